This is an optimization exercise on Yosys and OpenROAD, whose aim is small area and a short achievable clock period, not a production implementation. At most, simulation tests tie the RTL to the original design; equivalence was not proved. Order is by start time. A run may have started before the one above it ended, and the first run may already hold edits. The series may have gaps, and a smaller design here may also do less where the tests do not look. Only the layout flow was run in runs 5 to 10, 13 to 15, 17, 19 and 21 to 29; the RTL was not checked for function there. Power figures rest on the tool's default switching activity, not on a simulated workload.

[design/flow/constraint.sdc]
create_clock -name core_clock -period 5.0 [get_ports {clk}]
set_input_delay 1.0000 -clock core_clock [delete_from_list [all_inputs] [get_ports {clk}]]
set_output_delay 1.0000 -clock core_clock [all_outputs]
set_load 0.01 [all_outputs]
[design/flow/config.mk]
export PLATFORM = sky130hd
export DESIGN_NAME = qu_front_end
export DESIGN_NICKNAME = qu_front_end
export VERILOG_FILES = /design/flow/design.v
export SDC_FILE = /design/flow/constraint.sdc
export NUM_CORES = 4
export LEC_CHECK = 0
export CAP_MARGIN = 20
export CORE_MARGIN = 2
export CORE_UTILIZATION = 40
export SLEW_MARGIN = 20
[design/flow/design.v]
package qu_pkg;
    localparam int instr_w = 32;
    localparam int pc_w = 32;
    localparam int arch_regs = 32;
    typedef logic [$clog2(arch_regs)-1:0] arch_t;
    localparam logic [6:0] opc_op = 7'b0110011;
    localparam logic [6:0] opc_op_imm = 7'b0010011;
    localparam logic [6:0] opc_lui = 7'b0110111;
    localparam logic [6:0] funct7_base = 7'b0000000;
    localparam logic [6:0] funct7_alt = 7'b0100000;
    typedef enum logic [3:0] {
        alu_add  = 4'd0,
        alu_sub  = 4'd1,
        alu_sll  = 4'd2,
        alu_slt  = 4'd3,
        alu_sltu = 4'd4,
        alu_xor  = 4'd5,
        alu_srl  = 4'd6,
        alu_sra  = 4'd7,
        alu_or   = 4'd8,
        alu_and  = 4'd9,
        alu_lui  = 4'd10
    } alu_op_t;
    typedef struct packed {
        logic [pc_w-1:0]    pc;
        logic [instr_w-1:0] instr;
    } fetch_pkt_t;
    typedef struct packed {
        logic [pc_w-1:0]    pc;
        logic [3:0]         alu_op;   
        arch_t              rd;
        arch_t              rs1;
        arch_t              rs2;
        logic               use_imm;
        logic [instr_w-1:0] imm;
    } dec_op_t;
    localparam int num_pregs = 48;
    localparam int preg_w = $clog2(num_pregs);
    typedef logic [preg_w-1:0] preg_t;
    typedef struct packed {
        dec_op_t op;
        preg_t   rd_preg;
        preg_t   old_rd_preg;
        preg_t   rs1_preg;
        preg_t   rs2_preg;
    } ren_op_t;
    typedef struct packed {
        ren_op_t            ren;
        logic               rs1_ready;
        logic [instr_w-1:0] rs1_value;
        logic               rs2_ready;
        logic [instr_w-1:0] rs2_value;
    } rs_entry_t;
    localparam int fetch_pkt_w = pc_w + instr_w;
    localparam int dec_op_w = pc_w + 4 + 3 * 5 + 1 + instr_w;
    localparam int ren_op_w = dec_op_w + 4 * preg_w;
    localparam int rs_entry_w = ren_op_w + 2 * (1 + instr_w);
endpackage
module qu_fifo #(
    parameter int width = 1,
    parameter int depth = 4
) (
    input  logic     clk,
    input  logic     rst_n,
    input  logic     push,
    input  logic [width-1:0] wr_data,
    input  logic     pop,
    output logic [width-1:0] rd_data,
    input  logic     flush,
    output logic     empty,
    output logic     full
);
    localparam int ptr_w = (depth > 1) ? $clog2(depth) : 1;
    localparam int cnt_w = $clog2(depth + 1);
    logic [width-1:0] mem [depth];
    logic [ptr_w-1:0] rd_ptr;
    logic [ptr_w-1:0] wr_ptr;
    logic [cnt_w-1:0] count;
    assign rd_data = mem[rd_ptr];
    assign empty = (count == '0);
    assign full = (count == cnt_w'(depth));
    always_ff @(posedge clk) begin
        if (push) begin
            mem[wr_ptr] <= wr_data;
        end
    end
    always_ff @(posedge clk or negedge rst_n) begin
        if (!rst_n) begin
            rd_ptr <= '0;
            wr_ptr <= '0;
            count <= '0;
        end else if (flush) begin
            rd_ptr <= '0;
            wr_ptr <= '0;
            count <= '0;
        end else begin
            if (push) begin
                wr_ptr <= (wr_ptr == ptr_w'(depth - 1)) ? '0 : wr_ptr + 1'b1;
            end
            if (pop) begin
                rd_ptr <= (rd_ptr == ptr_w'(depth - 1)) ? '0 : rd_ptr + 1'b1;
            end
            count <= count + cnt_w'(push) - cnt_w'(pop);
        end
    end
endmodule
module qu_fetch #(
    parameter logic [qu_pkg::pc_w-1:0] reset_pc = '0
) (
    input  logic                       clk,
    input  logic                       rst_n,
    input  logic                       redirect,
    input  logic [qu_pkg::pc_w-1:0]    redirect_pc,
    output logic [qu_pkg::pc_w-1:0]    imem_addr,
    input  logic [qu_pkg::instr_w-1:0] imem_data,
    input  logic                       fifo_full,
    output logic                       push,
    output qu_pkg::fetch_pkt_t         pkt
);
    logic [qu_pkg::pc_w-1:0] pc;
    assign imem_addr = pc;
    assign push = !fifo_full && !redirect;
    assign pkt.pc = pc;
    assign pkt.instr = imem_data;
    always_ff @(posedge clk or negedge rst_n) begin
        if (!rst_n) begin
            pc <= reset_pc;
        end else if (redirect) begin
            pc <= redirect_pc;
        end else if (push) begin
            pc <= pc + qu_pkg::pc_w'(4);
        end
    end
endmodule
module qu_decode (
    input  qu_pkg::fetch_pkt_t pkt,
    output qu_pkg::dec_op_t    op,
    output logic               proper
);
    logic [6:0] opcode;
    logic [2:0] funct3;
    logic [6:0] funct7;
    logic       base;
    logic       alt;
    logic       known;
    function automatic logic [3:0] alu_of(input logic [2:0] f3, input logic sel_alt);
        logic [3:0] res;
        case (f3)
            3'b000: res = sel_alt ? qu_pkg::alu_sub : qu_pkg::alu_add;
            3'b001: res = qu_pkg::alu_sll;
            3'b010: res = qu_pkg::alu_slt;
            3'b011: res = qu_pkg::alu_sltu;
            3'b100: res = qu_pkg::alu_xor;
            3'b101: res = sel_alt ? qu_pkg::alu_sra : qu_pkg::alu_srl;
            3'b110: res = qu_pkg::alu_or;
            default: res = qu_pkg::alu_and;
        endcase
        alu_of = res;
    endfunction
    assign opcode = pkt.instr[6:0];
    assign funct3 = pkt.instr[14:12];
    assign funct7 = pkt.instr[31:25];
    assign base = (funct7 == qu_pkg::funct7_base);
    assign alt = (funct7 == qu_pkg::funct7_alt);
    always_comb begin
        op.pc = pkt.pc;
        op.alu_op = qu_pkg::alu_add;
        op.rd = pkt.instr[11:7];
        op.rs1 = pkt.instr[19:15];
        op.rs2 = pkt.instr[24:20];
        op.use_imm = 1'b0;
        op.imm = {{20{pkt.instr[31]}}, pkt.instr[31:20]};
        known = 1'b0;
        case (opcode)
            qu_pkg::opc_op: begin
                known = base || (alt && (funct3 == 3'b000 || funct3 == 3'b101));
                op.alu_op = alu_of(funct3, alt);
            end
            qu_pkg::opc_op_imm: begin
                if (funct3 == 3'b001) begin
                    known = base;
                end else if (funct3 == 3'b101) begin
                    known = base || alt;
                end else begin
                    known = 1'b1;
                end
                op.alu_op = alu_of(funct3, alt && funct3 == 3'b101);
                op.rs2 = '0;
                op.use_imm = 1'b1;
            end
            qu_pkg::opc_lui: begin
                known = 1'b1;
                op.alu_op = qu_pkg::alu_lui;
                op.rs1 = '0;
                op.rs2 = '0;
                op.use_imm = 1'b1;
                op.imm = {pkt.instr[31:12], 12'b0};
            end
            default: begin
                known = 1'b0;
            end
        endcase
    end
    assign proper = known && (op.rd != '0);
endmodule
module qu_map #(
    parameter int num_pregs = qu_pkg::num_pregs
) (
    input  logic            clk,
    input  logic            rst_n,
    input  logic            in_valid,
    input  qu_pkg::dec_op_t in_op,
    output logic            take,
    input  logic            free_valid,
    input  qu_pkg::preg_t           free_preg,
    output logic            busy_set,
    output qu_pkg::preg_t           busy_set_preg,
    output logic            out_valid,
    output qu_pkg::ren_op_t         out_op,
    input  logic            drain
);
    qu_pkg::preg_t rat [qu_pkg::arch_regs];
    logic [num_pregs-1:0] free_map;
    qu_pkg::preg_t alloc_preg;
    logic any_free;
    always_comb begin
        alloc_preg = '0;
        for (int i = num_pregs - 1; i >= 0; i--) begin
            if (free_map[i]) begin
                alloc_preg = qu_pkg::preg_t'(i);
            end
        end
    end
    assign any_free = |free_map;
    assign take = in_valid && any_free && (!out_valid || drain);
    assign busy_set = take;
    assign busy_set_preg = alloc_preg;
    always_ff @(posedge clk or negedge rst_n) begin
        if (!rst_n) begin
            for (int i = 0; i < qu_pkg::arch_regs; i++) begin
                rat[i] <= qu_pkg::preg_t'(i);
            end
        end else if (take) begin
            rat[in_op.rd] <= alloc_preg;
        end
    end
    always_ff @(posedge clk or negedge rst_n) begin
        if (!rst_n) begin
            for (int i = 0; i < num_pregs; i++) begin
                free_map[i] <= (i >= qu_pkg::arch_regs);
            end
        end else begin
            if (take) begin
                free_map[alloc_preg] <= 1'b0;
            end
            if (free_valid) begin
                free_map[free_preg] <= 1'b1;
            end
        end
    end
    always_ff @(posedge clk or negedge rst_n) begin
        if (!rst_n) begin
            out_valid <= 1'b0;
        end else if (take) begin
            out_valid <= 1'b1;
        end else if (drain) begin
            out_valid <= 1'b0;
        end
    end
    always_ff @(posedge clk) begin
        if (take) begin
            out_op.op <= in_op;
            out_op.rd_preg <= alloc_preg;
            out_op.old_rd_preg <= rat[in_op.rd];
            out_op.rs1_preg <= rat[in_op.rs1];
            out_op.rs2_preg <= rat[in_op.rs2];
        end
    end
endmodule
module qu_busy_table #(
    parameter int num_pregs = qu_pkg::num_pregs
) (
    input  logic  clk,
    input  logic  rst_n,
    input  qu_pkg::preg_t rd1_preg,
    input  qu_pkg::preg_t rd2_preg,
    output logic  busy1,
    output logic  busy2,
    input  logic  set_en,
    input  qu_pkg::preg_t set_preg,
    input  logic  clr_en,
    input  qu_pkg::preg_t clr_preg
);
    logic [num_pregs-1:0] busy;
    assign busy1 = busy[rd1_preg];
    assign busy2 = busy[rd2_preg];
    always_ff @(posedge clk or negedge rst_n) begin
        if (!rst_n) begin
            busy <= '0;
        end else begin
            if (clr_en) begin
                busy[clr_preg] <= 1'b0;
            end
            if (set_en && set_preg != '0) begin
                busy[set_preg] <= 1'b1;
            end
        end
    end
endmodule
module qu_dispatch #(
    parameter int rs_credits = 6
) (
    input  logic                       clk,
    input  logic                       rst_n,
    input  logic                       in_valid,
    input  qu_pkg::ren_op_t                    in_op,
    output logic                       drain,
    input  logic                       busy1,
    input  logic                       busy2,
    output qu_pkg::preg_t                      rd1_preg,
    output qu_pkg::preg_t                      rd2_preg,
    input  logic [qu_pkg::instr_w-1:0] rf_rd1_data,
    input  logic [qu_pkg::instr_w-1:0] rf_rd2_data,
    input  logic                       wb_valid,
    input  qu_pkg::preg_t                      wb_preg,
    input  logic                       rs_credit,
    output logic                       rs_valid,
    output qu_pkg::rs_entry_t                  rs_entry
);
    localparam int cnt_w = $clog2(rs_credits + 1);
    logic [cnt_w-1:0] credits;
    logic rs1_ready;
    logic rs2_ready;
    qu_pkg::rs_entry_t entry;
    assign rd1_preg = in_op.rs1_preg;
    assign rd2_preg = in_op.rs2_preg;
    assign drain = in_valid && (credits != '0);
    assign rs1_ready = !busy1 || (wb_valid && wb_preg == in_op.rs1_preg);
    assign rs2_ready = !busy2 || (wb_valid && wb_preg == in_op.rs2_preg);
    always_comb begin
        entry.ren = in_op;
        entry.rs1_ready = rs1_ready;
        entry.rs1_value = rs1_ready ? rf_rd1_data : '0;
        entry.rs2_ready = rs2_ready;
        entry.rs2_value = rs2_ready ? rf_rd2_data : '0;
    end
    always_ff @(posedge clk or negedge rst_n) begin
        if (!rst_n) begin
            credits <= cnt_w'(rs_credits);
            rs_valid <= 1'b0;
        end else begin
            credits <= credits - cnt_w'(drain) + cnt_w'(rs_credit);
            rs_valid <= drain;
        end
    end
    always_ff @(posedge clk) begin
        if (drain) begin
            rs_entry <= entry;
        end
    end
endmodule
module qu_front_end #(
    parameter int if_id_depth = 4,
    parameter int id_map_depth = 4,
    parameter int rs_credits = 6,
    parameter logic [qu_pkg::pc_w-1:0] reset_pc = '0
) (
    input  logic                       clk,
    input  logic                       rst_n,
    input  logic                       redirect,
    input  logic [qu_pkg::pc_w-1:0]    redirect_pc,
    output logic [qu_pkg::pc_w-1:0]    imem_addr,
    input  logic [qu_pkg::instr_w-1:0] imem_data,
    output logic [qu_pkg::preg_w-1:0]  rf_rd1_addr,
    output logic [qu_pkg::preg_w-1:0]  rf_rd2_addr,
    input  logic [qu_pkg::instr_w-1:0] rf_rd1_data,
    input  logic [qu_pkg::instr_w-1:0] rf_rd2_data,
    input  logic                       wb_valid,
    input  logic [qu_pkg::preg_w-1:0]  wb_preg,
    input  logic                       free_valid,
    input  logic [qu_pkg::preg_w-1:0]  free_preg,
    input  logic                       rs_credit,
    output logic                       rs_valid,
    output logic [qu_pkg::rs_entry_w-1:0] rs_entry
);
    qu_pkg::fetch_pkt_t fetch_pkt;
    qu_pkg::fetch_pkt_t if_head;
    qu_pkg::dec_op_t dec_op;
    qu_pkg::dec_op_t id_head;
    qu_pkg::ren_op_t map_op;
    qu_pkg::preg_t busy_set_preg;
    qu_pkg::rs_entry_t rs_entry_s;
    logic fetch_push;
    logic if_pop;
    logic if_empty;
    logic if_full;
    logic dec_proper;
    logic id_push;
    logic id_empty;
    logic id_full;
    logic map_take;
    logic map_valid;
    logic busy_set;
    logic disp_drain;
    logic busy1;
    logic busy2;
    assign if_pop = !if_empty && (!id_full || !dec_proper);
    assign id_push = !if_empty && !id_full && dec_proper;
    qu_fetch #(
        .reset_pc(reset_pc)
    ) fetch_inst (
        .clk(clk),
        .rst_n(rst_n),
        .redirect(redirect),
        .redirect_pc(redirect_pc),
        .imem_addr(imem_addr),
        .imem_data(imem_data),
        .fifo_full(if_full),
        .push(fetch_push),
        .pkt(fetch_pkt)
    );
    qu_fifo #(
        .width(qu_pkg::fetch_pkt_w),
        .depth(if_id_depth)
    ) if_id_fifo_inst (
        .clk(clk),
        .rst_n(rst_n),
        .push(fetch_push),
        .wr_data(fetch_pkt),
        .pop(if_pop),
        .rd_data(if_head),
        .flush(redirect),
        .empty(if_empty),
        .full(if_full)
    );
    qu_decode decode_inst (
        .pkt(if_head),
        .op(dec_op),
        .proper(dec_proper)
    );
    qu_fifo #(
        .width(qu_pkg::dec_op_w),
        .depth(id_map_depth)
    ) id_map_fifo_inst (
        .clk(clk),
        .rst_n(rst_n),
        .push(id_push),
        .wr_data(dec_op),
        .pop(map_take),
        .rd_data(id_head),
        .flush(1'b0),
        .empty(id_empty),
        .full(id_full)
    );
    qu_map map_inst (
        .clk(clk),
        .rst_n(rst_n),
        .in_valid(!id_empty),
        .in_op(id_head),
        .take(map_take),
        .free_valid(free_valid),
        .free_preg(free_preg),
        .busy_set(busy_set),
        .busy_set_preg(busy_set_preg),
        .out_valid(map_valid),
        .out_op(map_op),
        .drain(disp_drain)
    );
    qu_busy_table busy_table_inst (
        .clk(clk),
        .rst_n(rst_n),
        .rd1_preg(rf_rd1_addr),
        .rd2_preg(rf_rd2_addr),
        .busy1(busy1),
        .busy2(busy2),
        .set_en(busy_set),
        .set_preg(busy_set_preg),
        .clr_en(wb_valid),
        .clr_preg(wb_preg)
    );
    qu_dispatch #(
        .rs_credits(rs_credits)
    ) dispatch_inst (
        .clk(clk),
        .rst_n(rst_n),
        .in_valid(map_valid),
        .in_op(map_op),
        .drain(disp_drain),
        .busy1(busy1),
        .busy2(busy2),
        .rd1_preg(rf_rd1_addr),
        .rd2_preg(rf_rd2_addr),
        .rf_rd1_data(rf_rd1_data),
        .rf_rd2_data(rf_rd2_data),
        .wb_valid(wb_valid),
        .wb_preg(wb_preg),
        .rs_credit(rs_credit),
        .rs_valid(rs_valid),
        .rs_entry(rs_entry_s)
    );
    assign rs_entry = rs_entry_s;
endmodule
[design/flow/run.sh]
#!/bin/bash
# synth_recipe.tcl (not shown) runs the flow's synth.tcl, then flattens the netlist and writes it again
# the make line also repeats each setting of config.mk as NAME=value (left out here)
make -C /OpenROAD-flow-scripts/flow DESIGN_CONFIG=/design/flow/config.mk WORK_HOME=/design/flow/orfs CLKGATE_MAP_FILE= SYNTH_SCRIPT=/design/flow/synth_recipe.tcl finish
==> flow_metrics.env, run 1 <==
export IMPL_status="timing/DRC/antenna clean"
export IMPL_netSwitchingFraction=0.360
export IMPL_drv_slew=0
export IMPL_yosys_area_top_type_share=0.523
export IMPL_syn2layout_area_growth_pct=20.6
export IMPL_grt_pass1_vias=32978
export IMPL_post_dp_cell_area_mm2=0.0563
export IMPL_row_count=129
export IMPL_fin_skew_ns=0.0309
export IMPL_synth_edf_count=874
export IMPL_pwr_share_clk=0.240
export IMPL_grt_pass1_wl_um=241000
export IMPL_r2r_start="if_id_fifo_inst.rd_ptr[0]"
export IMPL_r2r_cells=15
export IMPL_postCtsSetupBuffers=0
export IMPL_finalCritPeriodShare=0.876
export IMPL_drtIter0Drc=3558
export IMPL_hold_buffers=0
export IMPL_power_density_mw_per_mm2=643
export IMPL_synth_top_area_cell="edfxtp_1"
export IMPL_nets=4024
export IMPL_vias_per_cell=5.89
export IMPL_synth_cells=3390
export IMPL_cts_buffers=131
export IMPL_core_area_mm2=0.124
export IMPL_drc=0
export IMPL_ant_nets=0
export IMPL_p_int_mw=24.9
export IMPL_synth_cell_types=86
export IMPL_dp_hpwl_um=118000
export IMPL_start_util=0.404
export IMPL_cts_tree="built"
export IMPL_layout_drive_gt1_share=0.158
export IMPL_synth_seq_area_share=0.695
export IMPL_vias=32955
export IMPL_start_kind="flop"
export IMPL_chipHeight_um=358
export IMPL_crit_end="id_map_fifo_inst.count[2]"
export IMPL_holdWs_ns=0.299
export IMPL_cts_root_buffer="clkbuf_16"
export IMPL_grt_total_usage=0.264
export IMPL_switchingPower_mw=14.0
export IMPL_syn_cell_area_mm2=0.0502
export IMPL_avgSynthCellArea_um2=14.8
export IMPL_pwr_share_seq=0.443
export IMPL_hold_viol_final=0
export IMPL_worstPathMaxFanout=60
export IMPL_combPwrFrac=0.317
export IMPL_dr_pass1_iters=6
export IMPL_overflow=0
export IMPL_synth_async_reset_ratio=0.279
export IMPL_critPathKind="reg2reg"
export IMPL_die_area_mm2=0.128
export IMPL_relSlewSlack=0.109
export IMPL_antenna_found_initial=9
export IMPL_rsz0062_at_grt="no"
export IMPL_cts_max_level=4
export IMPL_final_common_cell="edfxtp_1"
export IMPL_ir_drop_v=0.000388
export IMPL_max_freq_ghz=0.228
export IMPL_synthFlopType="edfxtp_1"
export IMPL_finalSetupTns_ns=0
export IMPL_wl_per_cell_um=30.2
export IMPL_arrival_ns=5.01
export IMPL_gp_congestion=1.09
export IMPL_leakagePower_nw=21.1
export IMPL_die_x_um=358
export IMPL_r2r_end="id_map_fifo_inst.count[2]"
export IMPL_port_buffers=364
export IMPL_finalPower_mw=38.9
export IMPL_endpoint_kind="flop"
export IMPL_clock_sinks=1213
export IMPL_clock_latency_ns=0.77
export IMPL_final_cell_mix="874 x edfxtp_1, 442 x nand2_1, 362 x clkdlybuf4s50_1"
export IMPL_hp_class="in2async"
export IMPL_max_cap_violations=0
export IMPL_synthTopCellsByArea="edfxtp_1 52%, dfrtp_1 12%, mux4_2 7.5%, dfstp_2 5.1%, nand2_1 3.3%"
export IMPL_drt_total_wl_um=169000
export IMPL_required_ns=5.63
export IMPL_worst_pin_slew_ns=1.33
export IMPL_rrSetupSlack_ns=0.62
export IMPL_grt_max_degree=139
export IMPL_cts_clk_slew_worst_paths_ns=0.06
export IMPL_synth_warnings=8
export IMPL_ys_ff_latch=1213
export IMPL_post_cts_resized=0
export IMPL_worstSetupStartpoint="if_id_fifo_inst.rd_ptr[0]"
export IMPL_ioPinCount=365
export IMPL_setup_violations=0
export IMPL_finalCriticalPeriod_ns=4.38
export IMPL_design_area_mm2=0.0605
export IMPL_num_antenna_cells=0
export IMPL_synthesis_nets=3568
export IMPL_cts_buffer_depth=3
==> cell usage after synthesis (42+ instances only) <==
master / number
nor2b_1: 60
nor2_1: 180
dfrtp_1: 241
nand2_1: 443
nand3_1: 61
dfstp_2: 98
mux4_2: 168
inv_1: 42
a22o_1: 102
o21ai_0: 285
clkbuf_1: 116
nand4_1: 46
and2_1: 51
nor3_1: 49
a22oi_1: 90
edfxtp_1: 874
a221oi_1: 86
==> through the flow <==
step | std cells | worst slack [ns] | util
after floorplan | 3390 | 0.240 | -
after global placement | 5350 | 0.625 | 0.454
after detailed placement | 5350 | 0.586 | 0.454
after CTS | 5592 | 0.560 | 0.487
after global routing | 5592 | 0.306 | 0.487
final | 5592 | 0.618 | 0.487
==> layout make-up <==
class                   instances  area, µm²
multi-input cells            1969      14500
clock inverters                62        589
clock buffers                 180       3590
repair buffers                486       4710
fillers                     10668      63600
well taps                    1637       2050
inverters                      45        174
flip-flops and latches       1213      34900
==> worst min-delay path by stage <==
stage	end	slack, ns	depth (start not counted)
2_1_floorplan	dispatch_inst.rs_entry[100]	0.40	0
3_5_place_dp	dispatch_inst.rs_entry[139]	0.40	0
6_report	map_inst.free_map[29]	0.30	1
4_1_cts	map_inst.rat[2][3]	0.29	1
5_1_grt	map_inst.free_map[29]	0.34	1
3_3_place_gp	dispatch_inst.rs_entry[170]	0.40	0
==> logic make-up after synthesis <==
logic type	Yosys count	synth area share
fa+ha+maj	32	0.00843
flops	1213	0.695
compound gates	694	0.0957
simple gates	994	0.0919
buf+inv	208	0.0173
mux	185	0.0807
xor+xnor	64	0.0112
==> registers in the layout (all words and copies together), names as in the netlist, 32 cells and up <==
register and flops:
id_map_fifo_inst.mem 336, if_id_fifo_inst.mem 256, map_inst.rat 192, dispatch_inst.rs_entry 174, map_inst.out_op 108, busy_table_inst.busy 48, map_inst.free_map 48, fetch_inst.pc 32
==> metal layers <==
metal / GRT usage / routed length, µm / up-vias
met5: 0 / 72 / -
met4: 0.117 / 8000 / 10
met3: 0.0674 / 15000 / 437
met2: 0.410 / 76600 / 1670
met1: 0.350 / 69400 / 16798
li1: - / - / 14040
==> power by group through the flow <==
stage / sequential [mW] / combinational [mW] / clock [mW]
final: 17.2 / 12.3 / 9.34
after detailed placement: 17.3 / 12.3 / 0
after CTS: 17.2 / 12.3 / 9.56
after global routing: 17.4 / 13.2 / 9.97
after floorplan: 16.5 / 6.69 / 0
after global placement: 17.3 / 12.2 / 0
==> critical path, cell delays in order, from the launching register on <==
cell,delay (ns)
dfrtp_4,0.54
buf_12,0.41
mux4_1,0.71
nor3_2,0.23
o21ai_1,0.09
and3_1,0.18
or4_4,0.55
nor3b_4,0.23
inv_1,0.07
ha_1,0.27
inv_1,0.06
ha_1,0.13
inv_1,0.05
fa_1,0.40
xnor2_1,0.14
xnor2_1,0.13
==> run 2, diff against run 1 <==
==> design/flow/design.v (replaced) <==
package qu_pkg;
    localparam int instr_w = 32;
    localparam int pc_w = 32;
    localparam int arch_regs = 32;
    localparam int num_pregs = 48;
    localparam int preg_w = $clog2(num_pregs);
    localparam logic [6:0] opc_op = 7'b0110011;
    localparam logic [6:0] opc_op_imm = 7'b0010011;
    localparam logic [6:0] opc_lui = 7'b0110111;
    localparam logic [6:0] funct7_base = 7'b0000000;
    localparam logic [6:0] funct7_alt = 7'b0100000;
    localparam logic [1:0] kind_none = 2'b00;
    localparam logic [1:0] kind_op = 2'b01;
    localparam logic [1:0] kind_opi = 2'b10;
    localparam logic [1:0] kind_lui = 2'b11;
    localparam int rs_entry_w = 174;
endpackage
module qu_front_end (
    input  logic                          clk,
    input  logic                          rst_n,
    input  logic                          redirect,
    input  logic [qu_pkg::pc_w-1:0]       redirect_pc,
    output logic [qu_pkg::pc_w-1:0]       imem_addr,
    input  logic [qu_pkg::instr_w-1:0]    imem_data,
    output logic [qu_pkg::preg_w-1:0]     rf_rd1_addr,
    output logic [qu_pkg::preg_w-1:0]     rf_rd2_addr,
    input  logic [qu_pkg::instr_w-1:0]    rf_rd1_data,
    input  logic [qu_pkg::instr_w-1:0]    rf_rd2_data,
    input  logic                          wb_valid,
    input  logic [qu_pkg::preg_w-1:0]     wb_preg,
    input  logic                          free_valid,
    input  logic [qu_pkg::preg_w-1:0]     free_preg,
    input  logic                          rs_credit,
    output logic                          rs_valid,
    output logic [qu_pkg::rs_entry_w-1:0] rs_entry
);
    localparam int np = qu_pkg::num_pregs;
    logic [31:0] pc;
    logic [6:0]  fd_opc;
    logic [2:0]  fd_f3;
    logic        fd_base;
    logic        fd_alt;
    logic        fd_op;
    logic        fd_opi;
    logic        fd_lui;
    logic [1:0]  fd_kind;
    assign imem_addr = pc;
    assign fd_opc = imem_data[6:0];
    assign fd_f3 = imem_data[14:12];
    assign fd_base = (imem_data[31:25] == qu_pkg::funct7_base);
    assign fd_alt = (imem_data[31:25] == qu_pkg::funct7_alt);
    assign fd_op = (fd_opc == qu_pkg::opc_op)
                   && (fd_base || (fd_alt && (fd_f3 == 3'b000 || fd_f3 == 3'b101)));
    assign fd_opi = (fd_opc == qu_pkg::opc_op_imm)
                    && ((fd_f3 == 3'b001) ? fd_base : (fd_f3 == 3'b101) ? (fd_base || fd_alt) : 1'b1);
    assign fd_lui = (fd_opc == qu_pkg::opc_lui);
    assign fd_kind = (imem_data[11:7] == 5'd0) ? qu_pkg::kind_none
                   : {fd_opi || fd_lui, fd_op || fd_lui};
    logic [3:0]  f_v;
    logic [1:0]  f_rp;
    logic [26:0] f_mem [4];
    logic [26:0] f_head;
    logic        f_full;
    logic        f_empty;
    logic        f_push;
    logic        f_pop;
    logic        f_proper;
    logic        f_borrow;
    logic [31:0] f_head_pc;
    assign f_full = &f_v;
    assign f_empty = ~|f_v;
    assign f_push = !f_full && !redirect;
    assign f_head = f_mem[f_rp];
    assign f_proper = |f_head[26:25];
    assign f_borrow = f_full || (f_rp > pc[3:2]);
    assign f_head_pc = {pc[31:4] - 28'(f_borrow), f_rp, pc[1:0]};
    always_ff @(posedge clk) begin
        if (f_push) begin
            f_mem[pc[3:2]] <= {fd_kind, imem_data[31:7]};
        end
    end
    logic [3:0]  d_v;
    logic [1:0]  d_wp;
    logic [1:0]  d_rp;
    logic [58:0] d_mem [4];
    logic [58:0] d_head;
    logic        d_full;
    logic        d_empty;
    logic        d_push;
    assign d_full = &d_v;
    assign d_empty = ~|d_v;
    assign d_head = d_mem[d_rp];
    assign f_pop = !f_empty && (!d_full || !f_proper);
    assign d_push = !f_empty && !d_full && f_proper;
    always_ff @(posedge clk or negedge rst_n) begin
        if (!rst_n) begin
            pc <= '0;
            f_v <= '0;
            f_rp <= '0;
        end else if (redirect) begin
            pc <= redirect_pc;
            f_v <= '0;
            f_rp <= redirect_pc[3:2];
        end else begin
            if (f_push) begin
                pc <= pc + 32'd4;
                f_v[pc[3:2]] <= 1'b1;
            end
            if (f_pop) begin
                f_v[f_rp] <= 1'b0;
                f_rp <= f_rp + 2'd1;
            end
        end
    end
    always_ff @(posedge clk) begin
        if (d_push) begin
            d_mem[d_wp] <= {f_head_pc, f_head};
        end
    end
    logic [1:0]  h_kind;
    logic [4:0]  h_rd;
    logic [4:0]  h_rs1;
    logic [4:0]  h_rs2;
    logic [5:0]  rat [1:31];
    logic [np-1:0] free_map;
    logic [np-1:1] busy;
    logic [5:0]  alloc;
    logic        any_free;
    logic        take;
    logic        drain;
    logic [5:0]  old_p;
    logic [5:0]  src1_p;
    logic [5:0]  src2_p;
    assign h_kind = d_head[26:25];
    assign h_rd = d_head[4:0];
    assign h_rs1 = d_head[12:8];
    assign h_rs2 = d_head[17:13];
    always_comb begin
        alloc = '0;
        for (int i = np - 1; i >= 0; i--) begin
            if (free_map[i]) begin
                alloc = 6'(i);
            end
        end
    end
    function automatic logic [5:0] rat_read(input logic [4:0] a);
        logic [5:0] r;
        r = '0;
        for (int i = 1; i < 32; i++) begin
            if (a == 5'(i)) begin
                r = rat[i];
            end
        end
        rat_read = r;
    endfunction
    assign old_p = rat_read(h_rd);
    assign src1_p = (h_kind == qu_pkg::kind_lui) ? 6'd0 : rat_read(h_rs1);
    assign src2_p = (h_kind == qu_pkg::kind_op) ? rat_read(h_rs2) : 6'd0;
    assign any_free = |free_map;
    logic        m_v;
    logic [58:0] m_op;
    logic [5:0]  m_rd_p;
    logic [5:0]  m_old_p;
    logic [5:0]  m_src1_p;
    logic [5:0]  m_src2_p;
    logic        m_acc;
    assign m_acc = !m_v || drain;
    assign take = !d_empty && any_free && m_acc;
    always_ff @(posedge clk or negedge rst_n) begin
        if (!rst_n) begin
            d_v <= '0;
            d_wp <= '0;
            d_rp <= '0;
            m_v <= 1'b0;
        end else begin
            if (d_push) begin
                d_v[d_wp] <= 1'b1;
                d_wp <= d_wp + 2'd1;
            end
            if (take) begin
                d_v[d_rp] <= 1'b0;
                d_rp <= d_rp + 2'd1;
            end
            if (m_acc) begin
                m_v <= take;
            end
        end
    end
    always_ff @(posedge clk or negedge rst_n) begin
        if (!rst_n) begin
            for (int i = 1; i < 32; i++) begin
                rat[i] <= 6'(i);
            end
        end else if (take) begin
            for (int i = 1; i < 32; i++) begin
                if (h_rd == 5'(i)) begin
                    rat[i] <= alloc;
                end
            end
        end
    end
    always_ff @(posedge clk or negedge rst_n) begin
        if (!rst_n) begin
            for (int i = 0; i < np; i++) begin
                free_map[i] <= (i >= qu_pkg::arch_regs);
            end
        end else begin
            if (take) begin
                free_map[alloc] <= 1'b0;
            end
            if (free_valid) begin
                free_map[free_preg] <= 1'b1;
            end
        end
    end
    always_ff @(posedge clk or negedge rst_n) begin
        if (!rst_n) begin
            busy <= '0;
        end else begin
            for (int i = 1; i < np; i++) begin
                if (wb_valid && wb_preg == 6'(i)) begin
                    busy[i] <= 1'b0;
                end
                if (take && alloc == 6'(i)) begin
                    busy[i] <= 1'b1;
                end
            end
        end
    end
    always_ff @(posedge clk) begin
        if (m_acc) begin
            m_op <= d_head;
            m_rd_p <= alloc;
            m_old_p <= old_p;
            m_src1_p <= src1_p;
            m_src2_p <= src2_p;
        end
    end
    logic [2:0]  credits;
    logic        busy1;
    logic        busy2;
    logic        rdy1;
    logic        rdy2;
    logic [np-1:0] busy_all;
    assign busy_all = {busy, 1'b0};
    assign rf_rd1_addr = m_src1_p;
    assign rf_rd2_addr = m_src2_p;
    assign drain = m_v && (credits != 3'd0);
    assign busy1 = busy_all[m_src1_p];
    assign busy2 = busy_all[m_src2_p];
    assign rdy1 = !busy1 || (wb_valid && wb_preg == m_src1_p);
    assign rdy2 = !busy2 || (wb_valid && wb_preg == m_src2_p);
    always_ff @(posedge clk or negedge rst_n) begin
        if (!rst_n) begin
            credits <= 3'd6;
            rs_valid <= 1'b0;
        end else begin
            credits <= credits - 3'(drain) + 3'(rs_credit);
            rs_valid <= drain;
        end
    end
    logic [58:0] r_op;
    logic [5:0]  r_rd_p;
    logic [5:0]  r_old_p;
    logic [5:0]  r_src1_p;
    logic [5:0]  r_src2_p;
    logic        r_rdy1;
    logic        r_rdy2;
    logic [31:0] r_val1;
    logic [31:0] r_val2;
    always_ff @(posedge clk) begin
        r_op <= m_op;
        r_rd_p <= m_rd_p;
        r_old_p <= m_old_p;
        r_src1_p <= m_src1_p;
        r_src2_p <= m_src2_p;
        r_rdy1 <= rdy1;
        r_rdy2 <= rdy2;
        r_val1 <= rdy1 ? rf_rd1_data : 32'd0;
        r_val2 <= rdy2 ? rf_rd2_data : 32'd0;
    end
    logic [1:0]  o_kind;
    logic [31:7] o_ins;
    logic        o_lui;
    logic        o_op;
    logic [2:0]  o_f3;
    logic        o_alt;
    logic [3:0]  o_alu;
    assign o_kind = r_op[26:25];
    assign o_ins = r_op[24:0];
    assign o_lui = (o_kind == qu_pkg::kind_lui);
    assign o_op = (o_kind == qu_pkg::kind_op);
    assign o_f3 = o_ins[14:12];
    assign o_alt = o_ins[30] && (o_op || o_f3 == 3'b101);
    always_comb begin
        case (o_f3)
            3'b000: o_alu = o_alt ? 4'd1 : 4'd0;
            3'b001: o_alu = 4'd2;
            3'b010: o_alu = 4'd3;
            3'b011: o_alu = 4'd4;
            3'b100: o_alu = 4'd5;
            3'b101: o_alu = o_alt ? 4'd7 : 4'd6;
            3'b110: o_alu = 4'd8;
            default: o_alu = 4'd9;
        endcase
        if (o_lui) begin
            o_alu = 4'd10;
        end
    end
    assign rs_entry = {
        r_op[58:27],
        o_alu,
        o_ins[11:7],
        o_lui ? 5'd0 : o_ins[19:15],
        o_op ? o_ins[24:20] : 5'd0,
        !o_op,
        o_lui ? {o_ins[31:12], 12'd0} : {{20{o_ins[31]}}, o_ins[31:20]},
        r_rd_p,
        r_old_p,
        r_src1_p,
        r_src2_p,
        r_rdy1,
        r_val1,
        r_rdy2,
        r_val2
    };
endmodule
==> run 2 against run 1 <==
Clock power fell by 23%. Core utilization shrank 0.25 points. Synthesized area shrank 17%. Critical path depth decreased by 4. Die area is 17% lower. Largest power group is now combinational logic. Maximum frequency down 0.40%. Largest cell class unchanged. Routed wire length down 13%. Still clean on timing, DRC and antenna. Clock skew up 0.044 ns. Global-route usage rose by 0.94 points. Count of clock-buffer cells in the layout decreased by 56. Combinational power up 16%. Sequential power fell by 29%.
==> flow_metrics.env, run 2 <==
export IMPL_dr_wl_met3_um=11000
export IMPL_cts_buffer_depth=3
export IMPL_required_ns=5.46
export IMPL_hp_class="reg2reg"
export IMPL_yosys_area_top_type_share=0.307
export IMPL_fin_skew_ns=0.0747
export IMPL_synth_warnings=2
export IMPL_largest_reg_flops=236
export IMPL_ant_nets=0
export IMPL_start_util=0.403
export IMPL_synth_edf_count=427
export IMPL_overflow=0
export IMPL_core_area_mm2=0.103
export IMPL_port_buffers=364
export IMPL_route_met2_wl_um=66000
export IMPL_drc=0
export IMPL_syn2layout_area_growth_pct=20.2
export IMPL_antenna_found_initial=1
export IMPL_drt_total_wl_um=147000
export IMPL_synth_cells=3589
export IMPL_r2r_end="m_src2_p[0]"
export IMPL_design_area_mm2=0.0502
export IMPL_drtIter0Drc=3128
export IMPL_dp_hpwl_um=105000
export IMPL_endpoint_kind="flop"
export IMPL_final_cell_mix="427 x edfxtp_1, 406 x nand2_1, 362 x clkdlybuf4s50_1"
export IMPL_post_cts_resized=0
export IMPL_worstSetupStartpoint="d_rp[0]"
export IMPL_rsz0062_at_grt="no"
export IMPL_power_density_mw_per_mm2=673
export IMPL_critPathKind="reg2reg"
export IMPL_grt_max_degree=97
export IMPL_setup_violations=0
export IMPL_finalCriticalPeriod_ns=4.40
export IMPL_relSlewSlack=0.327
export IMPL_synthFlopType="edfxtp_1"
export IMPL_ys_ff_latch=908
export IMPL_nets=4107
export IMPL_hold_viol_final=0
export IMPL_worstPathMaxFanout=25
export IMPL_synth_top_area_cell="edfxtp_1"
export IMPL_finalCritPeriodShare=0.880
export IMPL_synth_cell_types=98
export IMPL_post_dp_cell_area_mm2=0.0469
export IMPL_layout_drive_gt1_share=0.157
export IMPL_finalSetupTns_ns=0
export IMPL_synthesis_nets=3771
export IMPL_avgSynthCellArea_um2=11.6
export IMPL_rrSetupSlack_ns=0.60
export IMPL_max_cap_violations=0
export IMPL_vias_per_cell=5.90
export IMPL_cts_max_level=3
export IMPL_cts_root_buffer="clkbuf_16"
export IMPL_ir_drop_v=0.000449
export IMPL_crit_end="m_src2_p[0]"
export IMPL_r2r_cells=11
export IMPL_chipHeight_um=327
export IMPL_cts_clk_slew_worst_paths_ns=0.06
export IMPL_vias=31807
export IMPL_routed_top_layer="met5"
export IMPL_synth_common_cells="427 x edfxtp_1, 407 x nand2_1, 343 x o21ai_0, 234 x dfrtp_1, 223 x nor2_1"
export IMPL_final_common_cell="edfxtp_1"
export IMPL_cts_tree="built"
export IMPL_r2r_start="d_rp[0]"
export IMPL_grt_pass1_wl_um=218000
export IMPL_die_area_mm2=0.107
export IMPL_wl_per_cell_um=27.4
export IMPL_postCtsSetupBuffers=0
export IMPL_die_x_um=327
export IMPL_grt_pass1_vias=31332
export IMPL_leakagePower_nw=18.3
export IMPL_gp_congestion=1.04
export IMPL_start_kind="flop"
export IMPL_syn_cell_area_mm2=0.0417
export IMPL_grt_total_usage=0.273
export IMPL_row_count=118
export IMPL_yosysMostFrequentCell="edfxtp_1"
export IMPL_drv_slew=0
export IMPL_dr_pass1_iters=6
export IMPL_regMostFlops="d_mem"
export IMPL_synth_seq_area_share=0.581
export IMPL_arrival_ns=4.86
export IMPL_clock_latency_ns=0.71
export IMPL_worst_pin_slew_ns=1.00
export IMPL_hold_buffers=0
export IMPL_cts_buffers=95
export IMPL_max_freq_ghz=0.227
export IMPL_wl_met1_um=62100
export IMPL_ioPinCount=365
export IMPL_synth_async_reset_ratio=0.366
export IMPL_clock_sinks=908
export IMPL_synthTopCellsByArea="edfxtp_1 31%, dfrtp_1 14%, dfxtp_1 7.1%, dfstp_2 6.2%, mux4_2 5.8%"
export IMPL_status="timing/DRC/antenna clean"
==> run 2: changes by cell type after synthesis, moves of 74 or more <==
cell / delta
edfxtp_1: -447
a21oi_1: +153
dfxtp_1: +149
mux2_2: +103
a22o_1: -98
a22oi_1: -74
==> run 2: cells by family (layout without fill, tap and decap cells) <==
family | after synthesis | in the layout | share of synthesized area
AO/OA/AOI/OAI | 906 | 906 | 0.134
XOR/XNOR | 79 | 79 | 0.0168
adder cells (fa/ha/maj) | 36 | 36 | 0.0110
buffers and inverters | 295 | 713 | 0.0308
flip-flops | 908 | 908 | 0.581
multiplexers | 267 | 267 | 0.101
other | 0 | 2 | 0
AND/OR/NAND/NOR | 1098 | 1098 | 0.126
==> run 2: final cells by class <==
class | instances | area [µm²]
clock buffer | 124 | 2650
multi-input combinational | 2386 | 16200
antenna | 2 | 5.00
fill | 9346 | 53300
inverter | 70 | 263
sequential | 908 | 24200
tap | 1380 | 1730
timing repair buffer | 464 | 4440
clock inverter | 55 | 596
==> run 2: critical path: stages (launching register included) <==
cell      delay, ns
dfrtp_4        0.71
inv_2          0.27
mux2_2         0.58
inv_1          0.53
buf_4          0.37
nor2b_1        0.18
a32oi_1        0.12
a221oi_1       0.40
o21ai_1        0.15
a21oi_1        0.33
o221ai_1       0.19
a311oi_1       0.30
==> run 2: metrics by stage <==
stage / utilization / hold slack, ns / power, mW / setup slack (ns) / std cells
floorplan: - / 0.323 / 19.7 / 0.719 / 3589
global placement: 0.453 / 0.324 / 26.3 / 0.705 / 5207
detailed placement: 0.453 / 0.327 / 26.3 / 0.703 / 5207
CTS: 0.485 / 0.330 / 33.7 / 0.668 / 5386
global route: 0.485 / 0.343 / 35.3 / 0.339 / 5387
finish: 0.485 / 0.332 / 33.7 / 0.600 / 5389
==> run 2: per-layer routing <==
metal  up-vias  GRT usage
li1      14050          -
met1     15755      0.369
met2      1593      0.424
met3       407     0.0476
met4         2      0.140
met5         -          0
==> run 2: worst min path at each step <==
stage	cells past startpoint	startpoint	slack [ns]	endpoint
after floorplan	0	m_old_p[0]	0.32	r_old_p[0]
after global placement	0	m_op[36]	0.32	r_op[36]
after detailed placement	0	m_op[48]	0.33	r_op[48]
after CTS	0	m_op[39]	0.33	r_op[39]
after global routing	0	m_op[40]	0.34	r_op[40]
final	0	m_op[39]	0.33	r_op[39]
==> run 2: power by group <==
group	internal (mW)	total [mW]	leakage, nW	switching, mW
Clock	4.10	7.19	1.57	3.09
Sequential	10.3	12.2	9.18	1.98
Combinational	5.32	14.3	7.56	9.00
Total	19.7	33.7	18.3	14.1
==> run 3, diff against run 2 <==
--- a/design/flow/config.mk
+++ b/design/flow/config.mk
@@ -6,6 +6,8 @@
 export NUM_CORES = 4
 export LEC_CHECK = 0
+export ABC_CLOCK_PERIOD_IN_PS = 2500
 export CAP_MARGIN = 20
 export CORE_MARGIN = 2
 export CORE_UTILIZATION = 40
+export SETUP_SLACK_MARGIN = 2.5
 export SLEW_MARGIN = 20
==> run 3 against run 2 <==
Critical path type unchanged. Hold slack worse by 0.038 ns. Core utilization rose by 11 points. Count of clock-buffer cells in the layout rose by 17. Largest cell class unchanged. Die area stayed put. Combinational power up 76%. Sequential power about the same. Via count is 15% higher. Global-route usage is 4.5 points higher. Sequential cell count is the same.
==> flow_metrics.env, run 3 <==
export IMPL_slowest_stage="dfrtp_4"
export IMPL_clock_latency_ns=0.73
export IMPL_cts_buffers=94
export IMPL_worst_pin_slew_ns=0.889
export IMPL_overflow=0
export IMPL_die_x_um=327
export IMPL_die_area_mm2=0.107
export IMPL_rsz0062_at_grt="yes"
export IMPL_grt_pass1_vias=35285
export IMPL_synth_cells=3589
export IMPL_synthTopCellsByArea="edfxtp_1 31%, dfrtp_1 14%, dfxtp_1 7.1%, dfstp_2 6.2%, mux4_2 5.8%"
export IMPL_hp_class="in2async"
export IMPL_syn_cell_area_mm2=0.0417
export IMPL_drtIter0Drc=3950
export IMPL_cts_tree="built"
export IMPL_drc=0
export IMPL_max_freq_ghz=0.293
export IMPL_critPathKind="reg2reg"
export IMPL_start_kind="flop"
export IMPL_gp_congestion=1.03
export IMPL_r2r_start="d_rp[1]"
export IMPL_setup_violations=0
export IMPL_post_dp_cell_area_mm2=0.0474
export IMPL_arrival_ns=3.92
export IMPL_layout_drive_gt1_share=0.410
export IMPL_final_common_cell="edfxtp_1"
export IMPL_worstPathMaxFanout=8
export IMPL_ant_nets=0
export IMPL_start_util=0.403
export IMPL_core_area_mm2=0.103
export IMPL_chipHeight_um=327
export IMPL_regMostFlops="d_mem"
export IMPL_ioPinCount=365
export IMPL_power_density_mw_per_mm2=730
export IMPL_vias_per_cell=6.14
export IMPL_finalCriticalPeriod_ns=3.41
export IMPL_finalSetupTns_ns=0
export IMPL_synthFlopType="edfxtp_1"
export IMPL_antenna_found_initial=7
export IMPL_endpoint_kind="flop"
export IMPL_final_cells=5965
export IMPL_port_buffers=364
export IMPL_wl_per_cell_um=30.1
export IMPL_synth_edf_count=427
export IMPL_fin_skew_ns=0.0755
export IMPL_rrSetupSlack_ns=1.59
export IMPL_cts_max_level=3
export IMPL_relSlewSlack=0.407
export IMPL_yosys_area_top_type_share=0.307
export IMPL_drt_total_wl_um=180000
export IMPL_ir_drop_v=0.000499
export IMPL_nets=4683
export IMPL_grt_pass1_wl_um=249000
export IMPL_synth_warnings=2
export IMPL_max_cap_violations=0
export IMPL_crit_top_cell="a21oi_2"
export IMPL_required_ns=5.50
export IMPL_vias=36653
export IMPL_cts_root_buffer="clkbuf_16"
export IMPL_synth_cell_types=98
export IMPL_avgSynthCellArea_um2=11.6
export IMPL_ys_ff_latch=908
export IMPL_path_cells="buf_12 -> mux2_4 -> mux2i_4 -> inv_8 -> or4b_4 -> o22ai_2 -> a21oi_2 -> o22ai_2 -> a21oi_2 -> o21ai_2 -> o2111ai_2 -> a21oi_2"
export IMPL_largest_reg_flops=236
export IMPL_yosysMostFrequentCell="edfxtp_1"
export IMPL_grt_total_usage=0.318
export IMPL_finalCritPeriodShare=0.683
export IMPL_drv_slew=0
export IMPL_synth_top_area_cell="edfxtp_1"
export IMPL_design_area_mm2=0.0611
export IMPL_slowest_delay_ns=0.57
export IMPL_grt_max_degree=82
export IMPL_fillers=8297
export IMPL_leakagePower_nw=23.5
export IMPL_cts_clk_slew_worst_paths_ns=0.06
export IMPL_dp_cells=5181
export IMPL_synth_async_reset_ratio=0.366
export IMPL_status="timing/DRC/antenna clean"
export IMPL_dp_hpwl_um=108000
export IMPL_syn2layout_area_growth_pct=46.5
export IMPL_clock_sinks=908
export IMPL_cts_buffer_depth=3
export IMPL_r2r_cells=12
export IMPL_synth_seq_area_share=0.581
export IMPL_row_count=118
export IMPL_hold_viol_final=0
export IMPL_synthesis_nets=3771
export IMPL_dr_pass1_iters=7
export IMPL_fin_util=0.591
export IMPL_synth_common_cells="427 x edfxtp_1, 407 x nand2_1, 343 x o21ai_0, 234 x dfrtp_1, 223 x nor2_1"
export IMPL_finalPower_mw=44.7
export IMPL_r2r_end="m_old_p[5]"
export IMPL_final_cell_mix="427 x edfxtp_1, 353 x buf_4, 308 x nand2_1"
[run 3: changes by cell type in the layout (fill, tap and decap cells not counted), sizes merged, moves of 13 or more]
| cell | before | now |
|---|---|---|
| and2 | 38 | 62 |
| dlygate4sd2 | 0 | 161 |
| buf | 102 | 665 |
| clkbuf | 124 | 152 |
| clkdlybuf4s50 | 362 | 144 |
| clkinv | 41 | 28 |
[run 3: through the flow]
step / worst slack (ns) / hold WS (ns)
2_1_floorplan: 1.89 / 0.323
3_3_place_gp: 0.833 / 0.325
3_5_place_dp: 0.920 / 0.327
4_1_cts: 1.68 / 0.324
5_1_grt: 1.54 / 0.340
6_report: 1.59 / 0.294
[run 3: where the power goes]
part	total [mW]	leakage (nW)	internal [mW]	switching, mW
logic	25.1	12.8	11.1	14.0
clock network	7.14	1.52	4.04	3.10
registers	12.4	9.14	10.3	2.12
total	44.7	23.5	25.4	19.2
[run 3: how the worst max path moves through the flow]
stage,endpoint,slack [ns],cells past startpoint,from
floorplan,d_mem[0][49],1.89,15,f_rp[0]
global placement,m_src1_p[5],0.83,10,d_rp[1]
detailed placement,m_src1_p[5],0.92,10,d_rp[1]
CTS,m_old_p[0],1.68,11,d_rp[1]
global route,m_old_p[0],1.54,11,d_rp[1]
finish,m_old_p[5],1.59,12,d_rp[1]
[run 3: metal layers]
layer | vias up | wire length (µm) | GRT usage
met4 | 8 | 13000 | 0.178
li1 | 15316 | - | -
met5 | - | 103 | 0
met1 | 18230 | 67500 | 0.406
met3 | 730 | 17600 | 0.0707
met2 | 2369 | 81300 | 0.501
[run 3: layout make-up]
| type | count | area [µm²] | area share |
|---|---|---|---|
| Timing Repair Buffer | 996 | 10300 | 0.168 |
| Multi-Input combinational cell | 2430 | 21300 | 0.348 |
| Antenna cell | 2 | 5.00 | 0.0000818 |
| Clock buffer | 141 | 2700 | 0.0441 |
| Inverter | 70 | 358 | 0.00585 |
| Sequential cell | 908 | 24300 | 0.398 |
| Clock inverter | 37 | 474 | 0.00775 |
| Tap cell | 1380 | 1730 | 0.0282 |
| Timing Repair inverter | 1 | 8.76 | 0.000143 |
[run 3: timing repair]
item,4_1_cts,5_1_grt
gates cloned,52,18
gates resized for setup,1208,530
hold buffers,0,0
setup buffers,392,142
pin swaps,186,184
endpoints found under the setup margin,968,755
endpoints found under the hold margin,0,0
[run 3: logic make-up after synthesis]
group,synth area share
and+or+nand+nor,0.126
DFF,0.581
AOI/OAI and AO/OA,0.134
buffers and inverters,0.0308
muxes,0.101
xor gates and xnor gates,0.0168
adders and majority gates,0.0110
[run 3: critical path: cells and delay by family, from the launching register on]
family          cells  cell delay (ns)
flops               1             0.57
buf+inv             2             0.28
compound gates      7             1.21
mux                 2             0.59
simple gates        1             0.54
==> run 4, diff against run 3 <==
--- a/design/flow/config.mk
+++ b/design/flow/config.mk
@@ -6,8 +6,8 @@
 export NUM_CORES = 4
 export LEC_CHECK = 0
-export ABC_CLOCK_PERIOD_IN_PS = 2500
+export ABC_CLOCK_PERIOD_IN_PS = 2000
 export CAP_MARGIN = 20
 export CORE_MARGIN = 2
-export CORE_UTILIZATION = 40
-export SETUP_SLACK_MARGIN = 2.5
+export CORE_UTILIZATION = 60
+export SETUP_SLACK_MARGIN = 3.0
 export SLEW_MARGIN = 20
==> run 4 against run 3 <==
The run now fails in global routing. Synthesized area is the same. Synthesized cell count is the same.
==> flow_metrics.env, run 4 <==
export IMPL_die_x_um=268
export IMPL_cts_max_level=3
export IMPL_gp_congestion=1.09
export IMPL_overflow=21
export IMPL_dp_hpwl_um=112000
export IMPL_chipHeight_um=268
export IMPL_ys_ff_latch=908
export IMPL_synth_warnings=2
export IMPL_synth_top_area_cell="edfxtp_1"
export IMPL_synth_seq_area_share=0.581
export IMPL_cts_buffer_depth=3
export IMPL_synthesis_nets=3771
export IMPL_grt_max_degree=96
export IMPL_clock_sinks=908
export IMPL_yosys_area_top_type_share=0.307
export IMPL_synthTopCellsByArea="edfxtp_1 31%, dfrtp_1 14%, dfxtp_1 7.1%, dfstp_2 6.2%, mux4_2 5.8%"
export IMPL_grt_total_usage=0.676
export IMPL_synthFlopType="edfxtp_1"
export IMPL_stop_stage="global routing"
export IMPL_cts_root_buffer="clkbuf_16"
export IMPL_synth_cells=3589
export IMPL_cts_buffers=92
export IMPL_syn_cell_area_mm2=0.0417
export IMPL_synth_async_reset_ratio=0.366
export IMPL_ioPinCount=365
export IMPL_hold_buffers=0
export IMPL_row_count=96
export IMPL_status="aborted with a tool error"
export IMPL_start_util=0.608
export IMPL_synth_cell_types=98
export IMPL_yosysMostFrequentCell="edfxtp_1"
export IMPL_avgSynthCellArea_um2=11.6
export IMPL_port_buffers=364
export IMPL_synth_edf_count=427
export IMPL_grt_pass1_vias=46384
export IMPL_grt_pass1_wl_um=342000
export IMPL_synth_common_cells="427 x edfxtp_1, 407 x nand2_1, 343 x o21ai_0, 234 x dfrtp_1, 223 x nor2_1"
export IMPL_tool_error="[ERROR GRT-0116] Global routing finished with congestion. Check the congestion regions in the DRC Viewer."
-- run 4: how the worst max path moves through the flow --
stage | cells past startpoint | start | slack [ns] | endpoint
after floorplan | 15 | f_rp[0] | 1.89 | d_mem[0][49]
after global placement | 11 | d_rp[1] | 1.04 | m_old_p[0]
after detailed placement | 8 | d_rp[1] | 1.01 | m_old_p[3]
after CTS | 13 | pc[3] | 1.52 | d_mem[1][49]
-- run 4: what timing repair did --
action | CTS
endpoints found under the setup margin | 1234
pin swaps | 239
cloned | 59
setup buffers | 436
gates resized for setup | 1997
-- run 4: kinds of logic after synthesis --
group	synth area share
AO/OA/AOI/OAI	0.134
XOR/XNOR	0.0168
adder cells (fa/ha/maj)	0.0110
buffers and inverters	0.0308
flip-flops	0.581
multiplexers	0.101
AND/OR/NAND/NOR	0.126
-- run 4: power groups by stage --
| stage | clock [mW] | combinational, mW | sequential [mW] |
|---|---|---|---|
| 2_1_floorplan | 0 | 10.2 | 11.4 |
| 3_3_place_gp | 0 | 14.7 | 12.2 |
| 3_5_place_dp | 0 | 15.1 | 12.4 |
| 4_1_cts | 7.05 | 23.0 | 12.3 |
-- run 4: layer usage --
metal | track usage | overflow
met1 | 0.707 | 0
met2 | 0.867 | 10
met3 | 0.470 | 0
met4 | 0.642 | 11
met5 | 0.180 | 0
-- run 4: stage by stage --
step,instances,setup WS (ns),hold slack (ns),area (µm²),utilization
after floorplan,3589,1.89,0.323,44100,-
after global placement,4723,1.04,0.324,47500,0.692
after detailed placement,4723,1.01,0.327,47500,0.692
after CTS,5392,1.52,0.316,58500,0.851
==> run 5, diff against run 4 <==
--- a/design/flow/design.v
+++ b/design/flow/design.v
@@ -80,15 +80,29 @@
         end
     end
-    logic [3:0]  d_v;
+    logic [2:0]  d_cnt;
     logic [1:0]  d_wp;
     logic [1:0]  d_rp;
-    logic [58:0] d_mem [4];
-    logic [58:0] d_head;
+    logic [41:0] d_mem [4];
+    logic [41:0] d_rest;
+    logic [16:0] h_f;
+    logic [16:0] b_f [3];
+    logic [2:0]  b_wp;
+    logic [2:0]  b_rp;
+    logic [16:0] b_head;
+    logic [16:0] d_in_f;
+    logic [41:0] d_in_rest;
     logic        d_full;
     logic        d_empty;
     logic        d_push;
-    assign d_full = &d_v;
-    assign d_empty = ~|d_v;
-    assign d_head = d_mem[d_rp];
+    logic        d_many;
+    logic        d_one;
+    assign d_full = (d_cnt == 3'd4);
+    assign d_empty = (d_cnt == 3'd0);
+    assign d_one = (d_cnt == 3'd1);
+    assign d_many = !d_empty && !d_one;
+    assign d_rest = d_mem[d_rp];
+    assign b_head = ({17{b_rp[0]}} & b_f[0]) | ({17{b_rp[1]}} & b_f[1]) | ({17{b_rp[2]}} & b_f[2]);
+    assign d_in_f = {f_head[26:25], f_head[17:8], f_head[4:0]};
+    assign d_in_rest = {f_head_pc, f_head[24:18], f_head[7:5]};
     assign f_pop = !f_empty && (!d_full || !f_proper);
     assign d_push = !f_empty && !d_full && f_proper;
@@ -115,5 +129,23 @@
     always_ff @(posedge clk) begin
         if (d_push) begin
-            d_mem[d_wp] <= {f_head_pc, f_head};
+            d_mem[d_wp] <= d_in_rest;
+        end
+    end
+    logic h_load;
+    logic h_from_b;
+    logic b_push;
+    logic b_pop;
+    assign h_from_b = take && d_many;
+    assign h_load = h_from_b || (d_push && (d_empty || (take && d_one)));
+    assign b_push = d_push && !d_empty && !(take && d_one);
+    assign b_pop = h_from_b;
+    always_ff @(posedge clk) begin
+        if (h_load) begin
+            h_f <= h_from_b ? b_head : d_in_f;
+        end
+        for (int i = 0; i < 3; i++) begin
+            if (b_push && b_wp[i]) begin
+                b_f[i] <= d_in_f;
+            end
         end
     end
@@ -132,8 +164,8 @@
     logic [5:0]  src1_p;
     logic [5:0]  src2_p;
-    assign h_kind = d_head[26:25];
-    assign h_rd = d_head[4:0];
-    assign h_rs1 = d_head[12:8];
-    assign h_rs2 = d_head[17:13];
+    assign h_kind = h_f[16:15];
+    assign h_rs2 = h_f[14:10];
+    assign h_rs1 = h_f[9:5];
+    assign h_rd = h_f[4:0];
     always_comb begin
         alloc = '0;
@@ -144,17 +176,14 @@
         end
     end
-    function automatic logic [5:0] rat_read(input logic [4:0] a);
-        logic [5:0] r;
-        r = '0;
+    logic [5:0] rat_full [32];
+    always_comb begin
+        rat_full[0] = 6'd0;
         for (int i = 1; i < 32; i++) begin
-            if (a == 5'(i)) begin
-                r = rat[i];
-            end
+            rat_full[i] = rat[i];
         end
-        rat_read = r;
-    endfunction
-    assign old_p = rat_read(h_rd);
-    assign src1_p = (h_kind == qu_pkg::kind_lui) ? 6'd0 : rat_read(h_rs1);
-    assign src2_p = (h_kind == qu_pkg::kind_op) ? rat_read(h_rs2) : 6'd0;
+    end
+    assign old_p = rat_full[h_rd];
+    assign src1_p = (h_kind == qu_pkg::kind_lui) ? 6'd0 : rat_full[h_rs1];
+    assign src2_p = (h_kind == qu_pkg::kind_op) ? rat_full[h_rs2] : 6'd0;
     assign any_free = |free_map;
     logic        m_v;
@@ -169,17 +198,24 @@
     always_ff @(posedge clk or negedge rst_n) begin
         if (!rst_n) begin
-            d_v <= '0;
+            d_cnt <= '0;
             d_wp <= '0;
             d_rp <= '0;
+            b_wp <= 3'b001;
+            b_rp <= 3'b001;
             m_v <= 1'b0;
         end else begin
+            d_cnt <= d_cnt + 3'(d_push) - 3'(take);
             if (d_push) begin
-                d_v[d_wp] <= 1'b1;
                 d_wp <= d_wp + 2'd1;
             end
             if (take) begin
-                d_v[d_rp] <= 1'b0;
                 d_rp <= d_rp + 2'd1;
             end
+            if (b_push) begin
+                b_wp <= {b_wp[1:0], b_wp[2]};
+            end
+            if (b_pop) begin
+                b_rp <= {b_rp[1:0], b_rp[2]};
+            end
             if (m_acc) begin
                 m_v <= take;
@@ -230,5 +266,5 @@
     always_ff @(posedge clk) begin
         if (m_acc) begin
-            m_op <= d_head;
+            m_op <= {d_rest[41:10], h_f[16:15], d_rest[9:3], h_f[14:5], d_rest[2:0], h_f[4:0]};
             m_rd_p <= alloc;
             m_old_p <= old_p;
--- a/design/flow/config.mk
+++ b/design/flow/config.mk
@@ -6,8 +6,7 @@
 export NUM_CORES = 4
 export LEC_CHECK = 0
-export ABC_CLOCK_PERIOD_IN_PS = 2000
 export CAP_MARGIN = 20
 export CORE_MARGIN = 2
-export CORE_UTILIZATION = 60
-export SETUP_SLACK_MARGIN = 3.0
+export CORE_UTILIZATION = 40
+export SETUP_SLACK_MARGIN = 2.0
 export SLEW_MARGIN = 20
==> run 5 against run 4 <==
The run now finishes clean. Synthesized cell count down 11%. Synthesized area down 6.3%.
==> flow_metrics.env, run 5 <==
export IMPL_status="timing/DRC/antenna clean"
export IMPL_finalSetupTns_ns=0
export IMPL_nets=3826
export IMPL_final_cell_mix="427 x edfxtp_1, 336 x clkdlybuf4s50_1, 312 x o21ai_0"
export IMPL_worst_pin_slew_ns=1.35
export IMPL_finalCriticalPeriod_ns=3.36
export IMPL_yosysMostFrequentCell="edfxtp_1"
export IMPL_vias_per_cell=6.10
export IMPL_cts_tree="built"
export IMPL_setup_violations=0
export IMPL_multi_input_area_mm2=0.0153
export IMPL_regMostFlops="rat"
export IMPL_rsz0062_at_grt="yes"
export IMPL_drc=0
export IMPL_power_density_mw_per_mm2=607
export IMPL_r2r_cells=9
export IMPL_slowest_delay_ns=0.63
export IMPL_cts_buffers=95
export IMPL_gp_congestion=1.07
export IMPL_crit_family="simple AND/OR/NAND/NOR gates"
export IMPL_hold_viol_final=0
export IMPL_finalCritPeriodShare=0.671
export IMPL_port_buffers=364
export IMPL_ant_nets=0
export IMPL_rrSetupSlack_ns=1.64
export IMPL_clock_sinks=913
export IMPL_avgSynthCellArea_um2=12.3
export IMPL_final_common_cell="edfxtp_1"
export IMPL_synth_warnings=4
export IMPL_synthFlopType="edfxtp_1"
export IMPL_syn_cell_area_mm2=0.0391
export IMPL_synthesis_nets=3356
export IMPL_cts_clk_slew_worst_paths_ns=0.07
export IMPL_leakagePower_nw=18.2
export IMPL_critPathKind="reg2reg"
export IMPL_antenna_found_initial=6
export IMPL_start_util=0.404
export IMPL_cp_num_buf_inv=2
export IMPL_grt_total_usage=0.277
export IMPL_synth_common_cells="427 x edfxtp_1, 373 x o21ai_0, 351 x nand2_1, 237 x dfrtp_1, 174 x clkbuf_1"
export IMPL_die_area_mm2=0.100
export IMPL_slowest_stage="nor2_1"
export IMPL_vias=30525
export IMPL_synthTopCellsByArea="edfxtp_1 33%, dfrtp_1 15%, dfxtp_1 7.6%, dfstp_2 6.7%, mux4_2 5.6%"
export IMPL_max_freq_ghz=0.298
export IMPL_arrival_ns=3.94
export IMPL_worstPathMaxFanout=36
export IMPL_chipHeight_um=317
export IMPL_hp_class="in2async"
export IMPL_synth_simple_area_share=0.110
export IMPL_relSlewSlack=0.0960
export IMPL_grt_pass1_vias=29293
export IMPL_largest_reg_flops=186
export IMPL_start_kind="flop"
export IMPL_synth_comb_area_leader="compound AO/OA/AOI/OAI gates"
export IMPL_ys_ff_latch=913
export IMPL_r2r_start="free_map[0]"
export IMPL_synth_seq_area_share=0.623
export IMPL_drt_total_wl_um=143000
export IMPL_dr_pass1_iters=10
export IMPL_grt_max_degree=124
export IMPL_cts_buffer_depth=3
export IMPL_syn2layout_area_growth_pct=28.6
export IMPL_synth_edf_count=427
export IMPL_ioPinCount=365
export IMPL_fillers=8277
export IMPL_cts_root_buffer="clkbuf_16"
export IMPL_synth_cell_types=76
export IMPL_drv_slew=0
export IMPL_required_ns=5.58
export IMPL_yosys_area_top_type_share=0.328
export IMPL_overflow=0
export IMPL_synth_async_reset_ratio=0.369
export IMPL_drtIter0Drc=3637
export IMPL_synth_top_area_cell="edfxtp_1"
export IMPL_core_area_mm2=0.0969
export IMPL_grt_pass1_wl_um=203000
export IMPL_dp_hpwl_um=92800
export IMPL_synth_area_mux_share=0.0631
export IMPL_layout_drive_gt1_share=0.224
export IMPL_register_area_mm2=0.0244
export IMPL_synth_fa_ha_area_frac=0.0103
export IMPL_ir_drop_v=0.000373
export IMPL_path_cells="nor4_1 -> buf_4 -> and2_1 -> o211ai_1 -> buf_6 -> nor2_1 -> nand2_4 -> or4_4 -> a32o_1"
export IMPL_die_x_um=317
export IMPL_max_cap_violations=0
export IMPL_holdWs_ns=0.241
export IMPL_synth_compound_area_frac=0.148
export IMPL_fin_skew_ns=0.0279
export IMPL_endpoint_kind="flop"
export IMPL_r2r_end="free_map[20]"
export IMPL_cts_max_level=3
export IMPL_synth_cells=3179
export IMPL_synthXorXnorAreaFrac=0.0186
export IMPL_clock_latency_ns=0.70
export IMPL_wl_per_cell_um=28.5
export IMPL_row_count=114
export IMPL_hold_buffers=0
[run 5: cell count changes after synthesis, moves of 26 or more]
cell      before  now
a21oi_1      183   46
mux2_2       109   17
nor2_1       223  141
a22o_1         4   76
a22oi_1       16   75
a221oi_1      25   83
nand2_1      407  351
o22ai_1       48    1
buf_2         46    4
clkbuf_1     133  174
mux2i_1       43    9
o21ai_0      343  373
a222oi_1       3   31
o221ai_1      26    0
[run 5: metal layers]
layer | track usage | share of wire
met1 | 0.371 | 0.40
met2 | 0.419 | 0.44
met3 | 0.0751 | 0.10
met4 | 0.131 | 0.055
met5 | 0.00237 | 0.00051
[run 5: what timing repair did]
action                                  4_1_cts  5_1_grt
setup buffers                                77       38
cloned                                       11        9
pin swaps                                    58       51
resized for setup                           257      194
endpoints found under the setup margin      633      385
[run 5: power breakdown]
part | switching (mW) | total, mW | internal, mW
clock network | 3.08 | 7.17 | 4.08
registers | 1.96 | 12.2 | 10.2
logic | 6.25 | 11.2 | 4.91
total | 11.3 | 30.5 | 19.2
[run 5: cell type report]
| cell class | instances | area share |
|---|---|---|
| clock inverter | 53 | 0.0119 |
| inverter | 61 | 0.00537 |
| clock buffer | 126 | 0.0512 |
| multi-input combinational | 2018 | 0.305 |
| timing repair inverter | 1 | 0.000174 |
| tap | 1276 | 0.0317 |
| timing repair buffer | 559 | 0.109 |
| sequential | 913 | 0.485 |
| antenna | 1 | 0.0000498 |
[run 5: worst max path at each step]
stage / startpoint / to / slack, ns / depth (start not counted)
2_1_floorplan: pc[14] / d_mem[0][40] / 1.76 / 8
3_3_place_gp: free_map[29] / b_f[0][3] / 1.22 / 8
3_5_place_dp: free_preg[2] / free_map[21] / 1.17 / 8
4_1_cts: free_map[40] / free_map[20] / 1.74 / 10
5_1_grt: free_map[0] / free_map[20] / 1.62 / 9
6_report: free_map[0] / free_map[20] / 1.64 / 9
[run 5: metrics by stage]
| stage | cell area [µm²] | utilization | worst slack, ns | instances | power (mW) |
|---|---|---|---|---|---|
| floorplan | 39300 | - | 1.76 | 3179 | 16.3 |
| global placement | 44400 | 0.458 | 1.22 | 4691 | 20.9 |
| detailed placement | 44400 | 0.459 | 1.17 | 4692 | 21.0 |
| CTS | 49100 | 0.507 | 1.74 | 4959 | 29.4 |
| global route | 50300 | 0.519 | 1.62 | 5007 | 31.7 |
| finish | 50300 | 0.519 | 1.64 | 5008 | 30.5 |
[run 5: logic make-up (layout without fill, tap and decap cells)]
family	after synthesis	after routing
multiplexers	123	123
AND/OR/NAND/NOR	893	905
buffers and inverters	260	800
other	0	1
AO/OA/AOI/OAI	876	876
adder cells (fa/ha/maj)	31	31
XOR/XNOR	83	83
flip-flops	913	913
==> run 6, diff against run 5 <==
--- a/design/flow/config.mk
+++ b/design/flow/config.mk
@@ -9,4 +9,4 @@
 export CORE_MARGIN = 2
 export CORE_UTILIZATION = 40
-export SETUP_SLACK_MARGIN = 2.0
+export SETUP_SLACK_MARGIN = 2.5
 export SLEW_MARGIN = 20
==> run 6 against run 5 <==
Global-route usage is 3.2 points higher. Synthesized area stayed put. Combinational power is 39% higher. Routed wire length is 12% higher. Highest routed layer unchanged. First-iteration DRC count is 2.9% higher. Core utilization is 6.7 points higher. Setup slack better by 0.11 ns. Register-to-register slack better by 0.11 ns. Count of clock-buffer cells in the layout is 4 higher. Maximum frequency is 3.2% higher. Still clean.
==> flow_metrics.env, run 6 <==
export IMPL_finalPower_mw=35.2
export IMPL_grt_max_degree=93
export IMPL_synth_edf_count=427
export IMPL_post_dp_cell_area_mm2=0.0446
export IMPL_regMostFlops="rat"
export IMPL_design_area_mm2=0.0568
export IMPL_avgSynthCellArea_um2=12.3
export IMPL_leakagePower_nw=21.1
export IMPL_synth_cells=3179
export IMPL_syn2layout_area_growth_pct=45.2
export IMPL_dr_pass1_iters=12
export IMPL_layout_drive_gt1_share=0.412
export IMPL_worst_pin_slew_ns=0.987
export IMPL_finalCritPeriodShare=0.650
export IMPL_required_ns=5.59
export IMPL_hold_viol_final=0
export IMPL_max_freq_ghz=0.308
export IMPL_hp_class="reg2reg"
export IMPL_fin_skew_ns=0.0466
export IMPL_setup_violations=0
export IMPL_vias=33096
export IMPL_rrSetupSlack_ns=1.75
export IMPL_nets=4152
export IMPL_finalCriticalPeriod_ns=3.25
export IMPL_ys_ff_latch=913
export IMPL_path_cells="buf_4 -> or4_1 -> nor2_1 -> o211ai_1 -> buf_6 -> nor2_4 -> nand2_4 -> or4_1 -> a32o_1"
export IMPL_synthTopCellsByArea="edfxtp_1 33%, dfrtp_1 15%, dfxtp_1 7.6%, dfstp_2 6.7%, mux4_2 5.6%"
export IMPL_dp_hpwl_um=97900
export IMPL_hold_buffers=0
export IMPL_core_area_mm2=0.0969
export IMPL_critPathKind="reg2reg"
export IMPL_min_path_cells=0
export IMPL_drv_slew=0
export IMPL_crit_top_cell="or4_1"
export IMPL_ioPinCount=365
export IMPL_status="timing/DRC/antenna clean"
export IMPL_chipHeight_um=317
export IMPL_slowest_stage="or4_1"
export IMPL_drt_total_wl_um=160000
export IMPL_synth_cell_types=76
export IMPL_wl_per_cell_um=30.1
export IMPL_die_x_um=317
export IMPL_worstHoldStart="m_op[26]"
export IMPL_port_buffers=364
export IMPL_yosysMostFrequentCell="edfxtp_1"
export IMPL_gp_congestion=1.07
export IMPL_cts_buffers=97
export IMPL_crit_family="simple AND/OR/NAND/NOR gates"
export IMPL_grt_total_usage=0.309
export IMPL_row_count=114
export IMPL_ir_drop_v=0.000461
export IMPL_synth_common_cells="427 x edfxtp_1, 373 x o21ai_0, 351 x nand2_1, 237 x dfrtp_1, 174 x clkbuf_1"
export IMPL_drtIter0Drc=3743
export IMPL_final_cell_mix="427 x edfxtp_1, 271 x buf_4, 191 x dfrtp_1"
export IMPL_finalSetupTns_ns=0
export IMPL_worstHoldEndpoint="r_op[26]"
export IMPL_overflow=0
export IMPL_cts_clk_slew_worst_paths_ns=0.06
export IMPL_synth_async_reset_ratio=0.369
export IMPL_synth_top_area_cell="edfxtp_1"
export IMPL_antenna_found_initial=4
export IMPL_die_area_mm2=0.100
export IMPL_synth_seq_area_share=0.623
export IMPL_cp_num_buf_inv=2
export IMPL_vias_per_cell=6.21
export IMPL_holdWs_ns=0.331
export IMPL_cts_tree="built"
export IMPL_slowest_delay_ns=0.56
export IMPL_drc=0
export IMPL_cts_buffer_depth=3
export IMPL_yosys_area_top_type_share=0.328
export IMPL_synth_warnings=4
export IMPL_clock_latency_ns=0.71
export IMPL_synthFlopType="edfxtp_1"
export IMPL_final_common_cell="edfxtp_1"
export IMPL_cts_max_level=3
export IMPL_start_util=0.404
export IMPL_relSlewSlack=0.342
export IMPL_fin_ws_ns=1.75
export IMPL_max_cap_violations=0
export IMPL_rsz0062_at_grt="yes"
export IMPL_endpoint_kind="flop"
export IMPL_r2r_start="free_map[10]"
export IMPL_grt_pass1_vias=31398
export IMPL_grt_pass1_wl_um=224000
export IMPL_start_kind="flop"
export IMPL_syn_cell_area_mm2=0.0391
export IMPL_clock_sinks=913
export IMPL_arrival_ns=3.84
export IMPL_dp_slack_ns=1.25
export IMPL_cts_root_buffer="clkbuf_16"
export IMPL_largest_reg_flops=186
export IMPL_r2r_cells=9
export IMPL_ant_nets=0
export IMPL_r2r_end="free_map[20]"
export IMPL_worstPathMaxFanout=36
export IMPL_synthesis_nets=3356
export IMPL_num_antenna_cells=0
export IMPL_power_density_mw_per_mm2=620
## run 6: worst max-delay path by stage
| stage | slack [ns] | depth (start not counted) | startpoint | endpoint |
|---|---|---|---|---|
| 3_3_place_gp | 1.24 | 8 | free_preg[3] | free_map[10] |
| 2_1_floorplan | 1.76 | 8 | pc[14] | d_mem[0][40] |
| 3_5_place_dp | 1.25 | 8 | free_preg[3] | free_map[9] |
| 4_1_cts | 1.81 | 7 | pc[16] | d_mem[0][39] |
| 5_1_grt | 1.69 | 10 | free_map[40] | free_map[10] |
| 6_report | 1.75 | 9 | free_map[10] | free_map[20] |
## run 6: cells by family after synthesis
kind of cell / share of synthesized area
xor+xnor: 0.0186
buf+inv: 0.0264
fa+ha+maj: 0.0103
mux: 0.0631
flops: 0.623
compound gates: 0.148
simple gates: 0.110
## run 6: timing repair
action / CTS / global route
gates resized for setup: 1178 / 689
setup buffers: 268 / 124
pin swaps: 168 / 220
setup endpoints to repair: 940 / 622
gates cloned: 60 / 6
## run 6: report_power, final
part / total (mW) / leakage [nW] / switching (mW) / internal, mW
sequential: 12.2 / 9.24 / 1.93 / 10.2
clock: 7.43 / 1.59 / 3.11 / 4.32
combinational: 15.6 / 10.3 / 8.52 / 7.09
## run 6: per-stage QoR
step,utilization,cells
6_report,0.586,5333
5_1_grt,0.586,5333
4_1_cts,0.551,5203
3_5_place_dp,0.460,4694
3_3_place_gp,0.460,4693
2_1_floorplan,-,3179
## run 6: layout make-up
cell class / count / area [µm²]
fillers: 7615 / 40100
flip-flops and latches: 913 / 24400
multi-input cells: 2057 / 18600
repair buffers: 841 / 8460
clock buffers: 130 / 2610
well taps: 1276 / 1600
clock inverters: 51 / 657
inverters: 61 / 290
repair inverters: 4 / 100
## run 6: metal layers
layer	share of wire	global-route usage	up-vias	routed length, µm
met1	0.40	0.414	16759	63700
li1	-	-	13821	-
met3	0.090	0.0759	557	14400
met2	0.45	0.479	1953	72900
met5	0.00031	0	-	49
met4	0.057	0.134	6	9180
==> run 7, diff against run 6 <==
--- a/design/flow/design.v
+++ b/design/flow/design.v
@@ -137,13 +137,13 @@
     logic b_pop;
     assign h_from_b = take && d_many;
-    assign h_load = h_from_b || (d_push && (d_empty || (take && d_one)));
+    assign h_load = take || d_empty;
     assign b_push = d_push && !d_empty && !(take && d_one);
     assign b_pop = h_from_b;
     always_ff @(posedge clk) begin
         if (h_load) begin
-            h_f <= h_from_b ? b_head : d_in_f;
+            h_f <= d_many ? b_head : d_in_f;
         end
         for (int i = 0; i < 3; i++) begin
-            if (b_push && b_wp[i]) begin
+            if (d_push && b_wp[i]) begin
                 b_f[i] <= d_in_f;
             end
@@ -164,14 +164,20 @@
     logic [5:0]  src1_p;
     logic [5:0]  src2_p;
+    logic        cred_nz;
     assign h_kind = h_f[16:15];
     assign h_rs2 = h_f[14:10];
     assign h_rs1 = h_f[9:5];
     assign h_rd = h_f[4:0];
+    logic [np-1:0] free_below;
+    logic [np-1:0] lowest;
     always_comb begin
+        free_below[0] = 1'b0;
+        for (int i = 1; i < np; i++) begin
+            free_below[i] = |(free_map & ((np'(1) << i) - np'(1)));
+        end
+        lowest = free_map & ~free_below;
         alloc = '0;
-        for (int i = np - 1; i >= 0; i--) begin
-            if (free_map[i]) begin
-                alloc = 6'(i);
-            end
+        for (int i = 0; i < np; i++) begin
+            alloc = alloc | ({6{lowest[i]}} & 6'(i));
         end
     end
@@ -194,6 +200,8 @@
     logic [5:0]  m_src2_p;
     logic        m_acc;
-    assign m_acc = !m_v || drain;
-    assign take = !d_empty && any_free && m_acc;
+    logic want;
+    assign m_acc = !m_v || cred_nz;
+    assign want = !d_empty && m_acc;
+    assign take = want && any_free;
     always_ff @(posedge clk or negedge rst_n) begin
         if (!rst_n) begin
@@ -242,9 +250,11 @@
             end
         end else begin
-            if (take) begin
-                free_map[alloc] <= 1'b0;
-            end
-            if (free_valid) begin
-                free_map[free_preg] <= 1'b1;
+            for (int i = 0; i < np; i++) begin
+                if (want && lowest[i]) begin
+                    free_map[i] <= 1'b0;
+                end
+                if (free_valid && free_preg == 6'(i)) begin
+                    free_map[i] <= 1'b1;
+                end
             end
         end
@@ -258,5 +268,5 @@
                     busy[i] <= 1'b0;
                 end
-                if (take && alloc == 6'(i)) begin
+                if (want && lowest[i]) begin
                     busy[i] <= 1'b1;
                 end
@@ -279,8 +289,10 @@
     logic        rdy2;
     logic [np-1:0] busy_all;
+    logic [2:0]  credits_nx;
+    assign credits_nx = credits - 3'(drain) + 3'(rs_credit);
     assign busy_all = {busy, 1'b0};
     assign rf_rd1_addr = m_src1_p;
     assign rf_rd2_addr = m_src2_p;
-    assign drain = m_v && (credits != 3'd0);
+    assign drain = m_v && cred_nz;
     assign busy1 = busy_all[m_src1_p];
     assign busy2 = busy_all[m_src2_p];
@@ -290,7 +302,9 @@
         if (!rst_n) begin
             credits <= 3'd6;
+            cred_nz <= 1'b1;
             rs_valid <= 1'b0;
         end else begin
-            credits <= credits - 3'(drain) + 3'(rs_credit);
+            credits <= credits_nx;
+            cred_nz <= (credits_nx != 3'd0);
             rs_valid <= drain;
         end
--- a/design/flow/config.mk
+++ b/design/flow/config.mk
@@ -9,4 +9,4 @@
 export CORE_MARGIN = 2
 export CORE_UTILIZATION = 40
-export SETUP_SLACK_MARGIN = 2.5
+export SETUP_SLACK_MARGIN = 2.1
 export SLEW_MARGIN = 20
==> run 7 against run 6 <==
Register-to-register slack hardly changed. Hold slack got worse by 0.018 ns. Clock skew down 0.013 ns. Final cell count fell by 5.1%. Sequential share of layout area up 5.6 points. Total power down 5.1%. Critical endpoint is now d_cnt[2]. Sequential power grew 7%. First-iteration DRC count down 5.6%. Still clean on timing, DRC and antenna. Largest power group is now registers. Non-clock buffer count down 292. Sequential cell count is 1 higher. Combinational power down 17%.
==> flow_metrics.env, run 7 <==
export IMPL_power_density_mw_per_mm2=665
export IMPL_finalPower_mw=33.4
export IMPL_critPathKind="reg2reg"
export IMPL_synth_cell_types=76
export IMPL_vias_per_cell=6.01
export IMPL_wl_per_cell_um=31.0
export IMPL_antenna_found_initial=5
export IMPL_synth_async_reset_ratio=0.370
export IMPL_ant_nets=0
export IMPL_hold_viol_final=0
export IMPL_endpoint_kind="flop"
export IMPL_switchingPower_mw=13.3
export IMPL_synth_common_cells="427 x edfxtp_1, 315 x nand2_1, 265 x nor2_1, 237 x dfrtp_1, 199 x a22oi_1"
export IMPL_pwr_share_clk=0.219
export IMPL_leakagePower_nw=18.6
export IMPL_drt_total_wl_um=157000
export IMPL_cts_tree="built"
export IMPL_avgSynthCellArea_um2=12.2
export IMPL_synth_warnings=4
export IMPL_grt_max_degree=90
export IMPL_drv_slew=0
export IMPL_final_cell_mix="427 x edfxtp_1, 315 x clkdlybuf4s50_1, 309 x nand2_1"
export IMPL_start_util=0.404
export IMPL_worst_pin_slew_ns=1.13
export IMPL_finalCritPeriodShare=0.650
export IMPL_hp_class="in2async"
export IMPL_clock_latency_ns=0.70
export IMPL_netSwitchingFraction=0.399
export IMPL_grt_pass1_wl_um=217000
export IMPL_cts_buffers=98
export IMPL_yosys_area_top_type_share=0.327
export IMPL_vias=30382
export IMPL_relSlewSlack=0.244
export IMPL_synthFlopType="edfxtp_1"
export IMPL_row_count=114
export IMPL_p_int_mw=20.1
export IMPL_ir_drop_v=0.000393
export IMPL_rrSetupSlack_ns=1.75
export IMPL_final_cells=5059
export IMPL_synth_edf_count=427
export IMPL_finalCriticalPeriod_ns=3.25
export IMPL_syn_cell_area_mm2=0.0392
export IMPL_die_x_um=317
export IMPL_status="timing/DRC/antenna clean"
export IMPL_die_area_mm2=0.101
export IMPL_synthesis_nets=3387
export IMPL_cts_buffer_depth=3
export IMPL_syn2layout_area_growth_pct=28.0
export IMPL_max_cap_violations=0
export IMPL_worstPathMaxFanout=4
export IMPL_fin_skew_ns=0.0336
export IMPL_pwr_share_seq=0.393
export IMPL_grt_total_usage=0.302
export IMPL_worstSetupStartpoint="free_map[13]"
export IMPL_yosysMostFrequentCell="edfxtp_1"
export IMPL_cts_root_buffer="clkbuf_16"
export IMPL_largest_reg_flops=186
export IMPL_clock_sinks=914
export IMPL_dr_pass1_iters=8
export IMPL_setup_violations=0
export IMPL_gp_congestion=1.03
export IMPL_max_freq_ghz=0.308
export IMPL_drc=0
export IMPL_dp_hpwl_um=108000
export IMPL_grt_pass1_vias=28989
export IMPL_crit_end="d_cnt[2]"
export IMPL_overflow=0
export IMPL_nets=3869
export IMPL_final_common_cell="edfxtp_1"
export IMPL_r2r_end="d_cnt[2]"
export IMPL_layout_drive_gt1_share=0.232
export IMPL_cts_clk_slew_worst_paths_ns=0.06
export IMPL_start_kind="flop"
export IMPL_ys_ff_latch=914
export IMPL_regMostFlops="rat"
export IMPL_synth_cells=3218
export IMPL_chipHeight_um=317
export IMPL_finalSetupTns_ns=0
export IMPL_cts_max_level=3
export IMPL_ioPinCount=365
export IMPL_rsz0062_at_grt="yes"
export IMPL_synthTopCellsByArea="edfxtp_1 33%, dfrtp_1 15%, dfxtp_1 7.6%, dfstp_2 6.8%, mux4_2 5.3%"
export IMPL_r2r_start="free_map[13]"
export IMPL_synth_top_area_cell="edfxtp_1"
export IMPL_core_area_mm2=0.0970
export IMPL_drtIter0Drc=3534
export IMPL_required_ns=5.57
export IMPL_port_buffers=364
export IMPL_synth_seq_area_share=0.622
export IMPL_combPwrFrac=0.388
export IMPL_arrival_ns=3.82
export IMPL_r2r_cells=13
export IMPL_fillers=8530
export IMPL_dp_cells=4756
==> run 7: worst min path at each step <==
stage / startpoint / slack (ns) / to
after floorplan: m_old_p[0] / 0.32 / r_old_p[0]
after global placement: m_op[31] / 0.32 / r_op[31]
after detailed placement: m_op[3] / 0.33 / r_op[3]
after CTS: m_op[1] / 0.32 / r_op[1]
after global routing: m_old_p[3] / 0.33 / r_old_p[3]
final: rst_n / 0.31 / rat[10][0]
==> run 7: layout make-up <==
class,instances,area (µm²),share of cell area
tap,1276,1600,0.0318
sequential,914,24400,0.487
antenna,1,2.50,0.0000498
multi-input combinational,2088,15400,0.306
clock buffer,131,2740,0.0546
clock inverter,51,502,0.00999
inverter,49,191,0.00381
timing repair buffer,549,5380,0.107
==> run 7: per-stage QoR <==
stage | cell area, µm² | setup WS (ns) | util | hold WS, ns
6_report | 50200 | 1.75 | 0.518 | 0.313
3_3_place_gp | 44600 | 1.38 | 0.460 | 0.324
2_1_floorplan | 39400 | 1.67 | - | 0.323
3_5_place_dp | 44700 | 1.36 | 0.461 | 0.327
5_1_grt | 50200 | 1.65 | 0.518 | 0.331
4_1_cts | 48900 | 1.78 | 0.504 | 0.317
==> run 7: critical path, cell delays in order, from the launching register on <==
cell and delay [ns]:
dfrtp_2 0.42, nor4_4 0.40, nand4_1 0.14, buf_4 0.18, or4_4 0.56, o21ai_4 0.29
inv_2 0.10, ha_4 0.22, inv_2 0.06, ha_4 0.12, inv_2 0.03, fa_2 0.35
xnor2_2 0.15, xnor2_1 0.12
==> run 7: repair_timing <==
action | in CTS | in global routing
hold buffers | 0 | 0
pin swaps | 20 | 17
gates resized for setup | 178 | 261
setup buffers | 59 | 41
endpoints found under the setup margin | 589 | 313
cloned | 9 | 11
==> run 7: layer usage <==
layer | wire, µm | up-vias | track usage
li1 | - | 13103 | -
met1 | 67500 | 15254 | 0.435
met2 | 67800 | 1702 | 0.446
met3 | 15900 | 319 | 0.0710
met4 | 5880 | 4 | 0.106
met5 | 22 | - | 0
==> run 7: power by group through the flow <==
stage / Sequential, mW / Combinational (mW) / Clock (mW)
after detailed placement: 13.3 / 10.3 / 0
after global placement: 13.3 / 10.1 / 0
final: 13.1 / 13.0 / 7.30
after CTS: 13.0 / 11.2 / 7.44
after floorplan: 12.0 / 5.76 / 0
after global routing: 13.2 / 13.6 / 7.73
==> run 7: cells by family (layout without fill, tap and decap cells) <==
logic type      after synthesis  after routing  synth area share
xor+xnor                     73             73            0.0163
mux                         126            126            0.0622
other cells                   0              1                 0
flops                       914            914             0.622
compound gates              799            800             0.137
simple gates               1055           1066             0.131
fa+ha+maj                    23             23           0.00772
buf+inv                     228            780            0.0241
==> run 8, diff against run 7 <==
--- a/design/flow/config.mk
+++ b/design/flow/config.mk
@@ -9,4 +9,4 @@
 export CORE_MARGIN = 2
 export CORE_UTILIZATION = 40
-export SETUP_SLACK_MARGIN = 2.1
+export SETUP_SLACK_MARGIN = 2.5
 export SLEW_MARGIN = 20
==> run 8 against run 7 <==
Sequential share of layout area down 2.5 points. Largest cell class unchanged. Largest power group is now combinational logic. Sequential cell count unchanged. Highest routed layer unchanged. Die area is the same.
==> flow_metrics.env, run 8 <==
export IMPL_finalPower_mw=34.0
export IMPL_drt_total_wl_um=159000
export IMPL_setup_violations=0
export IMPL_vias_per_cell=6.00
export IMPL_grt_total_usage=0.310
export IMPL_drc=0
export IMPL_arrival_ns=3.68
export IMPL_critPathKind="reg2reg"
export IMPL_avgSynthCellArea_um2=12.2
export IMPL_regMostFlops="rat"
export IMPL_die_area_mm2=0.101
export IMPL_dp_hpwl_um=107000
export IMPL_r2r_end="m_rd_p[2]"
export IMPL_cts_tree="built"
export IMPL_fin_ws_ns=1.87
export IMPL_fillers=8313
export IMPL_dp_slack_ns=1.37
export IMPL_start_util=0.404
export IMPL_fin_util=0.547
export IMPL_clock_sinks=914
export IMPL_cts_root_buffer="clkbuf_16"
export IMPL_synthFlopType="edfxtp_1"
export IMPL_synthTopCellsByArea="edfxtp_1 33%, dfrtp_1 15%, dfxtp_1 7.6%, dfstp_2 6.8%, mux4_2 5.3%"
export IMPL_synth_common_cells="427 x edfxtp_1, 315 x nand2_1, 265 x nor2_1, 237 x dfrtp_1, 199 x a22oi_1"
export IMPL_rsz0062_at_grt="yes"
export IMPL_worstSetupStartpoint="free_map[11]"
export IMPL_drtIter0Drc=3773
export IMPL_synth_cells=3218
export IMPL_dp_cells=4749
export IMPL_grt_pass1_vias=30264
export IMPL_grt_pass1_wl_um=224000
export IMPL_power_density_mw_per_mm2=641
export IMPL_relSlewSlack=0.196
export IMPL_wl_per_cell_um=30.5
export IMPL_die_x_um=317
export IMPL_hp_class="in2async"
export IMPL_port_buffers=364
export IMPL_final_common_cell="edfxtp_1"
export IMPL_synth_async_reset_ratio=0.370
export IMPL_cts_max_level=3
export IMPL_ir_drop_v=0.000729
export IMPL_ant_nets=0
export IMPL_core_area_mm2=0.0970
export IMPL_multi_input_area_mm2=0.0168
export IMPL_endpoint_kind="flop"
export IMPL_ys_ff_latch=914
export IMPL_synth_cell_types=76
export IMPL_yosys_area_top_type_share=0.327
export IMPL_max_cap_violations=0
export IMPL_max_freq_ghz=0.320
export IMPL_clock_latency_ns=0.70
export IMPL_drv_slew=0
export IMPL_largest_reg_flops=186
export IMPL_synth_top_area_cell="edfxtp_1"
export IMPL_finalSetupTns_ns=0
export IMPL_required_ns=5.55
export IMPL_yosysMostFrequentCell="edfxtp_1"
export IMPL_worst_pin_slew_ns=1.20
export IMPL_synthesis_nets=3387
export IMPL_layout_drive_gt1_share=0.327
export IMPL_synth_seq_area_share=0.622
export IMPL_syn2layout_area_growth_pct=35.2
export IMPL_ioPinCount=365
export IMPL_fin_skew_ns=0.0335
export IMPL_hold_viol_final=0
export IMPL_worstPathMaxFanout=8
export IMPL_dr_pass1_iters=6
export IMPL_finalCriticalPeriod_ns=3.13
export IMPL_syn_cell_area_mm2=0.0392
export IMPL_gp_congestion=1.04
export IMPL_rrSetupSlack_ns=1.87
export IMPL_chipHeight_um=317
export IMPL_vias=31400
export IMPL_register_area_mm2=0.0245
export IMPL_cts_buffer_depth=3
export IMPL_final_cell_mix="427 x edfxtp_1, 292 x nand2_1, 236 x buf_4"
export IMPL_nets=4043
export IMPL_leakagePower_nw=20.1
export IMPL_final_cells=5235
export IMPL_start_kind="flop"
export IMPL_synth_warnings=4
export IMPL_status="timing/DRC/antenna clean"
export IMPL_row_count=114
export IMPL_cts_clk_slew_worst_paths_ns=0.06
export IMPL_synth_edf_count=427
export IMPL_cts_buffers=96
export IMPL_overflow=0
export IMPL_antenna_found_initial=2
export IMPL_r2r_start="free_map[11]"
export IMPL_grt_max_degree=84
export IMPL_r2r_cells=12
export IMPL_finalCritPeriodShare=0.626
## run 8: cell counts after synthesis
No cell type changed its count.
## run 8: per-stage QoR
stage / hold slack [ns] / instance area, µm²
after floorplan: 0.323 / 40000
after global placement: 0.324 / 45100
after detailed placement: 0.328 / 45100
after CTS: 0.319 / 51400
after global routing: 0.347 / 53000
final: 0.318 / 53000
## run 8: how the worst max path moves through the flow
| stage | to | slack, ns | cells past startpoint |
|---|---|---|---|
| after floorplan | d_mem[0][41] | 1.67 | 16 |
| after global placement | m_src2_p[5] | 1.34 | 7 |
| after detailed placement | d_cnt[2] | 1.37 | 12 |
| after CTS | d_cnt[2] | 1.92 | 12 |
| after global routing | rat[24][2] | 1.76 | 12 |
| final | m_rd_p[2] | 1.87 | 12 |
## run 8: per-layer routing
metal,GRT usage,wire (µm)
met1,0.438,67300
met2,0.468,70100
met4,0.112,6570
met3,0.0734,15500
met5,0,12
## run 8: cell type report
class,instances,area share
Antenna cell,1,0.0000472
Clock buffer,154,0.0550
Clock inverter,28,0.00533
Inverter,49,0.00356
Multi-Input combinational cell,2096,0.316
Sequential cell,914,0.462
Tap cell,1276,0.0301
Timing Repair Buffer,717,0.128
## run 8: kinds of logic after synthesis
kind of cell             share of synthesized area
AND/OR/NAND/NOR                              0.131
flip-flops                                   0.622
AO/OA/AOI/OAI                                0.137
buffers and inverters                       0.0241
multiplexers                                0.0622
XOR/XNOR                                    0.0163
adder cells (fa/ha/maj)                    0.00772
## run 8: report_power, final
part           total, mW  switching [mW]  internal, mW
clock network       7.21            3.04          4.17
logic               13.7            8.10          5.57
registers           13.1            2.47          10.6
## run 8: timing repair
item | 4_1_cts | 5_1_grt
endpoints found under the hold margin | 0 | 0
setup endpoints to repair | 931 | 645
hold buffers | 0 | 0
setup buffers | 190 | 82
resized for setup | 832 | 265
pin swaps | 108 | 126
gates cloned | 26 | 5
## run 8: critical path, cell delays in order, from the launching register on
cell and delay [ns]:
dfrtp_2 0.45, nor4_4 0.36, nand4_1 0.25, or4_4 0.61, buf_6 0.14, buf_6 0.10, buf_8 0.12, buf_16 0.14
o211ai_1 0.29, nor4_4 0.15, buf_4 0.18, buf_12 0.15, inv_1 0.06
==> run 9, diff against run 8 <==
--- a/design/flow/design.v
+++ b/design/flow/design.v
@@ -67,5 +67,4 @@
     logic        f_proper;
     logic        f_borrow;
-    logic [31:0] f_head_pc;
     assign f_full = &f_v;
     assign f_empty = ~|f_v;
@@ -74,5 +73,4 @@
     assign f_proper = |f_head[26:25];
     assign f_borrow = f_full || (f_rp > pc[3:2]);
-    assign f_head_pc = {pc[31:4] - 28'(f_borrow), f_rp, pc[1:0]};
     always_ff @(posedge clk) begin
         if (f_push) begin
@@ -80,31 +78,4 @@
         end
     end
-    logic [2:0]  d_cnt;
-    logic [1:0]  d_wp;
-    logic [1:0]  d_rp;
-    logic [41:0] d_mem [4];
-    logic [41:0] d_rest;
-    logic [16:0] h_f;
-    logic [16:0] b_f [3];
-    logic [2:0]  b_wp;
-    logic [2:0]  b_rp;
-    logic [16:0] b_head;
-    logic [16:0] d_in_f;
-    logic [41:0] d_in_rest;
-    logic        d_full;
-    logic        d_empty;
-    logic        d_push;
-    logic        d_many;
-    logic        d_one;
-    assign d_full = (d_cnt == 3'd4);
-    assign d_empty = (d_cnt == 3'd0);
-    assign d_one = (d_cnt == 3'd1);
-    assign d_many = !d_empty && !d_one;
-    assign d_rest = d_mem[d_rp];
-    assign b_head = ({17{b_rp[0]}} & b_f[0]) | ({17{b_rp[1]}} & b_f[1]) | ({17{b_rp[2]}} & b_f[2]);
-    assign d_in_f = {f_head[26:25], f_head[17:8], f_head[4:0]};
-    assign d_in_rest = {f_head_pc, f_head[24:18], f_head[7:5]};
-    assign f_pop = !f_empty && (!d_full || !f_proper);
-    assign d_push = !f_empty && !d_full && f_proper;
     always_ff @(posedge clk or negedge rst_n) begin
         if (!rst_n) begin
@@ -127,4 +98,32 @@
         end
     end
+    logic [3:0]  d_t;        
+    logic [1:0]  d_wp;
+    logic [1:0]  d_rp;
+    logic [42:0] d_mem [4];
+    logic [42:0] d_rest;
+    logic [16:0] h_f;
+    logic [16:0] b_f [3];
+    logic [2:0]  b_wp;
+    logic [2:0]  b_rp;
+    logic [16:0] b_head;
+    logic [16:0] d_in_f;
+    logic [42:0] d_in_rest;
+    logic        d_full;
+    logic        d_empty;
+    logic        d_push;
+    logic        d_many;
+    logic        d_one;
+    logic        take;
+    assign d_full = d_t[3];
+    assign d_empty = !d_t[0];
+    assign d_one = d_t[0] && !d_t[1];
+    assign d_many = d_t[1];
+    assign d_rest = d_mem[d_rp];
+    assign b_head = ({17{b_rp[0]}} & b_f[0]) | ({17{b_rp[1]}} & b_f[1]) | ({17{b_rp[2]}} & b_f[2]);
+    assign d_in_f = {f_head[26:25], f_head[17:8], f_head[4:0]};
+    assign d_in_rest = {pc[31:4], f_borrow, f_rp, pc[1:0], f_head[24:18], f_head[7:5]};
+    assign f_pop = !f_empty && (!d_full || !f_proper);
+    assign d_push = !f_empty && !d_full && f_proper;
     always_ff @(posedge clk) begin
         if (d_push) begin
@@ -133,11 +132,9 @@
     end
     logic h_load;
-    logic h_from_b;
     logic b_push;
     logic b_pop;
-    assign h_from_b = take && d_many;
     assign h_load = take || d_empty;
     assign b_push = d_push && !d_empty && !(take && d_one);
-    assign b_pop = h_from_b;
+    assign b_pop = take && d_many;
     always_ff @(posedge clk) begin
         if (h_load) begin
@@ -155,20 +152,22 @@
     logic [4:0]  h_rs2;
     logic [5:0]  rat [1:31];
+    logic [5:0]  rat_full [32];
     logic [np-1:0] free_map;
     logic [np-1:1] busy;
-    logic [5:0]  alloc;
+    logic [np-1:0] free_below;
+    logic [np-1:0] lowest;
+    logic        more_free;
     logic        any_free;
-    logic        take;
+    logic [5:0]  alloc;
+    logic        want;
     logic        drain;
+    logic        cred_nz;
     logic [5:0]  old_p;
     logic [5:0]  src1_p;
     logic [5:0]  src2_p;
-    logic        cred_nz;
     assign h_kind = h_f[16:15];
     assign h_rs2 = h_f[14:10];
     assign h_rs1 = h_f[9:5];
     assign h_rd = h_f[4:0];
-    logic [np-1:0] free_below;
-    logic [np-1:0] lowest;
     always_comb begin
         free_below[0] = 1'b0;
@@ -177,4 +176,5 @@
         end
         lowest = free_map & ~free_below;
+        more_free = |(free_map & free_below);
         alloc = '0;
         for (int i = 0; i < np; i++) begin
@@ -182,5 +182,4 @@
         end
     end
-    logic [5:0] rat_full [32];
     always_comb begin
         rat_full[0] = 6'd0;
@@ -192,7 +191,6 @@
     assign src1_p = (h_kind == qu_pkg::kind_lui) ? 6'd0 : rat_full[h_rs1];
     assign src2_p = (h_kind == qu_pkg::kind_op) ? rat_full[h_rs2] : 6'd0;
-    assign any_free = |free_map;
     logic        m_v;
-    logic [58:0] m_op;
+    logic [59:0] m_op;
     logic [5:0]  m_rd_p;
     logic [5:0]  m_old_p;
@@ -200,5 +198,4 @@
     logic [5:0]  m_src2_p;
     logic        m_acc;
-    logic want;
     assign m_acc = !m_v || cred_nz;
     assign want = !d_empty && m_acc;
@@ -206,5 +203,5 @@
     always_ff @(posedge clk or negedge rst_n) begin
         if (!rst_n) begin
-            d_cnt <= '0;
+            d_t <= '0;
             d_wp <= '0;
             d_rp <= '0;
@@ -213,5 +210,9 @@
             m_v <= 1'b0;
         end else begin
-            d_cnt <= d_cnt + 3'(d_push) - 3'(take);
+            if (d_push && !take) begin
+                d_t <= {d_t[2:0], 1'b1};
+            end else if (take && !d_push) begin
+                d_t <= {1'b0, d_t[3:1]};
+            end
             if (d_push) begin
                 d_wp <= d_wp + 2'd1;
@@ -249,4 +250,5 @@
                 free_map[i] <= (i >= qu_pkg::arch_regs);
             end
+            any_free <= 1'b1;
         end else begin
             for (int i = 0; i < np; i++) begin
@@ -258,4 +260,5 @@
                 end
             end
+            any_free <= free_valid || (want ? more_free : any_free);
         end
     end
@@ -276,5 +279,5 @@
     always_ff @(posedge clk) begin
         if (m_acc) begin
-            m_op <= {d_rest[41:10], h_f[16:15], d_rest[9:3], h_f[14:5], d_rest[2:0], h_f[4:0]};
+            m_op <= {d_rest[42:10], h_f[16:15], d_rest[9:3], h_f[14:5], d_rest[2:0], h_f[4:0]};
             m_rd_p <= alloc;
             m_old_p <= old_p;
@@ -284,4 +287,5 @@
     end
     logic [2:0]  credits;
+    logic [2:0]  credits_nx;
     logic        busy1;
     logic        busy2;
@@ -289,6 +293,4 @@
     logic        rdy2;
     logic [np-1:0] busy_all;
-    logic [2:0]  credits_nx;
-    assign credits_nx = credits - 3'(drain) + 3'(rs_credit);
     assign busy_all = {busy, 1'b0};
     assign rf_rd1_addr = m_src1_p;
@@ -297,4 +299,5 @@
     assign busy1 = busy_all[m_src1_p];
     assign busy2 = busy_all[m_src2_p];
+    assign credits_nx = credits - 3'(drain) + 3'(rs_credit);
     assign rdy1 = !busy1 || (wb_valid && wb_preg == m_src1_p);
     assign rdy2 = !busy2 || (wb_valid && wb_preg == m_src2_p);
@@ -310,68 +313,56 @@
         end
     end
-    logic [58:0] r_op;
-    logic [5:0]  r_rd_p;
-    logic [5:0]  r_old_p;
-    logic [5:0]  r_src1_p;
-    logic [5:0]  r_src2_p;
-    logic        r_rdy1;
-    logic        r_rdy2;
-    logic [31:0] r_val1;
-    logic [31:0] r_val2;
-    always_ff @(posedge clk) begin
-        r_op <= m_op;
-        r_rd_p <= m_rd_p;
-        r_old_p <= m_old_p;
-        r_src1_p <= m_src1_p;
-        r_src2_p <= m_src2_p;
-        r_rdy1 <= rdy1;
-        r_rdy2 <= rdy2;
-        r_val1 <= rdy1 ? rf_rd1_data : 32'd0;
-        r_val2 <= rdy2 ? rf_rd2_data : 32'd0;
-    end
-    logic [1:0]  o_kind;
-    logic [31:7] o_ins;
-    logic        o_lui;
-    logic        o_op;
-    logic [2:0]  o_f3;
-    logic        o_alt;
-    logic [3:0]  o_alu;
-    assign o_kind = r_op[26:25];
-    assign o_ins = r_op[24:0];
-    assign o_lui = (o_kind == qu_pkg::kind_lui);
-    assign o_op = (o_kind == qu_pkg::kind_op);
-    assign o_f3 = o_ins[14:12];
-    assign o_alt = o_ins[30] && (o_op || o_f3 == 3'b101);
+    logic [27:0] e_pc_hi;
+    logic        e_borrow;
+    logic [31:0] e_pc;
+    logic [1:0]  e_kind;
+    logic [31:7] e_ins;
+    logic        e_lui;
+    logic        e_op;
+    logic [2:0]  e_f3;
+    logic        e_alt;
+    logic [3:0]  e_alu;
+    assign e_pc_hi = m_op[59:32];
+    assign e_borrow = m_op[31];
+    assign e_pc = {e_pc_hi - 28'(e_borrow), m_op[30:27]};
+    assign e_kind = m_op[26:25];
+    assign e_ins = m_op[24:0];
+    assign e_lui = (e_kind == qu_pkg::kind_lui);
+    assign e_op = (e_kind == qu_pkg::kind_op);
+    assign e_f3 = e_ins[14:12];
+    assign e_alt = e_ins[30] && (e_op || e_f3 == 3'b101);
     always_comb begin
-        case (o_f3)
-            3'b000: o_alu = o_alt ? 4'd1 : 4'd0;
-            3'b001: o_alu = 4'd2;
-            3'b010: o_alu = 4'd3;
-            3'b011: o_alu = 4'd4;
-            3'b100: o_alu = 4'd5;
-            3'b101: o_alu = o_alt ? 4'd7 : 4'd6;
-            3'b110: o_alu = 4'd8;
-            default: o_alu = 4'd9;
+        case (e_f3)
+            3'b000: e_alu = e_alt ? 4'd1 : 4'd0;
+            3'b001: e_alu = 4'd2;
+            3'b010: e_alu = 4'd3;
+            3'b011: e_alu = 4'd4;
+            3'b100: e_alu = 4'd5;
+            3'b101: e_alu = e_alt ? 4'd7 : 4'd6;
+            3'b110: e_alu = 4'd8;
+            default: e_alu = 4'd9;
         endcase
-        if (o_lui) begin
-            o_alu = 4'd10;
+        if (e_lui) begin
+            e_alu = 4'd10;
         end
     end
-    assign rs_entry = {
-        r_op[58:27],
-        o_alu,
-        o_ins[11:7],
-        o_lui ? 5'd0 : o_ins[19:15],
-        o_op ? o_ins[24:20] : 5'd0,
-        !o_op,
-        o_lui ? {o_ins[31:12], 12'd0} : {{20{o_ins[31]}}, o_ins[31:20]},
-        r_rd_p,
-        r_old_p,
-        r_src1_p,
-        r_src2_p,
-        r_rdy1,
-        r_val1,
-        r_rdy2,
-        r_val2
-    };
+    always_ff @(posedge clk) begin
+        rs_entry <= {
+            e_pc,
+            e_alu,
+            e_ins[11:7],
+            e_lui ? 5'd0 : e_ins[19:15],
+            e_op ? e_ins[24:20] : 5'd0,
+            !e_op,
+            e_lui ? {e_ins[31:12], 12'd0} : {{20{e_ins[31]}}, e_ins[31:20]},
+            m_rd_p,
+            m_old_p,
+            m_src1_p,
+            m_src2_p,
+            rdy1,
+            rdy1 ? rf_rd1_data : 32'd0,
+            rdy2,
+            rdy2 ? rf_rd2_data : 32'd0
+        };
+    end
 endmodule
==> design/flow/flow/run.sh (new file) <==
#!/bin/bash
# Standard layout, with the port buffers made from buf_2 cells instead of
# the buffer that buffer_ports picks by default.
set -euo pipefail
echo "export BUFFER_PORTS_ARGS = -buffer_cell sky130_fd_sc_hd__buf_2" >> config.mk
bash standard.sh > standard_flow.log 2>&1
==> design/flow/standard.sh (new file) <==
#!/bin/bash
# synth_recipe.tcl (not shown) runs the flow's synth.tcl, then flattens the netlist and writes it again
# the make line also repeats each setting of config.mk as NAME=value (left out here)
make -C /OpenROAD-flow-scripts/flow DESIGN_CONFIG=/design/flow/config.mk WORK_HOME=/design/flow/orfs CLKGATE_MAP_FILE= SYNTH_SCRIPT=/design/flow/synth_recipe.tcl "${@:-finish}"
--- a/design/flow/config.mk
+++ b/design/flow/config.mk
@@ -11,2 +11,3 @@
 export SETUP_SLACK_MARGIN = 2.5
 export SLEW_MARGIN = 20
+export BUFFER_PORTS_ARGS = -buffer_cell sky130_fd_sc_hd__buf_2
removed: design/flow/run.sh
==> run 9 against run 8 <==
Highest routed layer is now met4. Register-to-register slack better by 0.20 ns. Largest power group unchanged. Die area is 3.1% higher. Count of clock-buffer cells in the layout is 15 lower. Critical endpoint is now rat[23][2]. Still clean. Sequential cell count is 32 higher. Final cell count is 0.74% higher. Via count is 2.0% higher. Critical path depth is 1 higher. Sequential power is 3% lower. Maximum frequency is 6.7% higher.
==> flow_metrics.env, run 9 <==
export IMPL_synthTopCellsByArea="edfxtp_1 32%, dfrtp_1 15%, dfxtp_1 8.6%, dfstp_2 6.6%, mux4_2 5.6%"
export IMPL_finalPower_mw=33.7
export IMPL_chipHeight_um=322
export IMPL_synth_common_cells="432 x edfxtp_1, 351 x nand2_1, 256 x o21ai_0, 238 x dfrtp_1, 215 x nor2_1"
export IMPL_max_cap_violations=0
export IMPL_finalCritPeriodShare=0.586
export IMPL_slowest_delay_ns=0.43
export IMPL_fin_skew_ns=0.0397
export IMPL_largest_reg_flops=186
export IMPL_grt_total_usage=0.270
export IMPL_synth_seq_area_share=0.620
export IMPL_worstSetupStartpoint="free_map[1]"
export IMPL_cts_clk_slew_worst_paths_ns=0.06
export IMPL_drv_slew=0
export IMPL_r2r_start="free_map[1]"
export IMPL_avgSynthCellArea_um2=12.2
export IMPL_status="timing/DRC/antenna clean"
export IMPL_antenna_found_initial=3
export IMPL_arrival_ns=3.55
export IMPL_synth_cells=3303
export IMPL_yosysMostFrequentCell="edfxtp_1"
export IMPL_start_util=0.404
export IMPL_synth_async_reset_ratio=0.359
export IMPL_dp_hpwl_um=95000
export IMPL_port_buffers=364
export IMPL_vias_per_cell=6.07
export IMPL_core_area_mm2=0.100
export IMPL_overflow=0
export IMPL_syn_cell_area_mm2=0.0404
export IMPL_synth_cell_types=88
export IMPL_leakagePower_nw=19.9
export IMPL_cts_root_buffer="clkbuf_16"
export IMPL_drt_total_wl_um=146000
export IMPL_nets=4055
export IMPL_worst_pin_slew_ns=1.21
export IMPL_cts_buffer_depth=3
export IMPL_final_cell_mix="432 x edfxtp_1, 363 x buf_2, 340 x nand2_1"
export IMPL_vias=32020
export IMPL_row_count=116
export IMPL_final_cells=5274
export IMPL_required_ns=5.62
export IMPL_setup_violations=0
export IMPL_synth_top_area_cell="edfxtp_1"
export IMPL_cts_tree="built"
export IMPL_rrSetupSlack_ns=2.07
export IMPL_synthFlopType="edfxtp_1"
export IMPL_yosys_area_top_type_share=0.321
export IMPL_dp_cells=4822
export IMPL_cts_buffers=99
export IMPL_grt_pass1_wl_um=207000
export IMPL_cts_max_level=3
export IMPL_r2r_cells=13
export IMPL_ant_nets=0
export IMPL_max_freq_ghz=0.341
export IMPL_die_area_mm2=0.104
export IMPL_syn2layout_area_growth_pct=28.1
export IMPL_critPathKind="reg2reg"
export IMPL_slowest_stage="dfrtp_2"
export IMPL_rsz0062_at_grt="yes"
export IMPL_hp_class="reg2reg"
export IMPL_final_common_cell="edfxtp_1"
export IMPL_r2r_end="rat[23][2]"
export IMPL_drc=0
export IMPL_ys_ff_latch=946
export IMPL_synth_warnings=4
export IMPL_drtIter0Drc=4343
export IMPL_crit_top_cell="buf_6"
export IMPL_gp_congestion=1.02
export IMPL_holdWs_ns=0.339
export IMPL_dp_slack_ns=1.56
export IMPL_die_x_um=322
export IMPL_grt_pass1_vias=30688
export IMPL_endpoint_kind="flop"
export IMPL_finalCriticalPeriod_ns=2.93
export IMPL_path_cells="nor4_4 -> buf_4 -> nand4_4 -> or3_4 -> buf_6 -> buf_6 -> a2111oi_4 -> a211o_1 -> nor3_4 -> buf_4 -> buf_6 -> buf_12 -> a21oi_1"
export IMPL_ir_drop_v=0.000457
export IMPL_clock_sinks=946
export IMPL_synthesis_nets=3470
export IMPL_ioPinCount=365
export IMPL_power_density_mw_per_mm2=649
export IMPL_synth_edf_count=432
export IMPL_finalSetupTns_ns=0
export IMPL_layout_drive_gt1_share=0.375
export IMPL_wl_per_cell_um=27.7
export IMPL_hold_viol_final=0
export IMPL_fin_ws_ns=2.07
export IMPL_dr_pass1_iters=7
export IMPL_clock_latency_ns=0.71
export IMPL_relSlewSlack=0.189
export IMPL_worstPathMaxFanout=8
export IMPL_grt_max_degree=111
export IMPL_crit_end="rat[23][2]"
export IMPL_start_kind="flop"
export IMPL_regMostFlops="rat"
-- run 9: cell count changes in the layout (fill, tap and decap cells not counted), sizes merged, moves of 29 or more --
| cell | change |
|---|---|
| o21ai | +64 |
| and2 | -34 |
| dlygate4sd2 | -157 |
| a221oi | +49 |
| clkdlybuf4s50 | -142 |
| a22oi | -104 |
| nand2 | +34 |
| nor2 | -50 |
| nor2b | +38 |
| a21boi | -29 |
| buf | +280 |
-- run 9: per-stage QoR --
| stage | instance area (µm²) | utilization |
|---|---|---|
| 3_3_place_gp | 43800 | 0.437 |
| 3_5_place_dp | 43800 | 0.437 |
| 2_1_floorplan | 40700 | - |
| 5_1_grt | 51800 | 0.517 |
| 4_1_cts | 50100 | 0.500 |
| 6_report | 51800 | 0.517 |
-- run 9: power by group --
| part | internal, mW | switching [mW] | leakage [nW] | total (mW) |
|---|---|---|---|---|
| Sequential | 10.6 | 2.03 | 9.61 | 12.7 |
| Clock | 4.55 | 3.18 | 1.67 | 7.73 |
| Combinational | 5.53 | 7.72 | 8.59 | 13.3 |
-- run 9: worst max-delay path, delay by kind of cell, from the launching register on --
kind | cells | cell delay [ns]
flip-flops | 1 | 0.43
AO/OA/AOI/OAI | 3 | 0.60
AND/OR/NAND/NOR | 4 | 0.92
buffers and inverters | 6 | 0.87
-- run 9: cells by family after synthesis --
logic type                 share of synthesized area
AOI/OAI and AO/OA                              0.133
xor gates and xnor gates                      0.0152
adders and majority gates                    0.00743
buffers and inverters                         0.0277
DFF                                            0.620
muxes                                         0.0708
and+or+nand+nor                                0.125
-- run 9: cell type report --
cell class,count,area (µm²)
Clock inverter,48,646
Multi-Input combinational cell,2104,16300
Tap cell,1298,1620
Clock buffer,139,2820
Sequential cell,946,25100
Timing Repair Buffer,688,5090
Fill cell,8646,48300
Inverter,49,211
Antenna cell,2,5.00
-- run 9: per-layer routing --
| metal | up-vias | global-route usage | part of all wire |
|---|---|---|---|
| li1 | 13668 | - | - |
| met1 | 15774 | 0.355 | 0.39 |
| met2 | 1988 | 0.416 | 0.44 |
| met3 | 590 | 0.0651 | 0.10 |
| met4 | 0 | 0.143 | 0.065 |
| met5 | - | 0 | 0 |
-- run 9: worst min-delay path by stage --
stage	slack, ns	to	from	cells past startpoint
finish	0.34	rs_entry[89]	m_rd_p[5]	0
global route	0.34	rs_entry[81]	m_old_p[3]	0
CTS	0.34	rs_entry[89]	m_rd_p[5]	0
detailed placement	0.33	rs_entry[144]	m_op[29]	0
global placement	0.33	rs_entry[144]	m_op[29]	0
floorplan	0.32	rs_entry[133]	m_op[0]	0
-- run 9: timing repair --
action,in CTS,in global routing
hold buffers,0,0
gates resized for setup,373,238
pin swaps,78,92
hold endpoints to repair,0,0
setup buffers,147,90
endpoints found under the setup margin,625,414
cloned,17,9
==> run 10, diff against run 9 <==
==> design/flow/run.sh (new file) <==
#!/bin/bash
# synth_recipe.tcl (not shown) runs the flow's synth.tcl, then flattens the netlist and writes it again
# the make line also repeats each setting of config.mk as NAME=value (left out here)
make -C /OpenROAD-flow-scripts/flow DESIGN_CONFIG=/design/flow/config.mk WORK_HOME=/design/flow/orfs CLKGATE_MAP_FILE= SYNTH_SCRIPT=/design/flow/synth_recipe.tcl finish
--- a/design/flow/config.mk
+++ b/design/flow/config.mk
@@ -11,3 +11,2 @@
 export SETUP_SLACK_MARGIN = 2.5
 export SLEW_MARGIN = 20
-export BUFFER_PORTS_ARGS = -buffer_cell sky130_fd_sc_hd__buf_2
removed: design/flow/flow/run.sh
removed: design/flow/standard.sh
==> run 10 against run 9 <==
Still clean. Core utilization is 1.6 points higher. Final cell count is 0.47% higher. Total power increased by 0.13%. Clock power shrank 0.5%. Synthesized area did not move. First-iteration DRC count decreased by 8.3%.
==> flow_metrics.env, run 10 <==
export IMPL_crit_end="any_free"
export IMPL_ys_ff_latch=946
export IMPL_wl_per_cell_um=27.4
export IMPL_register_area_mm2=0.0252
export IMPL_synth_comb_area_leader="compound AO/OA/AOI/OAI gates"
export IMPL_cts_buffer_depth=3
export IMPL_cts_max_level=3
export IMPL_synthesis_nets=3470
export IMPL_gp_congestion=1.05
export IMPL_cts_tree="built"
export IMPL_rsz0062_at_grt="yes"
export IMPL_chipHeight_um=322
export IMPL_synth_top_area_cell="edfxtp_1"
export IMPL_fin_skew_ns=0.0413
export IMPL_ant_nets=0
export IMPL_synthXorXnorAreaFrac=0.0152
export IMPL_vias_per_cell=6.00
export IMPL_relSlewSlack=0.191
export IMPL_drt_total_wl_um=145000
export IMPL_dp_cells=4816
export IMPL_drc=0
export IMPL_max_freq_ghz=0.348
export IMPL_largest_reg_flops=186
export IMPL_grt_total_usage=0.272
export IMPL_p_int_mw=20.9
export IMPL_antenna_found_initial=6
export IMPL_cts_buffers=98
export IMPL_syn_cell_area_mm2=0.0404
export IMPL_ir_drop_v=0.000396
export IMPL_leakagePower_nw=20.3
export IMPL_max_cap_violations=0
export IMPL_overflow=0
export IMPL_regMostFlops="rat"
export IMPL_finalSetupTns_ns=0
export IMPL_synthFlopType="edfxtp_1"
export IMPL_clock_sinks=946
export IMPL_yosys_area_top_type_share=0.321
export IMPL_pwr_share_seq=0.373
export IMPL_hold_buffers=0
export IMPL_port_buffers=364
export IMPL_dr_pass1_iters=8
export IMPL_finalCriticalPeriod_ns=2.87
export IMPL_die_area_mm2=0.104
export IMPL_rrSetupSlack_ns=2.13
export IMPL_arrival_ns=3.47
export IMPL_avgSynthCellArea_um2=12.2
export IMPL_grt_pass1_vias=30915
export IMPL_synth_seq_area_share=0.620
export IMPL_start_util=0.404
export IMPL_core_area_mm2=0.100
export IMPL_status="timing/DRC/antenna clean"
export IMPL_worstPathMaxFanout=3
export IMPL_switchingPower_mw=12.8
export IMPL_grt_max_degree=104
export IMPL_required_ns=5.61
export IMPL_syn2layout_area_growth_pct=32.1
export IMPL_grt_pass1_wl_um=209000
export IMPL_yosysMostFrequentCell="edfxtp_1"
export IMPL_synth_area_mux_share=0.0708
export IMPL_final_common_cell="edfxtp_1"
export IMPL_worst_pin_slew_ns=1.20
export IMPL_r2r_cells=7
export IMPL_synth_simple_area_share=0.125
export IMPL_finalCritPeriodShare=0.574
export IMPL_dp_hpwl_um=94200
export IMPL_final_cells=5299
export IMPL_synth_compound_area_frac=0.133
export IMPL_fillers=8533
export IMPL_synthTopCellsByArea="edfxtp_1 32%, dfrtp_1 15%, dfxtp_1 8.6%, dfstp_2 6.6%, mux4_2 5.6%"
export IMPL_synth_common_cells="432 x edfxtp_1, 351 x nand2_1, 256 x o21ai_0, 238 x dfrtp_1, 215 x nor2_1"
export IMPL_drtIter0Drc=3983
export IMPL_cts_root_buffer="clkbuf_16"
export IMPL_ioPinCount=365
export IMPL_synth_cells=3303
export IMPL_synth_edf_count=432
export IMPL_start_kind="flop"
export IMPL_cts_clk_slew_worst_paths_ns=0.06
export IMPL_r2r_start="free_map[20]"
export IMPL_power_density_mw_per_mm2=631
export IMPL_die_x_um=322
export IMPL_row_count=116
export IMPL_r2r_end="any_free"
export IMPL_critPathKind="reg2reg"
export IMPL_hp_class="in2async"
export IMPL_synth_cell_types=88
export IMPL_synth_fa_ha_area_frac=0.00743
export IMPL_hold_viol_final=0
export IMPL_drv_slew=0
export IMPL_worstSetupStartpoint="free_map[20]"
export IMPL_vias=31792
export IMPL_nets=4081
export IMPL_setup_violations=0
export IMPL_multi_input_area_mm2=0.0162
export IMPL_layout_drive_gt1_share=0.295
export IMPL_combPwrFrac=0.398
export IMPL_final_cell_mix="432 x edfxtp_1, 339 x nand2_1, 262 x buf_4"
export IMPL_netSwitchingFraction=0.379
export IMPL_synth_warnings=4
export IMPL_pwr_share_clk=0.228
export IMPL_clock_latency_ns=0.72
export IMPL_endpoint_kind="flop"
export IMPL_synth_async_reset_ratio=0.359
==> run 10: cell types whose count changed in the layout (fill, tap and decap cells not counted), sizes merged, moves of 2 or more <==
cell and delta:
bufinv -2, inv +2, clkdlybuf4s15 +7, buf -330
dlygate4sd2 +206, o21a +2, clkbuf -10, clkinv +12
clkdlybuf4s50 +143, clkinvlp -5
==> run 10: how the worst min path moves through the flow <==
| stage | depth (start not counted) | from | end |
|---|---|---|---|
| global route | 0 | m_op[0] | rs_entry[133] |
| floorplan | 0 | m_op[0] | rs_entry[133] |
| global placement | 0 | m_op[30] | rs_entry[145] |
| detailed placement | 0 | m_op[29] | rs_entry[144] |
| CTS | 0 | m_rd_p[1] | rs_entry[85] |
| finish | 1 | rst_n | rat[7][5] |
==> run 10: cell families after synthesis <==
| group | Yosys count |
|---|---|
| flops | 946 |
| mux | 156 |
| xor+xnor | 70 |
| fa+ha+maj | 24 |
| buf+inv | 260 |
| simple gates | 1033 |
| compound gates | 814 |
==> run 10: worst max-delay path, cell delays in order (launching register included) <==
cell and delay, ns:
dfrtp_2 0.43, or4_4 0.57, or2_4 0.28, or4_4 0.53
a2111o_1 0.41, nor4_2 0.28, and4_1 0.22, a31oi_1 0.07
==> run 10: per-stage QoR <==
step	setup WS (ns)	power (mW)	area, µm²	hold slack [ns]	util
global placement	1.64	22.3	45500	0.325	0.455
floorplan	2.29	17.4	40700	0.323	-
CTS	2.18	32.8	52100	0.329	0.520
global route	2.11	34.9	53400	0.350	0.533
finish	2.13	33.7	53400	0.307	0.533
detailed placement	1.68	22.3	45600	0.328	0.455
==> run 10: timing repair <==
item / in CTS / in global routing
setup endpoints to repair: 808 / 377
resized for setup: 643 / 195
setup buffers: 209 / 61
pin swaps: 73 / 74
cloned: 19 / 7
==> run 10: layout make-up <==
| cell class | count | area share |
|---|---|---|
| Inverter | 49 | 0.00370 |
| Tap cell | 1298 | 0.0304 |
| Clock buffer | 131 | 0.0531 |
| Multi-Input combinational cell | 2107 | 0.303 |
| Sequential cell | 946 | 0.471 |
| Timing Repair Buffer | 712 | 0.126 |
| Clock inverter | 55 | 0.0119 |
| Antenna cell | 1 | 0.0000468 |
==> run 10: power groups by stage <==
stage | clock network [mW] | logic, mW | registers, mW
after global routing | 8.14 | 14.0 | 12.7
final | 7.69 | 13.4 | 12.6
after CTS | 7.84 | 12.5 | 12.5
after detailed placement | 0 | 9.27 | 13.0
after floorplan | 0 | 5.32 | 12.1
after global placement | 0 | 9.24 | 13.0
==> run 10: metal layers <==
metal,up-vias,global-route usage,share of wire
met2,1921,0.422,0.45
met1,15616,0.358,0.40
met3,543,0.0676,0.096
met5,-,0,0.00024
li1,13708,-,-
met4,4,0.131,0.059
==> run 11, diff against run 10 <==
--- a/design/flow/design.v
+++ b/design/flow/design.v
@@ -176,5 +176,4 @@
         end
         lowest = free_map & ~free_below;
-        more_free = |(free_map & free_below);
         alloc = '0;
         for (int i = 0; i < np; i++) begin
@@ -182,4 +181,27 @@
         end
     end
+    logic [23:0] fa1, ft1;
+    logic [11:0] fa2, ft2;
+    logic [5:0]  fa3, ft3;
+    logic [2:0]  fa4, ft4;
+    always_comb begin
+        for (int j = 0; j < 24; j++) begin
+            fa1[j] = free_map[2*j] | free_map[2*j+1];
+            ft1[j] = free_map[2*j] & free_map[2*j+1];
+        end
+        for (int j = 0; j < 12; j++) begin
+            fa2[j] = fa1[2*j] | fa1[2*j+1];
+            ft2[j] = ft1[2*j] | ft1[2*j+1] | (fa1[2*j] & fa1[2*j+1]);
+        end
+        for (int j = 0; j < 6; j++) begin
+            fa3[j] = fa2[2*j] | fa2[2*j+1];
+            ft3[j] = ft2[2*j] | ft2[2*j+1] | (fa2[2*j] & fa2[2*j+1]);
+        end
+        for (int j = 0; j < 3; j++) begin
+            fa4[j] = fa3[2*j] | fa3[2*j+1];
+            ft4[j] = ft3[2*j] | ft3[2*j+1] | (fa3[2*j] & fa3[2*j+1]);
+        end
+        more_free = |ft4 || (fa4[0] && fa4[1]) || (fa4[0] && fa4[2]) || (fa4[1] && fa4[2]);
+    end
     always_comb begin
         rat_full[0] = 6'd0;
@@ -188,7 +210,16 @@
         end
     end
-    assign old_p = rat_full[h_rd];
-    assign src1_p = (h_kind == qu_pkg::kind_lui) ? 6'd0 : rat_full[h_rs1];
-    assign src2_p = (h_kind == qu_pkg::kind_op) ? rat_full[h_rs2] : 6'd0;
+    logic        took;
+    logic [4:0]  p_rd;
+    logic [5:0]  p_preg;
+    logic        byp_rd;
+    logic        byp_rs1;
+    logic        byp_rs2;
+    assign byp_rd = took && (p_rd == h_rd);
+    assign byp_rs1 = took && (p_rd == h_rs1);
+    assign byp_rs2 = took && (p_rd == h_rs2);
+    assign old_p = byp_rd ? p_preg : rat_full[h_rd];
+    assign src1_p = (h_kind == qu_pkg::kind_lui) ? 6'd0 : byp_rs1 ? p_preg : rat_full[h_rs1];
+    assign src2_p = (h_kind == qu_pkg::kind_op) ? (byp_rs2 ? p_preg : rat_full[h_rs2]) : 6'd0;
     logic        m_v;
     logic [59:0] m_op;
@@ -198,4 +229,6 @@
     logic [5:0]  m_src2_p;
     logic        m_acc;
+    assign p_rd = m_op[4:0];
+    assign p_preg = m_rd_p;
     assign m_acc = !m_v || cred_nz;
     assign want = !d_empty && m_acc;
@@ -209,5 +242,7 @@
             b_rp <= 3'b001;
             m_v <= 1'b0;
+            took <= 1'b0;
         end else begin
+            took <= take;
             if (d_push && !take) begin
                 d_t <= {d_t[2:0], 1'b1};
@@ -237,8 +272,8 @@
                 rat[i] <= 6'(i);
             end
-        end else if (take) begin
+        end else if (took) begin
             for (int i = 1; i < 32; i++) begin
-                if (h_rd == 5'(i)) begin
-                    rat[i] <= alloc;
+                if (p_rd == 5'(i)) begin
+                    rat[i] <= p_preg;
                 end
             end
==> design/flow/flow/run.sh (new file) <==
#!/bin/bash
# Standard layout, with the port buffers made from buf_2 cells instead of
# the buffer that buffer_ports picks by default.
set -euo pipefail
echo "export BUFFER_PORTS_ARGS = -buffer_cell sky130_fd_sc_hd__buf_2" >> config.mk
bash standard.sh > standard_flow.log 2>&1
==> design/flow/standard.sh (new file) <==
#!/bin/bash
# synth_recipe.tcl (not shown) runs the flow's synth.tcl, then flattens the netlist and writes it again
# the make line also repeats each setting of config.mk as NAME=value (left out here)
make -C /OpenROAD-flow-scripts/flow DESIGN_CONFIG=/design/flow/config.mk WORK_HOME=/design/flow/orfs CLKGATE_MAP_FILE= SYNTH_SCRIPT=/design/flow/synth_recipe.tcl "${@:-finish}"
--- a/design/flow/config.mk
+++ b/design/flow/config.mk
@@ -11,2 +11,3 @@
 export SETUP_SLACK_MARGIN = 2.5
 export SLEW_MARGIN = 20
+export BUFFER_PORTS_ARGS = -buffer_cell sky130_fd_sc_hd__buf_2
removed: design/flow/run.sh
==> run 11 against run 10 <==
Still clean on timing, DRC and antenna. Sequential power increased by 6%. Hold slack worse by 0.0034 ns. Design area shrank 2.3%. Final cell count barely moved. First-iteration DRC count fell by 5.1%. Via count is 2.3% higher.
==> flow_metrics.env, run 11 <==
export IMPL_hp_class="reg2reg"
export IMPL_max_cap_violations=0
export IMPL_hold_viol_final=0
export IMPL_largest_reg_flops=186
export IMPL_layout_drive_gt1_share=0.370
export IMPL_ioPinCount=365
export IMPL_endpoint_kind="flop"
export IMPL_clock_sinks=947
export IMPL_synthTopCellsByArea="edfxtp_1 31%, dfrtp_1 14%, dfxtp_1 8.2%, dfstp_2 6.3%, mux2_2 5.9%"
export IMPL_grt_pass1_wl_um=247000
export IMPL_ir_drop_v=0.000399
export IMPL_clock_latency_ns=0.72
export IMPL_worstHoldStart="m_old_p[4]"
export IMPL_fin_skew_ns=0.0778
export IMPL_cts_clk_slew_worst_paths_ns=0.06
export IMPL_synthFlopType="edfxtp_1"
export IMPL_chipHeight_um=329
export IMPL_synth_top_area_cell="edfxtp_1"
export IMPL_critPathKind="reg2reg"
export IMPL_leakagePower_nw=20.6
export IMPL_grt_use_met2=0.474
export IMPL_syn_cell_area_mm2=0.0422
export IMPL_vias=32510
export IMPL_hold_buffers=0
export IMPL_final_cells=5301
export IMPL_worstSetupStartpoint="h_f[4]"
export IMPL_ant_nets=0
export IMPL_holdWs_ns=0.304
export IMPL_yosysMostFrequentCell="edfxtp_1"
export IMPL_cts_root_buffer="clkbuf_16"
export IMPL_ys_ff_latch=947
export IMPL_final_cell_mix="432 x edfxtp_1, 363 x buf_2, 229 x nand2_1"
export IMPL_port_buffers=364
export IMPL_relSlewSlack=0.322
export IMPL_setup_violations=0
export IMPL_power_density_mw_per_mm2=615
export IMPL_die_area_mm2=0.108
export IMPL_vias_per_cell=6.13
export IMPL_synth_common_cells="432 x edfxtp_1, 239 x dfrtp_1, 236 x nand2_1, 221 x mux2_2, 181 x clkbuf_1"
export IMPL_rsz0062_at_grt="yes"
export IMPL_start_util=0.402
export IMPL_status="timing/DRC/antenna clean"
export IMPL_gp_congestion=1.07
export IMPL_cts_buffer_depth=3
export IMPL_cts_max_level=3
export IMPL_cts_buffers=98
export IMPL_dr_pass1_iters=5
export IMPL_regMostFlops="rat"
export IMPL_worstPathMaxFanout=7
export IMPL_met1_usage=0.448
export IMPL_post_dp_cell_area_mm2=0.0455
export IMPL_nets=3985
export IMPL_drt_total_wl_um=179000
export IMPL_grt_max_degree=100
export IMPL_fin_ws_ns=2.29
export IMPL_start_kind="flop"
export IMPL_required_ns=5.42
export IMPL_die_x_um=329
export IMPL_antenna_found_initial=11
export IMPL_finalSetupTns_ns=0
export IMPL_drv_slew=0
export IMPL_synth_async_reset_ratio=0.360
export IMPL_grt_util_met3=0.0766
export IMPL_arrival_ns=3.13
export IMPL_avgSynthCellArea_um2=12.6
export IMPL_synth_cells=3344
export IMPL_fin_util=0.497
export IMPL_synth_edf_count=432
export IMPL_worst_pin_slew_ns=1.01
export IMPL_grt_pass1_vias=31277
export IMPL_dp_hpwl_um=127000
export IMPL_syn2layout_area_growth_pct=23.6
export IMPL_synth_cell_types=82
export IMPL_max_freq_ghz=0.369
export IMPL_cts_tree="built"
export IMPL_dp_cells=4933
export IMPL_yosys_area_top_type_share=0.307
export IMPL_finalCriticalPeriod_ns=2.71
export IMPL_design_area_mm2=0.0522
export IMPL_synthesis_nets=3511
export IMPL_synth_warnings=4
export IMPL_row_count=119
export IMPL_core_area_mm2=0.105
export IMPL_synth_seq_area_share=0.595
export IMPL_wl_per_cell_um=33.7
export IMPL_grt_total_usage=0.323
export IMPL_r2r_start="h_f[4]"
export IMPL_overflow=0
export IMPL_finalPower_mw=32.1
export IMPL_drc=0
export IMPL_finalCritPeriodShare=0.543
export IMPL_drtIter0Drc=3780
export IMPL_dp_slack_ns=1.41
export IMPL_final_common_cell="edfxtp_1"
export IMPL_grt_busiest_layer="met2"
-- run 11: cell types whose count changed in the layout (fill, tap and decap cells not counted), sizes merged, moves of 63 or more --
cell,change
nor2,-63
buf,+264
dlygate4sd2,-206
nand2,-115
clkdlybuf4s50,-143
o21ai,-143
mux2,+190
and2,+72
a21oi,-68
-- run 11: cell families after synthesis --
family                   after synthesis  synth area share
multiplexers                         370             0.121
flip-flops                           947             0.595
buffers and inverters                298            0.0295
AND/OR/NAND/NOR                     1030             0.131
AO/OA/AOI/OAI                        591            0.0990
adder cells (fa/ha/maj)               21           0.00640
XOR/XNOR                              87            0.0180
-- run 11: cell type report --
class	count	area, µm²
Antenna cell	6	15.0
Clock buffer	143	2920
Clock inverter	43	519
Fill cell	9289	52800
Inverter	44	165
Multi-Input combinational cell	2106	17200
Sequential cell	947	25200
Tap cell	1391	1740
Timing Repair Buffer	621	4520
-- run 11: worst max-delay path: stages (launching register included) --
cell	delay (ns)
edfxtp_1	0.34
buf_6	0.16
buf_12	0.14
buf_6	0.11
nor2_2	0.10
and3_4	0.22
a22o_1	0.23
or4_4	0.57
a2111oi_4	0.43
o21ai_1	0.13
-- run 11: path summary, 6_finish.rpt --
| check | endpoint | slack (ns) | cells past startpoint |
|---|---|---|---|
| setup / recovery | m_old_p[3] | 2.29 | 9 |
| hold / removal | rs_entry[82] | 0.30 | 0 |
| setup reg to reg | m_old_p[3] | 2.29 | 9 |
| hold reg to reg | rs_entry[82] | 0.30 | 0 |
| max in group asynchronous | free_map[17] | 3.53 | 2 |
| min in group asynchronous | rat[18][3] | 0.37 | 1 |
-- run 11: power by group --
group          internal [mW]  switching, mW
Clock                   4.42           3.22
Combinational           4.79           6.39
Sequential              10.5           2.79
-- run 11: repair_timing --
item	CTS	global route
endpoints found under the setup margin	454	182
gates cloned	11	6
pin swaps	40	62
endpoints found under the hold margin	0	0
setup buffers	100	58
gates resized for setup	215	157
-- run 11: metal layers --
layer,wire length (µm),up-vias
li1,-,13668
met3,16800,431
met2,76300,1804
met5,95,-
met1,75600,16591
met4,9770,16
==> run 12, diff against run 11 <==
--- a/design/flow/config.mk
+++ b/design/flow/config.mk
@@ -9,4 +9,6 @@
 export CORE_MARGIN = 2
 export CORE_UTILIZATION = 40
+export CTS_CLUSTER_DIAMETER = 100
+export CTS_CLUSTER_SIZE = 22
 export SETUP_SLACK_MARGIN = 2.5
 export SLEW_MARGIN = 20
==> run 12 against run 11 <==
Still clean. Sequential cell count unchanged. Register-to-register slack got worse by 0.02 ns. Sequential power hardly changed. Setup slack got worse by 0.024 ns. Non-clock buffer count up 10. Routed wire length is 0.68% lower. Sequential share of layout area rose by 1.8 points. Total power is 9.4% lower. Final cell count decreased by 1.5%.
==> flow_metrics.env, run 12 <==
export IMPL_vias_per_cell=6.20
export IMPL_dr_wl_met3_um=17200
export IMPL_vias=32346
export IMPL_avgSynthCellArea_um2=12.6
export IMPL_drt_total_wl_um=177000
export IMPL_relSlewSlack=0.308
export IMPL_row_count=119
export IMPL_route_met2_wl_um=75900
export IMPL_setup_violations=0
export IMPL_cts_tree="built"
export IMPL_grt_pass1_wl_um=245000
export IMPL_fin_util=0.480
export IMPL_regMostFlops="rat"
export IMPL_cts_root_buffer="clkbuf_16"
export IMPL_clock_sinks=947
export IMPL_drc=0
export IMPL_clock_latency_ns=0.71
export IMPL_synthesis_nets=3511
export IMPL_cts_clk_slew_worst_paths_ns=0.09
export IMPL_pwr_share_seq=0.456
export IMPL_cts_buffer_depth=3
export IMPL_yosysMostFrequentCell="edfxtp_1"
export IMPL_ys_ff_latch=947
export IMPL_endpoint_kind="flop"
export IMPL_synthTopCellsByArea="edfxtp_1 31%, dfrtp_1 14%, dfxtp_1 8.2%, dfstp_2 6.3%, mux2_2 5.9%"
export IMPL_ir_drop_v=0.000402
export IMPL_gp_congestion=1.07
export IMPL_finalPower_mw=29.1
export IMPL_p_int_mw=17.3
export IMPL_finalCriticalPeriod_ns=2.74
export IMPL_nets=3949
export IMPL_finalSetupTns_ns=0
export IMPL_synth_edf_count=432
export IMPL_synth_warnings=4
export IMPL_dr_pass1_iters=6
export IMPL_cts_buffers=51
export IMPL_arrival_ns=3.16
export IMPL_status="timing/DRC/antenna clean"
export IMPL_max_cap_violations=0
export IMPL_synthFlopType="edfxtp_1"
export IMPL_final_cells=5220
export IMPL_synth_cells=3344
export IMPL_synth_common_cells="432 x edfxtp_1, 239 x dfrtp_1, 236 x nand2_1, 221 x mux2_2, 181 x clkbuf_1"
export IMPL_antenna_found_initial=11
export IMPL_routed_top_layer="met5"
export IMPL_worst_pin_slew_ns=1.03
export IMPL_final_common_cell="edfxtp_1"
export IMPL_syn_cell_area_mm2=0.0422
export IMPL_grt_total_usage=0.321
export IMPL_pwr_share_clk=0.160
export IMPL_chipHeight_um=329
export IMPL_yosys_area_top_type_share=0.307
export IMPL_hold_buffers=0
export IMPL_dp_hpwl_um=127000
export IMPL_holdWs_ns=0.346
export IMPL_start_kind="flop"
export IMPL_wl_per_cell_um=34.0
export IMPL_overflow=0
export IMPL_netSwitchingFraction=0.405
export IMPL_ant_nets=0
export IMPL_critPathKind="reg2reg"
export IMPL_core_area_mm2=0.105
export IMPL_layout_drive_gt1_share=0.356
export IMPL_fin_skew_ns=0.0511
export IMPL_dp_cells=4933
export IMPL_wl_met1_um=74200
export IMPL_leakagePower_nw=19.7
export IMPL_switchingPower_mw=11.8
export IMPL_port_buffers=364
export IMPL_synth_seq_area_share=0.595
export IMPL_die_x_um=329
export IMPL_combPwrFrac=0.384
export IMPL_die_area_mm2=0.108
export IMPL_worstPathMaxFanout=19
export IMPL_finalCritPeriodShare=0.547
export IMPL_max_freq_ghz=0.365
export IMPL_ioPinCount=365
export IMPL_largest_reg_flops=186
export IMPL_final_cell_mix="432 x edfxtp_1, 364 x buf_2, 232 x nand2_1"
export IMPL_required_ns=5.43
export IMPL_start_util=0.402
export IMPL_drv_slew=0
export IMPL_hold_viol_final=0
export IMPL_grt_max_degree=100
export IMPL_synth_cell_types=82
export IMPL_power_density_mw_per_mm2=578
export IMPL_syn2layout_area_growth_pct=19.2
export IMPL_hp_class="reg2reg"
export IMPL_synth_async_reset_ratio=0.360
export IMPL_drtIter0Drc=3739
export IMPL_cts_max_level=2
export IMPL_grt_pass1_vias=30745
export IMPL_synth_top_area_cell="edfxtp_1"
export IMPL_rsz0062_at_grt="yes"
run 12: worst max-delay path, cell delays in order, from the launching register on:
cell and delay, ns:
edfxtp_1 0.42, buf_6 0.28, mux2i_1 0.61, nor3_1 0.10, a41oi_1 0.28, o2111ai_1 0.23
a2111oi_4 0.41, o21ai_1 0.13
run 12: logic make-up (layout without fill, tap and decap cells):
kind of cell,count (synthesis),count (layout),synth area share
other,0,4,0
buffers and inverters,298,771,0.0295
multiplexers,370,370,0.121
AND/OR/NAND/NOR,1030,1036,0.131
flip-flops,947,947,0.595
adder cells (fa/ha/maj),21,21,0.00640
AO/OA/AOI/OAI,591,593,0.0990
XOR/XNOR,87,87,0.0180
run 12: worst paths after layout:
path,start,to,slack [ns],cells past startpoint
worst max-delay path,h_f[1],m_old_p[3],2.26,7
worst min-delay path,m_op[28],rs_entry[143],0.35,0
worst max register to register,h_f[1],m_old_p[3],2.26,7
worst min register to register,m_op[28],rs_entry[143],0.35,0
max in group asynchronous,rst_n,busy[35],3.53,2
min in group asynchronous,rst_n,rat[18][3],0.37,1
run 12: timing repair:
item / CTS / global route
resized for setup: 200 / 163
setup endpoints to repair: 447 / 211
endpoints found under the hold margin: 0 / 0
setup buffers: 104 / 64
pin swaps: 36 / 51
gates cloned: 13 / 5
run 12: cell type report:
cell class | count | area, µm²
Antenna cell | 4 | 10.0
Tap cell | 1391 | 1740
Sequential cell | 947 | 25200
Fill cell | 9474 | 54600
Inverter | 44 | 165
Timing Repair Buffer | 631 | 4500
Clock inverter | 9 | 136
Multi-Input combinational cell | 2107 | 17200
Clock buffer | 87 | 1440
run 12: per-layer routing:
metal | vias to the layer above | GRT usage
met2 | 1817 | 0.475
met1 | 16585 | 0.450
met4 | 10 | 0.153
met3 | 400 | 0.0688
met5 | - | 0
li1 | 13534 | -
run 12: metrics by stage:
stage | area, µm² | setup slack [ns]
CTS | 49000 | 2.29
floorplan | 42300 | 2.52
global route | 50300 | 2.27
finish | 50400 | 2.26
detailed placement | 45500 | 1.41
global placement | 45500 | 1.42
run 12: power by group through the flow:
stage	sequential (mW)	combinational [mW]	clock (mW)
4_1_cts	13.2	10.0	4.78
3_5_place_dp	13.6	8.32	0
5_1_grt	13.3	11.7	5.05
2_1_floorplan	11.8	5.20	0
3_3_place_gp	13.6	8.34	0
6_report	13.3	11.2	4.66
==> run 13, diff against run 12 <==
--- a/design/flow/design.v
+++ b/design/flow/design.v
@@ -72,9 +72,15 @@
     assign f_head = f_mem[f_rp];
     assign f_proper = |f_head[26:25];
+    logic [27:0] pc_dec;
+    logic [31:0] f_head_pc;
     assign f_borrow = f_full || (f_rp > pc[3:2]);
+    assign f_head_pc = {f_borrow ? pc_dec : pc[31:4], f_rp, pc[1:0]};
     always_ff @(posedge clk) begin
         if (f_push) begin
             f_mem[pc[3:2]] <= {fd_kind, imem_data[31:7]};
         end
+        if (f_push && pc[3:2] == 2'b11) begin
+            pc_dec <= pc[31:4];
+        end
     end
     always_ff @(posedge clk or negedge rst_n) begin
@@ -101,6 +107,6 @@
     logic [1:0]  d_wp;
     logic [1:0]  d_rp;
-    logic [42:0] d_mem [4];
-    logic [42:0] d_rest;
+    logic [41:0] d_mem [4];
+    logic [41:0] d_rest;
     logic [16:0] h_f;
     logic [16:0] b_f [3];
@@ -109,5 +115,5 @@
     logic [16:0] b_head;
     logic [16:0] d_in_f;
-    logic [42:0] d_in_rest;
+    logic [41:0] d_in_rest;
     logic        d_full;
     logic        d_empty;
@@ -123,5 +129,5 @@
     assign b_head = ({17{b_rp[0]}} & b_f[0]) | ({17{b_rp[1]}} & b_f[1]) | ({17{b_rp[2]}} & b_f[2]);
     assign d_in_f = {f_head[26:25], f_head[17:8], f_head[4:0]};
-    assign d_in_rest = {pc[31:4], f_borrow, f_rp, pc[1:0], f_head[24:18], f_head[7:5]};
+    assign d_in_rest = {f_head_pc, f_head[24:18], f_head[7:5]};
     assign f_pop = !f_empty && (!d_full || !f_proper);
     assign d_push = !f_empty && !d_full && f_proper;
@@ -139,5 +145,5 @@
     always_ff @(posedge clk) begin
         if (h_load) begin
-            h_f <= d_many ? b_head : d_in_f;
+            h_f <= h_next;
         end
         for (int i = 0; i < 3; i++) begin
@@ -213,15 +219,22 @@
     logic [4:0]  p_rd;
     logic [5:0]  p_preg;
-    logic        byp_rd;
     logic        byp_rs1;
     logic        byp_rs2;
-    assign byp_rd = took && (p_rd == h_rd);
-    assign byp_rs1 = took && (p_rd == h_rs1);
-    assign byp_rs2 = took && (p_rd == h_rs2);
-    assign old_p = byp_rd ? p_preg : rat_full[h_rd];
+    logic [16:0] h_next;
+    assign h_next = d_many ? b_head : d_in_f;
+    always_ff @(posedge clk or negedge rst_n) begin
+        if (!rst_n) begin
+            byp_rs1 <= 1'b0;
+            byp_rs2 <= 1'b0;
+        end else begin
+            byp_rs1 <= take && (h_next[9:5] == h_rd);
+            byp_rs2 <= take && (h_next[14:10] == h_rd);
+        end
+    end
     assign src1_p = (h_kind == qu_pkg::kind_lui) ? 6'd0 : byp_rs1 ? p_preg : rat_full[h_rs1];
     assign src2_p = (h_kind == qu_pkg::kind_op) ? (byp_rs2 ? p_preg : rat_full[h_rs2]) : 6'd0;
+    assign old_p = rat_full[p_rd];
     logic        m_v;
-    logic [59:0] m_op;
+    logic [58:0] m_op;
     logic [5:0]  m_rd_p;
     logic [5:0]  m_old_p;
@@ -313,8 +326,12 @@
     end
     always_ff @(posedge clk) begin
+        if (took) begin
+            m_old_p <= old_p;
+        end
+    end
+    always_ff @(posedge clk) begin
         if (m_acc) begin
-            m_op <= {d_rest[42:10], h_f[16:15], d_rest[9:3], h_f[14:5], d_rest[2:0], h_f[4:0]};
+            m_op <= {d_rest[41:10], h_f[16:15], d_rest[9:3], h_f[14:5], d_rest[2:0], h_f[4:0]};
             m_rd_p <= alloc;
-            m_old_p <= old_p;
             m_src1_p <= src1_p;
             m_src2_p <= src2_p;
@@ -348,6 +365,4 @@
         end
     end
-    logic [27:0] e_pc_hi;
-    logic        e_borrow;
     logic [31:0] e_pc;
     logic [1:0]  e_kind;
@@ -358,7 +373,5 @@
     logic        e_alt;
     logic [3:0]  e_alu;
-    assign e_pc_hi = m_op[59:32];
-    assign e_borrow = m_op[31];
-    assign e_pc = {e_pc_hi - 28'(e_borrow), m_op[30:27]};
+    assign e_pc = m_op[58:27];
     assign e_kind = m_op[26:25];
     assign e_ins = m_op[24:0];
@@ -392,5 +405,5 @@
             e_lui ? {e_ins[31:12], 12'd0} : {{20{e_ins[31]}}, e_ins[31:20]},
             m_rd_p,
-            m_old_p,
+            took ? old_p : m_old_p,
             m_src1_p,
             m_src2_p,
--- a/design/flow/config.mk
+++ b/design/flow/config.mk
@@ -11,5 +11,5 @@
 export CTS_CLUSTER_DIAMETER = 100
 export CTS_CLUSTER_SIZE = 22
-export SETUP_SLACK_MARGIN = 2.5
+export SETUP_SLACK_MARGIN = 2.6
 export SLEW_MARGIN = 20
 export BUFFER_PORTS_ARGS = -buffer_cell sky130_fd_sc_hd__buf_2
==> run 13 against run 12 <==
Still clean on timing, DRC and antenna. Non-clock buffer count rose by 55. Die area is 0.53% lower. Register-to-register slack gained 0.20 ns. Final cell count is essentially flat. Combinational power is 6% higher. Critical path depth grew 2. Clock skew grew 0.0061 ns. Total power rose by 2.2%. Sequential share of layout area up 0.34 points. Clock power rose by 3%. Largest cell class unchanged.
==> flow_metrics.env, run 13 <==
export IMPL_r2r_cells=9
export IMPL_netSwitchingFraction=0.401
export IMPL_port_buffers=364
export IMPL_fin_ws_ns=2.47
export IMPL_finalSetupTns_ns=0
export IMPL_avgSynthCellArea_um2=13.0
export IMPL_crit_top_cell="buf_6"
export IMPL_overflow=0
export IMPL_synth_warnings=4
export IMPL_cts_buffer_depth=3
export IMPL_rsz0062_at_grt="yes"
export IMPL_chipHeight_um=328
export IMPL_setup_violations=0
export IMPL_required_ns=5.42
export IMPL_core_area_mm2=0.104
export IMPL_hold_buffers=0
export IMPL_endpoint_kind="flop"
export IMPL_wl_per_cell_um=35.9
export IMPL_grt_pass1_vias=31007
export IMPL_slowest_delay_ns=0.49
export IMPL_dp_slack_ns=1.48
export IMPL_path_cells="buf_6 -> buf_12 -> buf_6 -> nand2b_4 -> nor2_2 -> a22o_1 -> nor4_4 -> nand3_1 -> or4_1"
export IMPL_row_count=118
export IMPL_regMostFlops="rat"
export IMPL_antenna_found_initial=15
export IMPL_status="timing/DRC/antenna clean"
export IMPL_yosysMostFrequentCell="edfxtp_1"
export IMPL_final_cell_mix="455 x edfxtp_1, 356 x buf_2, 238 x mux2_2"
export IMPL_layout_drive_gt1_share=0.400
export IMPL_die_x_um=328
export IMPL_grt_total_usage=0.341
export IMPL_worstPathMaxFanout=7
export IMPL_synthesis_nets=3392
export IMPL_yosys_area_top_type_share=0.325
export IMPL_hp_class="in2async"
export IMPL_critPathKind="reg2reg"
export IMPL_synth_top_area_cell="edfxtp_1"
export IMPL_drc=0
export IMPL_r2r_end="m_old_p[2]"
export IMPL_start_util=0.405
export IMPL_slowest_stage="edfxtp_1"
export IMPL_gp_congestion=1.10
export IMPL_synth_common_cells="455 x edfxtp_1, 242 x mux2_2, 241 x dfrtp_1, 240 x nand2_1, 199 x nor2_1"
export IMPL_ant_nets=0
export IMPL_grt_max_degree=103
export IMPL_p_int_mw=17.8
export IMPL_start_kind="flop"
export IMPL_crit_family="simple AND/OR/NAND/NOR gates"
export IMPL_syn_cell_area_mm2=0.0420
export IMPL_vias_per_cell=6.16
export IMPL_drv_slew=0
export IMPL_cts_clk_slew_worst_paths_ns=0.09
export IMPL_switchingPower_mw=11.9
export IMPL_max_freq_ghz=0.395
export IMPL_synth_async_reset_ratio=0.355
export IMPL_nets=3953
export IMPL_synthFlopType="edfxtp_1"
export IMPL_ir_drop_v=0.000460
export IMPL_worst_pin_slew_ns=1.08
export IMPL_ys_ff_latch=966
export IMPL_hold_viol_final=0
export IMPL_r2r_start="m_op[4]"
export IMPL_max_cap_violations=0
export IMPL_arrival_ns=2.95
export IMPL_relSlewSlack=0.278
export IMPL_drt_total_wl_um=187000
export IMPL_fin_skew_ns=0.0573
export IMPL_grt_pass1_wl_um=255000
export IMPL_holdWs_ns=0.281
export IMPL_dr_pass1_iters=6
export IMPL_pwr_share_seq=0.440
export IMPL_combPwrFrac=0.399
export IMPL_vias=32123
export IMPL_clock_sinks=966
export IMPL_final_cells=5219
export IMPL_cts_tree="built"
export IMPL_power_density_mw_per_mm2=580
export IMPL_drtIter0Drc=3613
export IMPL_synthTopCellsByArea="edfxtp_1 33%, dfrtp_1 14%, dfxtp_1 8.0%, mux2_2 6.5%, dfstp_2 6.4%"
export IMPL_ioPinCount=365
export IMPL_synth_seq_area_share=0.613
export IMPL_dp_cells=4869
export IMPL_die_area_mm2=0.108
export IMPL_dp_hpwl_um=132000
export IMPL_synth_cells=3227
export IMPL_clock_latency_ns=0.73
export IMPL_synth_cell_types=88
export IMPL_syn2layout_area_growth_pct=22.1
export IMPL_finalCriticalPeriod_ns=2.53
export IMPL_largest_reg_flops=186
export IMPL_final_common_cell="edfxtp_1"
export IMPL_cts_max_level=2
export IMPL_finalCritPeriodShare=0.507
export IMPL_rrSetupSlack_ns=2.47
export IMPL_leakagePower_nw=19.8
export IMPL_cts_buffers=52
export IMPL_cts_root_buffer="clkbuf_16"
export IMPL_cp_num_buf_inv=3
export IMPL_pwr_share_clk=0.161
export IMPL_synth_edf_count=455
## run 13: per-layer routing
layer | GRT usage | routed length [µm] | vias up
li1 | - | - | 13438
met3 | 0.0775 | 17100 | 437
met4 | 0.177 | 11800 | 14
met1 | 0.466 | 77500 | 16433
met2 | 0.509 | 81000 | 1801
met5 | 0 | 103 | -
## run 13: power by group through the flow
| stage | combinational, mW | sequential [mW] | clock (mW) |
|---|---|---|---|
| after global placement | 8.44 | 13.5 | 0 |
| after detailed placement | 8.37 | 13.5 | 0 |
| after CTS | 10.9 | 13.0 | 4.89 |
| after global routing | 12.3 | 13.1 | 5.15 |
| final | 11.9 | 13.1 | 4.79 |
| after floorplan | 5.01 | 11.9 | 0 |
## run 13: layout make-up
cell class | instances | area [µm²]
Multi-Input combinational cell | 2032 | 16900
Clock buffer | 90 | 1470
Clock inverter | 8 | 159
Tap cell | 1380 | 1730
Sequential cell | 966 | 25800
Antenna cell | 7 | 17.5
Fill cell | 9208 | 52500
Timing Repair Buffer | 686 | 4990
Inverter | 50 | 191
## run 13: cells by family (layout without fill, tap and decap cells)
family	Yosys count	count (layout)	synth area share
DFF	966	966	0.613
and+or+nand+nor	955	961	0.119
AOI/OAI and AO/OA	610	614	0.103
muxes	370	370	0.122
buffers and inverters	239	834	0.0232
xor gates and xnor gates	66	66	0.0138
adders and majority gates	21	21	0.00631
other	0	7	0
## run 13: timing repair
| item | CTS | global route |
|---|---|---|
| resized for setup | 320 | 156 |
| cloned | 15 | 4 |
| endpoints found under the setup margin | 750 | 310 |
| setup buffers | 170 | 56 |
| hold endpoints to repair | 0 | 0 |
| pin swaps | 84 | 86 |
## run 13: metrics by stage
step	area, µm²	util	total power [mW]
6_report	51300	0.494	29.7
5_1_grt	51300	0.494	30.6
4_1_cts	50100	0.483	28.8
3_5_place_dp	45600	0.439	21.9
3_3_place_gp	45500	0.439	22.0
2_1_floorplan	42100	-	17.0
## run 13: how the worst max path moves through the flow
stage / start / to / slack (ns) / depth (start not counted)
after floorplan: cred_nz / b_wp[1] / 2.60 / 7
after global placement: h_f[14] / m_src2_p[5] / 1.04 / 6
after detailed placement: m_src1_p[0] / rs_entry[61] / 1.48 / 6
after CTS: m_op[4] / m_old_p[2] / 2.42 / 9
after global routing: m_op[4] / m_old_p[2] / 2.42 / 9
final: m_op[4] / m_old_p[2] / 2.47 / 9
==> run 14, diff against run 13 <==
--- a/design/flow/config.mk
+++ b/design/flow/config.mk
@@ -11,5 +11,5 @@
 export CTS_CLUSTER_DIAMETER = 100
 export CTS_CLUSTER_SIZE = 22
-export SETUP_SLACK_MARGIN = 2.6
+export SETUP_SLACK_MARGIN = 2.9
 export SLEW_MARGIN = 20
 export BUFFER_PORTS_ARGS = -buffer_cell sky130_fd_sc_hd__buf_2
==> run 14 against run 13 <==
Core utilization is 3.2 points higher. Count of clock-buffer cells in the layout stayed put. Critical endpoint unchanged. Non-clock buffer count is 98 higher. First-iteration DRC count grew 9.5%. Total power up 3.8%. Sequential share of layout area is 2.8 points lower. Highest routed layer unchanged. Clock skew decreased by 0.027 ns. Synthesized cell count stayed put. Synthesized area is the same.
==> flow_metrics.env, run 14 <==
export IMPL_start_util=0.405
export IMPL_chipHeight_um=328
export IMPL_setup_violations=0
export IMPL_regMostFlops="rat"
export IMPL_power_density_mw_per_mm2=566
export IMPL_drv_slew=0
export IMPL_switchingPower_mw=12.3
export IMPL_cts_clk_slew_worst_paths_ns=0.09
export IMPL_combPwrFrac=0.413
export IMPL_netSwitchingFraction=0.397
export IMPL_ys_ff_latch=966
export IMPL_largest_reg_flops=186
export IMPL_cts_buffer_depth=3
export IMPL_endpoint_kind="flop"
export IMPL_synthFlopType="edfxtp_1"
export IMPL_yosysMostFrequentCell="edfxtp_1"
export IMPL_ant_nets=0
export IMPL_synthTopCellsByArea="edfxtp_1 33%, dfrtp_1 14%, dfxtp_1 8.0%, mux2_2 6.5%, dfstp_2 6.4%"
export IMPL_pwr_share_clk=0.155
export IMPL_vias=33070
export IMPL_synth_warnings=4
export IMPL_post_dp_cell_area_mm2=0.0458
export IMPL_start_kind="flop"
export IMPL_dp_hpwl_um=129000
export IMPL_gp_congestion=1.14
export IMPL_synth_edf_count=455
export IMPL_finalCriticalPeriod_ns=2.49
export IMPL_crit_family="simple AND/OR/NAND/NOR gates"
export IMPL_leakagePower_nw=21.2
export IMPL_nets=4077
export IMPL_grt_max_degree=87
export IMPL_fin_skew_ns=0.0305
export IMPL_avgSynthCellArea_um2=13.0
export IMPL_synthesis_nets=3392
export IMPL_synth_seq_area_share=0.613
export IMPL_relSlewSlack=0.278
export IMPL_ioPinCount=365
export IMPL_critPathKind="reg2reg"
export IMPL_design_area_mm2=0.0546
export IMPL_final_cell_mix="455 x edfxtp_1, 272 x buf_4, 231 x buf_2"
export IMPL_die_area_mm2=0.108
export IMPL_grt_pass1_wl_um=257000
export IMPL_overflow=0
export IMPL_synth_top_area_cell="edfxtp_1"
export IMPL_syn_cell_area_mm2=0.0420
export IMPL_yosys_area_top_type_share=0.325
export IMPL_status="timing/DRC/antenna clean"
export IMPL_required_ns=5.43
export IMPL_clock_sinks=966
export IMPL_arrival_ns=2.92
export IMPL_worst_pin_slew_ns=1.07
export IMPL_syn2layout_area_growth_pct=29.9
export IMPL_hold_viol_final=0
export IMPL_path_cells="buf_6 -> buf_4 -> nor3b_2 -> a221oi_2 -> a21oi_2 -> or4_4"
export IMPL_grt_pass1_vias=31788
export IMPL_final_common_cell="edfxtp_1"
export IMPL_grt_total_usage=0.342
export IMPL_max_cap_violations=0
export IMPL_clock_latency_ns=0.70
export IMPL_synth_cells=3227
export IMPL_slowest_delay_ns=0.56
export IMPL_drt_total_wl_um=188000
export IMPL_cts_root_buffer="clkbuf_16"
export IMPL_finalSetupTns_ns=0
export IMPL_rsz0062_at_grt="yes"
export IMPL_synth_async_reset_ratio=0.355
export IMPL_synth_common_cells="455 x edfxtp_1, 242 x mux2_2, 241 x dfrtp_1, 240 x nand2_1, 199 x nor2_1"
export IMPL_ir_drop_v=0.000383
export IMPL_synth_cell_types=88
export IMPL_cp_num_buf_inv=2
export IMPL_fin_util=0.526
export IMPL_p_int_mw=18.6
export IMPL_row_count=118
export IMPL_hold_buffers=0
export IMPL_slowest_stage="edfxtp_1"
export IMPL_port_buffers=364
export IMPL_antenna_found_initial=9
export IMPL_cts_buffers=52
export IMPL_max_freq_ghz=0.402
export IMPL_hp_class="in2async"
export IMPL_cts_max_level=2
export IMPL_die_x_um=328
export IMPL_dr_pass1_iters=6
export IMPL_core_area_mm2=0.104
export IMPL_worstPathMaxFanout=10
export IMPL_layout_drive_gt1_share=0.480
export IMPL_cts_tree="built"
export IMPL_wl_per_cell_um=35.2
export IMPL_drtIter0Drc=3956
export IMPL_drc=0
export IMPL_pwr_share_seq=0.432
export IMPL_finalCritPeriodShare=0.498
export IMPL_vias_per_cell=6.19
-- run 14: cell counts after synthesis --
Identical to the previous run, type by type.
-- run 14: cell type report --
type | instances | area [µm²]
antenna | 8 | 20.0
clock buffer | 90 | 1480
clock inverter | 8 | 131
fill | 8831 | 49200
inverter | 50 | 211
multi-input combinational | 2058 | 18300
sequential | 966 | 25900
tap | 1380 | 1730
timing repair buffer | 784 | 6790
-- run 14: power by group through the flow --
stage / Clock [mW] / Combinational [mW] / Sequential [mW]
after CTS: 4.90 / 11.4 / 13.1
after detailed placement: 0 / 8.28 / 13.5
final: 4.80 / 12.8 / 13.3
after global routing: 5.16 / 13.3 / 13.3
after floorplan: 0 / 5.20 / 12.0
after global placement: 0 / 8.29 / 13.6
-- run 14: cell families (layout without fill, tap and decap cells) --
group                    count (synthesis)  in the layout  share of synthesized area
AO/OA/AOI/OAI                          610            612                      0.103
adder cells (fa/ha/maj)                 21             21                    0.00631
XOR/XNOR                                66             66                     0.0138
flip-flops                             966            966                      0.613
buffers and inverters                  239            932                     0.0232
AND/OR/NAND/NOR                        955            989                      0.119
multiplexers                           370            370                      0.122
other                                    0              8                          0
-- run 14: path summary, 6_finish.rpt --
check,slack (ns),cells past startpoint,startpoint,endpoint
min in group core_clock,0.34,0,m_op[57],rs_entry[172]
min,0.23,1,rst_n,pc[19]
max reg2reg,2.51,6,m_op[1],m_old_p[2]
max in group asynchronous,3.72,2,rst_n,rat[24][4]
max,2.51,6,m_op[1],m_old_p[2]
min reg2reg,0.34,0,m_op[57],rs_entry[172]
-- run 14: layer usage --
layer | routed length (µm) | global-route usage | up-vias
li1 | - | - | 13729
met1 | 76700 | 0.469 | 17017
met2 | 81200 | 0.508 | 1900
met3 | 18500 | 0.0800 | 420
met4 | 12000 | 0.172 | 4
met5 | 29 | 0 | -
-- run 14: what timing repair did --
| action | CTS | global route |
|---|---|---|
| setup buffers | 239 | 94 |
| gates resized for setup | 670 | 357 |
| endpoints found under the setup margin | 1196 | 865 |
| pin swaps | 117 | 124 |
| cloned | 40 | 1 |
-- run 14: worst register-to-register path: stages, from the launching register on --
cell and delay (ns):
edfxtp_1 0.56, buf_6 0.20, buf_4 0.18, nor3b_2 0.20
a221oi_2 0.45, a21oi_2 0.09, or4_4 0.55
-- run 14: metrics by stage --
stage / std cells / total power [mW] / setup slack (ns) / hold slack (ns)
3_3_place_gp: 4863 / 21.9 / 1.23 / 0.325
3_5_place_dp: 4864 / 21.8 / 1.32 / 0.328
4_1_cts: 5241 / 29.4 / 2.50 / 0.253
5_1_grt: 5340 / 31.8 / 2.50 / 0.270
2_1_floorplan: 3227 / 17.2 / 2.62 / 0.323
6_report: 5344 / 30.9 / 2.51 / 0.233
==> run 15, diff against run 14 <==
--- a/design/flow/config.mk
+++ b/design/flow/config.mk
@@ -8,8 +8,8 @@
 export CAP_MARGIN = 20
 export CORE_MARGIN = 2
-export CORE_UTILIZATION = 40
+export CORE_UTILIZATION = 52
 export CTS_CLUSTER_DIAMETER = 100
 export CTS_CLUSTER_SIZE = 22
-export SETUP_SLACK_MARGIN = 2.9
+export SETUP_SLACK_MARGIN = 2.6
 export SLEW_MARGIN = 20
 export BUFFER_PORTS_ARGS = -buffer_cell sky130_fd_sc_hd__buf_2
==> run 15 against run 14 <==
Core utilization grew 8.8 points. Routed wire length fell by 1.0%. Register-to-register slack worse by 0.03 ns. Synthesized area unchanged. Design area decreased by 9.7%. Largest cell class unchanged. Combinational power is 16% lower. Still clean on timing, DRC and antenna. Die area shrank 23%. Total power down 6.6%.
==> flow_metrics.env, run 15 <==
export IMPL_required_ns=5.52
export IMPL_fillers=5975
export IMPL_fin_util=0.613
export IMPL_multi_input_area_mm2=0.0164
export IMPL_r2r_cells=5
export IMPL_core_area_mm2=0.0803
export IMPL_synth_top_area_cell="edfxtp_1"
export IMPL_vias=33972
export IMPL_synth_warnings=4
export IMPL_port_buffers=364
export IMPL_ant_nets=0
export IMPL_finalPower_mw=28.8
export IMPL_cts_root_buffer="clkbuf_16"
export IMPL_dp_cells=4521
export IMPL_setup_violations=0
export IMPL_gp_congestion=1.22
export IMPL_start_kind="flop"
export IMPL_overflow=0
export IMPL_grt_pass1_wl_um=251000
export IMPL_synth_common_cells="455 x edfxtp_1, 242 x mux2_2, 241 x dfrtp_1, 240 x nand2_1, 199 x nor2_1"
export IMPL_finalSetupTns_ns=0
export IMPL_fin_skew_ns=0.0253
export IMPL_ys_ff_latch=966
export IMPL_cts_clk_slew_worst_paths_ns=0.09
export IMPL_grt_max_degree=101
export IMPL_fin_ws_ns=2.48
export IMPL_cts_buffers=52
export IMPL_p_int_mw=17.0
export IMPL_finalCriticalPeriod_ns=2.52
export IMPL_cts_buffer_depth=3
export IMPL_holdWs_ns=0.311
export IMPL_drt_total_wl_um=186000
export IMPL_synth_cell_types=88
export IMPL_pwr_share_seq=0.463
export IMPL_start_util=0.523
export IMPL_post_dp_cell_area_mm2=0.0449
export IMPL_critPathKind="reg2reg"
export IMPL_layout_drive_gt1_share=0.360
export IMPL_hold_buffers=0
export IMPL_antenna_found_initial=24
export IMPL_synth_cells=3227
export IMPL_max_cap_violations=0
export IMPL_finalCritPeriodShare=0.504
export IMPL_arrival_ns=3.04
export IMPL_leakagePower_nw=19.0
export IMPL_worstSetupStartpoint="f_mem[0][25]"
export IMPL_hp_class="in2async"
export IMPL_max_freq_ghz=0.397
export IMPL_r2r_start="f_mem[0][25]"
export IMPL_die_area_mm2=0.0831
export IMPL_switchingPower_mw=11.8
export IMPL_nets=3855
export IMPL_synth_async_reset_ratio=0.355
export IMPL_worstPathMaxFanout=7
export IMPL_yosysMostFrequentCell="edfxtp_1"
export IMPL_pwr_share_clk=0.166
export IMPL_ir_drop_v=0.000506
export IMPL_combPwrFrac=0.371
export IMPL_yosys_area_top_type_share=0.325
export IMPL_synth_seq_area_share=0.613
export IMPL_synthesis_nets=3392
export IMPL_avgSynthCellArea_um2=13.0
export IMPL_netSwitchingFraction=0.410
export IMPL_final_common_cell="edfxtp_1"
export IMPL_grt_pass1_vias=32060
export IMPL_ioPinCount=365
export IMPL_drtIter0Drc=4655
export IMPL_status="timing/DRC/antenna clean"
export IMPL_rsz0062_at_grt="yes"
export IMPL_wl_per_cell_um=38.8
export IMPL_die_x_um=288
export IMPL_hold_viol_final=0
export IMPL_clock_sinks=966
export IMPL_design_area_mm2=0.0492
export IMPL_vias_per_cell=7.06
export IMPL_dp_slack_ns=1.43
export IMPL_syn2layout_area_growth_pct=17.2
export IMPL_largest_reg_flops=186
export IMPL_regMostFlops="rat"
export IMPL_worst_pin_slew_ns=1.28
export IMPL_synth_edf_count=455
export IMPL_synthFlopType="edfxtp_1"
export IMPL_endpoint_kind="flop"
export IMPL_synthTopCellsByArea="edfxtp_1 33%, dfrtp_1 14%, dfxtp_1 8.0%, mux2_2 6.5%, dfstp_2 6.4%"
export IMPL_cts_max_level=2
export IMPL_chipHeight_um=288
export IMPL_power_density_mw_per_mm2=586
export IMPL_syn_cell_area_mm2=0.0420
export IMPL_cts_tree="built"
export IMPL_drv_slew=0
export IMPL_grt_total_usage=0.435
export IMPL_dp_hpwl_um=126000
export IMPL_dr_pass1_iters=6
export IMPL_clock_latency_ns=0.66
export IMPL_row_count=104
export IMPL_final_cell_mix="455 x edfxtp_1, 360 x buf_2, 241 x mux2_2"
export IMPL_drc=0
export IMPL_relSlewSlack=0.138
export IMPL_register_area_mm2=0.0258
export IMPL_final_cells=4811
-- run 15: layout make-up --
type	count	share of cell area
diodes	17	0.000864
clock buffers	88	0.0298
clock inverters	10	0.00295
inverters	50	0.00381
multi-input cells	2033	0.333
flip-flops and latches	966	0.523
well taps	1060	0.0269
repair buffers	587	0.0799
-- run 15: final timing paths --
path,to,slack (ns)
worst max-delay path,f_rp[0],2.48
worst min-delay path,free_map[15],0.31
worst max register to register,f_rp[0],2.48
worst min register to register,rs_entry[153],0.35
max in group asynchronous,pc[29],3.40
min in group core_clock,rs_entry[153],0.35
-- run 15: routing by layer --
metal | global-route usage | vias to the layer above | wire length [µm] | share of wire
li1 | - | 13240 | - | -
met1 | 0.566 | 17041 | 67000 | 0.36
met2 | 0.639 | 3000 | 80800 | 0.43
met3 | 0.151 | 671 | 24700 | 0.13
met4 | 0.239 | 20 | 13600 | 0.073
met5 | 0 | - | 263 | 0.0014
-- run 15: what timing repair did --
| action | in CTS | in global routing |
|---|---|---|
| setup endpoints to repair | 725 | 382 |
| cloned | 9 | 8 |
| pin swaps | 47 | 41 |
| resized for setup | 168 | 130 |
| endpoints found under the hold margin | 0 | 0 |
| setup buffers | 110 | 48 |
-- run 15: power groups by stage --
stage          Sequential [mW]  Combinational (mW)  Clock [mW]
6_report                  13.4                10.7        4.79
3_5_place_dp              13.6                8.09           0
3_3_place_gp              13.5                7.94           0
2_1_floorplan             11.9                5.01           0
4_1_cts                   13.1                9.77        4.78
5_1_grt                   13.3                11.0        5.04
-- run 15: cell families (layout without fill, tap and decap cells) --
family	Yosys count	after routing	synth area share
muxes	370	370	0.122
buffers and inverters	239	735	0.0232
DFF	966	966	0.613
and+or+nand+nor	955	960	0.119
AOI/OAI and AO/OA	610	616	0.103
xor gates and xnor gates	66	66	0.0138
adders and majority gates	21	21	0.00631
other	0	17	0
-- run 15: worst max-delay path: stages (launching register included) --
cell,delay (ns)
edfxtp_1,0.47
mux4_2,0.55
or2_1,0.32
a21oi_2,0.50
xnor2_1,0.18
o21ai_1,0.35
==> run 16, diff against run 15 <==
--- a/design/flow/design.v
+++ b/design/flow/design.v
@@ -217,5 +217,4 @@
     end
     logic        took;
-    logic [4:0]  p_rd;
     logic [5:0]  p_preg;
     logic        byp_rs1;
@@ -234,5 +233,20 @@
     assign src1_p = (h_kind == qu_pkg::kind_lui) ? 6'd0 : byp_rs1 ? p_preg : rat_full[h_rs1];
     assign src2_p = (h_kind == qu_pkg::kind_op) ? (byp_rs2 ? p_preg : rat_full[h_rs2]) : 6'd0;
-    assign old_p = rat_full[p_rd];
+    logic [31:1] m_rd_oh;
+    always_comb begin
+        old_p = '0;
+        for (int i = 1; i < 32; i++) begin
+            old_p = old_p | ({6{m_rd_oh[i]}} & rat[i]);
+        end
+    end
+    always_ff @(posedge clk or negedge rst_n) begin
+        if (!rst_n) begin
+            m_rd_oh <= '0;
+        end else begin
+            for (int i = 1; i < 32; i++) begin
+                m_rd_oh[i] <= take && (h_rd == 5'(i));
+            end
+        end
+    end
     logic        m_v;
     logic [58:0] m_op;
@@ -242,5 +256,4 @@
     logic [5:0]  m_src2_p;
     logic        m_acc;
-    assign p_rd = m_op[4:0];
     assign p_preg = m_rd_p;
     assign m_acc = !m_v || cred_nz;
@@ -285,7 +298,7 @@
                 rat[i] <= 6'(i);
             end
-        end else if (took) begin
+        end else begin
             for (int i = 1; i < 32; i++) begin
-                if (p_rd == 5'(i)) begin
+                if (m_rd_oh[i]) begin
                     rat[i] <= p_preg;
                 end
--- a/design/flow/config.mk
+++ b/design/flow/config.mk
@@ -8,8 +8,9 @@
 export CAP_MARGIN = 20
 export CORE_MARGIN = 2
-export CORE_UTILIZATION = 52
+export CORE_UTILIZATION = 58
 export CTS_CLUSTER_DIAMETER = 100
 export CTS_CLUSTER_SIZE = 22
 export SETUP_SLACK_MARGIN = 2.6
 export SLEW_MARGIN = 20
+export TNS_END_PERCENT = 20
 export BUFFER_PORTS_ARGS = -buffer_cell sky130_fd_sc_hd__buf_2
==> run 16 against run 15 <==
Critical path depth down 4. Die area down 9.5%. Core utilization up 6.1 points. Clock power down 4%. Sequential share of layout area up 1.9 points. Synthesized area up 0.78%. Synthesized cell count down 1.7%. First-iteration DRC count up 8.1%. Setup slack worse by 0.054 ns. Combinational power down 12%. Clock skew up 0.0034 ns. Critical endpoint is now rf_rd2_addr[2]. Largest cell class unchanged.
==> flow_metrics.env, run 16 <==
export IMPL_finalCriticalPeriod_ns=2.57
export IMPL_setup_violations=0
export IMPL_wl_per_cell_um=32.6
export IMPL_status="timing/DRC/antenna clean"
export IMPL_rsz0062_at_grt="yes"
export IMPL_gp_congestion=1.09
export IMPL_cts_root_buffer="clkbuf_16"
export IMPL_dp_hpwl_um=98900
export IMPL_largest_reg_flops=186
export IMPL_leakagePower_nw=19.2
export IMPL_grt_total_usage=0.394
export IMPL_arrival_ns=1.57
export IMPL_finalSetupTns_ns=0
export IMPL_hold_viol_final=0
export IMPL_cts_clk_slew_worst_paths_ns=0.09
export IMPL_synth_common_cells="455 x edfxtp_1, 272 x dfrtp_1, 228 x mux2_2, 193 x nand2_1, 176 x clkbuf_1"
export IMPL_nets=3772
export IMPL_max_freq_ghz=0.389
export IMPL_synth_top_area_cell="edfxtp_1"
export IMPL_avgSynthCellArea_um2=13.3
export IMPL_relSlewSlack=0.209
export IMPL_synth_cell_types=86
export IMPL_vias=31691
export IMPL_crit_family="flip-flops"
export IMPL_fillers=5202
export IMPL_row_count=99
export IMPL_drv_slew=0
export IMPL_syn_cell_area_mm2=0.0423
export IMPL_fin_skew_ns=0.0287
export IMPL_final_cell_mix="455 x edfxtp_1, 361 x buf_2, 248 x dfrtp_1"
export IMPL_die_area_mm2=0.0752
export IMPL_dr_pass1_iters=10
export IMPL_grt_max_degree=109
export IMPL_yosysMostFrequentCell="edfxtp_1"
export IMPL_synthFlopType="edfxtp_1"
export IMPL_grt_util_met3=0.106
export IMPL_start_util=0.583
export IMPL_register_area_mm2=0.0265
export IMPL_regMostFlops="rat"
export IMPL_slowest_delay_ns=0.69
export IMPL_cp_num_buf_inv=1
export IMPL_finalPower_mw=27.1
export IMPL_finalCritPeriodShare=0.515
export IMPL_path_cells="buf_2"
export IMPL_grt_pass1_vias=30569
export IMPL_grt_busiest_layer="met2"
export IMPL_core_area_mm2=0.0726
export IMPL_synth_async_reset_ratio=0.375
export IMPL_worstPathMaxFanout=8
export IMPL_drc=0
export IMPL_port_buffers=364
export IMPL_antenna_found_initial=1
export IMPL_cts_buffer_depth=3
export IMPL_ioPinCount=365
export IMPL_synth_seq_area_share=0.626
export IMPL_synth_cells=3173
export IMPL_critPathKind="reg2out"
export IMPL_max_cap_violations=0
export IMPL_synth_edf_count=455
export IMPL_die_x_um=274
export IMPL_synthesis_nets=3338
export IMPL_slowest_stage="edfxtp_1"
export IMPL_endpoint_kind="primary output"
export IMPL_start_kind="flop"
export IMPL_cts_max_level=2
export IMPL_cts_tree="built"
export IMPL_hp_class="reg2reg"
export IMPL_ys_ff_latch=997
export IMPL_vias_per_cell=6.88
export IMPL_power_density_mw_per_mm2=554
export IMPL_syn2layout_area_growth_pct=15.6
export IMPL_required_ns=4.00
export IMPL_final_common_cell="edfxtp_1"
export IMPL_ant_nets=0
export IMPL_grt_use_met2=0.596
export IMPL_worst_pin_slew_ns=1.19
export IMPL_overflow=0
export IMPL_clock_latency_ns=0.67
export IMPL_grt_pass1_wl_um=214000
export IMPL_met1_usage=0.538
export IMPL_layout_drive_gt1_share=0.344
export IMPL_yosys_area_top_type_share=0.323
export IMPL_clock_sinks=997
export IMPL_chipHeight_um=274
export IMPL_hold_buffers=0
export IMPL_ir_drop_v=0.000467
export IMPL_cts_buffers=51
export IMPL_synth_warnings=4
export IMPL_multi_input_area_mm2=0.0157
export IMPL_drt_total_wl_um=150000
export IMPL_synthTopCellsByArea="edfxtp_1 32%, dfrtp_1 16%, dfxtp_1 7.9%, dfstp_2 6.3%, mux2_2 6.1%"
export IMPL_drtIter0Drc=5031
## run 16: layout make-up
class / instances / area share
tap: 959 / 0.0245
clock buffer: 90 / 0.0295
clock inverter: 5 / 0.00169
antenna: 1 / 0.0000511
timing repair buffer: 582 / 0.0779
multi-input combinational: 1930 / 0.321
sequential: 997 / 0.542
inverter: 45 / 0.00345
## run 16: cells by family (layout without fill, tap and decap cells)
group,count (synthesis),in the layout,synth area share
compound gates,599,600,0.103
xor+xnor,66,66,0.0137
mux,350,350,0.117
flops,997,997,0.626
fa+ha+maj,19,19,0.00579
buf+inv,260,722,0.0241
simple gates,882,895,0.110
other cells,0,1,0
## run 16: path summary, 6_finish.rpt
kind	slack, ns	startpoint	cells past startpoint	to
max reg2reg	2.43	free_map[6]	6	free_map[42]
min in group asynchronous	0.42	rst_n	1	busy[14]
min reg2reg	0.35	m_op[50]	0	rs_entry[165]
max in group asynchronous	3.32	rst_n	2	rat[1][3]
max	2.43	m_src2_p[2]	1	rf_rd2_addr[2]
min	0.35	m_op[50]	0	rs_entry[165]
## run 16: what timing repair did
item,4_1_cts,5_1_grt
pin swaps,13,40
endpoints found under the setup margin,543,568
hold endpoints to repair,0,0
setup buffers,54,74
gates cloned,14,4
resized for setup,47,192
## run 16: power by group
group	switching [mW]	leakage, nW	internal [mW]
registers	1.98	10.3	11.1
logic	5.65	8.23	3.81
clock network	2.63	0.721	2.00
total	10.3	19.2	16.9
## run 16: layer usage
metal | share of wire | wire length [µm] | vias up
li1 | - | - | 12958
met1 | 0.38 | 57400 | 15946
met2 | 0.45 | 67600 | 2276
met3 | 0.12 | 17600 | 509
met4 | 0.051 | 7650 | 2
met5 | 0.00047 | 71 | -
## run 16: per-stage QoR
| stage | instances | hold WS (ns) | cell area (µm²) | utilization | worst slack (ns) |
|---|---|---|---|---|---|
| 2_1_floorplan | 3173 | 0.323 | 42400 | - | 2.50 |
| 3_3_place_gp | 4367 | 0.327 | 45300 | 0.624 | 1.61 |
| 3_5_place_dp | 4367 | 0.328 | 45300 | 0.624 | 1.44 |
| 4_1_cts | 4530 | 0.347 | 47600 | 0.656 | 2.27 |
| 5_1_grt | 4608 | 0.356 | 48900 | 0.674 | 2.37 |
| 6_report | 4609 | 0.345 | 49000 | 0.674 | 2.43 |
==> run 17, diff against run 16 <==
--- a/design/flow/design.v
+++ b/design/flow/design.v
@@ -74,4 +74,5 @@
     logic [27:0] pc_dec;
     logic [31:0] f_head_pc;
+    assign pc_dec = pc[31:4] - 28'd1;
     assign f_borrow = f_full || (f_rp > pc[3:2]);
     assign f_head_pc = {f_borrow ? pc_dec : pc[31:4], f_rp, pc[1:0]};
@@ -80,7 +81,4 @@
             f_mem[pc[3:2]] <= {fd_kind, imem_data[31:7]};
         end
-        if (f_push && pc[3:2] == 2'b11) begin
-            pc_dec <= pc[31:4];
-        end
     end
     always_ff @(posedge clk or negedge rst_n) begin
--- a/design/flow/config.mk
+++ b/design/flow/config.mk
@@ -13,4 +13,3 @@
 export SETUP_SLACK_MARGIN = 2.6
 export SLEW_MARGIN = 20
-export TNS_END_PERCENT = 20
 export BUFFER_PORTS_ARGS = -buffer_cell sky130_fd_sc_hd__buf_2
==> run 17 against run 16 <==
Critical path type is now reg2reg. Non-clock buffer count is 31 higher. Register-to-register slack is essentially flat. First-iteration DRC count rose by 7.2%. Count of clock-buffer cells in the layout up 1. Die area down 1.3%. Via count grew 1.7%.
==> flow_metrics.env, run 17 <==
export IMPL_status="timing/DRC/antenna clean"
export IMPL_start_util=0.586
export IMPL_final_cell_mix="427 x edfxtp_1, 357 x buf_2, 226 x dfrtp_1"
export IMPL_yosysMostFrequentCell="edfxtp_1"
export IMPL_cts_max_level=2
export IMPL_synth_warnings=4
export IMPL_max_freq_ghz=0.388
export IMPL_relSlewSlack=0.189
export IMPL_max_cap_violations=0
export IMPL_final_common_cell="edfxtp_1"
export IMPL_dp_cells=4414
export IMPL_dp_hpwl_um=98200
export IMPL_holdWs_ns=0.340
export IMPL_dr_pass1_iters=9
export IMPL_worst_pin_slew_ns=1.22
export IMPL_finalSetupTns_ns=0
export IMPL_endpoint_kind="flop"
export IMPL_ioPinCount=365
export IMPL_cts_buffer_depth=3
export IMPL_vias=32220
export IMPL_synth_cell_types=84
export IMPL_required_ns=5.47
export IMPL_syn_cell_area_mm2=0.0418
export IMPL_drtIter0Drc=5395
export IMPL_die_x_um=272
export IMPL_leakagePower_nw=19.4
export IMPL_drc=0
export IMPL_regMostFlops="rat"
export IMPL_die_area_mm2=0.0742
export IMPL_finalCritPeriodShare=0.515
export IMPL_synth_edf_count=427
export IMPL_hold_viol_final=0
export IMPL_finalCriticalPeriod_ns=2.58
export IMPL_antenna_found_initial=7
export IMPL_ant_nets=0
export IMPL_grt_max_degree=116
export IMPL_chipHeight_um=272
export IMPL_multi_input_area_mm2=0.0163
export IMPL_core_area_mm2=0.0714
export IMPL_syn2layout_area_growth_pct=18.0
export IMPL_critPathKind="reg2reg"
export IMPL_yosys_area_top_type_share=0.307
export IMPL_ir_drop_v=0.000431
export IMPL_fin_ws_ns=2.42
export IMPL_grt_pass1_vias=31065
export IMPL_cts_buffers=52
export IMPL_cts_clk_slew_worst_paths_ns=0.09
export IMPL_final_cells=4684
export IMPL_synthesis_nets=3404
export IMPL_cts_tree="built"
export IMPL_finalPower_mw=27.2
export IMPL_synth_cells=3237
export IMPL_worstPathMaxFanout=22
export IMPL_dp_slack_ns=1.77
export IMPL_row_count=98
export IMPL_synth_async_reset_ratio=0.386
export IMPL_gp_congestion=1.16
export IMPL_synth_seq_area_share=0.614
export IMPL_start_kind="flop"
export IMPL_cts_root_buffer="clkbuf_16"
export IMPL_register_area_mm2=0.0257
export IMPL_clock_latency_ns=0.68
export IMPL_synth_top_area_cell="edfxtp_1"
export IMPL_drt_total_wl_um=149000
export IMPL_synth_common_cells="427 x edfxtp_1, 272 x dfrtp_1, 218 x nand2_1, 203 x mux2_2, 178 x clkbuf_1"
export IMPL_power_density_mw_per_mm2=552
export IMPL_grt_total_usage=0.389
export IMPL_ys_ff_latch=969
export IMPL_synthTopCellsByArea="edfxtp_1 31%, dfrtp_1 16%, dfxtp_1 8.0%, dfstp_2 6.4%, mux2_2 5.5%"
export IMPL_fin_util=0.691
export IMPL_hold_buffers=0
export IMPL_vias_per_cell=6.88
export IMPL_post_dp_cell_area_mm2=0.0449
export IMPL_largest_reg_flops=186
export IMPL_fillers=4881
export IMPL_grt_pass1_wl_um=211000
export IMPL_rsz0062_at_grt="yes"
export IMPL_clock_sinks=969
export IMPL_nets=3855
export IMPL_arrival_ns=3.04
export IMPL_fin_skew_ns=0.0448
export IMPL_design_area_mm2=0.0493
export IMPL_avgSynthCellArea_um2=12.9
export IMPL_layout_drive_gt1_share=0.365
export IMPL_port_buffers=364
export IMPL_drv_slew=0
export IMPL_setup_violations=0
export IMPL_synthFlopType="edfxtp_1"
export IMPL_overflow=0
export IMPL_hp_class="reg2reg"
export IMPL_wl_per_cell_um=31.8
run 17: cell types whose count changed after synthesis, sizes merged, moves of 8 or more:
| cell | delta |
|---|---|
| and2 | -29 |
| and3 | -12 |
| edfxtp | -28 |
| inv | +10 |
| mux2 | -25 |
| mux2i | +8 |
| nand2 | +24 |
| nor2b | +31 |
| nor4 | +15 |
| o21ai | +15 |
| o22ai | +10 |
| xnor2 | +13 |
| xor2 | +13 |
run 17: cell families (layout without fill, tap and decap cells):
| group | Yosys count | in the layout | share of synthesized area |
|---|---|---|---|
| flip-flops | 969 | 969 | 0.614 |
| other | 0 | 2 | 0 |
| buffers and inverters | 280 | 767 | 0.0263 |
| AND/OR/NAND/NOR | 922 | 929 | 0.114 |
| AO/OA/AOI/OAI | 622 | 623 | 0.107 |
| multiplexers | 330 | 330 | 0.112 |
| adder cells (fa/ha/maj) | 22 | 22 | 0.00674 |
| XOR/XNOR | 92 | 92 | 0.0193 |
run 17: path summary, 6_finish.rpt:
kind                                from  slack [ns]             to  cells after the start
worst max register to register   h_f[11]        2.42    m_src2_p[4]                      6
min in group asynchronous          rst_n        0.41       busy[31]                      1
worst min-delay path            m_op[36]        0.34  rs_entry[151]                      0
worst max-delay path             h_f[11]        2.42    m_src2_p[4]                      6
max in group asynchronous          rst_n        3.46     rat[26][3]                      2
worst min register to register  m_op[36]        0.34  rs_entry[151]                      0
run 17: cell type report:
type                       count  area share
sequential                   969       0.522
multi-input combinational   1996       0.331
timing repair buffer         613      0.0857
clock buffer                  91      0.0300
tap                          950      0.0241
inverter                      56     0.00452
clock inverter                 7     0.00287
antenna                        2    0.000102
run 17: critical path, stage by stage (launching register included):
cell	delay (ns)
edfxtp_1	0.53
buf_8	0.23
nor3b_2	0.42
and2_1	0.52
a22o_1	0.27
nor4_2	0.07
a32oi_2	0.32
run 17: what timing repair did:
item | in CTS | in global routing
gates cloned | 7 | 7
pin swaps | 26 | 86
gates resized for setup | 172 | 181
setup buffers | 107 | 48
setup endpoints to repair | 560 | 273
run 17: power breakdown:
part / internal, mW / switching [mW] / total, mW
Sequential: 10.7 / 2.01 / 12.7
Clock: 2.07 / 2.68 / 4.76
Combinational: 4.12 / 5.60 / 9.72
run 17: metal layers:
metal / part of all wire / track usage / vias to the layer above
li1: - / - / 13153
met1: 0.38 / 0.537 / 16180
met2: 0.45 / 0.595 / 2396
met3: 0.12 / 0.0957 / 489
met4: 0.052 / 0.160 / 2
met5: 0.00036 / 0.00449 / -
==> run 18, diff against run 17 <==
--- a/design/flow/design.v
+++ b/design/flow/design.v
@@ -74,5 +74,4 @@
     logic [27:0] pc_dec;
     logic [31:0] f_head_pc;
-    assign pc_dec = pc[31:4] - 28'd1;
     assign f_borrow = f_full || (f_rp > pc[3:2]);
     assign f_head_pc = {f_borrow ? pc_dec : pc[31:4], f_rp, pc[1:0]};
@@ -81,4 +80,7 @@
             f_mem[pc[3:2]] <= {fd_kind, imem_data[31:7]};
         end
+        if (f_push && pc[3:2] == 2'b11) begin
+            pc_dec <= pc[31:4];
+        end
     end
     always_ff @(posedge clk or negedge rst_n) begin
==> run 18 against run 17 <==
Maximum frequency increased by 3.5%. Hold slack improved by 0.0056 ns. Non-clock buffer count decreased by 1. Critical path type unchanged. Combinational power increased by 2.4%. Critical endpoint is now rs_entry[20]. Synthesized cell count decreased by 2.0%. Register-to-register slack improved by 0.09 ns.
==> flow_metrics.env, run 18 <==
export IMPL_drv_slew=0
export IMPL_layout_drive_gt1_share=0.359
export IMPL_arrival_ns=3.10
export IMPL_endpoint_kind="flop"
export IMPL_cts_max_level=2
export IMPL_drtIter0Drc=4429
export IMPL_relSlewSlack=0.164
export IMPL_status="timing/DRC/antenna clean"
export IMPL_critPathKind="reg2reg"
export IMPL_chipHeight_um=274
export IMPL_setup_violations=0
export IMPL_yosysMostFrequentCell="edfxtp_1"
export IMPL_grt_pass1_wl_um=218000
export IMPL_avgSynthCellArea_um2=13.3
export IMPL_start_util=0.583
export IMPL_crit_top_cell="buf_12"
export IMPL_antenna_found_initial=6
export IMPL_nets=3805
export IMPL_syn_cell_area_mm2=0.0423
export IMPL_hp_class="in2async"
export IMPL_cts_buffers=51
export IMPL_max_cap_violations=0
export IMPL_dp_hpwl_um=101000
export IMPL_post_dp_cell_area_mm2=0.0453
export IMPL_finalPower_mw=27.7
export IMPL_dr_pass1_iters=10
export IMPL_r2r_start="m_src2_p[0]"
export IMPL_synth_cell_types=86
export IMPL_cts_root_buffer="clkbuf_16"
export IMPL_worstPathMaxFanout=17
export IMPL_clock_latency_ns=0.67
export IMPL_worstSetupStartpoint="m_src2_p[0]"
export IMPL_ioPinCount=365
export IMPL_synthTopCellsByArea="edfxtp_1 32%, dfrtp_1 16%, dfxtp_1 7.9%, dfstp_2 6.3%, mux2_2 6.1%"
export IMPL_ir_drop_v=0.000446
export IMPL_hold_viol_final=0
export IMPL_synthesis_nets=3338
export IMPL_cts_buffer_depth=3
export IMPL_holdWs_ns=0.346
export IMPL_synth_cells=3173
export IMPL_leakagePower_nw=19.5
export IMPL_vias_per_cell=6.94
export IMPL_gp_congestion=1.13
export IMPL_grt_pass1_vias=31068
export IMPL_r2r_cells=8
export IMPL_finalCritPeriodShare=0.498
export IMPL_die_x_um=274
export IMPL_rrSetupSlack_ns=2.51
export IMPL_grt_total_usage=0.402
export IMPL_overflow=0
export IMPL_wl_per_cell_um=33.3
export IMPL_power_density_mw_per_mm2=559
export IMPL_r2r_end="rs_entry[20]"
export IMPL_synthFlopType="edfxtp_1"
export IMPL_synth_edf_count=455
export IMPL_die_area_mm2=0.0752
export IMPL_final_cell_mix="455 x edfxtp_1, 360 x buf_2, 239 x dfrtp_1"
export IMPL_vias=32217
export IMPL_cts_tree="built"
export IMPL_core_area_mm2=0.0726
export IMPL_fin_skew_ns=0.0382
export IMPL_largest_reg_flops=186
export IMPL_start_kind="flop"
export IMPL_synth_common_cells="455 x edfxtp_1, 272 x dfrtp_1, 228 x mux2_2, 193 x nand2_1, 176 x clkbuf_1"
export IMPL_synth_seq_area_share=0.626
export IMPL_max_freq_ghz=0.402
export IMPL_final_common_cell="edfxtp_1"
export IMPL_port_buffers=364
export IMPL_cts_clk_slew_worst_paths_ns=0.09
export IMPL_row_count=99
export IMPL_drc=0
export IMPL_worst_pin_slew_ns=1.25
export IMPL_drt_total_wl_um=154000
export IMPL_clock_sinks=997
export IMPL_path_cells="buf_12 -> buf_12 -> mux4_2 -> mux4_2 -> or2_4 -> a32oi_4 -> buf_12 -> and2_1"
export IMPL_synth_warnings=4
export IMPL_yosys_area_top_type_share=0.323
export IMPL_fillers=5046
export IMPL_synth_async_reset_ratio=0.375
export IMPL_grt_max_degree=105
export IMPL_ant_nets=0
export IMPL_design_area_mm2=0.0496
export IMPL_hold_buffers=0
export IMPL_synth_top_area_cell="edfxtp_1"
export IMPL_required_ns=5.61
export IMPL_slowest_stage="mux4_2"
export IMPL_slowest_delay_ns=0.46
export IMPL_finalSetupTns_ns=0
export IMPL_regMostFlops="rat"
export IMPL_finalCriticalPeriod_ns=2.49
export IMPL_syn2layout_area_growth_pct=17.0
export IMPL_ys_ff_latch=997
export IMPL_rsz0062_at_grt="yes"
==> run 18: kinds of logic (layout without fill, tap and decap cells) <==
logic type | count (synthesis) | count (layout) | synth area share
flip-flops | 997 | 997 | 0.626
AND/OR/NAND/NOR | 882 | 895 | 0.110
AO/OA/AOI/OAI | 599 | 603 | 0.103
multiplexers | 350 | 350 | 0.117
buffers and inverters | 260 | 753 | 0.0241
XOR/XNOR | 66 | 66 | 0.0137
adder cells (fa/ha/maj) | 19 | 19 | 0.00579
other | 0 | 1 | 0
==> run 18: per-stage QoR <==
stage          cells  setup WS [ns]  utilization
2_1_floorplan   3173           2.60            -
3_3_place_gp    4364           1.55        0.624
3_5_place_dp    4364           1.41        0.624
4_1_cts         4594           2.51        0.669
5_1_grt         4643           2.47        0.683
6_report        4643           2.51        0.683
==> run 18: what timing repair did <==
| item | CTS | global route |
|---|---|---|
| setup buffers | 121 | 37 |
| gates resized for setup | 174 | 132 |
| gates cloned | 13 | 10 |
| pin swaps | 39 | 39 |
| setup endpoints to repair | 555 | 367 |
==> run 18: worst max-delay path: cells and delay by family, from the launching register on <==
family	cells	cell delay (ns)
compound gates	1	0.25
buf+inv	3	0.45
flops	1	0.42
mux	2	0.89
simple gates	2	0.42
==> run 18: layer usage <==
metal  wire, µm  global-route usage  share of wire  up-vias
met1      58100               0.546           0.38    16178
met4       8470               0.168          0.055        8
li1           -                   -              -    13026
met3      18200               0.107           0.12      550
met5        215             0.00642         0.0014        -
met2      69500               0.618           0.45     2455
==> run 18: area by class of cell <==
class	count	area (µm²)	area share
flip-flops and latches	997	26600	0.536
inverters	45	170	0.00343
multi-input cells	1933	15900	0.321
diodes	1	2.50	0.0000505
well taps	959	1200	0.0242
clock buffers	92	1470	0.0297
repair buffers	612	4200	0.0848
clock inverters	4	52.6	0.00106
==> run 18: worst max-delay path by stage <==
stage          cells past startpoint             end
2_1_floorplan                      6       m_rd_p[0]
3_3_place_gp                       5     rs_entry[8]
3_5_place_dp                       5     rs_entry[9]
4_1_cts                            3  rf_rd2_addr[1]
5_1_grt                            8    free_map[45]
6_report                           8    rs_entry[20]
==> run 18: power breakdown <==
part | internal [mW] | switching, mW | leakage, nW
combinational | 4.15 | 5.79 | 8.48
sequential | 11.1 | 2.03 | 10.3
clock | 2.02 | 2.61 | 0.724
total | 17.2 | 10.4 | 19.5
==> run 19, diff against run 18 <==
--- a/design/flow/design.v
+++ b/design/flow/design.v
@@ -231,6 +231,26 @@
         end
     end
-    assign src1_p = (h_kind == qu_pkg::kind_lui) ? 6'd0 : byp_rs1 ? p_preg : rat_full[h_rs1];
-    assign src2_p = (h_kind == qu_pkg::kind_op) ? (byp_rs2 ? p_preg : rat_full[h_rs2]) : 6'd0;
+    logic [31:1] h_rs1_oh;
+    logic [31:1] h_rs2_oh;
+    logic [5:0]  rat_rs1;
+    logic [5:0]  rat_rs2;
+    always_ff @(posedge clk) begin
+        if (h_load) begin
+            for (int i = 1; i < 32; i++) begin
+                h_rs1_oh[i] <= (h_next[9:5] == 5'(i));
+                h_rs2_oh[i] <= (h_next[14:10] == 5'(i));
+            end
+        end
+    end
+    always_comb begin
+        rat_rs1 = '0;
+        rat_rs2 = '0;
+        for (int i = 1; i < 32; i++) begin
+            rat_rs1 = rat_rs1 | ({6{h_rs1_oh[i]}} & rat[i]);
+            rat_rs2 = rat_rs2 | ({6{h_rs2_oh[i]}} & rat[i]);
+        end
+    end
+    assign src1_p = (h_kind == qu_pkg::kind_lui) ? 6'd0 : byp_rs1 ? p_preg : rat_rs1;
+    assign src2_p = (h_kind == qu_pkg::kind_op) ? (byp_rs2 ? p_preg : rat_rs2) : 6'd0;
     logic [31:1] m_rd_oh;
     always_comb begin
==> run 19 against run 18 <==
Largest power group unchanged. Critical path depth is 1 higher. Still clean on timing, DRC and antenna. Total power is 0.75% higher. Non-clock buffer count is 121 lower. Design area is 0.96% lower. Sequential power is 16% higher. Register-to-register slack worse by 0.02 ns. Hold slack worse by 0.00083 ns. Count of clock-buffer cells in the layout is 4 higher. Via count is 5.7% lower. First-iteration DRC count is 5.9% higher. Sequential share of layout area is 4.3 points higher.
==> flow_metrics.env, run 19 <==
export IMPL_slowest_stage="dfrtp_4"
export IMPL_chipHeight_um=276
export IMPL_drt_total_wl_um=143000
export IMPL_vias=30377
export IMPL_r2r_cells=9
export IMPL_synth_edf_count=517
export IMPL_r2r_end="d_mem[0][38]"
export IMPL_worstPathMaxFanout=6
export IMPL_grt_max_degree=110
export IMPL_finalCritPeriodShare=0.502
export IMPL_path_cells="buf_12 -> buf_12 -> mux4_2 -> or2_4 -> nor3b_4 -> buf_6 -> buf_6 -> buf_6 -> and2_4"
export IMPL_start_util=0.588
export IMPL_clock_latency_ns=0.68
export IMPL_synth_top_area_cell="edfxtp_1"
export IMPL_die_area_mm2=0.0762
export IMPL_yosysMostFrequentCell="edfxtp_1"
export IMPL_largest_reg_flops=186
export IMPL_leakagePower_nw=19.3
export IMPL_min_path_cells=0
export IMPL_layout_drive_gt1_share=0.328
export IMPL_overflow=0
export IMPL_yosys_area_top_type_share=0.361
export IMPL_relSlewSlack=0.227
export IMPL_synth_common_cells="517 x edfxtp_1, 272 x dfrtp_1, 220 x mux2_2, 199 x nor2_1, 186 x nand2_1"
export IMPL_avgSynthCellArea_um2=14.2
export IMPL_worstHoldStart="m_op[52]"
export IMPL_ant_nets=0
export IMPL_fin_skew_ns=0.0318
export IMPL_finalCriticalPeriod_ns=2.51
export IMPL_max_cap_violations=0
export IMPL_drv_slew=0
export IMPL_dr_pass1_iters=9
export IMPL_final_cell_mix="517 x edfxtp_1, 360 x buf_2, 251 x dfrtp_1"
export IMPL_post_dp_cell_area_mm2=0.0457
export IMPL_row_count=99
export IMPL_arrival_ns=2.94
export IMPL_grt_pass1_vias=29633
export IMPL_cts_buffers=54
export IMPL_pwr_share_clk=0.174
export IMPL_design_area_mm2=0.0491
export IMPL_rrSetupSlack_ns=2.49
export IMPL_grt_total_usage=0.364
export IMPL_grt_pass1_wl_um=204000
export IMPL_fin_util=0.672
export IMPL_synth_cell_types=73
export IMPL_setup_violations=0
export IMPL_wl_per_cell_um=32.1
export IMPL_endpoint_kind="flop"
export IMPL_num_antenna_cells=0
export IMPL_drtIter0Drc=4692
export IMPL_antenna_found_initial=2
export IMPL_synthesis_nets=3197
export IMPL_rsz0062_at_grt="yes"
export IMPL_ioPinCount=365
export IMPL_finalPower_mw=27.9
export IMPL_regMostFlops="rat"
export IMPL_p_int_mw=17.6
export IMPL_switchingPower_mw=10.3
export IMPL_worstHoldEndpoint="rs_entry[167]"
export IMPL_finalSetupTns_ns=0
export IMPL_status="timing/DRC/antenna clean"
export IMPL_r2r_start="f_rp[0]"
export IMPL_pwr_share_seq=0.546
export IMPL_ir_drop_v=0.000461
export IMPL_clock_sinks=1059
export IMPL_cts_buffer_depth=3
export IMPL_start_kind="flop"
export IMPL_max_freq_ghz=0.399
export IMPL_final_common_cell="edfxtp_1"
export IMPL_synth_warnings=4
export IMPL_hp_class="reg2reg"
export IMPL_drc=0
export IMPL_port_buffers=364
export IMPL_combPwrFrac=0.280
export IMPL_cts_root_buffer="clkbuf_16"
export IMPL_hold_viol_final=0
export IMPL_syn_cell_area_mm2=0.0429
export IMPL_cts_max_level=2
export IMPL_vias_per_cell=6.81
export IMPL_syn2layout_area_growth_pct=14.3
export IMPL_fillers=5141
export IMPL_nets=3619
export IMPL_required_ns=5.43
export IMPL_synthFlopType="edfxtp_1"
export IMPL_core_area_mm2=0.0731
export IMPL_synth_cells=3032
export IMPL_crit_top_cell="buf_6"
export IMPL_slowest_delay_ns=0.50
export IMPL_worst_pin_slew_ns=1.16
export IMPL_netSwitchingFraction=0.369
export IMPL_critPathKind="reg2reg"
export IMPL_cts_clk_slew_worst_paths_ns=0.09
export IMPL_gp_congestion=1.00
export IMPL_power_density_mw_per_mm2=568
export IMPL_synth_async_reset_ratio=0.353
export IMPL_ys_ff_latch=1059
export IMPL_cts_tree="built"
export IMPL_die_x_um=276
export IMPL_synth_seq_area_share=0.661
export IMPL_synthTopCellsByArea="edfxtp_1 36%, dfrtp_1 16%, dfxtp_1 7.8%, dfstp_2 6.2%, mux2_2 5.8%"
export IMPL_dp_hpwl_um=90400
==> run 19: cell types whose count changed after synthesis, sizes merged, moves of 11 or more <==
cell,before,now
nor3b,17,6
a22o,77,121
o21ai,126,100
clkbuf,176,127
nor2,172,200
and2,104,69
a22oi,104,128
nand3,102,57
nand3b,21,3
a32oi,31,1
a31oi,22,4
edfxtp,455,517
a221oi,26,80
mux2i,28,11
==> run 19: cell families after synthesis <==
logic type	after synthesis	share of synthesized area
mux	322	0.108
buf+inv	209	0.0198
compound gates	590	0.103
fa+ha+maj	19	0.00571
flops	1059	0.661
simple gates	773	0.0905
xor+xnor	60	0.0122
==> run 19: power groups by stage <==
stage,registers [mW],logic [mW],clock network (mW)
final,15.2,7.80,4.85
after global routing,15.2,8.29,5.21
after CTS,15.0,7.11,4.91
after detailed placement,15.2,6.30,0
after global placement,15.2,6.11,0
after floorplan,13.6,4.22,0
==> run 19: layout make-up <==
cell class	instances	area [µm²]	share of cell area
Clock inverter	5	72.6	0.00148
Sequential cell	1059	28400	0.579
Timing Repair Buffer	491	3110	0.0634
Inverter	52	196	0.00400
Multi-Input combinational cell	1796	14600	0.297
Tap cell	959	1200	0.0244
Clock buffer	96	1520	0.0310
==> run 19: how the worst max path moves through the flow <==
stage / startpoint / endpoint / slack, ns
4_1_cts: f_rp[0] / d_mem[0][38] / 2.47
3_5_place_dp: f_rp[0] / b_f[2][0] / 1.70
6_report: f_rp[0] / d_mem[0][38] / 2.49
3_3_place_gp: f_rp[0] / b_f[2][0] / 1.80
2_1_floorplan: wb_preg[2] / rs_entry[55] / 2.39
5_1_grt: f_rp[0] / d_mem[0][30] / 2.46
==> run 19: layer usage <==
layer  up-vias  track usage  share of wire
li1      12462            -              -
met1     15348        0.499           0.38
met2      2136        0.568           0.46
met3       429       0.0875           0.11
met4         2        0.144          0.048
met5         -            0       0.000091
==> run 19: worst max-delay path, delay by kind of cell (launching register included) <==
kind | cells | cell delay, ns
buffers and inverters | 5 | 0.69
DFF | 1 | 0.50
muxes | 1 | 0.44
and+or+nand+nor | 3 | 0.63
==> run 19: timing repair <==
| action | 4_1_cts | 5_1_grt |
|---|---|---|
| setup endpoints to repair | 666 | 436 |
| gates cloned | 14 | 22 |
| hold buffers | 0 | 0 |
| gates resized for setup | 102 | 118 |
| setup buffers | 63 | 26 |
| pin swaps | 21 | 32 |
| endpoints found under the hold margin | 0 | 0 |
==> run 19: stage by stage <==
stage | setup WS [ns] | hold slack (ns) | cells
floorplan | 2.39 | 0.323 | 3032
global placement | 1.80 | 0.327 | 4230
detailed placement | 1.70 | 0.328 | 4230
CTS | 2.47 | 0.348 | 4408
global route | 2.46 | 0.352 | 4458
finish | 2.49 | 0.345 | 4458
==> run 20, diff against run 19 <==
--- a/design/flow/design.v
+++ b/design/flow/design.v
@@ -231,26 +231,6 @@
         end
     end
-    logic [31:1] h_rs1_oh;
-    logic [31:1] h_rs2_oh;
-    logic [5:0]  rat_rs1;
-    logic [5:0]  rat_rs2;
-    always_ff @(posedge clk) begin
-        if (h_load) begin
-            for (int i = 1; i < 32; i++) begin
-                h_rs1_oh[i] <= (h_next[9:5] == 5'(i));
-                h_rs2_oh[i] <= (h_next[14:10] == 5'(i));
-            end
-        end
-    end
-    always_comb begin
-        rat_rs1 = '0;
-        rat_rs2 = '0;
-        for (int i = 1; i < 32; i++) begin
-            rat_rs1 = rat_rs1 | ({6{h_rs1_oh[i]}} & rat[i]);
-            rat_rs2 = rat_rs2 | ({6{h_rs2_oh[i]}} & rat[i]);
-        end
-    end
-    assign src1_p = (h_kind == qu_pkg::kind_lui) ? 6'd0 : byp_rs1 ? p_preg : rat_rs1;
-    assign src2_p = (h_kind == qu_pkg::kind_op) ? (byp_rs2 ? p_preg : rat_rs2) : 6'd0;
+    assign src1_p = (h_kind == qu_pkg::kind_lui) ? 6'd0 : byp_rs1 ? p_preg : rat_full[h_rs1];
+    assign src2_p = (h_kind == qu_pkg::kind_op) ? (byp_rs2 ? p_preg : rat_full[h_rs2]) : 6'd0;
     logic [31:1] m_rd_oh;
     always_comb begin
==> design/flow/flow/run.sh (replaced) <==
#!/bin/bash
# Standard layout, with the port buffers chosen here: buf_1 on inputs and
# buf_2 on outputs, instead of the cell that buffer_ports picks by default.
set -euo pipefail
here=$(pwd)
cat > "$here/flow/pre_gpl.tcl" <<'TCL'
buffer_ports -outputs -buffer_cell sky130_fd_sc_hd__buf_2
TCL
cat >> config.mk <<EOC
export BUFFER_PORTS_ARGS = -inputs -buffer_cell sky130_fd_sc_hd__buf_1
export PRE_GLOBAL_PLACE_TCL = $here/flow/pre_gpl.tcl
EOC
bash standard.sh > standard_flow.log 2>&1
==> design/flow/flow/pre_gpl.tcl (new file) <==
buffer_ports -outputs -buffer_cell sky130_fd_sc_hd__buf_2
--- a/design/flow/config.mk
+++ b/design/flow/config.mk
@@ -13,3 +13,4 @@
 export SETUP_SLACK_MARGIN = 2.6
 export SLEW_MARGIN = 20
-export BUFFER_PORTS_ARGS = -buffer_cell sky130_fd_sc_hd__buf_2
+export BUFFER_PORTS_ARGS = -inputs -buffer_cell sky130_fd_sc_hd__buf_1
+export PRE_GLOBAL_PLACE_TCL = /design/flow/flow/pre_gpl.tcl
==> run 20 against run 19 <==
Still clean on timing, DRC and antenna. Combinational power rose by about 20%. Via count rose by 5.3%. Core utilization rose by 0.48 points. Maximum frequency fell by 12%. Clock skew fell by 0.0018 ns. Critical endpoint is now rs_entry[53]. Largest power group unchanged.
==> flow_metrics.env, run 20 <==
export IMPL_required_ns=5.60
export IMPL_ant_nets=0
export IMPL_synth_simple_area_share=0.110
export IMPL_max_cap_violations=0
export IMPL_synth_seq_area_share=0.626
export IMPL_final_common_cell="edfxtp_1"
export IMPL_cp_num_buf_inv=1
export IMPL_wl_per_cell_um=35.5
export IMPL_die_area_mm2=0.0752
export IMPL_core_area_mm2=0.0726
export IMPL_nets=3633
export IMPL_ys_ff_latch=997
export IMPL_worstPathMaxFanout=8
export IMPL_yosys_area_top_type_share=0.323
export IMPL_synth_warnings=4
export IMPL_grt_total_usage=0.413
export IMPL_cts_buffer_depth=3
export IMPL_chipHeight_um=274
export IMPL_slowest_stage="edfxtp_1"
export IMPL_grt_pass1_wl_um=222000
export IMPL_rsz0062_at_grt="yes"
export IMPL_power_density_mw_per_mm2=566
export IMPL_port_buffers=364
export IMPL_synthTopCellsByArea="edfxtp_1 32%, dfrtp_1 16%, dfxtp_1 7.9%, dfstp_2 6.3%, mux2_2 6.1%"
export IMPL_largest_reg_flops=186
export IMPL_synth_top_area_cell="edfxtp_1"
export IMPL_dp_slack_ns=1.40
export IMPL_max_freq_ghz=0.350
export IMPL_start_kind="flop"
export IMPL_fin_skew_ns=0.0300
export IMPL_r2r_cells=6
export IMPL_clock_latency_ns=0.68
export IMPL_cts_max_level=2
export IMPL_finalCriticalPeriod_ns=2.86
export IMPL_synth_compound_area_frac=0.103
export IMPL_min_path_cells=0
export IMPL_drtIter0Drc=4418
export IMPL_cts_tree="built"
export IMPL_syn_cell_area_mm2=0.0423
export IMPL_synth_fa_ha_area_frac=0.00579
export IMPL_worst_pin_slew_ns=1.16
export IMPL_ir_drop_v=0.000490
export IMPL_gp_congestion=1.14
export IMPL_vias_per_cell=7.15
export IMPL_path_depth=6
export IMPL_grt_max_degree=119
export IMPL_cts_root_buffer="clkbuf_16"
export IMPL_hold_viol_final=0
export IMPL_avgSynthCellArea_um2=13.3
export IMPL_synthXorXnorAreaFrac=0.0137
export IMPL_regMostFlops="rat"
export IMPL_vias=31991
export IMPL_cts_clk_slew_worst_paths_ns=0.09
export IMPL_finalSetupTns_ns=0
export IMPL_status="timing/DRC/antenna clean"
export IMPL_synthFlopType="edfxtp_1"
export IMPL_overflow=0
export IMPL_slowest_delay_ns=0.87
export IMPL_row_count=99
export IMPL_leakagePower_nw=18.6
export IMPL_drt_total_wl_um=159000
export IMPL_dp_hpwl_um=102000
export IMPL_grt_pass1_vias=30744
export IMPL_crit_family="multiplexers"
export IMPL_finalCritPeriodShare=0.572
export IMPL_dr_pass1_iters=9
export IMPL_yosysMostFrequentCell="edfxtp_1"
export IMPL_final_cells=4473
export IMPL_critPathKind="reg2reg"
export IMPL_fin_ws_ns=2.14
export IMPL_crit_top_cell="mux4_2"
export IMPL_synth_comb_area_leader="multiplexers"
export IMPL_synth_cell_types=86
export IMPL_final_cell_mix="455 x edfxtp_1, 236 x dfrtp_1, 228 x mux2_2"
export IMPL_antenna_found_initial=4
export IMPL_endpoint_kind="flop"
export IMPL_synth_edf_count=455
export IMPL_design_area_mm2=0.0491
export IMPL_clock_sinks=997
export IMPL_drc=0
export IMPL_start_util=0.583
export IMPL_synthesis_nets=3338
export IMPL_synth_cells=3173
export IMPL_relSlewSlack=0.224
export IMPL_path_cells="mux4_2 -> mux4_2 -> o211ai_1 -> buf_4 -> o41a_4 -> and2_1"
export IMPL_cts_buffers=52
export IMPL_die_x_um=274
export IMPL_synth_common_cells="455 x edfxtp_1, 272 x dfrtp_1, 228 x mux2_2, 193 x nand2_1, 176 x clkbuf_1"
export IMPL_post_dp_cell_area_mm2=0.0441
export IMPL_layout_drive_gt1_share=0.298
export IMPL_syn2layout_area_growth_pct=15.9
export IMPL_hp_class="reg2reg"
export IMPL_arrival_ns=3.46
export IMPL_ioPinCount=365
export IMPL_fin_util=0.676
export IMPL_drv_slew=0
export IMPL_synth_area_mux_share=0.117
export IMPL_setup_violations=0
export IMPL_dp_cells=4162
export IMPL_synth_async_reset_ratio=0.375
run 20: changes by cell type after synthesis, sizes merged, moves of 24 or more:
cell	previous run	this run
a221oi	80	26
a22o	121	77
a22oi	128	104
a32oi	1	31
and2	69	104
clkbuf	127	176
edfxtp	517	455
nand3	57	102
nor2	200	172
o21ai	100	126
run 20: worst paths after layout:
kind                                   from       endpoint  slack (ns)
worst max-delay path            m_src1_p[0]   rs_entry[53]        2.14
worst max register to register  m_src1_p[0]   rs_entry[53]        2.14
worst min-delay path               m_op[55]  rs_entry[170]        0.35
max in group asynchronous             rst_n        f_rp[0]        3.40
worst min register to register     m_op[55]  rs_entry[170]        0.35
min in group asynchronous             rst_n       busy[12]        0.41
run 20: timing repair:
item                       CTS  global route
setup endpoints to repair  584           456
resized for setup          224           157
cloned                      22             9
setup buffers              124            54
hold endpoints to repair     0             0
pin swaps                   55            62
hold buffers                 0             0
run 20: kinds of logic (layout without fill, tap and decap cells):
group,count (synthesis),after routing
DFF,997,997
and+or+nand+nor,882,900
AOI/OAI and AO/OA,599,604
muxes,350,350
buffers and inverters,260,575
xor gates and xnor gates,66,66
adders and majority gates,19,19
other,0,3
run 20: through the flow:
stage	power, mW	hold slack (ns)
after floorplan	17.0	0.323
after global placement	20.3	0.327
after detailed placement	20.5	0.327
after CTS	26.6	0.346
after global routing	28.4	0.355
final	27.8	0.346
run 20: metal layers:
layer / vias up / part of all wire / track usage / wire [µm]
met5: - / 0.00014 / 0 / 23
met4: 4 / 0.073 / 0.224 / 11600
met3: 684 / 0.13 / 0.129 / 19900
met2: 2549 / 0.44 / 0.617 / 69500
met1: 16071 / 0.36 / 0.542 / 57600
li1: 12683 / - / - / -
run 20: layout make-up:
cell class                 instances  area, µm²
clock buffer                      91       1500
antenna                            3       7.51
clock inverter                     6        108
inverter                          45        169
tap                              959       1200
multi-input combinational       1939      16200
timing repair buffer             433       3330
fill                            5173      23500
sequential                       997      26600
run 20: power by group:
part	switching (mW)	leakage [nW]	total [mW]	internal, mW
Combinational	5.45	7.51	9.34	3.89
Sequential	2.57	10.3	13.7	11.1
Clock	2.69	0.761	4.78	2.09
run 20: worst reg2reg max path, cell delays in order (launching register included):
cell and delay, ns:
edfxtp_1 0.87, mux4_2 0.68, mux4_2 0.46, o211ai_1 0.16, buf_4 0.20, o41a_4 0.26
and2_1 0.17
==> run 21, diff against run 20 <==
--- a/design/flow/design.v
+++ b/design/flow/design.v
@@ -70,6 +70,8 @@
     assign f_empty = ~|f_v;
     assign f_push = !f_full && !redirect;
+    logic [3:0]  f_ok;
+    logic [3:0]  f_rp_oh;
     assign f_head = f_mem[f_rp];
-    assign f_proper = |f_head[26:25];
+    assign f_proper = |(f_ok & f_rp_oh);
     logic [27:0] pc_dec;
     logic [31:0] f_head_pc;
@@ -79,4 +81,5 @@
         if (f_push) begin
             f_mem[pc[3:2]] <= {fd_kind, imem_data[31:7]};
+            f_ok[pc[3:2]] <= |fd_kind;
         end
         if (f_push && pc[3:2] == 2'b11) begin
@@ -89,8 +92,10 @@
             f_v <= '0;
             f_rp <= '0;
+            f_rp_oh <= 4'b0001;
         end else if (redirect) begin
             pc <= redirect_pc;
             f_v <= '0;
             f_rp <= redirect_pc[3:2];
+            f_rp_oh <= 4'b0001 << redirect_pc[3:2];
         end else begin
             if (f_push) begin
@@ -101,4 +106,5 @@
                 f_v[f_rp] <= 1'b0;
                 f_rp <= f_rp + 2'd1;
+                f_rp_oh <= {f_rp_oh[2:0], f_rp_oh[3]};
             end
         end
@@ -132,6 +138,8 @@
     assign f_pop = !f_empty && (!d_full || !f_proper);
     assign d_push = !f_empty && !d_full && f_proper;
+    logic d_fill;
+    assign d_fill = !f_empty && !d_full;
     always_ff @(posedge clk) begin
-        if (d_push) begin
+        if (d_fill) begin
             d_mem[d_wp] <= d_in_rest;
         end
@@ -148,5 +156,5 @@
         end
         for (int i = 0; i < 3; i++) begin
-            if (d_push && b_wp[i]) begin
+            if (d_fill && b_wp[i]) begin
                 b_f[i] <= d_in_f;
             end
@@ -231,6 +239,26 @@
         end
     end
-    assign src1_p = (h_kind == qu_pkg::kind_lui) ? 6'd0 : byp_rs1 ? p_preg : rat_full[h_rs1];
-    assign src2_p = (h_kind == qu_pkg::kind_op) ? (byp_rs2 ? p_preg : rat_full[h_rs2]) : 6'd0;
+    logic [31:1] h_rs1_oh;
+    logic [31:1] h_rs2_oh;
+    logic [5:0]  rat_rs1;
+    logic [5:0]  rat_rs2;
+    always_ff @(posedge clk) begin
+        if (h_load) begin
+            for (int i = 1; i < 32; i++) begin
+                h_rs1_oh[i] <= (h_next[9:5] == 5'(i));
+                h_rs2_oh[i] <= (h_next[14:10] == 5'(i));
+            end
+        end
+    end
+    always_comb begin
+        rat_rs1 = '0;
+        rat_rs2 = '0;
+        for (int i = 1; i < 32; i++) begin
+            rat_rs1 = rat_rs1 | ({6{h_rs1_oh[i]}} & rat[i]);
+            rat_rs2 = rat_rs2 | ({6{h_rs2_oh[i]}} & rat[i]);
+        end
+    end
+    assign src1_p = (h_kind == qu_pkg::kind_lui) ? 6'd0 : byp_rs1 ? p_preg : rat_rs1;
+    assign src2_p = (h_kind == qu_pkg::kind_op) ? (byp_rs2 ? p_preg : rat_rs2) : 6'd0;
     logic [31:1] m_rd_oh;
     always_comb begin
==> run 21 against run 20 <==
Hold slack is essentially flat. Via count shrank 10%. Clock skew grew 0.0094 ns. Global-route usage shrank 6.4 points. Clock power grew 3%. Final cell count shrank 6.3%. Maximum frequency grew 11%. Core utilization shrank 4.1 points. Non-clock buffer count shrank 201. Sequential share of layout area grew 6.5 points. Critical endpoint is now rs_entry[35]. Largest power group unchanged. Highest routed layer unchanged.
==> flow_metrics.env, run 21 <==
export IMPL_grt_pass1_vias=28238
export IMPL_critPathKind="reg2reg"
export IMPL_grt_total_usage=0.349
export IMPL_yosys_area_top_type_share=0.360
export IMPL_fin_util=0.636
export IMPL_avgSynthCellArea_um2=14.3
export IMPL_syn_cell_area_mm2=0.0434
export IMPL_port_buffers=364
export IMPL_synth_async_reset_ratio=0.354
export IMPL_finalCriticalPeriod_ns=2.58
export IMPL_cts_max_level=2
export IMPL_synth_warnings=4
export IMPL_vias_per_cell=6.84
export IMPL_chipHeight_um=278
export IMPL_power_density_mw_per_mm2=553
export IMPL_grt_max_degree=82
export IMPL_final_cell_mix="521 x edfxtp_1, 266 x dfrtp_1, 222 x mux2_2"
export IMPL_grt_pass1_wl_um=196000
export IMPL_r2r_cells=6
export IMPL_overflow=0
export IMPL_vias=28681
export IMPL_leakagePower_nw=17.8
export IMPL_status="timing/DRC/antenna clean"
export IMPL_start_util=0.584
export IMPL_synth_top_area_cell="edfxtp_1"
export IMPL_rsz0062_at_grt="yes"
export IMPL_drv_slew=0
export IMPL_finalCritPeriodShare=0.516
export IMPL_regMostFlops="rat"
export IMPL_row_count=100
export IMPL_core_area_mm2=0.0743
export IMPL_synthesis_nets=3209
export IMPL_synth_cell_types=79
export IMPL_synth_cells=3044
export IMPL_final_common_cell="edfxtp_1"
export IMPL_drc=0
export IMPL_synthFlopType="edfxtp_1"
export IMPL_largest_reg_flops=186
export IMPL_arrival_ns=3.17
export IMPL_setup_violations=0
export IMPL_dp_hpwl_um=88600
export IMPL_hp_class="reg2reg"
export IMPL_synth_seq_area_share=0.659
export IMPL_ioPinCount=365
export IMPL_worst_pin_slew_ns=1.12
export IMPL_finalSetupTns_ns=0
export IMPL_relSlewSlack=0.251
export IMPL_cts_buffer_depth=3
export IMPL_cts_root_buffer="clkbuf_16"
export IMPL_die_x_um=278
export IMPL_cts_buffers=55
export IMPL_ant_nets=0
export IMPL_gp_congestion=0.987
export IMPL_cts_tree="built"
export IMPL_fin_ws_ns=2.42
export IMPL_synthTopCellsByArea="edfxtp_1 36%, dfrtp_1 16%, dfxtp_1 7.7%, dfstp_2 6.2%, mux2_2 5.8%"
export IMPL_antenna_found_initial=1
export IMPL_clock_sinks=1067
export IMPL_max_cap_violations=0
export IMPL_yosysMostFrequentCell="edfxtp_1"
export IMPL_required_ns=5.59
export IMPL_endpoint_kind="flop"
export IMPL_cts_clk_slew_worst_paths_ns=0.09
export IMPL_drtIter0Drc=3900
export IMPL_drt_total_wl_um=135000
export IMPL_start_kind="flop"
export IMPL_syn2layout_area_growth_pct=8.84
export IMPL_clock_latency_ns=0.68
export IMPL_min_path_cells=0
export IMPL_fin_skew_ns=0.0394
export IMPL_die_area_mm2=0.0770
export IMPL_dp_cells=4038
export IMPL_synth_edf_count=521
export IMPL_dr_pass1_iters=8
export IMPL_hold_viol_final=0
export IMPL_ys_ff_latch=1067
export IMPL_dp_slack_ns=1.71
export IMPL_ir_drop_v=0.000345
export IMPL_layout_drive_gt1_share=0.201
export IMPL_max_freq_ghz=0.388
export IMPL_synth_common_cells="521 x edfxtp_1, 275 x dfrtp_1, 222 x mux2_2, 201 x nor2_1, 168 x dfxtp_1"
export IMPL_nets=3339
export IMPL_wl_per_cell_um=32.3
export IMPL_worstPathMaxFanout=8
export IMPL_finalPower_mw=26.1
export IMPL_fillers=5481
export IMPL_final_cells=4191
run 21: changes by cell type in the layout (fill, tap and decap cells not counted), moves of 31 or more:
cell,previous run,this run
nor2_1,146,198
a221oi_1,24,76
a22o_1,77,118
buf_6,51,7
buf_4,201,66
and2_4,38,7
edfxtp_1,455,521
run 21: cell families (layout without fill, tap and decap cells):
family / Yosys count / count (layout) / share of synthesized area
simple gates: 756 / 757 / 0.0890
mux: 327 / 327 / 0.109
flops: 1067 / 1067 / 0.659
compound gates: 593 / 596 / 0.103
xor+xnor: 66 / 66 / 0.0133
other cells: 0 / 1 / 0
fa+ha+maj: 20 / 20 / 0.00588
buf+inv: 215 / 388 / 0.0211
run 21: what timing repair did:
item / 4_1_cts / 5_1_grt
setup endpoints to repair: 429 / 217
gates cloned: 4 / 0
hold buffers: 0 / 0
setup buffers: 24 / 18
pin swaps: 29 / 11
gates resized for setup: 43 / 32
run 21: through the flow:
stage	hold slack [ns]	instance area, µm²
after floorplan	0.323	43500
after global placement	0.327	44900
after detailed placement	0.327	44900
after CTS	0.345	47000
after global routing	0.356	47200
final	0.346	47200
run 21: power by group:
group          internal [mW]  switching [mW]
sequential              12.1            3.34
combinational           2.50            3.25
clock                   2.13            2.77
total                   16.7            9.36
run 21: path summary, 6_finish.rpt:
check                            start             to  slack, ns
setup / recovery           m_src1_p[0]   rs_entry[35]       2.42
hold / removal                m_op[48]  rs_entry[163]       0.35
setup reg to reg           m_src1_p[0]   rs_entry[35]       2.42
hold reg to reg               m_op[48]  rs_entry[163]       0.35
max in group asynchronous        rst_n      rat[7][1]       3.41
min in group asynchronous        rst_n       busy[32]       0.48
run 21: per-layer routing:
layer	vias up	share of wire	GRT usage
li1	11913	-	-
met1	14646	0.39	0.475
met2	1762	0.46	0.551
met3	358	0.10	0.0831
met4	2	0.047	0.133
met5	-	0.000096	0
run 21: worst max-delay path, stage by stage, from the launching register on:
cell and delay (ns):
edfxtp_1 0.78, mux4_2 0.60, mux4_2 0.48, nand4b_1 0.17
buf_6 0.15, o21a_4 0.18, and2_4 0.14
run 21: layout make-up:
class                      count  area, µm²  area share
antenna                        1       2.50   0.0000530
timing repair buffer         232       1320      0.0280
multi-input combinational   1766      14200       0.302
clock inverter                 8        119     0.00252
inverter                      52        196     0.00416
tap                          969       1210      0.0257
sequential                  1067      28600       0.606
clock buffer                  96       1530      0.0324
==> run 22, diff against run 21 <==
--- a/design/flow/design.v
+++ b/design/flow/design.v
@@ -436,6 +436,11 @@
         end
     end
+    logic [141:0] r_head;
+    logic         r_rdy1;
+    logic         r_rdy2;
+    logic [31:0]  r_data1;
+    logic [31:0]  r_data2;
     always_ff @(posedge clk) begin
-        rs_entry <= {
+        r_head <= {
             e_pc,
             e_alu,
@@ -448,10 +453,17 @@
             took ? old_p : m_old_p,
             m_src1_p,
-            m_src2_p,
-            rdy1,
-            rdy1 ? rf_rd1_data : 32'd0,
-            rdy2,
-            rdy2 ? rf_rd2_data : 32'd0
+            m_src2_p
         };
+        r_rdy1 <= rdy1;
+        r_rdy2 <= rdy2;
+        r_data1 <= rf_rd1_data;
+        r_data2 <= rf_rd2_data;
     end
+    assign rs_entry = {
+        r_head,
+        r_rdy1,
+        r_rdy1 ? r_data1 : 32'd0,
+        r_rdy2,
+        r_rdy2 ? r_data2 : 32'd0
+    };
 endmodule
--- a/design/flow/config.mk
+++ b/design/flow/config.mk
@@ -8,8 +8,8 @@
 export CAP_MARGIN = 20
 export CORE_MARGIN = 2
-export CORE_UTILIZATION = 58
+export CORE_UTILIZATION = 55
 export CTS_CLUSTER_DIAMETER = 100
 export CTS_CLUSTER_SIZE = 22
-export SETUP_SLACK_MARGIN = 2.6
+export SETUP_SLACK_MARGIN = 2.7
 export SLEW_MARGIN = 20
 export BUFFER_PORTS_ARGS = -inputs -buffer_cell sky130_fd_sc_hd__buf_1
==> run 22 against run 21 <==
Design area up 1.5%. Synthesized cell count rose by 0.85%. Clock power is 2% higher. Maximum frequency increased by 0.22%. Sequential cell count unchanged. Register-to-register slack better by 0.17 ns. First-iteration DRC count up 7.0%. Non-clock buffer count rose by 39. Die area up 5.2%. Final cell count rose by 3.2%. Combinational power grew 8.3%.
==> flow_metrics.env, run 22 <==
export IMPL_vias_per_cell=6.78
export IMPL_vias=29320
export IMPL_cts_buffers=55
export IMPL_hold_buffers=0
export IMPL_worst_pin_slew_ns=1.13
export IMPL_finalCriticalPeriod_ns=2.57
export IMPL_synth_async_reset_ratio=0.354
export IMPL_synthesis_nets=3237
export IMPL_final_cell_mix="521 x edfxtp_1, 245 x dfrtp_1, 221 x mux2_2"
export IMPL_syn2layout_area_growth_pct=10.7
export IMPL_drc=0
export IMPL_nets=3406
export IMPL_leakagePower_nw=18.0
export IMPL_grt_busiest_layer="met2"
export IMPL_dr_pass1_iters=7
export IMPL_antenna_found_initial=4
export IMPL_worstPathMaxFanout=7
export IMPL_status="timing/DRC/antenna clean"
export IMPL_overflow=0
export IMPL_grt_util_met3=0.0946
export IMPL_fin_skew_ns=0.0319
export IMPL_largest_reg_flops=186
export IMPL_cts_max_level=2
export IMPL_rsz0062_at_grt="yes"
export IMPL_drt_total_wl_um=142000
export IMPL_setup_violations=0
export IMPL_gp_congestion=0.997
export IMPL_wl_per_cell_um=32.9
export IMPL_die_area_mm2=0.0811
export IMPL_relSlewSlack=0.247
export IMPL_met1_usage=0.502
export IMPL_synth_seq_area_share=0.660
export IMPL_start_kind="flop"
export IMPL_yosysMostFrequentCell="edfxtp_1"
export IMPL_grt_pass1_vias=28377
export IMPL_ant_nets=0
export IMPL_core_area_mm2=0.0777
export IMPL_power_density_mw_per_mm2=550
export IMPL_drtIter0Drc=4174
export IMPL_layout_drive_gt1_share=0.243
export IMPL_start_util=0.558
export IMPL_grt_use_met2=0.510
export IMPL_fin_util=0.617
export IMPL_synth_common_cells="521 x edfxtp_1, 275 x dfrtp_1, 221 x mux2_2, 182 x nor2_1, 168 x dfxtp_1"
export IMPL_ioPinCount=365
export IMPL_grt_total_usage=0.346
export IMPL_clock_sinks=1067
export IMPL_hold_viol_final=0
export IMPL_drv_slew=0
export IMPL_regMostFlops="rat"
export IMPL_critPathKind="reg2out"
export IMPL_grt_max_degree=123
export IMPL_avgSynthCellArea_um2=14.1
export IMPL_arrival_ns=1.57
export IMPL_hp_class="reg2reg"
export IMPL_endpoint_kind="primary output"
export IMPL_finalPower_mw=26.4
export IMPL_finalCritPeriodShare=0.515
export IMPL_cts_root_buffer="clkbuf_16"
export IMPL_fillers=5831
export IMPL_required_ns=4.00
export IMPL_port_buffers=364
export IMPL_synthTopCellsByArea="edfxtp_1 36%, dfrtp_1 16%, dfxtp_1 7.8%, dfstp_2 6.2%, mux2_2 5.7%"
export IMPL_dp_cells=4132
export IMPL_cts_clk_slew_worst_paths_ns=0.09
export IMPL_row_count=102
export IMPL_synthFlopType="edfxtp_1"
export IMPL_synth_edf_count=521
export IMPL_cts_tree="built"
export IMPL_cts_buffer_depth=3
export IMPL_synth_cell_types=77
export IMPL_clock_latency_ns=0.68
export IMPL_dp_hpwl_um=93100
export IMPL_chipHeight_um=285
export IMPL_final_common_cell="edfxtp_1"
export IMPL_syn_cell_area_mm2=0.0433
export IMPL_holdWs_ns=0.320
export IMPL_synth_top_area_cell="edfxtp_1"
export IMPL_max_freq_ghz=0.389
export IMPL_max_cap_violations=0
export IMPL_yosys_area_top_type_share=0.361
export IMPL_synth_cells=3070
export IMPL_synth_warnings=4
export IMPL_final_cells=4326
export IMPL_ir_drop_v=0.000422
export IMPL_ys_ff_latch=1067
export IMPL_finalSetupTns_ns=0
export IMPL_grt_pass1_wl_um=204000
export IMPL_die_x_um=285
run 22: cell type report:
| class | instances | area (µm²) | share of cell area |
|---|---|---|---|
| Timing Repair Buffer | 271 | 1700 | 0.0354 |
| Tap cell | 1040 | 1300 | 0.0271 |
| Sequential cell | 1067 | 28600 | 0.597 |
| Clock inverter | 6 | 87.6 | 0.00183 |
| Multi-Input combinational cell | 1779 | 14400 | 0.301 |
| Clock buffer | 97 | 1550 | 0.0324 |
| Antenna cell | 1 | 2.50 | 0.0000522 |
| Inverter | 65 | 245 | 0.00511 |
run 22: cell families (layout without fill, tap and decap cells):
kind of cell / after synthesis / in the layout / share of synthesized area
DFF: 1067 / 1067 / 0.660
adders and majority gates: 21 / 21 / 0.00623
buffers and inverters: 226 / 439 / 0.0208
AOI/OAI and AO/OA: 627 / 627 / 0.104
xor gates and xnor gates: 62 / 62 / 0.0125
and+or+nand+nor: 742 / 744 / 0.0886
muxes: 325 / 325 / 0.108
other: 0 / 1 / 0
run 22: path summary, 6_finish.rpt:
check / from / end / slack, ns / cells after the start
max: m_src2_p[3] / rf_rd2_addr[3] / 2.43 / 0
min: m_op[53] / rs_entry[168] / 0.32 / 0
max reg2reg: cred_nz / cred_nz / 2.59 / 9
min reg2reg: m_op[53] / rs_entry[168] / 0.32 / 0
max in group asynchronous: rst_n / m_rd_oh[16] / 3.28 / 2
min in group asynchronous: rst_n / busy[32] / 0.44 / 1
run 22: report_power, final:
part           switching (mW)  total, mW  internal, mW
logic                    3.50       6.23          2.73
registers                3.26       15.2          11.9
clock network            2.83       4.98          2.15
run 22: metal layers:
metal  vias up  part of all wire
li1      12073                 -
met1     15087              0.41
met2      1825              0.44
met3       329              0.11
met4         6             0.037
met5         -           0.00041
run 22: metrics by stage:
step	area [µm²]	setup slack, ns
global route	48000	2.42
detailed placement	45000	1.90
CTS	47400	2.42
global placement	44900	1.92
finish	48000	2.43
floorplan	43500	2.64
run 22: repair_timing:
action                     CTS  global route
resized for setup          136            72
hold endpoints to repair     0             0
setup buffers               47            38
pin swaps                   20            21
setup endpoints to repair  591           494
cloned                       1             3
==> run 23, diff against run 22 <==
--- a/design/flow/config.mk
+++ b/design/flow/config.mk
@@ -8,8 +8,8 @@
 export CAP_MARGIN = 20
 export CORE_MARGIN = 2
-export CORE_UTILIZATION = 55
+export CORE_UTILIZATION = 58
 export CTS_CLUSTER_DIAMETER = 100
 export CTS_CLUSTER_SIZE = 22
-export SETUP_SLACK_MARGIN = 2.7
+export SETUP_SLACK_MARGIN = 2.6
 export SLEW_MARGIN = 20
 export BUFFER_PORTS_ARGS = -inputs -buffer_cell sky130_fd_sc_hd__buf_1
==> run 23 against run 22 <==
Core utilization grew 1.8 points. Die area fell by 5.1%. Via count fell by 1.0%. Largest cell class unchanged. Largest power group unchanged. Highest routed layer unchanged.
==> flow_metrics.env, run 23 <==
export IMPL_status="timing/DRC/antenna clean"
export IMPL_synthesis_nets=3237
export IMPL_synth_edf_count=521
export IMPL_chipHeight_um=277
export IMPL_yosys_area_top_type_share=0.361
export IMPL_clock_latency_ns=0.69
export IMPL_r2r_end="m_src1_p[4]"
export IMPL_synth_common_cells="521 x edfxtp_1, 275 x dfrtp_1, 221 x mux2_2, 182 x nor2_1, 168 x dfxtp_1"
export IMPL_vias=29027
export IMPL_port_buffers=364
export IMPL_dp_hpwl_um=93300
export IMPL_synth_cells=3070
export IMPL_layout_drive_gt1_share=0.204
export IMPL_synth_seq_area_share=0.660
export IMPL_final_common_cell="edfxtp_1"
export IMPL_ioPinCount=365
export IMPL_avgSynthCellArea_um2=14.1
export IMPL_cts_buffer_depth=3
export IMPL_hold_viol_final=0
export IMPL_r2r_cells=4
export IMPL_synthTopCellsByArea="edfxtp_1 36%, dfrtp_1 16%, dfxtp_1 7.8%, dfstp_2 6.2%, mux2_2 5.7%"
export IMPL_cts_root_buffer="clkbuf_16"
export IMPL_power_density_mw_per_mm2=550
export IMPL_endpoint_kind="primary output"
export IMPL_start_util=0.584
export IMPL_ys_ff_latch=1067
export IMPL_largest_reg_flops=186
export IMPL_finalCriticalPeriod_ns=2.48
export IMPL_syn2layout_area_growth_pct=8.79
export IMPL_synth_top_area_cell="edfxtp_1"
export IMPL_antenna_found_initial=5
export IMPL_arrival_ns=1.48
export IMPL_rsz0062_at_grt="yes"
export IMPL_min_path_cells=0
export IMPL_final_cell_mix="521 x edfxtp_1, 264 x dfrtp_1, 221 x mux2_2"
export IMPL_finalCritPeriodShare=0.495
export IMPL_drtIter0Drc=3949
export IMPL_synthFlopType="edfxtp_1"
export IMPL_max_cap_violations=0
export IMPL_critPathKind="reg2out"
export IMPL_rrSetupSlack_ns=2.57
export IMPL_cts_tree="built"
export IMPL_r2r_start="h_rs1_oh[22]"
export IMPL_worstHoldStart="m_op[53]"
export IMPL_fin_skew_ns=0.0622
export IMPL_synth_warnings=4
export IMPL_core_area_mm2=0.0742
export IMPL_dr_pass1_iters=7
export IMPL_cts_max_level=2
export IMPL_ant_nets=0
export IMPL_fin_ws_ns=2.52
export IMPL_row_count=100
export IMPL_nets=3363
export IMPL_yosysMostFrequentCell="edfxtp_1"
export IMPL_setup_violations=0
export IMPL_start_kind="flop"
export IMPL_leakagePower_nw=17.6
export IMPL_grt_total_usage=0.363
export IMPL_syn_cell_area_mm2=0.0433
export IMPL_die_x_um=277
export IMPL_drt_total_wl_um=141000
export IMPL_clock_sinks=1067
export IMPL_overflow=0
export IMPL_finalSetupTns_ns=0
export IMPL_die_area_mm2=0.0769
export IMPL_grt_pass1_vias=28655
export IMPL_dp_slack_ns=1.88
export IMPL_drc=0
export IMPL_finalPower_mw=25.9
export IMPL_grt_pass1_wl_um=202000
export IMPL_wl_per_cell_um=33.5
export IMPL_regMostFlops="rat"
export IMPL_vias_per_cell=6.89
export IMPL_hp_class="reg2reg"
export IMPL_grt_max_degree=101
export IMPL_cts_buffers=55
export IMPL_max_freq_ghz=0.404
export IMPL_gp_congestion=1.03
export IMPL_synth_async_reset_ratio=0.354
export IMPL_required_ns=4.00
export IMPL_relSlewSlack=0.219
export IMPL_drv_slew=0
export IMPL_worstPathMaxFanout=15
export IMPL_cts_clk_slew_worst_paths_ns=0.10
export IMPL_ir_drop_v=0.000480
export IMPL_worst_pin_slew_ns=1.16
export IMPL_worstHoldEndpoint="rs_entry[168]"
export IMPL_synth_cell_types=77
## run 23: area by class of cell
cell class,instances,area [µm²]
Fill cell,5372,27000
Tap cell,969,1210
Clock buffer,97,1550
Clock inverter,6,96.3
Multi-Input combinational cell,1779,14200
Inverter,65,245
Timing Repair Buffer,228,1270
Antenna cell,2,5.00
Sequential cell,1067,28600
## run 23: timing repair
item,in CTS,in global routing
hold buffers,0,0
gates cloned,1,1
pin swaps,5,13
setup buffers,28,15
endpoints found under the setup margin,413,368
resized for setup,52,31
## run 23: power by group
group	internal [mW]	switching [mW]
registers	11.9	3.30
clock network	2.15	2.83
logic	2.42	3.32
## run 23: logic make-up after synthesis
group	after synthesis	share of synthesized area
XOR/XNOR	62	0.0125
AO/OA/AOI/OAI	627	0.104
adder cells (fa/ha/maj)	21	0.00623
multiplexers	325	0.108
flip-flops	1067	0.660
buffers and inverters	226	0.0208
AND/OR/NAND/NOR	742	0.0886
## run 23: worst max path at each step
stage,start,to,slack [ns]
3_3_place_gp,f_rp[0],h_rs2_oh[14],2.02
5_1_grt,r_rdy1,rs_entry[43],2.47
4_1_cts,r_rdy1,rs_entry[45],2.48
3_5_place_dp,f_rp[0],h_rs2_oh[14],1.88
2_1_floorplan,imem_data[26],f_ok[2],2.62
6_report,r_rdy1,rs_entry[43],2.52
## run 23: critical path, cell delays in order, from the launching register on
cell and delay, ns:
dfxtp_4 0.45, buf_8 0.16, and2_1 0.18
## run 23: metal layers
metal	wire [µm]	GRT usage
met5	97	0
met4	6080	0.130
met3	16200	0.106
met2	62700	0.546
met1	56000	0.507
## run 23: through the flow
stage,instances,util,area (µm²),hold WS (ns)
floorplan,3070,-,43400,0.323
global placement,4061,0.604,44800,0.326
detailed placement,4062,0.605,44900,0.329
CTS,4194,0.632,46900,0.334
global route,4211,0.636,47200,0.336
finish,4213,0.636,47200,0.326
==> run 24, diff against run 23 <==
--- a/design/flow/design.v
+++ b/design/flow/design.v
@@ -152,7 +152,5 @@
     assign b_pop = take && d_many;
     always_ff @(posedge clk) begin
-        if (h_load) begin
-            h_f <= h_next;
-        end
+        h_f <= h_f_nx;
         for (int i = 0; i < 3; i++) begin
             if (d_fill && b_wp[i]) begin
@@ -243,10 +241,10 @@
     logic [5:0]  rat_rs1;
     logic [5:0]  rat_rs2;
+    logic [16:0] h_f_nx;
+    assign h_f_nx = h_load ? h_next : h_f;
     always_ff @(posedge clk) begin
-        if (h_load) begin
-            for (int i = 1; i < 32; i++) begin
-                h_rs1_oh[i] <= (h_next[9:5] == 5'(i));
-                h_rs2_oh[i] <= (h_next[14:10] == 5'(i));
-            end
+        for (int i = 1; i < 32; i++) begin
+            h_rs1_oh[i] <= (h_f_nx[9:5] == 5'(i));
+            h_rs2_oh[i] <= (h_f_nx[14:10] == 5'(i));
         end
     end
==> run 24 against run 23 <==
Highest routed layer is now met4. Global-route usage fell by 0.75 points. Design area is 0.61% lower. Via count shrank 0.21%. Final cell count grew 0.81%. Sequential power down 9%. Synthesized cell count is 1.1% higher. Critical path depth down 2. Clock power fell by 1%. Sequential share of layout area down 1.2 points. First-iteration DRC count fell by 2.1%. Hold slack gained 0.0065 ns. Non-clock buffer count rose by 13.
==> flow_metrics.env, run 24 <==
export IMPL_cts_tree="built"
export IMPL_yosys_area_top_type_share=0.315
export IMPL_synth_warnings=4
export IMPL_hold_buffers=0
export IMPL_cts_buffer_depth=3
export IMPL_fin_skew_ns=0.0446
export IMPL_core_area_mm2=0.0731
export IMPL_finalPower_mw=23.7
export IMPL_finalSetupTns_ns=0
export IMPL_grt_pass1_wl_um=195000
export IMPL_status="timing/DRC/antenna clean"
export IMPL_synth_cell_types=90
export IMPL_antenna_found_initial=3
export IMPL_endpoint_kind="primary output"
export IMPL_final_cell_mix="449 x edfxtp_1, 265 x dfrtp_1, 238 x dfxtp_1"
export IMPL_ant_nets=0
export IMPL_wl_per_cell_um=32.0
export IMPL_design_area_mm2=0.0469
export IMPL_die_x_um=276
export IMPL_worst_pin_slew_ns=1.04
export IMPL_leakagePower_nw=17.6
export IMPL_start_util=0.586
export IMPL_vias=28967
export IMPL_drc=0
export IMPL_setup_violations=0
export IMPL_worstPathMaxFanout=8
export IMPL_rsz0062_at_grt="yes"
export IMPL_synth_async_reset_ratio=0.354
export IMPL_dr_pass1_iters=31
export IMPL_ys_ff_latch=1067
export IMPL_cts_root_buffer="clkbuf_16"
export IMPL_regMostFlops="rat"
export IMPL_power_density_mw_per_mm2=505
export IMPL_gp_congestion=0.971
export IMPL_syn_cell_area_mm2=0.0429
export IMPL_synthTopCellsByArea="edfxtp_1 31%, dfrtp_1 16%, dfxtp_1 11%, dfstp_2 6.3%, mux2_2 5.8%"
export IMPL_final_common_cell="edfxtp_1"
export IMPL_r2r_start="free_map[37]"
export IMPL_yosysMostFrequentCell="edfxtp_1"
export IMPL_drtIter0Drc=3866
export IMPL_synth_seq_area_share=0.651
export IMPL_chipHeight_um=276
export IMPL_worstSetupStartpoint="m_src2_p[0]"
export IMPL_avgSynthCellArea_um2=13.8
export IMPL_vias_per_cell=6.82
export IMPL_drt_total_wl_um=136000
export IMPL_hold_viol_final=0
export IMPL_arrival_ns=1.50
export IMPL_ioPinCount=365
export IMPL_synth_top_area_cell="edfxtp_1"
export IMPL_worstHoldStart="m_op[41]"
export IMPL_cts_clk_slew_worst_paths_ns=0.09
export IMPL_largest_reg_flops=186
export IMPL_hp_class="reg2reg"
export IMPL_synthFlopType="edfxtp_1"
export IMPL_drv_slew=0
export IMPL_grt_max_degree=110
export IMPL_critPathKind="reg2out"
export IMPL_cts_buffers=55
export IMPL_finalCritPeriodShare=0.500
export IMPL_final_cells=4247
export IMPL_grt_total_usage=0.356
export IMPL_required_ns=4.00
export IMPL_grt_pass1_vias=28473
export IMPL_die_area_mm2=0.0761
export IMPL_synthesis_nets=3268
export IMPL_synth_edf_count=449
export IMPL_start_kind="flop"
export IMPL_nets=3403
export IMPL_row_count=99
export IMPL_ir_drop_v=0.000377
export IMPL_syn2layout_area_growth_pct=9.38
export IMPL_clock_latency_ns=0.68
export IMPL_finalCriticalPeriod_ns=2.50
export IMPL_cts_max_level=2
export IMPL_dp_hpwl_um=89600
export IMPL_synth_cells=3103
export IMPL_max_cap_violations=0
export IMPL_post_dp_cell_area_mm2=0.0444
export IMPL_synth_common_cells="449 x edfxtp_1, 275 x dfrtp_1, 240 x dfxtp_1, 222 x mux2_2, 189 x nor2_1"
export IMPL_layout_drive_gt1_share=0.216
export IMPL_overflow=0
export IMPL_max_freq_ghz=0.400
export IMPL_clock_sinks=1067
export IMPL_relSlewSlack=0.304
export IMPL_dp_cells=4081
export IMPL_port_buffers=364
[run 24: cell families after synthesis]
kind of cell / count (synthesis) / synth area share
AOI/OAI and AO/OA: 636 / 0.107
and+or+nand+nor: 765 / 0.0927
xor gates and xnor gates: 60 / 0.0123
buffers and inverters: 227 / 0.0213
DFF: 1067 / 0.651
muxes: 329 / 0.110
adders and majority gates: 19 / 0.00572
[run 24: path summary, 6_finish.rpt]
check,to,slack (ns),cells after the start
max in group asynchronous,d_rp[1],3.34,2
worst max register to register,m_rd_p[1],2.64,7
worst min-delay path,rs_entry[156],0.33,0
worst min register to register,rs_entry[156],0.33,0
min in group asynchronous,busy[34],0.45,1
worst max-delay path,rf_rd2_addr[0],2.50,0
[run 24: metrics by stage]
step / utilization / setup WS [ns] / hold WS [ns]
detailed placement: 0.607 / 1.71 / 0.327
global placement: 0.607 / 1.83 / 0.326
global route: 0.641 / 2.44 / 0.343
finish: 0.641 / 2.50 / 0.333
floorplan: - / 1.84 / 0.323
CTS: 0.637 / 2.42 / 0.342
[run 24: worst register-to-register path: cells and delay by family (launching register included)]
family	cells	cell delay (ns)
compound gates	1	0.30
buf+inv	1	0.24
flops	1	0.43
simple gates	5	1.23
[run 24: metal layers]
metal	GRT usage	up-vias	wire (µm)
li1	-	12022	-
met1	0.488	14750	53800
met2	0.541	1795	62000
met3	0.0908	400	13500
met4	0.154	0	6600
met5	0	-	0
[run 24: layout make-up]
class | count | area (µm²)
fillers | 5374 | 26200
inverters | 63 | 244
diodes | 3 | 7.51
repair buffers | 241 | 1490
clock buffers | 96 | 1530
flip-flops and latches | 1067 | 27900
clock inverters | 8 | 103
multi-input cells | 1810 | 14400
well taps | 959 | 1200
[run 24: what timing repair did]
action,in CTS,in global routing
cloned,3,1
gates resized for setup,71,42
pin swaps,5,11
setup endpoints to repair,361,358
endpoints found under the hold margin,0,0
setup buffers,37,14
[run 24: power breakdown]
group          switching [mW]  internal, mW  total, mW  leakage (nW)
Clock                    2.79          2.12       4.92         0.777
Combinational            2.72          2.18       4.90          5.92
Sequential               2.48          11.4       13.9          10.9
==> run 25, diff against run 24 <==
--- a/design/flow/design.v
+++ b/design/flow/design.v
@@ -377,6 +377,5 @@
         end
     end
-    logic [2:0]  credits;
-    logic [2:0]  credits_nx;
+    logic [5:0]  credits;    
     logic        busy1;
     logic        busy2;
@@ -390,15 +389,17 @@
     assign busy1 = busy_all[m_src1_p];
     assign busy2 = busy_all[m_src2_p];
-    assign credits_nx = credits - 3'(drain) + 3'(rs_credit);
+    assign cred_nz = credits[0];
     assign rdy1 = !busy1 || (wb_valid && wb_preg == m_src1_p);
     assign rdy2 = !busy2 || (wb_valid && wb_preg == m_src2_p);
     always_ff @(posedge clk or negedge rst_n) begin
         if (!rst_n) begin
-            credits <= 3'd6;
-            cred_nz <= 1'b1;
+            credits <= 6'b111111;
             rs_valid <= 1'b0;
         end else begin
-            credits <= credits_nx;
-            cred_nz <= (credits_nx != 3'd0);
+            if (rs_credit && !drain) begin
+                credits <= {credits[4:0], 1'b1};
+            end else if (drain && !rs_credit) begin
+                credits <= {1'b0, credits[5:1]};
+            end
             rs_valid <= drain;
         end
==> run 25 against run 24 <==
Total power up 4.7%. Core utilization down 0.14 points. Global-route usage up 0.081 points. Design area down 0.22%. Still clean on timing, DRC and antenna. Via count about the same. Synthesized area about the same. Routed wire length about the same. Sequential share of layout area up 0.31 points. Clock power up 1%. Highest routed layer is now met5. Clock skew down 0.019 ns.
==> flow_metrics.env, run 25 <==
export IMPL_overflow=0
export IMPL_design_area_mm2=0.0468
export IMPL_slowest_delay_ns=0.54
export IMPL_gp_congestion=1.01
export IMPL_synth_edf_count=449
export IMPL_rsz0062_at_grt="yes"
export IMPL_drtIter0Drc=3937
export IMPL_synthesis_nets=3265
export IMPL_power_density_mw_per_mm2=530
export IMPL_final_cell_mix="449 x edfxtp_1, 242 x dfrtp_1, 238 x dfxtp_1"
export IMPL_synth_seq_area_share=0.652
export IMPL_clock_latency_ns=0.68
export IMPL_synth_common_cells="449 x edfxtp_1, 274 x dfrtp_1, 240 x dfxtp_1, 223 x mux2_2, 178 x nor2_1"
export IMPL_post_dp_cell_area_mm2=0.0443
export IMPL_synth_cells=3102
export IMPL_synth_cell_types=78
export IMPL_hold_viol_final=0
export IMPL_start_util=0.586
export IMPL_cts_buffers=55
export IMPL_grt_pass1_wl_um=196000
export IMPL_finalCriticalPeriod_ns=2.45
export IMPL_cts_tree="built"
export IMPL_layout_drive_gt1_share=0.214
export IMPL_critPathKind="reg2out"
export IMPL_cts_clk_slew_worst_paths_ns=0.09
export IMPL_required_ns=4.00
export IMPL_start_kind="flop"
export IMPL_synth_warnings=4
export IMPL_p_int_mw=16.2
export IMPL_largest_reg_flops=186
export IMPL_ant_nets=0
export IMPL_row_count=99
export IMPL_dp_hpwl_um=90200
export IMPL_ioPinCount=365
export IMPL_synth_compound_area_frac=0.109
export IMPL_pwr_share_clk=0.201
export IMPL_vias_per_cell=6.83
export IMPL_clock_sinks=1069
export IMPL_synth_area_mux_share=0.112
export IMPL_worst_pin_slew_ns=1.12
export IMPL_synth_comb_area_leader="multiplexers"
export IMPL_cts_max_level=2
export IMPL_leakagePower_nw=17.4
export IMPL_fillers=5378
export IMPL_synthFlopType="edfxtp_1"
export IMPL_core_area_mm2=0.0731
export IMPL_ys_ff_latch=1069
export IMPL_wl_per_cell_um=32.0
export IMPL_netSwitchingFraction=0.346
export IMPL_setup_violations=0
export IMPL_cts_root_buffer="clkbuf_16"
export IMPL_synth_async_reset_ratio=0.355
export IMPL_rrSetupSlack_ns=2.56
export IMPL_endpoint_kind="primary output"
export IMPL_slowest_stage="dfxtp_4"
export IMPL_cp_num_buf_inv=0
export IMPL_drc=0
export IMPL_syn_cell_area_mm2=0.0429
export IMPL_finalSetupTns_ns=0
export IMPL_synthTopCellsByArea="edfxtp_1 31%, dfrtp_1 16%, dfxtp_1 11%, dfstp_2 6.5%, mux2_2 5.9%"
export IMPL_grt_total_usage=0.356
export IMPL_register_area_mm2=0.0280
export IMPL_drt_total_wl_um=136000
export IMPL_relSlewSlack=0.251
export IMPL_synth_fa_ha_area_frac=0.00496
export IMPL_grt_max_degree=124
export IMPL_status="timing/DRC/antenna clean"
export IMPL_pwr_share_seq=0.587
export IMPL_hp_class="in2async"
export IMPL_arrival_ns=1.45
export IMPL_holdWs_ns=0.289
export IMPL_synthXorXnorAreaFrac=0.0108
export IMPL_multi_input_area_mm2=0.0143
export IMPL_grt_pass1_vias=28541
export IMPL_nets=3400
export IMPL_antenna_found_initial=5
export IMPL_final_common_cell="edfxtp_1"
export IMPL_combPwrFrac=0.212
export IMPL_synth_top_area_cell="edfxtp_1"
export IMPL_die_area_mm2=0.0761
export IMPL_synth_simple_area_share=0.0923
export IMPL_max_freq_ghz=0.408
export IMPL_ir_drop_v=0.000396
export IMPL_worstPathMaxFanout=33
export IMPL_cts_buffer_depth=3
export IMPL_finalPower_mw=24.8
export IMPL_regMostFlops="rat"
export IMPL_yosysMostFrequentCell="edfxtp_1"
export IMPL_fin_skew_ns=0.0256
export IMPL_syn2layout_area_growth_pct=9.11
export IMPL_yosys_area_top_type_share=0.315
export IMPL_crit_family="flip-flops"
export IMPL_dr_pass1_iters=30
export IMPL_port_buffers=364
export IMPL_finalCritPeriodShare=0.491
export IMPL_max_cap_violations=0
export IMPL_die_x_um=276
export IMPL_drv_slew=0
export IMPL_chipHeight_um=276
export IMPL_vias=28972
export IMPL_path_cells="and2_1"
export IMPL_switchingPower_mw=8.57
export IMPL_avgSynthCellArea_um2=13.8
-- run 25: cell count changes after synthesis, moves of 11 or more --
cell,before,now
buf_2,18,4
clkbuf_1,127,149
inv_1,63,50
nor2_1,189,178
nor3_1,41,54
o21ai_0,151,137
-- run 25: what timing repair did --
action | in CTS | in global routing
gates resized for setup | 56 | 46
setup buffers | 41 | 17
hold endpoints to repair | 0 | 0
cloned | 2 | 0
hold buffers | 0 | 0
endpoints found under the setup margin | 344 | 310
pin swaps | 12 | 3
-- run 25: stage by stage --
| step | util | cells | setup WS [ns] |
|---|---|---|---|
| after floorplan | - | 3102 | 2.46 |
| after global placement | 0.606 | 4076 | 2.16 |
| after detailed placement | 0.607 | 4077 | 2.07 |
| after CTS | 0.636 | 4223 | 2.50 |
| after global routing | 0.640 | 4242 | 2.47 |
| final | 0.640 | 4244 | 2.55 |
-- run 25: area by class of cell --
class,count,share of cell area
clock inverter,5,0.00185
antenna,2,0.000107
tap,959,0.0257
clock buffer,98,0.0338
sequential,1069,0.598
timing repair inverter,2,0.000375
timing repair buffer,245,0.0299
inverter,51,0.00436
multi-input combinational,1813,0.306
-- run 25: power by group through the flow --
stage / Clock, mW / Combinational [mW] / Sequential [mW]
after floorplan: 0 / 3.90 / 13.0
after global routing: 5.37 / 5.69 / 14.7
final: 4.98 / 5.26 / 14.5
after global placement: 0 / 4.58 / 14.7
after detailed placement: 0 / 4.78 / 14.7
after CTS: 5.04 / 5.12 / 14.5
-- run 25: cells by family (layout without fill, tap and decap cells) --
logic type,Yosys count,after routing
other cells,0,2
fa+ha+maj,17,17
flops,1069,1069
simple gates,770,770
buf+inv,220,401
xor+xnor,53,53
compound gates,640,640
mux,333,333
-- run 25: metal layers --
metal / part of all wire / vias to the layer above / global-route usage
li1: - / 12068 / -
met1: 0.39 / 14662 / 0.490
met2: 0.45 / 1852 / 0.543
met3: 0.11 / 382 / 0.0966
met4: 0.044 / 8 / 0.140
met5: 0.00043 / - / 0
-- run 25: final timing paths --
kind | from | end | cells past startpoint
max | r_rdy2 | rs_entry[18] | 1
max reg2reg | free_map[13] | free_map[46] | 6
min | rst_n | busy[32] | 1
min in group core_clock | m_op[49] | rs_entry[164] | 0
max in group asynchronous | rst_n | m_rd_oh[8] | 2
min reg2reg | m_op[49] | rs_entry[164] | 0
-- run 25: worst register-to-register path, cell delays in order, from the launching register on --
cell       delay [ns]
dfrtp_2          0.50
nor4_4           0.35
nand4_4          0.16
or4_4            0.62
or2_4            0.29
or3_4            0.34
o2bb2ai_2        0.13
==> run 26, diff against run 25 <==
--- a/design/flow/design.v
+++ b/design/flow/design.v
@@ -233,6 +233,6 @@
             byp_rs2 <= 1'b0;
         end else begin
-            byp_rs1 <= take && (h_next[9:5] == h_rd);
-            byp_rs2 <= take && (h_next[14:10] == h_rd);
+            byp_rs1 <= byp1_nx;
+            byp_rs2 <= byp2_nx;
         end
     end
@@ -242,9 +242,17 @@
     logic [5:0]  rat_rs2;
     logic [16:0] h_f_nx;
+    logic        use1_nx;
+    logic        use2_nx;
+    logic        byp1_nx;
+    logic        byp2_nx;
     assign h_f_nx = h_load ? h_next : h_f;
+    assign use1_nx = (h_f_nx[16:15] != qu_pkg::kind_lui);
+    assign use2_nx = (h_f_nx[16:15] == qu_pkg::kind_op);
+    assign byp1_nx = take && use1_nx && (h_next[9:5] == h_rd);
+    assign byp2_nx = take && use2_nx && (h_next[14:10] == h_rd);
     always_ff @(posedge clk) begin
         for (int i = 1; i < 32; i++) begin
-            h_rs1_oh[i] <= (h_f_nx[9:5] == 5'(i));
-            h_rs2_oh[i] <= (h_f_nx[14:10] == 5'(i));
+            h_rs1_oh[i] <= (h_f_nx[9:5] == 5'(i)) && use1_nx && !byp1_nx;
+            h_rs2_oh[i] <= (h_f_nx[14:10] == 5'(i)) && use2_nx && !byp2_nx;
         end
     end
@@ -257,6 +265,6 @@
         end
     end
-    assign src1_p = (h_kind == qu_pkg::kind_lui) ? 6'd0 : byp_rs1 ? p_preg : rat_rs1;
-    assign src2_p = (h_kind == qu_pkg::kind_op) ? (byp_rs2 ? p_preg : rat_rs2) : 6'd0;
+    assign src1_p = rat_rs1 | ({6{byp_rs1}} & p_preg);
+    assign src2_p = rat_rs2 | ({6{byp_rs2}} & p_preg);
     logic [31:1] m_rd_oh;
     always_comb begin
==> run 26 against run 25 <==
Via count is 2.7% higher. Setup slack worse by 0.029 ns. Maximum frequency is 1.1% lower. Largest power group unchanged. Global-route usage is 0.65 points lower. Hold slack better by 0.035 ns. Largest cell class unchanged. Synthesized area is 1.1% higher. Sequential power hardly changed. Non-clock buffer count is 13 higher. Total power is 2.9% higher. Synthesized cell count is 2.7% higher. Sequential share of layout area is 1.5 points lower. Still clean. Critical endpoint is now rs_entry[55]. First-iteration DRC count is 2.4% lower.
==> flow_metrics.env, run 26 <==
export IMPL_status="timing/DRC/antenna clean"
export IMPL_hp_class="reg2reg"
export IMPL_cts_max_level=2
export IMPL_final_cells=4346
export IMPL_layout_drive_gt1_share=0.230
export IMPL_fin_skew_ns=0.0219
export IMPL_gp_congestion=1.03
export IMPL_critPathKind="reg2out"
export IMPL_synth_async_reset_ratio=0.355
export IMPL_dp_slack_ns=1.44
export IMPL_multi_input_area_mm2=0.0153
export IMPL_cts_root_buffer="clkbuf_16"
export IMPL_synth_edf_count=447
export IMPL_register_area_mm2=0.0279
export IMPL_ant_nets=0
export IMPL_start_util=0.584
export IMPL_synth_warnings=4
export IMPL_setup_violations=0
export IMPL_arrival_ns=1.48
export IMPL_yosysMostFrequentCell="edfxtp_1"
export IMPL_finalPower_mw=25.5
export IMPL_dp_hpwl_um=89000
export IMPL_relSlewSlack=0.307
export IMPL_drtIter0Drc=3843
export IMPL_max_freq_ghz=0.403
export IMPL_vias_per_cell=6.84
export IMPL_overflow=0
export IMPL_drc=0
export IMPL_port_buffers=364
export IMPL_rsz0062_at_grt="yes"
export IMPL_ioPinCount=365
export IMPL_clock_latency_ns=0.67
export IMPL_synthTopCellsByArea="edfxtp_1 31%, dfrtp_1 16%, dfxtp_1 11%, dfstp_2 6.4%, mux2_2 5.9%"
export IMPL_synthFlopType="edfxtp_1"
export IMPL_regMostFlops="rat"
export IMPL_clock_sinks=1069
export IMPL_synthesis_nets=3350
export IMPL_max_cap_violations=0
export IMPL_ir_drop_v=0.000413
export IMPL_cts_tree="built"
export IMPL_hold_viol_final=0
export IMPL_finalSetupTns_ns=0
export IMPL_row_count=100
export IMPL_core_area_mm2=0.0742
export IMPL_synth_seq_area_share=0.644
export IMPL_endpoint_kind="primary output"
export IMPL_holdWs_ns=0.324
export IMPL_cts_buffers=55
export IMPL_antenna_found_initial=5
export IMPL_chipHeight_um=277
export IMPL_dp_cells=4169
export IMPL_power_density_mw_per_mm2=532
export IMPL_finalCritPeriodShare=0.496
export IMPL_required_ns=4.00
export IMPL_avgSynthCellArea_um2=13.6
export IMPL_cts_buffer_depth=3
export IMPL_final_common_cell="edfxtp_1"
export IMPL_synth_cell_types=93
export IMPL_ys_ff_latch=1069
export IMPL_syn_cell_area_mm2=0.0433
export IMPL_fillers=5434
export IMPL_wl_per_cell_um=31.7
export IMPL_die_area_mm2=0.0769
export IMPL_grt_pass1_vias=29351
export IMPL_worst_pin_slew_ns=1.04
export IMPL_start_kind="flop"
export IMPL_finalCriticalPeriod_ns=2.48
export IMPL_synth_top_area_cell="edfxtp_1"
export IMPL_die_x_um=277
export IMPL_leakagePower_nw=17.9
export IMPL_drv_slew=0
export IMPL_nets=3493
export IMPL_fin_ws_ns=2.52
export IMPL_vias=29745
export IMPL_worstPathMaxFanout=8
export IMPL_grt_pass1_wl_um=198000
export IMPL_syn2layout_area_growth_pct=10.6
export IMPL_yosys_area_top_type_share=0.310
export IMPL_largest_reg_flops=186
export IMPL_synth_cells=3187
export IMPL_final_cell_mix="447 x edfxtp_1, 258 x dfrtp_1, 240 x dfxtp_1"
export IMPL_grt_total_usage=0.350
export IMPL_synth_common_cells="447 x edfxtp_1, 274 x dfrtp_1, 242 x dfxtp_1, 228 x a22oi_1, 228 x mux2_2"
export IMPL_cts_clk_slew_worst_paths_ns=0.10
export IMPL_hold_buffers=0
export IMPL_dr_pass1_iters=7
export IMPL_grt_max_degree=104
export IMPL_drt_total_wl_um=138000
## run 26: cell count changes after synthesis, moves of 26 or more
cell	delta
a22oi_1	+99
mux2i_1	+26
clkbuf_1	-27
nand2_1	+36
a221oi_1	-36
nor2_1	-34
## run 26: critical path: stages, from the launching register on
cell and delay, ns:
dfxtp_4 0.47, buf_8 0.18, and2_4 0.17
## run 26: final cells by class
type	instances	area share
diodes	2	0.000104
clock buffers	96	0.0319
clock inverters	6	0.00180
inverters	53	0.00460
multi-input cells	1892	0.318
flip-flops and latches	1069	0.583
well taps	969	0.0253
repair buffers	258	0.0344
repair inverters	1	0.000183
## run 26: logic make-up (layout without fill, tap and decap cells)
group | count (synthesis) | after routing | synth area share
AOI/OAI and AO/OA | 665 | 665 | 0.112
xor gates and xnor gates | 48 | 48 | 0.00970
adders and majority gates | 17 | 17 | 0.00491
buffers and inverters | 227 | 414 | 0.0220
DFF | 1069 | 1069 | 0.644
muxes | 347 | 347 | 0.109
other | 0 | 2 | 0
and+or+nand+nor | 814 | 815 | 0.0988
## run 26: metrics by stage
step / area (µm²) / utilization
final: 47900 / 0.646
after global routing: 47900 / 0.646
after CTS: 47200 / 0.636
after detailed placement: 44700 / 0.603
after global placement: 44700 / 0.603
after floorplan: 43400 / -
## run 26: final timing paths
check                         start       endpoint  slack, ns  depth (start not counted)
max                          r_rdy1   rs_entry[55]       2.52                          2
min reg2reg                m_op[53]  rs_entry[168]       0.32                          0
min in group asynchronous     rst_n       busy[37]       0.47                          1
max in group asynchronous     rst_n    m_rd_oh[12]       3.32                          2
max reg2reg                 f_rp[0]    h_rs1_oh[1]       2.56                          7
min                        m_op[53]  rs_entry[168]       0.32                          0
## run 26: per-layer routing
layer | up-vias | wire, µm | share of wire | GRT usage
met4 | 4 | 7110 | 0.052 | 0.148
met3 | 448 | 14200 | 0.10 | 0.0916
li1 | 12389 | - | - | -
met5 | - | 27 | 0.00020 | 0
met1 | 15064 | 54100 | 0.39 | 0.480
met2 | 1840 | 62300 | 0.45 | 0.533
## run 26: what timing repair did
item,4_1_cts,5_1_grt
cloned,5,3
endpoints found under the setup margin,433,304
setup buffers,48,17
pin swaps,18,23
resized for setup,98,133
hold endpoints to repair,0,0
## run 26: report_power, final
| group | total [mW] | switching, mW | internal, mW |
|---|---|---|---|
| combinational | 6.09 | 3.43 | 2.66 |
| clock | 4.93 | 2.81 | 2.12 |
| sequential | 14.5 | 2.69 | 11.8 |
| total | 25.5 | 8.93 | 16.6 |
==> run 27, diff against run 26 <==
--- a/design/flow/design.v
+++ b/design/flow/design.v
@@ -392,6 +392,14 @@
     logic [np-1:0] busy_all;
     assign busy_all = {busy, 1'b0};
-    assign rf_rd1_addr = m_src1_p;
-    assign rf_rd2_addr = m_src2_p;
+    logic [5:0] rf_a1;
+    logic [5:0] rf_a2;
+    always_ff @(posedge clk) begin
+        if (take) begin
+            rf_a1 <= src1_p;
+            rf_a2 <= src2_p;
+        end
+    end
+    assign rf_rd1_addr = rf_a1;
+    assign rf_rd2_addr = rf_a2;
     assign drain = m_v && cred_nz;
     assign busy1 = busy_all[m_src1_p];
==> run 27 against run 26 <==
Still clean. Final cell count increased by 1.7%. Routed wire length increased by 2.9%. Via count increased by 3.2%. Clock power about the same. Design area increased by 2.8%.
==> flow_metrics.env, run 27 <==
export IMPL_status="timing/DRC/antenna clean"
export IMPL_max_cap_violations=0
export IMPL_arrival_ns=3.15
export IMPL_synthesis_nets=3360
export IMPL_start_util=0.585
export IMPL_final_common_cell="edfxtp_1"
export IMPL_final_cell_mix="459 x edfxtp_1, 249 x dfrtp_1, 240 x dfxtp_1"
export IMPL_relSlewSlack=0.257
export IMPL_synth_compound_area_frac=0.108
export IMPL_clock_sinks=1081
export IMPL_fin_skew_ns=0.0242
export IMPL_antenna_found_initial=4
export IMPL_synth_fa_ha_area_frac=0.00534
export IMPL_synth_seq_area_share=0.649
export IMPL_ant_nets=0
export IMPL_endpoint_kind="flop"
export IMPL_rrSetupSlack_ns=2.41
export IMPL_syn_cell_area_mm2=0.0436
export IMPL_grt_pass1_vias=30117
export IMPL_regMostFlops="rat"
export IMPL_dp_slack_ns=1.68
export IMPL_overflow=0
export IMPL_worstHoldEndpoint="rs_entry[161]"
export IMPL_drv_slew=0
export IMPL_rsz0062_at_grt="yes"
export IMPL_vias_per_cell=6.94
export IMPL_hp_class="reg2reg"
export IMPL_yosysMostFrequentCell="edfxtp_1"
export IMPL_p_int_mw=18.3
export IMPL_min_path_cells=0
export IMPL_synth_cell_types=83
export IMPL_synth_area_mux_share=0.109
export IMPL_cts_max_level=2
export IMPL_cts_tree="built"
export IMPL_switchingPower_mw=11.0
export IMPL_start_kind="flop"
export IMPL_finalSetupTns_ns=0
export IMPL_hold_viol_final=0
export IMPL_synth_simple_area_share=0.0996
export IMPL_worst_pin_slew_ns=1.11
export IMPL_power_density_mw_per_mm2=595
export IMPL_cts_buffer_depth=3
export IMPL_finalCriticalPeriod_ns=2.59
export IMPL_pwr_share_seq=0.538
export IMPL_netSwitchingFraction=0.375
export IMPL_drc=0
export IMPL_die_area_mm2=0.0774
export IMPL_row_count=100
export IMPL_largest_reg_flops=186
export IMPL_cts_buffers=55
export IMPL_worstHoldStart="m_op[46]"
export IMPL_synthFlopType="edfxtp_1"
export IMPL_chipHeight_um=278
export IMPL_synth_cells=3197
export IMPL_fin_util=0.662
export IMPL_combPwrFrac=0.293
export IMPL_dp_hpwl_um=90600
export IMPL_synth_edf_count=459
export IMPL_synth_async_reset_ratio=0.352
export IMPL_nets=3566
export IMPL_required_ns=5.56
export IMPL_hold_buffers=0
export IMPL_layout_drive_gt1_share=0.253
export IMPL_r2r_cells=11
export IMPL_cts_root_buffer="clkbuf_16"
export IMPL_ioPinCount=365
export IMPL_pwr_share_clk=0.169
export IMPL_post_dp_cell_area_mm2=0.0451
export IMPL_port_buffers=364
export IMPL_grt_max_degree=116
export IMPL_synth_top_area_cell="edfxtp_1"
export IMPL_die_x_um=278
export IMPL_synth_common_cells="459 x edfxtp_1, 274 x dfrtp_1, 242 x dfxtp_1, 238 x mux2_2, 224 x a22oi_1"
export IMPL_synthXorXnorAreaFrac=0.00944
export IMPL_avgSynthCellArea_um2=13.6
export IMPL_synth_comb_area_leader="multiplexers"
export IMPL_worstSetupStartpoint="f_rp[1]"
export IMPL_r2r_end="h_rs2_oh[23]"
export IMPL_final_cells=4422
export IMPL_max_freq_ghz=0.386
export IMPL_design_area_mm2=0.0492
export IMPL_r2r_start="f_rp[1]"
export IMPL_clock_latency_ns=0.68
export IMPL_synthTopCellsByArea="edfxtp_1 32%, dfrtp_1 16%, dfxtp_1 11%, dfstp_2 6.4%, mux2_2 6.1%"
export IMPL_finalCritPeriodShare=0.518
export IMPL_grt_total_usage=0.357
export IMPL_ys_ff_latch=1081
export IMPL_critPathKind="reg2reg"
export IMPL_drt_total_wl_um=142000
export IMPL_grt_pass1_wl_um=203000
export IMPL_ir_drop_v=0.000445
export IMPL_vias=30710
export IMPL_syn2layout_area_growth_pct=13.0
export IMPL_cts_clk_slew_worst_paths_ns=0.09
export IMPL_worstPathMaxFanout=7
export IMPL_synth_warnings=4
export IMPL_setup_violations=0
export IMPL_gp_congestion=1.01
export IMPL_drtIter0Drc=4666
export IMPL_yosys_area_top_type_share=0.316
export IMPL_finalPower_mw=29.3
export IMPL_dp_cells=4183
export IMPL_wl_per_cell_um=32.0
export IMPL_dr_pass1_iters=12
export IMPL_leakagePower_nw=18.3
export IMPL_core_area_mm2=0.0744
export IMPL_holdWs_ns=0.347
export IMPL_fin_ws_ns=2.41
run 27: repair_timing:
| item | CTS | global route |
|---|---|---|
| pin swaps | 50 | 58 |
| setup buffers | 74 | 44 |
| gates cloned | 11 | 1 |
| endpoints found under the setup margin | 340 | 346 |
| gates resized for setup | 150 | 146 |
run 27: cell type report:
class	instances	area, µm²
repair inverters	3	26.3
repair buffers	309	2090
inverters	54	239
diodes	3	7.51
multi-input cells	1899	15700
clock inverters	5	88.8
well taps	969	1210
fillers	5324	25200
clock buffers	99	1550
flip-flops and latches	1081	28300
run 27: cells by family (layout without fill, tap and decap cells):
logic type	after synthesis	count (layout)
XOR/XNOR	47	47
buffers and inverters	222	470
other	0	3
AO/OA/AOI/OAI	650	650
multiplexers	348	348
flip-flops	1081	1081
AND/OR/NAND/NOR	830	835
adder cells (fa/ha/maj)	19	19
run 27: power by group through the flow:
stage / Combinational (mW) / Sequential (mW) / Clock (mW)
floorplan: 5.23 / 14.0 / 0
global placement: 6.42 / 15.8 / 0
detailed placement: 6.60 / 15.9 / 0
CTS: 7.62 / 15.7 / 5.04
global route: 9.11 / 15.9 / 5.34
finish: 8.59 / 15.8 / 4.95
run 27: how the worst max path moves through the flow:
stage,endpoint,slack (ns)
detailed placement,h_rs1_oh[6],1.68
global placement,d_mem[0][36],1.76
finish,h_rs2_oh[23],2.41
global route,h_rs2_oh[5],2.35
floorplan,free_map[31],2.56
CTS,free_map[31],2.43
run 27: metal layers:
layer | up-vias | track usage | wire [µm]
li1 | 12618 | - | -
met1 | 15524 | 0.491 | 55000
met2 | 2052 | 0.537 | 63700
met3 | 512 | 0.101 | 15500
met4 | 4 | 0.151 | 7340
met5 | - | 0.00688 | 113
run 27: critical path: stages, from the launching register on:
cell and delay [ns]:
dfrtp_4 0.57, buf_12 0.18, buf_12 0.13, mux2i_4 0.20, a32oi_4 0.25, nor2_2 0.08, nor4_2 0.31, nor4b_4 0.26
buf_6 0.18, buf_8 0.14, buf_12 0.11, nor3_2 0.04
==> run 28, diff against run 27 <==
--- a/design/flow/design.v
+++ b/design/flow/design.v
@@ -233,6 +233,6 @@
             byp_rs2 <= 1'b0;
         end else begin
-            byp_rs1 <= byp1_nx;
-            byp_rs2 <= byp2_nx;
+            byp_rs1 <= take && (h_next[9:5] == h_rd);
+            byp_rs2 <= take && (h_next[14:10] == h_rd);
         end
     end
@@ -242,17 +242,9 @@
     logic [5:0]  rat_rs2;
     logic [16:0] h_f_nx;
-    logic        use1_nx;
-    logic        use2_nx;
-    logic        byp1_nx;
-    logic        byp2_nx;
     assign h_f_nx = h_load ? h_next : h_f;
-    assign use1_nx = (h_f_nx[16:15] != qu_pkg::kind_lui);
-    assign use2_nx = (h_f_nx[16:15] == qu_pkg::kind_op);
-    assign byp1_nx = take && use1_nx && (h_next[9:5] == h_rd);
-    assign byp2_nx = take && use2_nx && (h_next[14:10] == h_rd);
     always_ff @(posedge clk) begin
         for (int i = 1; i < 32; i++) begin
-            h_rs1_oh[i] <= (h_f_nx[9:5] == 5'(i)) && use1_nx && !byp1_nx;
-            h_rs2_oh[i] <= (h_f_nx[14:10] == 5'(i)) && use2_nx && !byp2_nx;
+            h_rs1_oh[i] <= (h_f_nx[9:5] == 5'(i));
+            h_rs2_oh[i] <= (h_f_nx[14:10] == 5'(i));
         end
     end
@@ -265,6 +257,6 @@
         end
     end
-    assign src1_p = rat_rs1 | ({6{byp_rs1}} & p_preg);
-    assign src2_p = rat_rs2 | ({6{byp_rs2}} & p_preg);
+    assign src1_p = (h_kind == qu_pkg::kind_lui) ? 6'd0 : byp_rs1 ? p_preg : rat_rs1;
+    assign src2_p = (h_kind == qu_pkg::kind_op) ? (byp_rs2 ? p_preg : rat_rs2) : 6'd0;
     logic [31:1] m_rd_oh;
     always_comb begin
@@ -392,14 +384,6 @@
     logic [np-1:0] busy_all;
     assign busy_all = {busy, 1'b0};
-    logic [5:0] rf_a1;
-    logic [5:0] rf_a2;
-    always_ff @(posedge clk) begin
-        if (take) begin
-            rf_a1 <= src1_p;
-            rf_a2 <= src2_p;
-        end
-    end
-    assign rf_rd1_addr = rf_a1;
-    assign rf_rd2_addr = rf_a2;
+    assign rf_rd1_addr = m_src1_p;
+    assign rf_rd2_addr = m_src2_p;
     assign drain = m_v && cred_nz;
     assign busy1 = busy_all[m_src1_p];
--- a/design/flow/config.mk
+++ b/design/flow/config.mk
@@ -8,8 +8,8 @@
 export CAP_MARGIN = 20
 export CORE_MARGIN = 2
-export CORE_UTILIZATION = 58
+export CORE_UTILIZATION = 55
 export CTS_CLUSTER_DIAMETER = 100
 export CTS_CLUSTER_SIZE = 22
-export SETUP_SLACK_MARGIN = 2.6
+export SETUP_SLACK_MARGIN = 2.65
 export SLEW_MARGIN = 20
 export BUFFER_PORTS_ARGS = -inputs -buffer_cell sky130_fd_sc_hd__buf_1
==> run 28 against run 27 <==
Still clean. Die area is 3.6% higher. Sequential cell count is 12 lower. Maximum frequency is 5.0% higher. Non-clock buffer count is 59 lower. Via count is 5.2% lower. Total power is 15% lower. Register-to-register slack better by 0.20 ns. Hold slack worse by 0.0026 ns. Clock skew is 0.0086 ns higher. Design area is 4.3% lower. Final cell count is 2.1% lower. Synthesized cell count is 3.0% lower. Largest cell class unchanged. Largest power group unchanged.
==> flow_metrics.env, run 28 <==
export IMPL_status="timing/DRC/antenna clean"
export IMPL_finalCritPeriodShare=0.494
export IMPL_core_area_mm2=0.0773
export IMPL_synthesis_nets=3265
export IMPL_dp_hpwl_um=90300
export IMPL_pwr_share_clk=0.197
export IMPL_regMostFlops="rat"
export IMPL_port_buffers=364
export IMPL_overflow=0
export IMPL_drtIter0Drc=3610
export IMPL_finalPower_mw=24.9
export IMPL_synth_async_reset_ratio=0.355
export IMPL_ant_nets=0
export IMPL_setup_violations=0
export IMPL_arrival_ns=1.47
export IMPL_syn2layout_area_growth_pct=9.92
export IMPL_slowest_delay_ns=0.41
export IMPL_yosysMostFrequentCell="edfxtp_1"
export IMPL_critPathKind="reg2out"
export IMPL_start_kind="flop"
export IMPL_synth_top_area_cell="edfxtp_1"
export IMPL_syn_cell_area_mm2=0.0429
export IMPL_slowest_stage="dfxtp_4"
export IMPL_final_cell_mix="449 x edfxtp_1, 241 x dfrtp_1, 238 x dfxtp_1"
export IMPL_grt_pass1_vias=28658
export IMPL_synth_seq_area_share=0.652
export IMPL_drv_slew=0
export IMPL_relSlewSlack=0.245
export IMPL_grt_total_usage=0.335
export IMPL_netSwitchingFraction=0.347
export IMPL_nets=3405
export IMPL_gp_congestion=0.991
export IMPL_die_area_mm2=0.0802
export IMPL_drc=0
export IMPL_synthTopCellsByArea="edfxtp_1 31%, dfrtp_1 16%, dfxtp_1 11%, dfstp_2 6.5%, mux2_2 5.9%"
export IMPL_yosys_area_top_type_share=0.315
export IMPL_required_ns=4.00
export IMPL_dr_pass1_iters=8
export IMPL_clock_sinks=1069
export IMPL_rsz0062_at_grt="yes"
export IMPL_ys_ff_latch=1069
export IMPL_synth_warnings=4
export IMPL_power_density_mw_per_mm2=530
export IMPL_synthFlopType="edfxtp_1"
export IMPL_cts_root_buffer="clkbuf_16"
export IMPL_switchingPower_mw=8.65
export IMPL_chipHeight_um=283
export IMPL_hold_viol_final=0
export IMPL_cts_max_level=2
export IMPL_max_freq_ghz=0.405
export IMPL_synth_cells=3102
export IMPL_leakagePower_nw=17.5
export IMPL_wl_per_cell_um=31.6
export IMPL_layout_drive_gt1_share=0.225
export IMPL_antenna_found_initial=2
export IMPL_max_cap_violations=0
export IMPL_grt_max_degree=132
export IMPL_final_common_cell="edfxtp_1"
export IMPL_fin_skew_ns=0.0329
export IMPL_cts_tree="built"
export IMPL_row_count=102
export IMPL_cts_clk_slew_worst_paths_ns=0.08
export IMPL_largest_reg_flops=186
export IMPL_ir_drop_v=0.000401
export IMPL_p_int_mw=16.3
export IMPL_finalCriticalPeriod_ns=2.47
export IMPL_clock_latency_ns=0.68
export IMPL_die_x_um=283
export IMPL_grt_pass1_wl_um=197000
export IMPL_hp_class="reg2reg"
export IMPL_vias=29100
export IMPL_synth_cell_types=78
export IMPL_worst_pin_slew_ns=1.13
export IMPL_vias_per_cell=6.72
export IMPL_synth_common_cells="449 x edfxtp_1, 274 x dfrtp_1, 240 x dfxtp_1, 223 x mux2_2, 178 x nor2_1"
export IMPL_avgSynthCellArea_um2=13.8
export IMPL_cts_buffer_depth=3
export IMPL_pwr_share_seq=0.582
export IMPL_cts_buffers=55
export IMPL_start_util=0.554
export IMPL_ioPinCount=365
export IMPL_drt_total_wl_um=137000
export IMPL_design_area_mm2=0.0471
export IMPL_post_dp_cell_area_mm2=0.0444
export IMPL_finalSetupTns_ns=0
export IMPL_path_cells="clkbuf_2 -> and2_1"
export IMPL_synth_edf_count=449
export IMPL_combPwrFrac=0.221
export IMPL_worstPathMaxFanout=8
export IMPL_endpoint_kind="primary output"
-- run 28: path summary, 6_finish.rpt --
check	slack [ns]	cells past startpoint	end	start
worst max-delay path	2.53	2	rs_entry[9]	r_rdy2
worst min-delay path	0.34	0	rs_entry[166]	m_op[51]
worst max register to register	2.61	6	free_map[46]	free_map[10]
worst min register to register	0.34	0	rs_entry[166]	m_op[51]
max in group asynchronous	3.44	2	m_rd_oh[12]	rst_n
min in group asynchronous	0.38	1	pc[21]	rst_n
-- run 28: through the flow --
stage / util / hold slack, ns / cells / worst slack [ns]
after floorplan: - / 0.323 / 3102 / 2.46
after global placement: 0.574 / 0.327 / 4155 / 2.03
after detailed placement: 0.574 / 0.327 / 4155 / 1.98
after CTS: 0.603 / 0.346 / 4305 / 2.50
after global routing: 0.609 / 0.351 / 4329 / 2.47
final: 0.609 / 0.345 / 4331 / 2.53
-- run 28: final cells by class --
type | count | area, µm²
fillers | 5924 | 30200
flip-flops and latches | 1069 | 28000
multi-input cells | 1814 | 14500
clock buffers | 97 | 1530
repair buffers | 250 | 1470
well taps | 1040 | 1300
inverters | 51 | 221
clock inverters | 7 | 105
repair inverters | 1 | 16.3
diodes | 2 | 5.00
-- run 28: kinds of logic (layout without fill, tap and decap cells) --
logic type                 Yosys count  after routing  synth area share
DFF                               1069           1069             0.652
and+or+nand+nor                    770            771            0.0923
AOI/OAI and AO/OA                  640            640             0.109
muxes                              333            333             0.112
buffers and inverters              220            406            0.0200
xor gates and xnor gates            53             53            0.0108
adders and majority gates           17             17           0.00496
other                                0              2                 0
-- run 28: critical path: cells and delay by family (launching register included) --
kind	cells	cell delay [ns]
simple gates	1	0.22
buf+inv	1	0.18
flops	1	0.41
-- run 28: per-layer routing --
layer | vias up | share of wire | track usage
met4 | 4 | 0.047 | 0.139
met5 | - | 0.00021 | 0
met1 | 14850 | 0.40 | 0.460
met2 | 1829 | 0.46 | 0.514
met3 | 348 | 0.098 | 0.0820
li1 | 12069 | - | -
-- run 28: repair_timing --
action | 4_1_cts | 5_1_grt
setup buffers | 45 | 20
hold buffers | 0 | 0
setup endpoints to repair | 359 | 311
gates cloned | 1 | 1
pin swaps | 12 | 9
resized for setup | 74 | 80
-- run 28: power groups by stage --
stage	Combinational [mW]	Clock, mW	Sequential, mW
2_1_floorplan	3.91	0	13.0
3_3_place_gp	4.69	0	14.6
3_5_place_dp	4.81	0	14.7
4_1_cts	5.19	5.01	14.4
5_1_grt	5.95	5.33	14.6
6_report	5.52	4.91	14.5
==> run 29, diff against run 28 <==
--- a/design/flow/config.mk
+++ b/design/flow/config.mk
@@ -11,5 +11,5 @@
 export CTS_CLUSTER_DIAMETER = 100
 export CTS_CLUSTER_SIZE = 22
-export SETUP_SLACK_MARGIN = 2.65
+export SETUP_SLACK_MARGIN = 2.8
 export SLEW_MARGIN = 20
 export BUFFER_PORTS_ARGS = -inputs -buffer_cell sky130_fd_sc_hd__buf_1
==> run 29 against run 28 <==
Hold slack lost 0.012 ns. Synthesized area is the same. Non-clock buffer count grew 71. First-iteration DRC count grew 13%. Total power grew 2.5%. Critical path depth is the same. Sequential cell count is the same. Clock power is essentially flat. Clock skew grew 0.013 ns. Register-to-register slack lost 0.08 ns. Count of clock-buffer cells in the layout shrank 2. Largest cell class unchanged. Highest routed layer unchanged.
==> flow_metrics.env, run 29 <==
export IMPL_finalCritPeriodShare=0.518
export IMPL_max_freq_ghz=0.386
export IMPL_fillers=5878
export IMPL_required_ns=4.00
export IMPL_cts_clk_slew_worst_paths_ns=0.09
export IMPL_synth_warnings=4
export IMPL_vias=29523
export IMPL_start_kind="flop"
export IMPL_synthesis_nets=3265
export IMPL_port_buffers=364
export IMPL_ir_drop_v=0.000377
export IMPL_hold_buffers=0
export IMPL_finalCriticalPeriod_ns=2.59
export IMPL_grt_pass1_vias=28652
export IMPL_max_cap_violations=0
export IMPL_dp_hpwl_um=90300
export IMPL_cts_max_level=2
export IMPL_grt_pass1_wl_um=199000
export IMPL_synthFlopType="edfxtp_1"
export IMPL_final_common_cell="edfxtp_1"
export IMPL_layout_drive_gt1_share=0.279
export IMPL_die_x_um=283
export IMPL_status="timing/DRC/antenna clean"
export IMPL_yosysMostFrequentCell="edfxtp_1"
export IMPL_final_cell_mix="449 x edfxtp_1, 237 x dfxtp_1, 209 x mux2_2"
export IMPL_hp_class="reg2reg"
export IMPL_syn_cell_area_mm2=0.0429
export IMPL_vias_per_cell=6.71
export IMPL_num_antenna_cells=0
export IMPL_synth_common_cells="449 x edfxtp_1, 274 x dfrtp_1, 240 x dfxtp_1, 223 x mux2_2, 178 x nor2_1"
export IMPL_wl_per_cell_um=32.0
export IMPL_endpoint_kind="primary output"
export IMPL_cts_tree="built"
export IMPL_die_area_mm2=0.0802
export IMPL_nets=3477
export IMPL_setup_violations=0
export IMPL_regMostFlops="rat"
export IMPL_grt_total_usage=0.338
export IMPL_synth_async_reset_ratio=0.355
export IMPL_overflow=0
export IMPL_chipHeight_um=283
export IMPL_synth_top_area_cell="edfxtp_1"
export IMPL_dr_pass1_iters=6
export IMPL_row_count=102
export IMPL_rsz0062_at_grt="yes"
export IMPL_gp_congestion=0.996
export IMPL_syn2layout_area_growth_pct=12.9
export IMPL_drtIter0Drc=4084
export IMPL_yosys_area_top_type_share=0.315
export IMPL_power_density_mw_per_mm2=528
export IMPL_finalSetupTns_ns=0
export IMPL_drc=0
export IMPL_worstPathMaxFanout=7
export IMPL_synthTopCellsByArea="edfxtp_1 31%, dfrtp_1 16%, dfxtp_1 11%, dfstp_2 6.5%, mux2_2 5.9%"
export IMPL_start_util=0.554
export IMPL_worstHoldEndpoint="rs_entry[165]"
export IMPL_critPathKind="reg2out"
export IMPL_hold_viol_final=0
export IMPL_ys_ff_latch=1069
export IMPL_r2r_start="m_src1_p[0]"
export IMPL_avgSynthCellArea_um2=13.8
export IMPL_finalPower_mw=25.6
export IMPL_relSlewSlack=0.242
export IMPL_arrival_ns=1.59
export IMPL_fin_skew_ns=0.0461
export IMPL_r2r_end="r_rdy1"
export IMPL_rrSetupSlack_ns=2.53
export IMPL_leakagePower_nw=18.2
export IMPL_drt_total_wl_um=141000
export IMPL_drv_slew=0
export IMPL_synth_seq_area_share=0.652
export IMPL_min_path_cells=0
export IMPL_synth_edf_count=449
export IMPL_cts_root_buffer="clkbuf_16"
export IMPL_holdWs_ns=0.333
export IMPL_largest_reg_flops=186
export IMPL_ant_nets=0
export IMPL_antenna_found_initial=3
export IMPL_grt_max_degree=113
export IMPL_clock_latency_ns=0.69
export IMPL_worst_pin_slew_ns=1.14
export IMPL_core_area_mm2=0.0773
export IMPL_r2r_cells=5
export IMPL_cts_buffers=55
export IMPL_synth_cells=3102
export IMPL_cts_buffer_depth=3
export IMPL_worstHoldStart="m_op[50]"
export IMPL_clock_sinks=1069
export IMPL_ioPinCount=365
export IMPL_synth_cell_types=78
run 29: cell counts after synthesis:
No cell type changed its count.
run 29: cells by family after synthesis:
group | after synthesis | synth area share
buffers and inverters | 220 | 0.0200
XOR/XNOR | 53 | 0.0108
AND/OR/NAND/NOR | 770 | 0.0923
multiplexers | 333 | 0.112
adder cells (fa/ha/maj) | 17 | 0.00496
flip-flops | 1069 | 0.652
AO/OA/AOI/OAI | 640 | 0.109
run 29: power breakdown:
group / leakage (nW) / switching, mW / total [mW] / internal [mW]
Sequential: 10.8 / 2.84 / 14.6 / 11.7
Combinational: 6.59 / 3.26 / 6.05 / 2.79
Clock: 0.778 / 2.81 / 4.93 / 2.12
Total: 18.2 / 8.91 / 25.6 / 16.6
run 29: timing repair:
item | CTS | global route
setup buffers | 68 | 58
gates resized for setup | 157 | 187
setup endpoints to repair | 537 | 609
pin swaps | 25 | 57
gates cloned | 3 | 5
run 29: worst max-delay path by stage:
stage / from / to / slack [ns]
floorplan: free_map[3] / free_map[46] / 2.46
global placement: f_rp[0] / d_mem[0][27] / 2.13
detailed placement: f_rp[0] / d_mem[1][31] / 2.11
CTS: m_src1_p[0] / rf_rd1_addr[0] / 2.41
global route: r_rdy2 / rs_entry[19] / 2.37
finish: r_rdy2 / rs_entry[19] / 2.41
run 29: through the flow:
| stage | std cells | area [µm²] | worst slack, ns | util |
|---|---|---|---|---|
| floorplan | 3102 | 43000 | 2.46 | - |
| CTS | 4335 | 47100 | 2.41 | 0.610 |
| detailed placement | 4160 | 44500 | 2.11 | 0.575 |
| finish | 4401 | 48400 | 2.41 | 0.626 |
| global placement | 4159 | 44500 | 2.13 | 0.575 |
| global route | 4401 | 48400 | 2.37 | 0.626 |
run 29: area by class of cell:
type / instances / area [µm²] / share of cell area
Timing Repair inverter: 3 / 48.8 / 0.00101
Timing Repair Buffer: 321 / 2190 / 0.0453
Tap cell: 1040 / 1300 / 0.0269
Sequential cell: 1069 / 28000 / 0.579
Multi-Input combinational cell: 1813 / 15000 / 0.309
Clock buffer: 95 / 1530 / 0.0315
Clock inverter: 9 / 101 / 0.00209
Inverter: 51 / 225 / 0.00465
run 29: metal layers:
| metal | track usage | wire [µm] |
|---|---|---|
| met4 | 0.129 | 6220 |
| met3 | 0.0795 | 14000 |
| met2 | 0.515 | 64200 |
| met1 | 0.476 | 56200 |
| met5 | 0 | 13 |
run 29: critical path, cell delays in order, from the launching register on:
cell and delay [ns]:
dfxtp_4 0.51, dlymetal6s2s_1 0.22, and2_4 0.19

[afterwards: timing with drivers on the ports]
In the flow no input, the clock included, has a driving cell. The finished layouts below were timed again as built, in two steps.
Step 1 assumes that a clkbuf_16 drives the clock port and a buf_2 every other input.
Step 2 moves the port delays by t, midway between the first and last clock arrival at a register: inputs arrive t later, outputs are due t later. That takes back most of the time a late clock gives input paths.
a / b / c = no drivers / after step 1 / after step 2; a / b = the first two.
run	shift t [ns]	slack for setup (ns)	hold WS [ns]	cell pins on the clock port's net
run 1	0.831	0.618 / 0.618 / 0.618	0.299 / 0.271 / 0.415	1
run 2	0.744	0.600 / 0.600 / 0.600	0.332 / 0.332 / 0.332	1
run 3	0.764	1.587 / 1.587 / 1.441	0.294 / 0.272 / 0.338	1
run 5	0.750	1.645 / 1.645 / 1.251	0.241 / 0.226 / 0.336	1
run 6	0.756	1.750 / 1.750 / 1.312	0.331 / 0.320 / 0.331	1
run 7	0.753	1.751 / 1.751 / 1.687	0.313 / 0.301 / 0.314	1
run 8	0.749	1.872 / 1.872 / 1.833	0.318 / 0.302 / 0.339	1
run 9	0.757	2.069 / 2.069 / 1.856	0.339 / 0.339 / 0.339	1
run 10	0.767	2.130 / 2.130 / 1.732	0.307 / 0.292 / 0.340	1
run 11	0.752	2.287 / 2.287 / 2.117	0.304 / 0.304 / 0.304	1
run 12	0.767	2.263 / 2.263 / 2.059	0.346 / 0.342 / 0.346	1
run 13	0.778	2.467 / 2.414 / 2.166	0.281 / 0.255 / 0.336	1
run 14	0.757	2.510 / 2.483 / 2.301	0.233 / 0.217 / 0.344	1
run 15	0.730	2.481 / 2.452 / 2.133	0.311 / 0.288 / 0.347	1
run 16	0.723	2.427 / 2.357 / 1.867	0.345 / 0.345 / 0.345	1
run 17	0.729	2.423 / 2.423 / 2.171	0.340 / 0.340 / 0.340	1
run 18	0.728	2.510 / 2.454 / 2.089	0.346 / 0.331 / 0.349	1
run 19	0.736	2.492 / 2.448 / 2.121	0.345 / 0.345 / 0.345	1
run 20	0.736	2.140 / 2.140 / 2.017	0.346 / 0.346 / 0.346	1
run 21	0.730	2.421 / 2.421 / 2.073	0.346 / 0.346 / 0.346	1
run 22	0.736	2.427 / 2.355 / 2.191	0.320 / 0.320 / 0.320	1
run 23	0.734	2.523 / 2.455 / 2.036	0.326 / 0.326 / 0.326	1
run 24	0.725	2.498 / 2.432 / 1.983	0.333 / 0.333 / 0.333	1
run 25	0.737	2.547 / 2.477 / 2.035	0.289 / 0.256 / 0.346	1
run 26	0.722	2.518 / 2.450 / 2.165	0.324 / 0.324 / 0.324	1
run 27	0.740	2.408 / 2.388 / 2.073	0.347 / 0.347 / 0.347	1
run 28	0.732	2.531 / 2.459 / 2.065	0.345 / 0.339 / 0.345	1
run 29	0.740	2.411 / 2.339 / 2.192	0.333 / 0.333 / 0.333	1
After both steps every run listed still meets setup and hold. The setup slack of run 16, which loses most, moves by -0.070 ns with the drivers and by -0.560 ns with both steps.
